What follows belongs to an exercise in optimizing a design on an open flow for small area, a short achievable clock period and few clock cycles; a production flow would make more cautious choices.
RTL that was checked went through simulation tests only; none was proved equivalent to the original.
Order is by start time. A run may have started before the one above it ended, and the first run may already hold edits.
Some runs may be left out. An edit can pass the tests and still lose a function that they never use.
No functional check of the RTL was part of runs 1 to 7, 11 to 21, 23 and 24.
Power and IR drop assume default switching activity.

==> flow/design.v <==
package smePkg;
    typedef logic [8-1:0] smeChar;
    typedef logic [5-1:0] smeIndex;
    typedef struct packed {
        smeChar [8-1:0] chars;
        smeChar prevChar;
        smeChar endChar;
        logic atStart;
        logic atEnd;
    } smeWindow;
    typedef struct packed {
        smeChar [8-1:0] core;
        logic [3:0] coreLen;
        logic anchorStart;
        logic anchorEnd;
    } smePattern;
    typedef enum logic [1:0] {
        loadString,
        loadPattern,
        scan,
        result
    } smeState;
endpackage
`timescale 1ns/10ps
module smeTop
(
    input  logic       clk,
    input  logic       reset,
    input  logic [7:0] charData,
    input  logic       isString,
    input  logic       isPattern,
    output logic       valid,
    output logic       match,
    output logic [4:0] matchIndex
);
    localparam int S = 32;
    logic [7:0] ring [S];
    logic [S-1:0] cand;
    logic isStringQ;
    logic isPatternQ;
    logic [4:0] sPos;
    logic [4:0] ePos;
    logic [4:0] kPos;
    logic [3:0] coreLen;
    logic caretQ;        
    logic dollarQ;       
    always_ff @(posedge clk)
    begin
        ring[0] <= isString ? charData : ring[S-1];
        for (int p = 1; p < S; p++)
        begin
            ring[p] <= ring[p-1];
        end
    end
    always_ff @(posedge clk)
    begin
        sPos <= (isString && !isStringQ) ? 5'd0 : sPos + 5'd1;
        ePos <= isString ? 5'd0 : ePos + 5'd1;
    end
    logic isDot;
    logic isCaret;
    logic isDollar;
    logic [S-1:0] eqm;
    logic [S-1:0] sp;
    logic [S-1:0] dl;
    logic [S-1:0] kOneHot;
    logic [S-1:0] kLe;
    assign isDot = (charData == 8'h2e);
    assign isCaret = (charData == 8'h5e);
    assign isDollar = (charData == 8'h24);
    always_comb
    begin
        for (int q = 0; q < S; q++)
        begin
            eqm[q] = isDot || (ring[q] == charData);
            sp[q] = (ring[q] == 8'h20);
            dl[q] = (ring[q] == 8'h24);
            kLe[q] = (5'(q) <= kPos);
            kOneHot[q] = (5'(q) == kPos);
        end
    end
    logic [S-1:0] base;
    always_comb
    begin
        for (int q = 0; q < S; q++)
        begin
            base[q] = (cand[q] || (caretQ && kOneHot[q]))
                      && (!dollarQ || dl[(q+1)%S]);
        end
    end
    always_ff @(posedge clk)
    begin
        if (!isPatternQ)
        begin
            cand <= isCaret ? sp : eqm;
            caretQ <= isCaret;
            dollarQ <= 1'b0;
            coreLen <= isCaret ? 4'd0 : 4'd1;
        end
        else
        begin
            cand <= isDollar ? base : (base & eqm);
            caretQ <= 1'b0;
            dollarQ <= isDollar;
            coreLen <= coreLen + 4'(!isDollar) + 4'(dollarQ);
        end
        if (isPattern && !isPatternQ)
        begin
            kPos <= isCaret ? sPos + 5'd1 : sPos;
        end
    end
    logic [4:0] lowPos;
    logic lowLeK;
    logic [S-1:0] lowGe;
    logic [S-1:0] fin;
    logic [S-1:0] fin1;
    logic [S-1:0] fin2;
    logic [4:0] nM1;
    logic tooLong;
    assign lowPos = ePos - 5'd1 - 5'(dollarQ);
    assign lowLeK = (lowPos <= kPos);
    assign nM1 = sPos - ePos;
    assign tooLong = ({1'b0, coreLen} - 5'd1) > nM1;
    always_comb
    begin
        for (int q = 0; q < S; q++)
        begin
            lowGe[q] = (5'(q) >= lowPos);
            fin[q] = cand[q] && (!dollarQ || sp[(q+1)%S] || (5'(q) == lowPos));
            fin1[q] = fin[q] && kLe[q] && (!lowLeK || lowGe[q]);
            fin2[q] = fin[q] && !lowLeK && lowGe[q];
        end
    end
    function automatic logic [5:0] highest(input logic [S-1:0] v);
        logic [5:0] n1 [16];
        logic [5:0] n2 [8];
        logic [5:0] n3 [4];
        logic [5:0] n4 [2];
        for (int a = 0; a < 16; a++)
            n1[a] = v[2*a+1] ? {1'b1, 4'd0, 1'b1} : {v[2*a], 5'd0};
        for (int a = 0; a < 8; a++)
            n2[a] = n1[2*a+1][5] ? {1'b1, 3'd0, 1'b1, n1[2*a+1][0]} : {n1[2*a][5], 3'd0, 1'b0, n1[2*a][0]};
        for (int a = 0; a < 4; a++)
            n3[a] = n2[2*a+1][5] ? {1'b1, 2'd0, 1'b1, n2[2*a+1][1:0]} : {n2[2*a][5], 2'd0, 1'b0, n2[2*a][1:0]};
        for (int a = 0; a < 2; a++)
            n4[a] = n3[2*a+1][5] ? {1'b1, 1'd0, 1'b1, n3[2*a+1][2:0]} : {n3[2*a][5], 1'd0, 1'b0, n3[2*a][2:0]};
        highest = n4[1][5] ? {1'b1, 1'b1, n4[1][3:0]} : {n4[0][5], 1'b0, n4[0][3:0]};
    endfunction
    logic [5:0] h1;
    logic [5:0] h2;
    logic [4:0] hitPos;
    logic found;
    assign h1 = highest(fin1);
    assign h2 = highest(fin2);
    assign hitPos = h1[5] ? h1[4:0] : h2[4:0];
    assign found = (h1[5] || h2[5]) && !tooLong;
    always_ff @(posedge clk or posedge reset)
    begin
        if (reset)
        begin
            isStringQ <= 1'b0;
            isPatternQ <= 1'b0;
            valid <= 1'b0;
        end
        else
        begin
            isStringQ <= isString;
            isPatternQ <= isPattern;
            valid <= isPatternQ && !isPattern;
        end
    end
    always_ff @(posedge clk)
    begin
        match <= found;
        matchIndex <= found ? (kPos - hitPos) : 5'd0;
    end
endmodule
==> flow/run.sh <==
#!/bin/bash
# synth_recipe.tcl (not shown) runs the flow's synth.tcl, then flattens the netlist and writes it again
# the make line also repeats each setting of config.mk as NAME=value (left out here)
make -C /OpenROAD-flow-scripts/flow DESIGN_CONFIG=/design/flow/config.mk WORK_HOME=/design/flow/orfs CLKGATE_MAP_FILE= SYNTH_SCRIPT=/design/flow/synth_recipe.tcl finish
==> flow/config.mk <==
export PLATFORM = sky130hd
export DESIGN_NAME = smeTop
export DESIGN_NICKNAME = smeTop
export VERILOG_FILES = /design/flow/design.v
export SDC_FILE = /design/flow/constraint.sdc
export NUM_CORES = 4
export LEC_CHECK = 0
export CAP_MARGIN = 20
export CORE_MARGIN = 2
export CORE_UTILIZATION = 40
export SLEW_MARGIN = 20
==> flow/constraint.sdc <==
create_clock -name core_clock -period 7.0 [get_ports {clk}]
set_input_delay 1.4000 -clock core_clock [delete_from_list [all_inputs] [get_ports {clk}]]
set_output_delay 1.4000 -clock core_clock [all_outputs]
set_load 0.01 [all_outputs]
==> summary.md, run 1 <==
| Metric | Value |
|---|---|
| Setup ws final | 0.541 ns |
| Mean Syn Cell Area | 9.17 um2 |
| Kind of cell adding the most delay to the critical path | simple AND/OR/NAND/NOR gates |
| Fraction of layout cells with a size suffix above 1 | 0.0996 |
| H-tree Lvls | 2 |
| Crit path depth | 26 |
| Run status | complete, no violations |
| Cell mode on critical path | ha_1 |
| EDFF count, synth | 5 |
| Post-layout net count | 1781 |
| Die W | 204 um |
| Combinational family with the most area after synthesis | compound AO/OA/AOI/OAI gates |
| Setup TNS | 0 ns |
| Drt drc | 0 |
| Setup crit start kind | register |
| Crit path max fanout | 21 |
| Grt ovf | 0 |
| Final estimated routing congestion in global placement | 0.965 |
| Placement Cell Area | 16700 um2 |
| Number of global-route vias before repair | 13400 |
| Pwr dens | 266 nW/um2 |
| Max-Cap Viols | 0 |
| Initial antenna violation count | 1 |
| Compound-Gate Fraction of Synth Area | 0.188 |
| Largest area contributor in the netlist | dfxtp_1 |
| Place WS | 0.703 ns |
| Minimum clock period | 6.46 ns |
| CTS tree | done |
| Synth cell types | 102 |
| Worst slew margin | 0.258 |
| Worst hold slack | 0.375 ns |
| Core ar. | 39600 um2 |
| Clock buffer depth | 3 |
| CP endpoint kind | register |
| CTS root buffer | clkbuf_16 |
| Critical Path RT | 7.46 ns |
| Maximum vdd ir drop | 0.142 mV |
| Worst-path clk slew | 0.06 ns |
| Path depth of the worst reg2reg path | 26 |
| RSZ-0062 raised after global routing | false |
| Ys async rst share | 0.00943 |
| Hold WC Path Type | register to register |
| Syn-to-layout area delta | 11.1% |
| WP buf/inv | 5 |
| CTS buffer count | 35 |
| Simple-gate portion of the synthesized area | 0.184 |
| Final Cell Area | 17800 um2 |
| Post-synthesis adder-cell area fraction | 0.0225 |
| Synthesis warning total | 10 |
| Crit Path Class | register to register |
| Fin. Hold Viols | 0 |
| WHS Path Cells | 0 |
| Xor and xnor fraction of the mapped netlist area | 0.154 |
| Fill count | 3890 |
| Inserted Diodes | 0 |
| Synth Flop Type | dfxtp_1 |
| Worst r2r src | ePos[1] |
| Synth Instances | 1748 |
| Vias | 13600 |
| Skew-Pair Late Insertion Delay | 0.54 ns |
| Mapped Nets | 1787 |
| Vias per cell | 5.95 |
| Commonest non-fill, non-tap cell in the layout | dfxtp_1 |
| Crit path arrival time | 6.92 ns |
| Routed WL | 54.7 mm |
| Final period utilization | 0.923 |
| First-pass GRT wire length | 84.3 mm |
| Post-synth top area share | 0.387 |
| Routed Antenna Nets | 0 |
| Total track usage | 0.265 |
| Mux share of post-synthesis cell area | 0.00991 |
| Post_cts resized | 0 |
| Post-CTS Hold Buffers | 0 |
| Top cells by area, synth | dfxtp_1 39%, xnor2_1 15%, o21ai_0 4.0%, nand4_1 2.8%, nor2_1 2.5% |
| Die H | 204 um |
| Clk sinks | 318 |
| Worst path max stage delay | 0.65 ns |
| Hold path endpoint | ring[13][7] |
| Port bufs | 18 |
| Slowest cell on crit path | a21o_1 |
| # IOs | 19 |
| Setup bufs post-CTS | 0 |
| Hold_sp | ring[12][7] |
| Post-synthesis sequential area ratio | 0.401 |
| DRT iter0 DRCs | 1055 |
| Pleak | 6.19 nW |
| R2R Setup Slk | 0.54 ns |
| DR pass1 iterations | 8 |
| Final Skew | 0.0126 ns |
| Worst R2R End | matchIndex[4] |
| Final Max Tran Viols | 0 |
| Initial core utilization | 0.404 |
| Die area | 41700 um2 |
| Most frequent cells in the layout | 309 x dfxtp_1, 268 x xnor2_1, 128 x o21ai_0 |
| Register area | 6430 um2 |
| DP Wirelength | 39.8 mm |
| Final setup vio count | 0 |
| #FFs+latches synth | 318 |
| Max Freq | 155 MHz |
| Synthesized area | 16000 um2 |
| Largest net degree at the start of global routing | 69 |
| Wirelength per Cell | 23.9 um |
| # rows | 73 |
| Worst slew pin tran | 1.10 ns |
| Area of the multi-input gates | 8970 um2 |
==> kinds of logic (layout without fill, tap and decap cells) <==
| group | after synthesis | in the layout |
|---|---|---|
| AND/OR/NAND/NOR | 516 | 516 |
| AO/OA/AOI/OAI | 439 | 439 |
| flip-flops | 318 | 318 |
| XOR/XNOR | 281 | 281 |
| buffers and inverters | 152 | 171 |
| adder cells (fa/ha/maj) | 27 | 27 |
| multiplexers | 15 | 15 |
==> cells in the mapped netlist, drive strengths merged (27+ instances only) <==
cell,number
nand2,65
a21oi,72
buf,27
inv,48
or4b,28
nand3,34
nor2,108
nand4,72
dfxtp,310
clkbuf,75
o21ai,135
xnor2,270
nor3,48
==> report_power, final <==
group | switching, W | internal (W)
clock | 0.000750 | 0.00106
sequential | 0.000142 | 0.00195
combinational | 0.000504 | 0.000346
==> worst max path at each step <==
stage                  from            end  slack, ns
floorplan           dollarQ  matchIndex[4]       0.80
global placement    ePos[1]  matchIndex[4]       0.78
CTS                 ePos[1]  matchIndex[4]       0.66
detailed placement  ePos[1]  matchIndex[4]       0.70
finish              ePos[1]  matchIndex[4]       0.54
global route        ePos[1]  matchIndex[4]       0.13
==> metrics by stage <==
step,std cells,total power (W),util
global route,2292,0.00494,0.449
CTS,2292,0.00476,0.449
floorplan,1748,0.00268,-
global placement,2230,0.00295,0.421
finish,2292,0.00475,0.449
detailed placement,2230,0.00296,0.421
==> flip-flops by register name (all words and copies together) (netlist names) <==
| signal | count |
|---|---|
| ring | 256 |
| cand | 32 |
| ePos | 5 |
| kPos | 5 |
| matchIndex | 5 |
| sPos | 5 |
| coreLen | 4 |
| caretQ | 1 |
| dollarQ | 1 |
| isPatternQ | 1 |
| isStringQ | 1 |
| match | 1 |
| valid | 1 |
==> layer usage <==
layer  GRT usage  wire length, um
met5           0                0
met2       0.423            25000
met4       0.124             2530
met1       0.356            24600
met3      0.0322             2590
==> final cells by class <==
cell class	instances	area share
timing repair buffer	59	0.0251
tap	525	0.0369
clock inverter	12	0.00541
inverter	50	0.0105
sequential	318	0.361
clock buffer	50	0.0575
multi-input combinational	1278	0.503
==> inputs of run 2 (changes only) <==
--- a/flow/design.v
+++ b/flow/design.v
@@ -42,5 +42,4 @@
     logic [4:0] ePos;
     logic [4:0] kPos;
-    logic [3:0] coreLen;
     logic caretQ;        
     logic dollarQ;       
@@ -58,4 +57,27 @@
         ePos <= isString ? 5'd0 : ePos + 5'd1;
     end
+    logic [S-1:0] sLe;
+    logic [S-1:0] eGe;
+    logic [S-1:0] kLe;
+    logic [S-1:0] isS0;
+    logic [S-1:0] isSN;
+    logic [S-1:0] inStr;
+    logic noWrap;
+    assign noWrap = (ePos <= sPos);
+    always_comb
+    begin
+        for (int q = 0; q < S; q++)
+        begin
+            sLe[q] = (5'(q) <= sPos);
+            eGe[q] = (5'(q) >= ePos);
+            kLe[q] = (5'(q) <= kPos);
+        end
+        for (int q = 0; q < S; q++)
+        begin
+            isS0[q] = (q == S-1) ? sLe[q] : (sLe[q] && !sLe[q+1]);
+            isSN[q] = (q == S-1) ? eGe[0] : (eGe[q+1] && !eGe[q]);
+            inStr[q] = noWrap ? (eGe[q] && sLe[q]) : (eGe[q] || sLe[q]);
+        end
+    end
     logic isDot;
     logic isCaret;
@@ -64,6 +86,4 @@
     logic [S-1:0] sp;
     logic [S-1:0] dl;
-    logic [S-1:0] kOneHot;
-    logic [S-1:0] kLe;
     assign isDot = (charData == 8'h2e);
     assign isCaret = (charData == 8'h5e);
@@ -76,15 +96,14 @@
             sp[q] = (ring[q] == 8'h20);
             dl[q] = (ring[q] == 8'h24);
-            kLe[q] = (5'(q) <= kPos);
-            kOneHot[q] = (5'(q) == kPos);
         end
     end
     logic [S-1:0] base;
+    logic [S-1:0] startOk;
     always_comb
     begin
         for (int q = 0; q < S; q++)
         begin
-            base[q] = (cand[q] || (caretQ && kOneHot[q]))
-                      && (!dollarQ || dl[(q+1)%S]);
+            startOk[q] = (sp[q] || isS0[(q+S-1)%S]) && inStr[(q+S-1)%S];
+            base[q] = cand[q] && (!dollarQ || (dl[(q+1)%S] && !isSN[(q+1)%S]));
         end
     end
@@ -93,15 +112,19 @@
         if (!isPatternQ)
         begin
-            cand <= isCaret ? sp : eqm;
+            cand <= isCaret ? startOk : (eqm & inStr);
             caretQ <= isCaret;
             dollarQ <= 1'b0;
-            coreLen <= isCaret ? 4'd0 : 4'd1;
+        end
+        else if (caretQ)
+        begin
+            cand <= cand & eqm;
+            caretQ <= 1'b0;
+            dollarQ <= 1'b0;
         end
         else
         begin
-            cand <= isDollar ? base : (base & eqm);
+            cand <= isDollar ? base : (base & eqm & ~isSN);
             caretQ <= 1'b0;
             dollarQ <= isDollar;
-            coreLen <= coreLen + 4'(!isDollar) + 4'(dollarQ);
         end
         if (isPattern && !isPatternQ)
@@ -110,24 +133,14 @@
         end
     end
-    logic [4:0] lowPos;
-    logic lowLeK;
-    logic [S-1:0] lowGe;
     logic [S-1:0] fin;
     logic [S-1:0] fin1;
     logic [S-1:0] fin2;
-    logic [4:0] nM1;
-    logic tooLong;
-    assign lowPos = ePos - 5'd1 - 5'(dollarQ);
-    assign lowLeK = (lowPos <= kPos);
-    assign nM1 = sPos - ePos;
-    assign tooLong = ({1'b0, coreLen} - 5'd1) > nM1;
     always_comb
     begin
         for (int q = 0; q < S; q++)
         begin
-            lowGe[q] = (5'(q) >= lowPos);
-            fin[q] = cand[q] && (!dollarQ || sp[(q+1)%S] || (5'(q) == lowPos));
-            fin1[q] = fin[q] && kLe[q] && (!lowLeK || lowGe[q]);
-            fin2[q] = fin[q] && !lowLeK && lowGe[q];
+            fin[q] = cand[q] && (!dollarQ || sp[(q+1)%S] || isSN[(q+1)%S]);
+            fin1[q] = fin[q] && kLe[q];
+            fin2[q] = fin[q] && !kLe[q];
         end
     end
@@ -149,10 +162,12 @@
     logic [5:0] h1;
     logic [5:0] h2;
-    logic [4:0] hitPos;
+    logic [4:0] idx1;
+    logic [4:0] idx2;
     logic found;
     assign h1 = highest(fin1);
     assign h2 = highest(fin2);
-    assign hitPos = h1[5] ? h1[4:0] : h2[4:0];
-    assign found = (h1[5] || h2[5]) && !tooLong;
+    assign idx1 = kPos - h1[4:0];
+    assign idx2 = kPos - h2[4:0];
+    assign found = |fin;
     always_ff @(posedge clk or posedge reset)
     begin
@@ -173,5 +188,5 @@
     begin
         match <= found;
-        matchIndex <= found ? (kPos - hitPos) : 5'd0;
+        matchIndex <= !found ? 5'd0 : h1[5] ? idx1 : idx2;
     end
 endmodule
--- a/flow/config.mk
+++ b/flow/config.mk
@@ -6,6 +6,8 @@
 export NUM_CORES = 4
 export LEC_CHECK = 0
+export ABC_CLOCK_PERIOD_IN_PS = 3000
 export CAP_MARGIN = 20
 export CORE_MARGIN = 2
 export CORE_UTILIZATION = 40
+export SETUP_SLACK_MARGIN = 4.0
 export SLEW_MARGIN = 20
==> run 2 against run 1 <==
Against the previous run: first-iteration DRC count up 47%; utilization grew 4.5 points; global-route usage up 3.4 points; setup slack better by 2.3 ns; count of clock-buffer cells in the layout is 3 lower; combinational power rose by 56%; sequential power about the same; wire length is 14% higher; cell count grew 5.5%; sequential share of layout area shrank 2.9 points; clock power increased by 4%; critical path type unchanged; largest cell class unchanged; largest power group unchanged; highest routed layer unchanged.
==> summary.md, run 2 <==
| Metric | Value |
|---|---|
| RSZ-0062 raised after global routing | true |
| M2 GR Usage | 0.464 (+0.0404) |
| Final Skew | 0.0196 ns (+0.00702 ns) |
| Number of global-route vias before repair | 14900 (+11%) |
| Worst slew margin | 0.274 (+0.0153) |
| Post-CTS Hold Buffers | 0 (unchanged) |
| Worst path max stage delay | 0.40 ns (-0.25 ns) |
| Initial core utilization | 0.407 (+0.00296) |
| Top cells by area, synth | dfxtp_1 39%, xor2_1 8.5%, xnor2_1 6.3%, a21oi_1 3.7%, o21ai_0 3.6% |
| DRT iter0 DRCs | 1554 (+47%) |
| Run status | complete, no violations |
| Fin. Hold Viols | 0 (unchanged) |
| Worst slew pin tran | 1.08 ns (-0.0213 ns) |
| Mapped Nets | 1841 (+3.0%) |
| Final setup vio count | 0 (unchanged) |
| Post-synth top area share | 0.387 (about the same) |
| Grt ovf | 0 (unchanged) |
| Clock Power Share | 0.357 (-0.024) |
| Post-layout net count | 1906 (+7.0%) |
| # IOs | 19 (unchanged) |
| Syn-to-layout area delta | 21.4% |
| NetSw | 0.00172 W (+23%) |
| First-pass GRT wire length | 93.8 mm (+11%) |
| Die H | 203 um (-0.66%) |
| Drt drc | 0 (unchanged) |
| Die area | 41200 um2 (-1.3%) |
| Skew-Pair Late Insertion Delay | 0.55 ns (about the same) |
| Final period utilization | 0.599 (-0.323) |
| Crit path max fanout | 7 (-67%) |
| Commonest non-fill, non-tap cell in the layout | dfxtp_1 |
| Crit Path Class | register to register |
| Synth cell types | 97 (-4.9%) |
| Most frequent cells in the layout | 299 x dfxtp_1, 154 x xor2_1, 142 x nand2_1 |
| Count leader, synth | dfxtp_1 |
| DP Wirelength | 42.8 mm (+7.5%) |
| Sw frac | 0.327 (+0.0328) |
| Port bufs | 18 (unchanged) |
| Routed WL | 62.4 mm (+14%) |
| Final Max Tran Viols | 0 (unchanged) |
| Routed Antenna Nets | 0 (unchanged) |
| Total track usage | 0.299 (+0.0342) |
| Minimum clock period | 4.19 ns (-2.26 ns) |
| Grt peak-use layer | met2 |
| DR pass1 iterations | 6 (-2) |
| Pint | 0.00355 W (+5.9%) |
| R2R Setup Slk | 2.81 ns (+2.26 ns) |
| Place WS | 1.86 ns (+1.16 ns) |
| Ys async rst share | 0.00955 (+0.000120) |
| Final estimated routing congestion in global placement | 0.997 (+3.3%) |
| Largest Register | ring |
| Vias | 15000 (+10%) |
| Initial antenna violation count | 0 (-1) |
| Max reg flops | 256 (unchanged) |
| CP endpoint kind | register |
| Register share of total power | 0.391 (-0.049) |
| Die W | 203 um (-0.66%) |
| Largest net degree at the start of global routing | 47 (-32%) |
| Regs by FF count | ring x256, cand x32 |
| Clock buffer depth | 3 (unchanged) |
| Slowest cell on crit path | dfxtp_4 |
| Max Freq | 238 MHz (+54%) |
| Worst-path clk slew | 0.07 ns (about the same) |
| Setup crit start kind | register |
| CP Cell Sequence | inv_4 -> ha_4 -> o21ba_4 -> buf_12 -> o31ai_1 -> o21ai_2 -> buf_4 -> buf_4 -> o21ai_0 -> a221oi_1 -> or3_4 -> a31oi_4 -> o311ai_4 -> ha_4 -> inv_2 -> fa_2 -> a21o_1 -> a21oi_2 -> xnor2_1 -> a21oi_1 -> mux2_4 |
| Pwr dens | 275 nW/um2 (+3.1%) |
| Synthesized area | 15800 um2 (-1.3%) |
| CTS tree | done |
| Critical Path RT | 7.43 ns (-0.03 ns) |
| Pleak | 7.00 nW (+13%) |
| # rows | 72 (-1.4%) |
| Placement Cell Area | 16500 um2 (-1.2%) |
| Setup ws final | 2.81 ns (+2.26 ns) |
| Maximum vdd ir drop | 0.196 mV (+38%) |
| Max-Cap Viols | 0 (unchanged) |
| #FFs+latches synth | 314 (-1.3%) |
| H-tree Lvls | 2 (unchanged) |
| Largest area contributor in the netlist | dfxtp_1 |
| Synth Flop Type | dfxtp_1 |
| Synth cell count leaders | 306 x dfxtp_1, 154 x xor2_1, 147 x nand2_1, 119 x nor2_1, 118 x a21oi_1 |
| Fraction of layout cells with a size suffix above 1 | 0.184 (+0.0842) |
| Setup TNS | 0 ns (unchanged) |
| Final Cell Area | 19200 um2 (+7.8%) |
| Synth Instances | 1811 (+3.6%) |
| Synthesis warning total | 10 (unchanged) |
| Mean Syn Cell Area | 8.73 um2 (-4.8%) |
| CTS root buffer | clkbuf_16 |
| Hold WC Path Type | register to register |
| Wirelength per Cell | 25.8 um (+8.0%) |
| EDFF count, synth | 5 (unchanged) |
| Crit path arrival time | 4.62 ns (-2.30 ns) |
| Clk sinks | 314 (-1.3%) |
| Combinational share of power | 0.253 (+0.074) |
| Vias per cell | 6.21 (+4.3%) |
| Met1 usage | 0.405 (+0.0492) |
| CTS buffer count | 35 (unchanged) |
| Core ar. | 38800 um2 (-2.1%) |
| Post-synthesis sequential area ratio | 0.402 (about the same) |
| GR Util met3 | 0.0571 (+0.0249) |
==> run 2: cell families after synthesis <==
| logic type | count (synthesis) | share of synthesized area |
|---|---|---|
| xor+xnor | 268 | 0.148 |
| fa+ha+maj | 39 | 0.0280 |
| compound gates | 440 | 0.175 |
| mux | 10 | 0.00704 |
| flops | 314 | 0.402 |
| buf+inv | 135 | 0.0354 |
| simple gates | 605 | 0.205 |
==> run 2: metrics by stage <==
step / util / total power (W) / instances / hold WS (ns)
after floorplan: - / 0.00279 / 1811 / 0.357
after global placement: 0.425 / 0.00319 / 2270 / 0.367
after detailed placement: 0.425 / 0.00319 / 2270 / 0.366
after CTS: 0.486 / 0.00519 / 2397 / 0.372
after global routing: 0.494 / 0.00544 / 2417 / 0.380
final: 0.495 / 0.00527 / 2418 / 0.373
==> run 2: timing repair <==
item | in CTS | in global routing
setup endpoints to repair | 44 | 26
resized for setup | 151 | 41
cloned | 3 | 0
pin swaps | 39 | 23
setup buffers | 64 | 20
hold endpoints to repair | 0 | 0
==> run 2: critical path: cells and delay by family (launching register included) <==
kind                       cells  cell delay [ns]
AOI/OAI and AO/OA             10             1.82
xor gates and xnor gates       1             0.15
adders and majority gates      3             0.69
buffers and inverters          5             0.51
DFF                            1             0.40
muxes                          1             0.30
and+or+nand+nor                1             0.19
==> run 2: layout make-up <==
| cell class | instances | area [um2] |
|---|---|---|
| repair buffers | 129 | 1180 |
| fillers | 3684 | 19600 |
| multi-input cells | 1364 | 9690 |
| flip-flops and latches | 314 | 6370 |
| inverters | 32 | 148 |
| clock buffers | 47 | 972 |
| well taps | 518 | 648 |
| clock inverters | 13 | 189 |
| diodes | 1 | 2.50 |
==> run 2: final timing paths <==
check | cells past startpoint | start | end
worst max-delay path | 21 | ePos[1] | matchIndex[4]
worst min-delay path | 0 | ring[27][6] | ring[28][6]
worst max register to register | 21 | ePos[1] | matchIndex[4]
worst min register to register | 0 | ring[27][6] | ring[28][6]
max in group asynchronous | 2 | reset | valid
min in group asynchronous | 2 | reset | isStringQ
==> run 2: metal layers <==
layer | vias up | wire length (um)
li1 | 6677 | -
met2 | 817 | 27600
met1 | 7358 | 26900
met5 | - | 0
met3 | 154 | 5370
met4 | 0 | 2520
==> run 2: power groups by stage <==
stage,registers (W),logic (W),clock network [W]
CTS,0.00205,0.00123,0.00190
global placement,0.00210,0.00109,0
finish,0.00206,0.00133,0.00188
global route,0.00207,0.00139,0.00198
detailed placement,0.00210,0.00109,0
floorplan,0.00205,0.000748,0
==> inputs of run 3 (changes only) <==
--- a/flow/config.mk
+++ b/flow/config.mk
@@ -6,8 +6,8 @@
 export NUM_CORES = 4
 export LEC_CHECK = 0
-export ABC_CLOCK_PERIOD_IN_PS = 3000
+export ABC_CLOCK_PERIOD_IN_PS = 2500
 export CAP_MARGIN = 20
 export CORE_MARGIN = 2
 export CORE_UTILIZATION = 40
-export SETUP_SLACK_MARGIN = 4.0
+export SETUP_SLACK_MARGIN = 4.5
 export SLEW_MARGIN = 20
==> run 3 against run 2 <==
Against the previous run: synthesized cell count unchanged; wire length up 9.2%; critical path type unchanged; critical path depth down 4; global-route usage up 2.6 points; die area unchanged; sequential share of layout area down 2.9 points.
==> summary.md, run 3 <==
| Metric | Value |
|---|---|
| Worst slew pin tran | 0.714 ns (-0.366 ns) |
| Die W | 203 um (unchanged) |
| Post-synthesis sequential area ratio | 0.402 (unchanged) |
| Count leader, synth | dfxtp_1 |
| Worst-path clk slew | 0.07 ns (about the same) |
| CTS root buffer | clkbuf_16 |
| Design Power | 0.00558 W (+5.8%) |
| Drt drc | 0 (unchanged) |
| # IOs | 19 (unchanged) |
| Synthesized area | 15800 um2 (unchanged) |
| Vias per cell | 6.30 (+1.6%) |
| Critical Path RT | 7.42 ns (about the same) |
| Post-layout net count | 1971 (+3.4%) |
| Max-Cap Viols | 0 (unchanged) |
| Maximum vdd ir drop | 0.152 mV (-23%) |
| Routed WL | 68.1 mm (+9.2%) |
| CP Cell Sequence | buf_4 -> nand2_1 -> o21ai_0 -> o211ai_1 -> o21ai_0 -> nor2b_2 -> nand2_1 -> or3_4 -> o311ai_4 -> ha_4 -> inv_2 -> fa_2 -> a21o_1 -> a21oi_2 -> xnor2_1 -> a21oi_1 -> mux2_2 |
| Die area | 41200 um2 (unchanged) |
| Max reg flops | 256 (unchanged) |
| Synthesis warning total | 10 (unchanged) |
| DR pass1 iterations | 6 (unchanged) |
| Clock buffer depth | 3 (unchanged) |
| Setup crit start kind | register |
| H-tree Lvls | 2 (unchanged) |
| Synth Instances | 1811 (unchanged) |
| Final Instance Count excl. Fillers | 2481 (+2.6%) |
| Largest Register | ring |
| Final estimated routing congestion in global placement | 0.979 (-1.8%) |
| Mean Syn Cell Area | 8.73 um2 (unchanged) |
| Post-CTS Hold Buffers | 0 (unchanged) |
| Slowest cell on crit path | edfxtp_1 |
| Wirelength per Cell | 27.5 um (+6.5%) |
| Top cells by area, synth | dfxtp_1 39%, xor2_1 8.5%, xnor2_1 6.3%, a21oi_1 3.7%, o21ai_0 3.6% |
| Crit path arrival time | 4.62 ns (about the same) |
| Crit Path Class | register to register |
| Final Skew | 0.0155 ns (-0.00408 ns) |
| Clk sinks | 314 (unchanged) |
| Total track usage | 0.325 (+0.0256) |
| EDFF count, synth | 5 (unchanged) |
| Skew-Pair Late Insertion Delay | 0.55 ns (about the same) |
| Crit path max fanout | 6 (-1) |
| Synth Flop Type | dfxtp_1 |
| Largest net degree at the start of global routing | 48 (+2.1%) |
| Placement Cell Area | 16700 um2 (+1.1%) |
| Worst slew margin | 0.518 (+0.244) |
| DRT iter0 DRCs | 1785 (+15%) |
| # rows | 72 (unchanged) |
| Hold WC Path Type | register to register |
| CTS tree | done |
| Final period utilization | 0.600 (about the same) |
| Final setup vio count | 0 (unchanged) |
| Vias | 15600 (+4.2%) |
| First-pass GRT wire length | 99.6 mm (+6.1%) |
| Regs by FF count | ring x256, cand x32 |
| Number of global-route vias before repair | 15100 (+1.5%) |
| Die H | 203 um (unchanged) |
| Pwr dens | 265 nW/um2 (-3.4%) |
| Mapped Nets | 1841 (unchanged) |
| Routed Antenna Nets | 0 (unchanged) |
| Pleak | 7.73 nW (+10%) |
| Synth cell types | 97 (unchanged) |
| Grt ovf | 0 (unchanged) |
| Post-synth top area share | 0.387 (unchanged) |
| Most frequent cells in the layout | 298 x dfxtp_1, 154 x xor2_1, 139 x nand2_1 |
| Ys async rst share | 0.00955 (unchanged) |
| Final Cell Area | 21000 um2 (+9.6%) |
| Synth cell count leaders | 306 x dfxtp_1, 154 x xor2_1, 147 x nand2_1, 119 x nor2_1, 118 x a21oi_1 |
| Setup TNS | 0 ns (unchanged) |
| R2R Setup Slk | 2.80 ns (about the same) |
| Initial antenna violation count | 0 (unchanged) |
| CTS buffer count | 35 (unchanged) |
| RSZ-0062 raised after global routing | true |
| Initial core utilization | 0.407 (unchanged) |
| Worst path max stage delay | 0.52 ns (+0.12 ns) |
| Final Max Tran Viols | 0 (unchanged) |
| DP Wirelength | 41.9 mm (-2.1%) |
| Placed Instances | 2273 (+0.13%) |
| Commonest non-fill, non-tap cell in the layout | dfxtp_1 |
| Inserted Diodes | 0 (-1) |
| Core ar. | 38800 um2 (unchanged) |
| Minimum clock period | 4.20 ns (+0.00225 ns) |
| Max Freq | 238 MHz (about the same) |
| Worst hold slack | 0.364 ns (-0.00890 ns) |
| Fraction of layout cells with a size suffix above 1 | 0.277 (+0.0933) |
| Syn-to-layout area delta | 33.0% |
| Largest area contributor in the netlist | dfxtp_1 |
| #FFs+latches synth | 314 (unchanged) |
| Port bufs | 18 (unchanged) |
| Run status | complete, no violations |
| Fin. Hold Viols | 0 (unchanged) |
| CP endpoint kind | register |
-- run 3: cell counts after synthesis --
Identical to the previous run, type by type.
-- run 3: path summary, 6_finish.rpt --
check	startpoint	endpoint	cells past startpoint
max	kPos[1]	matchIndex[4]	17
min	ring[10][1]	ring[11][1]	0
max reg2reg	kPos[1]	matchIndex[4]	17
min reg2reg	ring[10][1]	ring[11][1]	0
max in group asynchronous	reset	isStringQ	2
min in group asynchronous	reset	isPatternQ	2
-- run 3: where the power goes --
part,total (W),internal [W],switching [W]
clock network,0.00187,0.00111,0.000757
registers,0.00207,0.00193,0.000140
logic,0.00165,0.000696,0.000952
total,0.00558,0.00373,0.00185
-- run 3: routing by layer --
metal | global-route usage | part of all wire | vias to the layer above
li1 | - | - | 6836
met1 | 0.425 | 0.41 | 7587
met2 | 0.486 | 0.43 | 954
met3 | 0.0807 | 0.10 | 263
met4 | 0.187 | 0.062 | 0
met5 | 0 | 0 | -
-- run 3: cells by family (layout without fill, tap and decap cells) --
family                     Yosys count  count (layout)  share of synthesized area
AOI/OAI and AO/OA                  440             442                      0.175
and+or+nand+nor                    605             606                      0.205
muxes                               10              10                    0.00704
DFF                                314             314                      0.402
adders and majority gates           39              39                     0.0280
xor gates and xnor gates           268             268                      0.148
buffers and inverters              135             284                     0.0354
-- run 3: through the flow --
step                      utilization  worst slack [ns]
final                           0.542              2.80
after global routing            0.542              2.75
after CTS                       0.520              2.90
after detailed placement        0.429              2.07
after global placement          0.429              2.08
after floorplan                     -              2.86
-- run 3: layout make-up --
class | instances | area (um2)
Tap cell | 518 | 648
Sequential cell | 314 | 6370
Timing Repair Buffer | 193 | 2280
Multi-Input combinational cell | 1365 | 10400
Fill cell | 3469 | 17800
Clock buffer | 50 | 1040
Clock inverter | 9 | 108
Inverter | 32 | 166
-- run 3: worst max-delay path: cells and delay by family, from the launching register on --
kind / cells / cell delay [ns]
compound gates: 7 / 1.49
xor+xnor: 1 / 0.14
fa+ha+maj: 2 / 0.54
buf+inv: 2 / 0.26
flops: 1 / 0.52
mux: 1 / 0.28
simple gates: 4 / 0.86
-- run 3: what timing repair did --
| action | in CTS | in global routing |
|---|---|---|
| pin swaps | 52 | 58 |
| cloned | 14 | 0 |
| setup buffers | 99 | 36 |
| setup endpoints to repair | 52 | 43 |
| gates resized for setup | 296 | 119 |
==> inputs of run 4 (changes only) <==
==> flow/design.v (replaced) <==
package smePkg;
    typedef logic [8-1:0] smeChar;
    typedef logic [5-1:0] smeIndex;
    typedef struct packed {
        smeChar [8-1:0] chars;
        smeChar prevChar;
        smeChar endChar;
        logic atStart;
        logic atEnd;
    } smeWindow;
    typedef struct packed {
        smeChar [8-1:0] core;
        logic [3:0] coreLen;
        logic anchorStart;
        logic anchorEnd;
    } smePattern;
    typedef enum logic [1:0] {
        loadString,
        loadPattern,
        scan,
        result
    } smeState;
endpackage
`timescale 1ns/10ps
module smeTop
(
    input  logic       clk,
    input  logic       reset,
    input  logic [7:0] charData,
    input  logic       isString,
    input  logic       isPattern,
    output logic       valid,
    output logic       match,
    output logic [4:0] matchIndex
);
    localparam int S = 32;
    function automatic logic geConst(input logic [4:0] a, input int b);
        logic r;
        r = 1'b1;
        for (int k = 0; k < 5; k++)
        begin
            if (b[k])
                r = a[k] & r;
            else
                r = a[k] | r;
        end
        geConst = r;
    endfunction
    function automatic logic [4:0] sub5(input logic [4:0] a, input logic [4:0] b);
        logic borrow;
        borrow = 1'b0;
        for (int k = 0; k < 5; k++)
        begin
            sub5[k] = a[k] ^ b[k] ^ borrow;
            borrow = (~a[k] & b[k]) | (~(a[k] ^ b[k]) & borrow);
        end
    endfunction
    function automatic logic [4:0] inc5(input logic [4:0] a);
        logic carry;
        carry = 1'b1;
        for (int k = 0; k < 5; k++)
        begin
            inc5[k] = a[k] ^ carry;
            carry = a[k] & carry;
        end
    endfunction
    function automatic logic [5:0] highest(input logic [S-1:0] v);
        logic [5:0] n1 [16];
        logic [5:0] n2 [8];
        logic [5:0] n3 [4];
        logic [5:0] n4 [2];
        for (int a = 0; a < 16; a++)
            n1[a] = v[2*a+1] ? {1'b1, 4'd0, 1'b1} : {v[2*a], 5'd0};
        for (int a = 0; a < 8; a++)
            n2[a] = n1[2*a+1][5] ? {1'b1, 3'd0, 1'b1, n1[2*a+1][0]} : {n1[2*a][5], 3'd0, 1'b0, n1[2*a][0]};
        for (int a = 0; a < 4; a++)
            n3[a] = n2[2*a+1][5] ? {1'b1, 2'd0, 1'b1, n2[2*a+1][1:0]} : {n2[2*a][5], 2'd0, 1'b0, n2[2*a][1:0]};
        for (int a = 0; a < 2; a++)
            n4[a] = n3[2*a+1][5] ? {1'b1, 1'd0, 1'b1, n3[2*a+1][2:0]} : {n3[2*a][5], 1'd0, 1'b0, n3[2*a][2:0]};
        highest = n4[1][5] ? {1'b1, 1'b1, n4[1][3:0]} : {n4[0][5], 1'b0, n4[0][3:0]};
    endfunction
    logic [7:0] ring [S];
    logic [S-1:0] cand;
    logic isStringQ;
    logic isPatternQ;
    logic [4:0] sPos;
    logic [4:0] ePos;
    logic [4:0] kPos;
    logic caretQ;        
    logic dollarQ;       
    always_ff @(posedge clk)
    begin
        ring[0] <= isString ? charData : ring[S-1];
        for (int p = 1; p < S; p++)
        begin
            ring[p] <= ring[p-1];
        end
    end
    always_ff @(posedge clk)
    begin
        sPos <= (isString && !isStringQ) ? 5'd0 : inc5(sPos);
        ePos <= isString ? 5'd0 : inc5(ePos);
    end
    logic [S-1:0] sLe;
    logic [S-1:0] eGe;
    logic [S-1:0] kLe;
    logic [S-1:0] isS0;
    logic [S-1:0] isSN;
    logic [S-1:0] inStr;
    logic noWrap;
    assign noWrap = sLe[ePos];
    always_comb
    begin
        for (int q = 0; q < S; q++)
        begin
            sLe[q] = geConst(sPos, q);
            eGe[q] = (q == S-1) ? 1'b1 : !geConst(ePos, q + 1);
            kLe[q] = geConst(kPos, q);
        end
        for (int q = 0; q < S; q++)
        begin
            isS0[q] = (q == S-1) ? sLe[q] : (sLe[q] && !sLe[q+1]);
            isSN[q] = (q == S-1) ? eGe[0] : (eGe[q+1] && !eGe[q]);
            inStr[q] = noWrap ? (eGe[q] && sLe[q]) : (eGe[q] || sLe[q]);
        end
    end
    logic isDot;
    logic isCaret;
    logic isDollar;
    logic [S-1:0] eqm;
    logic [S-1:0] sp;
    logic [S-1:0] dl;
    assign isDot = (charData == 8'h2e);
    assign isCaret = (charData == 8'h5e);
    assign isDollar = (charData == 8'h24);
    always_comb
    begin
        for (int q = 0; q < S; q++)
        begin
            eqm[q] = isDot || (ring[q] == charData);
            sp[q] = (ring[q] == 8'h20);
            dl[q] = (ring[q] == 8'h24);
        end
    end
    logic [S-1:0] base;
    logic [S-1:0] startOk;
    always_comb
    begin
        for (int q = 0; q < S; q++)
        begin
            startOk[q] = (sp[q] || isS0[(q+S-1)%S]) && inStr[(q+S-1)%S];
            base[q] = cand[q] && (!dollarQ || (dl[(q+1)%S] && !isSN[(q+1)%S]));
        end
    end
    always_ff @(posedge clk)
    begin
        if (!isPatternQ)
        begin
            cand <= isCaret ? startOk : (eqm & inStr);
            caretQ <= isCaret;
            dollarQ <= 1'b0;
        end
        else if (caretQ)
        begin
            cand <= cand & eqm;
            caretQ <= 1'b0;
            dollarQ <= 1'b0;
        end
        else
        begin
            cand <= isDollar ? base : (base & eqm & ~isSN);
            caretQ <= 1'b0;
            dollarQ <= isDollar;
        end
        if (isPattern && !isPatternQ)
        begin
            kPos <= isCaret ? inc5(sPos) : sPos;
        end
    end
    logic [S-1:0] fin;
    logic [S-1:0] fin1;
    logic [S-1:0] fin2;
    logic [S-1:0] atEnd;
    always_comb
    begin
        for (int q = 0; q < S; q++)
        begin
            fin[q] = cand[q] && (!dollarQ || sp[(q+1)%S]);
            fin1[q] = fin[q] && kLe[q];
            fin2[q] = fin[q] && !kLe[q];
            atEnd[q] = cand[q] && isSN[(q+1)%S];
        end
    end
    logic [5:0] h1;
    logic [5:0] h2;
    logic [4:0] idx1;
    logic [4:0] idx2;
    logic [4:0] idxEnd;
    logic hitEnd;
    assign h1 = highest(fin1);
    assign h2 = highest(fin2);
    assign idx1 = sub5(kPos, h1[4:0]);
    assign idx2 = sub5(kPos, h2[4:0]);
    assign idxEnd = sub5(kPos, sub5(ePos, 5'd2));
    assign hitEnd = dollarQ && (|atEnd);
    always_ff @(posedge clk or posedge reset)
    begin
        if (reset)
        begin
            isStringQ <= 1'b0;
            isPatternQ <= 1'b0;
            valid <= 1'b0;
        end
        else
        begin
            isStringQ <= isString;
            isPatternQ <= isPattern;
            valid <= isPatternQ && !isPattern;
        end
    end
    always_ff @(posedge clk)
    begin
        match <= h1[5] || h2[5] || hitEnd;
        matchIndex <= h1[5] ? idx1 : h2[5] ? idx2 : hitEnd ? idxEnd : 5'd0;
    end
endmodule
--- a/flow/config.mk
+++ b/flow/config.mk
@@ -6,8 +6,8 @@
 export NUM_CORES = 4
 export LEC_CHECK = 0
-export ABC_CLOCK_PERIOD_IN_PS = 2500
+export ABC_CLOCK_PERIOD_IN_PS = 2000
 export CAP_MARGIN = 20
 export CORE_MARGIN = 2
 export CORE_UTILIZATION = 40
-export SETUP_SLACK_MARGIN = 4.5
+export SETUP_SLACK_MARGIN = 4.6
 export SLEW_MARGIN = 20
==> run 4 against run 3 <==
Against the previous run: wire length down 0.36%; still clean; critical path depth down 2; hold slack better by 0.0087 ns; setup slack worse by 0.0095 ns.
==> summary.md, run 4 <==
| Metric | Value |
|---|---|
| Initial core utilization | 0.403 (-0.00401) |
| Post-synth top area share | 0.374 (-0.0137) |
| Mapped Nets | 1878 (+2.0%) |
| Synth cell types | 104 (+7.2%) |
| Sw frac | 0.324 (-0.00676) |
| Crit path arrival time | 4.68 ns (+0.06 ns) |
| Hold WC Path Type | register to register |
| Final period utilization | 0.601 (+0.00136) |
| Pint | 0.00357 W (-4.5%) |
| Worst-path clk slew | 0.07 ns (about the same) |
| Pleak | 7.92 nW (+2.4%) |
| Initial antenna violation count | 1 (+1) |
| Clock Power Share | 0.350 (+0.015) |
| Setup TNS | 0 ns (unchanged) |
| Synthesis warning total | 10 (unchanged) |
| DP Wirelength | 44.3 mm (+5.6%) |
| Die area | 42600 um2 (+3.6%) |
| Port bufs | 18 (unchanged) |
| Synth cell count leaders | 306 x dfxtp_1, 147 x xnor2_1, 123 x nand2_1, 114 x xor2_1, 112 x o21ai_0 |
| Die W | 206 um (+1.8%) |
| # rows | 74 (+2.8%) |
| Crit path max fanout | 4 (-2) |
| Fill count | 3647 (+5.1%) |
| Vias | 15900 (+1.4%) |
| Routed WL | 67.9 mm (-0.36%) |
| Max Freq | 238 MHz (-0.23%) |
| Post-synthesis sequential area ratio | 0.387 (-0.0142) |
| Compound-Gate Fraction of Synth Area | 0.168 (-0.00638) |
| Setup ws final | 2.79 ns (-0.00953 ns) |
| Placed Instances | 2304 (+1.4%) |
| Critical Path RT | 7.47 ns (+0.05 ns) |
| Wirelength per Cell | 26.9 um (-1.9%) |
| Hold_sp | ring[21][5] |
| Post-layout net count | 2015 (+2.2%) |
| Largest area contributor in the netlist | dfxtp_1 |
| Post-CTS Hold Buffers | 0 (unchanged) |
| DR pass1 iterations | 8 (+2) |
| Combinational share of power | 0.259 (-0.036) |
| Regs by FF count | ring x256, cand x32 |
| Simple-gate portion of the synthesized area | 0.212 (+0.00735) |
| # IOs | 19 (unchanged) |
| CP endpoint kind | register |
| Crit Path Class | register to register |
| Final setup vio count | 0 (unchanged) |
| Commonest non-fill, non-tap cell in the layout | dfxtp_1 |
| H-tree Lvls | 2 (unchanged) |
| Post-synthesis adder-cell area fraction | 0.0412 (+0.0132) |
| WHS Path Cells | 0 (unchanged) |
| Setup crit start kind | register |
| Routed Antenna Nets | 0 (unchanged) |
| Combinational family with the most area after synthesis | simple AND/OR/NAND/NOR gates |
| Largest net degree at the start of global routing | 39 (-19%) |
| Clock buffer depth | 3 (unchanged) |
| EDFF count, synth | 5 (unchanged) |
| Worst slew margin | 0.408 (-0.110) |
| Top cells by area, synth | dfxtp_1 37%, xnor2_1 7.9%, xor2_1 6.1%, o21ai_0 3.4%, nand2_1 2.8% |
| Critical Path Source | ring[4][0] |
| Inserted Diodes | 0 (unchanged) |
| Synth Flop Type | dfxtp_1 |
| Clk sinks | 314 (unchanged) |
| Run status | complete, no violations |
| Final estimated routing congestion in global placement | 0.973 (-0.62%) |
| Ys async rst share | 0.00955 (unchanged) |
| Fraction of layout cells with a size suffix above 1 | 0.281 (+0.00392) |
| Register share of total power | 0.391 (+0.021) |
| Area of the multi-input gates | 10900 um2 (+5.0%) |
| Worst R2R End | matchIndex[4] |
| Xor and xnor fraction of the mapped netlist area | 0.139 (-0.00897) |
| #FFs+latches synth | 314 (unchanged) |
| Register area | 6390 um2 (+0.29%) |
| Vias per cell | 6.29 (-0.23%) |
| Most frequent cells in the layout | 287 x dfxtp_1, 146 x xnor2_1, 115 x nand2_1 |
| Final Max Tran Viols | 0 (unchanged) |
| Synth Instances | 1830 (+1.0%) |
| Total track usage | 0.314 (-0.0110) |
| Syn-to-layout area delta | 31.7% |
| CTS root buffer | clkbuf_16 |
| Hold path endpoint | ring[22][5] |
| Maximum vdd ir drop | 0.184 mV (+21%) |
| Worst slew pin tran | 0.880 ns (+0.166 ns) |
| DRT iter0 DRCs | 1537 (-14%) |
| Die H | 206 um (+1.8%) |
| Synthesized area | 16400 um2 (+3.7%) |
| Count leader, synth | dfxtp_1 |
| Number of global-route vias before repair | 15400 (+2.2%) |
| Minimum clock period | 4.21 ns (+0.00953 ns) |
| CTS buffer count | 36 (+2.9%) |
| Grt ovf | 0 (unchanged) |
| Place WS | 2.12 ns (+0.0445 ns) |
| Fin. Hold Viols | 0 (unchanged) |
| RSZ-0062 raised after global routing | true |
| Path depth of the worst reg2reg path | 15 (-2) |
| Final Skew | 0.0143 ns (-0.00125 ns) |
| Mean Syn Cell Area | 8.96 um2 (+2.6%) |
| First-pass GRT wire length | 99.0 mm (-0.60%) |
| Largest Register | ring |
| Max-Cap Viols | 0 (unchanged) |
| Core ar. | 40600 um2 (+4.7%) |
| Final core utilization | 0.531 (-0.0107) |
| Max reg flops | 256 (unchanged) |
| Final Instance Count excl. Fillers | 2521 (+1.6%) |
| Worst r2r src | ring[4][0] |
| Skew-Pair Late Insertion Delay | 0.55 ns (about the same) |
| Pwr dens | 245 nW/um2 (-7.8%) |
| Mux share of post-synthesis cell area | 0.0113 (+0.00425) |
| R2R Setup Slk | 2.79 ns (about the same) |
| Drt drc | 0 (unchanged) |
| CTS tree | done |
| NetSw | 0.00171 W (-7.3%) |
==> run 4: metrics by stage <==
| stage | instance area [um2] | hold WS (ns) | total power (W) |
|---|---|---|---|
| 3_3_place_gp | 17400 | 0.363 | 0.00301 |
| 5_1_grt | 21600 | 0.381 | 0.00543 |
| 6_report | 21600 | 0.373 | 0.00528 |
| 3_5_place_dp | 17400 | 0.368 | 0.00301 |
| 4_1_cts | 20600 | 0.373 | 0.00513 |
| 2_1_floorplan | 17100 | 0.357 | 0.00271 |
==> run 4: repair_timing <==
action                                  4_1_cts  5_1_grt
cloned                                        9        4
pin swaps                                    87       70
endpoints found under the setup margin       64       47
setup buffers                                87       57
gates resized for setup                     294      111
==> run 4: worst max path at each step <==
stage	end	cells past startpoint
CTS	matchIndex[4]	14
global route	matchIndex[4]	15
detailed placement	matchIndex[4]	14
finish	matchIndex[4]	15
floorplan	matchIndex[4]	13
global placement	matchIndex[4]	14
==> run 4: power groups by stage <==
| stage | sequential (W) | clock (W) | combinational, W |
|---|---|---|---|
| 2_1_floorplan | 0.00205 | 0 | 0.000657 |
| 3_3_place_gp | 0.00211 | 0 | 0.000892 |
| 3_5_place_dp | 0.00211 | 0 | 0.000892 |
| 4_1_cts | 0.00206 | 0.00187 | 0.00119 |
| 5_1_grt | 0.00208 | 0.00194 | 0.00141 |
| 6_report | 0.00207 | 0.00185 | 0.00137 |
==> run 4: logic make-up after synthesis <==
kind of cell / Yosys count
adder cells (fa/ha/maj): 51
multiplexers: 17
AND/OR/NAND/NOR: 614
XOR/XNOR: 261
AO/OA/AOI/OAI: 415
flip-flops: 314
buffers and inverters: 158
==> run 4: worst max-delay path: stages, from the launching register on <==
cell      delay (ns)
dfxtp_1         0.35
or4_4           0.57
o21ai_4         0.24
o211ai_1        0.18
o31ai_2         0.12
a31oi_1         0.12
o31a_1          0.26
o21ai_2         0.13
o211a_1         0.19
ha_1            0.15
inv_1           0.05
fa_2            0.34
fa_2            0.36
fa_2            0.38
or4_4           0.52
a41oi_2         0.19
==> run 4: final cells by class <==
| type | instances | area share |
|---|---|---|
| multi-input cells | 1361 | 0.507 |
| flip-flops and latches | 314 | 0.296 |
| repair buffers | 196 | 0.101 |
| clock buffers | 48 | 0.0476 |
| well taps | 532 | 0.0308 |
| inverters | 58 | 0.0121 |
| clock inverters | 12 | 0.00527 |
==> run 4: layer usage <==
layer | part of all wire | vias up | global-route usage
met1 | 0.40 | 7726 | 0.390
met5 | 0 | - | 0
li1 | - | 7000 | -
met3 | 0.086 | 252 | 0.0656
met4 | 0.059 | 0 | 0.158
met2 | 0.46 | 877 | 0.512
==> inputs of run 5 (changes only) <==
--- a/flow/config.mk
+++ b/flow/config.mk
@@ -6,8 +6,8 @@
 export NUM_CORES = 4
 export LEC_CHECK = 0
-export ABC_CLOCK_PERIOD_IN_PS = 2000
+export ABC_CLOCK_PERIOD_IN_PS = 2500
 export CAP_MARGIN = 20
 export CORE_MARGIN = 2
 export CORE_UTILIZATION = 40
-export SETUP_SLACK_MARGIN = 4.6
+export SETUP_SLACK_MARGIN = 4.3
 export SLEW_MARGIN = 20
==> run 5 against run 4 <==
Against the previous run: still clean on timing, DRC and antenna; power up 2.8%; die area unchanged; global-route usage down 0.97 points; count of clock-buffer cells in the layout up 7; fmax down 0.95%; area after synthesis unchanged; setup slack worse by 0.040 ns; critical path depth unchanged; via count down 0.43%; clock skew up 0.0084 ns.
==> summary.md, run 5 <==
| Metric | Value |
|---|---|
| Die W | 206 um (unchanged) |
| Synth Flop Type | dfxtp_1 |
| Die H | 206 um (unchanged) |
| Maximum vdd ir drop | 0.175 mV (-4.5%) |
| Largest area contributor in the netlist | dfxtp_1 |
| Core ar. | 40600 um2 (unchanged) |
| Worst slew pin tran | 0.912 ns (+0.0322 ns) |
| Synthesis warning total | 10 (unchanged) |
| Crit path max fanout | 8 (+4) |
| Commonest non-fill, non-tap cell in the layout | dfxtp_1 |
| R2R Setup Slk | 2.75 ns (-0.04 ns) |
| Total track usage | 0.304 (-0.00968) |
| Regs by FF count | ring x256, cand x32 |
| RSZ-0062 raised after global routing | true |
| Design Power | 0.00543 W (+2.8%) |
| Vias per cell | 6.33 (+0.65%) |
| Synth cell count leaders | 306 x dfxtp_1, 147 x xnor2_1, 123 x nand2_1, 114 x xor2_1, 112 x o21ai_0 |
| Count leader, synth | dfxtp_1 |
| Fill count | 3615 (-0.88%) |
| Vias | 15800 (-0.43%) |
| Largest net degree at the start of global routing | 44 (+13%) |
| Fraction of layout cells with a size suffix above 1 | 0.256 (-0.0252) |
| Initial antenna violation count | 0 (-1) |
| Post-synth top area share | 0.374 (unchanged) |
| Synth Instances | 1830 (unchanged) |
| Mapped Nets | 1878 (unchanged) |
| Drt drc | 0 (unchanged) |
| Setup crit start kind | register |
| Routed Antenna Nets | 0 (unchanged) |
| Clock buffer depth | 3 (unchanged) |
| Routed WL | 66.1 mm (-2.6%) |
| Final Skew | 0.0227 ns (+0.00844 ns) |
| Minimum clock period | 4.25 ns (+0.0403 ns) |
| CTS tree | done |
| Inserted Diodes | 0 (unchanged) |
| Clk sinks | 314 (unchanged) |
| DR pass1 iterations | 6 (-2) |
| Die area | 42600 um2 (unchanged) |
| Post-layout net count | 1981 (-1.7%) |
| Final Max Tran Viols | 0 (unchanged) |
| Number of global-route vias before repair | 15400 (-0.40%) |
| Max reg flops | 256 (unchanged) |
| CTS buffer count | 37 (+2.8%) |
| Run status | complete, no violations |
| Port bufs | 18 (unchanged) |
| Wirelength per Cell | 26.5 um (-1.5%) |
| Worst-path clk slew | 0.06 ns (about the same) |
| Max Freq | 235 MHz (-0.95%) |
| Skew-Pair Late Insertion Delay | 0.57 ns (+0.02 ns) |
| Pwr dens | 257 nW/um2 (+5.2%) |
| Hold WC Path Type | register to register |
| Setup TNS | 0 ns (unchanged) |
| Top cells by area, synth | dfxtp_1 37%, xnor2_1 7.9%, xor2_1 6.1%, o21ai_0 3.4%, nand2_1 2.8% |
| Largest Register | ring |
| Final setup vio count | 0 (unchanged) |
| Pleak | 7.66 nW (-3.4%) |
| H-tree Lvls | 2 (unchanged) |
| Crit Path Class | register to register |
| Crit path arrival time | 4.72 ns (+0.04 ns) |
| Grt ovf | 0 (unchanged) |
| Post-CTS Hold Buffers | 0 (unchanged) |
| Worst slew margin | 0.386 (-0.0217) |
| Max-Cap Viols | 0 (unchanged) |
| # rows | 74 (unchanged) |
| Mean Syn Cell Area | 8.96 um2 (unchanged) |
| Critical Path RT | 7.47 ns (about the same) |
| DRT iter0 DRCs | 2022 (+32%) |
| #FFs+latches synth | 314 (unchanged) |
| # IOs | 19 (unchanged) |
| Ys async rst share | 0.00955 (unchanged) |
| DP Wirelength | 44.0 mm (-0.71%) |
| EDFF count, synth | 5 (unchanged) |
| Most frequent cells in the layout | 296 x dfxtp_1, 147 x xnor2_1, 117 x nand2_1 |
| Synthesized area | 16400 um2 (unchanged) |
| Final period utilization | 0.607 (+0.00575) |
| Initial core utilization | 0.403 (unchanged) |
| Fin. Hold Viols | 0 (unchanged) |
| Final estimated routing congestion in global placement | 1.03 (+6.1%) |
| Synth cell types | 104 (unchanged) |
| Post-synthesis sequential area ratio | 0.387 (unchanged) |
| Syn-to-layout area delta | 28.6% |
| First-pass GRT wire length | 97.2 mm (-1.8%) |
| CP endpoint kind | register |
| CTS root buffer | clkbuf_16 |
## run 5: repair_timing
item,4_1_cts,5_1_grt
cloned,3,1
pin swaps,71,62
gates resized for setup,241,118
setup endpoints to repair,51,38
setup buffers,70,45
## run 5: cell type report
| class | instances | area, um2 | area share |
|---|---|---|---|
| clock buffers | 55 | 1110 | 0.0528 |
| well taps | 532 | 666 | 0.0316 |
| flip-flops and latches | 314 | 6380 | 0.302 |
| multi-input cells | 1360 | 10900 | 0.517 |
| inverters | 58 | 265 | 0.0126 |
| clock inverters | 13 | 159 | 0.00753 |
| repair buffers | 162 | 1600 | 0.0758 |
## run 5: cell families after synthesis
family | synth area share
DFF | 0.387
AOI/OAI and AO/OA | 0.168
adders and majority gates | 0.0412
muxes | 0.0113
and+or+nand+nor | 0.212
xor gates and xnor gates | 0.139
buffers and inverters | 0.0401
## run 5: path summary, 6_finish.rpt
kind	from	end	depth (start not counted)
max in group asynchronous	reset	isStringQ	2
min	ring[12][5]	ring[13][5]	0
max	kPos[4]	matchIndex[4]	15
min in group asynchronous	reset	isPatternQ	2
max reg2reg	kPos[4]	matchIndex[4]	15
min reg2reg	ring[12][5]	ring[13][5]	0
## run 5: metal layers
metal	GRT usage	vias up	wire, um
li1	-	6938	-
met1	0.401	7618	27100
met2	0.461	973	28400
met3	0.0766	258	6950
met4	0.150	0	3590
met5	0	-	0
## run 5: critical path, stage by stage, from the launching register on
cell      delay (ns)
edfxtp_1        0.48
buf_6           0.19
and2_4          0.18
o21ai_0         0.14
a32o_2          0.33
a311oi_4        0.34
o31ai_1         0.13
a31oi_1         0.22
o211a_1         0.19
ha_1            0.14
inv_1           0.05
fa_2            0.34
fa_2            0.35
fa_2            0.38
or4_4           0.53
a41oi_2         0.19
## run 5: through the flow
stage | setup WS (ns) | area, um2 | hold WS (ns) | util | instances
final | 2.75 | 21100 | 0.374 | 0.519 | 2494
after global routing | 2.67 | 21100 | 0.382 | 0.519 | 2494
after CTS | 2.75 | 20200 | 0.375 | 0.497 | 2448
after detailed placement | 2.23 | 17300 | 0.366 | 0.425 | 2307
after global placement | 2.30 | 17300 | 0.367 | 0.425 | 2307
after floorplan | 3.04 | 17000 | 0.357 | - | 1830
## run 5: where the power goes
part           switching (W)  internal [W]  leakage (nW)  total, W
clock network       0.000802       0.00119         0.628   0.00199
registers           0.000151       0.00192          2.64   0.00207
logic               0.000808      0.000557          4.39   0.00136
==> inputs of run 6 (changes only) <==
--- a/flow/design.v
+++ b/flow/design.v
@@ -194,14 +194,10 @@
     logic [5:0] h1;
     logic [5:0] h2;
-    logic [4:0] idx1;
-    logic [4:0] idx2;
-    logic [4:0] idxEnd;
+    logic [4:0] hitPos;
+    logic hitAny;
     logic hitEnd;
+    logic resPend;
     assign h1 = highest(fin1);
     assign h2 = highest(fin2);
-    assign idx1 = sub5(kPos, h1[4:0]);
-    assign idx2 = sub5(kPos, h2[4:0]);
-    assign idxEnd = sub5(kPos, sub5(ePos, 5'd2));
-    assign hitEnd = dollarQ && (|atEnd);
     always_ff @(posedge clk or posedge reset)
     begin
@@ -210,4 +206,5 @@
             isStringQ <= 1'b0;
             isPatternQ <= 1'b0;
+            resPend <= 1'b0;
             valid <= 1'b0;
         end
@@ -216,11 +213,15 @@
             isStringQ <= isString;
             isPatternQ <= isPattern;
-            valid <= isPatternQ && !isPattern;
-        end
-    end
-    always_ff @(posedge clk)
-    begin
-        match <= h1[5] || h2[5] || hitEnd;
-        matchIndex <= h1[5] ? idx1 : h2[5] ? idx2 : hitEnd ? idxEnd : 5'd0;
+            resPend <= isPatternQ && !isPattern;
+            valid <= resPend;
+        end
+    end
+    always_ff @(posedge clk)
+    begin
+        hitPos <= h1[5] ? h1[4:0] : h2[4:0];
+        hitAny <= h1[5] || h2[5];
+        hitEnd <= dollarQ && (|atEnd);
+        match <= hitAny || hitEnd;
+        matchIndex <= hitAny ? sub5(kPos, hitPos) : hitEnd ? sub5(kPos, sub5(ePos, 5'd3)) : 5'd0;
     end
 endmodule
--- a/flow/config.mk
+++ b/flow/config.mk
@@ -6,8 +6,7 @@
 export NUM_CORES = 4
 export LEC_CHECK = 0
-export ABC_CLOCK_PERIOD_IN_PS = 2500
 export CAP_MARGIN = 20
 export CORE_MARGIN = 2
 export CORE_UTILIZATION = 40
-export SETUP_SLACK_MARGIN = 4.3
+export SETUP_SLACK_MARGIN = 4.5
 export SLEW_MARGIN = 20
==> run 6 against run 5 <==
Against the previous run: highest routed layer unchanged; combinational power increased by 16%; largest power group unchanged; fmax increased by 49%; count of clock-buffer cells in the layout fell by 5; design area rose by 5.3%; critical endpoint is now cand[26]; global-route usage rose by 3.3 points; synthesized cell count rose by 2.1%; non-clock buffer count rose by 53.
==> summary.md, run 6 <==
| Metric | Value |
|---|---|
| Run status | complete, no violations |
| H-tree Lvls | 2 (unchanged) |
| Final Skew | 0.0187 ns (-0.00404 ns) |
| Clk sinks | 322 (+2.5%) |
| Setup TNS | 0 ns (unchanged) |
| RSZ-0062 raised after global routing | true |
| EDFF count, synth | 5 (unchanged) |
| Die area | 42700 um2 (+0.13%) |
| Mean Syn Cell Area | 8.78 um2 (-2.0%) |
| Fraction of layout cells with a size suffix above 1 | 0.279 (+0.0235) |
| Die W | 207 um (about the same) |
| Final estimated routing congestion in global placement | 1.03 (-0.41%) |
| CTS tree | done |
| Post-synthesis sequential area ratio | 0.397 (+0.00953) |
| Critical Path RT | 7.50 ns (+0.03 ns) |
| Initial core utilization | 0.404 (+0.000554) |
| DRT iter0 DRCs | 2021 (-0.049%) |
| Largest net degree at the start of global routing | 32 (-27%) |
| Worst slew margin | 0.399 (+0.0128) |
| Final setup vio count | 0 (unchanged) |
| Top Metal Used | met4 |
| Max-Cap Viols | 0 (unchanged) |
| Largest area contributor in the netlist | dfxtp_1 |
| Final Max Tran Viols | 0 (unchanged) |
| Most frequent cells in the layout | 300 x dfxtp_1, 158 x xor2_1, 143 x nand2_1 |
| Worst slew pin tran | 0.901 ns (-0.0108 ns) |
| Pleak | 8.34 nW (+8.9%) |
| Vias | 16400 (+4.2%) |
| Synth cell types | 89 (-14%) |
| Worst-path clk slew | 0.06 ns (about the same) |
| Crit path arrival time | 3.35 ns (-1.37 ns) |
| Hold WC Path Type | register to register |
| Grt ovf | 0 (unchanged) |
| Maximum vdd ir drop | 0.206 mV (+18%) |
| Max reg flops | 256 (unchanged) |
| Count leader, synth | dfxtp_1 |
| Drt drc | 0 (unchanged) |
| Fin. Hold Viols | 0 (unchanged) |
| Path depth of the worst reg2reg path | 11 (-4) |
| Commonest non-fill, non-tap cell in the layout | dfxtp_1 |
| Post-synth top area share | 0.382 (+0.00802) |
| First-pass GRT wire length | 105 mm (+8.3%) |
| Synth cell count leaders | 313 x dfxtp_1, 160 x xor2_1, 148 x nand2_1, 125 x o21ai_0, 102 x xnor2_1 |
| Hold_sp | resPend |
| Met1 WL | 28.6 mm (+5.5%) |
| Mapped Nets | 1905 (+1.4%) |
| Crit path max fanout | 5 (-3) |
| CP endpoint kind | register |
| DP Wirelength | 46.5 mm (+5.8%) |
| Post-layout net count | 2061 (+4.0%) |
| Core ar. | 40600 um2 (unchanged) |
| DR pass1 iterations | 6 (unchanged) |
| #FFs+latches synth | 322 (+2.5%) |
| Critical Path Source | sPos[1] |
| Wirelength per Cell | 28.1 um (+6.1%) |
| Clock buffer depth | 3 (unchanged) |
| # rows | 74 (unchanged) |
| Routed Antenna Nets | 0 (unchanged) |
| # IOs | 19 (unchanged) |
| Worst hold slack | 0.357 ns (-0.0168 ns) |
| Final core utilization | 0.546 (+0.0274) |
| Vias per cell | 6.37 (+0.60%) |
| CTS buffer count | 37 (unchanged) |
| Crit Path Class | register to register |
| Initial antenna violation count | 0 (unchanged) |
| Synthesis warning total | 10 (unchanged) |
| Met3 WL | 8.12 mm (+17%) |
| Design Power | 0.00578 W (+6.4%) |
| Setup crit start kind | register |
| CTS root buffer | clkbuf_16 |
| Minimum clock period | 2.85 ns (-1.40 ns) |
| Ys async rst share | 0.0124 (+0.00287) |
| Met2 WL | 31.1 mm (+9.4%) |
| Top cells by area, synth | dfxtp_1 38%, xor2_1 8.5%, xnor2_1 5.4%, o21ai_0 3.8%, nand2_1 3.4% |
| Syn-to-layout area delta | 35.2% |
| Pwr dens | 260 nW/um2 (+1.1%) |
| Total track usage | 0.337 (+0.0329) |
| Routed WL | 72.6 mm (+9.8%) |
| Synth Instances | 1869 (+2.1%) |
| WHS Path Cells | 0 (unchanged) |
| Synth Flop Type | dfxtp_1 |
| Die H | 207 um (about the same) |
| Skew-Pair Late Insertion Delay | 0.57 ns (about the same) |
| Number of global-route vias before repair | 15900 (+3.3%) |
| Inserted Diodes | 0 (unchanged) |
| Synthesized area | 16400 um2 (+0.14%) |
| Port bufs | 18 (unchanged) |
| Worst r2r src | sPos[1] |
| Regs by FF count | ring x256, cand x32 |
| Final period utilization | 0.407 (-0.199) |
| Largest Register | ring |
| Max Freq | 351 MHz (+49%) |
run 6: changes by cell type in the layout (fill, tap and decap cells not counted), sizes merged, moves of 11 or more:
| cell | delta |
|---|---|
| or4 | -11 |
| xnor2 | -45 |
| nand3 | +12 |
| xor2 | +46 |
| a21oi | +22 |
| buf | +51 |
| nand4 | -21 |
| or4b | -12 |
| nand2 | +24 |
run 6: where the power goes:
part           internal [W]  switching (W)
Clock               0.00124       0.000816
Combinational      0.000678       0.000907
Sequential          0.00198       0.000158
Total               0.00390        0.00188
run 6: layer usage:
layer	global-route usage	up-vias
li1	-	7136
met1	0.436	7921
met2	0.513	1059
met3	0.0889	333
met4	0.181	0
met5	0	-
run 6: area by class of cell:
class                           instances  area [um2]
Clock inverter                         15         200
Clock buffer                           50        1090
Sequential cell                       322        6550
Tap cell                              532         666
Fill cell                            3509       18400
Multi-Input combinational cell       1392       10900
Timing Repair inverter                  2        20.0
Inverter                               55         287
Timing Repair Buffer                  215        2510
run 6: kinds of logic after synthesis:
group | Yosys count | share of synthesized area
AO/OA/AOI/OAI | 469 | 0.190
XOR/XNOR | 262 | 0.140
flip-flops | 322 | 0.397
adder cells (fa/ha/maj) | 30 | 0.0248
multiplexers | 8 | 0.00572
buffers and inverters | 158 | 0.0389
AND/OR/NAND/NOR | 620 | 0.204
run 6: worst max-delay path, cell delays in order (launching register included):
cell and delay, ns:
dfxtp_4 0.39, clkinv_4 0.07, ha_4 0.15, nand2_2 0.05, maj3_2 0.34, o311a_1 0.34
a22oi_4 0.32, o31ai_4 0.14, buf_12 0.16, or4_4 0.47, a221oi_2 0.22, or3_1 0.14
run 6: final timing paths:
check	endpoint	slack, ns
worst max-delay path	cand[26]	4.15
worst min-delay path	valid	0.36
worst max register to register	cand[26]	4.15
worst min register to register	valid	0.36
max in group asynchronous	isStringQ	5.83
min in group asynchronous	resPend	1.02
run 6: stage by stage:
stage               cell area, um2  instances  setup slack (ns)
finish                       22200       2583              4.15
global route                 22200       2583              4.10
CTS                          21200       2545              4.19
detailed placement           17100       2342              2.67
global placement             17100       2342              2.76
floorplan                    16900       1869              4.15
run 6: what timing repair did:
item | 4_1_cts | 5_1_grt
hold buffers | 0 | 0
setup buffers | 120 | 37
resized for setup | 352 | 160
cloned | 18 | 1
endpoints found under the setup margin | 55 | 41
pin swaps | 58 | 78
==> inputs of run 7 (changes only) <==
--- a/flow/config.mk
+++ b/flow/config.mk
@@ -9,4 +9,4 @@
 export CORE_MARGIN = 2
 export CORE_UTILIZATION = 40
-export SETUP_SLACK_MARGIN = 4.5
+export SETUP_SLACK_MARGIN = 4.2
 export SLEW_MARGIN = 20
==> run 7 against run 6 <==
Against the previous run: cell count is 2.6% lower; clock skew is 0.0029 ns higher; setup slack worse by 0.019 ns; largest cell class unchanged; highest routed layer is now met5.
==> summary.md, run 7 <==
| Metric | Value |
|---|---|
| Final Max Tran Viols | 0 (unchanged) |
| CTS buffer count | 36 (-2.7%) |
| Synthesized area | 16400 um2 (unchanged) |
| Top cells by area, synth | dfxtp_1 38%, xor2_1 8.5%, xnor2_1 5.4%, o21ai_0 3.8%, nand2_1 3.4% |
| #FFs+latches synth | 322 (unchanged) |
| DR pass1 iterations | 8 (+2) |
| Port bufs | 18 (unchanged) |
| Regs by FF count | ring x256, cand x32 |
| Synth Flop Type | dfxtp_1 |
| # rows | 74 (unchanged) |
| Post-CTS Hold Buffers | 0 (unchanged) |
| Max reg flops | 256 (unchanged) |
| Syn-to-layout area delta | 24.1% |
| Grt ovf | 0 (unchanged) |
| Mean Syn Cell Area | 8.78 um2 (unchanged) |
| Setup crit start kind | register |
| Fill count | 3742 (+6.6%) |
| DP Wirelength | 46.5 mm (about the same) |
| Post-synthesis sequential area ratio | 0.397 (unchanged) |
| Worst slew pin tran | 0.967 ns (+0.0661 ns) |
| Most frequent cells in the layout | 305 x dfxtp_1, 159 x xor2_1, 144 x nand2_1 |
| Clock buffer depth | 3 (unchanged) |
| Critical Path Source | sPos[1] |
| Die area | 42700 um2 (unchanged) |
| Count leader, synth | dfxtp_1 |
| Placed Instances | 2345 (+0.13%) |
| WP buf/inv | 2 (unchanged) |
| Synth cell types | 89 (unchanged) |
| Routed Antenna Nets | 0 (unchanged) |
| Max Freq | 348 MHz (-0.67%) |
| Crit path arrival time | 3.37 ns (+0.02 ns) |
| Synth cell count leaders | 313 x dfxtp_1, 160 x xor2_1, 148 x nand2_1, 125 x o21ai_0, 102 x xnor2_1 |
| Run status | complete, no violations |
| Fraction of layout cells with a size suffix above 1 | 0.194 (-0.0857) |
| Register area | 6540 um2 (-0.17%) |
| # IOs | 19 (unchanged) |
| Initial antenna violation count | 2 (+2) |
| Ys async rst share | 0.0124 (unchanged) |
| Final Instance Count excl. Fillers | 2516 (-2.6%) |
| Hold_sp | resPend |
| Initial core utilization | 0.404 (unchanged) |
| Synthesis warning total | 10 (unchanged) |
| Max-Cap Viols | 0 (unchanged) |
| Die H | 207 um (unchanged) |
| Clk sinks | 322 (unchanged) |
| Hold WC Path Type | register to register |
| Area of the multi-input gates | 10100 um2 (-7.6%) |
| Vias per cell | 6.34 (-0.39%) |
| Minimum clock period | 2.87 ns (+0.0191 ns) |
| Vias | 16000 (-3.0%) |
| Largest net degree at the start of global routing | 36 (+13%) |
| Core ar. | 40600 um2 (unchanged) |
| Number of global-route vias before repair | 14900 (-5.9%) |
| Setup TNS | 0 ns (unchanged) |
| First-pass GRT wire length | 99.0 mm (-6.0%) |
| Critical Path RT | 7.50 ns (about the same) |
| Pwr dens | 267 nW/um2 (+2.8%) |
| RSZ-0062 raised after global routing | true |
| Mapped Nets | 1905 (unchanged) |
| Routed WL | 69.5 mm (-4.3%) |
| Fin. Hold Viols | 0 (unchanged) |
| Slowest cell on crit path | or4_4 |
| Wirelength per Cell | 27.6 um (-1.8%) |
| Post-layout net count | 1993 (-3.3%) |
| EDFF count, synth | 5 (unchanged) |
| Final setup vio count | 0 (unchanged) |
| Final Skew | 0.0215 ns (+0.00289 ns) |
| Final period utilization | 0.410 (+0.00274) |
| Crit path max fanout | 7 (+2) |
| Worst slew margin | 0.353 (-0.0461) |
| Largest Register | ring |
| DRT iter0 DRCs | 1746 (-14%) |
| Drt drc | 0 (unchanged) |
| Crit Path Class | register to register |
| Skew-Pair Late Insertion Delay | 0.56 ns (about the same) |
| Synth Instances | 1869 (unchanged) |
| Pleak | 7.61 nW (-8.8%) |
| Worst-path clk slew | 0.06 ns (about the same) |
| Worst path max stage delay | 0.47 ns (about the same) |
| CTS tree | done |
| CTS root buffer | clkbuf_16 |
| Commonest non-fill, non-tap cell in the layout | dfxtp_1 |
| Largest area contributor in the netlist | dfxtp_1 |
| Post-synth top area share | 0.382 (unchanged) |
| CP endpoint kind | register |
| Total track usage | 0.315 (-0.0223) |
| Maximum vdd ir drop | 0.162 mV (-21%) |
| Worst r2r src | sPos[1] |
| Die W | 207 um (unchanged) |
| CP Cell Sequence | inv_4 -> ha_4 -> nand2_2 -> maj3_2 -> o311a_1 -> a22oi_4 -> o31ai_4 -> buf_12 -> or4_4 -> a221oi_2 -> or3_1 |
| H-tree Lvls | 2 (unchanged) |
| Final estimated routing congestion in global placement | 1.04 (+1.1%) |
| Kind of cell adding the most delay to the critical path | compound AO/OA/AOI/OAI gates |
## run 7: cell counts after synthesis
No cell type changed its count.
## run 7: per-stage QoR
stage / setup slack (ns) / cell area (um2) / hold WS (ns) / power (W) / util
after floorplan: 4.14 / 16700 / 0.331 / 0.00279 / -
after global placement: 3.02 / 17000 / 0.343 / 0.00310 / 0.419
after detailed placement: 3.01 / 17000 / 0.340 / 0.00310 / 0.419
after CTS: 4.16 / 19500 / 0.354 / 0.00526 / 0.479
after global routing: 4.10 / 20400 / 0.378 / 0.00560 / 0.501
final: 4.13 / 20400 / 0.350 / 0.00545 / 0.501
## run 7: layout make-up
class / count / share of cell area
diodes: 1 / 0.000123
clock inverters: 15 / 0.00786
flip-flops and latches: 322 / 0.321
repair buffers: 152 / 0.0805
clock buffers: 49 / 0.0512
well taps: 532 / 0.0327
multi-input cells: 1390 / 0.494
inverters: 55 / 0.0130
## run 7: where the power goes
group / switching, W / total [W] / internal (W) / leakage (nW)
Combinational: 0.000786 / 0.00136 / 0.000571 / 4.31
Clock: 0.000792 / 0.00195 / 0.00116 / 0.592
Sequential: 0.000163 / 0.00214 / 0.00198 / 2.71
## run 7: repair_timing
action	4_1_cts	5_1_grt
gates resized for setup	159	100
pin swaps	14	36
setup buffers	52	43
endpoints found under the setup margin	49	41
cloned	7	4
## run 7: metal layers
layer / vias up / track usage / part of all wire
met2: 985 / 0.470 / 0.42
met4: 2 / 0.176 / 0.068
met3: 265 / 0.0677 / 0.10
li1: 6987 / - / -
met5: - / 0 / 0.00019
met1: 7721 / 0.421 / 0.41
## run 7: logic make-up after synthesis
family	synth area share
compound gates	0.190
xor+xnor	0.140
simple gates	0.204
flops	0.397
fa+ha+maj	0.0248
buf+inv	0.0389
mux	0.00572
## run 7: worst paths after layout
| path | slack, ns | endpoint | cells past startpoint |
|---|---|---|---|
| max reg2reg | 4.13 | cand[26] | 11 |
| min | 0.35 | valid | 0 |
| max | 4.13 | cand[26] | 11 |
| max in group asynchronous | 5.83 | isPatternQ | 2 |
| min in group asynchronous | 1.02 | valid | 2 |
| min reg2reg | 0.35 | valid | 0 |
==> inputs of run 8 (changes only) <==
--- a/flow/design.v
+++ b/flow/design.v
@@ -85,5 +85,5 @@
     logic isPatternQ;
     logic [4:0] sPos;
-    logic [4:0] ePos;
+    logic [4:0] snPos;       
     logic [4:0] kPos;
     logic caretQ;        
@@ -100,27 +100,25 @@
     begin
         sPos <= (isString && !isStringQ) ? 5'd0 : inc5(sPos);
-        ePos <= isString ? 5'd0 : inc5(ePos);
-    end
-    logic [S-1:0] sLe;
-    logic [S-1:0] eGe;
-    logic [S-1:0] kLe;
+        snPos <= isString ? 5'd31 : inc5(snPos);
+    end
+    logic [S-1:0] inStr;
     logic [S-1:0] isS0;
     logic [S-1:0] isSN;
-    logic [S-1:0] inStr;
-    logic noWrap;
-    assign noWrap = sLe[ePos];
-    always_comb
-    begin
-        for (int q = 0; q < S; q++)
-        begin
-            sLe[q] = geConst(sPos, q);
-            eGe[q] = (q == S-1) ? 1'b1 : !geConst(ePos, q + 1);
+    logic [S-1:0] kLe;
+    always_ff @(posedge clk)
+    begin
+        inStr[0] <= isString || inStr[S-1];
+        for (int p = 1; p < S; p++)
+        begin
+            inStr[p] <= inStr[p-1] && !(isString && !isStringQ);
+        end
+    end
+    always_comb
+    begin
+        for (int q = 0; q < S; q++)
+        begin
+            isS0[q] = (sPos == 5'(q));
+            isSN[q] = (snPos == 5'(q));
             kLe[q] = geConst(kPos, q);
-        end
-        for (int q = 0; q < S; q++)
-        begin
-            isS0[q] = (q == S-1) ? sLe[q] : (sLe[q] && !sLe[q+1]);
-            isSN[q] = (q == S-1) ? eGe[0] : (eGe[q+1] && !eGe[q]);
-            inStr[q] = noWrap ? (eGe[q] && sLe[q]) : (eGe[q] || sLe[q]);
         end
     end
@@ -153,24 +151,34 @@
         end
     end
-    always_ff @(posedge clk)
-    begin
-        if (!isPatternQ)
-        begin
-            cand <= isCaret ? startOk : (eqm & inStr);
-            caretQ <= isCaret;
-            dollarQ <= 1'b0;
-        end
-        else if (caretQ)
-        begin
-            cand <= cand & eqm;
-            caretQ <= 1'b0;
-            dollarQ <= 1'b0;
-        end
-        else
-        begin
-            cand <= isDollar ? base : (base & eqm & ~isSN);
-            caretQ <= 1'b0;
-            dollarQ <= isDollar;
-        end
+    logic [S-1:0] candX;
+    logic [S-1:0] candY;
+    logic keepY;
+    always_comb
+    begin
+        for (int q = 0; q < S; q++)
+        begin
+            if (!isPatternQ)
+            begin
+                candX[q] = inStr[q];
+                candY[q] = startOk[q];
+            end
+            else if (caretQ)
+            begin
+                candX[q] = cand[q];
+                candY[q] = 1'b0;
+            end
+            else
+            begin
+                candX[q] = base[q] && !isSN[q];
+                candY[q] = base[q];
+            end
+        end
+        keepY = isPatternQ ? (!caretQ && isDollar) : isCaret;
+    end
+    always_ff @(posedge clk)
+    begin
+        cand <= keepY ? candY : (candX & eqm);
+        caretQ <= !isPatternQ && isCaret;
+        dollarQ <= isPatternQ && !caretQ && isDollar;
         if (isPattern && !isPatternQ)
         begin
@@ -223,5 +231,5 @@
         hitEnd <= dollarQ && (|atEnd);
         match <= hitAny || hitEnd;
-        matchIndex <= hitAny ? sub5(kPos, hitPos) : hitEnd ? sub5(kPos, sub5(ePos, 5'd3)) : 5'd0;
+        matchIndex <= hitAny ? sub5(kPos, hitPos) : hitEnd ? sub5(kPos, sub5(snPos, 5'd2)) : 5'd0;
     end
 endmodule
--- a/flow/config.mk
+++ b/flow/config.mk
@@ -9,4 +9,4 @@
 export CORE_MARGIN = 2
 export CORE_UTILIZATION = 40
-export SETUP_SLACK_MARGIN = 4.2
+export SETUP_SLACK_MARGIN = 4.5
 export SLEW_MARGIN = 20
==> run 8 against run 7 <==
Against the previous run: area after synthesis decreased by 1.3%; hold slack about the same; flip-flop and latch count increased by 32; count of clock-buffer cells in the layout increased by 5; die area decreased by 1.3%; power decreased by 6.8%; register-to-register slack improved by 0.28 ns; utilization decreased by 0.75 points; setup slack improved by 0.28 ns; clock power increased by 4%; cell count decreased by 6.1%; critical endpoint is now hitPos[2]; largest power group unchanged.
==> summary.md, run 8 <==
| Metric | Value |
|---|---|
| Final Instance Count excl. Fillers | 2362 (-6.1%) |
| Clock buffer depth | 3 (unchanged) |
| Final Max Tran Viols | 0 (unchanged) |
| Top Metal Used | met4 |
| Count leader, synth | dfxtp_1 |
| Commonest non-fill, non-tap cell in the layout | dfxtp_1 |
| Synthesis warning total | 10 (unchanged) |
| Pwr dens | 258 nW/um2 (-3.4%) |
| Top cells by area, synth | dfxtp_1 43%, xnor2_1 14%, nand4_1 2.9%, nand2_1 2.5%, o21ai_0 2.5% |
| Worst-path clk slew | 0.06 ns (about the same) |
| Minimum clock period | 2.59 ns (-0.283 ns) |
| Critical Path RT | 7.45 ns (-0.05 ns) |
| Met3 WL | 6.33 mm (-11%) |
| DR pass1 iterations | 6 (-2) |
| CTS root buffer | clkbuf_16 |
| Total track usage | 0.268 (-0.0464) |
| Ys async rst share | 0.0113 (-0.00112) |
| Die H | 205 um (-0.63%) |
| Mean Syn Cell Area | 9.37 um2 (+6.7%) |
| Post-synthesis sequential area ratio | 0.442 (+0.0447) |
| Setup TNS | 0 ns (unchanged) |
| First-pass GRT wire length | 85.2 mm (-14%) |
| Synth Instances | 1729 (-7.5%) |
| Final Skew | 0.0177 ns (-0.00387 ns) |
| Pleak | 6.88 nW (-9.7%) |
| Met1 WL | 25.9 mm (-8.2%) |
| Fraction of layout cells with a size suffix above 1 | 0.183 (-0.0107) |
| Post-layout net count | 1845 (-7.4%) |
| Inserted Diodes | 0 (-1) |
| Crit path max fanout | 8 (+1) |
| Worst slew pin tran | 0.899 ns (-0.0680 ns) |
| RSZ-0062 raised after global routing | true |
| Fin. Hold Viols | 0 (unchanged) |
| CP endpoint kind | register |
| CTS buffer count | 39 (+8.3%) |
| Crit Path Class | register to register |
| Syn-to-layout area delta | 21.3% |
| Final period utilization | 0.370 (-0.0404) |
| Vias | 14500 (-9.1%) |
| H-tree Lvls | 2 (unchanged) |
| Largest net degree at the start of global routing | 82 (+130%) |
| Synth Flop Type | dfxtp_1 |
| Routed Antenna Nets | 0 (unchanged) |
| Met2 WL | 25.0 mm (-15%) |
| EDFF count, synth | 5 (unchanged) |
| Initial antenna violation count | 0 (-2) |
| Run status | complete, no violations |
| Placed Instances | 2202 (-6.1%) |
| Routed WL | 59.7 mm (-14%) |
| Crit path arrival time | 3.03 ns (-0.34 ns) |
| Vias per cell | 6.14 (-3.2%) |
| Wirelength per Cell | 25.3 um (-8.4%) |
| Clk sinks | 354 (+9.9%) |
| Final estimated routing congestion in global placement | 0.956 (-8.1%) |
| Max Freq | 386 MHz (+11%) |
| #FFs+latches synth | 354 (+9.9%) |
| Largest Register | ring |
| Worst slew margin | 0.400 (+0.0474) |
| # rows | 73 (-1.4%) |
| Mapped Nets | 1763 (-7.5%) |
| Max reg flops | 256 (unchanged) |
| Largest area contributor in the netlist | dfxtp_1 |
| Most frequent cells in the layout | 341 x dfxtp_1, 255 x xnor2_1, 107 x nand2_1 |
| Die area | 42100 um2 (-1.3%) |
| DP Wirelength | 39.5 mm (-15%) |
| Core ar. | 39800 um2 (-2.0%) |
| Final setup vio count | 0 (unchanged) |
| Post-CTS Hold Buffers | 0 (unchanged) |
| CTS tree | done |
| Synthesized area | 16200 um2 (-1.3%) |
| Maximum vdd ir drop | 0.216 mV (+33%) |
| Hold WC Path Type | register to register |
| Placement Cell Area | 16800 um2 (-1.7%) |
| Post-synth top area share | 0.426 (+0.0445) |
| Setup crit start kind | register |
| Drt drc | 0 (unchanged) |
| Number of global-route vias before repair | 13400 (-10%) |
| Skew-Pair Late Insertion Delay | 0.56 ns (about the same) |
| Grt ovf | 0 (unchanged) |
| Die W | 205 um (-0.63%) |
| DRT iter0 DRCs | 1695 (-2.9%) |
| Max-Cap Viols | 0 (unchanged) |
| Initial core utilization | 0.407 (+0.00307) |
| # IOs | 19 (unchanged) |
| Final Cell Area | 19700 um2 (-3.5%) |
| Synth cell count leaders | 345 x dfxtp_1, 256 x xnor2_1, 107 x nand2_1, 93 x nor2_1, 80 x o21ai_0 |
| Regs by FF count | ring x256, cand x32, inStr x32 |
| Port bufs | 18 (unchanged) |
| Synth cell types | 93 (+4.5%) |
run 8: per-layer routing:
layer	up-vias	GRT usage
met5	-	0
met4	0	0.0982
met3	167	0.0464
met2	866	0.391
met1	7083	0.394
li1	6395	-
run 8: critical path, cell delays in order, from the launching register on:
cell and delay (ns):
dfxtp_4 0.42, buf_12 0.16, buf_4 0.18, o41ai_4 0.08
buf_4 0.18, buf_4 0.14, a32o_2 0.28, nor3b_2 0.22
and3_4 0.25, nand2_1 0.09, nor2_4 0.16, mux2_4 0.31
run 8: per-stage QoR:
stage | utilization | setup WS (ns) | hold slack (ns) | total power [W]
after global placement | 0.421 | 3.03 | 0.334 | 0.00296
after floorplan | - | 4.09 | 0.331 | 0.00275
after CTS | 0.473 | 4.33 | 0.346 | 0.00501
after detailed placement | 0.421 | 2.97 | 0.336 | 0.00297
after global routing | 0.494 | 4.33 | 0.359 | 0.00523
final | 0.494 | 4.41 | 0.351 | 0.00508
run 8: worst paths after layout:
path | startpoint | endpoint | slack [ns] | cells past startpoint
min in group asynchronous | reset | resPend | 1.02 | 2
max in group asynchronous | reset | isPatternQ | 5.82 | 2
max reg2reg | dollarQ | hitPos[2] | 4.41 | 11
min | resPend | valid | 0.35 | 0
max | dollarQ | hitPos[2] | 4.41 | 11
min reg2reg | resPend | valid | 0.35 | 0
run 8: area by class of cell:
| cell class | instances | area, um2 |
|---|---|---|
| Clock buffer | 54 | 1100 |
| Clock inverter | 13 | 141 |
| Fill cell | 3715 | 20200 |
| Inverter | 54 | 215 |
| Multi-Input combinational cell | 1229 | 9000 |
| Sequential cell | 354 | 7170 |
| Tap cell | 525 | 657 |
| Timing Repair Buffer | 133 | 1370 |
run 8: cell families after synthesis:
family                   synth area share
multiplexers                      0.00787
buffers and inverters              0.0388
XOR/XNOR                            0.143
adder cells (fa/ha/maj)            0.0198
AO/OA/AOI/OAI                       0.162
flip-flops                          0.442
AND/OR/NAND/NOR                     0.187
run 8: what timing repair did:
action | 4_1_cts | 5_1_grt
endpoints found under the setup margin | 75 | 68
resized for setup | 128 | 69
gates cloned | 3 | 9
pin swaps | 19 | 12
setup buffers | 32 | 49
run 8: power breakdown:
part | switching, W | internal (W)
sequential | 0.000167 | 0.00215
clock | 0.000875 | 0.00115
combinational | 0.000427 | 0.000309
total | 0.00147 | 0.00361
Testbench counts for the RTL of run 8, summed over its fixed seeds: cycles 6,945.
==> inputs of run 9 (changes only) <==
--- a/flow/config.mk
+++ b/flow/config.mk
@@ -9,4 +9,5 @@
 export CORE_MARGIN = 2
 export CORE_UTILIZATION = 40
+export CTS_BUF_LIST = sky130_fd_sc_hd__clkbuf_4 sky130_fd_sc_hd__clkbuf_8
 export SETUP_SLACK_MARGIN = 4.5
 export SLEW_MARGIN = 20
==> run 9 against run 8 <==
Against the previous run: design area is 1.3% lower; clock skew is 0.0075 ns higher; flip-flop and latch count stayed put; non-clock buffer count is 31 lower; power is 1.4% lower; cell count is 0.25% higher; combinational power is 3.1% lower; via count is 1.3% lower; die area stayed put; register-to-register slack hardly changed; utilization is 0.66 points lower; setup slack better by 0.0038 ns; critical path type unchanged; highest routed layer unchanged.
==> summary.md, run 9 <==
| Metric | Value |
|---|---|
| Synth cell types | 93 (unchanged) |
| CTS buffer count | 58 (+49%) |
| Vias | 14300 (-1.3%) |
| Mean Syn Cell Area | 9.37 um2 (unchanged) |
| Max reg flops | 256 (unchanged) |
| Fill count | 3742 (+0.73%) |
| NetSw | 0.00148 W (+0.52%) |
| Minimum clock period | 2.58 ns (-0.00381 ns) |
| Total track usage | 0.269 (+0.00124) |
| Mapped Nets | 1763 (unchanged) |
| Pleak | 6.77 nW (-1.6%) |
| Vias per cell | 6.05 (-1.5%) |
| Skew-Pair Late Insertion Delay | 0.67 ns (+0.11 ns) |
| #FFs+latches synth | 354 (unchanged) |
| Design Power | 0.00501 W (-1.4%) |
| Worst r2r src | dollarQ |
| Worst slew pin tran | 0.868 ns (-0.0318 ns) |
| DR pass1 iterations | 5 (-1) |
| H-tree Lvls | 2 (unchanged) |
| Setup TNS | 0 ns (unchanged) |
| Synthesized area | 16200 um2 (unchanged) |
| Synth cell count leaders | 345 x dfxtp_1, 256 x xnor2_1, 107 x nand2_1, 93 x nor2_1, 80 x o21ai_0 |
| Hold path endpoint | valid |
| Clock buffer depth | 3 (unchanged) |
| CP Cell Sequence | inv_1 -> buf_12 -> a41oi_4 -> o32a_1 -> o211ai_1 -> nor4_4 -> nand2_2 -> nor2_4 -> mux2_4 |
| Post-layout net count | 1833 (-0.65%) |
| Final core utilization | 0.487 (-0.00663) |
| Die W | 205 um (unchanged) |
| Initial core utilization | 0.407 (unchanged) |
| Inserted Diodes | 0 (unchanged) |
| Max Freq | 387 MHz (+0.15%) |
| CP endpoint kind | register |
| Drt drc | 0 (unchanged) |
| Core ar. | 39800 um2 (unchanged) |
| Synth Flop Type | dfxtp_1 |
| # IOs | 19 (unchanged) |
| DP Wirelength | 39.5 mm (unchanged) |
| Maximum vdd ir drop | 0.175 mV (-19%) |
| Hold WC Path Type | register to register |
| Register area | 7180 um2 (+0.19%) |
| Die area | 42100 um2 (unchanged) |
| Initial antenna violation count | 0 (unchanged) |
| Final setup vio count | 0 (unchanged) |
| Final estimated routing congestion in global placement | 0.956 (unchanged) |
| Placed Instances | 2202 (unchanged) |
| Synth Instances | 1729 (unchanged) |
| Clock Power Share | 0.393 (-0.005) |
| Routed Antenna Nets | 0 (unchanged) |
| Top cells by area, synth | dfxtp_1 43%, xnor2_1 14%, nand4_1 2.9%, nand2_1 2.5%, o21ai_0 2.5% |
| Port bufs | 18 (unchanged) |
| Worst path max stage delay | 0.44 ns (+0.02 ns) |
| Slowest cell on crit path | nor4_4 |
| Combinational share of power | 0.142 (-0.003) |
| Most frequent cells in the layout | 332 x dfxtp_1, 255 x xnor2_1, 105 x nand2_1 |
| Crit path arrival time | 3.15 ns (+0.12 ns) |
| Largest area contributor in the netlist | dfxtp_1 |
| Largest Register | ring |
| Grt ovf | 0 (unchanged) |
| EDFF count, synth | 5 (unchanged) |
| Pint | 0.00353 W (-2.2%) |
| Fin. Hold Viols | 0 (unchanged) |
| Clk sinks | 354 (unchanged) |
| Setup crit start kind | register |
| Count leader, synth | dfxtp_1 |
| Routed WL | 58.7 mm (-1.8%) |
| Path depth of the worst reg2reg path | 9 (-2) |
| DRT iter0 DRCs | 1688 (-0.41%) |
| Post-synthesis sequential area ratio | 0.442 (unchanged) |
| Final period utilization | 0.369 (-0.000544) |
| RSZ-0062 raised after global routing | true |
| Wirelength per Cell | 24.8 um (-2.0%) |
| Post-synth top area share | 0.426 (unchanged) |
| Final Max Tran Viols | 0 (unchanged) |
| First-pass GRT wire length | 85.6 mm (+0.46%) |
| Final Instance Count excl. Fillers | 2368 (+0.25%) |
| Regs by FF count | ring x256, cand x32, inStr x32 |
| WHS Path Cells | 0 (unchanged) |
| R2R Setup Slk | 4.42 ns (about the same) |
| Synthesis warning total | 10 (unchanged) |
| Critical Path RT | 7.56 ns (+0.11 ns) |
| Worst-path clk slew | 0.06 ns (about the same) |
| Final Skew | 0.0252 ns (+0.00749 ns) |
| Post-CTS Hold Buffers | 0 (unchanged) |
| Die H | 205 um (unchanged) |
| Crit Path Class | register to register |
| Sw frac | 0.295 (+0.00565) |
| Pwr dens | 258 nW/um2 (about the same) |
| Hold_sp | resPend |
| Syn-to-layout area delta | 19.7% |
| Fraction of layout cells with a size suffix above 1 | 0.198 (+0.0146) |
| # rows | 73 (unchanged) |
| CTS root buffer | clkbuf_8 |
| Register share of total power | 0.464 (+0.007) |
| CTS tree | done |
| Commonest non-fill, non-tap cell in the layout | dfxtp_1 |
| Area of the multi-input gates | 9080 um2 (+0.88%) |
| Run status | complete, no violations |
| Largest net degree at the start of global routing | 82 (unchanged) |
| Number of global-route vias before repair | 13600 (+1.7%) |
| Crit path max fanout | 20 (+12) |
| Worst R2R End | hitPos[2] |
| Worst slew margin | 0.422 (+0.0212) |
| Max-Cap Viols | 0 (unchanged) |
| Ys async rst share | 0.0113 (unchanged) |
-- run 9: logic make-up after synthesis --
family / after synthesis / share of synthesized area
flops: 354 / 0.442
xor+xnor: 265 / 0.143
compound gates: 387 / 0.162
buf+inv: 146 / 0.0388
fa+ha+maj: 22 / 0.0198
mux: 11 / 0.00787
simple gates: 544 / 0.187
-- run 9: power by group through the flow --
stage               clock [W]  sequential [W]  combinational (W)
finish                0.00197         0.00232           0.000713
global route          0.00208         0.00234           0.000756
detailed placement          0         0.00236           0.000608
floorplan                   0         0.00229           0.000461
CTS                   0.00199         0.00231           0.000662
global placement            0         0.00236           0.000600
-- run 9: worst max path at each step --
stage / startpoint / to / slack, ns / cells past startpoint
after global placement: charData[6] / cand[9] / 3.03 / 9
after floorplan: charData[7] / cand[1] / 4.09 / 8
after CTS: dollarQ / hitPos[2] / 4.38 / 9
after global routing: dollarQ / hitPos[2] / 4.33 / 9
final: dollarQ / hitPos[2] / 4.42 / 9
after detailed placement: charData[6] / cand[8] / 2.97 / 9
-- run 9: per-stage QoR --
stage	area (um2)	setup slack (ns)	hold WS [ns]
floorplan	16300	4.09	0.331
global placement	16800	3.03	0.334
detailed placement	16800	2.97	0.336
CTS	18800	4.38	0.363
global route	19400	4.33	0.373
finish	19400	4.42	0.362
-- run 9: repair_timing --
action | CTS | global route
cloned | 1 | 4
resized for setup | 138 | 69
pin swaps | 21 | 19
endpoints found under the hold margin | 0 | 0
setup buffers | 34 | 23
endpoints found under the setup margin | 75 | 47
-- run 9: area by class of cell --
class / count / share of cell area
Multi-Input combinational cell: 1229 / 0.468
Sequential cell: 354 / 0.370
Clock buffer: 94 / 0.0615
Timing Repair Buffer: 102 / 0.0511
Tap cell: 525 / 0.0339
Inverter: 54 / 0.0109
Clock inverter: 10 / 0.00406
-- run 9: critical path, delay by kind of cell (launching register included) --
kind                   cells  cell delay, ns
AND/OR/NAND/NOR            3            0.82
AO/OA/AOI/OAI              3            0.67
flip-flops                 1            0.41
multiplexers               1            0.31
buffers and inverters      2            0.25
-- run 9: metal layers --
layer,part of all wire,routed length [um],track usage,vias to the layer above
met5,0,0,0,-
met4,0.036,2090,0.101,0
met3,0.099,5790,0.0575,143
met2,0.42,24600,0.396,826
met1,0.45,26200,0.385,6980
li1,-,-,-,6377
==> inputs of run 10 (changes only) <==
--- a/flow/design.v
+++ b/flow/design.v
@@ -187,25 +187,20 @@
     end
     logic [S-1:0] fin;
-    logic [S-1:0] fin1;
-    logic [S-1:0] fin2;
-    logic [S-1:0] atEnd;
-    always_comb
-    begin
-        for (int q = 0; q < S; q++)
-        begin
-            fin[q] = cand[q] && (!dollarQ || sp[(q+1)%S]);
-            fin1[q] = fin[q] && kLe[q];
-            fin2[q] = fin[q] && !kLe[q];
-            atEnd[q] = cand[q] && isSN[(q+1)%S];
-        end
-    end
-    logic [5:0] h1;
-    logic [5:0] h2;
+    logic [S-1:0] finLo;
+    always_comb
+    begin
+        for (int q = 0; q < S; q++)
+        begin
+            fin[q] = cand[q] && (!dollarQ || sp[(q+1)%S] || isSN[(q+1)%S]);
+            finLo[q] = fin[q] && kLe[q];
+        end
+    end
+    logic [5:0] hLo;
+    logic [5:0] hAll;
     logic [4:0] hitPos;
     logic hitAny;
-    logic hitEnd;
     logic resPend;
-    assign h1 = highest(fin1);
-    assign h2 = highest(fin2);
+    assign hLo = highest(finLo);
+    assign hAll = highest(fin);
     always_ff @(posedge clk or posedge reset)
     begin
@@ -227,9 +222,8 @@
     always_ff @(posedge clk)
     begin
-        hitPos <= h1[5] ? h1[4:0] : h2[4:0];
-        hitAny <= h1[5] || h2[5];
-        hitEnd <= dollarQ && (|atEnd);
-        match <= hitAny || hitEnd;
-        matchIndex <= hitAny ? sub5(kPos, hitPos) : hitEnd ? sub5(kPos, sub5(snPos, 5'd2)) : 5'd0;
+        hitPos <= hLo[5] ? hLo[4:0] : hAll[4:0];
+        hitAny <= hAll[5];
+        match <= hitAny;
+        matchIndex <= hitAny ? sub5(kPos, hitPos) : 5'd0;
     end
 endmodule
--- a/flow/config.mk
+++ b/flow/config.mk
@@ -8,6 +8,8 @@
 export CAP_MARGIN = 20
 export CORE_MARGIN = 2
-export CORE_UTILIZATION = 40
+export CORE_UTILIZATION = 60
 export CTS_BUF_LIST = sky130_fd_sc_hd__clkbuf_4 sky130_fd_sc_hd__clkbuf_8
+export CTS_CLUSTER_DIAMETER = 60
+export CTS_CLUSTER_SIZE = 14
 export SETUP_SLACK_MARGIN = 4.5
 export SLEW_MARGIN = 20
==> run 10 against run 9 <==
Against the previous run: synthesized cell count decreased by 5.8%; utilization increased by 21 points; first-iteration DRC count decreased by 26%.
==> summary.md, run 10 <==
| Metric | Value |
|---|---|
| CP endpoint kind | register |
| DRT iter0 DRCs | 1256 (-26%) |
| R2R Setup Slk | 4.33 ns (-0.09 ns) |
| Clk sinks | 353 (-0.28%) |
| Max reg flops | 256 (unchanged) |
| Largest area contributor in the netlist | dfxtp_1 |
| Synth Flop Type | dfxtp_1 |
| Crit Path Class | register to register |
| Grt ovf | 0 (unchanged) |
| Xor and xnor fraction of the mapped netlist area | 0.145 (+0.00171) |
| CTS tree | done |
| Post-synthesis adder-cell area fraction | 0.0141 (-0.00570) |
| Most frequent cells in the layout | 336 x dfxtp_1, 246 x xnor2_1, 95 x nand2_1 |
| Hold WC Path Type | register to register |
| Routed Antenna Nets | 0 (unchanged) |
| CTS root buffer | clkbuf_8 |
| H-tree Lvls | 1 (-1) |
| Simple-gate portion of the synthesized area | 0.188 (+0.00109) |
| Final Max Tran Viols | 0 (unchanged) |
| Final setup vio count | 0 (unchanged) |
| Fin. Hold Viols | 0 (unchanged) |
| Vias per cell | 6.40 (+5.8%) |
| Mux share of post-synthesis cell area | 0.00917 (+0.00129) |
| Fill count | 2060 (-45%) |
| CP Cell Sequence | inv_4 -> ha_4 -> buf_4 -> nand4b_2 -> nand2_1 -> o21ai_4 -> buf_4 -> o221ai_4 -> a211oi_4 -> nand4_4 -> nor4_4 -> nor3_2 |
| Max Freq | 374 MHz (-3.3%) |
| Post-CTS Hold Buffers | 0 (unchanged) |
| Post-synth top area share | 0.435 (+0.00877) |
| Worst R2R End | hitPos[1] |
| CTS buffer count | 31 (-47%) |
| Die area | 27700 um2 (-34%) |
| Combinational share of power | 0.173 (+0.031) |
| Path depth of the worst reg2reg path | 12 (+3) |
| Pleak | 6.41 nW (-5.2%) |
| Clock buffer depth | 3 (unchanged) |
| Crit path max fanout | 5 (-75%) |
| Initial antenna violation count | 0 (unchanged) |
| WP buf/inv | 3 (+1) |
| Crit path depth | 12 (+3) |
| Die H | 166 um (-19%) |
| Worst-path clk slew | 0.09 ns (+0.03 ns) |
| Commonest non-fill, non-tap cell in the layout | dfxtp_1 |
| Final period utilization | 0.382 (+0.0126) |
| Clock Power Share | 0.279 (-0.114) |
| Skew-Pair Late Insertion Delay | 0.64 ns (-0.03 ns) |
| Synth cell types | 104 (+12%) |
| Worst slew pin tran | 0.914 ns (+0.0468 ns) |
| DP Wirelength | 30.2 mm (-24%) |
| Critical Path RT | 7.51 ns (-0.05 ns) |
| Maximum vdd ir drop | 0.289 mV (+65%) |
| Post-layout net count | 1716 (-6.4%) |
| Kind of cell adding the most delay to the critical path | simple AND/OR/NAND/NOR gates |
| Wirelength per Cell | 24.4 um (-1.4%) |
| Register share of total power | 0.547 (+0.083) |
| Largest Register | ring |
| Routed WL | 49.7 mm (-15%) |
| RSZ-0062 raised after global routing | true |
| First-pass GRT wire length | 72.6 mm (-15%) |
| Regs by FF count | ring x256, cand x32, inStr x32 |
| Mapped Nets | 1656 (-6.1%) |
| Combinational family with the most area after synthesis | simple AND/OR/NAND/NOR gates |
| Port bufs | 18 (unchanged) |
| Run status | complete, no violations |
| Inserted Diodes | 0 (unchanged) |
| Setup TNS | 0 ns (unchanged) |
| Design Power | 0.00421 W (-16%) |
| Synthesized area | 15800 um2 (-2.3%) |
| Max-Cap Viols | 0 (unchanged) |
| Total track usage | 0.331 (+0.0619) |
| Die W | 166 um (-19%) |
| Sw frac | 0.302 (+0.00662) |
| Core ar. | 26000 um2 (-35%) |
| Number of global-route vias before repair | 12500 (-8.4%) |
| Vias | 13000 (-9.1%) |
| Drt drc | 0 (unchanged) |
| # rows | 59 (-19%) |
| Final estimated routing congestion in global placement | 0.974 (+1.9%) |
| Top cells by area, synth | dfxtp_1 43%, xnor2_1 14%, nand4_1 2.8%, nor2_1 2.3%, nand2_1 2.3% |
| DR pass1 iterations | 5 (unchanged) |
| Cell mode on critical path | buf_4 |
| Crit path to | hitPos[1] |
| Largest net degree at the start of global routing | 70 (-15%) |
| Count leader, synth | dfxtp_1 |
| Initial core utilization | 0.609 (+0.202) |
| Pint | 0.00294 W (-17%) |
| Synth Instances | 1628 (-5.8%) |
| Synth cell count leaders | 344 x dfxtp_1, 246 x xnor2_1, 98 x nor2_1, 96 x nand2_1, 72 x nand4_1 |
| Worst r2r src | snPos[1] |
| Ys async rst share | 0.0113 (+0.0000320) |
| Critical Path Source | snPos[1] |
| Area of the multi-input gates | 8740 um2 (-3.8%) |
| Post-synthesis sequential area ratio | 0.451 (+0.00913) |
| #FFs+latches synth | 353 (-0.28%) |
| Syn-to-layout area delta | 14.7% |
| Fraction of layout cells with a size suffix above 1 | 0.181 (-0.0162) |
| Crit path arrival time | 3.18 ns (+0.03 ns) |
| Minimum clock period | 2.67 ns (+0.0880 ns) |
| # IOs | 19 (unchanged) |
| Worst slew margin | 0.389 (-0.0324) |
| Compound-Gate Fraction of Synth Area | 0.159 (-0.00322) |
| Slowest cell on crit path | dfxtp_4 |
| Register area | 7160 um2 (-0.33%) |
| Synthesis warning total | 10 (unchanged) |
| Worst path max stage delay | 0.41 ns (-0.03 ns) |
| Pwr dens | 232 nW/um2 (-10%) |
| Final Skew | 0.0276 ns (+0.00247 ns) |
| NetSw | 0.00127 W (-14%) |
| Setup crit start kind | register |
| EDFF count, synth | 5 (unchanged) |
| Mean Syn Cell Area | 9.73 um2 (+3.8%) |
==> run 10: cell types whose count changed after synthesis, moves of 11 or more <==
cell | previous run | this run
a32oi_1 | 25 | 12
inv_1 | 53 | 34
nand2_1 | 107 | 96
nand3_1 | 39 | 8
nor2b_1 | 35 | 19
nor3_1 | 30 | 17
o21ai_0 | 80 | 69
o22ai_1 | 62 | 38
==> run 10: final cells by class <==
| cell class | instances | area share |
|---|---|---|
| clock buffer | 37 | 0.0260 |
| clock inverter | 7 | 0.00461 |
| inverter | 36 | 0.00785 |
| multi-input combinational | 1148 | 0.481 |
| sequential | 353 | 0.394 |
| tap | 335 | 0.0231 |
| timing repair buffer | 118 | 0.0637 |
==> run 10: timing repair <==
item / 4_1_cts / 5_1_grt
setup endpoints to repair: 87 / 78
setup buffers: 31 / 42
gates resized for setup: 90 / 94
pin swaps: 16 / 36
cloned: 1 / 5
==> run 10: per-layer routing <==
layer,vias to the layer above,track usage,share of wire
li1,6002,-,-
met1,6385,0.461,0.43
met2,506,0.517,0.45
met3,123,0.0523,0.073
met4,0,0.136,0.045
met5,-,0,0
==> run 10: through the flow <==
step	setup slack, ns	area (um2)	hold WS [ns]	util	std cells
global placement	3.16	16200	0.345	0.623	1911
floorplan	4.09	15900	0.331	-	1628
finish	4.33	18200	0.359	0.699	2034
CTS	4.25	17200	0.361	0.664	1987
global route	4.27	18200	0.366	0.699	2034
detailed placement	3.06	16200	0.339	0.623	1911
==> run 10: worst reg2reg max path: cells and delay by family, from the launching register on <==
kind                       cells  cell delay [ns]
and+or+nand+nor                5             0.82
buffers and inverters          3             0.43
DFF                            1             0.41
adders and majority gates      1             0.17
AOI/OAI and AO/OA              3             0.72
==> run 10: how the worst min path moves through the flow <==
stage | from | depth (start not counted) | endpoint
after floorplan | resPend | 0 | valid
after global placement | resPend | 0 | valid
after detailed placement | resPend | 0 | valid
after CTS | resPend | 0 | valid
after global routing | resPend | 0 | valid
final | resPend | 0 | valid
==> run 10: power by group through the flow <==
stage               registers, W  logic (W)  clock network (W)
global route             0.00232   0.000768            0.00125
detailed placement       0.00234   0.000578                  0
floorplan                0.00228   0.000444                  0
CTS                      0.00229   0.000630            0.00119
finish                   0.00230   0.000730            0.00118
global placement         0.00234   0.000567                  0
==> run 10: cells by family (layout without fill, tap and decap cells) <==
kind of cell,after synthesis,after routing
AO/OA/AOI/OAI,353,353
multiplexers,13,13
adder cells (fa/ha/maj),16,16
flip-flops,353,353
buffers and inverters,127,198
AND/OR/NAND/NOR,504,504
XOR/XNOR,262,262
Testbench counts for the RTL of run 10, summed over its fixed seeds: cycles 6,945.
==> inputs of run 11 (changes only) <==
--- a/flow/design.v
+++ b/flow/design.v
@@ -47,4 +47,13 @@
         geConst = r;
     endfunction
+    function automatic logic gt5(input logic [4:0] a, input logic [4:0] b);
+        logic r;
+        r = 1'b0;
+        for (int k = 0; k < 5; k++)
+        begin
+            r = (a[k] & ~b[k]) | (~(a[k] ^ b[k]) & r);
+        end
+        gt5 = r;
+    endfunction
     function automatic logic [4:0] sub5(input logic [4:0] a, input logic [4:0] b);
         logic borrow;
@@ -102,16 +111,7 @@
         snPos <= isString ? 5'd31 : inc5(snPos);
     end
-    logic [S-1:0] inStr;
     logic [S-1:0] isS0;
     logic [S-1:0] isSN;
     logic [S-1:0] kLe;
-    always_ff @(posedge clk)
-    begin
-        inStr[0] <= isString || inStr[S-1];
-        for (int p = 1; p < S; p++)
-        begin
-            inStr[p] <= inStr[p-1] && !(isString && !isStringQ);
-        end
-    end
     always_comb
     begin
@@ -147,5 +147,5 @@
         for (int q = 0; q < S; q++)
         begin
-            startOk[q] = (sp[q] || isS0[(q+S-1)%S]) && inStr[(q+S-1)%S];
+            startOk[q] = sp[q] || isS0[(q+S-1)%S];
             base[q] = cand[q] && (!dollarQ || (dl[(q+1)%S] && !isSN[(q+1)%S]));
         end
@@ -160,5 +160,5 @@
             if (!isPatternQ)
             begin
-                candX[q] = inStr[q];
+                candX[q] = 1'b1;
                 candY[q] = startOk[q];
             end
@@ -220,10 +220,14 @@
         end
     end
+    logic [4:0] hitIdx;
+    logic hitOk;
+    assign hitIdx = sub5(kPos, hitPos);
+    assign hitOk = hitAny && !gt5(hitIdx, sub5(sub5(sPos, snPos), 5'd1));
     always_ff @(posedge clk)
     begin
         hitPos <= hLo[5] ? hLo[4:0] : hAll[4:0];
         hitAny <= hAll[5];
-        match <= hitAny;
-        matchIndex <= hitAny ? sub5(kPos, hitPos) : 5'd0;
+        match <= hitOk;
+        matchIndex <= hitOk ? hitIdx : 5'd0;
     end
 endmodule
--- a/flow/config.mk
+++ b/flow/config.mk
@@ -8,8 +8,6 @@
 export CAP_MARGIN = 20
 export CORE_MARGIN = 2
-export CORE_UTILIZATION = 60
+export CORE_UTILIZATION = 40
 export CTS_BUF_LIST = sky130_fd_sc_hd__clkbuf_4 sky130_fd_sc_hd__clkbuf_8
-export CTS_CLUSTER_DIAMETER = 60
-export CTS_CLUSTER_SIZE = 14
 export SETUP_SLACK_MARGIN = 4.5
 export SLEW_MARGIN = 20
==> run 11 against run 10 <==
Against the previous run: global-route usage down 5.4 points; flip-flop and latch count down 32; critical endpoint is now matchIndex[3]; via count down 2.4%; sequential share of layout area down 4.0 points; non-clock buffer count up 24; hold slack worse by 0.0059 ns; utilization down 18 points.
==> summary.md, run 11 <==
| Metric | Value |
|---|---|
| Final estimated routing congestion in global placement | 0.972 (-0.15%) |
| # IOs | 19 (unchanged) |
| DP Wirelength | 32.2 mm (+6.8%) |
| Final Skew | 0.0441 ns (+0.0164 ns) |
| Grt ovf | 0 (unchanged) |
| Worst slew pin tran | 0.862 ns (-0.0522 ns) |
| Syn-to-layout area delta | 26.6% |
| DRT iter0 DRCs | 1362 (+8.4%) |
| Pleak | 6.62 nW (+3.3%) |
| Hold WC Path Type | register to register |
| Largest Register | ring |
| Mapped Nets | 1497 (-9.6%) |
| Final Max Tran Viols | 0 (unchanged) |
| Setup ws final | 4.02 ns (-0.310 ns) |
| Synth cell types | 99 (-4.8%) |
| Commonest non-fill, non-tap cell in the layout | dfxtp_1 |
| Final period utilization | 0.426 (+0.0443) |
| CTS tree | done |
| Crit path arrival time | 3.51 ns (+0.33 ns) |
| Ys async rst share | 0.0125 (+0.00113) |
| Max Freq | 335 MHz (-10%) |
| Synth Instances | 1458 (-10%) |
| Count leader, synth | dfxtp_1 |
| Fill count | 3154 (+53%) |
| Kind of cell adding the most delay to the critical path | adder cells |
| Crit path max fanout | 6 (+1) |
| Slowest cell on crit path | fa_1 |
| Minimum clock period | 2.98 ns (+0.310 ns) |
| Worst slew margin | 0.424 (+0.0347) |
| # rows | 69 (+17%) |
| Hold path endpoint | valid |
| Initial core utilization | 0.408 (-0.202) |
| CTS buffer count | 53 (+71%) |
| Port bufs | 18 (unchanged) |
| Crit Path Class | register to register |
| Place WS | 2.58 ns (-0.486 ns) |
| Final Instance Count excl. Fillers | 2081 (+2.3%) |
| Fin. Hold Viols | 0 (unchanged) |
| Core ar. | 35700 um2 (+37%) |
| Setup TNS | 0 ns (unchanged) |
| Design Power | 0.00491 W (+17%) |
| Initial antenna violation count | 3 (+3) |
| Routed WL | 53.5 mm (+7.7%) |
| CP Cell Sequence | inv_4 -> ha_4 -> inv_2 -> fa_2 -> fa_2 -> inv_2 -> fa_1 -> ha_2 -> xnor2_2 -> xnor2_2 -> ha_1 -> o21ai_1 -> nand3b_1 -> nor2_1 |
| DR pass1 iterations | 6 (+1) |
| First-pass GRT wire length | 79.5 mm (+9.5%) |
| Synthesized area | 14500 um2 (-8.2%) |
| Die W | 195 um (+17%) |
| Regs by FF count | ring x256, cand x32 |
| Post-synthesis sequential area ratio | 0.447 (-0.00369) |
| Mean Syn Cell Area | 9.97 um2 (+2.5%) |
| Die H | 195 um (+17%) |
| Inserted Diodes | 0 (unchanged) |
| Worst R2R End | matchIndex[3] |
| Most frequent cells in the layout | 308 x dfxtp_1, 215 x xnor2_1, 72 x buf_4 |
| Final setup vio count | 0 (unchanged) |
| Pwr dens | 267 nW/um2 (+15%) |
| Die area | 37900 um2 (+37%) |
| Maximum vdd ir drop | 0.184 mV (-36%) |
| Worst hold slack | 0.353 ns (-0.00586 ns) |
| Vias per cell | 6.11 (-4.6%) |
| Path depth of the worst reg2reg path | 14 (+2) |
| Fraction of layout cells with a size suffix above 1 | 0.264 (+0.0829) |
| Routed Antenna Nets | 0 (unchanged) |
| Synthesis warning total | 10 (unchanged) |
| Clock buffer depth | 3 (unchanged) |
| Vias | 12700 (-2.4%) |
| #FFs+latches synth | 321 (-9.1%) |
| R2R Setup Slk | 4.02 ns (-0.31 ns) |
| WP buf/inv | 3 (unchanged) |
| CTS root buffer | clkbuf_8 |
| Max-Cap Viols | 0 (unchanged) |
| WHS Path Cells | 0 (unchanged) |
| Top cells by area, synth | dfxtp_1 43%, xnor2_1 13%, xor2_1 2.9%, nand4_1 2.9%, nand2_1 2.0% |
| Max reg flops | 256 (unchanged) |
| Skew-Pair Late Insertion Delay | 0.62 ns (-0.02 ns) |
| Critical Path RT | 7.53 ns (+0.02 ns) |
| Synth cell count leaders | 312 x dfxtp_1, 217 x xnor2_1, 77 x nand2_1, 72 x nor2_1, 67 x nand4_1 |
| Synth Flop Type | dfxtp_1 |
| Largest net degree at the start of global routing | 43 (-39%) |
| Worst path max stage delay | 0.41 ns (about the same) |
| Run status | complete, no violations |
| Worst r2r src | sPos[0] |
| Post-layout net count | 1617 (-5.8%) |
| Critical Path Source | sPos[0] |
| EDFF count, synth | 5 (unchanged) |
| Setup crit start kind | register |
| Largest area contributor in the netlist | dfxtp_1 |
| Wirelength per Cell | 25.7 um (+5.3%) |
| Worst-path clk slew | 0.06 ns (-0.03 ns) |
| RSZ-0062 raised after global routing | true |
| Number of global-route vias before repair | 12800 (+2.6%) |
| Hold_sp | resPend |
| Placed Instances | 1872 (-2.0%) |
| Total track usage | 0.277 (-0.0541) |
| H-tree Lvls | 2 (+1) |
| CP endpoint kind | register |
| Drt drc | 0 (unchanged) |
| Clk sinks | 321 (-9.1%) |
| Post-synth top area share | 0.430 (-0.00510) |
| Post-CTS Hold Buffers | 0 (unchanged) |
run 11: timing repair:
action / 4_1_cts / 5_1_grt
gates resized for setup: 196 / 65
setup buffers: 83 / 16
pin swaps: 49 / 44
endpoints found under the setup margin: 57 / 46
gates cloned: 11 / 2
run 11: routing by layer:
metal / vias up / track usage / part of all wire
met5: - / 0 / 0.00032
met4: 2 / 0.150 / 0.063
met3: 250 / 0.0824 / 0.11
met2: 790 / 0.409 / 0.41
met1: 6089 / 0.364 / 0.41
li1: 5574 / - / -
run 11: per-stage QoR:
step                area, um2  utilization
global placement        15100        0.424
global route            18400        0.516
detailed placement      15100        0.424
floorplan               14700            -
CTS                     18000        0.505
finish                  18400        0.516
run 11: how the worst max path moves through the flow:
| stage | slack (ns) | end | depth (start not counted) |
|---|---|---|---|
| after floorplan | 3.95 | cand[30] | 13 |
| after global placement | 2.62 | cand[12] | 13 |
| after detailed placement | 2.58 | cand[12] | 13 |
| after CTS | 3.97 | matchIndex[4] | 14 |
| after global routing | 3.85 | matchIndex[1] | 14 |
| final | 4.02 | matchIndex[3] | 14 |
run 11: power by group:
group	internal (W)	switching (W)	total (W)	leakage [nW]
clock network	0.00107	0.000783	0.00185	0.641
logic	0.000399	0.000536	0.000935	3.28
registers	0.00197	0.000148	0.00212	2.70
total	0.00344	0.00147	0.00491	6.62
run 11: layout make-up:
class	count	area (um2)	share of cell area
Timing Repair Buffer	142	1580	0.0858
Inverter	31	153	0.00830
Tap cell	461	577	0.0313
Clock inverter	13	160	0.00870
Sequential cell	321	6510	0.354
Multi-Input combinational cell	1029	8370	0.455
Clock buffer	84	1050	0.0571
run 11: logic make-up (layout without fill, tap and decap cells):
logic type      after synthesis  after routing  share of synthesized area
compound gates              286            286                      0.140
xor+xnor                    265            265                      0.160
fa+ha+maj                    27             27                     0.0263
buf+inv                     111            270                     0.0353
flops                       321            321                      0.447
mux                           8              8                    0.00620
simple gates                440            443                      0.185
==> inputs of run 12 (changes only) <==
--- a/flow/config.mk
+++ b/flow/config.mk
@@ -8,6 +8,8 @@
 export CAP_MARGIN = 20
 export CORE_MARGIN = 2
-export CORE_UTILIZATION = 40
+export CORE_UTILIZATION = 60
 export CTS_BUF_LIST = sky130_fd_sc_hd__clkbuf_4 sky130_fd_sc_hd__clkbuf_8
+export CTS_CLUSTER_DIAMETER = 60
+export CTS_CLUSTER_SIZE = 14
 export SETUP_SLACK_MARGIN = 4.5
 export SLEW_MARGIN = 20
==> run 12 against run 11 <==
Against the previous run: still clean on timing, DRC and antenna; register-to-register slack worse by 0.05 ns; fmax is 1.5% lower; first-iteration DRC count increased by 26%; power decreased by 15%; count of clock-buffer cells in the layout decreased by 49; design area is 6.0% lower; setup slack lost 0.046 ns; utilization grew 22 points; cell count shrank 11%; critical path depth stayed put; sequential power barely moved; critical endpoint unchanged; largest cell class unchanged.
==> summary.md, run 12 <==
| Metric | Value |
|---|---|
| Pleak | 6.16 nW (-7.0%) |
| Crit path to | matchIndex[3] |
| Run status | complete, no violations |
| Core ar. | 23600 um2 (-34%) |
| Largest net degree at the start of global routing | 43 (unchanged) |
| Fin. Hold Viols | 0 (unchanged) |
| DR pass1 iterations | 7 (+1) |
| Final estimated routing congestion in global placement | 1.00 (+2.9%) |
| CTS buffer count | 29 (-45%) |
| Grt ovf | 0 (unchanged) |
| Synth Flop Type | dfxtp_1 |
| Syn-to-layout area delta | 19.0% |
| RSZ-0062 raised after global routing | true |
| Total track usage | 0.384 (+0.106) |
| Hold WC Path Type | register to register |
| Synthesis warning total | 10 (unchanged) |
| CP endpoint kind | register |
| Critical Path RT | 7.55 ns (+0.02 ns) |
| Final core utilization | 0.733 (+0.217) |
| Worst slew margin | 0.470 (+0.0458) |
| Fill count | 1690 (-46%) |
| Setup crit start kind | register |
| R2R Setup Slk | 3.97 ns (-0.05 ns) |
| Die W | 160 um (-18%) |
| Regs by FF count | ring x256, cand x32 |
| Synth cell types | 99 (unchanged) |
| Compound-Gate Fraction of Synth Area | 0.140 (unchanged) |
| Worst hold slack | 0.361 ns (+0.00854 ns) |
| Simple-gate portion of the synthesized area | 0.185 (unchanged) |
| Initial antenna violation count | 1 (-2) |
| Synth cell count leaders | 312 x dfxtp_1, 217 x xnor2_1, 77 x nand2_1, 72 x nor2_1, 67 x nand4_1 |
| Vias per cell | 6.86 (+12%) |
| First-pass GRT wire length | 75.1 mm (-5.6%) |
| Crit path arrival time | 3.58 ns (+0.07 ns) |
| Commonest non-fill, non-tap cell in the layout | dfxtp_1 |
| Synthesized area | 14500 um2 (unchanged) |
| Worst R2R End | matchIndex[3] |
| Skew-Pair Late Insertion Delay | 0.61 ns (about the same) |
| H-tree Lvls | 1 (-1) |
| Final Max Tran Viols | 0 (unchanged) |
| Max reg flops | 256 (unchanged) |
| DP Wirelength | 33.0 mm (+2.5%) |
| Mapped Nets | 1497 (unchanged) |
| Wirelength per Cell | 28.2 um (+9.5%) |
| Largest Register | ring |
| Post-synthesis sequential area ratio | 0.447 (unchanged) |
| # rows | 56 (-19%) |
| Ys async rst share | 0.0125 (unchanged) |
| Fraction of layout cells with a size suffix above 1 | 0.227 (-0.0374) |
| Die area | 25500 um2 (-33%) |
| Post-synth top area share | 0.430 (unchanged) |
| Post-layout net count | 1568 (-3.0%) |
| Worst slew pin tran | 0.793 ns (-0.0691 ns) |
| Mux share of post-synthesis cell area | 0.00620 (unchanged) |
| Vias | 12700 (+0.31%) |
| Crit path max fanout | 6 (unchanged) |
| Max Freq | 330 MHz (-1.5%) |
| Worst r2r src | sPos[0] |
| Pwr dens | 240 nW/um2 (-10%) |
| Setup ws final | 3.97 ns (-0.0457 ns) |
| CTS root buffer | clkbuf_8 |
| Inserted Diodes | 0 (unchanged) |
| Maximum vdd ir drop | 0.257 mV (+40%) |
| Number of global-route vias before repair | 12000 (-6.2%) |
| Routed WL | 52.3 mm (-2.2%) |
| Mean Syn Cell Area | 9.97 um2 (unchanged) |
| EDFF count, synth | 5 (unchanged) |
| Minimum clock period | 3.03 ns (+0.0457 ns) |
| Clk sinks | 321 (unchanged) |
| Crit Path Class | register to register |
| Worst-path clk slew | 0.10 ns (+0.04 ns) |
| Largest area contributor in the netlist | dfxtp_1 |
| Xor and xnor fraction of the mapped netlist area | 0.160 (unchanged) |
| Path depth of the worst reg2reg path | 14 (unchanged) |
| Final Skew | 0.0310 ns (-0.0131 ns) |
| # IOs | 19 (unchanged) |
| Top cells by area, synth | dfxtp_1 43%, xnor2_1 13%, xor2_1 2.9%, nand4_1 2.9%, nand2_1 2.0% |
| Final setup vio count | 0 (unchanged) |
| Synth Instances | 1458 (unchanged) |
| Setup TNS | 0 ns (unchanged) |
| Count leader, synth | dfxtp_1 |
| Drt drc | 0 (unchanged) |
| CTS tree | done |
| Post-synthesis adder-cell area fraction | 0.0263 (unchanged) |
| DRT iter0 DRCs | 1716 (+26%) |
| Routed Antenna Nets | 0 (unchanged) |
| Max-Cap Viols | 0 (unchanged) |
| Port bufs | 18 (unchanged) |
| Place WS | 2.49 ns (-0.0855 ns) |
| Initial core utilization | 0.615 (+0.208) |
| Most frequent cells in the layout | 306 x dfxtp_1, 216 x xnor2_1, 73 x nand2_1 |
| Final period utilization | 0.432 (+0.00653) |
| Clock buffer depth | 3 (unchanged) |
| #FFs+latches synth | 321 (unchanged) |
| Critical Path Source | sPos[0] |
| Die H | 160 um (-18%) |
| Combinational family with the most area after synthesis | simple AND/OR/NAND/NOR gates |
==> run 12: kinds of logic after synthesis <==
| logic type | Yosys count |
|---|---|
| XOR/XNOR | 265 |
| AO/OA/AOI/OAI | 286 |
| AND/OR/NAND/NOR | 440 |
| adder cells (fa/ha/maj) | 27 |
| multiplexers | 8 |
| flip-flops | 321 |
| buffers and inverters | 111 |
==> run 12: cell type report <==
type	instances	area, um2	share of cell area
Timing Repair Buffer	118	1410	0.0814
Sequential cell	321	6520	0.377
Clock inverter	6	48.8	0.00282
Tap cell	319	399	0.0231
Clock buffer	35	457	0.0264
Inverter	31	145	0.00839
Multi-Input combinational cell	1028	8320	0.481
==> run 12: layer usage <==
| metal | global-route usage | up-vias | wire length, um |
|---|---|---|---|
| li1 | - | 5429 | - |
| met1 | 0.524 | 6118 | 20700 |
| met2 | 0.573 | 927 | 22000 |
| met3 | 0.107 | 265 | 6700 |
| met4 | 0.157 | 6 | 2870 |
| met5 | 0.0170 | - | 92 |
==> run 12: worst min-delay path by stage <==
| stage | startpoint | slack, ns | cells after the start | end |
|---|---|---|---|---|
| 3_3_place_gp | resPend | 0.34 | 0 | valid |
| 4_1_cts | resPend | 0.36 | 0 | valid |
| 2_1_floorplan | resPend | 0.33 | 0 | valid |
| 6_report | resPend | 0.36 | 0 | valid |
| 3_5_place_dp | resPend | 0.34 | 0 | valid |
| 5_1_grt | resPend | 0.37 | 0 | valid |
==> run 12: critical path: stages, from the launching register on <==
cell	delay (ns)
dfxtp_4	0.36
inv_4	0.06
ha_4	0.12
inv_2	0.03
fa_2	0.33
fa_2	0.35
inv_2	0.07
fa_1	0.39
ha_2	0.20
xnor2_2	0.14
xnor2_1	0.21
ha_1	0.27
o21ai_2	0.06
nand3b_1	0.20
nor2_1	0.17
==> run 12: power breakdown <==
group	switching [W]	total, W	leakage [nW]	internal [W]
logic	0.000542	0.000943	3.20	0.000401
clock network	0.000647	0.00108	0.265	0.000431
registers	0.000160	0.00213	2.70	0.00197
==> run 12: through the flow <==
step	cell area (um2)	power (W)	std cells
2_1_floorplan	14700	0.00268	1458
3_3_place_gp	14900	0.00291	1731
3_5_place_dp	14900	0.00292	1731
4_1_cts	16400	0.00401	1819
5_1_grt	17300	0.00429	1858
6_report	17300	0.00415	1858
==> run 12: timing repair <==
action                                  4_1_cts  5_1_grt
pin swaps                                    31       56
gates cloned                                  9        3
endpoints found under the setup margin       57       46
hold buffers                                  0        0
setup buffers                                38       36
resized for setup                           134      139
==> inputs of run 13 (changes only) <==
--- a/flow/design.v
+++ b/flow/design.v
@@ -126,5 +126,5 @@
     logic isCaret;
     logic isDollar;
-    logic [S-1:0] eqm;
+    logic [S-1:0] eq;
     logic [S-1:0] sp;
     logic [S-1:0] dl;
@@ -136,5 +136,5 @@
         for (int q = 0; q < S; q++)
         begin
-            eqm[q] = isDot || (ring[q] == charData);
+            eq[q] = (ring[q] == charData);
             sp[q] = (ring[q] == 8'h20);
             dl[q] = (ring[q] == 8'h24);
@@ -176,7 +176,16 @@
         keepY = isPatternQ ? (!caretQ && isDollar) : isCaret;
     end
-    always_ff @(posedge clk)
-    begin
-        cand <= keepY ? candY : (candX & eqm);
+    logic selY;
+    logic selDot;
+    logic selEq;
+    assign selY = keepY;
+    assign selDot = !keepY && isDot;
+    assign selEq = !keepY;
+    always_ff @(posedge clk)
+    begin
+        for (int q = 0; q < S; q++)
+        begin
+            cand[q] <= (selY && candY[q]) || (selDot && candX[q]) || (selEq && candX[q] && eq[q]);
+        end
         caretQ <= !isPatternQ && isCaret;
         dollarQ <= isPatternQ && !caretQ && isDollar;
@@ -220,8 +229,18 @@
         end
     end
+    logic [4:0] nM1;
+    logic [4:0] loPos;
+    logic loLeK;
     logic [4:0] hitIdx;
     logic hitOk;
+    assign loPos = sub5(kPos, nM1);
+    assign loLeK = !gt5(loPos, kPos);
     assign hitIdx = sub5(kPos, hitPos);
-    assign hitOk = hitAny && !gt5(hitIdx, sub5(sub5(sPos, snPos), 5'd1));
+    assign hitOk = hitAny && (loLeK ? (!gt5(loPos, hitPos) && !gt5(hitPos, kPos))
+                                    : (!gt5(loPos, hitPos) || !gt5(hitPos, kPos)));
+    always_ff @(posedge clk)
+    begin
+        nM1 <= sub5(sub5(sPos, snPos), 5'd1);
+    end
     always_ff @(posedge clk)
     begin
--- a/flow/config.mk
+++ b/flow/config.mk
@@ -8,8 +8,6 @@
 export CAP_MARGIN = 20
 export CORE_MARGIN = 2
-export CORE_UTILIZATION = 60
+export CORE_UTILIZATION = 40
 export CTS_BUF_LIST = sky130_fd_sc_hd__clkbuf_4 sky130_fd_sc_hd__clkbuf_8
-export CTS_CLUSTER_DIAMETER = 60
-export CTS_CLUSTER_SIZE = 14
 export SETUP_SLACK_MARGIN = 4.5
 export SLEW_MARGIN = 20
==> run 13 against run 12 <==
Against the previous run: still clean on timing, DRC and antenna; utilization decreased by 23 points; cell count increased by 16%; critical path depth unchanged; first-iteration DRC count decreased by 15%; count of clock-buffer cells in the layout increased by 46; sequential power increased by 3%; critical endpoint is now matchIndex[0].
==> summary.md, run 13 <==
| Metric | Value |
|---|---|
| Run status | complete, no violations |
| Mapped Nets | 1564 (+4.5%) |
| Routed Antenna Nets | 0 (unchanged) |
| Vias | 12700 (-0.49%) |
| Count leader, synth | dfxtp_1 |
| Synth Instances | 1515 (+3.9%) |
| Total track usage | 0.260 (-0.124) |
| EDFF count, synth | 5 (unchanged) |
| Synthesized area | 14800 um2 (+1.6%) |
| R2R Setup Slk | 3.92 ns (-0.05 ns) |
| Vias per cell | 5.89 (-14%) |
| Slowest cell on crit path | edfxtp_1 |
| # IOs | 19 (unchanged) |
| Cell mode on critical path | fa_2 |
| Commonest non-fill, non-tap cell in the layout | dfxtp_1 |
| Post-synthesis sequential area ratio | 0.447 (about the same) |
| Pleak | 6.65 nW (+8.0%) |
| Number of global-route vias before repair | 12300 (+1.9%) |
| Wirelength per Cell | 24.1 um (-15%) |
| Max reg flops | 256 (unchanged) |
| Max Freq | 324 MHz (-1.8%) |
| Initial antenna violation count | 1 (unchanged) |
| Setup crit start kind | register |
| Fraction of layout cells with a size suffix above 1 | 0.237 (+0.0103) |
| Top cells by area, synth | dfxtp_1 43%, xnor2_1 15%, nand4_1 3.3%, nor2_1 2.7%, ha_1 2.3% |
| Die area | 38500 um2 (+51%) |
| Synth cell count leaders | 317 x dfxtp_1, 257 x xnor2_1, 107 x nor2_1, 78 x nand2_1, 78 x nand4_1 |
| Crit Path Class | register to register |
| DR pass1 iterations | 8 (+1) |
| Hold WC Path Type | register to register |
| CP endpoint kind | register |
| Final period utilization | 0.440 (+0.00783) |
| Worst slew pin tran | 0.831 ns (+0.0383 ns) |
| Worst-path clk slew | 0.06 ns (-0.04 ns) |
| Final setup vio count | 0 (unchanged) |
| Die H | 196 um (+23%) |
| Pwr dens | 278 nW/um2 (+16%) |
| Largest Register | ring |
| Largest net degree at the start of global routing | 37 (-14%) |
| Critical Path RT | 7.56 ns (about the same) |
| RSZ-0062 raised after global routing | true |
| CP Cell Sequence | inv_2 -> ha_4 -> fa_2 -> inv_2 -> fa_2 -> fa_2 -> xnor2_2 -> xnor2_2 -> buf_4 -> ha_1 -> a21oi_2 -> maj3_2 -> nand2b_4 -> nor2_2 |
| #FFs+latches synth | 326 (+1.6%) |
| Regs by FF count | ring x256, cand x32 |
| Worst slew margin | 0.444 (-0.0256) |
| Final Max Tran Viols | 0 (unchanged) |
| Core ar. | 36400 um2 (+54%) |
| Fin. Hold Viols | 0 (unchanged) |
| Max-Cap Viols | 0 (unchanged) |
| Post-synth top area share | 0.430 (about the same) |
| Port bufs | 18 (unchanged) |
| Setup ws final | 3.92 ns (-0.0548 ns) |
| CTS root buffer | clkbuf_8 |
| Crit path arrival time | 3.64 ns (+0.06 ns) |
| Crit path max fanout | 6 (unchanged) |
| Kind of cell adding the most delay to the critical path | adder cells |
| Routed WL | 51.8 mm (-1.0%) |
| Synthesis warning total | 10 (unchanged) |
| Die W | 196 um (+23%) |
| DRT iter0 DRCs | 1460 (-15%) |
| First-pass GRT wire length | 75.5 mm (+0.52%) |
| Ys async rst share | 0.0123 (-0.000191) |
| Synth Flop Type | dfxtp_1 |
| Grt ovf | 0 (unchanged) |
| WP buf/inv | 3 (unchanged) |
| Place WS | 2.30 ns (-0.191 ns) |
| Setup TNS | 0 ns (unchanged) |
| Syn-to-layout area delta | 24.2% |
| Post-CTS Hold Buffers | 0 (unchanged) |
| Synth cell types | 88 (-11%) |
| Minimum clock period | 3.08 ns (+0.0548 ns) |
| Final Skew | 0.0439 ns (+0.0129 ns) |
| Initial core utilization | 0.405 (-0.210) |
| Placed Instances | 1937 (+12%) |
| Clk sinks | 326 (+1.6%) |
| Skew-Pair Late Insertion Delay | 0.66 ns (+0.05 ns) |
| Mean Syn Cell Area | 9.74 um2 (-2.3%) |
| CTS tree | done |
| Final estimated routing congestion in global placement | 0.935 (-6.5%) |
| Clock buffer depth | 3 (unchanged) |
| Maximum vdd ir drop | 0.146 mV (-43%) |
| Largest area contributor in the netlist | dfxtp_1 |
| Drt drc | 0 (unchanged) |
| H-tree Lvls | 2 (+1) |
| Worst path max stage delay | 0.46 ns (+0.07 ns) |
| Post-layout net count | 1690 (+7.8%) |
| CTS buffer count | 53 (+83%) |
| DP Wirelength | 32.4 mm (-1.9%) |
| Most frequent cells in the layout | 312 x dfxtp_1, 254 x xnor2_1, 101 x nor2_1 |
| Final Instance Count excl. Fillers | 2152 (+16%) |
| # rows | 70 (+25%) |
run 13: worst paths after layout:
kind,from,to,depth (start not counted)
worst max-delay path,kPos[0],matchIndex[0],14
worst min-delay path,resPend,valid,0
worst max register to register,kPos[0],matchIndex[0],14
worst min register to register,resPend,valid,0
max in group asynchronous,reset,resPend,2
min in group asynchronous,reset,isStringQ,2
run 13: cells by family (layout without fill, tap and decap cells):
family                   after synthesis  count (layout)  synth area share
flip-flops                           326             326             0.447
adder cells (fa/ha/maj)               38              38            0.0371
AND/OR/NAND/NOR                      481             484             0.191
buffers and inverters                114             279            0.0326
AO/OA/AOI/OAI                        283             283             0.129
other                                  0               1                 0
multiplexers                           8               8           0.00610
XOR/XNOR                             265             265             0.157
run 13: worst reg2reg max path: cells and delay by family, from the launching register on:
kind,cells,cell delay [ns]
simple gates,2,0.28
compound gates,1,0.06
flops,1,0.46
fa+ha+maj,6,1.59
xor+xnor,2,0.32
buf+inv,3,0.30
run 13: through the flow:
| step | hold slack, ns | total power [W] | util | instance area (um2) |
|---|---|---|---|---|
| 2_1_floorplan | 0.331 | 0.00281 | - | 15100 |
| 4_1_cts | 0.360 | 0.00503 | 0.486 | 17700 |
| 5_1_grt | 0.366 | 0.00531 | 0.503 | 18300 |
| 3_5_place_dp | 0.336 | 0.00308 | 0.425 | 15500 |
| 3_3_place_gp | 0.349 | 0.00307 | 0.425 | 15500 |
| 6_report | 0.356 | 0.00510 | 0.503 | 18300 |
run 13: power breakdown:
part           switching, W  internal (W)  total, W
sequential         0.000172       0.00202   0.00219
clock              0.000806       0.00108   0.00189
combinational      0.000557      0.000463   0.00102
run 13: layer usage:
metal,share of wire,GRT usage,vias to the layer above
met4,0.035,0.102,0
met2,0.42,0.377,687
met3,0.11,0.0844,129
li1,-,-,5738
met1,0.43,0.356,6129
met5,0,0,-
run 13: timing repair:
action / in CTS / in global routing
resized for setup: 109 / 41
setup buffers: 63 / 46
setup endpoints to repair: 58 / 31
cloned: 5 / 3
pin swaps: 34 / 21
run 13: cell type report:
cell class              count  area (um2)
fillers                  3284       18100
multi-input cells        1078        8280
flip-flops and latches    326        6610
repair buffers            147        1470
clock buffers              81        1020
well taps                 468         586
clock inverters            16         200
inverters                  34         148
repair inverters            1        11.3
diodes                      1        2.50
==> inputs of run 14 (changes only) <==
--- a/flow/config.mk
+++ b/flow/config.mk
@@ -8,6 +8,8 @@
 export CAP_MARGIN = 20
 export CORE_MARGIN = 2
-export CORE_UTILIZATION = 40
+export CORE_UTILIZATION = 60
 export CTS_BUF_LIST = sky130_fd_sc_hd__clkbuf_4 sky130_fd_sc_hd__clkbuf_8
+export CTS_CLUSTER_DIAMETER = 60
+export CTS_CLUSTER_SIZE = 14
 export SETUP_SLACK_MARGIN = 4.5
 export SLEW_MARGIN = 20
==> run 14 against run 13 <==
Against the previous run: still clean; first-iteration DRC count rose by 23%; sequential share of layout area up 2.3 points; combinational power barely moved; design area is 5.9% lower; synthesized cell count is the same; clock skew is 0.014 ns lower; cell count decreased by 10%; fmax grew 1.4%; largest power group unchanged; highest routed layer unchanged.
==> summary.md, run 14 <==
| Metric | Value |
|---|---|
| CP endpoint kind | register |
| Total track usage | 0.361 (+0.101) |
| Routed WL | 48.6 mm (-6.1%) |
| Port bufs | 18 (unchanged) |
| First-pass GRT wire length | 71.7 mm (-5.0%) |
| Final setup vio count | 0 (unchanged) |
| Compound-Gate Fraction of Synth Area | 0.129 (unchanged) |
| CTS tree | done |
| Fin. Hold Viols | 0 (unchanged) |
| Die area | 25900 um2 (-33%) |
| Post-synthesis sequential area ratio | 0.447 (unchanged) |
| Crit path arrival time | 3.57 ns (-0.07 ns) |
| Mapped Nets | 1564 (unchanged) |
| Critical Path RT | 7.53 ns (-0.03 ns) |
| Setup TNS | 0 ns (unchanged) |
| Xor and xnor fraction of the mapped netlist area | 0.157 (unchanged) |
| Wirelength per Cell | 25.2 um (+4.8%) |
| Synth Instances | 1515 (unchanged) |
| Final estimated routing congestion in global placement | 1.02 (+8.9%) |
| Hold WC Path Type | register to register |
| Max reg flops | 256 (unchanged) |
| Drt drc | 0 (unchanged) |
| Final Cell Area | 17200 um2 (-5.9%) |
| Die W | 161 um (-18%) |
| CTS root buffer | clkbuf_8 |
| Number of global-route vias before repair | 12000 (-2.3%) |
| Synthesized area | 14800 um2 (unchanged) |
| Worst slew margin | 0.550 (+0.106) |
| Combinational family with the most area after synthesis | simple AND/OR/NAND/NOR gates |
| Regs by FF count | ring x256, cand x32 |
| H-tree Lvls | 1 (-1) |
| Worst-path clk slew | 0.09 ns (+0.03 ns) |
| Worst slew pin tran | 0.669 ns (-0.162 ns) |
| Die H | 161 um (-18%) |
| RSZ-0062 raised after global routing | true |
| Setup ws final | 3.96 ns (+0.0430 ns) |
| Setup crit start kind | register |
| Core ar. | 24200 um2 (-33%) |
| Most frequent cells in the layout | 311 x dfxtp_1, 255 x xnor2_1, 100 x nor2_1 |
| Met1 usage | 0.486 (+0.131) |
| Vias per cell | 6.44 (+9.2%) |
| CTS buffer count | 29 (-45%) |
| Syn-to-layout area delta | 16.9% |
| Synthesis warning total | 10 (unchanged) |
| Ys async rst share | 0.0123 (unchanged) |
| Clock buffer depth | 3 (unchanged) |
| Place WS | 2.58 ns (+0.277 ns) |
| Skew-Pair Late Insertion Delay | 0.62 ns (-0.04 ns) |
| Post-layout net count | 1643 (-2.8%) |
| DP Wirelength | 29.3 mm (-9.5%) |
| DRT iter0 DRCs | 1795 (+23%) |
| Clk sinks | 326 (unchanged) |
| Final Max Tran Viols | 0 (unchanged) |
| Post-synth top area share | 0.430 (unchanged) |
| Crit Path Class | register to register |
| Maximum vdd ir drop | 0.238 mV (+63%) |
| # rows | 57 (-19%) |
| Minimum clock period | 3.04 ns (-0.0430 ns) |
| Run status | complete, no violations |
| Grt ovf | 0 (unchanged) |
| Largest area contributor in the netlist | dfxtp_1 |
| Max Freq | 329 MHz (+1.4%) |
| Final period utilization | 0.434 (-0.00614) |
| DR pass1 iterations | 6 (-2) |
| Placement Cell Area | 15300 um2 (-1.2%) |
| Simple-gate portion of the synthesized area | 0.191 (unchanged) |
| Commonest non-fill, non-tap cell in the layout | dfxtp_1 |
| Inserted Diodes | 0 (-1) |
| Pwr dens | 247 nW/um2 (-11%) |
| #FFs+latches synth | 326 (unchanged) |
| Mux share of post-synthesis cell area | 0.00610 (unchanged) |
| Crit path max fanout | 6 (unchanged) |
| GR Util met3 | 0.0881 (+0.00366) |
| Initial core utilization | 0.609 (+0.204) |
| Grt peak-use layer | met2 |
| Fill count | 1833 (-44%) |
| Count leader, synth | dfxtp_1 |
| Final Instance Count excl. Fillers | 1928 (-10%) |
| Synth cell types | 88 (unchanged) |
| Final Skew | 0.0304 ns (-0.0135 ns) |
| Largest net degree at the start of global routing | 41 (+11%) |
| Vias | 12400 (-2.1%) |
| EDFF count, synth | 5 (unchanged) |
| Post-synthesis adder-cell area fraction | 0.0371 (unchanged) |
| Initial antenna violation count | 0 (-1) |
| Top cells by area, synth | dfxtp_1 43%, xnor2_1 15%, nand4_1 3.3%, nor2_1 2.7%, ha_1 2.3% |
| Fraction of layout cells with a size suffix above 1 | 0.195 (-0.0426) |
| Synth Flop Type | dfxtp_1 |
| Mean Syn Cell Area | 9.74 um2 (unchanged) |
| Pleak | 6.17 nW (-7.2%) |
| M2 GR Usage | 0.553 (+0.176) |
| Synth cell count leaders | 317 x dfxtp_1, 257 x xnor2_1, 107 x nor2_1, 78 x nand2_1, 78 x nand4_1 |
| Placed Instances | 1793 (-7.4%) |
| Max-Cap Viols | 0 (unchanged) |
| Design Power | 0.00426 W (-17%) |
| Routed Antenna Nets | 0 (unchanged) |
| # IOs | 19 (unchanged) |
| Largest Register | ring |
[run 14: cell types whose count changed in the layout (fill, tap and decap cells not counted), sizes merged]
cell / change
clkbuf: -45
nor2: -2
buf: -25
clkinv: -6
diode: -1
bufbuf: +2
bufinv: -3
[run 14: area by class of cell]
cell class,count,area (um2),share of cell area
tap,324,405,0.0235
clock buffer,33,429,0.0249
clock inverter,8,81.3,0.00472
sequential,326,6610,0.383
inverter,34,138,0.00798
timing repair buffer,127,1370,0.0791
multi-input combinational,1076,8220,0.476
[run 14: through the flow]
stage                     hold slack, ns   util
after floorplan                    0.331      -
after CTS                          0.362  0.691
final                              0.369  0.711
after global routing               0.382  0.711
after global placement             0.333  0.632
after detailed placement           0.341  0.632
[run 14: final timing paths]
kind,from,to,slack [ns],cells past startpoint
min in group asynchronous,reset,isStringQ,1.00,2
min,resPend,valid,0.37,0
max,kPos[0],matchIndex[4],3.96,14
max in group asynchronous,reset,valid,5.77,2
min reg2reg,resPend,valid,0.37,0
max reg2reg,kPos[0],matchIndex[4],3.96,14
[run 14: cells by family (layout without fill, tap and decap cells)]
group	after synthesis	in the layout
AND/OR/NAND/NOR	481	482
flip-flops	326	326
AO/OA/AOI/OAI	283	283
XOR/XNOR	265	265
buffers and inverters	114	202
adder cells (fa/ha/maj)	38	38
multiplexers	8	8
[run 14: power by group]
group,switching (W),leakage (nW),total [W],internal [W]
logic,0.000567,3.16,0.00102,0.000452
clock network,0.000629,0.268,0.00108,0.000446
registers,0.000149,2.74,0.00216,0.00201
total,0.00135,6.17,0.00426,0.00291
[run 14: worst max-delay path: stages, from the launching register on]
cell and delay [ns]:
edfxtp_1 0.43, inv_2 0.13, ha_4 0.14, fa_2 0.18, inv_2 0.04, fa_2 0.33
fa_2 0.36, xnor2_2 0.23, xnor2_2 0.15, ha_1 0.25, o21ai_1 0.08, nand2b_1 0.07
maj3_2 0.28, nand2b_4 0.18, nor2_1 0.10
[run 14: layer usage]
layer | vias up | routed length (um)
met3 | 217 | 5230
met2 | 758 | 20400
li1 | 5616 | -
met4 | 0 | 2980
met5 | - | 0
met1 | 5820 | 20000
[run 14: repair_timing]
item / 4_1_cts / 5_1_grt
cloned: 5 / 5
endpoints found under the setup margin: 59 / 38
hold buffers: 0 / 0
pin swaps: 33 / 21
gates resized for setup: 111 / 46
setup buffers: 55 / 29
==> inputs of run 15 (changes only) <==
--- a/flow/design.v
+++ b/flow/design.v
@@ -229,18 +229,16 @@
         end
     end
-    logic [4:0] nM1;
     logic [4:0] loPos;
     logic loLeK;
     logic [4:0] hitIdx;
     logic hitOk;
-    assign loPos = sub5(kPos, nM1);
-    assign loLeK = !gt5(loPos, kPos);
+    always_ff @(posedge clk)
+    begin
+        loPos <= sub5(kPos, sub5(sub5(sPos, snPos), 5'd1));
+        loLeK <= !gt5(sub5(kPos, sub5(sub5(sPos, snPos), 5'd1)), kPos);
+    end
     assign hitIdx = sub5(kPos, hitPos);
     assign hitOk = hitAny && (loLeK ? (!gt5(loPos, hitPos) && !gt5(hitPos, kPos))
                                     : (!gt5(loPos, hitPos) || !gt5(hitPos, kPos)));
-    always_ff @(posedge clk)
-    begin
-        nM1 <= sub5(sub5(sPos, snPos), 5'd1);
-    end
     always_ff @(posedge clk)
     begin
==> run 15 against run 14 <==
Against the previous run: setup slack worse by 0.49 ns; critical path depth increased by 1; highest routed layer unchanged; largest power group unchanged; power grew 4.4%; still clean on timing, DRC and antenna; first-iteration DRC count shrank 24%; area after synthesis rose by 0.37%; design area fell by 1.9%; utilization decreased by 1.3 points; combinational power up 14%; wire length fell by 2.1%.
==> summary.md, run 15 <==
| Metric | Value |
|---|---|
| R2R Setup Slk | 3.47 ns (-0.49 ns) |
| Routed WL | 47.6 mm (-2.1%) |
| Sw frac | 0.324 (+0.00806) |
| Fraction of layout cells with a size suffix above 1 | 0.176 (-0.0188) |
| Synth cell count leaders | 318 x dfxtp_1, 264 x xnor2_1, 81 x nand2_1, 81 x o21ai_0, 74 x nand4_1 |
| Worst R2R End | loLeK |
| Hold WC Path Type | register to register |
| Mapped Nets | 1580 (+1.0%) |
| Mux share of post-synthesis cell area | 0.00836 (+0.00226) |
| # IOs | 19 (unchanged) |
| Count leader, synth | dfxtp_1 |
| Worst-path clk slew | 0.10 ns (about the same) |
| Pleak | 5.91 nW (-4.2%) |
| Clk sinks | 327 (+0.31%) |
| Slowest cell on crit path | fa_2 |
| Crit path arrival time | 4.08 ns (+0.51 ns) |
| Synthesis warning total | 10 (unchanged) |
| Final Skew | 0.0218 ns (-0.00857 ns) |
| Final setup vio count | 0 (unchanged) |
| Commonest non-fill, non-tap cell in the layout | dfxtp_1 |
| Most frequent cells in the layout | 315 x dfxtp_1, 263 x xnor2_1, 77 x nand2_1 |
| Run status | complete, no violations |
| Setup TNS | 0 ns (unchanged) |
| #FFs+latches synth | 327 (+0.31%) |
| Ys async rst share | 0.0122 (-0.0000375) |
| Placed Instances | 1807 (+0.78%) |
| Core ar. | 24200 um2 (unchanged) |
| NetSw | 0.00144 W (+7.1%) |
| Largest Register | ring |
| Synth cell types | 85 (-3.4%) |
| DR pass1 iterations | 5 (-1) |
| Post-synthesis adder-cell area fraction | 0.0370 (-0.000138) |
| Wirelength per Cell | 24.9 um (-1.3%) |
| Clock buffer depth | 3 (unchanged) |
| Total track usage | 0.353 (-0.00749) |
| CTS buffer count | 29 (unchanged) |
| Combinational share of power | 0.262 (+0.023) |
| Cell mode on critical path | fa_2 |
| CTS root buffer | clkbuf_8 |
| Simple-gate portion of the synthesized area | 0.180 (-0.0104) |
| Maximum vdd ir drop | 0.210 mV (-12%) |
| Grt ovf | 0 (unchanged) |
| Die W | 161 um (+0.18%) |
| Routed Antenna Nets | 0 (unchanged) |
| Post-layout net count | 1628 (-0.91%) |
| CP Cell Sequence | inv_4 -> ha_4 -> inv_2 -> fa_2 -> fa_2 -> inv_2 -> ha_4 -> inv_2 -> fa_2 -> fa_2 -> xnor2_2 -> xnor2_1 -> xnor2_1 -> ha_1 -> a21oi_2 |
| Initial core utilization | 0.611 (+0.00227) |
| Minimum clock period | 3.53 ns (+0.491 ns) |
| Drt drc | 0 (unchanged) |
| Final period utilization | 0.504 (+0.0701) |
| Vias per cell | 6.48 (+0.71%) |
| Final Max Tran Viols | 0 (unchanged) |
| Syn-to-layout area delta | 14.2% |
| Final core utilization | 0.698 (-0.0133) |
| Skew-Pair Late Insertion Delay | 0.62 ns (about the same) |
| Synthesized area | 14800 um2 (+0.37%) |
| Critical Path RT | 7.55 ns (+0.02 ns) |
| Post-synth top area share | 0.430 (about the same) |
| Number of global-route vias before repair | 11900 (-0.87%) |
| Design Power | 0.00444 W (+4.4%) |
| Crit path max fanout | 2 (-4) |
| Final Instance Count excl. Fillers | 1912 (-0.83%) |
| Crit Path Class | register to register |
| Mean Syn Cell Area | 9.68 um2 (-0.68%) |
| RSZ-0062 raised after global routing | true |
| Synth Instances | 1531 (+1.1%) |
| Max Freq | 283 MHz (-14%) |
| Setup crit start kind | register |
| Worst hold slack | 0.365 ns (-0.00363 ns) |
| Inserted Diodes | 0 (unchanged) |
| Worst path max stage delay | 0.54 ns (+0.11 ns) |
| First-pass GRT wire length | 71.0 mm (-0.97%) |
| Final estimated routing congestion in global placement | 0.935 (-8.2%) |
| Xor and xnor fraction of the mapped netlist area | 0.157 (-0.000584) |
| Worst slew margin | 0.385 (-0.165) |
| Register share of total power | 0.491 (-0.017) |
| Fin. Hold Viols | 0 (unchanged) |
| Max-Cap Viols | 0 (unchanged) |
| Post-CTS Hold Buffers | 0 (unchanged) |
| Clock Power Share | 0.247 (-0.006) |
| Top cells by area, synth | dfxtp_1 43%, xnor2_1 16%, nand4_1 3.1%, o21ai_0 2.7%, ha_1 2.3% |
| Pint | 0.00300 W (+3.2%) |
| DP Wirelength | 30.5 mm (+4.1%) |
| Largest net degree at the start of global routing | 38 (-7.3%) |
| EDFF count, synth | 5 (unchanged) |
| CP endpoint kind | register |
| Critical Path Source | sPos[0] |
| Max reg flops | 256 (unchanged) |
| Synth Flop Type | dfxtp_1 |
| Regs by FF count | ring x256, cand x32 |
| # rows | 57 (unchanged) |
| Worst r2r src | sPos[0] |
| Combinational family with the most area after synthesis | simple AND/OR/NAND/NOR gates |
| Die H | 161 um (+0.18%) |
| Compound-Gate Fraction of Synth Area | 0.133 (+0.00374) |
| Path depth of the worst reg2reg path | 15 (+1) |
| Pwr dens | 263 nW/um2 (+6.4%) |
| H-tree Lvls | 1 (unchanged) |
| Port bufs | 18 (unchanged) |
| Die area | 26000 um2 (+0.37%) |
| Post-synthesis sequential area ratio | 0.447 (about the same) |
| DRT iter0 DRCs | 1367 (-24%) |
| Crit path to | loLeK |
| CTS tree | done |
| Initial antenna violation count | 0 (unchanged) |
| Worst slew pin tran | 0.919 ns (+0.250 ns) |
| Largest area contributor in the netlist | dfxtp_1 |
| Vias | 12400 (-0.12%) |
==> run 15: stage by stage <==
| step | setup WS [ns] | cell area, um2 |
|---|---|---|
| floorplan | 3.68 | 15100 |
| global placement | 2.74 | 15300 |
| detailed placement | 2.72 | 15300 |
| CTS | 3.43 | 16200 |
| global route | 3.36 | 16900 |
| finish | 3.47 | 16900 |
==> run 15: layer usage <==
metal / routed length (um) / vias up / GRT usage
li1: - / 5581 / -
met1: 20400 / 5966 / 0.504
met2: 20300 / 693 / 0.530
met3: 4730 / 156 / 0.0588
met4: 2170 / 0 / 0.158
met5: 0 / - / 0
==> run 15: logic make-up after synthesis <==
group | Yosys count
compound gates | 310
buf+inv | 136
mux | 11
xor+xnor | 265
simple gates | 444
flops | 327
fa+ha+maj | 38
==> run 15: final cells by class <==
type                       count  area, um2
clock buffer                  33        429
clock inverter                 7       82.6
fill                        1913       7320
inverter                      57        234
multi-input combinational   1071       8230
sequential                   327       6630
tap                          324        405
timing repair buffer          93        921
==> run 15: worst min-delay path by stage <==
stage | from | endpoint | slack, ns | cells after the start
final | resPend | valid | 0.37 | 0
after global routing | ring[21][1] | ring[22][1] | 0.38 | 0
after CTS | resPend | valid | 0.36 | 0
after detailed placement | resPend | valid | 0.34 | 0
after global placement | resPend | valid | 0.34 | 0
after floorplan | resPend | valid | 0.33 | 0
==> run 15: what timing repair did <==
action                                  4_1_cts  5_1_grt
cloned                                        5        1
setup buffers                                18       41
resized for setup                            77       77
endpoints found under the setup margin       61       48
pin swaps                                    17       24
==> run 15: worst max-delay path, delay by kind of cell (launching register included) <==
family | cells | cell delay (ns)
compound gates | 1 | 0.15
buf+inv | 4 | 0.18
flops | 1 | 0.37
xor+xnor | 3 | 0.53
fa+ha+maj | 7 | 2.23
==> run 15: power groups by stage <==
stage / Combinational, W / Sequential, W / Clock [W]
floorplan: 0.000679 / 0.00217 / 0
finish: 0.00116 / 0.00218 / 0.00110
global placement: 0.000877 / 0.00223 / 0
CTS: 0.00104 / 0.00218 / 0.00110
detailed placement: 0.000907 / 0.00223 / 0
global route: 0.00126 / 0.00220 / 0.00117
==> inputs of run 16 (changes only) <==
--- a/flow/config.mk
+++ b/flow/config.mk
@@ -8,8 +8,6 @@
 export CAP_MARGIN = 20
 export CORE_MARGIN = 2
-export CORE_UTILIZATION = 60
+export CORE_UTILIZATION = 40
 export CTS_BUF_LIST = sky130_fd_sc_hd__clkbuf_4 sky130_fd_sc_hd__clkbuf_8
-export CTS_CLUSTER_DIAMETER = 60
-export CTS_CLUSTER_SIZE = 14
 export SETUP_SLACK_MARGIN = 4.5
 export SLEW_MARGIN = 20
==> run 16 against run 15 <==
Against the previous run: non-clock buffer count decreased by 7; flip-flop and latch count unchanged; hold slack got worse by 0.011 ns; largest cell class unchanged; global-route usage decreased by 11 points; cell count increased by 10%; area after synthesis unchanged; register-to-register slack improved by 0.13 ns; still clean on timing, DRC and antenna.
==> summary.md, run 16 <==
| Metric | Value |
|---|---|
| Run status | complete, no violations |
| # rows | 70 (+23%) |
| Fin. Hold Viols | 0 (unchanged) |
| Pwr dens | 291 nW/um2 (+11%) |
| Synthesized area | 14800 um2 (unchanged) |
| DP Wirelength | 31.9 mm (+4.4%) |
| H-tree Lvls | 2 (+1) |
| Post-layout net count | 1647 (+1.2%) |
| Core ar. | 36500 um2 (+51%) |
| Placed Instances | 1951 (+8.0%) |
| Max-Cap Viols | 0 (unchanged) |
| Regs by FF count | ring x256, cand x32 |
| # IOs | 19 (unchanged) |
| Synth Instances | 1531 (unchanged) |
| Total track usage | 0.247 (-0.107) |
| Mux share of post-synthesis cell area | 0.00836 (unchanged) |
| Largest net degree at the start of global routing | 38 (unchanged) |
| Synth cell count leaders | 318 x dfxtp_1, 264 x xnor2_1, 81 x nand2_1, 81 x o21ai_0, 74 x nand4_1 |
| Largest Register | ring |
| Drt drc | 0 (unchanged) |
| CTS tree | done |
| Die area | 38600 um2 (+49%) |
| Area of the multi-input gates | 8290 um2 (+0.81%) |
| Vias | 12400 (-0.33%) |
| DR pass1 iterations | 6 (+1) |
| Clk sinks | 327 (unchanged) |
| Mean Syn Cell Area | 9.68 um2 (unchanged) |
| Syn-to-layout area delta | 20.2% |
| Post-synthesis sequential area ratio | 0.447 (unchanged) |
| Final estimated routing congestion in global placement | 0.901 (-3.6%) |
| Post-synthesis adder-cell area fraction | 0.0370 (unchanged) |
| Port bufs | 18 (unchanged) |
| Vias per cell | 5.86 (-9.6%) |
| Final core utilization | 0.488 (-0.210) |
| Initial antenna violation count | 0 (unchanged) |
| RSZ-0062 raised after global routing | true |
| Fill count | 3380 (+77%) |
| Skew-Pair Late Insertion Delay | 0.62 ns (about the same) |
| Synth cell types | 85 (unchanged) |
| Ys async rst share | 0.0122 (unchanged) |
| Fraction of layout cells with a size suffix above 1 | 0.209 (+0.0336) |
| Largest area contributor in the netlist | dfxtp_1 |
| Worst slew margin | 0.515 (+0.130) |
| Setup crit start kind | register |
| Count leader, synth | dfxtp_1 |
| Setup TNS | 0 ns (unchanged) |
| Final period utilization | 0.486 (-0.0179) |
| Number of global-route vias before repair | 12100 (+1.7%) |
| Post-synth top area share | 0.430 (unchanged) |
| Routed Antenna Nets | 0 (unchanged) |
| Final Skew | 0.0251 ns (+0.00324 ns) |
| Max reg flops | 256 (unchanged) |
| Max Freq | 294 MHz (+3.7%) |
| Final setup vio count | 0 (unchanged) |
| Synth Flop Type | dfxtp_1 |
| Die H | 196 um (+22%) |
| Compound-Gate Fraction of Synth Area | 0.133 (unchanged) |
| Register area | 6630 um2 (about the same) |
| Critical Path RT | 7.53 ns (-0.02 ns) |
| Wirelength per Cell | 23.4 um (-6.0%) |
| CP endpoint kind | register |
| Crit Path Class | register to register |
| Top cells by area, synth | dfxtp_1 43%, xnor2_1 16%, nand4_1 3.1%, o21ai_0 2.7%, ha_1 2.3% |
| First-pass GRT wire length | 73.4 mm (+3.3%) |
| Minimum clock period | 3.40 ns (-0.125 ns) |
| Worst-path clk slew | 0.06 ns (-0.04 ns) |
| Most frequent cells in the layout | 313 x dfxtp_1, 261 x xnor2_1, 76 x nand2_1 |
| CTS buffer count | 54 (+86%) |
| Maximum vdd ir drop | 0.154 mV (-27%) |
| Combinational family with the most area after synthesis | simple AND/OR/NAND/NOR gates |
| Worst slew pin tran | 0.725 ns (-0.194 ns) |
| Crit path max fanout | 2 (unchanged) |
| Die W | 196 um (+22%) |
| Grt ovf | 0 (unchanged) |
| Mapped Nets | 1580 (unchanged) |
| Final Instance Count excl. Fillers | 2107 (+10%) |
| Crit path arrival time | 3.93 ns (-0.15 ns) |
| Routed WL | 49.3 mm (+3.6%) |
| Hold WC Path Type | register to register |
| Synthesis warning total | 10 (unchanged) |
| #FFs+latches synth | 327 (unchanged) |
| Clock buffer depth | 3 (unchanged) |
| Simple-gate portion of the synthesized area | 0.180 (unchanged) |
| Initial core utilization | 0.406 (-0.205) |
| Pleak | 6.29 nW (+6.4%) |
| Inserted Diodes | 0 (unchanged) |
| Commonest non-fill, non-tap cell in the layout | dfxtp_1 |
| Xor and xnor fraction of the mapped netlist area | 0.157 (unchanged) |
| EDFF count, synth | 5 (unchanged) |
| DRT iter0 DRCs | 1182 (-14%) |
| CTS root buffer | clkbuf_8 |
| Final Max Tran Viols | 0 (unchanged) |
-- run 16: path summary, 6_finish.rpt --
check | from | to | slack (ns) | cells past startpoint
max | sPos[0] | loLeK | 3.60 | 15
min | resPend | valid | 0.35 | 0
max reg2reg | sPos[0] | loLeK | 3.60 | 15
min reg2reg | resPend | valid | 0.35 | 0
max in group asynchronous | reset | valid | 5.88 | 2
min in group asynchronous | reset | resPend | 0.98 | 2
-- run 16: repair_timing --
action | CTS | global route
pin swaps | 10 | 21
setup endpoints to repair | 61 | 45
resized for setup | 83 | 92
setup buffers | 20 | 31
hold buffers | 0 | 0
cloned | 5 | 3
-- run 16: cell type report --
| class | instances | area share |
|---|---|---|
| Timing Repair inverter | 1 | 0.000632 |
| Inverter | 57 | 0.0133 |
| Clock buffer | 85 | 0.0611 |
| Tap cell | 468 | 0.0329 |
| Sequential cell | 327 | 0.372 |
| Timing Repair Buffer | 86 | 0.0477 |
| Clock inverter | 12 | 0.00667 |
| Multi-Input combinational cell | 1071 | 0.466 |
-- run 16: cells by family after synthesis --
group / after synthesis
AOI/OAI and AO/OA: 310
adders and majority gates: 38
and+or+nand+nor: 444
DFF: 327
xor gates and xnor gates: 265
muxes: 11
buffers and inverters: 136
-- run 16: through the flow --
step,total power [W],instance area [um2],worst slack (ns),hold WS [ns]
final,0.00518,17800,3.60,0.354
after global routing,0.00540,17800,3.48,0.363
after CTS,0.00509,17100,3.55,0.359
after detailed placement,0.00313,15500,2.72,0.346
after global placement,0.00311,15500,2.76,0.333
after floorplan,0.00285,15100,3.68,0.331
-- run 16: worst max-delay path, cell delays in order (launching register included) --
cell     delay (ns)
dfxtp_4        0.35
inv_4          0.07
ha_4           0.12
inv_2          0.03
fa_2           0.33
fa_2           0.53
inv_2          0.04
ha_4           0.25
inv_2          0.03
fa_2           0.34
fa_2           0.36
xnor2_2        0.15
xnor2_2        0.18
xnor2_2        0.15
ha_1           0.28
a21oi_1        0.12
-- run 16: routing by layer --
| metal | GRT usage | vias up | share of wire |
|---|---|---|---|
| met5 | 0 | - | 0 |
| met4 | 0.102 | 0 | 0.040 |
| met3 | 0.0537 | 139 | 0.093 |
| met2 | 0.372 | 620 | 0.43 |
| met1 | 0.342 | 5947 | 0.44 |
| li1 | - | 5649 | - |
-- run 16: where the power goes --
part	switching [W]	total [W]	internal (W)
Sequential	0.000168	0.00220	0.00203
Clock	0.000785	0.00185	0.00106
Combinational	0.000604	0.00114	0.000533
==> inputs of run 17 (changes only) <==
--- a/flow/design.v
+++ b/flow/design.v
@@ -65,4 +65,13 @@
         end
     endfunction
+    function automatic logic [4:0] add5(input logic [4:0] a, input logic [4:0] b);
+        logic carry;
+        carry = 1'b0;
+        for (int k = 0; k < 5; k++)
+        begin
+            add5[k] = a[k] ^ b[k] ^ carry;
+            carry = (a[k] & b[k]) | ((a[k] ^ b[k]) & carry);
+        end
+    endfunction
     function automatic logic [4:0] inc5(input logic [4:0] a);
         logic carry;
@@ -90,4 +99,5 @@
     endfunction
     logic [7:0] ring [S];
+    logic [S-1:0] ringSp;    
     logic [S-1:0] cand;
     logic isStringQ;
@@ -101,7 +111,9 @@
     begin
         ring[0] <= isString ? charData : ring[S-1];
+        ringSp[0] <= isString ? (charData == 8'h20) : ringSp[S-1];
         for (int p = 1; p < S; p++)
         begin
             ring[p] <= ring[p-1];
+            ringSp[p] <= ringSp[p-1];
         end
     end
@@ -120,5 +132,5 @@
             isS0[q] = (sPos == 5'(q));
             isSN[q] = (snPos == 5'(q));
-            kLe[q] = geConst(kPos, q);
+            kLe[q] = (kPos[4:3] > 2'(q / 8)) || ((kPos[4:3] == 2'(q / 8)) && (kPos[2:0] >= 3'(q % 8)));
         end
     end
@@ -137,5 +149,5 @@
         begin
             eq[q] = (ring[q] == charData);
-            sp[q] = (ring[q] == 8'h20);
+            sp[q] = ringSp[q];
             dl[q] = (ring[q] == 8'h24);
         end
@@ -233,8 +245,10 @@
     logic [4:0] hitIdx;
     logic hitOk;
-    always_ff @(posedge clk)
-    begin
-        loPos <= sub5(kPos, sub5(sub5(sPos, snPos), 5'd1));
-        loLeK <= !gt5(sub5(kPos, sub5(sub5(sPos, snPos), 5'd1)), kPos);
+    logic [4:0] nM1;
+    always_ff @(posedge clk)
+    begin
+        nM1 <= add5(sPos, ~snPos);
+        loPos <= sub5(kPos, nM1);
+        loLeK <= !gt5(nM1, kPos);
     end
     assign hitIdx = sub5(kPos, hitPos);
==> run 17 against run 16 <==
Against the previous run: still clean; flip-flop and latch count is 37 higher; setup slack better by 0.67 ns; synthesized cell count fell by 4.2%; critical path depth decreased by 5; die area grew 3.5%; power up 1.1%; non-clock buffer count up 31; via count fell by 2.3%; area after synthesis rose by 3.5%; register-to-register slack gained 0.67 ns; sequential share of layout area increased by 1.3 points; largest cell class unchanged.
==> summary.md, run 17 <==
| Metric | Value |
|---|---|
| Run status | complete, no violations |
| Max reg flops | 256 (unchanged) |
| Setup TNS | 0 ns (unchanged) |
| Placement Cell Area | 15900 um2 (+3.0%) |
| Grt ovf | 0 (unchanged) |
| Maximum vdd ir drop | 0.162 mV (+5.6%) |
| Core ar. | 37800 um2 (+3.4%) |
| Fraction of layout cells with a size suffix above 1 | 0.276 (+0.0671) |
| Post-synth top area share | 0.463 (+0.0336) |
| Top cells by area, synth | dfxtp_1 46%, xnor2_1 13%, or4b_2 3.7%, nand4_1 2.5%, nor2_1 2.4% |
| Total track usage | 0.235 (-0.0122) |
| Worst slew margin | 0.237 (-0.278) |
| Crit path arrival time | 3.22 ns (-0.71 ns) |
| RSZ-0062 raised after global routing | true |
| #FFs+latches synth | 364 (+11%) |
| Synthesis warning total | 10 (unchanged) |
| # IOs | 19 (unchanged) |
| Routed WL | 47.7 mm (-3.2%) |
| Largest net degree at the start of global routing | 66 (+74%) |
| Placed Instances | 1931 (-1.0%) |
| # rows | 71 (+1.4%) |
| Regs by FF count | ring x256, cand x32, ringSp x32 |
| Mapped Nets | 1509 (-4.5%) |
| Syn-to-layout area delta | 24.8% |
| First-pass GRT wire length | 71.9 mm (-2.0%) |
| Synth cell types | 85 (unchanged) |
| Final setup vio count | 0 (unchanged) |
| Post-layout net count | 1605 (-2.6%) |
| Drt drc | 0 (unchanged) |
| Hold WC Path Type | register to register |
| Port bufs | 18 (unchanged) |
| Die W | 200 um (+1.7%) |
| Pleak | 6.84 nW (+8.7%) |
| Vias | 12100 (-2.3%) |
| Post-CTS Hold Buffers | 0 (unchanged) |
| CTS root buffer | clkbuf_8 |
| Worst r2r src | snPos[1] |
| Skew-Pair Late Insertion Delay | 0.64 ns (+0.02 ns) |
| CP endpoint kind | register |
| Initial antenna violation count | 0 (unchanged) |
| DP Wirelength | 30.3 mm (-4.9%) |
| H-tree Lvls | 2 (unchanged) |
| Number of global-route vias before repair | 12000 (-0.92%) |
| Ys async rst share | 0.0110 (-0.00124) |
| Final period utilization | 0.390 (-0.0964) |
| Final Cell Area | 19100 um2 (+7.5%) |
| Clk sinks | 364 (+11%) |
| Minimum clock period | 2.73 ns (-0.675 ns) |
| Routed Antenna Nets | 0 (unchanged) |
| Crit Path Class | register to register |
| Count leader, synth | dfxtp_1 |
| Most frequent cells in the layout | 350 x dfxtp_1, 229 x xnor2_1, 75 x clkbuf_8 |
| Synth Instances | 1467 (-4.2%) |
| R2R Setup Slk | 4.27 ns (+0.67 ns) |
| Vias per cell | 5.69 (-2.9%) |
| Final Skew | 0.0441 ns (+0.0190 ns) |
| Post-synthesis sequential area ratio | 0.480 (+0.0330) |
| Critical Path RT | 7.49 ns (-0.04 ns) |
| Worst hold slack | 0.351 ns (-0.00210 ns) |
| Design Power | 0.00524 W (+1.1%) |
| Worst slew pin tran | 1.15 ns (+0.420 ns) |
| Mean Syn Cell Area | 10.5 um2 (+8.1%) |
| Critical Path Source | snPos[1] |
| Wirelength per Cell | 22.5 um (-3.9%) |
| Worst R2R End | hitPos[2] |
| CTS buffer count | 57 (+5.6%) |
| Crit path max fanout | 6 (+4) |
| Largest area contributor in the netlist | dfxtp_1 |
| Synth Flop Type | dfxtp_1 |
| Synth cell count leaders | 355 x dfxtp_1, 229 x xnor2_1, 97 x nor2_1, 61 x nand4_1, 57 x clkbuf_1 |
| Die H | 200 um (+1.7%) |
| Final Instance Count excl. Fillers | 2121 (+0.66%) |
| Die area | 39900 um2 (+3.5%) |
| CTS tree | done |
| Inserted Diodes | 0 (unchanged) |
| Pwr dens | 273 nW/um2 (-6.0%) |
| Setup crit start kind | register |
| Crit path to | hitPos[2] |
| Initial core utilization | 0.406 (+0.000677) |
| Clock buffer depth | 3 (unchanged) |
| Final Max Tran Viols | 0 (unchanged) |
| DR pass1 iterations | 6 (unchanged) |
| Synthesized area | 15300 um2 (+3.5%) |
| Final estimated routing congestion in global placement | 0.853 (-5.3%) |
| EDFF count, synth | 5 (unchanged) |
| Path depth of the worst reg2reg path | 10 (-5) |
| Commonest non-fill, non-tap cell in the layout | dfxtp_1 |
| Worst-path clk slew | 0.06 ns (about the same) |
| Fin. Hold Viols | 0 (unchanged) |
| DRT iter0 DRCs | 958 (-19%) |
| Largest Register | ring |
| Max-Cap Viols | 0 (unchanged) |
| Max Freq | 366 MHz (+25%) |
==> run 17: cell count changes in the layout (fill, tap and decap cells not counted), moves of 19 or more <==
cell,delta
xnor2_1,-32
a221oi_2,+23
or4b_1,-28
dfxtp_1,+37
xor2_1,+32
or4_1,-24
or4b_2,+55
nor2_4,+19
nand2_1,-53
==> run 17: worst min path at each step <==
stage | from | endpoint | cells past startpoint
6_report | resPend | valid | 0
3_5_place_dp | resPend | valid | 0
2_1_floorplan | resPend | valid | 0
5_1_grt | ring[2][5] | ring[3][5] | 0
4_1_cts | ring[17][2] | ring[18][2] | 0
3_3_place_gp | resPend | valid | 0
==> run 17: cell type report <==
| class | count | area [um2] |
|---|---|---|
| Clock buffer | 95 | 1180 |
| Clock inverter | 11 | 100 |
| Fill cell | 3344 | 18600 |
| Inverter | 39 | 155 |
| Multi-Input combinational cell | 984 | 8320 |
| Sequential cell | 364 | 7370 |
| Tap cell | 511 | 639 |
| Timing Repair Buffer | 117 | 1380 |
==> run 17: critical path, cell delays in order, from the launching register on <==
cell and delay (ns):
dfxtp_4 0.35, inv_2 0.10, ha_4 0.23, buf_4 0.20, nor4bb_2 0.53, o31ai_2 0.18
nand4_1 0.20, nor4_4 0.07, buf_4 0.14, a2111o_1 0.36, o22a_1 0.22
==> run 17: kinds of logic after synthesis <==
group | share of synthesized area
AOI/OAI and AO/OA | 0.131
DFF | 0.480
buffers and inverters | 0.0331
and+or+nand+nor | 0.169
muxes | 0.00807
xor gates and xnor gates | 0.150
adders and majority gates | 0.0299
==> run 17: where the power goes <==
| part | switching [W] | leakage, nW | total, W | internal, W |
|---|---|---|---|---|
| Clock | 0.000862 | 0.681 | 0.00197 | 0.00111 |
| Sequential | 0.000162 | 3.06 | 0.00242 | 0.00226 |
| Combinational | 0.000467 | 3.10 | 0.000847 | 0.000380 |
==> run 17: through the flow <==
stage / setup WS (ns) / utilization
after floorplan: 3.95 / -
after global placement: 2.56 / 0.422
after detailed placement: 2.50 / 0.422
after CTS: 4.27 / 0.492
after global routing: 4.17 / 0.507
final: 4.27 / 0.507
==> run 17: what timing repair did <==
item,4_1_cts,5_1_grt
setup buffers,47,24
pin swaps,50,26
gates cloned,9,3
gates resized for setup,205,59
setup endpoints to repair,61,47
==> run 17: routing by layer <==
layer,track usage,vias to the layer above,wire [um]
met4,0.0716,0,1380
met3,0.0336,97,3070
met5,0,-,0
met2,0.366,505,21200
li1,-,5544,-
met1,0.336,5930,22100
==> inputs of run 18 (changes only) <==
--- a/flow/config.mk
+++ b/flow/config.mk
@@ -8,6 +8,8 @@
 export CAP_MARGIN = 20
 export CORE_MARGIN = 2
-export CORE_UTILIZATION = 40
+export CORE_UTILIZATION = 60
 export CTS_BUF_LIST = sky130_fd_sc_hd__clkbuf_4 sky130_fd_sc_hd__clkbuf_8
+export CTS_CLUSTER_DIAMETER = 60
+export CTS_CLUSTER_SIZE = 14
 export SETUP_SLACK_MARGIN = 4.5
 export SLEW_MARGIN = 20
==> run 18 against run 17 <==
Against the previous run: still clean; design area decreased by 2.6%; power decreased by 12%; critical path depth is 1 higher; via count increased by 6.3%; flip-flop and latch count stayed put; fmax down 1.4%.
==> summary.md, run 18 <==
| Metric | Value |
|---|---|
| DR pass1 iterations | 8 (+2) |
| Sw frac | 0.303 (+0.0185) |
| Design Power | 0.00463 W (-12%) |
| Synth cell count leaders | 355 x dfxtp_1, 229 x xnor2_1, 97 x nor2_1, 61 x nand4_1, 57 x clkbuf_1 |
| NetSw | 0.00140 W (-5.9%) |
| Most frequent cells in the layout | 350 x dfxtp_1, 229 x xnor2_1, 119 x buf_4 |
| Run status | complete, no violations |
| Die W | 164 um (-18%) |
| Worst slew pin tran | 1.20 ns (+0.0594 ns) |
| Pint | 0.00322 W (-14%) |
| Pleak | 6.90 nW (+0.92%) |
| Final estimated routing congestion in global placement | 0.897 (+5.2%) |
| Crit Path Class | register to register |
| EDFF count, synth | 5 (unchanged) |
| Synth Flop Type | dfxtp_1 |
| Initial antenna violation count | 0 (unchanged) |
| CTS buffer count | 34 (-40%) |
| Vias | 12800 (+6.3%) |
| Inserted Diodes | 0 (unchanged) |
| Top cells by area, synth | dfxtp_1 46%, xnor2_1 13%, or4b_2 3.7%, nand4_1 2.5%, nor2_1 2.4% |
| DP Wirelength | 29.8 mm (-1.7%) |
| Fraction of layout cells with a size suffix above 1 | 0.266 (-0.00998) |
| CP endpoint kind | register |
| Hold_sp | resPend |
| Crit path max fanout | 4 (-2) |
| Largest area contributor in the netlist | dfxtp_1 |
| # IOs | 19 (unchanged) |
| Synth Instances | 1467 (unchanged) |
| Place WS | 2.81 ns (+0.308 ns) |
| Max reg flops | 256 (unchanged) |
| Register share of total power | 0.522 (+0.060) |
| Clk sinks | 364 (unchanged) |
| Routed Antenna Nets | 0 (unchanged) |
| Total track usage | 0.366 (+0.131) |
| #FFs+latches synth | 364 (unchanged) |
| Core ar. | 25100 um2 (-33%) |
| Worst r2r src | snPos[1] |
| Critical Path RT | 7.43 ns (-0.06 ns) |
| Worst-path clk slew | 0.09 ns (+0.03 ns) |
| Vias per cell | 6.60 (+16%) |
| Setup ws final | 4.23 ns (-0.0392 ns) |
| Max-Cap Viols | 0 (unchanged) |
| Initial core utilization | 0.611 (+0.205) |
| Synthesis warning total | 10 (unchanged) |
| Setup crit start kind | register |
| First-pass GRT wire length | 74.4 mm (+3.5%) |
| Largest Register | ring |
| Wirelength per Cell | 26.5 um (+18%) |
| Combinational share of power | 0.203 (+0.041) |
| Mean Syn Cell Area | 10.5 um2 (unchanged) |
| Max Freq | 361 MHz (-1.4%) |
| Die area | 26900 um2 (-33%) |
| Syn-to-layout area delta | 21.6% |
| CTS root buffer | clkbuf_8 |
| Final period utilization | 0.396 (+0.00559) |
| Crit path arrival time | 3.20 ns (-0.02 ns) |
| Port bufs | 18 (unchanged) |
| Final Max Tran Viols | 0 (unchanged) |
| Ys async rst share | 0.0110 (unchanged) |
| Final setup vio count | 0 (unchanged) |
| Critical Path Source | snPos[1] |
| Die H | 164 um (-18%) |
| Worst hold slack | 0.372 ns (+0.0207 ns) |
| Count leader, synth | dfxtp_1 |
| Commonest non-fill, non-tap cell in the layout | dfxtp_1 |
| Regs by FF count | ring x256, cand x32, ringSp x32 |
| CTS tree | done |
| Hold WC Path Type | register to register |
| Number of global-route vias before repair | 12200 (+1.7%) |
| Clock Power Share | 0.275 (-0.101) |
| Fin. Hold Viols | 0 (unchanged) |
| Clock buffer depth | 3 (unchanged) |
| Final Skew | 0.0343 ns (-0.00979 ns) |
| Maximum vdd ir drop | 0.257 mV (+58%) |
| DRT iter0 DRCs | 1815 (+89%) |
| Synthesized area | 15300 um2 (unchanged) |
| RSZ-0062 raised after global routing | true |
| H-tree Lvls | 2 (unchanged) |
| Largest net degree at the start of global routing | 65 (-1.5%) |
| Post-layout net count | 1643 (+2.4%) |
| Setup TNS | 0 ns (unchanged) |
| Post-synthesis sequential area ratio | 0.480 (unchanged) |
| Grt ovf | 0 (unchanged) |
| Pwr dens | 248 nW/um2 (-9.3%) |
| Drt drc | 0 (unchanged) |
| # rows | 58 (-18%) |
| Post-synth top area share | 0.463 (unchanged) |
| Minimum clock period | 2.77 ns (+0.0392 ns) |
| Skew-Pair Late Insertion Delay | 0.57 ns (-0.07 ns) |
| Mapped Nets | 1509 (unchanged) |
| Worst slew margin | 0.197 (-0.0396) |
| Routed WL | 51.4 mm (+7.7%) |
| Synth cell types | 85 (unchanged) |
-- run 18: changes by cell type in the layout (fill, tap and decap cells not counted), sizes merged --
| cell | change |
|---|---|
| buf | +58 |
| dlymetal6s2s | +1 |
| clkinvlp | -1 |
| clkbuf | -51 |
| inv | +3 |
| nor2 | -2 |
| clkinv | -5 |
| bufbuf | +2 |
| clkdlybuf4s50 | -1 |
-- run 18: stage by stage --
step	area, um2	util	std cells
finish	18700	0.743	1944
global route	18700	0.743	1944
CTS	18000	0.716	1900
detailed placement	15700	0.626	1749
global placement	15700	0.626	1749
floorplan	15500	-	1467
-- run 18: area by class of cell --
type	instances	area, um2
fillers	1754	6450
repair buffers	180	1870
clock buffers	41	527
well taps	330	413
multi-input cells	982	8220
clock inverters	8	90.1
flip-flops and latches	364	7370
inverters	39	160
-- run 18: worst paths after layout --
path,endpoint,cells past startpoint,slack (ns)
min,valid,0,0.37
max in group asynchronous,isPatternQ,2,5.74
max,hitPos[1],11,4.23
max reg2reg,hitPos[1],11,4.23
min in group asynchronous,valid,2,1.05
min reg2reg,valid,0,0.37
-- run 18: power by group through the flow --
| stage | combinational [W] | sequential (W) | clock, W |
|---|---|---|---|
| after CTS | 0.000861 | 0.00241 | 0.00127 |
| after global placement | 0.000687 | 0.00246 | 0 |
| after floorplan | 0.000537 | 0.00240 | 0 |
| after global routing | 0.00100 | 0.00243 | 0.00135 |
| final | 0.000941 | 0.00241 | 0.00127 |
| after detailed placement | 0.000696 | 0.00246 | 0 |
-- run 18: critical path: stages (launching register included) --
cell and delay, ns:
dfxtp_4 0.37, inv_4 0.05, ha_4 0.17, buf_12 0.12, buf_12 0.13, nor4bb_4 0.17, o31ai_2 0.36, nand4_1 0.27
nor4_4 0.37, o211a_1 0.24, a2111oi_4 0.04, or3b_1 0.37
-- run 18: per-layer routing --
metal  track usage  up-vias  part of all wire
li1              -     5584                 -
met1         0.522     6198              0.42
met2         0.531      850              0.42
met3        0.0879      203              0.11
met4         0.153        0             0.046
met5             0        -                 0
-- run 18: cell families after synthesis --
group,count (synthesis),share of synthesized area
fa+ha+maj,30,0.0299
xor+xnor,262,0.150
compound gates,277,0.131
mux,11,0.00807
buf+inv,121,0.0331
flops,364,0.480
simple gates,402,0.169
-- run 18: timing repair --
item                       in CTS  in global routing
setup buffers                  94                 40
hold buffers                    0                  0
gates cloned                    8                  4
pin swaps                      60                 36
setup endpoints to repair      61                 55
resized for setup             183                 63
==> inputs of run 19 (changes only) <==
--- a/flow/config.mk
+++ b/flow/config.mk
@@ -12,4 +12,4 @@
 export CTS_CLUSTER_DIAMETER = 60
 export CTS_CLUSTER_SIZE = 14
-export SETUP_SLACK_MARGIN = 4.5
+export SETUP_SLACK_MARGIN = 5.0
 export SLEW_MARGIN = 20
==> run 19 against run 18 <==
Against the previous run: count of clock-buffer cells in the layout is 7 lower; non-clock buffer count is 35 lower; hold slack worse by 0.011 ns; combinational power is 1% lower; highest routed layer unchanged; critical endpoint unchanged; fmax is 1.8% higher.
==> summary.md, run 19 <==
| Metric | Value |
|---|---|
| Run status | complete, no violations |
| Final Skew | 0.0420 ns (+0.00773 ns) |
| DRT iter0 DRCs | 1761 (-3.0%) |
| Pwr dens | 243 nW/um2 (-1.9%) |
| WP buf/inv | 3 (unchanged) |
| Setup TNS | 0 ns (unchanged) |
| Final setup vio count | 0 (unchanged) |
| CP Cell Sequence | inv_4 -> ha_4 -> buf_4 -> and4b_1 -> o21ai_2 -> nand4_1 -> buf_4 -> nor4_4 -> o211a_1 -> a2111oi_2 -> or3b_1 |
| CTS tree | done |
| Max reg flops | 256 (unchanged) |
| Die W | 164 um (unchanged) |
| Synth cell types | 85 (unchanged) |
| Final Cell Area | 18400 um2 (-1.4%) |
| WHS Path Cells | 0 (unchanged) |
| Total track usage | 0.362 (-0.00408) |
| Initial core utilization | 0.611 (unchanged) |
| Synth Instances | 1467 (unchanged) |
| Minimum clock period | 2.72 ns (-0.0481 ns) |
| Largest area contributor in the netlist | dfxtp_1 |
| Largest Register | ring |
| Hold path endpoint | ring[1][2] |
| Hold WC Path Type | register to register |
| DR pass1 iterations | 6 (-2) |
| Worst path max stage delay | 0.40 ns (+0.03 ns) |
| # IOs | 19 (unchanged) |
| Skew-Pair Late Insertion Delay | 0.61 ns (+0.04 ns) |
| Most frequent cells in the layout | 347 x dfxtp_1, 227 x xnor2_1, 82 x buf_4 |
| Syn-to-layout area delta | 19.9% |
| # rows | 58 (unchanged) |
| Critical Path RT | 7.47 ns (+0.04 ns) |
| Post-synth top area share | 0.463 (unchanged) |
| #FFs+latches synth | 364 (unchanged) |
| Clk sinks | 364 (unchanged) |
| Cell mode on critical path | buf_4 |
| Regs by FF count | ring x256, cand x32, ringSp x32 |
| Vias per cell | 6.60 (about the same) |
| Fraction of layout cells with a size suffix above 1 | 0.267 (+0.000883) |
| Vias | 12600 (-2.0%) |
| Final period utilization | 0.389 (-0.00687) |
| Post-synthesis sequential area ratio | 0.480 (unchanged) |
| Fin. Hold Viols | 0 (unchanged) |
| CTS root buffer | clkbuf_8 |
| Top cells by area, synth | dfxtp_1 46%, xnor2_1 13%, or4b_2 3.7%, nand4_1 2.5%, nor2_1 2.4% |
| Final core utilization | 0.733 (-0.0105) |
| Worst r2r src | snPos[0] |
| Area of the multi-input gates | 8370 um2 (+1.8%) |
| Synth Flop Type | dfxtp_1 |
| Pleak | 6.63 nW (-3.9%) |
| Clock buffer depth | 3 (unchanged) |
| Worst R2R End | hitPos[1] |
| Worst slew pin tran | 0.779 ns (-0.425 ns) |
| Register area | 7380 um2 (+0.15%) |
| Crit Path Class | register to register |
| Synth cell count leaders | 355 x dfxtp_1, 229 x xnor2_1, 97 x nor2_1, 61 x nand4_1, 57 x clkbuf_1 |
| First-pass GRT wire length | 73.9 mm (-0.69%) |
| CP endpoint kind | register |
| Worst-path clk slew | 0.09 ns (about the same) |
| Largest net degree at the start of global routing | 66 (+1.5%) |
| Setup crit start kind | register |
| Synthesis warning total | 10 (unchanged) |
| Post-layout net count | 1611 (-1.9%) |
| Slowest cell on crit path | dfxtp_4 |
| Kind of cell adding the most delay to the critical path | simple AND/OR/NAND/NOR gates |
| Crit path arrival time | 3.19 ns (about the same) |
| Mapped Nets | 1509 (unchanged) |
| EDFF count, synth | 5 (unchanged) |
| Wirelength per Cell | 26.4 um (-0.23%) |
| Die H | 164 um (unchanged) |
| Final estimated routing congestion in global placement | 0.956 (+6.6%) |
| CTS buffer count | 30 (-12%) |
| Die area | 26900 um2 (unchanged) |
| Routed WL | 50.3 mm (-2.2%) |
| Routed Antenna Nets | 0 (unchanged) |
| Crit path max fanout | 8 (+4) |
| Port bufs | 18 (unchanged) |
| Maximum vdd ir drop | 0.227 mV (-12%) |
| Synthesized area | 15300 um2 (unchanged) |
| Core ar. | 25100 um2 (unchanged) |
| Initial antenna violation count | 1 (+1) |
| Path depth of the worst reg2reg path | 11 (unchanged) |
| H-tree Lvls | 1 (-1) |
| Hold_sp | ring[0][2] |
| Drt drc | 0 (unchanged) |
| Number of global-route vias before repair | 12100 (-0.87%) |
| Grt ovf | 0 (unchanged) |
| RSZ-0062 raised after global routing | true |
| Post-CTS Hold Buffers | 0 (unchanged) |
| Max-Cap Viols | 0 (unchanged) |
| Fill count | 1797 (+2.5%) |
| Worst slew margin | 0.478 (+0.281) |
| Mean Syn Cell Area | 10.5 um2 (unchanged) |
| Max Freq | 368 MHz (+1.8%) |
| DP Wirelength | 30.0 mm (+0.69%) |
| Final Max Tran Viols | 0 (unchanged) |
| Inserted Diodes | 0 (unchanged) |
| Critical Path Source | snPos[0] |
| Commonest non-fill, non-tap cell in the layout | dfxtp_1 |
| Count leader, synth | dfxtp_1 |
| R2R Setup Slk | 4.28 ns (+0.05 ns) |
| Ys async rst share | 0.0110 (unchanged) |
| Placement Cell Area | 15900 um2 (+1.1%) |
-- run 19: worst max-delay path by stage --
stage,end,slack [ns],cells after the start
global placement,cand[1],2.84,9
finish,hitPos[1],4.28,11
global route,hitPos[1],4.24,10
floorplan,cand[17],3.96,6
detailed placement,cand[2],2.75,9
CTS,cand[31],4.31,8
-- run 19: power breakdown --
group	switching [W]	internal (W)
combinational	0.000506	0.000421
sequential	0.000169	0.00225
clock	0.000668	0.000455
total	0.00134	0.00313
-- run 19: logic make-up after synthesis --
| family | synth area share |
|---|---|
| buf+inv | 0.0331 |
| xor+xnor | 0.150 |
| fa+ha+maj | 0.0299 |
| mux | 0.00807 |
| compound gates | 0.131 |
| flops | 0.480 |
| simple gates | 0.169 |
-- run 19: cell type report --
class	instances	area share
sequential	364	0.401
clock inverter	4	0.00265
clock buffer	34	0.0244
inverter	39	0.00884
timing repair buffer	145	0.0852
tap	330	0.0224
multi-input combinational	989	0.455
-- run 19: metal layers --
metal	GRT usage	wire length [um]	part of all wire
met4	0.120	1930	0.038
met2	0.540	21500	0.43
met3	0.0821	5230	0.10
met5	0	0	0
met1	0.520	21700	0.43
-- run 19: timing repair --
item / CTS / global route
setup endpoints to repair: 89 / 64
pin swaps: 68 / 33
cloned: 10 / 3
gates resized for setup: 166 / 57
endpoints found under the hold margin: 0 / 0
setup buffers: 68 / 41
-- run 19: per-stage QoR --
step	setup WS, ns	instances	total power [W]	hold slack (ns)
3_5_place_dp	2.75	1745	0.00317	0.339
5_1_grt	4.24	1905	0.00463	0.373
2_1_floorplan	3.96	1467	0.00298	0.331
4_1_cts	4.31	1861	0.00441	0.368
3_3_place_gp	2.84	1745	0.00316	0.334
6_report	4.28	1905	0.00447	0.361
==> inputs of run 20 (changes only) <==
--- a/flow/design.v
+++ b/flow/design.v
@@ -99,5 +99,4 @@
     endfunction
     logic [7:0] ring [S];
-    logic [S-1:0] ringSp;    
     logic [S-1:0] cand;
     logic isStringQ;
@@ -111,9 +110,7 @@
     begin
         ring[0] <= isString ? charData : ring[S-1];
-        ringSp[0] <= isString ? (charData == 8'h20) : ringSp[S-1];
         for (int p = 1; p < S; p++)
         begin
             ring[p] <= ring[p-1];
-            ringSp[p] <= ringSp[p-1];
         end
     end
@@ -132,5 +129,5 @@
             isS0[q] = (sPos == 5'(q));
             isSN[q] = (snPos == 5'(q));
-            kLe[q] = (kPos[4:3] > 2'(q / 8)) || ((kPos[4:3] == 2'(q / 8)) && (kPos[2:0] >= 3'(q % 8)));
+            kLe[q] = geConst(kPos, q);
         end
     end
@@ -149,5 +146,5 @@
         begin
             eq[q] = (ring[q] == charData);
-            sp[q] = ringSp[q];
+            sp[q] = (ring[q] == 8'h20);
             dl[q] = (ring[q] == 8'h24);
         end
--- a/flow/config.mk
+++ b/flow/config.mk
@@ -8,8 +8,6 @@
 export CAP_MARGIN = 20
 export CORE_MARGIN = 2
-export CORE_UTILIZATION = 60
+export CORE_UTILIZATION = 40
 export CTS_BUF_LIST = sky130_fd_sc_hd__clkbuf_4 sky130_fd_sc_hd__clkbuf_8
-export CTS_CLUSTER_DIAMETER = 60
-export CTS_CLUSTER_SIZE = 14
-export SETUP_SLACK_MARGIN = 5.0
+export SETUP_SLACK_MARGIN = 4.5
 export SLEW_MARGIN = 20
==> run 20 against run 19 <==
Against the previous run: sequential share of layout area fell by 3.9 points; global-route usage down 9.9 points; highest routed layer unchanged; power increased by 9.7%; count of clock-buffer cells in the layout grew 43; design area up 0.88%; sequential power decreased by 7%; area after synthesis fell by 4.0%; critical path type unchanged; largest power group unchanged; wire length rose by 3.0%; cell count rose by 11%; flip-flop and latch count decreased by 32; via count up 2.4%.
==> summary.md, run 20 <==
| Metric | Value |
|---|---|
| Run status | complete, no violations |
| Final Skew | 0.0543 ns (+0.0123 ns) |
| Hold WC Path Type | register to register |
| Worst r2r src | ring[4][4] |
| Grt ovf | 0 (unchanged) |
| Met3 WL | 5.70 mm (+8.9%) |
| Number of global-route vias before repair | 12900 (+7.2%) |
| Core ar. | 36400 um2 (+45%) |
| Routed Antenna Nets | 0 (unchanged) |
| DRT iter0 DRCs | 1504 (-15%) |
| Minimum clock period | 2.77 ns (+0.0515 ns) |
| First-pass GRT wire length | 77.1 mm (+4.4%) |
| Placed Instances | 1924 (+10%) |
| Largest net degree at the start of global routing | 42 (-36%) |
| Hold path endpoint | valid |
| Clk sinks | 332 (-8.8%) |
| Inserted Diodes | 0 (unchanged) |
| R2R Setup Slk | 4.23 ns (-0.05 ns) |
| CTS buffer count | 53 (+77%) |
| Post-synth top area share | 0.439 (-0.0244) |
| Crit path arrival time | 3.24 ns (+0.05 ns) |
| Die area | 38400 um2 (+43%) |
| Die W | 196 um (+20%) |
| Top Metal Used | met4 |
| Mapped Nets | 1542 (+2.2%) |
| Worst R2R End | hitPos[2] |
| Most frequent cells in the layout | 320 x dfxtp_1, 261 x xnor2_1, 80 x nor2_1 |
| Mean Syn Cell Area | 9.82 um2 (-6.1%) |
| Final period utilization | 0.396 (+0.00736) |
| Worst hold slack | 0.362 ns (+0.00135 ns) |
| Synth cell count leaders | 323 x dfxtp_1, 262 x xnor2_1, 87 x nor2_1, 81 x nand2_1, 74 x nand4_1 |
| Commonest non-fill, non-tap cell in the layout | dfxtp_1 |
| CTS tree | done |
| Crit Path Class | register to register |
| Synth Flop Type | dfxtp_1 |
| Vias | 12900 (+2.4%) |
| Synthesis warning total | 10 (unchanged) |
| EDFF count, synth | 5 (unchanged) |
| Post-layout net count | 1652 (+2.5%) |
| # rows | 70 (+21%) |
| Final Max Tran Viols | 0 (unchanged) |
| Ys async rst share | 0.0120 (+0.00106) |
| Worst slew pin tran | 0.727 ns (-0.0529 ns) |
| Fin. Hold Viols | 0 (unchanged) |
| Setup crit start kind | register |
| Max Freq | 361 MHz (-1.9%) |
| Clock buffer depth | 3 (unchanged) |
| Post-synthesis sequential area ratio | 0.456 (-0.0237) |
| Syn-to-layout area delta | 25.9% |
| Setup TNS | 0 ns (unchanged) |
| Initial core utilization | 0.404 (-0.207) |
| DR pass1 iterations | 7 (+1) |
| Wirelength per Cell | 24.4 um (-7.4%) |
| Final setup vio count | 0 (unchanged) |
| H-tree Lvls | 2 (+1) |
| # IOs | 19 (unchanged) |
| Synthesized area | 14700 um2 (-4.0%) |
| Synth cell types | 90 (+5.9%) |
| Count leader, synth | dfxtp_1 |
| Total track usage | 0.263 (-0.0990) |
| Largest Register | ring |
| Final Instance Count excl. Fillers | 2120 (+11%) |
| Final estimated routing congestion in global placement | 0.945 (-1.1%) |
| Vias per cell | 6.08 (-7.9%) |
| Path depth of the worst reg2reg path | 9 (-2) |
| Synth Instances | 1500 (+2.2%) |
| Critical Path RT | 7.47 ns (about the same) |
| Fraction of layout cells with a size suffix above 1 | 0.248 (-0.0191) |
| Max-Cap Viols | 0 (unchanged) |
| Die H | 196 um (+20%) |
| Max reg flops | 256 (unchanged) |
| Routed WL | 51.8 mm (+3.0%) |
| WHS Path Cells | 0 (unchanged) |
| Top cells by area, synth | dfxtp_1 44%, xnor2_1 16%, nand4_1 3.1%, o22ai_1 2.3%, nor2_1 2.2% |
| #FFs+latches synth | 332 (-8.8%) |
| Worst-path clk slew | 0.07 ns (-0.02 ns) |
| Initial antenna violation count | 1 (unchanged) |
| Met2 WL | 22.6 mm (+5.3%) |
| CP endpoint kind | register |
| Regs by FF count | ring x256, cand x32 |
| DP Wirelength | 31.7 mm (+5.5%) |
| RSZ-0062 raised after global routing | true |
| Post-CTS Hold Buffers | 0 (unchanged) |
| Port bufs | 18 (unchanged) |
| Largest area contributor in the netlist | dfxtp_1 |
| Drt drc | 0 (unchanged) |
| Pwr dens | 264 nW/um2 (+8.7%) |
| CTS root buffer | clkbuf_8 |
| Skew-Pair Late Insertion Delay | 0.62 ns (about the same) |
| Hold_sp | resPend |
| Worst slew margin | 0.514 (+0.0360) |
| Met1 WL | 20.5 mm (-5.4%) |
| Design Power | 0.00490 W (+9.7%) |
| Crit path max fanout | 3 (-5) |
| Maximum vdd ir drop | 0.163 mV (-28%) |
| Pleak | 6.68 nW (+0.79%) |
-- run 20: changes by cell type after synthesis, sizes merged, moves of 16 or more --
cell    before  now
o22ai       32   54
or4b        57   31
xnor2      229  262
xor2        33    0
or4          2   30
dfxtp      355  323
nand2       23   82
nor3        38   19
a221oi      26   10
-- run 20: worst max path at each step --
stage | start | to | slack, ns | cells after the start
floorplan | charData[7] | cand[22] | 4.15 | 9
global placement | charData[6] | cand[5] | 2.74 | 11
detailed placement | charData[6] | cand[2] | 2.63 | 10
CTS | kPos[0] | matchIndex[4] | 4.36 | 11
global route | ring[4][4] | hitPos[2] | 4.18 | 9
finish | ring[4][4] | hitPos[2] | 4.23 | 9
-- run 20: report_power, final --
| group | switching, W | internal (W) |
|---|---|---|
| combinational | 0.000503 | 0.000372 |
| sequential | 0.000176 | 0.00206 |
| clock | 0.000801 | 0.000988 |
-- run 20: cells by family after synthesis --
| logic type | count (synthesis) | share of synthesized area |
|---|---|---|
| AND/OR/NAND/NOR | 459 | 0.186 |
| flip-flops | 332 | 0.456 |
| AO/OA/AOI/OAI | 286 | 0.130 |
| XOR/XNOR | 262 | 0.156 |
| buffers and inverters | 123 | 0.0354 |
| adder cells (fa/ha/maj) | 30 | 0.0311 |
| multiplexers | 8 | 0.00611 |
-- run 20: cell type report --
class / count / area, um2
clock buffer: 77 / 991
fill: 3261 / 17900
inverter: 45 / 189
multi-input combinational: 1046 / 8370
clock inverter: 20 / 166
sequential: 332 / 6730
tap: 468 / 586
timing repair buffer: 132 / 1520
-- run 20: per-layer routing --
metal,vias to the layer above,global-route usage
met5,-,0.00639
li1,5660,-
met1,6239,0.327
met2,753,0.408
met3,229,0.0829
met4,0,0.139
-- run 20: stage by stage --
step / setup WS (ns) / area (um2) / utilization
finish: 4.23 / 18600 / 0.509
global route: 4.18 / 18600 / 0.509
CTS: 4.36 / 17800 / 0.488
detailed placement: 2.63 / 15300 / 0.420
global placement: 2.74 / 15300 / 0.420
floorplan: 4.15 / 14900 / -
-- run 20: critical path, cell delays in order, from the launching register on --
cell and delay [ns]:
dfxtp_1 0.35, or4b_2 0.71, nor2_2 0.33, o21a_4 0.25
o21ai_0 0.13, nor3b_2 0.19, nor4b_4 0.15, buf_4 0.16
o41ai_4 0.23, a22oi_2 0.12
-- run 20: repair_timing --
item / in CTS / in global routing
cloned: 11 / 2
setup endpoints to repair: 60 / 51
hold endpoints to repair: 0 / 0
resized for setup: 157 / 113
setup buffers: 67 / 19
pin swaps: 42 / 69
==> inputs of run 21 (changes only) <==
--- a/flow/config.mk
+++ b/flow/config.mk
@@ -8,6 +8,8 @@
 export CAP_MARGIN = 20
 export CORE_MARGIN = 2
-export CORE_UTILIZATION = 40
+export CORE_UTILIZATION = 60
 export CTS_BUF_LIST = sky130_fd_sc_hd__clkbuf_4 sky130_fd_sc_hd__clkbuf_8
+export CTS_CLUSTER_DIAMETER = 60
+export CTS_CLUSTER_SIZE = 14
 export SETUP_SLACK_MARGIN = 4.5
 export SLEW_MARGIN = 20
==> run 21 against run 20 <==
Against the previous run: still clean; cell count down 9.1%; hold slack improved by 0.0028 ns; design area fell by 6.1%; synthesized cell count is the same.
==> summary.md, run 21 <==
| Metric | Value |
|---|---|
| Run status | complete, no violations |
| EDFF count, synth | 5 (unchanged) |
| Final Max Tran Viols | 0 (unchanged) |
| Worst slew margin | 0.406 (-0.108) |
| # IOs | 19 (unchanged) |
| Mapped Nets | 1542 (unchanged) |
| Critical Path RT | 7.51 ns (+0.04 ns) |
| Combinational family with the most area after synthesis | simple AND/OR/NAND/NOR gates |
| Crit path max fanout | 5 (+2) |
| Vias | 12600 (-1.9%) |
| CTS buffer count | 29 (-45%) |
| DP Wirelength | 31.2 mm (-1.5%) |
| Clk sinks | 332 (unchanged) |
| Mux share of post-synthesis cell area | 0.00611 (unchanged) |
| Inserted Diodes | 0 (unchanged) |
| Combinational share of power | 0.203 (+0.025) |
| Crit Path Class | register to register |
| Final setup vio count | 0 (unchanged) |
| Routed Antenna Nets | 0 (unchanged) |
| Largest area contributor in the netlist | dfxtp_1 |
| Syn-to-layout area delta | 18.3% |
| Worst-path clk slew | 0.10 ns (+0.03 ns) |
| Core ar. | 24200 um2 (-33%) |
| Max Freq | 364 MHz (+0.87%) |
| #FFs+latches synth | 332 (unchanged) |
| NetSw | 0.00129 W (-13%) |
| Clock buffer depth | 3 (unchanged) |
| Post-synth top area share | 0.439 (unchanged) |
| Fraction of layout cells with a size suffix above 1 | 0.203 (-0.0448) |
| Grt ovf | 0 (unchanged) |
| Hold WC Path Type | register to register |
| Most frequent cells in the layout | 317 x dfxtp_1, 262 x xnor2_1, 79 x nor2_1 |
| Wirelength per Cell | 25.8 um (+5.5%) |
| Post-synthesis sequential area ratio | 0.456 (unchanged) |
| Minimum clock period | 2.75 ns (-0.0238 ns) |
| Largest Register | ring |
| Number of global-route vias before repair | 12300 (-5.2%) |
| Cell mode on critical path | buf_4 |
| Ys async rst share | 0.0120 (unchanged) |
| Final Instance Count excl. Fillers | 1927 (-9.1%) |
| Synth cell count leaders | 323 x dfxtp_1, 262 x xnor2_1, 87 x nor2_1, 81 x nand2_1, 74 x nand4_1 |
| Die W | 161 um (-18%) |
| H-tree Lvls | 1 (-1) |
| Crit path arrival time | 3.26 ns (+0.02 ns) |
| Placed Instances | 1779 (-7.5%) |
| Crit path depth | 12 (+3) |
| CTS root buffer | clkbuf_8 |
| DR pass1 iterations | 9 (+2) |
| Simple-gate portion of the synthesized area | 0.186 (unchanged) |
| Pint | 0.00290 W (-15%) |
| WP buf/inv | 3 (+2) |
| Maximum vdd ir drop | 0.202 mV (+24%) |
| Synthesized area | 14700 um2 (unchanged) |
| Slowest cell on crit path | a2111oi_4 |
| Clock Power Share | 0.262 (-0.103) |
| Synthesis warning total | 10 (unchanged) |
| RSZ-0062 raised after global routing | true |
| Pwr dens | 240 nW/um2 (-9.1%) |
| Xor and xnor fraction of the mapped netlist area | 0.156 (unchanged) |
| DRT iter0 DRCs | 1423 (-5.4%) |
| Setup crit start kind | register |
| # rows | 57 (-19%) |
| Skew-Pair Late Insertion Delay | 0.65 ns (+0.03 ns) |
| Regs by FF count | ring x256, cand x32 |
| Worst path max stage delay | 0.40 ns (-0.31 ns) |
| Max reg flops | 256 (unchanged) |
| Drt drc | 0 (unchanged) |
| Die H | 161 um (-18%) |
| Post-layout net count | 1635 (-1.0%) |
| Max-Cap Viols | 0 (unchanged) |
| Pleak | 6.27 nW (-6.1%) |
| Final period utilization | 0.393 (-0.00340) |
| Routed WL | 49.7 mm (-4.1%) |
| Sw frac | 0.308 (+0.00640) |
| Initial antenna violation count | 0 (-1) |
| Compound-Gate Fraction of Synth Area | 0.130 (unchanged) |
| CP endpoint kind | register |
| WHS Path Cells | 0 (unchanged) |
| Synth Flop Type | dfxtp_1 |
| First-pass GRT wire length | 74.6 mm (-3.2%) |
| Final core utilization | 0.719 (+0.209) |
| Path depth of the worst reg2reg path | 12 (+3) |
| Post-CTS Hold Buffers | 0 (unchanged) |
| Vias per cell | 6.56 (+7.9%) |
| Kind of cell adding the most delay to the critical path | compound AO/OA/AOI/OAI gates |
| Synth Instances | 1500 (unchanged) |
| Initial core utilization | 0.608 (+0.203) |
| CTS tree | done |
| Design Power | 0.00419 W (-15%) |
| Worst slew pin tran | 0.889 ns (+0.163 ns) |
| CP Cell Sequence | buf_4 -> ha_4 -> buf_6 -> nand4b_1 -> o211ai_1 -> nand2_2 -> nand4_1 -> buf_4 -> a2111oi_4 -> a21oi_2 -> o311a_1 -> a22oi_2 |
| Post-synthesis adder-cell area fraction | 0.0311 (unchanged) |
| Setup TNS | 0 ns (unchanged) |
| Commonest non-fill, non-tap cell in the layout | dfxtp_1 |
| Mean Syn Cell Area | 9.82 um2 (unchanged) |
| Port bufs | 18 (unchanged) |
| Register share of total power | 0.534 (+0.077) |
| Final estimated routing congestion in global placement | 0.987 (+4.5%) |
| Top cells by area, synth | dfxtp_1 44%, xnor2_1 16%, nand4_1 3.1%, o22ai_1 2.3%, nor2_1 2.2% |
| Fin. Hold Viols | 0 (unchanged) |
| Die area | 25800 um2 (-33%) |
| Count leader, synth | dfxtp_1 |
| Final Skew | 0.0654 ns (+0.0111 ns) |
| Synth cell types | 90 (unchanged) |
| Worst hold slack | 0.365 ns (+0.00278 ns) |
| Largest net degree at the start of global routing | 38 (-9.5%) |
| Total track usage | 0.377 (+0.114) |
run 21: cell count changes in the layout (fill, tap and decap cells not counted), sizes merged:
cell	previous run	this run
clkinv	16	4
clkbuf	79	39
bufbuf	6	7
buf	121	125
bufinv	2	1
inv	45	46
clkinvlp	2	0
run 21: what timing repair did:
item                                    CTS  global route
gates resized for setup                 175            46
endpoints found under the setup margin   59            49
gates cloned                             11             0
pin swaps                                59            35
setup buffers                            83            13
run 21: metrics by stage:
stage               area [um2]  setup slack [ns]
CTS                      17100              4.40
finish                   17400              4.25
global placement         15100              2.66
detailed placement       15100              2.59
floorplan                14900              4.15
global route             17400              4.24
run 21: worst paths after layout:
check                            start     endpoint  slack (ns)
max                           snPos[0]    hitPos[2]        4.25
min                        ring[27][2]  ring[28][2]        0.37
max reg2reg                   snPos[0]    hitPos[2]        4.25
min reg2reg                ring[27][2]  ring[28][2]        0.37
max in group asynchronous        reset   isPatternQ        5.88
min in group asynchronous        reset        valid        0.93
run 21: layout make-up:
class                      instances  area (um2)
fill                            1795        6830
tap                              324         405
sequential                       332        6740
timing repair buffer             139        1490
clock inverter                     6        80.1
inverter                          45         191
multi-input combinational       1046        8070
clock buffer                      35         444
run 21: power groups by stage:
stage	clock network, W	registers, W	logic (W)
floorplan	0	0.00221	0.000533
global placement	0	0.00227	0.000675
detailed placement	0	0.00227	0.000686
CTS	0.00110	0.00223	0.000811
global route	0.00117	0.00225	0.000910
finish	0.00110	0.00224	0.000851
run 21: per-layer routing:
metal,vias up,part of all wire,track usage
met3,261,0.11,0.0948
met5,-,0,0
met4,0,0.073,0.203
met2,801,0.41,0.568
li1,5599,-,-
met1,5978,0.40,0.500
run 21: worst register-to-register path: stages, from the launching register on:
cell and delay [ns]:
dfxtp_4 0.38, buf_4 0.14, ha_4 0.19, buf_6 0.15, nand4b_1 0.12, o211ai_1 0.17
nand2_2 0.16, nand4_1 0.15, buf_4 0.18, a2111oi_4 0.40, a21oi_2 0.12, o311a_1 0.38
a22oi_2 0.13
run 21: cell families (layout without fill, tap and decap cells):
family	after synthesis	in the layout
AO/OA/AOI/OAI	286	286
buffers and inverters	123	225
flip-flops	332	332
adder cells (fa/ha/maj)	30	30
multiplexers	8	8
AND/OR/NAND/NOR	459	460
XOR/XNOR	262	262
==> inputs of run 22 (changes only) <==
==> flow/design.v: back to that of run 10 <==
--- a/flow/config.mk
+++ b/flow/config.mk
@@ -8,8 +8,6 @@
 export CAP_MARGIN = 20
 export CORE_MARGIN = 2
-export CORE_UTILIZATION = 60
+export CORE_UTILIZATION = 40
 export CTS_BUF_LIST = sky130_fd_sc_hd__clkbuf_4 sky130_fd_sc_hd__clkbuf_8
-export CTS_CLUSTER_DIAMETER = 60
-export CTS_CLUSTER_SIZE = 14
 export SETUP_SLACK_MARGIN = 4.5
 export SLEW_MARGIN = 20
==> run 22 against run 21 <==
Against the previous run: setup slack gained 0.17 ns; design area grew 8.5%; highest routed layer unchanged; still clean on timing, DRC and antenna; first-iteration DRC count shrank 21%; clock power grew 66%; count of clock-buffer cells in the layout grew 56; via count grew 4.7%; non-clock buffer count shrank 29; combinational power shrank 18%.
==> summary.md, run 22 <==
| Metric | Value |
|---|---|
| Ys async rst share | 0.0113 (-0.000717) |
| Core ar. | 38800 um2 (+60%) |
| Regs by FF count | ring x256, cand x32, inStr x32 |
| Fin. Hold Viols | 0 (unchanged) |
| Port bufs | 18 (unchanged) |
| Synth Flop Type | dfxtp_1 |
| Routed Antenna Nets | 0 (unchanged) |
| Most frequent cells in the layout | 333 x dfxtp_1, 244 x xnor2_1, 93 x nand2_1 |
| Maximum vdd ir drop | 0.111 mV (-45%) |
| Crit path arrival time | 3.14 ns (-0.12 ns) |
| Final setup vio count | 0 (unchanged) |
| CP Cell Sequence | inv_4 -> ha_4 -> buf_4 -> nand4b_1 -> o211ai_4 -> a22oi_2 -> o311ai_4 -> a211oi_2 -> buf_4 -> o21ai_0 -> nor3_2 |
| Setup crit start kind | register |
| Fraction of layout cells with a size suffix above 1 | 0.208 (+0.00454) |
| Final period utilization | 0.369 (-0.0241) |
| Cell mode on critical path | buf_4 |
| Post-layout net count | 1734 (+6.1%) |
| Synthesized area | 15800 um2 (+7.5%) |
| H-tree Lvls | 2 (+1) |
| Worst path max stage delay | 0.40 ns (about the same) |
| Mux share of post-synthesis cell area | 0.00917 (+0.00305) |
| First-pass GRT wire length | 76.5 mm (+2.5%) |
| Setup TNS | 0 ns (unchanged) |
| Crit path max fanout | 4 (-1) |
| Compound-Gate Fraction of Synth Area | 0.159 (+0.0286) |
| DP Wirelength | 31.1 mm (-0.48%) |
| Total track usage | 0.238 (-0.139) |
| Max reg flops | 256 (unchanged) |
| Minimum clock period | 2.58 ns (-0.168 ns) |
| Grt ovf | 0 (unchanged) |
| Xor and xnor fraction of the mapped netlist area | 0.145 (-0.0108) |
| Largest net degree at the start of global routing | 70 (+84%) |
| Mean Syn Cell Area | 9.73 um2 (-0.97%) |
| Synth cell types | 104 (+16%) |
| Final estimated routing congestion in global placement | 0.956 (-3.2%) |
| Clock buffer depth | 3 (unchanged) |
| Post-synth top area share | 0.435 (-0.00400) |
| Final Max Tran Viols | 0 (unchanged) |
| Inserted Diodes | 0 (unchanged) |
| Top cells by area, synth | dfxtp_1 43%, xnor2_1 14%, nand4_1 2.8%, nor2_1 2.3%, nand2_1 2.3% |
| Vias per cell | 5.84 (-11%) |
| EDFF count, synth | 5 (unchanged) |
| # rows | 72 (+26%) |
| CTS tree | done |
| Die W | 203 um (+26%) |
| Simple-gate portion of the synthesized area | 0.188 (+0.00239) |
| Largest Register | ring |
| Slowest cell on crit path | dfxtp_4 |
| Worst slew margin | 0.440 (+0.0342) |
| Die area | 41200 um2 (+60%) |
| Vias | 13200 (+4.7%) |
| CP endpoint kind | register |
| CTS buffer count | 57 (+97%) |
| Drt drc | 0 (unchanged) |
| Hold WC Path Type | register to register |
| #FFs+latches synth | 353 (+6.3%) |
| Clk sinks | 353 (+6.3%) |
| Syn-to-layout area delta | 19.3% |
| Combinational family with the most area after synthesis | simple AND/OR/NAND/NOR gates |
| Post-synthesis adder-cell area fraction | 0.0141 (-0.0170) |
| Max Freq | 388 MHz (+6.5%) |
| Worst slew pin tran | 0.838 ns (-0.0512 ns) |
| Synth cell count leaders | 344 x dfxtp_1, 246 x xnor2_1, 98 x nor2_1, 96 x nand2_1, 72 x nand4_1 |
| DR pass1 iterations | 5 (-4) |
| RSZ-0062 raised after global routing | true |
| Initial core utilization | 0.408 (-0.200) |
| Final Skew | 0.0229 ns (-0.0425 ns) |
| Post-CTS Hold Buffers | 0 (unchanged) |
| Worst-path clk slew | 0.06 ns (-0.04 ns) |
| Number of global-route vias before repair | 13100 (+7.0%) |
| Largest area contributor in the netlist | dfxtp_1 |
| Synthesis warning total | 10 (unchanged) |
| Wirelength per Cell | 22.4 um (-13%) |
| Mapped Nets | 1656 (+7.4%) |
| Crit Path Class | register to register |
| Die H | 203 um (+26%) |
| Max-Cap Viols | 0 (unchanged) |
| # IOs | 19 (unchanged) |
| CTS root buffer | clkbuf_8 |
| Post-synthesis sequential area ratio | 0.451 (-0.00519) |
| DRT iter0 DRCs | 1123 (-21%) |
| Routed WL | 50.7 mm (+2.0%) |
| Count leader, synth | dfxtp_1 |
| Synth Instances | 1628 (+8.5%) |
| Critical Path RT | 7.56 ns (+0.05 ns) |
| Pwr dens | 255 nW/um2 (+6.2%) |
| Initial antenna violation count | 0 (unchanged) |
| Skew-Pair Late Insertion Delay | 0.65 ns (about the same) |
| Run status | complete, no violations |
| Commonest non-fill, non-tap cell in the layout | dfxtp_1 |
| Design Power | 0.00482 W (+15%) |
| Pleak | 6.71 nW (+7.0%) |
run 22: cell count changes in the layout (fill, tap and decap cells not counted), sizes merged, moves of 10 or more:
cell	previous run	this run
a32oi	2	12
clkbuf	39	95
or4	30	16
o22ai	54	38
xnor2	262	246
buf	125	102
dfxtp	323	344
nand2	83	96
and2	5	29
o21ai	63	79
xor2	0	16
nor2	87	98
inv	46	35
run 22: logic make-up after synthesis:
family          after synthesis
simple gates                504
compound gates              353
fa+ha+maj                    16
xor+xnor                    262
flops                       353
buf+inv                     127
mux                          13
run 22: stage by stage:
stage | hold WS (ns) | cell area (um2) | instances | setup slack, ns | utilization
final | 0.352 | 18900 | 2264 | 4.42 | 0.487
after global routing | 0.374 | 18900 | 2264 | 4.39 | 0.487
after global placement | 0.335 | 16400 | 2094 | 3.12 | 0.422
after floorplan | 0.331 | 15900 | 1628 | 4.09 | -
after CTS | 0.359 | 18500 | 2247 | 4.45 | 0.476
after detailed placement | 0.349 | 16400 | 2094 | 3.00 | 0.422
run 22: area by class of cell:
class	count	area (um2)
Fill cell	3586	19900
Multi-Input combinational cell	1148	8730
Sequential cell	353	7160
Clock buffer	91	1140
Timing Repair Buffer	110	1030
Tap cell	518	648
Inverter	36	138
Clock inverter	8	42.5
run 22: where the power goes:
group          total (W)  internal (W)  leakage (nW)  switching [W]
combinational   0.000694      0.000294          3.11       0.000400
sequential       0.00230       0.00215          2.96       0.000150
clock            0.00183       0.00102         0.635       0.000808
total            0.00482       0.00347          6.71        0.00136
run 22: layer usage:
metal	up-vias	track usage	routed length, um
li1	6086	-	-
met1	6510	0.313	22000
met2	514	0.377	22500
met3	120	0.0523	4000
met4	0	0.103	2130
met5	-	0	0
run 22: timing repair:
| item | 4_1_cts | 5_1_grt |
|---|---|---|
| setup buffers | 53 | 14 |
| pin swaps | 47 | 23 |
| gates cloned | 1 | 3 |
| setup endpoints to repair | 74 | 39 |
| resized for setup | 131 | 48 |
run 22: worst max-delay path, delay by kind of cell, from the launching register on:
family / cells / cell delay (ns)
compound gates: 5 / 1.11
flops: 1 / 0.40
simple gates: 2 / 0.40
fa+ha+maj: 1 / 0.18
buf+inv: 3 / 0.40
run 22: worst paths after layout:
check / startpoint / to / slack, ns / cells past startpoint
setup / recovery: snPos[0] / hitPos[1] / 4.42 / 11
hold / removal: resPend / valid / 0.35 / 0
setup reg to reg: snPos[0] / hitPos[1] / 4.42 / 11
hold reg to reg: resPend / valid / 0.35 / 0
max in group asynchronous: reset / isPatternQ / 5.89 / 2
min in group asynchronous: reset / valid / 0.94 / 2
Testbench counts for the RTL of run 22, summed over its fixed seeds: cycles 6,945.
==> inputs of run 23 (changes only) <==
--- a/flow/design.v
+++ b/flow/design.v
@@ -47,4 +47,13 @@
         geConst = r;
     endfunction
+    function automatic logic gt5(input logic [4:0] a, input logic [4:0] b);
+        logic r;
+        r = 1'b0;
+        for (int k = 0; k < 5; k++)
+        begin
+            r = (a[k] & ~b[k]) | (~(a[k] ^ b[k]) & r);
+        end
+        gt5 = r;
+    endfunction
     function automatic logic [4:0] sub5(input logic [4:0] a, input logic [4:0] b);
         logic borrow;
@@ -54,4 +63,13 @@
             sub5[k] = a[k] ^ b[k] ^ borrow;
             borrow = (~a[k] & b[k]) | (~(a[k] ^ b[k]) & borrow);
+        end
+    endfunction
+    function automatic logic [4:0] add5(input logic [4:0] a, input logic [4:0] b);
+        logic carry;
+        carry = 1'b0;
+        for (int k = 0; k < 5; k++)
+        begin
+            add5[k] = a[k] ^ b[k] ^ carry;
+            carry = (a[k] & b[k]) | ((a[k] ^ b[k]) & carry);
         end
     endfunction
@@ -102,16 +120,7 @@
         snPos <= isString ? 5'd31 : inc5(snPos);
     end
-    logic [S-1:0] inStr;
     logic [S-1:0] isS0;
     logic [S-1:0] isSN;
     logic [S-1:0] kLe;
-    always_ff @(posedge clk)
-    begin
-        inStr[0] <= isString || inStr[S-1];
-        for (int p = 1; p < S; p++)
-        begin
-            inStr[p] <= inStr[p-1] && !(isString && !isStringQ);
-        end
-    end
     always_comb
     begin
@@ -126,5 +135,5 @@
     logic isCaret;
     logic isDollar;
-    logic [S-1:0] eqm;
+    logic [S-1:0] eq;
     logic [S-1:0] sp;
     logic [S-1:0] dl;
@@ -136,5 +145,5 @@
         for (int q = 0; q < S; q++)
         begin
-            eqm[q] = isDot || (ring[q] == charData);
+            eq[q] = (ring[q] == charData);
             sp[q] = (ring[q] == 8'h20);
             dl[q] = (ring[q] == 8'h24);
@@ -147,5 +156,5 @@
         for (int q = 0; q < S; q++)
         begin
-            startOk[q] = (sp[q] || isS0[(q+S-1)%S]) && inStr[(q+S-1)%S];
+            startOk[q] = sp[q] || isS0[(q+S-1)%S];
             base[q] = cand[q] && (!dollarQ || (dl[(q+1)%S] && !isSN[(q+1)%S]));
         end
@@ -160,5 +169,5 @@
             if (!isPatternQ)
             begin
-                candX[q] = inStr[q];
+                candX[q] = 1'b1;
                 candY[q] = startOk[q];
             end
@@ -176,7 +185,16 @@
         keepY = isPatternQ ? (!caretQ && isDollar) : isCaret;
     end
-    always_ff @(posedge clk)
-    begin
-        cand <= keepY ? candY : (candX & eqm);
+    logic selY;
+    logic selDot;
+    logic selEq;
+    assign selY = keepY;
+    assign selDot = !keepY && isDot;
+    assign selEq = !keepY;
+    always_ff @(posedge clk)
+    begin
+        for (int q = 0; q < S; q++)
+        begin
+            cand[q] <= (selY && candY[q]) || (selDot && candX[q]) || (selEq && candX[q] && eq[q]);
+        end
         caretQ <= !isPatternQ && isCaret;
         dollarQ <= isPatternQ && !caretQ && isDollar;
@@ -188,10 +206,12 @@
     logic [S-1:0] fin;
     logic [S-1:0] finLo;
-    always_comb
-    begin
-        for (int q = 0; q < S; q++)
-        begin
-            fin[q] = cand[q] && (!dollarQ || sp[(q+1)%S] || isSN[(q+1)%S]);
+    logic [S-1:0] atEnd;
+    always_comb
+    begin
+        for (int q = 0; q < S; q++)
+        begin
+            fin[q] = cand[q] && (!dollarQ || sp[(q+1)%S]);
             finLo[q] = fin[q] && kLe[q];
+            atEnd[q] = cand[q] && isSN[(q+1)%S];
         end
     end
@@ -200,4 +220,6 @@
     logic [4:0] hitPos;
     logic hitAny;
+    logic endAny;
+    logic [4:0] endIdx;
     logic resPend;
     assign hLo = highest(finLo);
@@ -220,10 +242,28 @@
         end
     end
+    logic [4:0] loPos;
+    logic loLeK;
+    logic [4:0] hitIdx;
+    logic hitOk;
+    logic [4:0] nM1;
+    always_ff @(posedge clk)
+    begin
+        nM1 <= add5(sPos, ~snPos);
+        loPos <= sub5(kPos, nM1);
+        loLeK <= !gt5(nM1, kPos);
+    end
+    logic endOk;
+    assign hitIdx = sub5(kPos, hitPos);
+    assign hitOk = hitAny && (loLeK ? (!gt5(loPos, hitPos) && !gt5(hitPos, kPos))
+                                    : (!gt5(loPos, hitPos) || !gt5(hitPos, kPos)));
+    assign endOk = endAny && !gt5(endIdx, nM1);
     always_ff @(posedge clk)
     begin
         hitPos <= hLo[5] ? hLo[4:0] : hAll[4:0];
         hitAny <= hAll[5];
-        match <= hitAny;
-        matchIndex <= hitAny ? sub5(kPos, hitPos) : 5'd0;
+        endAny <= dollarQ && (|atEnd);
+        endIdx <= sub5(kPos, sub5(snPos, 5'd1));
+        match <= hitOk || endOk;
+        matchIndex <= hitOk ? hitIdx : endOk ? endIdx : 5'd0;
     end
 endmodule
--- a/flow/config.mk
+++ b/flow/config.mk
@@ -8,6 +8,8 @@
 export CAP_MARGIN = 20
 export CORE_MARGIN = 2
-export CORE_UTILIZATION = 40
+export CORE_UTILIZATION = 60
 export CTS_BUF_LIST = sky130_fd_sc_hd__clkbuf_4 sky130_fd_sc_hd__clkbuf_8
+export CTS_CLUSTER_DIAMETER = 60
+export CTS_CLUSTER_SIZE = 14
 export SETUP_SLACK_MARGIN = 4.5
 export SLEW_MARGIN = 20
==> run 23 against run 22 <==
Against the previous run: still clean on timing, DRC and antenna; sequential share of layout area is 1.7 points higher; utilization increased by 20 points; via count down 1.4%; global-route usage rose by 14 points; critical path type unchanged.
==> summary.md, run 23 <==
| Metric | Value |
|---|---|
| Worst slew pin tran | 1.17 ns (+0.333 ns) |
| Run status | complete, no violations |
| Grt ovf | 0 (unchanged) |
| Count leader, synth | dfxtp_1 |
| Number of global-route vias before repair | 12600 (-4.2%) |
| Die area | 26900 um2 (-35%) |
| Pleak | 6.23 nW (-7.1%) |
| Post-layout net count | 1648 (-5.0%) |
| Die W | 164 um (-19%) |
| Setup TNS | 0 ns (unchanged) |
| Regs by FF count | ring x256, cand x32 |
| Max Freq | 370 MHz (-4.6%) |
| Inserted Diodes | 0 (unchanged) |
| Largest area contributor in the netlist | dfxtp_1 |
| Initial antenna violation count | 0 (unchanged) |
| CTS root buffer | clkbuf_8 |
| Syn-to-layout area delta | 12.5% |
| Fin. Hold Viols | 0 (unchanged) |
| Fraction of layout cells with a size suffix above 1 | 0.150 (-0.0582) |
| Synth cell types | 88 (-15%) |
| Synth Instances | 1559 (-4.2%) |
| DRT iter0 DRCs | 1861 (+66%) |
| Most frequent cells in the layout | 328 x dfxtp_1, 225 x xnor2_1, 71 x nand4_1 |
| Final setup vio count | 0 (unchanged) |
| Port bufs | 18 (unchanged) |
| Crit path max fanout | 6 (+2) |
| EDFF count, synth | 5 (unchanged) |
| Crit path arrival time | 3.18 ns (+0.04 ns) |
| Synth cell count leaders | 329 x dfxtp_1, 225 x xnor2_1, 71 x nand4_1, 71 x nor2_1, 69 x nand2_1 |
| Setup crit start kind | register |
| Core ar. | 25200 um2 (-35%) |
| Minimum clock period | 2.70 ns (+0.125 ns) |
| RSZ-0062 raised after global routing | true |
| Final Instance Count excl. Fillers | 1933 (-15%) |
| Post-synthesis sequential area ratio | 0.445 (-0.00549) |
| H-tree Lvls | 1 (-1) |
| Total track usage | 0.379 (+0.141) |
| Crit Path Class | register to register |
| Commonest non-fill, non-tap cell in the layout | dfxtp_1 |
| Vias | 13000 (-1.4%) |
| Synth Flop Type | dfxtp_1 |
| Critical Path RT | 7.48 ns (-0.08 ns) |
| Maximum vdd ir drop | 0.284 mV (+160%) |
| Placement Cell Area | 15800 um2 (-3.7%) |
| First-pass GRT wire length | 76.7 mm (+0.20%) |
| #FFs+latches synth | 338 (-4.2%) |
| Final Max Tran Viols | 0 (unchanged) |
| Largest net degree at the start of global routing | 40 (-43%) |
| Worst path max stage delay | 0.49 ns (+0.09 ns) |
| Skew-Pair Late Insertion Delay | 0.64 ns (about the same) |
| Wirelength per Cell | 26.4 um (+18%) |
| Drt drc | 0 (unchanged) |
| Slowest cell on crit path | edfxtp_1 |
| Max-Cap Viols | 0 (unchanged) |
| Top cells by area, synth | dfxtp_1 43%, xnor2_1 13%, nand4_1 2.9%, xor2_1 2.3%, ha_1 2.1% |
| Initial core utilization | 0.610 (+0.202) |
| Synthesis warning total | 10 (unchanged) |
| Post-synth top area share | 0.429 (-0.00598) |
| Ys async rst share | 0.0118 (+0.000503) |
| Final estimated routing congestion in global placement | 1.04 (+8.6%) |
| Mapped Nets | 1611 (-2.7%) |
| Clk sinks | 338 (-4.2%) |
| Hold WC Path Type | register to register |
| Worst slew margin | 0.220 (-0.221) |
| Routed Antenna Nets | 0 (unchanged) |
| Vias per cell | 6.75 (+15%) |
| CP Cell Sequence | inv_6 -> ha_4 -> fa_2 -> fa_2 -> fa_2 -> inv_2 -> fa_2 -> a21oi_1 -> o31a_1 -> mux2i_1 |
| Placed Instances | 1840 (-12%) |
| Largest Register | ring |
| Routed WL | 51.1 mm (+0.85%) |
| Clock buffer depth | 3 (unchanged) |
| Synthesized area | 15400 um2 (-3.0%) |
| CTS buffer count | 29 (-49%) |
| Max reg flops | 256 (unchanged) |
| Pwr dens | 247 nW/um2 (-3.2%) |
| DP Wirelength | 34.0 mm (+9.6%) |
| Mean Syn Cell Area | 9.85 um2 (+1.3%) |
| Design Power | 0.00427 W (-11%) |
| Final Skew | 0.0554 ns (+0.0325 ns) |
| # IOs | 19 (unchanged) |
| Final period utilization | 0.386 (+0.0178) |
| Final Cell Area | 17300 um2 (-8.6%) |
| CP endpoint kind | register |
| Worst-path clk slew | 0.09 ns (+0.03 ns) |
| Cell mode on critical path | fa_2 |
| # rows | 58 (-19%) |
| CTS tree | done |
| Die H | 164 um (-19%) |
| DR pass1 iterations | 6 (+1) |
-- run 23: area by class of cell --
class	instances	area, um2
multi-input cells	1084	8360
fillers	1984	7910
flip-flops and latches	338	6840
repair buffers	83	890
clock buffers	33	435
well taps	330	413
inverters	60	243
clock inverters	5	91.3
-- run 23: final timing paths --
kind / depth (start not counted) / from / endpoint / slack [ns]
max in group asynchronous: 2 / reset / isStringQ / 5.89
worst min register to register: 0 / resPend / valid / 0.36
worst max-delay path: 10 / kPos[0] / matchIndex[3] / 4.30
worst min-delay path: 0 / resPend / valid / 0.36
worst max register to register: 10 / kPos[0] / matchIndex[3] / 4.30
min in group asynchronous: 2 / reset / resPend / 0.96
-- run 23: cell families (layout without fill, tap and decap cells) --
kind of cell | after synthesis | in the layout | share of synthesized area
AND/OR/NAND/NOR | 441 | 445 | 0.170
flip-flops | 338 | 338 | 0.445
adder cells (fa/ha/maj) | 40 | 40 | 0.0394
buffers and inverters | 141 | 181 | 0.0381
AO/OA/AOI/OAI | 317 | 317 | 0.144
XOR/XNOR | 265 | 265 | 0.151
multiplexers | 17 | 17 | 0.0120
-- run 23: stage by stage --
| stage | util | hold WS [ns] | setup slack, ns |
|---|---|---|---|
| final | 0.686 | 0.360 | 4.30 |
| after global routing | 0.686 | 0.379 | 4.22 |
| after CTS | 0.673 | 0.359 | 4.31 |
| after detailed placement | 0.627 | 0.345 | 2.52 |
| after global placement | 0.627 | 0.333 | 2.58 |
| after floorplan | - | 0.331 | 4.11 |
-- run 23: worst max-delay path, delay by kind of cell, from the launching register on --
| kind | cells | cell delay [ns] |
|---|---|---|
| multiplexers | 1 | 0.16 |
| flip-flops | 1 | 0.49 |
| AO/OA/AOI/OAI | 2 | 0.41 |
| adder cells (fa/ha/maj) | 5 | 1.38 |
| buffers and inverters | 2 | 0.14 |
-- run 23: metal layers --
metal  global-route usage  vias up  part of all wire
met1                0.519     6224              0.41
met3                0.108      188              0.12
met2                0.575      876              0.43
met4                0.130        0             0.041
met5                    0        -                 0
li1                     -     5753                 -
-- run 23: where the power goes --
part           switching (W)  internal [W]  total (W)
clock network       0.000644      0.000485    0.00113
registers           0.000188       0.00211    0.00230
logic               0.000491      0.000353   0.000843
-- run 23: what timing repair did --
action | CTS | global route
resized for setup | 77 | 49
pin swaps | 10 | 16
endpoints found under the setup margin | 56 | 40
setup buffers | 37 | 9
gates cloned | 8 | 1
hold buffers | 0 | 0
==> inputs of run 24 (changes only) <==
--- a/flow/design.v
+++ b/flow/design.v
@@ -206,12 +206,10 @@
     logic [S-1:0] fin;
     logic [S-1:0] finLo;
-    logic [S-1:0] atEnd;
-    always_comb
-    begin
-        for (int q = 0; q < S; q++)
-        begin
-            fin[q] = cand[q] && (!dollarQ || sp[(q+1)%S]);
+    always_comb
+    begin
+        for (int q = 0; q < S; q++)
+        begin
+            fin[q] = cand[q] && (!dollarQ || sp[(q+1)%S] || isSN[(q+1)%S]);
             finLo[q] = fin[q] && kLe[q];
-            atEnd[q] = cand[q] && isSN[(q+1)%S];
         end
     end
@@ -220,6 +218,4 @@
     logic [4:0] hitPos;
     logic hitAny;
-    logic endAny;
-    logic [4:0] endIdx;
     logic resPend;
     assign hLo = highest(finLo);
@@ -253,17 +249,13 @@
         loLeK <= !gt5(nM1, kPos);
     end
-    logic endOk;
     assign hitIdx = sub5(kPos, hitPos);
     assign hitOk = hitAny && (loLeK ? (!gt5(loPos, hitPos) && !gt5(hitPos, kPos))
                                     : (!gt5(loPos, hitPos) || !gt5(hitPos, kPos)));
-    assign endOk = endAny && !gt5(endIdx, nM1);
     always_ff @(posedge clk)
     begin
         hitPos <= hLo[5] ? hLo[4:0] : hAll[4:0];
         hitAny <= hAll[5];
-        endAny <= dollarQ && (|atEnd);
-        endIdx <= sub5(kPos, sub5(snPos, 5'd1));
-        match <= hitOk || endOk;
-        matchIndex <= hitOk ? hitIdx : endOk ? endIdx : 5'd0;
+        match <= hitOk;
+        matchIndex <= hitOk ? hitIdx : 5'd0;
     end
 endmodule
--- a/flow/config.mk
+++ b/flow/config.mk
@@ -12,4 +12,5 @@
 export CTS_CLUSTER_DIAMETER = 60
 export CTS_CLUSTER_SIZE = 14
-export SETUP_SLACK_MARGIN = 4.5
+export PLACE_DENSITY = 0.75
+export SETUP_SLACK_MARGIN = 5.0
 export SLEW_MARGIN = 20
==> run 24 against run 23 <==
Against the previous run: setup slack got worse by 0.052 ns; largest power group unchanged; highest routed layer unchanged; power is 0.89% lower; synthesized cell count is 3.8% lower.
==> summary.md, run 24 <==
| Metric | Value |
|---|---|
| Final estimated routing congestion in global placement | 1.01 (-2.5%) |
| Hold_sp | ring[24][5] |
| Regs by FF count | ring x256, cand x32 |
| NetSw | 0.00134 W (+1.1%) |
| First-pass GRT wire length | 74.5 mm (-2.8%) |
| Fraction of layout cells with a size suffix above 1 | 0.232 (+0.0822) |
| Max Freq | 363 MHz (-1.9%) |
| Synth Flop Type | dfxtp_1 |
| Post-CTS Hold Buffers | 0 (unchanged) |
| Synth cell types | 90 (+2.3%) |
| Setup crit start kind | register |
| Clock buffer depth | 3 (unchanged) |
| DR pass1 iterations | 6 (unchanged) |
| CTS buffer count | 30 (+3.4%) |
| Final Max Tran Viols | 0 (unchanged) |
| Initial antenna violation count | 1 (+1) |
| Die W | 161 um (-2.0%) |
| Max-Cap Viols | 0 (unchanged) |
| Pleak | 6.41 nW (+2.9%) |
| Design Power | 0.00423 W (-0.89%) |
| R2R Setup Slk | 4.24 ns (-0.05 ns) |
| Pwr dens | 239 nW/um2 (-3.3%) |
| Fin. Hold Viols | 0 (unchanged) |
| Die area | 25800 um2 (-4.0%) |
| Largest Register | ring |
| Critical Path Source | snPos[0] |
| Final Instance Count excl. Fillers | 1933 (unchanged) |
| Final Skew | 0.0460 ns (-0.00938 ns) |
| Wirelength per Cell | 26.1 um (-1.3%) |
| Sw frac | 0.316 (+0.00627) |
| Minimum clock period | 2.76 ns (+0.0520 ns) |
| Ys async rst share | 0.0120 (+0.000214) |
| Skew-Pair Late Insertion Delay | 0.63 ns (about the same) |
| Placed Instances | 1778 (-3.4%) |
| Synth cell count leaders | 323 x dfxtp_1, 262 x xnor2_1, 87 x nor2_1, 81 x nand2_1, 74 x nand4_1 |
| Largest net degree at the start of global routing | 42 (+5.0%) |
| Post-layout net count | 1640 (-0.49%) |
| Vias per cell | 6.73 (-0.23%) |
| Crit path max fanout | 6 (unchanged) |
| Grt ovf | 0 (unchanged) |
| Crit path arrival time | 3.27 ns (+0.09 ns) |
| Path depth of the worst reg2reg path | 12 (+2) |
| DRT iter0 DRCs | 1908 (+2.5%) |
| Combinational share of power | 0.207 (+0.009) |
| Most frequent cells in the layout | 315 x dfxtp_1, 260 x xnor2_1, 86 x buf_4 |
| CP Cell Sequence | inv_4 -> ha_4 -> buf_4 -> nand2_1 -> o31ai_1 -> o21ai_2 -> a22oi_2 -> nor3b_2 -> nor4b_4 -> buf_4 -> o41ai_4 -> a22oi_1 |
| EDFF count, synth | 5 (unchanged) |
| Die H | 161 um (-2.0%) |
| Cell mode on critical path | buf_4 |
| Worst path max stage delay | 0.39 ns (-0.10 ns) |
| Worst r2r src | snPos[0] |
| #FFs+latches synth | 332 (-1.8%) |
| Worst-path clk slew | 0.09 ns (about the same) |
| CTS tree | done |
| Max reg flops | 256 (unchanged) |
| Top Metal Used | met4 |
| DP Wirelength | 30.7 mm (-9.8%) |
| Worst slew pin tran | 0.963 ns (-0.207 ns) |
| Synth Instances | 1500 (-3.8%) |
| Post-synthesis sequential area ratio | 0.456 (+0.0107) |
| Synthesized area | 14700 um2 (-4.1%) |
| Port bufs | 18 (unchanged) |
| Hold path endpoint | ring[25][5] |
| Routed WL | 50.4 mm (-1.3%) |
| Total track usage | 0.373 (-0.00623) |
| Maximum vdd ir drop | 0.205 mV (-28%) |
| Setup TNS | 0 ns (unchanged) |
| WHS Path Cells | 0 (unchanged) |
| Clk sinks | 332 (-1.8%) |
| Syn-to-layout area delta | 20.2% |
| # rows | 57 (-1.7%) |
| CP endpoint kind | register |
| CTS root buffer | clkbuf_8 |
| Critical Path RT | 7.51 ns (+0.03 ns) |
| Top cells by area, synth | dfxtp_1 44%, xnor2_1 16%, nand4_1 3.1%, o22ai_1 2.3%, nor2_1 2.2% |
| Largest area contributor in the netlist | dfxtp_1 |
| Post-synth top area share | 0.439 (+0.00999) |
| Vias | 13000 (-0.23%) |
| RSZ-0062 raised after global routing | true |
| Worst slew margin | 0.357 (+0.137) |
| Final period utilization | 0.394 (+0.00743) |
| Commonest non-fill, non-tap cell in the layout | dfxtp_1 |
| Final core utilization | 0.730 (+0.0443) |
| Register share of total power | 0.533 (-0.005) |
| Pint | 0.00289 W (-1.8%) |
| Routed Antenna Nets | 0 (unchanged) |
| Fill count | 1679 (-15%) |
| H-tree Lvls | 1 (unchanged) |
| # IOs | 19 (unchanged) |
| Hold WC Path Type | register to register |
| Core ar. | 24200 um2 (-3.7%) |
| Met3 WL | 6.12 mm (-0.71%) |
| Clock Power Share | 0.260 (-0.004) |
| Slowest cell on crit path | dfxtp_4 |
| Crit Path Class | register to register |
| Mapped Nets | 1542 (-4.3%) |
| Synthesis warning total | 10 (unchanged) |
| Met1 WL | 19.1 mm (-8.1%) |
| Number of global-route vias before repair | 12700 (+0.99%) |
| Run status | complete, no violations |
| Final setup vio count | 0 (unchanged) |
| Met2 WL | 22.0 mm (-0.19%) |
| Worst hold slack | 0.348 ns (-0.0125 ns) |
| Initial core utilization | 0.608 (-0.00222) |
| Worst R2R End | hitPos[2] |
| Drt drc | 0 (unchanged) |
| Count leader, synth | dfxtp_1 |
| Mean Syn Cell Area | 9.82 um2 (-0.28%) |
## run 24: layer usage
metal  global-route usage  vias to the layer above
li1                     -                     5592
met4                0.182                        0
met3               0.0925                      283
met1                0.477                     6168
met2                0.593                      968
met5              0.00379                        -
## run 24: kinds of logic after synthesis
kind of cell / synth area share
and+or+nand+nor: 0.186
buffers and inverters: 0.0354
DFF: 0.456
xor gates and xnor gates: 0.156
muxes: 0.00611
AOI/OAI and AO/OA: 0.130
adders and majority gates: 0.0311
## run 24: worst max-delay path by stage
stage | end | slack [ns] | depth (start not counted)
after floorplan | cand[22] | 4.15 | 6
after global placement | cand[5] | 2.75 | 11
after detailed placement | cand[5] | 2.69 | 11
after CTS | matchIndex[1] | 4.35 | 11
after global routing | matchIndex[4] | 4.23 | 11
final | hitPos[2] | 4.24 | 12
## run 24: area by class of cell
cell class              count  area [um2]  share of cell area
clock buffers              36         470              0.0266
well taps                 324         405              0.0229
flip-flops and latches    332        6740               0.381
diodes                      1        2.50            0.000141
repair buffers            143        1520              0.0856
clock inverters             6        57.6             0.00325
multi-input cells        1046        8320               0.470
inverters                  45         186              0.0105
## run 24: repair_timing
action                                  4_1_cts  5_1_grt
pin swaps                                    53       28
gates resized for setup                     197       51
setup buffers                                81       21
gates cloned                                  8        2
endpoints found under the setup margin       81       66
## run 24: power groups by stage
stage | clock, W | combinational (W) | sequential (W)
6_report | 0.00110 | 0.000877 | 0.00225
3_3_place_gp | 0 | 0.000671 | 0.00228
3_5_place_dp | 0 | 0.000689 | 0.00229
2_1_floorplan | 0 | 0.000559 | 0.00221
4_1_cts | 0.00110 | 0.000803 | 0.00224
5_1_grt | 0.00117 | 0.000929 | 0.00227
## run 24: worst max-delay path: cells and delay by family (launching register included)
family                   cells  cell delay [ns]
adder cells (fa/ha/maj)      1             0.25
AND/OR/NAND/NOR              3             0.35
flip-flops                   1             0.39
buffers and inverters        3             0.45
AO/OA/AOI/OAI                5             1.18
## run 24: stage by stage
stage	worst slack [ns]	area (um2)
finish	4.24	17700
global route	4.23	17700
detailed placement	2.69	15200
global placement	2.75	15200
floorplan	4.15	15200
CTS	4.35	17200
==> inputs of run 25 (changes only) <==
--- a/flow/design.v
+++ b/flow/design.v
@@ -48,20 +48,29 @@
     endfunction
     function automatic logic gt5(input logic [4:0] a, input logic [4:0] b);
-        logic r;
-        r = 1'b0;
-        for (int k = 0; k < 5; k++)
-        begin
-            r = (a[k] & ~b[k]) | (~(a[k] ^ b[k]) & r);
-        end
-        gt5 = r;
+        logic rLo;
+        logic rHi;
+        logic eqHi;
+        rLo = 1'b0;
+        for (int k = 0; k < 3; k++)
+        begin
+            rLo = (a[k] & ~b[k]) | (~(a[k] ^ b[k]) & rLo);
+        end
+        rHi = (a[4] & ~b[4]) | (~(a[4] ^ b[4]) & a[3] & ~b[3]);
+        eqHi = (a[4:3] == b[4:3]);
+        gt5 = rHi | (eqHi & rLo);
     endfunction
     function automatic logic [4:0] sub5(input logic [4:0] a, input logic [4:0] b);
         logic borrow;
+        logic [1:0] hi0;
+        logic [1:0] hi1;
         borrow = 1'b0;
-        for (int k = 0; k < 5; k++)
+        for (int k = 0; k < 3; k++)
         begin
             sub5[k] = a[k] ^ b[k] ^ borrow;
             borrow = (~a[k] & b[k]) | (~(a[k] ^ b[k]) & borrow);
         end
+        hi0 = a[4:3] - b[4:3];
+        hi1 = a[4:3] - b[4:3] - 2'd1;
+        sub5[4:3] = borrow ? hi1 : hi0;
     endfunction
     function automatic logic [4:0] add5(input logic [4:0] a, input logic [4:0] b);
@@ -206,10 +215,12 @@
     logic [S-1:0] fin;
     logic [S-1:0] finLo;
-    always_comb
-    begin
-        for (int q = 0; q < S; q++)
-        begin
-            fin[q] = cand[q] && (!dollarQ || sp[(q+1)%S] || isSN[(q+1)%S]);
+    logic [S-1:0] atEnd;
+    always_comb
+    begin
+        for (int q = 0; q < S; q++)
+        begin
+            fin[q] = cand[q] && (!dollarQ || sp[(q+1)%S]);
             finLo[q] = fin[q] && kLe[q];
+            atEnd[q] = cand[q] && isSN[(q+1)%S];
         end
     end
@@ -218,4 +229,7 @@
     logic [4:0] hitPos;
     logic hitAny;
+    logic hitLo;         
+    logic endAny;
+    logic [4:0] endIdx;
     logic resPend;
     assign hLo = highest(finLo);
@@ -249,13 +263,18 @@
         loLeK <= !gt5(nM1, kPos);
     end
+    logic endOk;
     assign hitIdx = sub5(kPos, hitPos);
-    assign hitOk = hitAny && (loLeK ? (!gt5(loPos, hitPos) && !gt5(hitPos, kPos))
-                                    : (!gt5(loPos, hitPos) || !gt5(hitPos, kPos)));
+    assign hitOk = hitAny && (loLeK ? (!gt5(loPos, hitPos) && hitLo)
+                                    : (!gt5(loPos, hitPos) || hitLo));
+    assign endOk = endAny && !gt5(endIdx, nM1);
     always_ff @(posedge clk)
     begin
         hitPos <= hLo[5] ? hLo[4:0] : hAll[4:0];
         hitAny <= hAll[5];
-        match <= hitOk;
-        matchIndex <= hitOk ? hitIdx : 5'd0;
+        hitLo <= hLo[5];
+        endAny <= dollarQ && (|atEnd);
+        endIdx <= sub5(kPos, sub5(snPos, 5'd1));
+        match <= hitOk || endOk;
+        matchIndex <= hitOk ? hitIdx : endOk ? endIdx : 5'd0;
     end
 endmodule
--- a/flow/config.mk
+++ b/flow/config.mk
@@ -8,9 +8,8 @@
 export CAP_MARGIN = 20
 export CORE_MARGIN = 2
-export CORE_UTILIZATION = 60
+export CORE_UTILIZATION = 70
 export CTS_BUF_LIST = sky130_fd_sc_hd__clkbuf_4 sky130_fd_sc_hd__clkbuf_8
 export CTS_CLUSTER_DIAMETER = 60
 export CTS_CLUSTER_SIZE = 14
-export PLACE_DENSITY = 0.75
-export SETUP_SLACK_MARGIN = 5.0
+export SETUP_SLACK_MARGIN = 4.5
 export SLEW_MARGIN = 20
==> run 25 against run 24 <==
Against the previous run: area after synthesis is 3.4% higher; power is 1.2% higher; critical path depth is 2 lower; largest power group unchanged; combinational power is 2% higher; still clean on timing, DRC and antenna; clock power hardly changed; cell count is 0.31% higher; synthesized cell count is 5.7% higher; register-to-register slack better by 0.06 ns; fmax is 2.4% higher; wire length is 7.0% higher.
==> summary.md, run 25 <==
| Metric | Value |
|---|---|
| Count leader, synth | dfxtp_1 |
| Worst r2r src | ring[4][7] |
| Clk sinks | 339 (+2.1%) |
| Worst-path clk slew | 0.09 ns (about the same) |
| Hold path endpoint | ring[22][5] |
| Fin. Hold Viols | 0 (unchanged) |
| Worst hold slack | 0.363 ns (+0.0159 ns) |
| Synthesis warning total | 10 (unchanged) |
| Worst slew margin | 0.437 (+0.0801) |
| Vias | 14000 (+7.4%) |
| Worst path max stage delay | 0.56 ns (+0.17 ns) |
| Worst R2R End | hitPos[1] |
| Final setup vio count | 0 (unchanged) |
| Critical Path RT | 7.49 ns (-0.02 ns) |
| Crit Path Class | register to register |
| Die area | 23000 um2 (-11%) |
| Vias per cell | 7.20 (+7.0%) |
| Run status | complete, no violations |
| Place WS | 2.61 ns (-0.0782 ns) |
| Setup TNS | 0 ns (unchanged) |
| Clock buffer depth | 3 (unchanged) |
| Xor and xnor fraction of the mapped netlist area | 0.158 (+0.00228) |
| Core ar. | 21200 um2 (-12%) |
| Maximum vdd ir drop | 0.288 mV (+40%) |
| Simple-gate portion of the synthesized area | 0.174 (-0.0116) |
| Synthesized area | 15200 um2 (+3.4%) |
| Met1 usage | 0.542 (+0.0649) |
| Max Freq | 371 MHz (+2.4%) |
| GR Util met3 | 0.136 (+0.0435) |
| Die W | 152 um (-5.7%) |
| WP buf/inv | 2 (-1) |
| Kind of cell adding the most delay to the critical path | compound AO/OA/AOI/OAI gates |
| First-pass GRT wire length | 77.1 mm (+3.5%) |
| Crit path arrival time | 3.19 ns (-0.08 ns) |
| Final estimated routing congestion in global placement | 1.02 (+0.39%) |
| DRT iter0 DRCs | 2123 (+11%) |
| Wirelength per Cell | 27.8 um (+6.6%) |
| DP Wirelength | 33.5 mm (+9.3%) |
| Total track usage | 0.447 (+0.0738) |
| WHS Path Cells | 0 (unchanged) |
| CP Cell Sequence | nor4b_2 -> a31o_1 -> o211ai_1 -> buf_4 -> buf_4 -> a221oi_1 -> o21bai_1 -> a21oi_1 -> o31ai_1 -> o21ai_1 |
| # IOs | 19 (unchanged) |
| Initial core utilization | 0.718 (+0.111) |
| Max-Cap Viols | 0 (unchanged) |
| Pleak | 6.35 nW (-1.0%) |
| EDFF count, synth | 5 (unchanged) |
| R2R Setup Slk | 4.31 ns (+0.06 ns) |
| # rows | 53 (-7.0%) |
| Largest net degree at the start of global routing | 36 (-14%) |
| #FFs+latches synth | 339 (+2.1%) |
| Slowest cell on crit path | nor4b_2 |
| Skew-Pair Late Insertion Delay | 0.63 ns (about the same) |
| CTS root buffer | clkbuf_8 |
| Final period utilization | 0.385 (-0.00908) |
| Port bufs | 18 (unchanged) |
| H-tree Lvls | 1 (unchanged) |
| Setup crit start kind | register |
| Mapped Nets | 1633 (+5.9%) |
| Grt ovf | 0 (unchanged) |
| Compound-Gate Fraction of Synth Area | 0.140 (+0.0102) |
| Synth cell count leaders | 330 x dfxtp_1, 241 x xnor2_1, 92 x nand2_1, 92 x nor2_1, 74 x nand4_1 |
| Minimum clock period | 2.69 ns (-0.0636 ns) |
| DR pass1 iterations | 12 (+6) |
| Hold_sp | ring[21][5] |
| Commonest non-fill, non-tap cell in the layout | dfxtp_1 |
| Final Max Tran Viols | 0 (unchanged) |
| RSZ-0062 raised after global routing | true |
| Synth cell types | 93 (+3.3%) |
| Largest area contributor in the netlist | dfxtp_1 |
| Post-synth top area share | 0.433 (-0.00543) |
| Crit path max fanout | 3 (-3) |
| Regs by FF count | ring x256, cand x32 |
| Path depth of the worst reg2reg path | 10 (-2) |
| Pwr dens | 245 nW/um2 (+2.4%) |
| CP endpoint kind | register |
| Cell mode on critical path | buf_4 |
| Largest Register | ring |
| Post-synthesis adder-cell area fraction | 0.0353 (+0.00422) |
| Routed WL | 54.0 mm (+7.0%) |
| Hold WC Path Type | register to register |
| Drt drc | 0 (unchanged) |
| Routed Antenna Nets | 0 (unchanged) |
| Inserted Diodes | 0 (-1) |
| Worst slew pin tran | 0.844 ns (-0.119 ns) |
| Final Skew | 0.0324 ns (-0.0136 ns) |
| Fraction of layout cells with a size suffix above 1 | 0.173 (-0.0589) |
| Initial antenna violation count | 0 (-1) |
| Number of global-route vias before repair | 13200 (+4.0%) |
| Combinational family with the most area after synthesis | simple AND/OR/NAND/NOR gates |
| Die H | 152 um (-5.7%) |
| Synth Instances | 1585 (+5.7%) |
| Setup ws final | 4.31 ns (+0.0636 ns) |
| Mux share of post-synthesis cell area | 0.00722 (+0.00111) |
| Most frequent cells in the layout | 327 x dfxtp_1, 241 x xnor2_1, 90 x nand2_1 |
| M2 GR Usage | 0.686 (+0.0933) |
| Ys async rst share | 0.0118 (-0.000249) |
| Syn-to-layout area delta | 14.8% |
| CTS tree | done |
| Synth Flop Type | dfxtp_1 |
| CTS buffer count | 30 (unchanged) |
| Post-synthesis sequential area ratio | 0.450 (-0.00600) |
| Post-layout net count | 1705 (+4.0%) |
| Post-CTS Hold Buffers | 0 (unchanged) |
| Top cells by area, synth | dfxtp_1 43%, xnor2_1 14%, nand4_1 3.0%, nand2_1 2.3%, nor2_1 2.3% |
| Mean Syn Cell Area | 9.62 um2 (-2.1%) |
| Max reg flops | 256 (unchanged) |
| Grt peak-use layer | met2 |
==> run 25: cell types whose count changed in the layout (fill, tap and decap cells not counted), sizes merged, moves of 8 or more <==
cell / previous run / this run
o211ai: 18 / 7
o21ai: 63 / 75
xor2: 0 / 34
nand2: 83 / 93
or4: 30 / 21
buf: 134 / 108
nand3: 11 / 45
xnor2: 262 / 241
ha: 19 / 27
nand4b: 13 / 1
inv: 47 / 57
==> run 25: through the flow <==
stage | power (W) | cells | cell area, um2 | utilization
2_1_floorplan | 0.00283 | 1585 | 15400 | -
3_3_place_gp | 0.00305 | 1814 | 15600 | 0.734
3_5_place_dp | 0.00308 | 1814 | 15600 | 0.734
4_1_cts | 0.00418 | 1902 | 17000 | 0.800
5_1_grt | 0.00442 | 1939 | 17500 | 0.824
6_report | 0.00428 | 1939 | 17500 | 0.824
==> run 25: cell families after synthesis <==
logic type,Yosys count
adder cells (fa/ha/maj),38
buffers and inverters,136
AND/OR/NAND/NOR,480
flip-flops,339
multiplexers,10
XOR/XNOR,275
AO/OA/AOI/OAI,307
==> run 25: what timing repair did <==
| action | CTS | global route |
|---|---|---|
| gates resized for setup | 133 | 48 |
| setup buffers | 44 | 35 |
| endpoints found under the setup margin | 54 | 36 |
| pin swaps | 17 | 19 |
| gates cloned | 5 | 2 |
==> run 25: final cells by class <==
type                       instances  area, um2
timing repair buffer             117       1140
sequential                       339       6860
fill                            1250       3730
inverter                          57        243
clock inverter                     6       58.8
tap                              275        344
multi-input combinational       1112       8410
clock buffer                      33        435
==> run 25: where the power goes <==
group	leakage [nW]	total (W)	switching, W	internal (W)
clock network	0.260	0.00109	0.000667	0.000419
logic	3.24	0.000893	0.000522	0.000371
registers	2.85	0.00230	0.000195	0.00211
==> run 25: worst max-delay path by stage <==
stage	startpoint	to	slack (ns)	cells after the start
after floorplan	charData[7]	cand[1]	4.18	6
after detailed placement	charData[2]	cand[13]	2.61	10
after global placement	charData[2]	cand[16]	2.70	11
final	ring[4][7]	hitPos[1]	4.31	10
after global routing	kPos[2]	hitPos[0]	4.32	10
after CTS	dollarQ	hitPos[2]	4.46	10
==> run 25: metal layers <==
| layer | vias to the layer above | wire (um) |
|---|---|---|
| met3 | 449 | 7080 |
| met4 | 0 | 4800 |
| met2 | 1184 | 22800 |
| met5 | - | 0 |
| li1 | 5823 | - |
| met1 | 6514 | 19300 |
Testbench counts for the RTL of run 25, summed over its fixed seeds: cycles 6,945.
==> inputs of run 26 (changes only) <==
--- a/flow/config.mk
+++ b/flow/config.mk
@@ -8,5 +8,5 @@
 export CAP_MARGIN = 20
 export CORE_MARGIN = 2
-export CORE_UTILIZATION = 70
+export CORE_UTILIZATION = 60
 export CTS_BUF_LIST = sky130_fd_sc_hd__clkbuf_4 sky130_fd_sc_hd__clkbuf_8
 export CTS_CLUSTER_DIAMETER = 60
==> run 26 against run 25 <==
Against the previous run: highest routed layer unchanged; flip-flop and latch count stayed put; critical path depth down 2; count of clock-buffer cells in the layout unchanged; critical path type unchanged; register-to-register slack improved by 0.14 ns; non-clock buffer count decreased by 18; sequential power about the same; still clean; power is 1.6% higher; design area is 0.47% higher; combinational power is 2% lower; largest cell class unchanged; area after synthesis is the same.
==> summary.md, run 26 <==
| Metric | Value |
|---|---|
| Run status | complete, no violations |
| EDFF count, synth | 5 (unchanged) |
| Crit path max fanout | 4 (+1) |
| Top cells by area, synth | dfxtp_1 43%, xnor2_1 14%, nand4_1 3.0%, nand2_1 2.3%, nor2_1 2.3% |
| Ys async rst share | 0.0118 (unchanged) |
| Final period utilization | 0.365 (-0.0194) |
| Hold path endpoint | valid |
| Drt drc | 0 (unchanged) |
| First-pass GRT wire length | 75.5 mm (-2.1%) |
| WHS Path Cells | 0 (unchanged) |
| Hold_sp | resPend |
| Synthesized area | 15200 um2 (unchanged) |
| Clk sinks | 339 (unchanged) |
| Vias | 12700 (-8.8%) |
| Skew-Pair Late Insertion Delay | 0.64 ns (about the same) |
| Place WS | 2.58 ns (-0.0280 ns) |
| Final Max Tran Viols | 0 (unchanged) |
| # rows | 58 (+9.4%) |
| Die W | 163 um (+7.8%) |
| Setup TNS | 0 ns (unchanged) |
| Count leader, synth | dfxtp_1 |
| DRT iter0 DRCs | 1439 (-32%) |
| Fin. Hold Viols | 0 (unchanged) |
| Initial antenna violation count | 0 (unchanged) |
| Mapped Nets | 1633 (unchanged) |
| Setup crit start kind | register |
| Worst-path clk slew | 0.09 ns (about the same) |
| Area of the multi-input gates | 8500 um2 (+0.97%) |
| CTS root buffer | clkbuf_8 |
| Core ar. | 25000 um2 (+18%) |
| Max reg flops | 256 (unchanged) |
| H-tree Lvls | 1 (unchanged) |
| Synth Flop Type | dfxtp_1 |
| Worst r2r src | kPos[4] |
| Final core utilization | 0.702 (-0.122) |
| Number of global-route vias before repair | 12300 (-6.5%) |
| R2R Setup Slk | 4.44 ns (+0.14 ns) |
| Max-Cap Viols | 0 (unchanged) |
| CP endpoint kind | register |
| Pwr dens | 248 nW/um2 (+1.1%) |
| Crit Path Class | register to register |
| DP Wirelength | 34.4 mm (+2.7%) |
| Most frequent cells in the layout | 317 x dfxtp_1, 241 x xnor2_1, 90 x nand2_1 |
| Maximum vdd ir drop | 0.274 mV (-5.0%) |
| Worst slew margin | 0.434 (-0.00252) |
| Synth cell types | 93 (unchanged) |
| Hold WC Path Type | register to register |
| Post-layout net count | 1688 (-1.0%) |
| Commonest non-fill, non-tap cell in the layout | dfxtp_1 |
| Clock buffer depth | 3 (unchanged) |
| RSZ-0062 raised after global routing | true |
| Port bufs | 18 (unchanged) |
| Final setup vio count | 0 (unchanged) |
| Regs by FF count | ring x256, cand x32 |
| Synth Instances | 1585 (unchanged) |
| Crit path arrival time | 3.08 ns (-0.11 ns) |
| Path depth of the worst reg2reg path | 8 (-2) |
| #FFs+latches synth | 339 (unchanged) |
| Post-synth top area share | 0.433 (unchanged) |
| # IOs | 19 (unchanged) |
| Final Skew | 0.0274 ns (-0.00503 ns) |
| Post-synthesis sequential area ratio | 0.450 (unchanged) |
| Vias per cell | 6.44 (-11%) |
| Routed WL | 50.6 mm (-6.2%) |
| Total track usage | 0.375 (-0.0712) |
| Pleak | 6.32 nW (-0.50%) |
| Largest area contributor in the netlist | dfxtp_1 |
| Worst hold slack | 0.345 ns (-0.0184 ns) |
| Syn-to-layout area delta | 15.3% |
| Post-CTS Hold Buffers | 0 (unchanged) |
| Fraction of layout cells with a size suffix above 1 | 0.174 (+0.000467) |
| Largest Register | ring |
| Wirelength per Cell | 25.6 um (-8.0%) |
| Fill count | 2000 (+60%) |
| Setup ws final | 4.44 ns (+0.136 ns) |
| Inserted Diodes | 0 (unchanged) |
| Grt ovf | 0 (unchanged) |
| Final estimated routing congestion in global placement | 0.989 (-2.7%) |
| Register area | 6880 um2 (+0.22%) |
| Synthesis warning total | 10 (unchanged) |
| Synth cell count leaders | 330 x dfxtp_1, 241 x xnor2_1, 92 x nand2_1, 92 x nor2_1, 74 x nand4_1 |
| Critical Path RT | 7.52 ns (+0.03 ns) |
| Initial core utilization | 0.609 (-0.109) |
| CTS tree | done |
| Largest net degree at the start of global routing | 36 (unchanged) |
| Minimum clock period | 2.56 ns (-0.136 ns) |
| Max Freq | 391 MHz (+5.3%) |
| Die area | 26700 um2 (+16%) |
| Mean Syn Cell Area | 9.62 um2 (unchanged) |
| Die H | 163 um (+7.8%) |
| CTS buffer count | 31 (+3.3%) |
| Worst slew pin tran | 0.846 ns (+0.00206 ns) |
| DR pass1 iterations | 5 (-7) |
| Worst R2R End | hitPos[0] |
| Routed Antenna Nets | 0 (unchanged) |
run 26: changes by cell type in the layout (fill, tap and decap cells not counted), moves of 3 or more:
cell	previous run	this run
buf_4	76	59
dfxtp_1	327	317
dfxtp_2	2	11
buf_6	12	6
or4b_1	17	12
or4b_4	11	16
o21ai_2	7	3
buf_12	9	12
buf_2	10	13
o21ai_4	3	6
run 26: final cells by class:
class / instances / share of cell area
multi-input cells: 1112 / 0.483
inverters: 57 / 0.0137
clock inverters: 8 / 0.00726
well taps: 330 / 0.0235
repair buffers: 99 / 0.0558
flip-flops and latches: 339 / 0.391
clock buffers: 33 / 0.0251
run 26: kinds of logic (layout without fill, tap and decap cells):
| group | count (synthesis) | count (layout) | share of synthesized area |
|---|---|---|---|
| DFF | 339 | 339 | 0.450 |
| and+or+nand+nor | 480 | 482 | 0.174 |
| buffers and inverters | 136 | 197 | 0.0352 |
| adders and majority gates | 38 | 38 | 0.0353 |
| xor gates and xnor gates | 275 | 275 | 0.158 |
| AOI/OAI and AO/OA | 307 | 307 | 0.140 |
| muxes | 10 | 10 | 0.00722 |
run 26: worst max-delay path, stage by stage (launching register included):
cell       delay, ns
edfxtp_1        0.53
buf_6           0.18
or2_4           0.24
a21o_1          0.16
a32o_2          0.28
a2111oi_4       0.42
and2_4          0.26
o311ai_4        0.10
a32o_2          0.28
run 26: what timing repair did:
| action | CTS | global route |
|---|---|---|
| setup buffers | 37 | 25 |
| resized for setup | 137 | 71 |
| endpoints found under the setup margin | 54 | 39 |
| pin swaps | 22 | 29 |
| gates cloned | 5 | 0 |
run 26: layer usage:
metal / part of all wire / global-route usage / vias to the layer above
met5: 0 / 0 / -
met4: 0.054 / 0.183 / 0
met3: 0.085 / 0.0681 / 180
met2: 0.45 / 0.597 / 693
met1: 0.41 / 0.494 / 6094
li1: - / - / 5779
run 26: worst max-delay path by stage:
| stage | slack, ns | endpoint | depth (start not counted) | startpoint |
|---|---|---|---|---|
| finish | 4.44 | hitPos[0] | 8 | kPos[4] |
| global route | 4.41 | valid | 1 | valid |
| CTS | 4.42 | valid | 1 | valid |
| detailed placement | 2.58 | cand[16] | 11 | charData[2] |
| global placement | 2.68 | cand[16] | 11 | charData[2] |
| floorplan | 4.18 | cand[1] | 6 | charData[7] |
run 26: per-stage QoR:
stage	std cells	total power [W]	area, um2
global placement	1870	0.00307	15700
detailed placement	1870	0.00309	15700
floorplan	1585	0.00283	15400
CTS	1953	0.00430	17100
global route	1978	0.00452	17600
finish	1978	0.00435	17600
run 26: power by group:
group,internal [W],total [W],switching [W]
Clock,0.000503,0.00118,0.000680
Combinational,0.000369,0.000874,0.000505
Sequential,0.00211,0.00229,0.000183
==> inputs of run 27 (changes only) <==
--- a/flow/config.mk
+++ b/flow/config.mk
@@ -12,4 +12,4 @@
 export CTS_CLUSTER_DIAMETER = 60
 export CTS_CLUSTER_SIZE = 14
-export SETUP_SLACK_MARGIN = 4.5
+export SETUP_SLACK_MARGIN = 4.7
 export SLEW_MARGIN = 20
==> run 27 against run 26 <==
Against the previous run: die area did not move; count of clock-buffer cells in the layout rose by 2; still clean on timing, DRC and antenna; global-route usage rose by 2.7 points; fmax fell by 4.7%; utilization rose by 4.9 points; non-clock buffer count rose by 50; clock skew rose by 0.0073 ns; largest power group unchanged.
==> summary.md, run 27 <==
| Metric | Value |
|---|---|
| Placement Cell Area | 15700 um2 (unchanged) |
| Port bufs | 18 (unchanged) |
| Pint | 0.00299 W (+0.18%) |
| Combinational family with the most area after synthesis | simple AND/OR/NAND/NOR gates |
| Crit path max fanout | 4 (unchanged) |
| Sw frac | 0.319 (+0.00502) |
| Register area | 6880 um2 (about the same) |
| Crit path depth | 11 (+3) |
| Number of global-route vias before repair | 13200 (+7.1%) |
| Kind of cell adding the most delay to the critical path | compound AO/OA/AOI/OAI gates |
| Post-synthesis adder-cell area fraction | 0.0353 (unchanged) |
| Max Freq | 373 MHz (-4.7%) |
| Final period utilization | 0.383 (+0.0179) |
| Initial core utilization | 0.609 (unchanged) |
| CTS root buffer | clkbuf_8 |
| Regs by FF count | ring x256, cand x32 |
| Post-synthesis sequential area ratio | 0.450 (unchanged) |
| Largest area contributor in the netlist | dfxtp_1 |
| WP buf/inv | 3 (+2) |
| Count leader, synth | dfxtp_1 |
| # rows | 58 (unchanged) |
| Path depth of the worst reg2reg path | 11 (+3) |
| Combinational share of power | 0.212 (+0.011) |
| Pleak | 6.80 nW (+7.7%) |
| Fraction of layout cells with a size suffix above 1 | 0.248 (+0.0741) |
| Routed WL | 55.7 mm (+10%) |
| Final Skew | 0.0347 ns (+0.00730 ns) |
| Maximum vdd ir drop | 0.260 mV (-4.9%) |
| Simple-gate portion of the synthesized area | 0.174 (unchanged) |
| # IOs | 19 (unchanged) |
| DRT iter0 DRCs | 1740 (+21%) |
| Design Power | 0.00439 W (+0.92%) |
| Synth cell count leaders | 330 x dfxtp_1, 241 x xnor2_1, 92 x nand2_1, 92 x nor2_1, 74 x nand4_1 |
| Drt drc | 0 (unchanged) |
| Clock Power Share | 0.264 (-0.008) |
| Minimum clock period | 2.68 ns (+0.125 ns) |
| CTS tree | done |
| Slowest cell on crit path | or4b_4 |
| Compound-Gate Fraction of Synth Area | 0.140 (unchanged) |
| Initial antenna violation count | 1 (+1) |
| Worst slew margin | 0.397 (-0.0370) |
| Final Max Tran Viols | 0 (unchanged) |
| H-tree Lvls | 1 (unchanged) |
| Worst-path clk slew | 0.08 ns (about the same) |
| CTS buffer count | 31 (unchanged) |
| Synthesized area | 15200 um2 (unchanged) |
| Total track usage | 0.402 (+0.0265) |
| Xor and xnor fraction of the mapped netlist area | 0.158 (unchanged) |
| Grt ovf | 0 (unchanged) |
| Final Cell Area | 18800 um2 (+6.9%) |
| EDFF count, synth | 5 (unchanged) |
| Routed Antenna Nets | 0 (unchanged) |
| Register share of total power | 0.524 (-0.003) |
| Most frequent cells in the layout | 311 x dfxtp_1, 239 x xnor2_1, 86 x nand2_1 |
| CP Cell Sequence | or4b_4 -> o21ai_4 -> a32oi_2 -> o211ai_1 -> buf_4 -> a2111oi_4 -> and2_4 -> buf_4 -> buf_6 -> o31ai_4 -> o21ai_2 |
| Clock buffer depth | 3 (unchanged) |
| Area of the multi-input gates | 8920 um2 (+5.0%) |
| RSZ-0062 raised after global routing | true |
| Max reg flops | 256 (unchanged) |
| Crit path arrival time | 3.17 ns (+0.09 ns) |
| Core ar. | 25000 um2 (unchanged) |
| Commonest non-fill, non-tap cell in the layout | dfxtp_1 |
| Mean Syn Cell Area | 9.62 um2 (unchanged) |
| Vias | 13600 (+6.8%) |
| Final setup vio count | 0 (unchanged) |
| Post-CTS Hold Buffers | 0 (unchanged) |
| Cell mode on critical path | buf_4 |
| Hold WC Path Type | register to register |
| Synth cell types | 93 (unchanged) |
| Die W | 163 um (unchanged) |
| Run status | complete, no violations |
| DR pass1 iterations | 6 (+1) |
| Critical Path RT | 7.48 ns (-0.04 ns) |
| Mux share of post-synthesis cell area | 0.00722 (unchanged) |
| Fill count | 1776 (-11%) |
| Ys async rst share | 0.0118 (unchanged) |
| Pwr dens | 234 nW/um2 (-5.6%) |
| #FFs+latches synth | 339 (unchanged) |
| Post-synth top area share | 0.433 (unchanged) |
| Syn-to-layout area delta | 23.3% |
| Setup TNS | 0 ns (unchanged) |
| Worst slew pin tran | 0.903 ns (+0.0571 ns) |
| First-pass GRT wire length | 80.8 mm (+7.0%) |
| Clk sinks | 339 (unchanged) |
| DP Wirelength | 34.2 mm (-0.53%) |
| Post-layout net count | 1738 (+3.0%) |
| Mapped Nets | 1633 (unchanged) |
| Synth Flop Type | dfxtp_1 |
| Skew-Pair Late Insertion Delay | 0.64 ns (about the same) |
| CP endpoint kind | register |
| Inserted Diodes | 0 (unchanged) |
| Synth Instances | 1585 (unchanged) |
| Fin. Hold Viols | 0 (unchanged) |
| WHS Path Cells | 0 (unchanged) |
| Worst path max stage delay | 0.59 ns (+0.06 ns) |
| Setup crit start kind | register |
| Crit Path Class | register to register |
| Largest Register | ring |
| Final core utilization | 0.751 (+0.0485) |
| Max-Cap Viols | 0 (unchanged) |
| NetSw | 0.00140 W (+2.5%) |
| Top cells by area, synth | dfxtp_1 43%, xnor2_1 14%, nand4_1 3.0%, nand2_1 2.3%, nor2_1 2.3% |
| Largest net degree at the start of global routing | 36 (unchanged) |
| Die area | 26700 um2 (unchanged) |
| Vias per cell | 6.70 (+4.1%) |
| Wirelength per Cell | 27.4 um (+7.1%) |
| Synthesis warning total | 10 (unchanged) |
| Die H | 163 um (unchanged) |
| Final estimated routing congestion in global placement | 1.00 (+1.4%) |
-- run 27: cell counts after synthesis --
Identical to the previous run, type by type.
-- run 27: power by group through the flow --
stage	Sequential (W)	Combinational, W	Clock, W
6_report	0.00230	0.000929	0.00116
5_1_grt	0.00232	0.000986	0.00124
3_5_place_dp	0.00234	0.000742	0
4_1_cts	0.00229	0.000854	0.00116
3_3_place_gp	0.00234	0.000726	0
2_1_floorplan	0.00226	0.000572	0
-- run 27: per-stage QoR --
step / setup WS, ns / std cells / hold WS (ns)
after detailed placement: 2.52 / 1870 / 0.341
after floorplan: 4.18 / 1585 / 0.331
after CTS: 4.42 / 2002 / 0.361
final: 4.32 / 2030 / 0.357
after global placement: 2.54 / 1870 / 0.334
after global routing: 4.26 / 2030 / 0.367
-- run 27: metal layers --
metal,global-route usage,routed length [um]
met1,0.517,21700
met2,0.634,24500
met3,0.0828,5650
met4,0.222,3800
met5,0,0
-- run 27: worst reg2reg max path: stages, from the launching register on --
cell	delay (ns)
dfxtp_1	0.34
or4b_4	0.59
o21ai_4	0.25
a32oi_2	0.16
o211ai_1	0.28
buf_4	0.17
a2111oi_4	0.05
and2_4	0.20
buf_4	0.13
buf_6	0.11
o31ai_4	0.19
o21ai_2	0.09
-- run 27: cell type report --
| cell class | instances | share of cell area |
|---|---|---|
| Sequential cell | 339 | 0.366 |
| Clock buffer | 35 | 0.0246 |
| Inverter | 57 | 0.0127 |
| Tap cell | 330 | 0.0220 |
| Clock inverter | 8 | 0.00493 |
| Multi-Input combinational cell | 1112 | 0.475 |
| Timing Repair Buffer | 149 | 0.0949 |
-- run 27: final timing paths --
| check | start | to | slack (ns) |
|---|---|---|---|
| max in group asynchronous | reset | isStringQ | 5.85 |
| hold / removal | resPend | valid | 0.36 |
| min in group asynchronous | reset | isPatternQ | 0.98 |
| setup reg to reg | ring[3][4] | hitPos[1] | 4.32 |
| setup / recovery | ring[3][4] | hitPos[1] | 4.32 |
| hold reg to reg | resPend | valid | 0.36 |
-- run 27: cells by family (layout without fill, tap and decap cells) --
kind of cell    count (synthesis)  in the layout
compound gates                307            307
xor+xnor                      275            275
fa+ha+maj                      38             38
buf+inv                       136            249
flops                         339            339
mux                            10             10
simple gates                  480            482
-- run 27: what timing repair did --
item,in CTS,in global routing
pin swaps,58,57
endpoints found under the setup margin,58,56
resized for setup,248,104
endpoints found under the hold margin,0,0
gates cloned,11,2
setup buffers,78,26
==> inputs of run 28 (changes only) <==
--- a/flow/config.mk
+++ b/flow/config.mk
@@ -12,4 +12,4 @@
 export CTS_CLUSTER_DIAMETER = 60
 export CTS_CLUSTER_SIZE = 14
-export SETUP_SLACK_MARGIN = 4.7
+export SETUP_SLACK_MARGIN = 4.4
 export SLEW_MARGIN = 20
==> run 28 against run 27 <==
Against the previous run: power decreased by 2.3%; global-route usage decreased by 2.4 points; design area decreased by 8.5%; critical endpoint is now hitPos[2]; largest cell class unchanged; largest power group unchanged.
==> summary.md, run 28 <==
| Metric | Value |
|---|---|
| Final core utilization | 0.687 (-0.0636) |
| Fill count | 1952 (+9.9%) |
| Final period utilization | 0.375 (-0.00778) |
| Critical Path RT | 7.50 ns (+0.02 ns) |
| Initial antenna violation count | 0 (-1) |
| CTS tree | done |
| H-tree Lvls | 1 (unchanged) |
| Max-Cap Viols | 0 (unchanged) |
| Skew-Pair Late Insertion Delay | 0.65 ns (about the same) |
| Synth cell count leaders | 330 x dfxtp_1, 241 x xnor2_1, 92 x nand2_1, 92 x nor2_1, 74 x nand4_1 |
| Fraction of layout cells with a size suffix above 1 | 0.142 (-0.106) |
| Hold WC Path Type | register to register |
| Number of global-route vias before repair | 12300 (-7.1%) |
| Place WS | 2.53 ns (+0.00890 ns) |
| Vias per cell | 6.55 (-2.4%) |
| DRT iter0 DRCs | 1642 (-5.6%) |
| Commonest non-fill, non-tap cell in the layout | dfxtp_1 |
| Minimum clock period | 2.63 ns (-0.0545 ns) |
| Crit path max fanout | 5 (+1) |
| EDFF count, synth | 5 (unchanged) |
| Die W | 163 um (unchanged) |
| Largest net degree at the start of global routing | 35 (-2.8%) |
| Regs by FF count | ring x256, cand x32 |
| Synthesis warning total | 10 (unchanged) |
| Port bufs | 18 (unchanged) |
| Synthesized area | 15200 um2 (unchanged) |
| Max reg flops | 256 (unchanged) |
| Core ar. | 25000 um2 (unchanged) |
| RSZ-0062 raised after global routing | true |
| # IOs | 19 (unchanged) |
| Die H | 163 um (unchanged) |
| Post-layout net count | 1677 (-3.5%) |
| Synth Flop Type | dfxtp_1 |
| Setup TNS | 0 ns (unchanged) |
| Ys async rst share | 0.0118 (unchanged) |
| CTS root buffer | clkbuf_8 |
| Largest area contributor in the netlist | dfxtp_1 |
| Wirelength per Cell | 25.9 um (-5.7%) |
| Synth Instances | 1585 (unchanged) |
| Routed WL | 50.9 mm (-8.5%) |
| Die area | 26700 um2 (unchanged) |
| CTS buffer count | 31 (unchanged) |
| Mean Syn Cell Area | 9.62 um2 (unchanged) |
| Pleak | 6.17 nW (-9.2%) |
| Maximum vdd ir drop | 0.228 mV (-12%) |
| First-pass GRT wire length | 76.1 mm (-5.8%) |
| Worst-path clk slew | 0.09 ns (about the same) |
| DP Wirelength | 34.6 mm (+1.1%) |
| Vias | 12900 (-5.2%) |
| Final setup vio count | 0 (unchanged) |
| Post-CTS Hold Buffers | 0 (unchanged) |
| Final Skew | 0.0386 ns (+0.00394 ns) |
| Clk sinks | 339 (unchanged) |
| Post-synth top area share | 0.433 (unchanged) |
| Largest Register | ring |
| Grt ovf | 0 (unchanged) |
| Syn-to-layout area delta | 12.8% |
| Crit path arrival time | 3.13 ns (-0.04 ns) |
| Final Max Tran Viols | 0 (unchanged) |
| Max Freq | 380 MHz (+2.1%) |
| Setup ws final | 4.37 ns (+0.0545 ns) |
| Setup crit start kind | register |
| Total track usage | 0.377 (-0.0245) |
| Run status | complete, no violations |
| Initial core utilization | 0.609 (unchanged) |
| Top cells by area, synth | dfxtp_1 43%, xnor2_1 14%, nand4_1 3.0%, nand2_1 2.3%, nor2_1 2.3% |
| Clock buffer depth | 3 (unchanged) |
| DR pass1 iterations | 6 (unchanged) |
| Most frequent cells in the layout | 328 x dfxtp_1, 241 x xnor2_1, 89 x nand2_1 |
| Final estimated routing congestion in global placement | 1.02 (+2.1%) |
| Synth cell types | 93 (unchanged) |
| #FFs+latches synth | 339 (unchanged) |
| Routed Antenna Nets | 0 (unchanged) |
| Worst slew margin | 0.427 (+0.0293) |
| CP endpoint kind | register |
| Post-synthesis sequential area ratio | 0.450 (unchanged) |
| Pwr dens | 250 nW/um2 (+6.8%) |
| Crit Path Class | register to register |
| Worst slew pin tran | 0.859 ns (-0.0439 ns) |
| Drt drc | 0 (unchanged) |
| # rows | 58 (unchanged) |
| Count leader, synth | dfxtp_1 |
| Fin. Hold Viols | 0 (unchanged) |
| Mapped Nets | 1633 (unchanged) |
==> run 28: cell counts after synthesis <==
No cell type changed its count.
==> run 28: cells by family after synthesis <==
group,Yosys count,synth area share
AND/OR/NAND/NOR,480,0.174
flip-flops,339,0.450
AO/OA/AOI/OAI,307,0.140
XOR/XNOR,275,0.158
buffers and inverters,136,0.0352
adder cells (fa/ha/maj),38,0.0353
multiplexers,10,0.00722
==> run 28: through the flow <==
stage / total power, W / cell area [um2] / std cells / hold WS, ns
2_1_floorplan: 0.00283 / 15400 / 1585 / 0.331
3_3_place_gp: 0.00307 / 15600 / 1868 / 0.335
3_5_place_dp: 0.00308 / 15600 / 1868 / 0.354
4_1_cts: 0.00424 / 16800 / 1950 / 0.370
5_1_grt: 0.00445 / 17200 / 1969 / 0.378
6_report: 0.00429 / 17200 / 1970 / 0.366
==> run 28: critical path: stages (launching register included) <==
cell and delay (ns):
dfxtp_1 0.35, or4b_1 0.64, o21ai_4 0.29, a22o_1 0.30
nor4_4 0.10, a211oi_2 0.21, o2111a_1 0.20, nor2_1 0.05
o31a_1 0.34
==> run 28: per-layer routing <==
metal	vias up	wire length [um]	global-route usage
li1	5772	-	-
met1	6186	21000	0.515
met2	740	22500	0.595
met3	200	4560	0.0589
met4	0	2890	0.164
met5	-	0	0
==> run 28: final cells by class <==
type	count	area, um2	share of cell area
Clock inverter	7	73.8	0.00429
Multi-Input combinational cell	1112	8260	0.481
Sequential cell	339	6860	0.399
Antenna cell	1	2.50	0.000145
Inverter	57	241	0.0140
Clock buffer	36	477	0.0277
Timing Repair Buffer	88	866	0.0503
Tap cell	330	413	0.0240
==> run 28: repair_timing <==
| item | CTS | global route |
|---|---|---|
| setup endpoints to repair | 52 | 29 |
| setup buffers | 34 | 18 |
| pin swaps | 7 | 18 |
| resized for setup | 77 | 59 |
| gates cloned | 5 | 1 |
==> run 28: path summary, 6_finish.rpt <==
| kind | startpoint | slack, ns | depth (start not counted) | to |
|---|---|---|---|---|
| worst max-delay path | ring[15][4] | 4.37 | 8 | hitPos[2] |
| worst min-delay path | ring[30][0] | 0.37 | 0 | ring[31][0] |
| worst max register to register | ring[15][4] | 4.37 | 8 | hitPos[2] |
| worst min register to register | ring[30][0] | 0.37 | 0 | ring[31][0] |
| max in group asynchronous | reset | 5.88 | 2 | resPend |
| min in group asynchronous | reset | 0.97 | 2 | valid |
==> run 28: power breakdown <==
part / leakage, nW / internal (W) / total, W / switching [W]
logic: 3.04 / 0.000356 / 0.000853 / 0.000497
registers: 2.85 / 0.00211 / 0.00229 / 0.000184
clock network: 0.287 / 0.000458 / 0.00114 / 0.000687
total: 6.17 / 0.00292 / 0.00429 / 0.00137
==> inputs of run 29 (changes only) <==
--- a/flow/design.v
+++ b/flow/design.v
@@ -242,5 +242,4 @@
             isPatternQ <= 1'b0;
             resPend <= 1'b0;
-            valid <= 1'b0;
         end
         else
@@ -249,6 +248,9 @@
             isPatternQ <= isPattern;
             resPend <= isPatternQ && !isPattern;
-            valid <= resPend;
-        end
+        end
+    end
+    always_ff @(posedge clk)
+    begin
+        valid <= resPend;
     end
     logic [4:0] loPos;
--- a/flow/config.mk
+++ b/flow/config.mk
@@ -12,4 +12,5 @@
 export CTS_CLUSTER_DIAMETER = 60
 export CTS_CLUSTER_SIZE = 14
+export GPL_ROUTABILITY_DRIVEN = 0
 export SETUP_SLACK_MARGIN = 4.4
 export SLEW_MARGIN = 20
==> run 29 against run 28 <==
Against the previous run: global-route usage down 1.0 points; flip-flop and latch count unchanged; clock power about the same; sequential power about the same; die area about the same; sequential share of layout area down 0.99 points; non-clock buffer count up 25; setup slack better by 0.017 ns; register-to-register slack better by 0.05 ns; cell count up 1.1%; synthesized cell count unchanged; wire length up 0.11%; critical path type is now input pin to register; largest power group unchanged.
==> summary.md, run 29 <==
| Metric | Value |
|---|---|
| # IOs | 19 (unchanged) |
| GR Util met3 | 0.0675 (+0.00863) |
| Worst slew pin tran | 0.808 ns (-0.0509 ns) |
| Critical Path RT | 7.51 ns (about the same) |
| Regs by FF count | ring x256, cand x32 |
| Vias per cell | 6.54 (-0.12%) |
| Post-synth top area share | 0.435 (+0.00146) |
| Pleak | 6.35 nW (+2.9%) |
| Crit path arrival time | 3.12 ns (about the same) |
| Worst r2r src | snPos[0] |
| Final setup vio count | 0 (unchanged) |
| Final Cell Area | 17600 um2 (+2.4%) |
| Crit path depth | 8 (unchanged) |
| WHS Path Cells | 0 (unchanged) |
| Skew-Pair Late Insertion Delay | 0.62 ns (-0.03 ns) |
| Crit path max fanout | 6 (+1) |
| Routed Antenna Nets | 0 (unchanged) |
| Fraction of layout cells with a size suffix above 1 | 0.161 (+0.0191) |
| Worst slew margin | 0.461 (+0.0340) |
| Fill count | 2001 (+2.5%) |
| Count leader, synth | dfxtp_1 |
| Commonest non-fill, non-tap cell in the layout | dfxtp_1 |
| Worst path max stage delay | 0.57 ns (-0.07 ns) |
| Most frequent cells in the layout | 330 x dfxtp_1, 241 x xnor2_1, 89 x nand2_1 |
| Final core utilization | 0.703 (+0.0165) |
| Minimum clock period | 2.61 ns (-0.0173 ns) |
| Mean Syn Cell Area | 9.61 um2 (about the same) |
| Port bufs | 18 (unchanged) |
| Hold_sp | resPend |
| Crit Path Class | input pin to register |
| Post-layout net count | 1701 (+1.4%) |
| Grt ovf | 0 (unchanged) |
| Synthesis warning total | 10 (unchanged) |
| Max-Cap Viols | 0 (unchanged) |
| Post-CTS Hold Buffers | 0 (unchanged) |
| Die W | 163 um (about the same) |
| Path depth of the worst reg2reg path | 8 (unchanged) |
| Top cells by area, synth | dfxtp_1 43%, xnor2_1 14%, nand4_1 3.0%, nand2_1 2.3%, nor2_1 2.3% |
| Met1 usage | 0.481 (-0.0339) |
| Grt peak-use layer | met2 |
| First-pass GRT wire length | 74.2 mm (-2.4%) |
| Largest Register | ring |
| Routed WL | 51.0 mm (+0.11%) |
| Core ar. | 25000 um2 (unchanged) |
| Worst-path clk slew | 0.09 ns (about the same) |
| Synth cell count leaders | 331 x dfxtp_1, 241 x xnor2_1, 92 x nand2_1, 92 x nor2_1, 74 x nand4_1 |
| Initial core utilization | 0.609 (about the same) |
| Clock buffer depth | 3 (unchanged) |
| Inserted Diodes | 0 (-1) |
| Synth Flop Type | dfxtp_1 |
| R2R Setup Slk | 4.42 ns (+0.05 ns) |
| Total track usage | 0.367 (-0.0105) |
| Run status | complete, no violations |
| Die H | 163 um (about the same) |
| Place WS | 2.63 ns (+0.104 ns) |
| Initial antenna violation count | 0 (unchanged) |
| Slowest cell on crit path | or4b_4 |
| CP endpoint kind | register |
| Synth Instances | 1585 (unchanged) |
| Die area | 26700 um2 (about the same) |
| Cell mode on critical path | buf_12 |
| Post-synthesis sequential area ratio | 0.450 (about the same) |
| Drt drc | 0 (unchanged) |
| Max reg flops | 256 (unchanged) |
| Hold path endpoint | valid |
| Hold WC Path Type | register to register |
| Final Skew | 0.0168 ns (-0.0218 ns) |
| RSZ-0062 raised after global routing | true |
| Synth cell types | 93 (unchanged) |
| Clk sinks | 339 (unchanged) |
| Placement Cell Area | 15600 um2 (about the same) |
| DP Wirelength | 32.9 mm (-4.9%) |
| Fin. Hold Viols | 0 (unchanged) |
| EDFF count, synth | 5 (unchanged) |
| DR pass1 iterations | 8 (+2) |
| CTS tree | done |
| Setup ws final | 4.39 ns (+0.0173 ns) |
| CTS buffer count | 30 (-3.2%) |
| Synthesized area | 15200 um2 (about the same) |
| Ys async rst share | 0.00885 (-0.00295) |
| #FFs+latches synth | 339 (unchanged) |
| Largest area contributor in the netlist | dfxtp_1 |
| DRT iter0 DRCs | 1717 (+4.6%) |
| Number of global-route vias before repair | 12000 (-1.9%) |
| Mapped Nets | 1633 (unchanged) |
| CP Cell Sequence | buf_12 -> buf_12 -> or4b_4 -> buf_6 -> nor2_4 -> buf_12 -> o22ai_1 -> a221oi_1 |
| CTS root buffer | clkbuf_8 |
| Syn-to-layout area delta | 15.6% |
| Pwr dens | 243 nW/um2 (-2.7%) |
| Design Power | 0.00428 W (-0.37%) |
| Kind of cell adding the most delay to the critical path | simple AND/OR/NAND/NOR gates |
| Max Freq | 383 MHz (+0.66%) |
| Wirelength per Cell | 25.6 um (-1.0%) |
| M2 GR Usage | 0.586 (-0.00882) |
| # rows | 58 (unchanged) |
| WP buf/inv | 4 (+4) |
| Largest net degree at the start of global routing | 36 (+2.9%) |
| Area of the multi-input gates | 8350 um2 (+1.1%) |
| H-tree Lvls | 1 (unchanged) |
| Worst R2R End | endAny |
| Register area | 6850 um2 (-0.13%) |
| Final Max Tran Viols | 0 (unchanged) |
| Final period utilization | 0.373 (-0.00248) |
| Vias | 13000 (+1.0%) |
| Maximum vdd ir drop | 0.218 mV (-4.5%) |
| Setup TNS | 0 ns (unchanged) |
| Setup crit start kind | input pin |
## run 29: cell types whose count changed in the layout (fill, tap and decap cells not counted), sizes merged
cell           previous run  this run
buf                      75        96
clkdlybuf4s15             0         4
inv                      59        55
clkbuf                   43        40
clkinvlp                  2         5
bufbuf                    3         4
bufinv                    0         1
dfrtp                     4         3
dfxtp                   330       331
diode                     1         0
## run 29: timing repair
action / CTS / global route
pin swaps: 13 / 22
gates resized for setup: 77 / 89
hold endpoints to repair: 0 / 0
setup buffers: 33 / 40
gates cloned: 5 / 5
setup endpoints to repair: 49 / 26
## run 29: area by class of cell
class,count,share of cell area
inverters,57,0.0139
clock inverters,7,0.00426
multi-input cells,1112,0.474
clock buffers,34,0.0259
flip-flops and latches,339,0.389
well taps,330,0.0234
repair buffers,113,0.0693
## run 29: worst max path at each step
stage | slack, ns | end | start
2_1_floorplan | 4.18 | cand[1] | charData[7]
3_3_place_gp | 2.68 | cand[16] | charData[2]
3_5_place_dp | 2.63 | cand[16] | charData[2]
4_1_cts | 4.40 | matchIndex[3] | matchIndex[3]
5_1_grt | 4.36 | hitPos[1] | ring[6][4]
6_report | 4.39 | cand[13] | charData[4]
## run 29: cell families (layout without fill, tap and decap cells)
logic type | Yosys count | in the layout | synth area share
AO/OA/AOI/OAI | 307 | 307 | 0.140
flip-flops | 339 | 339 | 0.450
buffers and inverters | 136 | 211 | 0.0352
XOR/XNOR | 275 | 275 | 0.158
AND/OR/NAND/NOR | 480 | 482 | 0.174
adder cells (fa/ha/maj) | 38 | 38 | 0.0353
multiplexers | 10 | 10 | 0.00723
## run 29: layer usage
metal | routed length (um) | vias to the layer above
li1 | - | 5821
met3 | 4340 | 232
met5 | 0 | -
met4 | 2870 | 0
met1 | 20900 | 6170
met2 | 22900 | 804
## run 29: power breakdown
part | leakage, nW | switching [W] | internal (W)
Clock | 0.275 | 0.000656 | 0.000468
Sequential | 2.84 | 0.000186 | 0.00211
Combinational | 3.24 | 0.000487 | 0.000368
Total | 6.35 | 0.00133 | 0.00295
## run 29: through the flow
| step | hold slack, ns | cells |
|---|---|---|
| 2_1_floorplan | 0.324 | 1585 |
| 3_3_place_gp | 0.328 | 1868 |
| 3_5_place_dp | 0.328 | 1868 |
| 4_1_cts | 0.350 | 1947 |
| 5_1_grt | 0.369 | 1992 |
| 6_report | 0.349 | 1992 |
Testbench counts for the RTL of run 29, summed over its fixed seeds: cycles 6,945.
==> inputs of run 30 (changes only) <==
--- a/flow/config.mk
+++ b/flow/config.mk
@@ -12,5 +12,4 @@
 export CTS_CLUSTER_DIAMETER = 60
 export CTS_CLUSTER_SIZE = 14
-export GPL_ROUTABILITY_DRIVEN = 0
 export SETUP_SLACK_MARGIN = 4.4
 export SLEW_MARGIN = 20
==> run 30 against run 29 <==
Against the previous run: critical endpoint is now cand[26]; sequential share of layout area up 1.0 points; non-clock buffer count down 32; hold slack better by 0.018 ns; critical path type unchanged; utilization down 1.8 points; still clean; clock power down 4%; largest power group unchanged; flip-flop and latch count unchanged; fmax up 1.8%; count of clock-buffer cells in the layout unchanged; power down 1.4%; sequential power about the same; register-to-register slack about the same; highest routed layer unchanged.
==> summary.md, run 30 <==
| Metric | Value |
|---|---|
| Fraction of layout cells with a size suffix above 1 | 0.137 (-0.0238) |
| Grt ovf | 0 (unchanged) |
| Setup crit start kind | input pin |
| Initial core utilization | 0.609 (unchanged) |
| CTS root buffer | clkbuf_8 |
| Max-Cap Viols | 0 (unchanged) |
| Count leader, synth | dfxtp_1 |
| Crit Path Class | input pin to register |
| Die H | 163 um (unchanged) |
| First-pass GRT wire length | 73.9 mm (-0.46%) |
| CTS tree | done |
| Synthesis warning total | 10 (unchanged) |
| Mean Syn Cell Area | 9.61 um2 (unchanged) |
| Max Freq | 390 MHz (+1.8%) |
| Syn-to-layout area delta | 12.7% |
| Fin. Hold Viols | 0 (unchanged) |
| Port bufs | 18 (unchanged) |
| Worst slew pin tran | 0.987 ns (+0.178 ns) |
| Drt drc | 0 (unchanged) |
| Crit path to | cand[26] |
| # rows | 58 (unchanged) |
| Critical Path Source | charData[0] |
| Routed Antenna Nets | 0 (unchanged) |
| Vias per cell | 6.42 (-1.8%) |
| Final estimated routing congestion in global placement | 1.01 |
| # IOs | 19 (unchanged) |
| RSZ-0062 raised after global routing | true |
| NetSw | 0.00133 W (-0.17%) |
| Largest Register | ring |
| Synthesized area | 15200 um2 (unchanged) |
| DP Wirelength | 33.9 mm (+3.1%) |
| #FFs+latches synth | 339 (unchanged) |
| Post-layout net count | 1669 (-1.9%) |
| Largest area contributor in the netlist | dfxtp_1 |
| Post-synthesis sequential area ratio | 0.450 (unchanged) |
| Number of global-route vias before repair | 12100 (+0.51%) |
| Clock Power Share | 0.257 (-0.006) |
| Wirelength per Cell | 25.2 um (-1.4%) |
| Core ar. | 25000 um2 (unchanged) |
| Pwr dens | 246 nW/um2 (+1.2%) |
| EDFF count, synth | 5 (unchanged) |
| Final Skew | 0.0167 ns (-0.000130 ns) |
| Post-synthesis adder-cell area fraction | 0.0353 (unchanged) |
| Die W | 163 um (unchanged) |
| DR pass1 iterations | 5 (-3) |
| Final period utilization | 0.366 (-0.00656) |
| Pint | 0.00289 W (-1.9%) |
| Commonest non-fill, non-tap cell in the layout | dfxtp_1 |
| Path depth of the worst reg2reg path | 8 (unchanged) |
| Register share of total power | 0.545 (+0.008) |
| Ys async rst share | 0.00885 (unchanged) |
| R2R Setup Slk | 4.43 ns (about the same) |
| Largest net degree at the start of global routing | 36 (unchanged) |
| Clk sinks | 339 (unchanged) |
| Synth cell types | 93 (unchanged) |
| Run status | complete, no violations |
| Worst R2R End | hitPos[2] |
| Routed WL | 49.5 mm (-3.0%) |
| DRT iter0 DRCs | 1520 (-11%) |
| Fill count | 1992 (-0.45%) |
| CP endpoint kind | register |
| Total track usage | 0.367 (-0.000472) |
| Sw frac | 0.315 (+0.00378) |
| Crit path max fanout | 34 (+28) |
| Critical Path RT | 7.51 ns (about the same) |
| Top cells by area, synth | dfxtp_1 43%, xnor2_1 14%, nand4_1 3.0%, nand2_1 2.3%, nor2_1 2.3% |
| Crit path arrival time | 3.08 ns (-0.04 ns) |
| Synth cell count leaders | 331 x dfxtp_1, 241 x xnor2_1, 92 x nand2_1, 92 x nor2_1, 74 x nand4_1 |
| Mux share of post-synthesis cell area | 0.00723 (unchanged) |
| Compound-Gate Fraction of Synth Area | 0.140 (unchanged) |
| Combinational share of power | 0.199 (about the same) |
| Maximum vdd ir drop | 0.230 mV (+5.8%) |
| Final setup vio count | 0 (unchanged) |
| Mapped Nets | 1633 (unchanged) |
| Die area | 26700 um2 (unchanged) |
| Pleak | 6.10 nW (-3.9%) |
| Final core utilization | 0.686 (-0.0178) |
| Max reg flops | 256 (unchanged) |
| Combinational family with the most area after synthesis | simple AND/OR/NAND/NOR gates |
| Vias | 12600 (-3.3%) |
| CTS buffer count | 30 (unchanged) |
| Hold WC Path Type | register to register |
| Most frequent cells in the layout | 328 x dfxtp_1, 241 x xnor2_1, 90 x nand2_1 |
| Final Max Tran Viols | 0 (unchanged) |
| Regs by FF count | ring x256, cand x32 |
| Worst r2r src | ring[11][4] |
| Xor and xnor fraction of the mapped netlist area | 0.158 (unchanged) |
| Worst-path clk slew | 0.09 ns (about the same) |
| Simple-gate portion of the synthesized area | 0.174 (unchanged) |
| Synth Flop Type | dfxtp_1 |
| Post-synth top area share | 0.435 (unchanged) |
| Synth Instances | 1585 (unchanged) |
| Skew-Pair Late Insertion Delay | 0.62 ns (about the same) |
| H-tree Lvls | 1 (unchanged) |
| Worst slew margin | 0.340 (-0.121) |
| Setup TNS | 0 ns (unchanged) |
| Minimum clock period | 2.57 ns (-0.0459 ns) |
| Initial antenna violation count | 1 (+1) |
| Clock buffer depth | 3 (unchanged) |
run 30: cell families after synthesis:
family / count (synthesis)
buffers and inverters: 136
AOI/OAI and AO/OA: 307
adders and majority gates: 38
xor gates and xnor gates: 275
DFF: 339
muxes: 10
and+or+nand+nor: 480
run 30: through the flow:
stage / area (um2) / hold WS, ns / instances / power (W) / setup slack, ns
after global routing: 17200 / 0.380 / 1959 / 0.00439 / 4.33
final: 17200 / 0.366 / 1960 / 0.00422 / 4.43
after CTS: 16700 / 0.371 / 1937 / 0.00419 / 4.36
after floorplan: 15400 / 0.324 / 1585 / 0.00283 / 4.18
after detailed placement: 15600 / 0.330 / 1868 / 0.00309 / 2.59
after global placement: 15600 / 0.329 / 1868 / 0.00307 / 2.63
run 30: per-layer routing:
| layer | up-vias | track usage | wire length (um) |
|---|---|---|---|
| li1 | 5754 | - | - |
| met3 | 192 | 0.0543 | 4190 |
| met4 | 0 | 0.161 | 2710 |
| met1 | 5956 | 0.488 | 20500 |
| met2 | 690 | 0.594 | 22100 |
| met5 | - | 0 | 0 |
run 30: power groups by stage:
stage	logic, W	registers [W]	clock network [W]
after floorplan	0.000568	0.00226	0
after global placement	0.000731	0.00234	0
after detailed placement	0.000745	0.00234	0
after CTS	0.000804	0.00229	0.00109
after global routing	0.000910	0.00231	0.00116
final	0.000839	0.00230	0.00108
run 30: worst min-delay path by stage:
stage | startpoint | end | slack [ns] | cells after the start
after CTS | resPend | valid | 0.37 | 0
after floorplan | resPend | valid | 0.32 | 0
after global placement | resPend | valid | 0.33 | 0
after global routing | resPend | valid | 0.38 | 0
after detailed placement | resPend | valid | 0.33 | 0
final | resPend | valid | 0.37 | 0
run 30: timing repair:
item	CTS	global route
hold buffers	0	0
endpoints found under the setup margin	53	29
gates cloned	3	2
pin swaps	5	20
setup buffers	26	20
resized for setup	82	52
run 30: cell type report:
cell class	instances	area, um2	area share
diodes	1	2.50	0.000146
clock buffers	34	449	0.0262
clock inverters	6	56.3	0.00328
inverters	57	231	0.0135
multi-input cells	1112	8310	0.484
flip-flops and latches	339	6860	0.399
well taps	330	413	0.0241
repair buffers	81	850	0.0495
run 30: worst max-delay path, cell delays in order:
cell and delay [ns]:
buf_2 0.12, buf_12 0.19, nor2b_4 0.18, nand3_4 0.14
nor2_4 0.22, buf_4 0.15, buf_6 0.17, o21ai_0 0.11
nor2_1 0.14, o22ai_1 0.09, a21boi_0 0.14
==> inputs of run 31 (changes only) <==
--- a/flow/config.mk
+++ b/flow/config.mk
@@ -12,4 +12,4 @@
 export CTS_CLUSTER_DIAMETER = 60
 export CTS_CLUSTER_SIZE = 14
-export SETUP_SLACK_MARGIN = 4.4
+export SETUP_SLACK_MARGIN = 4.3
 export SLEW_MARGIN = 20
==> run 31 against run 30 <==
Against the previous run: hold slack lost 0.015 ns; global-route usage decreased by 0.83 points; utilization is 1.7 points lower; non-clock buffer count decreased by 25; critical path depth shrank 3; area after synthesis unchanged; die area is the same; still clean on timing, DRC and antenna; critical path type is now register to register; wire length shrank 3.5%; sequential share of layout area increased by 0.95 points; combinational power fell by 4.2%.
==> summary.md, run 31 <==
| Metric | Value |
|---|---|
| # IOs | 19 (unchanged) |
| Post-synthesis sequential area ratio | 0.450 (unchanged) |
| DR pass1 iterations | 6 (+1) |
| CP endpoint kind | register |
| Regs by FF count | ring x256, cand x32 |
| Hold WC Path Type | register to register |
| Crit path arrival time | 3.15 ns (+0.07 ns) |
| Maximum vdd ir drop | 0.335 mV (+45%) |
| Final Skew | 0.0370 ns (+0.0203 ns) |
| CTS root buffer | clkbuf_8 |
| Path depth of the worst reg2reg path | 8 (unchanged) |
| Mapped Nets | 1633 (unchanged) |
| Final Cell Area | 16800 um2 (-2.4%) |
| CTS tree | done |
| Grt ovf | 0 (unchanged) |
| Die W | 163 um (unchanged) |
| Drt drc | 0 (unchanged) |
| DRT iter0 DRCs | 1363 (-10%) |
| Worst-path clk slew | 0.09 ns (about the same) |
| CP Cell Sequence | clkinvlp_4 -> nand2_1 -> a211oi_1 -> nor3_4 -> nor4b_4 -> and2_4 -> nand2_1 -> o31a_1 |
| Top cells by area, synth | dfxtp_1 43%, xnor2_1 14%, nand4_1 3.0%, nand2_1 2.3%, nor2_1 2.3% |
| Slowest cell on crit path | edfxtp_1 |
| Wirelength per Cell | 24.7 um (-2.4%) |
| Setup ws final | 4.32 ns (-0.111 ns) |
| Worst path max stage delay | 0.53 ns (+0.31 ns) |
| Synth Flop Type | dfxtp_1 |
| Initial antenna violation count | 0 (-1) |
| R2R Setup Slk | 4.32 ns (-0.11 ns) |
| Post-layout net count | 1645 (-1.4%) |
| Worst slew margin | 0.330 (-0.00997) |
| Crit path max fanout | 9 (-74%) |
| Fraction of layout cells with a size suffix above 1 | 0.109 (-0.0274) |
| Commonest non-fill, non-tap cell in the layout | dfxtp_1 |
| EDFF count, synth | 5 (unchanged) |
| Ys async rst share | 0.00885 (unchanged) |
| Cell mode on critical path | nand2_1 |
| Max-Cap Viols | 0 (unchanged) |
| Minimum clock period | 2.68 ns (+0.111 ns) |
| Final setup vio count | 0 (unchanged) |
| Most frequent cells in the layout | 331 x dfxtp_1, 241 x xnor2_1, 91 x nand2_1 |
| Synth cell count leaders | 331 x dfxtp_1, 241 x xnor2_1, 92 x nand2_1, 92 x nor2_1, 74 x nand4_1 |
| Max Freq | 374 MHz (-4.1%) |
| RSZ-0062 raised after global routing | true |
| Largest net degree at the start of global routing | 36 (unchanged) |
| Synth Instances | 1585 (unchanged) |
| Final Max Tran Viols | 0 (unchanged) |
| Skew-Pair Late Insertion Delay | 0.63 ns (about the same) |
| Core ar. | 25000 um2 (unchanged) |
| DP Wirelength | 33.9 mm (about the same) |
| Crit Path Class | register to register |
| Vias per cell | 6.41 (-0.15%) |
| Worst slew pin tran | 1.00 ns (+0.0149 ns) |
| Run status | complete, no violations |
| Routed Antenna Nets | 0 (unchanged) |
| First-pass GRT wire length | 72.5 mm (-1.9%) |
| Fin. Hold Viols | 0 (unchanged) |
| Max reg flops | 256 (unchanged) |
| Critical Path Source | kPos[0] |
| Die H | 163 um (unchanged) |
| Pwr dens | 252 nW/um2 (+2.7%) |
| # rows | 58 (unchanged) |
| Critical Path RT | 7.47 ns (-0.04 ns) |
| Port bufs | 18 (unchanged) |
| #FFs+latches synth | 339 (unchanged) |
| Placement Cell Area | 15600 um2 (-0.17%) |
| Synth cell types | 93 (unchanged) |
| H-tree Lvls | 1 (unchanged) |
| Clock buffer depth | 3 (unchanged) |
| Clk sinks | 339 (unchanged) |
| Largest area contributor in the netlist | dfxtp_1 |
| Inserted Diodes | 0 (-1) |
| Die area | 26700 um2 (unchanged) |
| Mean Syn Cell Area | 9.61 um2 (unchanged) |
| Final estimated routing congestion in global placement | 1.03 (+1.1%) |
| Count leader, synth | dfxtp_1 |
| Final period utilization | 0.382 (+0.0159) |
| Number of global-route vias before repair | 11900 (-1.3%) |
| Initial core utilization | 0.609 (unchanged) |
| Total track usage | 0.358 (-0.00826) |
| Synthesis warning total | 10 (unchanged) |
| Pleak | 5.95 nW (-2.5%) |
| Final Instance Count excl. Fillers | 1938 (-1.1%) |
| Vias | 12400 (-1.3%) |
| Post-synth top area share | 0.435 (unchanged) |
| Setup crit start kind | register |
| Routed WL | 47.8 mm (-3.5%) |
| Place WS | 2.56 ns (-0.0317 ns) |
| Placed Instances | 1868 (unchanged) |
| Worst r2r src | kPos[0] |
| Crit path to | hitPos[2] |
| Syn-to-layout area delta | 9.95% |
| Setup TNS | 0 ns (unchanged) |
| CTS buffer count | 31 (+3.3%) |
| Synthesized area | 15200 um2 (unchanged) |
| Largest Register | ring |
| Worst R2R End | hitPos[2] |
| Post-CTS Hold Buffers | 0 (unchanged) |
==> run 31: how the worst min path moves through the flow <==
stage	end	start	slack [ns]	cells after the start
after floorplan	valid	resPend	0.32	0
after global routing	valid	resPend	0.36	0
after global placement	valid	resPend	0.33	0
after CTS	valid	resPend	0.35	0
after detailed placement	valid	resPend	0.33	0
final	valid	resPend	0.35	0
==> run 31: kinds of logic (layout without fill, tap and decap cells) <==
| kind of cell | count (synthesis) | in the layout | share of synthesized area |
|---|---|---|---|
| flops | 339 | 339 | 0.450 |
| fa+ha+maj | 38 | 38 | 0.0353 |
| simple gates | 480 | 482 | 0.174 |
| mux | 10 | 10 | 0.00723 |
| xor+xnor | 275 | 275 | 0.158 |
| compound gates | 307 | 307 | 0.140 |
| buf+inv | 136 | 157 | 0.0352 |
==> run 31: timing repair <==
| action | in CTS | in global routing |
|---|---|---|
| resized for setup | 47 | 41 |
| pin swaps | 3 | 8 |
| setup buffers | 19 | 4 |
| endpoints found under the setup margin | 48 | 28 |
| cloned | 2 | 1 |
==> run 31: final cells by class <==
cell class / instances / area, um2
Fill cell: 2017 / 8280
Clock buffer: 39 / 493
Multi-Input combinational cell: 1112 / 8150
Tap cell: 330 / 413
Timing Repair Buffer: 56 / 552
Inverter: 57 / 233
Clock inverter: 5 / 56.3
Sequential cell: 339 / 6850
==> run 31: critical path, delay by kind of cell (launching register included) <==
kind / cells / cell delay (ns)
DFF: 1 / 0.53
buffers and inverters: 1 / 0.26
and+or+nand+nor: 5 / 0.98
AOI/OAI and AO/OA: 2 / 0.74
==> run 31: where the power goes <==
group / leakage (nW) / switching [W] / internal, W
clock network: 0.290 / 0.000664 / 0.000466
logic: 2.82 / 0.000470 / 0.000334
registers: 2.84 / 0.000182 / 0.00211
==> run 31: layer usage <==
metal / vias up / routed length [um] / part of all wire / track usage
li1: 5699 / - / - / -
met1: 5957 / 20000 / 0.42 / 0.478
met2: 619 / 21500 / 0.45 / 0.571
met3: 157 / 3830 / 0.080 / 0.0609
met4: 0 / 2400 / 0.050 / 0.162
met5: - / 0 / 0 / 0
==> run 31: per-stage QoR <==
step	hold WS, ns	power [W]	utilization
3_3_place_gp	0.327	0.00307	0.624
6_report	0.352	0.00423	0.669
3_5_place_dp	0.333	0.00308	0.624
5_1_grt	0.358	0.00439	0.669
4_1_cts	0.353	0.00421	0.660
2_1_floorplan	0.324	0.00283	-
==> inputs of run 32 (changes only) <==
--- a/flow/config.mk
+++ b/flow/config.mk
@@ -8,8 +8,8 @@
 export CAP_MARGIN = 20
 export CORE_MARGIN = 2
-export CORE_UTILIZATION = 60
+export CORE_UTILIZATION = 52
 export CTS_BUF_LIST = sky130_fd_sc_hd__clkbuf_4 sky130_fd_sc_hd__clkbuf_8
 export CTS_CLUSTER_DIAMETER = 60
 export CTS_CLUSTER_SIZE = 14
-export SETUP_SLACK_MARGIN = 4.3
+export SETUP_SLACK_MARGIN = 4.4
 export SLEW_MARGIN = 20
==> run 32 against run 31 <==
Against the previous run: flip-flop and latch count is the same; clock skew decreased by 0.015 ns; wire length up 8.8%; sequential share of layout area is 1.5 points lower; still clean; count of clock-buffer cells in the layout decreased by 3; register-to-register slack improved by 0.08 ns; combinational power grew 5.3%; setup slack better by 0.079 ns; cell count grew 3.8%.
==> summary.md, run 32 <==
| Metric | Value |
|---|---|
| Grt ovf | 0 (unchanged) |
| H-tree Lvls | 1 (unchanged) |
| R2R Setup Slk | 4.40 ns (+0.08 ns) |
| Die H | 175 um (+7.2%) |
| CTS buffer count | 29 (-6.5%) |
| DRT iter0 DRCs | 1191 (-13%) |
| First-pass GRT wire length | 78.2 mm (+7.8%) |
| Die area | 30700 um2 (+15%) |
| Syn-to-layout area delta | 14.3% |
| Initial antenna violation count | 0 (unchanged) |
| Commonest non-fill, non-tap cell in the layout | dfxtp_1 |
| Final Skew | 0.0223 ns (-0.0146 ns) |
| Path depth of the worst reg2reg path | 10 (+2) |
| Skew-Pair Late Insertion Delay | 0.62 ns (about the same) |
| Critical Path Source | kPos[3] |
| Core ar. | 28800 um2 (+15%) |
| Grt peak-use layer | met2 |
| Crit Path Class | register to register |
| Minimum clock period | 2.60 ns (-0.0791 ns) |
| Synthesis warning total | 10 (unchanged) |
| Clock buffer depth | 3 (unchanged) |
| Crit path to | hitPos[2] |
| Design Power | 0.00425 W (+0.65%) |
| Wirelength per Cell | 25.8 um (+4.8%) |
| Critical Path RT | 7.48 ns (about the same) |
| Initial core utilization | 0.529 (-0.0792) |
| Mean Syn Cell Area | 9.61 um2 (unchanged) |
| # rows | 62 (+6.9%) |
| Clk sinks | 339 (unchanged) |
| Die W | 175 um (+7.2%) |
| Fin. Hold Viols | 0 (unchanged) |
| Setup TNS | 0 ns (unchanged) |
| Worst r2r src | kPos[3] |
| Top cells by area, synth | dfxtp_1 43%, xnor2_1 14%, nand4_1 3.0%, nand2_1 2.3%, nor2_1 2.3% |
| Worst hold slack | 0.356 ns (+0.00469 ns) |
| Setup crit start kind | register |
| Largest Register | ring |
| GR Util met3 | 0.0605 (-0.000457) |
| Inserted Diodes | 0 (unchanged) |
| Mapped Nets | 1633 (unchanged) |
| CTS tree | done |
| Most frequent cells in the layout | 327 x dfxtp_1, 241 x xnor2_1, 90 x nand2_1 |
| Worst R2R End | hitPos[2] |
| Maximum vdd ir drop | 0.190 mV (-43%) |
| Worst slew pin tran | 0.962 ns (-0.0402 ns) |
| Fill count | 2441 (+21%) |
| Largest net degree at the start of global routing | 36 (unchanged) |
| Max Freq | 385 MHz (+3.0%) |
| DP Wirelength | 35.1 mm (+3.5%) |
| CTS root buffer | clkbuf_8 |
| #FFs+latches synth | 339 (unchanged) |
| Synthesized area | 15200 um2 (unchanged) |
| CP endpoint kind | register |
| DR pass1 iterations | 6 (unchanged) |
| Crit path arrival time | 3.08 ns (-0.07 ns) |
| Drt drc | 0 (unchanged) |
| Routed WL | 52.0 mm (+8.8%) |
| Count leader, synth | dfxtp_1 |
| Post-synthesis sequential area ratio | 0.450 (unchanged) |
| Largest area contributor in the netlist | dfxtp_1 |
| Port bufs | 18 (unchanged) |
| Synth Instances | 1585 (unchanged) |
| RSZ-0062 raised after global routing | true |
| Run status | complete, no violations |
| Worst slew margin | 0.358 (+0.0285) |
| M2 GR Usage | 0.538 (-0.0331) |
| # IOs | 19 (unchanged) |
| Final period utilization | 0.371 (-0.0113) |
| Met1 usage | 0.447 (-0.0301) |
| Vias per cell | 6.22 (-3.0%) |
| Regs by FF count | ring x256, cand x32 |
| Post-layout net count | 1668 (+1.4%) |
| EDFF count, synth | 5 (unchanged) |
| Total track usage | 0.337 (-0.0212) |
| Final Max Tran Viols | 0 (unchanged) |
| Ys async rst share | 0.00885 (unchanged) |
| Synth cell types | 93 (unchanged) |
| Hold WC Path Type | register to register |
| Final setup vio count | 0 (unchanged) |
| Fraction of layout cells with a size suffix above 1 | 0.147 (+0.0374) |
| Routed Antenna Nets | 0 (unchanged) |
| Pleak | 6.17 nW (+3.6%) |
| Max-Cap Viols | 0 (unchanged) |
| Post-synth top area share | 0.435 (unchanged) |
| Final Cell Area | 17400 um2 (+4.0%) |
| Placement Cell Area | 15700 um2 (+0.65%) |
| Max reg flops | 256 (unchanged) |
| Worst-path clk slew | 0.09 ns (about the same) |
| Number of global-route vias before repair | 12400 (+3.7%) |
| Pwr dens | 244 nW/um2 (-3.2%) |
| Synth cell count leaders | 331 x dfxtp_1, 241 x xnor2_1, 92 x nand2_1, 92 x nor2_1, 74 x nand4_1 |
| Synth Flop Type | dfxtp_1 |
| Crit path max fanout | 5 (-4) |
| Final estimated routing congestion in global placement | 0.966 (-5.8%) |
| Vias | 12500 (+0.67%) |
## run 32: cell types whose count changed in the layout (fill, tap and decap cells not counted), sizes merged
cell,before,now
buf,45,66
clkdlybuf4s15,0,5
dlygate4sd2,7,2
bufbuf,1,4
inv,56,53
clkbuf,39,37
bufinv,0,1
clkinv,4,3
clkinvlp,2,3
## run 32: layout make-up
class                           count  area [um2]  area share
Clock buffer                       36         470      0.0270
Clock inverter                      3        46.3     0.00266
Inverter                           57         238      0.0136
Multi-Input combinational cell   1112        8430       0.484
Sequential cell                   339        6860       0.394
Tap cell                          384         480      0.0276
Timing Repair Buffer               81         896      0.0514
## run 32: per-stage QoR
stage          worst slack (ns)  utilization  std cells
3_3_place_gp               2.54        0.546       1923
5_1_grt                    4.34        0.605       2012
4_1_cts                    4.37        0.593       2005
3_5_place_dp               2.48        0.546       1923
6_report                   4.40        0.605       2012
2_1_floorplan              4.18            -       1585
## run 32: how the worst min path moves through the flow
stage,start,endpoint,cells after the start
2_1_floorplan,resPend,valid,0
3_3_place_gp,resPend,valid,0
3_5_place_dp,resPend,valid,0
4_1_cts,resPend,valid,0
5_1_grt,resPend,valid,0
6_report,resPend,valid,0
## run 32: power by group
| group | switching (W) | leakage [nW] | internal (W) |
|---|---|---|---|
| combinational | 0.000495 | 3.05 | 0.000352 |
| clock | 0.000642 | 0.273 | 0.000471 |
| sequential | 0.000184 | 2.85 | 0.00211 |
| total | 0.00132 | 6.17 | 0.00293 |
## run 32: kinds of logic (layout without fill, tap and decap cells)
group / after synthesis / after routing / synth area share
and+or+nand+nor: 480 / 482 / 0.174
DFF: 339 / 339 / 0.450
AOI/OAI and AO/OA: 307 / 307 / 0.140
xor gates and xnor gates: 275 / 275 / 0.158
buffers and inverters: 136 / 177 / 0.0352
adders and majority gates: 38 / 38 / 0.0353
muxes: 10 / 10 / 0.00723
## run 32: critical path, stage by stage, from the launching register on
cell	delay, ns
edfxtp_1	0.48
buf_4	0.21
nor3_4	0.13
nand2_1	0.10
a32oi_1	0.21
o211ai_1	0.14
buf_4	0.18
a2111oi_4	0.40
and2_4	0.23
nand2_1	0.10
o31a_1	0.30
## run 32: timing repair
| action | CTS | global route |
|---|---|---|
| setup buffers | 37 | 7 |
| hold buffers | 0 | 0 |
| pin swaps | 14 | 20 |
| gates resized for setup | 86 | 77 |
| endpoints found under the setup margin | 54 | 31 |
| cloned | 6 | 0 |
## run 32: metal layers
layer | routed length [um] | share of wire
met5 | 0 | 0
met4 | 2590 | 0.050
met3 | 4060 | 0.078
met2 | 23400 | 0.45
met1 | 21900 | 0.42
==> inputs of run 33 (changes only) <==
--- a/flow/config.mk
+++ b/flow/config.mk
@@ -6,10 +6,10 @@
 export NUM_CORES = 4
 export LEC_CHECK = 0
-export CAP_MARGIN = 20
+export CAP_MARGIN = 5
 export CORE_MARGIN = 2
-export CORE_UTILIZATION = 52
+export CORE_UTILIZATION = 60
 export CTS_BUF_LIST = sky130_fd_sc_hd__clkbuf_4 sky130_fd_sc_hd__clkbuf_8
 export CTS_CLUSTER_DIAMETER = 60
 export CTS_CLUSTER_SIZE = 14
 export SETUP_SLACK_MARGIN = 4.4
-export SLEW_MARGIN = 20
+export SLEW_MARGIN = 5
==> run 33 against run 32 <==
Against the previous run: hold slack gained 0.010 ns; largest power group unchanged; critical endpoint is now cand[26]; highest routed layer unchanged; critical path depth grew 1; first-iteration DRC count grew 28%; non-clock buffer count is the same.
==> summary.md, run 33 <==
| Metric | Value |
|---|---|
| Largest Register | ring |
| Synth Flop Type | dfxtp_1 |
| Placement Cell Area | 15600 um2 (-0.48%) |
| Worst-path clk slew | 0.09 ns (about the same) |
| Mapped Nets | 1633 (unchanged) |
| Initial antenna violation count | 1 (+1) |
| # IOs | 19 (unchanged) |
| Final Instance Count excl. Fillers | 1960 (-2.6%) |
| Minimum clock period | 2.57 ns (-0.0319 ns) |
| Path depth of the worst reg2reg path | 8 (-2) |
| Most frequent cells in the layout | 328 x dfxtp_1, 241 x xnor2_1, 90 x nand2_1 |
| Die area | 26700 um2 (-13%) |
| Synthesized area | 15200 um2 (unchanged) |
| Critical Path RT | 7.51 ns (+0.03 ns) |
| Die H | 163 um (-6.7%) |
| Wirelength per Cell | 25.2 um (-2.2%) |
| Grt ovf | 0 (unchanged) |
| Synth Instances | 1585 (unchanged) |
| Worst slew pin tran | 0.987 ns (+0.0253 ns) |
| Hold WC Path Type | register to register |
| Setup TNS | 0 ns (unchanged) |
| Max reg flops | 256 (unchanged) |
| Commonest non-fill, non-tap cell in the layout | dfxtp_1 |
| Port bufs | 18 (unchanged) |
| H-tree Lvls | 1 (unchanged) |
| Fraction of layout cells with a size suffix above 1 | 0.137 (-0.00991) |
| Final Max Tran Viols | 0 (unchanged) |
| Max Freq | 390 MHz (+1.2%) |
| CP Cell Sequence | buf_2 -> buf_12 -> nor2b_4 -> nand3_4 -> nor2_4 -> buf_4 -> buf_6 -> o21ai_0 -> nor2_1 -> o22ai_1 -> a21boi_0 |
| WHS Path Cells | 0 (unchanged) |
| Syn-to-layout area delta | 12.7% |
| Post-synthesis sequential area ratio | 0.450 (unchanged) |
| First-pass GRT wire length | 73.9 mm (-5.5%) |
| Clk sinks | 339 (unchanged) |
| Ys async rst share | 0.00885 (unchanged) |
| Synth cell types | 93 (unchanged) |
| Total track usage | 0.367 (+0.0295) |
| Drt drc | 0 (unchanged) |
| # rows | 58 (-6.5%) |
| Design Power | 0.00422 W (-0.86%) |
| Final Skew | 0.0167 ns (-0.00564 ns) |
| Number of global-route vias before repair | 12100 (-2.3%) |
| Final Cell Area | 17200 um2 (-1.5%) |
| Largest net degree at the start of global routing | 36 (unchanged) |
| Final core utilization | 0.686 (+0.0804) |
| Routed Antenna Nets | 0 (unchanged) |
| CTS buffer count | 30 (+3.4%) |
| Regs by FF count | ring x256, cand x32 |
| Placed Instances | 1868 (-2.9%) |
| Crit path arrival time | 3.08 ns (about the same) |
| DRT iter0 DRCs | 1520 (+28%) |
| Routed WL | 49.5 mm (-4.8%) |
| Maximum vdd ir drop | 0.230 mV (+21%) |
| Final period utilization | 0.366 (-0.00456) |
| CP endpoint kind | register |
| Core ar. | 25000 um2 (-13%) |
| DR pass1 iterations | 5 (-1) |
| Initial core utilization | 0.609 (+0.0792) |
| Largest area contributor in the netlist | dfxtp_1 |
| Vias | 12600 (+0.62%) |
| Pwr dens | 246 nW/um2 (+0.60%) |
| Worst slew margin | 0.340 (-0.0186) |
| Skew-Pair Late Insertion Delay | 0.62 ns (about the same) |
| Die W | 163 um (-6.7%) |
| DP Wirelength | 33.9 mm (-3.4%) |
| Mean Syn Cell Area | 9.61 um2 (unchanged) |
| Crit Path Class | input pin to register |
| Post-layout net count | 1669 (+0.060%) |
| Slowest cell on crit path | nor2_4 |
| RSZ-0062 raised after global routing | true |
| Worst path max stage delay | 0.22 ns (-0.26 ns) |
| Synthesis warning total | 10 (unchanged) |
| EDFF count, synth | 5 (unchanged) |
| Top cells by area, synth | dfxtp_1 43%, xnor2_1 14%, nand4_1 3.0%, nand2_1 2.3%, nor2_1 2.3% |
| Pleak | 6.10 nW (-1.0%) |
| Crit path max fanout | 34 (+29) |
| Clock buffer depth | 3 (unchanged) |
| Final estimated routing congestion in global placement | 1.01 (+5.0%) |
| #FFs+latches synth | 339 (unchanged) |
| Max-Cap Viols | 0 (unchanged) |
| Final setup vio count | 0 (unchanged) |
| CTS root buffer | clkbuf_8 |
| Run status | complete, no violations |
| Synth cell count leaders | 331 x dfxtp_1, 241 x xnor2_1, 92 x nand2_1, 92 x nor2_1, 74 x nand4_1 |
| Vias per cell | 6.42 (+3.3%) |
| Fin. Hold Viols | 0 (unchanged) |
| Count leader, synth | dfxtp_1 |
| CTS tree | done |
| Setup crit start kind | input pin |
| Post-synth top area share | 0.435 (unchanged) |
==> run 33: cell families (layout without fill, tap and decap cells) <==
| kind of cell | Yosys count | after routing | share of synthesized area |
|---|---|---|---|
| and+or+nand+nor | 480 | 482 | 0.174 |
| DFF | 339 | 339 | 0.450 |
| AOI/OAI and AO/OA | 307 | 307 | 0.140 |
| xor gates and xnor gates | 275 | 275 | 0.158 |
| buffers and inverters | 136 | 178 | 0.0352 |
| adders and majority gates | 38 | 38 | 0.0353 |
| muxes | 10 | 10 | 0.00723 |
| other | 0 | 1 | 0 |
==> run 33: area by class of cell <==
class | instances | area (um2)
Multi-Input combinational cell | 1112 | 8310
Fill cell | 1992 | 7870
Clock inverter | 6 | 56.3
Inverter | 57 | 231
Sequential cell | 339 | 6860
Antenna cell | 1 | 2.50
Clock buffer | 34 | 449
Tap cell | 330 | 413
Timing Repair Buffer | 81 | 850
==> run 33: routing by layer <==
metal  up-vias  wire (um)  global-route usage
met5         -          0                   0
met4         0       2710               0.161
met3       192       4190              0.0543
met2       690      22100               0.594
met1      5956      20500               0.488
li1       5754          -                   -
==> run 33: per-stage QoR <==
step	hold slack (ns)	setup slack, ns
after floorplan	0.324	4.18
after global placement	0.329	2.63
after detailed placement	0.330	2.59
after CTS	0.371	4.36
after global routing	0.380	4.33
final	0.366	4.43
==> run 33: worst max-delay path, delay by kind of cell <==
| family | cells | cell delay (ns) |
|---|---|---|
| simple gates | 4 | 0.68 |
| compound gates | 3 | 0.34 |
| buf+inv | 4 | 0.63 |
==> run 33: repair_timing <==
action / CTS / global route
pin swaps: 5 / 20
gates cloned: 3 / 2
setup buffers: 26 / 20
hold endpoints to repair: 0 / 0
gates resized for setup: 82 / 52
endpoints found under the setup margin: 53 / 29
hold buffers: 0 / 0
==> run 33: worst paths after layout <==
check	start	endpoint	slack, ns
worst max-delay path	charData[0]	cand[26]	4.43
worst min-delay path	resPend	valid	0.37
worst max register to register	ring[11][4]	hitPos[2]	4.43
worst min register to register	resPend	valid	0.37
max in group asynchronous	reset	isStringQ	5.88
min in group asynchronous	reset	isPatternQ	0.97
==> run 33: report_power, final <==
group	switching [W]	internal [W]	total (W)
sequential	0.000187	0.00211	0.00230
clock	0.000654	0.000428	0.00108
combinational	0.000487	0.000352	0.000839
==> inputs of run 34 (changes only) <==
--- a/flow/config.mk
+++ b/flow/config.mk
@@ -6,5 +6,5 @@
 export NUM_CORES = 4
 export LEC_CHECK = 0
-export CAP_MARGIN = 5
+export CAP_MARGIN = 20
 export CORE_MARGIN = 2
 export CORE_UTILIZATION = 60
@@ -12,4 +12,4 @@
 export CTS_CLUSTER_DIAMETER = 60
 export CTS_CLUSTER_SIZE = 14
-export SETUP_SLACK_MARGIN = 4.4
-export SLEW_MARGIN = 5
+export SETUP_SLACK_MARGIN = 4.35
+export SLEW_MARGIN = 20
==> run 34 against run 33 <==
Against the previous run: largest cell class unchanged; synthesized cell count unchanged; flip-flop and latch count is the same; still clean on timing, DRC and antenna; via count up 2.4%; clock power about the same; count of clock-buffer cells in the layout decreased by 1; non-clock buffer count increased by 17; combinational power up 1%.
==> summary.md, run 34 <==
| Metric | Value |
|---|---|
| Post-synth top area share | 0.435 (unchanged) |
| CP endpoint kind | register |
| Register area | 6860 um2 (about the same) |
| Hold path endpoint | ring[3][5] |
| Inserted Diodes | 0 (-1) |
| Crit path max fanout | 12 (-65%) |
| Critical Path RT | 7.48 ns (-0.03 ns) |
| DR pass1 iterations | 14 (+9) |
| Max reg flops | 256 (unchanged) |
| Regs by FF count | ring x256, cand x32 |
| # IOs | 19 (unchanged) |
| Vias per cell | 6.53 (+1.7%) |
| Routed WL | 50.2 mm (+1.5%) |
| Mapped Nets | 1633 (unchanged) |
| #FFs+latches synth | 339 (unchanged) |
| First-pass GRT wire length | 74.8 mm (+1.2%) |
| Fraction of layout cells with a size suffix above 1 | 0.143 (+0.00605) |
| Final period utilization | 0.383 (+0.0161) |
| DP Wirelength | 34.3 mm (+1.0%) |
| Final Max Tran Viols | 0 (unchanged) |
| Worst slew margin | 0.380 (+0.0401) |
| Grt ovf | 0 (unchanged) |
| Hold WC Path Type | register to register |
| WHS Path Cells | 0 (unchanged) |
| Largest area contributor in the netlist | dfxtp_1 |
| Post-layout net count | 1686 (+1.0%) |
| Port bufs | 18 (unchanged) |
| Design Power | 0.00423 W (+0.26%) |
| Crit Path Class | register to register |
| Die W | 163 um (unchanged) |
| Initial core utilization | 0.609 (unchanged) |
| Die H | 163 um (unchanged) |
| R2R Setup Slk | 4.32 ns (-0.11 ns) |
| Worst hold slack | 0.370 ns (+0.00389 ns) |
| Slowest cell on crit path | nor2b_1 |
| Pleak | 6.18 nW (+1.3%) |
| Area of the multi-input gates | 8300 um2 (about the same) |
| Final Skew | 0.0251 ns (+0.00842 ns) |
| Maximum vdd ir drop | 0.245 mV (+6.3%) |
| # rows | 58 (unchanged) |
| Synthesized area | 15200 um2 (unchanged) |
| Commonest non-fill, non-tap cell in the layout | dfxtp_1 |
| Worst R2R End | endAny |
| Worst path max stage delay | 0.78 ns (+0.56 ns) |
| Final estimated routing congestion in global placement | 0.969 (-4.5%) |
| Largest Register | ring |
| Crit path arrival time | 3.16 ns (+0.08 ns) |
| Count leader, synth | dfxtp_1 |
| Clock buffer depth | 3 (unchanged) |
| Die area | 26700 um2 (unchanged) |
| Fill count | 1974 (-0.90%) |
| Pwr dens | 245 nW/um2 (-0.41%) |
| Post-CTS Hold Buffers | 0 (unchanged) |
| Top cells by area, synth | dfxtp_1 43%, xnor2_1 14%, nand4_1 3.0%, nand2_1 2.3%, nor2_1 2.3% |
| Wirelength per Cell | 25.5 um (+0.80%) |
| Most frequent cells in the layout | 328 x dfxtp_1, 241 x xnor2_1, 89 x nand2_1 |
| Run status | complete, no violations |
| RSZ-0062 raised after global routing | true |
| H-tree Lvls | 1 (unchanged) |
| Total track usage | 0.368 (+0.00185) |
| Max Freq | 373 MHz (-4.2%) |
| Synth cell count leaders | 331 x dfxtp_1, 241 x xnor2_1, 92 x nand2_1, 92 x nor2_1, 74 x nand4_1 |
| Setup crit start kind | register |
| Drt drc | 0 (unchanged) |
| Core ar. | 25000 um2 (unchanged) |
| Synthesis warning total | 10 (unchanged) |
| Ys async rst share | 0.00885 (unchanged) |
| CTS root buffer | clkbuf_8 |
| Minimum clock period | 2.68 ns (+0.113 ns) |
| Initial antenna violation count | 0 (-1) |
| EDFF count, synth | 5 (unchanged) |
| Max-Cap Viols | 0 (unchanged) |
| Clk sinks | 339 (unchanged) |
| Largest net degree at the start of global routing | 36 (unchanged) |
| Mean Syn Cell Area | 9.61 um2 (unchanged) |
| Final setup vio count | 0 (unchanged) |
| CTS tree | done |
| Routed Antenna Nets | 0 (unchanged) |
| Synth cell types | 93 (unchanged) |
| Worst slew pin tran | 0.927 ns (-0.0599 ns) |
| Skew-Pair Late Insertion Delay | 0.62 ns (about the same) |
| CTS buffer count | 30 (unchanged) |
| Path depth of the worst reg2reg path | 5 (-3) |
| Syn-to-layout area delta | 13.4% |
| CP Cell Sequence | nor2b_1 -> nand3_1 -> o2111ai_1 -> nor4_1 -> a21oi_1 |
| Fin. Hold Viols | 0 (unchanged) |
| Setup TNS | 0 ns (unchanged) |
| Synth Instances | 1585 (unchanged) |
| Vias | 12900 (+2.4%) |
| DRT iter0 DRCs | 1697 (+12%) |
| Worst-path clk slew | 0.09 ns (about the same) |
| Hold_sp | ring[2][5] |
| Worst r2r src | snPos[3] |
| Synth Flop Type | dfxtp_1 |
| Post-synthesis sequential area ratio | 0.450 (unchanged) |
| Number of global-route vias before repair | 12300 (+1.2%) |
==> run 34: worst max path at each step <==
stage,startpoint,cells after the start,endpoint
after detailed placement,charData[2],11,cand[16]
after floorplan,charData[7],6,cand[1]
final,snPos[3],5,endAny
after CTS,charData[4],7,cand[16]
after global placement,charData[2],11,cand[16]
after global routing,kPos[1],10,hitPos[0]
==> run 34: cell families (layout without fill, tap and decap cells) <==
group / after synthesis / after routing / share of synthesized area
and+or+nand+nor: 480 / 482 / 0.174
xor gates and xnor gates: 275 / 275 / 0.158
AOI/OAI and AO/OA: 307 / 307 / 0.140
adders and majority gates: 38 / 38 / 0.0353
DFF: 339 / 339 / 0.450
muxes: 10 / 10 / 0.00723
buffers and inverters: 136 / 193 / 0.0352
==> run 34: metal layers <==
layer,wire length [um],global-route usage,up-vias,part of all wire
met5,0,0,-,0
met3,4010,0.0432,178,0.080
met4,2860,0.166,0,0.057
li1,-,-,5784,-
met2,22500,0.589,725,0.45
met1,20900,0.502,6206,0.42
==> run 34: worst max-delay path, delay by kind of cell (launching register included) <==
| kind | cells | cell delay [ns] |
|---|---|---|
| and+or+nand+nor | 3 | 1.19 |
| DFF | 1 | 0.73 |
| AOI/OAI and AO/OA | 2 | 0.62 |
==> run 34: layout make-up <==
class	instances	area share
Multi-Input combinational cell	1112	0.480
Sequential cell	339	0.397
Timing Repair Buffer	98	0.0565
Clock buffer	33	0.0256
Tap cell	330	0.0239
Inverter	57	0.0140
Clock inverter	5	0.00290
==> run 34: power by group <==
group | internal (W) | total, W | switching [W]
clock | 0.000421 | 0.00108 | 0.000664
combinational | 0.000361 | 0.000850 | 0.000489
sequential | 0.00211 | 0.00229 | 0.000184
total | 0.00289 | 0.00423 | 0.00134
==> run 34: timing repair <==
action | CTS | global route
cloned | 3 | 3
setup buffers | 24 | 35
pin swaps | 8 | 18
gates resized for setup | 60 | 62
setup endpoints to repair | 47 | 28
==> run 34: stage by stage <==
stage | std cells | instance area [um2] | setup WS, ns | utilization
after floorplan | 1585 | 15400 | 4.18 | -
after global placement | 1871 | 15700 | 2.63 | 0.625
after detailed placement | 1871 | 15700 | 2.55 | 0.625
after CTS | 1936 | 16700 | 4.26 | 0.666
after global routing | 1974 | 17300 | 4.27 | 0.690
final | 1974 | 17300 | 4.32 | 0.690
==> inputs of run 35 (changes only) <==
--- a/flow/config.mk
+++ b/flow/config.mk
@@ -12,4 +12,4 @@
 export CTS_CLUSTER_DIAMETER = 60
 export CTS_CLUSTER_SIZE = 14
-export SETUP_SLACK_MARGIN = 4.35
+export SETUP_SLACK_MARGIN = 4.45
 export SLEW_MARGIN = 20
==> run 35 against run 34 <==
Against the previous run: via count increased by 0.36%; fmax rose by 2.5%; register-to-register slack gained 0.07 ns; utilization increased by 0.77 points; highest routed layer unchanged.
==> summary.md, run 35 <==
| Metric | Value |
|---|---|
| Run status | complete, no violations |
| Final core utilization | 0.698 (+0.00770) |
| Syn-to-layout area delta | 14.7% |
| Final setup vio count | 0 (unchanged) |
| Final Cell Area | 17500 um2 (+1.1%) |
| R2R Setup Slk | 4.39 ns (+0.07 ns) |
| Final period utilization | 0.373 (-0.00939) |
| Skew-Pair Late Insertion Delay | 0.63 ns (about the same) |
| Critical Path RT | 7.51 ns (+0.03 ns) |
| Minimum clock period | 2.61 ns (-0.0657 ns) |
| Simple-gate portion of the synthesized area | 0.174 (unchanged) |
| Worst slew margin | 0.460 (+0.0798) |
| Port bufs | 18 (unchanged) |
| Final estimated routing congestion in global placement | 1.01 (+4.1%) |
| Clock buffer depth | 3 (unchanged) |
| Max Freq | 383 MHz (+2.5%) |
| Vias per cell | 6.52 (-0.15%) |
| Combinational family with the most area after synthesis | simple AND/OR/NAND/NOR gates |
| Setup crit start kind | register |
| Max-Cap Viols | 0 (unchanged) |
| First-pass GRT wire length | 75.9 mm (+1.5%) |
| Top cells by area, synth | dfxtp_1 43%, xnor2_1 14%, nand4_1 3.0%, nand2_1 2.3%, nor2_1 2.3% |
| Maximum vdd ir drop | 0.273 mV (+11%) |
| Post-synth top area share | 0.435 (unchanged) |
| Synth cell types | 93 (unchanged) |
| Largest Register | ring |
| Total track usage | 0.378 (+0.00963) |
| Largest net degree at the start of global routing | 36 (unchanged) |
| Wirelength per Cell | 26.1 um (+2.5%) |
| Largest area contributor in the netlist | dfxtp_1 |
| Die H | 163 um (unchanged) |
| Die W | 163 um (unchanged) |
| Setup TNS | 0 ns (unchanged) |
| Register area | 6860 um2 (about the same) |
| Post-synthesis adder-cell area fraction | 0.0353 (unchanged) |
| Xor and xnor fraction of the mapped netlist area | 0.158 (unchanged) |
| Die area | 26700 um2 (unchanged) |
| Inserted Diodes | 0 (unchanged) |
| Mean Syn Cell Area | 9.61 um2 (unchanged) |
| Crit Path Class | register to register |
| Post-synthesis sequential area ratio | 0.450 (unchanged) |
| CP endpoint kind | register |
| Fin. Hold Viols | 0 (unchanged) |
| Commonest non-fill, non-tap cell in the layout | dfxtp_1 |
| Area of the multi-input gates | 8360 um2 (+0.65%) |
| Post-CTS Hold Buffers | 0 (unchanged) |
| Crit path arrival time | 3.12 ns (-0.04 ns) |
| Synth cell count leaders | 331 x dfxtp_1, 241 x xnor2_1, 92 x nand2_1, 92 x nor2_1, 74 x nand4_1 |
| CTS tree | done |
| Final Skew | 0.0170 ns (-0.00809 ns) |
| Count leader, synth | dfxtp_1 |
| Initial core utilization | 0.609 (unchanged) |
| CTS root buffer | clkbuf_8 |
| Compound-Gate Fraction of Synth Area | 0.140 (unchanged) |
| # IOs | 19 (unchanged) |
| Final Max Tran Viols | 0 (unchanged) |
| Initial antenna violation count | 0 (unchanged) |
| Routed WL | 51.7 mm (+3.0%) |
| Mux share of post-synthesis cell area | 0.00723 (unchanged) |
| RSZ-0062 raised after global routing | true |
| Number of global-route vias before repair | 12200 (-0.35%) |
| Worst slew pin tran | 0.810 ns (-0.117 ns) |
| Fill count | 1944 (-1.5%) |
| H-tree Lvls | 1 (unchanged) |
| Synthesis warning total | 10 (unchanged) |
| Core ar. | 25000 um2 (unchanged) |
| Hold WC Path Type | register to register |
| Fraction of layout cells with a size suffix above 1 | 0.159 (+0.0161) |
| Ys async rst share | 0.00885 (unchanged) |
| CTS buffer count | 30 (unchanged) |
| DRT iter0 DRCs | 1800 (+6.1%) |
| Clk sinks | 339 (unchanged) |
| Regs by FF count | ring x256, cand x32 |
| Worst-path clk slew | 0.09 ns (about the same) |
| Vias | 12900 (+0.36%) |
| Drt drc | 0 (unchanged) |
| #FFs+latches synth | 339 (unchanged) |
| Mapped Nets | 1633 (unchanged) |
| EDFF count, synth | 5 (unchanged) |
| Pwr dens | 245 nW/um2 (+0.16%) |
| Post-layout net count | 1692 (+0.36%) |
| Synth Flop Type | dfxtp_1 |
| Most frequent cells in the layout | 328 x dfxtp_1, 240 x xnor2_1, 89 x nand2_1 |
| Max reg flops | 256 (unchanged) |
| DR pass1 iterations | 6 (-8) |
| Pleak | 6.30 nW (+1.8%) |
| Synthesized area | 15200 um2 (unchanged) |
| Grt ovf | 0 (unchanged) |
| # rows | 58 (unchanged) |
| Placement Cell Area | 15600 um2 (about the same) |
| Crit path max fanout | 4 (-8) |
| DP Wirelength | 34.0 mm (-0.71%) |
| Routed Antenna Nets | 0 (unchanged) |
| Synth Instances | 1585 (unchanged) |
-- run 35: changes by cell type in the layout (fill, tap and decap cells not counted), sizes merged --
cell,previous run,this run
buf,84,96
dlygate4sd2,7,0
bufbuf,2,4
clkbuf,35,37
clkinv,3,1
inv,55,57
clkinvlp,4,5
-- run 35: routing by layer --
layer | wire length, um | global-route usage | up-vias
met5 | 0 | 0 | -
met2 | 22800 | 0.594 | 807
met3 | 5000 | 0.0637 | 199
li1 | - | - | 5784
met1 | 21000 | 0.512 | 6149
met4 | 3020 | 0.171 | 0
-- run 35: area by class of cell --
| cell class | count | area share |
|---|---|---|
| Inverter | 57 | 0.0139 |
| Tap cell | 330 | 0.0236 |
| Multi-Input combinational cell | 1112 | 0.478 |
| Timing Repair Buffer | 104 | 0.0619 |
| Clock buffer | 36 | 0.0269 |
| Clock inverter | 6 | 0.00301 |
| Sequential cell | 339 | 0.392 |
-- run 35: per-stage QoR --
step | cells | setup slack [ns] | hold WS (ns) | power [W]
after detailed placement | 1868 | 2.51 | 0.333 | 0.00308
after CTS | 1955 | 4.43 | 0.353 | 0.00423
final | 1984 | 4.39 | 0.353 | 0.00428
after floorplan | 1585 | 4.18 | 0.324 | 0.00283
after global routing | 1984 | 4.33 | 0.366 | 0.00444
after global placement | 1868 | 2.58 | 0.326 | 0.00306
-- run 35: logic make-up after synthesis --
logic type,count (synthesis)
xor gates and xnor gates,275
muxes,10
DFF,339
adders and majority gates,38
AOI/OAI and AO/OA,307
and+or+nand+nor,480
buffers and inverters,136
-- run 35: timing repair --
action,CTS,global route
setup endpoints to repair,54,37
pin swaps,18,21
gates resized for setup,113,62
setup buffers,39,28
cloned,6,1
-- run 35: path summary, 6_finish.rpt --
kind | from | to | depth (start not counted)
max | ring[31][4] | hitPos[0] | 7
min | resPend | valid | 0
max reg2reg | ring[31][4] | hitPos[0] | 7
min reg2reg | resPend | valid | 0
max in group asynchronous | reset | resPend | 2
min in group asynchronous | reset | isStringQ | 2
-- run 35: worst max-delay path, cell delays in order (launching register included) --
cell	delay, ns
dfxtp_1	0.34
or4b_1	0.59
o31ai_2	0.44
nand3_1	0.19
a31oi_1	0.32
nor3b_4	0.10
and2_1	0.21
a32o_2	0.30
-- run 35: power by group --
part	internal, W	switching (W)	total (W)
clock network	0.000444	0.000672	0.00112
registers	0.00211	0.000187	0.00230
logic	0.000370	0.000500	0.000870
==> inputs of run 36 (changes only) <==
--- a/flow/config.mk
+++ b/flow/config.mk
@@ -12,4 +12,5 @@
 export CTS_CLUSTER_DIAMETER = 60
 export CTS_CLUSTER_SIZE = 14
-export SETUP_SLACK_MARGIN = 4.45
+export PLACE_DENSITY = 0.55
+export SETUP_SLACK_MARGIN = 4.4
 export SLEW_MARGIN = 20
==> run 36 against run 35 <==
Against the previous run: power shrank 1.5%; cell count down 1.2%; clock skew about the same; first-iteration DRC count shrank 16%; setup slack gained 0.047 ns; wire length fell by 4.4%; count of clock-buffer cells in the layout down 2; synthesized cell count stayed put; critical endpoint is now cand[26]; hold slack gained 0.014 ns; die area is the same; register-to-register slack better by 0.05 ns; highest routed layer unchanged.
==> summary.md, run 36 <==
| Metric | Value |
|---|---|
| Run status | complete, no violations |
| Number of global-route vias before repair | 12100 (-0.84%) |
| Final Max Tran Viols | 0 (unchanged) |
| R2R Setup Slk | 4.43 ns (+0.05 ns) |
| Final setup vio count | 0 (unchanged) |
| Final period utilization | 0.366 (-0.00674) |
| Max-Cap Viols | 0 (unchanged) |
| DP Wirelength | 33.9 mm (-0.32%) |
| Synth cell count leaders | 331 x dfxtp_1, 241 x xnor2_1, 92 x nand2_1, 92 x nor2_1, 74 x nand4_1 |
| Most frequent cells in the layout | 328 x dfxtp_1, 241 x xnor2_1, 90 x nand2_1 |
| Synth Instances | 1585 (unchanged) |
| Largest Register | ring |
| Design Power | 0.00422 W (-1.5%) |
| Fin. Hold Viols | 0 (unchanged) |
| Ys async rst share | 0.00885 (unchanged) |
| NetSw | 0.00133 W (-2.3%) |
| # rows | 58 (unchanged) |
| #FFs+latches synth | 339 (unchanged) |
| Worst slew margin | 0.340 (-0.120) |
| Maximum vdd ir drop | 0.230 mV (-16%) |
| Regs by FF count | ring x256, cand x32 |
| Grt ovf | 0 (unchanged) |
| Vias per cell | 6.42 (-1.5%) |
| Crit path arrival time | 3.08 ns (-0.04 ns) |
| Synth cell types | 93 (unchanged) |
| Pwr dens | 246 nW/um2 (+0.25%) |
| Worst-path clk slew | 0.09 ns (about the same) |
| Crit path max fanout | 34 (+30) |
| Sw frac | 0.315 (-0.00238) |
| CTS buffer count | 30 (unchanged) |
| Die W | 163 um (unchanged) |
| Worst hold slack | 0.366 ns (+0.0136 ns) |
| Initial core utilization | 0.609 (unchanged) |
| Final Skew | 0.0167 ns (-0.000329 ns) |
| Combinational share of power | 0.199 (-0.004) |
| # IOs | 19 (unchanged) |
| Mapped Nets | 1633 (unchanged) |
| Max Freq | 390 MHz (+1.8%) |
| Minimum clock period | 2.57 ns (-0.0472 ns) |
| Routed Antenna Nets | 0 (unchanged) |
| Pleak | 6.10 nW (-3.0%) |
| Count leader, synth | dfxtp_1 |
| Critical Path RT | 7.51 ns (about the same) |
| Clock buffer depth | 3 (unchanged) |
| Syn-to-layout area delta | 12.7% |
| Kind of cell adding the most delay to the critical path | simple AND/OR/NAND/NOR gates |
| Slowest cell on crit path | nor2_4 |
| Initial antenna violation count | 1 (+1) |
| DR pass1 iterations | 5 (-1) |
| CTS tree | done |
| Clock Power Share | 0.257 (-0.004) |
| Post-layout net count | 1669 (-1.4%) |
| Commonest non-fill, non-tap cell in the layout | dfxtp_1 |
| Top cells by area, synth | dfxtp_1 43%, xnor2_1 14%, nand4_1 3.0%, nand2_1 2.3%, nor2_1 2.3% |
| Vias | 12600 (-2.7%) |
| Core ar. | 25000 um2 (unchanged) |
| Setup TNS | 0 ns (unchanged) |
| Die area | 26700 um2 (unchanged) |
| Drt drc | 0 (unchanged) |
| Synthesized area | 15200 um2 (unchanged) |
| Pint | 0.00289 W (-1.2%) |
| Hold WC Path Type | register to register |
| First-pass GRT wire length | 73.9 mm (-2.7%) |
| Final Instance Count excl. Fillers | 1960 (-1.2%) |
| Worst path max stage delay | 0.22 ns (-0.37 ns) |
| Post-synthesis sequential area ratio | 0.450 (unchanged) |
| Placed Instances | 1868 (unchanged) |
| CP Cell Sequence | buf_2 -> buf_12 -> nor2b_4 -> nand3_4 -> nor2_4 -> buf_4 -> buf_6 -> o21ai_0 -> nor2_1 -> o22ai_1 -> a21boi_0 |
| RSZ-0062 raised after global routing | true |
| Post-CTS Hold Buffers | 0 (unchanged) |
| Crit Path Class | input pin to register |
| Total track usage | 0.367 (-0.0115) |
| CTS root buffer | clkbuf_8 |
| DRT iter0 DRCs | 1520 (-16%) |
| EDFF count, synth | 5 (unchanged) |
| Register share of total power | 0.545 (+0.009) |
| Largest area contributor in the netlist | dfxtp_1 |
| Mean Syn Cell Area | 9.61 um2 (unchanged) |
| Die H | 163 um (unchanged) |
| WP buf/inv | 4 (+4) |
| Fraction of layout cells with a size suffix above 1 | 0.137 (-0.0221) |
| Synth Flop Type | dfxtp_1 |
| Clk sinks | 339 (unchanged) |
| Skew-Pair Late Insertion Delay | 0.62 ns (about the same) |
| H-tree Lvls | 1 (unchanged) |
| CP endpoint kind | register |
| Worst slew pin tran | 0.987 ns (+0.177 ns) |
| Port bufs | 18 (unchanged) |
| Max reg flops | 256 (unchanged) |
| Setup crit start kind | input pin |
| Post-synth top area share | 0.435 (unchanged) |
| Wirelength per Cell | 25.2 um (-3.2%) |
| Routed WL | 49.5 mm (-4.4%) |
| Final estimated routing congestion in global placement | 1.01 (+0.60%) |
| Synthesis warning total | 10 (unchanged) |
| Largest net degree at the start of global routing | 36 (unchanged) |
[run 36: cell families after synthesis]
kind of cell | count (synthesis) | synth area share
AO/OA/AOI/OAI | 307 | 0.140
XOR/XNOR | 275 | 0.158
flip-flops | 339 | 0.450
AND/OR/NAND/NOR | 480 | 0.174
buffers and inverters | 136 | 0.0352
multiplexers | 10 | 0.00723
adder cells (fa/ha/maj) | 38 | 0.0353
[run 36: what timing repair did]
item | 4_1_cts | 5_1_grt
setup buffers | 26 | 20
gates cloned | 3 | 2
setup endpoints to repair | 53 | 29
pin swaps | 5 | 20
resized for setup | 82 | 52
[run 36: final cells by class]
class | count | area [um2]
flip-flops and latches | 339 | 6860
multi-input cells | 1112 | 8310
well taps | 330 | 413
clock inverters | 6 | 56.3
diodes | 1 | 2.50
repair buffers | 81 | 850
fillers | 1992 | 7870
clock buffers | 34 | 449
inverters | 57 | 231
[run 36: final timing paths]
check / from / to / cells past startpoint
max: charData[0] / cand[26] / 11
min: resPend / valid / 0
max reg2reg: ring[11][4] / hitPos[2] / 8
min reg2reg: resPend / valid / 0
max in group asynchronous: reset / isStringQ / 2
min in group asynchronous: reset / isPatternQ / 2
[run 36: per-stage QoR]
stage                     worst slack (ns)  utilization  area, um2
after CTS                             4.36        0.669      16700
after floorplan                       4.18            -      15400
after global placement                2.63        0.625      15600
after detailed placement              2.59        0.625      15600
final                                 4.43        0.686      17200
after global routing                  4.33        0.686      17200
[run 36: metal layers]
metal,global-route usage,vias up,routed length [um]
met4,0.161,0,2710
met3,0.0543,192,4190
met1,0.488,5956,20500
li1,-,5754,-
met2,0.594,690,22100
met5,0,-,0
[run 36: power groups by stage]
stage / clock (W) / combinational, W / sequential (W)
final: 0.00108 / 0.000839 / 0.00230
after global routing: 0.00116 / 0.000910 / 0.00231
after CTS: 0.00109 / 0.000804 / 0.00229
after detailed placement: 0 / 0.000745 / 0.00234
after global placement: 0 / 0.000731 / 0.00234
after floorplan: 0 / 0.000568 / 0.00226
==> inputs of run 37 (changes only) <==
--- a/flow/config.mk
+++ b/flow/config.mk
@@ -12,5 +12,5 @@
 export CTS_CLUSTER_DIAMETER = 60
 export CTS_CLUSTER_SIZE = 14
-export PLACE_DENSITY = 0.55
+export PLACE_DENSITY = 0.68
 export SETUP_SLACK_MARGIN = 4.4
 export SLEW_MARGIN = 20
==> run 37 against run 36 <==
Against the previous run: still clean on timing, DRC and antenna; first-iteration DRC count fell by 7.4%; global-route usage fell by 0.44 points; flip-flop and latch count did not move; synthesized cell count did not move; sequential share of layout area rose by 0.18 points; area after synthesis did not move; via count rose by 0.33%; largest cell class unchanged.
==> summary.md, run 37 <==
| Metric | Value |
|---|---|
| DP Wirelength | 34.6 mm (+1.9%) |
| Kind of cell adding the most delay to the critical path | compound AO/OA/AOI/OAI gates |
| Vias | 12600 (+0.33%) |
| Synth Instances | 1585 (unchanged) |
| Regs by FF count | ring x256, cand x32 |
| Synthesis warning total | 10 (unchanged) |
| Die H | 163 um (unchanged) |
| Pleak | 6.07 nW (-0.52%) |
| Final Instance Count excl. Fillers | 1955 (-0.26%) |
| Ys async rst share | 0.00885 (unchanged) |
| Most frequent cells in the layout | 330 x dfxtp_1, 241 x xnor2_1, 89 x nand2_1 |
| Pwr dens | 250 nW/um2 (+1.9%) |
| Crit path max fanout | 4 (-88%) |
| Max reg flops | 256 (unchanged) |
| First-pass GRT wire length | 73.4 mm (-0.62%) |
| WP buf/inv | 0 (-4) |
| Post-synth top area share | 0.435 (unchanged) |
| H-tree Lvls | 1 (unchanged) |
| Max Freq | 378 MHz (-3.1%) |
| Total track usage | 0.362 (-0.00437) |
| Wirelength per Cell | 25.3 um (+0.22%) |
| Top cells by area, synth | dfxtp_1 43%, xnor2_1 14%, nand4_1 3.0%, nand2_1 2.3%, nor2_1 2.3% |
| # rows | 58 (unchanged) |
| Maximum vdd ir drop | 0.252 mV (+9.6%) |
| Run status | complete, no violations |
| Setup TNS | 0 ns (unchanged) |
| Die W | 163 um (unchanged) |
| Final Max Tran Viols | 0 (unchanged) |
| Worst slew pin tran | 0.979 ns (-0.00748 ns) |
| Clk sinks | 339 (unchanged) |
| Worst path max stage delay | 0.64 ns (+0.42 ns) |
| Synthesized area | 15200 um2 (unchanged) |
| Grt ovf | 0 (unchanged) |
| Largest area contributor in the netlist | dfxtp_1 |
| Inserted Diodes | 0 (-1) |
| EDFF count, synth | 5 (unchanged) |
| Synth cell count leaders | 331 x dfxtp_1, 241 x xnor2_1, 92 x nand2_1, 92 x nor2_1, 74 x nand4_1 |
| Post-synthesis sequential area ratio | 0.450 (unchanged) |
| Critical Path RT | 7.51 ns (about the same) |
| Drt drc | 0 (unchanged) |
| Synth cell types | 93 (unchanged) |
| Skew-Pair Late Insertion Delay | 0.63 ns (about the same) |
| Worst slew margin | 0.345 (+0.00500) |
| DRT iter0 DRCs | 1408 (-7.4%) |
| Max-Cap Viols | 0 (unchanged) |
| Mean Syn Cell Area | 9.61 um2 (unchanged) |
| Final period utilization | 0.378 (+0.0115) |
| Minimum clock period | 2.65 ns (+0.0808 ns) |
| Largest net degree at the start of global routing | 36 (unchanged) |
| Routed Antenna Nets | 0 (unchanged) |
| Clock buffer depth | 3 (unchanged) |
| R2R Setup Slk | 4.35 ns (-0.08 ns) |
| #FFs+latches synth | 339 (unchanged) |
| Largest Register | ring |
| Setup crit start kind | register |
| Mapped Nets | 1633 (unchanged) |
| Count leader, synth | dfxtp_1 |
| Final Cell Area | 17100 um2 (-0.48%) |
| Crit path arrival time | 3.15 ns (+0.07 ns) |
| Routed WL | 49.5 mm (about the same) |
| Worst-path clk slew | 0.08 ns (about the same) |
| CTS buffer count | 31 (+3.3%) |
| # IOs | 19 (unchanged) |
| CTS tree | done |
| CP Cell Sequence | or4b_1 -> o21ai_4 -> a32oi_1 -> o211ai_1 -> nand2_1 -> a211o_1 -> a31o_1 -> o31a_1 |
| Fraction of layout cells with a size suffix above 1 | 0.139 (+0.00218) |
| Initial antenna violation count | 1 (unchanged) |
| Die area | 26700 um2 (unchanged) |
| Initial core utilization | 0.609 (unchanged) |
| Commonest non-fill, non-tap cell in the layout | dfxtp_1 |
| Port bufs | 18 (unchanged) |
| Core ar. | 25000 um2 (unchanged) |
| Syn-to-layout area delta | 12.1% |
| Number of global-route vias before repair | 12000 (-1.2%) |
| Design Power | 0.00428 W (+1.4%) |
| Final Skew | 0.0233 ns (+0.00657 ns) |
| Crit Path Class | register to register |
| Slowest cell on crit path | or4b_1 |
| Synth Flop Type | dfxtp_1 |
| Final setup vio count | 0 (unchanged) |
| Post-layout net count | 1663 (-0.36%) |
| Placement Cell Area | 15600 um2 (unchanged) |
| CTS root buffer | clkbuf_8 |
| Fin. Hold Viols | 0 (unchanged) |
| Final estimated routing congestion in global placement | 0.964 (-5.0%) |
| Hold WC Path Type | register to register |
| Vias per cell | 6.46 (+0.59%) |
| RSZ-0062 raised after global routing | true |
| Placed Instances | 1868 (unchanged) |
| DR pass1 iterations | 6 (+1) |
| CP endpoint kind | register |
## run 37: final cells by class
class / instances / area (um2)
multi-input combinational: 1112 / 8300
fill: 2066 / 7950
sequential: 339 / 6860
timing repair buffer: 74 / 714
clock buffer: 35 / 463
tap: 330 / 413
inverter: 57 / 239
clock inverter: 8 / 104
## run 37: cells by family after synthesis
kind of cell             synth area share
AND/OR/NAND/NOR                     0.174
flip-flops                          0.450
buffers and inverters              0.0352
AO/OA/AOI/OAI                       0.140
multiplexers                      0.00723
XOR/XNOR                            0.158
adder cells (fa/ha/maj)            0.0353
## run 37: final timing paths
path                             start          end  cells after the start
max                         ring[3][4]    hitPos[2]                      8
min                        ring[20][5]  ring[21][5]                      0
max reg2reg                 ring[3][4]    hitPos[2]                      8
min reg2reg                ring[20][5]  ring[21][5]                      0
max in group asynchronous        reset    isStringQ                      2
min in group asynchronous        reset      resPend                      2
## run 37: worst register-to-register path: stages (launching register included)
cell	delay, ns
dfxtp_1	0.34
or4b_1	0.64
o21ai_4	0.27
a32oi_1	0.14
o211ai_1	0.35
nand2_1	0.14
a211o_1	0.32
a31o_1	0.22
o31a_1	0.11
## run 37: repair_timing
action | CTS | global route
endpoints found under the setup margin | 50 | 42
gates resized for setup | 68 | 65
setup buffers | 21 | 19
gates cloned | 2 | 2
hold buffers | 0 | 0
pin swaps | 5 | 10
## run 37: stage by stage
stage | hold WS [ns] | setup slack [ns] | util
6_report | 0.372 | 4.35 | 0.682
5_1_grt | 0.375 | 4.34 | 0.682
4_1_cts | 0.372 | 4.35 | 0.665
3_5_place_dp | 0.328 | 2.59 | 0.625
3_3_place_gp | 0.326 | 2.67 | 0.625
2_1_floorplan | 0.324 | 4.18 | -
## run 37: where the power goes
group	switching [W]	total (W)	internal (W)
registers	0.000187	0.00230	0.00211
clock network	0.000665	0.00115	0.000483
logic	0.000488	0.000831	0.000343
## run 37: routing by layer
| layer | routed length [um] | vias up | track usage |
|---|---|---|---|
| met5 | 13 | - | 0 |
| met4 | 2490 | 2 | 0.151 |
| met3 | 4060 | 165 | 0.0569 |
| met2 | 22400 | 696 | 0.585 |
| met1 | 20500 | 6027 | 0.485 |
| li1 | - | 5744 | - |

==> what the ideal ports hide <==
No port has a modelled driver above. Below, the same layouts with a new extraction and two added sets of constraints.
Step 1 assumes that a clkbuf_16 drives the clock port and a buf_2 every other input.
Step 2 moves the port delays by t, midway between the first and last clock arrival at a register: inputs arrive t later, outputs are due t later. That takes back most of the time a late clock gives input paths.
Three values: no drivers, after step 1, after step 2; two values: the first two.
run | shift t [ns] | setup WS [ns] | worst setup path at the end
run 1 | 0.583 | 0.541 / 0.541 / 0.541 | register to register
run 2 | 0.590 | 2.805 / 2.805 / 2.805 | register to register
run 3 | 0.595 | 2.803 / 2.803 / 2.803 | register to register
run 4 | 0.595 | 2.793 / 2.793 / 2.793 | register to register
run 5 | 0.612 | 2.753 / 2.753 / 2.753 | register to register
run 6 | 0.618 | 4.148 / 4.148 / 3.740 | input to register
run 7 | 0.603 | 4.129 / 4.129 / 3.632 | input to register
run 8 | 0.603 | 4.412 / 4.412 / 3.928 | input to register
run 9 | 0.710 | 4.416 / 4.416 / 3.849 | input to register
run 10 | 0.674 | 4.328 / 4.328 / 3.863 | input to register
run 11 | 0.653 | 4.018 / 4.018 / 3.459 | input to register
run 12 | 0.643 | 3.973 / 3.973 / 3.629 | input to register
run 13 | 0.690 | 3.918 / 3.918 / 3.663 | input to register
run 14 | 0.649 | 3.961 / 3.961 / 3.835 | input to register
run 15 | 0.665 | 3.470 / 3.470 / 3.470 | register to register
run 16 | 0.652 | 3.595 / 3.595 / 3.595 | register to register
run 17 | 0.659 | 4.270 / 4.270 / 3.654 | input to register
run 18 | 0.605 | 4.231 / 4.231 / 3.653 | input to register
run 19 | 0.644 | 4.279 / 4.278 / 3.634 | input to register
run 20 | 0.647 | 4.228 / 4.228 / 3.675 | input to register
run 21 | 0.667 | 4.251 / 4.251 / 3.797 | input to register
run 22 | 0.685 | 4.420 / 4.419 / 3.882 | input to register
run 23 | 0.665 | 4.295 / 4.295 / 3.803 | input to register
run 24 | 0.651 | 4.243 / 4.243 / 3.882 | input to register
run 25 | 0.655 | 4.307 / 4.307 / 3.771 | input to register
run 26 | 0.675 | 4.443 / 4.400 / 3.861 | input to register
run 27 | 0.669 | 4.317 / 4.317 / 3.763 | input to register
run 28 | 0.679 | 4.372 / 4.372 / 3.745 | input to register
run 29 | 0.659 | 4.389 / 4.382 / 3.722 | input to register
run 30 | 0.660 | 4.435 / 4.403 / 3.791 | input to register
run 31 | 0.659 | 4.324 / 4.324 / 3.688 | input to register
run 32 | 0.659 | 4.403 / 4.378 / 3.802 | input to register
run 33 | 0.660 | 4.435 / 4.403 / 3.791 | input to register
run 34 | 0.660 | 4.322 / 4.322 / 3.734 | input to register
run 35 | 0.669 | 4.388 / 4.388 / 3.742 | input to register
run 36 | 0.660 | 4.435 / 4.403 / 3.791 | input to register
run 37 | 0.661 | 4.354 / 4.354 / 3.738 | input to register
After both steps every run listed still meets setup and hold. For run 29, which loses most, drivers alone change the setup slack by -0.007 ns; drivers and shift together by -0.667 ns.
